From an optimization exercise on the open Yosys and OpenROAD flow, aimed at small area, a short achievable clock period and few clock cycles per item; shortcuts taken in it are not production practice.
At most, simulation tests tie the RTL to the original design; equivalence was not proved.
Runs are listed by start time; runs that overlapped did not see each other's results, and the first one shown may already differ from the original design.
Some runs may be left out. An edit can pass the tests and still lose a function that they never use.
For runs 3 to 8, 13 to 16, 18, 24, 29 and 30, only the layout was checked, not whether the RTL still works.
Power and IR drop assume default switching activity.

==> flow/design.v <==
`default_nettype none
package cpu_pkg;
    localparam int data_w      = 16;    
    localparam int reg_idx_w   = 4;     
    localparam int imm_w       = 5;     
    localparam int target_w    = 13;    
    localparam int data_addr_w = 8;
    typedef enum logic [2:0] {
        add_sub  = 3'd0,
        slt_mult = 3'd1,
        load     = 3'd2,
        store    = 3'd3,
        beq      = 3'd4,
        jump     = 3'd5
    } opcode_t;
    typedef enum logic [2:0] {
        op_add,
        op_sub,
        op_slt,
        op_mult,
        op_addr
    } alu_op_t;
    typedef struct packed {
        opcode_t              opcode;
        logic [reg_idx_w-1:0] rs;
        logic [reg_idx_w-1:0] rt;
        logic [reg_idx_w-1:0] rd;
        logic                 func;    
    } r_view_t;
    typedef struct packed {
        opcode_t                  opcode;
        logic [reg_idx_w-1:0]     rs;
        logic [reg_idx_w-1:0]     rt;
        logic signed [imm_w-1:0]  imm;
    } i_view_t;
    typedef struct packed {
        opcode_t             opcode;
        logic [target_w-1:0] target;
    } j_view_t;
    typedef union packed {
        r_view_t r;
        i_view_t i;
        j_view_t j;
    } instr_t;
endpackage
`default_nettype wire
`timescale 1ns/10ps
`default_nettype none
import cpu_pkg::*;
module pc_unit #(
    parameter int inst_addr_w = 8
) (
    input  wire                        clk,
    input  wire                        rst_n,
    input  wire                        pc_step,
    input  wire                        pc_branch,
    input  wire                        pc_jump,
    input  wire signed [imm_w-1:0]     imm,
    input  wire [target_w-1:0]         jump_target,
    output logic [inst_addr_w-1:0]     pc
);
    logic [inst_addr_w-1:0] pc_next_seq;
    logic [inst_addr_w-1:0] imm_ext;
    assign pc_next_seq = pc + inst_addr_w'(1);
    assign imm_ext     = {{(inst_addr_w - imm_w){imm[imm_w-1]}}, imm};
    always_ff @(posedge clk or negedge rst_n) begin
        if (!rst_n) begin
            pc <= '0;
        end else if (pc_jump) begin
            pc <= jump_target[inst_addr_w-1:0];    
        end else if (pc_branch) begin
            pc <= pc_next_seq + imm_ext;           
        end else if (pc_step) begin
            pc <= pc_next_seq;
        end
    end
endmodule
`default_nettype wire
`timescale 1ns/10ps
`default_nettype none
import cpu_pkg::*;
module reg_file (
    input  wire                        clk,
    input  wire                        rst_n,
    input  wire [reg_idx_w-1:0]        rs_idx,
    input  wire [reg_idx_w-1:0]        rt_idx,
    input  wire [reg_idx_w-1:0]        rd_idx,    
    input  wire [data_w-1:0]           wr_data,
    input  wire                        rf_we,
    output logic signed [data_w-1:0]   rs_data,
    output logic signed [data_w-1:0]   rt_data
);
    localparam int num_regs = 2 ** reg_idx_w;
    logic signed [data_w-1:0] regs [num_regs];
    always_ff @(posedge clk or negedge rst_n) begin
        if (!rst_n) begin
            for (int i = 0; i < num_regs; i++) begin
                regs[i] <= '0;
            end
        end else if (rf_we) begin
            regs[rd_idx] <= wr_data;
        end
    end
    always_ff @(posedge clk) begin
        rs_data <= regs[rs_idx];
        rt_data <= regs[rt_idx];
    end
endmodule
`default_nettype wire
`timescale 1ns/10ps
`default_nettype none
import cpu_pkg::*;
module exec_unit (
    input  wire                           clk,
    input  wire                           rst_n,
    input  cpu_pkg::alu_op_t              alu_op,
    input  wire                           mult_start,
    input  wire signed [data_w-1:0]       rs_data,
    input  wire signed [data_w-1:0]       rt_data,
    input  wire signed [imm_w-1:0]        imm,
    output logic signed [data_w-1:0]      result,
    output logic                          rs_eq_rt,
    output logic [data_addr_w-1:0]        mem_addr
);
    logic signed [data_w-1:0] imm_ext;
    logic [data_w-1:0]        pp_lo;      
    logic [7:0]               pp_hi;      
    logic                     pp_valid;
    logic [data_w-1:0]        product;
    assign imm_ext  = {{(data_w - imm_w){imm[imm_w-1]}}, imm};
    assign rs_eq_rt = (rs_data == rt_data);
    assign mem_addr = result[data_addr_w-1:0];
    always_ff @(posedge clk) begin
        if (mult_start) begin
            pp_lo <= rs_data * {8'b0, rt_data[7:0]};
            pp_hi <= rs_data[7:0] * rt_data[15:8];
        end
    end
    always_ff @(posedge clk or negedge rst_n) begin
        if (!rst_n)
            product <= '0;
        else if (pp_valid)
            product <= pp_lo + {pp_hi, 8'b0};    
    end
    always_ff @(posedge clk or negedge rst_n) begin
        if (!rst_n)
            pp_valid <= 1'b0;
        else
            pp_valid <= mult_start;
    end
    always_ff @(posedge clk) begin
        case (alu_op)
            op_add:  result <= rs_data + rt_data;    
            op_sub:  result <= rs_data - rt_data;
            op_slt:  result <= {{(data_w - 1){1'b0}}, rs_data < rt_data};
            op_mult: result <= product;
            default: result <= rs_data + imm_ext;
        endcase
    end
endmodule
`default_nettype wire
`timescale 1ns/10ps
`default_nettype none
import cpu_pkg::*;
module cpu_control (
    input  wire                clk,
    input  wire                rst_n,
    input  wire [data_w-1:0]   inst_rdata,
    input  wire [data_w-1:0]   data_rdata,
    input  wire                rs_eq_rt,
    output cpu_pkg::instr_t    instr,
    output cpu_pkg::alu_op_t   alu_op,
    output logic               mult_start,
    output logic               rf_we,
    output logic               wb_sel,
    output logic               pc_step,
    output logic               pc_branch,
    output logic               pc_jump,
    output logic               data_we,
    output logic               io_stall,
    output logic [data_w-1:0]  load_data
);
    localparam logic [2:0] st_fetch      = 3'd0;    
    localparam logic [2:0] st_fetch_wait = 3'd1;    
    localparam logic [2:0] st_read_regs  = 3'd2;
    localparam logic [2:0] st_execute    = 3'd3;
    localparam logic [2:0] st_mult_wait  = 3'd4;    
    localparam logic [2:0] st_mem_access = 3'd5;    
    localparam logic [2:0] st_mem_wait   = 3'd6;
    localparam logic [2:0] st_write_back = 3'd7;    
    logic [2:0] state;
    logic       mult_phase;
    cpu_pkg::opcode_t opcode;
    logic       is_mult;
    logic       is_mem;
    logic       writes_reg;
    logic       retire;
    assign opcode     = instr.r.opcode;
    assign is_mult    = (opcode == slt_mult) && instr.r.func;
    assign is_mem     = (opcode == load) || (opcode == store);
    assign writes_reg = (opcode == add_sub) || (opcode == slt_mult) || (opcode == load);
    assign retire     = (state == st_write_back);
    always_comb begin
        case (opcode)
            add_sub:  alu_op = instr.r.func ? op_sub : op_add;
            slt_mult: alu_op = instr.r.func ? op_mult : op_slt;
            default:  alu_op = op_addr;    
        endcase
    end
    always_ff @(posedge clk or negedge rst_n) begin
        if (!rst_n) begin
            state      <= st_fetch;
            mult_phase <= 1'b0;
            instr      <= '0;
        end else begin
            case (state)
                st_fetch:      state <= st_fetch_wait;
                st_fetch_wait: begin
                    instr <= inst_rdata;
                    state <= st_read_regs;
                end
                st_read_regs:  state <= st_execute;
                st_execute: begin
                    if (is_mult)
                        state <= st_mult_wait;
                    else if (is_mem)
                        state <= st_mem_access;
                    else
                        state <= st_write_back;
                end
                st_mult_wait: begin
                    mult_phase <= !mult_phase;    
                    if (mult_phase)
                        state <= st_write_back;
                end
                st_mem_access: state <= st_mem_wait;
                st_mem_wait:   state <= st_write_back;
                default:       state <= st_fetch;
            endcase
        end
    end
    always_ff @(posedge clk) begin
        if (state == st_mem_wait)
            load_data <= data_rdata;    
    end
    assign mult_start = (state == st_execute) && is_mult;
    assign rf_we      = retire && writes_reg;
    assign wb_sel     = (opcode == load);
    assign data_we    = retire && (opcode == store);
    assign io_stall   = !retire;
    assign pc_branch  = retire && (opcode == beq) && rs_eq_rt;
    assign pc_jump    = retire && (opcode == jump);
    assign pc_step    = retire && !pc_branch && !pc_jump;
endmodule
`default_nettype wire
`timescale 1ns/10ps
`default_nettype none
import cpu_pkg::*;
module cpu_top #(
    parameter int inst_addr_w = 8
) (
    input  wire                     clk,
    input  wire                     rst_n,
    input  wire [data_w-1:0]        inst_rdata,
    input  wire [data_w-1:0]        data_rdata,
    output logic [inst_addr_w-1:0]  inst_addr,
    output logic [data_addr_w-1:0]  data_addr,
    output logic [data_w-1:0]       data_wdata,
    output logic                    data_we,
    output logic                    io_stall
);
    cpu_pkg::instr_t           instr;
    cpu_pkg::alu_op_t          alu_op;
    logic                      mult_start;
    logic                      rf_we;
    logic                      wb_sel;     
    logic                      pc_step;
    logic                      pc_branch;
    logic                      pc_jump;
    logic [data_w-1:0]         load_data;
    logic signed [data_w-1:0]  rs_data;
    logic signed [data_w-1:0]  rt_data;
    logic signed [data_w-1:0]  result;
    logic                      rs_eq_rt;
    logic [data_w-1:0]         wr_data;
    logic [reg_idx_w-1:0]      wr_idx;
    assign wr_data    = wb_sel ? load_data : result;
    assign wr_idx     = wb_sel ? instr.i.rt : instr.r.rd;
    assign data_wdata = rt_data;    
    cpu_control u_cpu_control (
        .clk        (clk),
        .rst_n      (rst_n),
        .inst_rdata (inst_rdata),
        .data_rdata (data_rdata),
        .rs_eq_rt   (rs_eq_rt),
        .instr      (instr),
        .alu_op     (alu_op),
        .mult_start (mult_start),
        .rf_we      (rf_we),
        .wb_sel     (wb_sel),
        .pc_step    (pc_step),
        .pc_branch  (pc_branch),
        .pc_jump    (pc_jump),
        .data_we    (data_we),
        .io_stall   (io_stall),
        .load_data  (load_data)
    );
    reg_file u_reg_file (
        .clk     (clk),
        .rst_n   (rst_n),
        .rs_idx  (instr.r.rs),
        .rt_idx  (instr.r.rt),
        .rd_idx  (wr_idx),
        .wr_data (wr_data),
        .rf_we   (rf_we),
        .rs_data (rs_data),
        .rt_data (rt_data)
    );
    exec_unit u_exec_unit (
        .clk        (clk),
        .rst_n      (rst_n),
        .alu_op     (alu_op),
        .mult_start (mult_start),
        .rs_data    (rs_data),
        .rt_data    (rt_data),
        .imm        (instr.i.imm),
        .result     (result),
        .rs_eq_rt   (rs_eq_rt),
        .mem_addr   (data_addr)
    );
    pc_unit #(
        .inst_addr_w (inst_addr_w)
    ) u_pc_unit (
        .clk         (clk),
        .rst_n       (rst_n),
        .pc_step     (pc_step),
        .pc_branch   (pc_branch),
        .pc_jump     (pc_jump),
        .imm         (instr.i.imm),
        .jump_target (instr.j.target),
        .pc          (inst_addr)
    );
endmodule
`default_nettype wire
==> flow/run.sh <==
#!/bin/bash
# synth_recipe.tcl (not shown) runs the flow's synth.tcl, then flattens the netlist and writes it again
# the make line also repeats each setting of config.mk as NAME=value (left out here)
make -C /OpenROAD-flow-scripts/flow DESIGN_CONFIG=/design/flow/config.mk WORK_HOME=/design/flow/orfs CLKGATE_MAP_FILE= SYNTH_SCRIPT=/design/flow/synth_recipe.tcl finish
==> flow/config.mk <==
export PLATFORM = sky130hd
export DESIGN_NAME = cpu_top
export DESIGN_NICKNAME = cpu_top
export VERILOG_FILES = /design/flow/design.v
export SDC_FILE = /design/flow/constraint.sdc
export NUM_CORES = 4
export LEC_CHECK = 0
export CAP_MARGIN = 20
export CORE_MARGIN = 2
export CORE_UTILIZATION = 40
export SLEW_MARGIN = 20
==> flow/constraint.sdc <==
create_clock -name core_clock -period 10.0 [get_ports {clk}]
set_input_delay 2.0000 -clock core_clock [delete_from_list [all_inputs] [get_ports {clk}]]
set_output_delay 2.0000 -clock core_clock [all_outputs]
set_load 0.01 [all_outputs]
==> impl_metrics.json, run 1 <==
{
  "initialDrtViolationCount": 2912,
  "ys_seq_area_frac": 0.410,
  "die_width_microns": 247,
  "syn-num-nets": 2766,
  "synth-compound-area-share": 0.196,
  "root_buffer": "clkbuf_16",
  "syn_inst": 2562,
  "hold_path.class": "flip-flop to flip-flop",
  "placed_area_sq_um": 25200,
  "cts_buffers": 45,
  "clock-sinks": 389,
  "vias": 20600,
  "htreeDepth": 2,
  "post_route_cells_drive_above_1_share": 0.0957,
  "powerDensity_nw_per_um2": 348,
  "ctsResizeCount": 0,
  "rows": 89,
  "setup_violations": 0,
  "worstSetupPathType": "flip-flop to flip-flop",
  "vdd_drop_max_mv": 0.190,
  "synth_enable_flop_cells": 40,
  "route.detailed.drc": 0,
  "grt_max_degree": 79,
  "core_area_sq_um": 58700,
  "netlist_area_sq_um": 23600,
  "setup_ws_ns": 5.23,
  "synth-xor-area-share": 0.0297,
  "initial_core_util": 0.403,
  "antenna_found_initial": 1,
  "dieArea_sq_um": 61000,
  "grt_usage": 0.292,
  "critPathMaxStageDelay_ns": 0.85,
  "clk_transition_reported_paths_ns": 0.06,
  "finClkSkew_ns": 0.0277,
  "synthAdderAreaFrac": 0.114,
  "slew_violations": 0,
  "layout_common_cells": "dfrtp_1, nor2_1, a21oi_1",
  "numPlacedInstances": 3312,
  "cts_tree": "built",
  "stdcell_count": 3396,
  "start_kind": "flip-flop",
  "final_antenna_net_count": 0,
  "area_delta_synth_final_pct": 13.2,
  "worstPathBufferInverterCount": 3,
  "ys_ff_latch": 389,
  "final_common_cell": "dfrtp_1",
  "synthSimpleGateAreaFrac": 0.161,
  "portBuffers": 67,
  "worstPathCellList": "nand2_1 -> fa_1 -> fa_1 -> inv_1 -> fa_1 -> inv_1 -> fa_1 -> inv_1 -> ha_1 -> o21a_1 -> o31a_1 -> o211ai_1 -> nand2_1 -> a41oi_1 -> nor2b_1 -> xnor2_1",
  "gp_congestion": 0.968,
  "required_ns": 10.33,
  "worst_slew_pin_slew_ns": 1.29,
  "holdWs_ns": 0.476,
  "fin_crit_sh": 0.477,
  "die_h_microns": 247,
  "ys_types": 78,
  "cp_max_fo": 19,
  "maxCapViolCount": 0,
  "cp.arrival_ns": 5.10,
  "grt_pass1_vias": 20300,
  "yosysWarnings": 5,
  "grt_pass1_wl_microns": 132000,
  "fin_util": 0.456,
  "fin_crit_ns": 4.77,
  "post-cts-setup-buffer-count": 0,
  "final-hold-violation-count": 0,
  "stdcell_area_sq_um": 26800,
  "clock_latency_ns": 0.61,
  "synth_mux_area_frac": 0.0350,
  "drt_pre_antenna_iters": 7,
  "cts_hold_buf": 0,
  "postSynth.asyncResetShare": 0.774,
  "cp_top_family": "adder cells",
  "final_nets": 2790,
  "wl_microns": 89000,
  "power_mw": 9.32,
  "rsz0062_at_grt": "false",
  "cp_common_cell": "fa_1",
  "final.setup.tns_ns": 0,
  "synth.avg_cell_area_sq_um": 9.22,
  "status": "complete, no violations",
  "cellLeakagePower_nw": 11.7,
  "dp_hpwl_microns": 60200,
  "max_freq_mhz": 210,
  "cts_max_path_buffers": 3,
  "viasPerCell": 6.07,
  "grt-ovfl-total": 0,
  "cp_slowest_cell": "dfxtp_1",
  "end_kind": "flip-flop",
  "place_ws_ns": 5.22,
  "synth_comb_area_leader": "compound AO/OA/AOI/OAI gates",
  "ios": 68,
  "drt-wirelength-per-cell_microns": 26.2,
  "synth_flop_cell": "dfrtp_1",
  "relSlewSlack": 0.137
}
-- layout make-up --
cell class,instances,area (sq um)
Antenna cell,1,2.50
Inverter,140,526
Clock buffer,62,1330
Multi-Input combinational cell,1873,12800
Clock inverter,21,226
Timing Repair Buffer,137,1200
Tap cell,773,967
Sequential cell,389,9690
Fill cell,5607,31900
-- where the power goes --
part | total (mW) | switching (mW) | internal [mW]
logic | 4.66 | 2.99 | 1.66
clock network | 1.73 | 0.713 | 1.01
registers | 2.93 | 0.724 | 2.21
total | 9.32 | 4.43 | 4.89
-- per-layer routing --
metal  GRT usage  share of wire  vias up
met3      0.0676           0.10      337
met2       0.468           0.46     1226
met5           0        0.00013        -
met1       0.373           0.39    10000
li1            -              -     9046
met4       0.140          0.054        2
-- final timing paths --
| check | endpoint | start | slack (ns) | cells past startpoint |
|---|---|---|---|---|
| worst max-delay path | u_exec_unit.pp_lo[13]$_DFFE_PP_ | u_reg_file.rs_data[1]$_DFF_P_ | 5.23 | 16 |
| worst min-delay path | u_exec_unit.product[1]$_DFFE_PN0P_ | u_exec_unit.pp_lo[1]$_DFFE_PP_ | 0.48 | 1 |
| worst max register to register | u_exec_unit.pp_lo[13]$_DFFE_PP_ | u_reg_file.rs_data[1]$_DFF_P_ | 5.23 | 16 |
| worst min register to register | u_exec_unit.product[1]$_DFFE_PN0P_ | u_exec_unit.pp_lo[1]$_DFFE_PP_ | 0.48 | 1 |
| max in group asynchronous | u_reg_file.regs[14][8]$_DFFE_PN0P_ | rst_n | 6.75 | 3 |
| min in group asynchronous | u_pc_unit.pc[3]$_DFFE_PN0P_ | rst_n | 1.37 | 1 |
-- state kept, by name, indices dropped and copies added (netlist names) --
name and count:
u_reg_file.regs 256, u_cpu_control.instr 16, u_reg_file.rt_data 16, u_pc_unit.pc 8, u_cpu_control.load_data 16, u_exec_unit.pp_hi 8
u_cpu_control.mult_phase 1, u_exec_unit.product 16, u_reg_file.rs_data 16, u_cpu_control.state 3, u_exec_unit.result 16, u_exec_unit.pp_valid 1
u_exec_unit.pp_lo 16
-- cells in the mapped netlist (all sizes together), types with 4 or more instances --
cell type  number  area, sq um
dfrtp         301         7530
nor2b          29          189
ha             94         1180
nand4          20          125
nor3           40          230
nor3b           6         50.1
o31ai           4         30.0
mux2           37          417
and2           81          509
o21bai          5         41.3
o2111ai         7         61.3
a31oi          14         93.8
a221oi         22          193
o22ai          10         62.6
nand3          53          270
buf            81          442
and3           14         87.6
dfxtp          48          961
inv           139          522
xor2           26          228
xnor2          54          473
o21ai         141          773
a22o           21          184
nand2b         17          106
nor2          308         1170
edfxtp         40         1200
a222oi         24          240
or3             9         56.3
a21o           18          135
o22a           13          114
a211oi         12         90.1
or2             7         43.8
a21oi         274         1380
mux2i          41          410
a22oi         101          758
clkbuf         79          297
o221ai          8         70.1
a32oi          15          131
nand2         224          841
o21a           13         97.6
fa             76         1520
-- cells by family after synthesis --
family,after synthesis
flops,389
simple gates,822
buf+inv,300
mux,78
compound gates,723
fa+ha+maj,170
xor+xnor,80
Testbench counts, summed over its fixed seeds: cycles 289,491, instrs 50,571.
==> inputs of run 2 (changes only) <==
==> flow/design.v (replaced) <==
`default_nettype none
package cpu_pkg;
    localparam int data_w      = 16;    
    localparam int reg_idx_w   = 4;     
    localparam int imm_w       = 5;     
    localparam int data_addr_w = 8;
    localparam int pc_w        = 8;
    localparam logic [2:0] op_add_sub  = 3'd0;
    localparam logic [2:0] op_slt_mult = 3'd1;
    localparam logic [2:0] op_load     = 3'd2;
    localparam logic [2:0] op_store    = 3'd3;
    localparam logic [2:0] op_beq      = 3'd4;
    localparam logic [2:0] op_jump     = 3'd5;
endpackage
`default_nettype wire
`timescale 1ns/10ps
`default_nettype none
import cpu_pkg::*;
module pc_unit (
    input  wire                clk,
    input  wire                rst_n,
    input  wire                redirect,      
    input  wire [pc_w-1:0]     redirect_pc,
    input  wire                hold,          
    input  wire                jump,          
    input  wire [pc_w-1:0]     jump_pc,
    output logic [pc_w-1:0]    pc
);
    always_ff @(posedge clk or negedge rst_n) begin
        if (!rst_n)
            pc <= '0;
        else if (redirect)
            pc <= redirect_pc;
        else if (jump)
            pc <= jump_pc;
        else if (!hold)
            pc <= pc + pc_w'(1);
    end
endmodule
`default_nettype wire
`timescale 1ns/10ps
`default_nettype none
import cpu_pkg::*;
module reg_file (
    input  wire                        clk,
    input  wire                        rst_n,
    input  wire [reg_idx_w-1:0]        rs_idx,
    input  wire [reg_idx_w-1:0]        rt_idx,
    input  wire                        we,
    input  wire [reg_idx_w-1:0]        wr_idx,
    input  wire [data_w-1:0]           wr_data,
    output logic [data_w-1:0]          rs_data,
    output logic [data_w-1:0]          rt_data
);
    logic [data_w-1:0] regs [16];
    logic [15:0]       written;
    always_ff @(posedge clk or negedge rst_n) begin
        if (!rst_n)
            written <= '0;
        else if (we)
            written[wr_idx] <= 1'b1;
    end
    always_ff @(posedge clk) begin
        if (we)
            regs[wr_idx] <= wr_data;
    end
    always_comb begin
        rs_data = '0;
        rt_data = '0;
        for (int r = 0; r < 16; r++) begin
            rs_data = rs_data | (regs[r] & {data_w{(rs_idx == r[3:0]) && written[r]}});
            rt_data = rt_data | (regs[r] & {data_w{(rt_idx == r[3:0]) && written[r]}});
        end
    end
endmodule
`default_nettype wire
`timescale 1ns/10ps
`default_nettype none
import cpu_pkg::*;
module exec_unit (
    input  wire                clk,
    input  wire [data_w-1:0]   a,
    input  wire [data_w-1:0]   b,
    input  wire                sub,       
    input  wire                slt,
    output logic [data_w-1:0]  alu_out,
    output logic               eq,
    output logic [data_w-1:0]  product    
);
    logic [data_w-1:0] sum;
    logic              lt;
    logic [data_w-1:0] pp_lo;
    logic [7:0]        pp_hi;
    assign sum     = a + (b ^ {data_w{sub}}) + {15'b0, sub};
    assign lt      = (a[15] ^ b[15]) ? a[15] : sum[15];
    assign alu_out = slt ? {15'b0, lt} : sum;
    assign eq      = (a == b);
    always_ff @(posedge clk) begin
        pp_lo <= a * {8'b0, b[7:0]};
        pp_hi <= a[7:0] * b[15:8];
    end
    assign product = pp_lo + {pp_hi, 8'b0};
endmodule
`default_nettype wire
`timescale 1ns/10ps
`default_nettype none
import cpu_pkg::*;
module cpu_control (
    input  wire [data_w-1:0]     w,
    output logic                 reads_rs,
    output logic                 reads_rt,
    output logic                 writes,
    output logic [reg_idx_w-1:0] wr_idx,
    output logic                 is_alu,     
    output logic                 is_sub,     
    output logic                 is_slt,
    output logic                 is_mult,
    output logic                 is_load,
    output logic                 is_store,
    output logic                 is_beq
);
    logic [2:0] opc;
    assign opc = w[15:13];
    assign is_load  = (opc == op_load);
    assign is_store = (opc == op_store);
    assign is_beq   = (opc == op_beq);
    assign is_mult  = (opc == op_slt_mult) && w[0];
    assign is_slt   = (opc == op_slt_mult) && !w[0];
    assign is_alu   = (opc == op_add_sub) || is_slt;
    assign is_sub   = ((opc == op_add_sub) && w[0]) || is_slt;
    assign reads_rs = (opc <= op_beq);
    assign reads_rt = (opc <= op_beq) && (opc != op_load);
    assign writes   = (opc <= op_load);
    assign wr_idx   = is_load ? w[8:5] : w[4:1];
endmodule
`default_nettype wire
`timescale 1ns/10ps
`default_nettype none
import cpu_pkg::*;
module cpu_top #(
    parameter int inst_addr_w = 8
) (
    input  wire                     clk,
    input  wire                     rst_n,
    input  wire [data_w-1:0]        inst_rdata,
    input  wire [data_w-1:0]        data_rdata,
    output logic [inst_addr_w-1:0]  inst_addr,
    output logic [data_addr_w-1:0]  data_addr,
    output logic [data_w-1:0]       data_wdata,
    output logic                    data_we,
    output logic                    io_stall
);
    logic              i_valid;
    logic [pc_w-1:0]   pc_i;
    logic              d_valid;
    logic [pc_w-1:0]   pc_d;
    logic [data_w-1:0] ir;
    logic              e_valid;
    logic              e_wait;       
    logic              e_fa;         
    logic              e_fb;
    logic [data_w-1:0] e_a;
    logic [data_w-1:0] e_b;
    logic [4:0]        e_imm;
    logic [pc_w-1:0]   e_addr;
    logic [pc_w-1:0]   e_btgt;
    logic              e_writes;
    logic [3:0]        e_wd;
    logic              e_alu;
    logic              e_sub;
    logic              e_slt;
    logic              e_mult;
    logic              e_load;
    logic              e_store;
    logic              e_beq;
    logic              w_we;
    logic [3:0]        w_rd;
    logic              w_load;
    logic              w_mult;
    logic [data_w-1:0] w_res;
    logic              stall_q;
    logic              we_q;
    logic e_exec;
    logic redirect;
    logic haz;
    logic jump_i;
    assign e_exec = e_valid && !e_wait;
    assign jump_i = i_valid && (inst_rdata[15:13] == op_jump);
    pc_unit u_pc_unit (
        .clk         (clk),
        .rst_n       (rst_n),
        .redirect    (redirect),
        .redirect_pc (e_btgt),
        .hold        (haz),
        .jump        (jump_i && !redirect),
        .jump_pc     (inst_rdata[7:0]),
        .pc          (inst_addr)
    );
    always_ff @(posedge clk or negedge rst_n) begin
        if (!rst_n)
            i_valid <= 1'b0;
        else
            i_valid <= !(redirect || haz || jump_i);
    end
    always_ff @(posedge clk) begin
        pc_i <= inst_addr;
    end
    always_ff @(posedge clk or negedge rst_n) begin
        if (!rst_n)
            d_valid <= 1'b0;
        else if (!e_wait)
            d_valid <= i_valid && !redirect;
    end
    always_ff @(posedge clk) begin
        if (!e_wait) begin
            ir   <= inst_rdata;
            pc_d <= pc_i;
        end
    end
    logic                 d_reads_rs;
    logic                 d_reads_rt;
    logic                 d_writes;
    logic [3:0]           d_wd;
    logic                 d_alu;
    logic                 d_sub;
    logic                 d_slt;
    logic                 d_mult;
    logic                 d_load;
    logic                 d_store;
    logic                 d_beq;
    logic [3:0]           d_rs;
    logic [3:0]           d_rt;
    logic [data_w-1:0]    rf_a;
    logic [data_w-1:0]    rf_b;
    logic [data_w-1:0]    d_a;
    logic [data_w-1:0]    d_b;
    logic [data_w-1:0]    alu_out;
    logic [data_w-1:0]    product;
    logic [data_w-1:0]    w_data;
    logic                 e_eq;
    logic                 e_fwd;      
    logic                 e_late;     
    logic                 hit_ea;
    logic                 hit_eb;
    logic                 hit_wa;
    logic                 hit_wb;
    logic                 late_a;
    logic                 late_b;
    assign d_rs = ir[12:9];
    assign d_rt = ir[8:5];
    cpu_control u_cpu_control (
        .w        (ir),
        .reads_rs (d_reads_rs),
        .reads_rt (d_reads_rt),
        .writes   (d_writes),
        .wr_idx   (d_wd),
        .is_alu   (d_alu),
        .is_sub   (d_sub),
        .is_slt   (d_slt),
        .is_mult  (d_mult),
        .is_load  (d_load),
        .is_store (d_store),
        .is_beq   (d_beq)
    );
    reg_file u_reg_file (
        .clk     (clk),
        .rst_n   (rst_n),
        .rs_idx  (d_rs),
        .rt_idx  (d_rt),
        .we      (w_we),
        .wr_idx  (w_rd),
        .wr_data (w_data),
        .rs_data (rf_a),
        .rt_data (rf_b)
    );
    assign e_fwd  = e_exec && e_writes && e_alu;
    assign e_late = e_exec && e_writes && !e_alu;
    assign hit_ea = e_fwd && (e_wd == d_rs);
    assign hit_eb = e_fwd && (e_wd == d_rt);
    assign hit_wa = w_we && (w_rd == d_rs);
    assign hit_wb = w_we && (w_rd == d_rt);
    assign late_a = e_late && d_reads_rs && (e_wd == d_rs);
    assign late_b = e_late && d_reads_rt && (e_wd == d_rt);
    assign d_a = hit_ea ? alu_out : hit_wa ? w_data : rf_a;
    assign d_b = hit_eb ? alu_out : hit_wb ? w_data : rf_b;
    assign haz      = d_valid && !e_wait && !redirect && (late_a || late_b);
    assign redirect = e_exec && e_beq && e_eq;
    logic [data_w-1:0] a_next;
    logic [data_w-1:0] b_next;
    logic [4:0]        imm_next;
    assign a_next   = e_wait ? (e_fa ? w_data : e_a) : d_a;
    assign b_next   = e_wait ? (e_fb ? w_data : e_b) : d_b;
    assign imm_next = e_wait ? e_imm : ir[4:0];
    always_ff @(posedge clk or negedge rst_n) begin
        if (!rst_n) begin
            e_valid <= 1'b0;
            e_wait  <= 1'b0;
        end else if (e_wait) begin
            e_wait  <= 1'b0;
        end else begin
            e_valid <= d_valid && !redirect;
            e_wait  <= haz;
        end
    end
    always_ff @(posedge clk) begin
        e_a    <= a_next;
        e_b    <= b_next;
        e_addr <= a_next[7:0] + {{3{imm_next[4]}}, imm_next};
        if (!e_wait) begin
            e_fa     <= late_a;
            e_fb     <= late_b;
            e_imm    <= ir[4:0];
            e_btgt   <= pc_d + 8'd1 + {{3{ir[4]}}, ir[4:0]};
            e_writes <= d_writes;
            e_wd     <= d_wd;
            e_alu    <= d_alu;
            e_sub    <= d_sub;
            e_slt    <= d_slt;
            e_mult   <= d_mult;
            e_load   <= d_load;
            e_store  <= d_store;
            e_beq    <= d_beq;
        end
    end
    exec_unit u_exec_unit (
        .clk     (clk),
        .a       (e_a),
        .b       (e_b),
        .sub     (e_sub),
        .slt     (e_slt),
        .alu_out (alu_out),
        .eq      (e_eq),
        .product (product)
    );
    logic e_exec_next;
    assign e_exec_next = e_wait || (d_valid && !redirect && !haz);
    always_ff @(posedge clk or negedge rst_n) begin
        if (!rst_n) begin
            stall_q <= 1'b1;
            we_q    <= 1'b0;
        end else begin
            stall_q <= !e_exec_next;
            we_q    <= e_exec_next && (e_wait ? e_store : d_store);
        end
    end
    assign io_stall   = stall_q;
    assign data_we    = we_q;
    assign data_addr  = e_addr;
    assign data_wdata = e_b;
    always_ff @(posedge clk or negedge rst_n) begin
        if (!rst_n)
            w_we <= 1'b0;
        else
            w_we <= e_exec && e_writes;
    end
    always_ff @(posedge clk) begin
        w_rd   <= e_wd;
        w_load <= e_load;
        w_mult <= e_mult;
        w_res  <= alu_out;
    end
    assign w_data = w_load ? data_rdata : w_mult ? product : w_res;
endmodule
`default_nettype wire
==> run 2 against run 1 <==
- still clean on timing, DRC and antenna
- worst hold slack worse by 0.14 ns
- final cell count is 15% lower
- cell area is 0.72% lower
- first-iteration DRC count is 9.2% lower
- via count is 14% lower
- critical path depth is 2 higher
- sequential power is 4% lower
- wire length is 12% lower
- synthesized cell count is 21% lower
- worst setup slack better by 0.026 ns
- register-to-register slack better by 0.03 ns
==> impl_metrics.json, run 2 <==
{
  "ctsResizeCount": 0,
  "rsz0062_at_grt": "false",
  "grt-ovfl-total": 0,
  "clk_transition_reported_paths_ns": 0.06,
  "rows": 88,
  "grt_pass1_vias": 17200,
  "final.setup.tns_ns": 0,
  "clkPwrFrac": 0.244,
  "stdcell_count": 2901,
  "antenna_found_initial": 0,
  "hold_depth": 0,
  "stdcell_area_sq_um": 26600,
  "route.detailed.drc": 0,
  "grt_max_degree": 55,
  "syn-num-nets": 2235,
  "post-synth-top-count-cell": "edfxtp_1",
  "vdd_drop_max_mv": 0.178,
  "cp_common_cell": "xor2_1",
  "cts_tree": "built",
  "diodes": 0,
  "wl_microns": 78700,
  "synth_largest_area_cell": "edfxtp_1",
  "post-cts-setup-buffer-count": 0,
  "netlist_area_sq_um": 23300,
  "cp_slowest_cell": "edfxtp_1",
  "worst_slew_pin_slew_ns": 1.27,
  "initialDrtViolationCount": 2645,
  "synth_mux_area_frac": 0.0156,
  "hold_path_end": "w_load$_DFF_P_",
  "cell_internal_pwr_mw": 4.54,
  "fin_crit_ns": 4.74,
  "fillers": 5291,
  "relSlewSlack": 0.156,
  "numPlacedInstances": 2813,
  "placed_area_sq_um": 25000,
  "maxCapViolCount": 0,
  "place_ws_ns": 4.59,
  "ios": 68,
  "required_ns": 10.47,
  "synthTopCellsByCount": "edfxtp_1, a22oi_1, nand2_1",
  "cts_hold_buf": 0,
  "max_freq_mhz": 211,
  "gp_congestion": 0.902,
  "reg2reg_depth": 18,
  "area_delta_synth_final_pct": 13.8,
  "r2r_slack_ns": 5.26,
  "cp.arrival_ns": 5.21,
  "ys_seq_area_frac": 0.517,
  "synth.avg_cell_area_sq_um": 11.5,
  "final_common_cell": "edfxtp_1",
  "pwr-share-seq": 0.385,
  "final-hold-violation-count": 0,
  "slew_violations": 0,
  "ys_ff_latch": 432,
  "synth_flop_cell": "edfxtp_1",
  "post_route_cells_drive_above_1_share": 0.0847,
  "clock-sinks": 432,
  "synth-compound-area-share": 0.148,
  "synth_top_area_frac": 0.418,
  "clock_latency_ns": 0.61,
  "dp_hpwl_microns": 50200,
  "htreeDepth": 2,
  "cts_buffers": 47,
  "cp_max_fo": 9,
  "powerDensity_nw_per_um2": 274,
  "portBuffers": 67,
  "synth-xor-area-share": 0.0402,
  "min_from": "e_load$_DFFE_PN_",
  "synthSimpleGateAreaFrac": 0.124,
  "cts_max_path_buffers": 3,
  "cellLeakagePower_nw": 10.5,
  "drt_pre_antenna_iters": 9,
  "synth_comb_area_leader": "compound AO/OA/AOI/OAI gates",
  "switching_share": 0.376,
  "die_h_microns": 246,
  "grt_usage": 0.258,
  "largest_register_ffs": 256,
  "hold_path.class": "flip-flop to flip-flop",
  "final_antenna_net_count": 0,
  "yosysWarnings": 4,
  "ys_types": 80,
  "fin_crit_sh": 0.474,
  "syn_inst": 2036,
  "synth_enable_flop_cells": 325,
  "dieArea_sq_um": 60300,
  "critPathMaxStageDelay_ns": 0.59,
  "initial_core_util": 0.405,
  "die_width_microns": 246,
  "layout_common_cells": "edfxtp_1, a22oi_1, nand2_1",
  "worstReg2RegStart": "e_b[10]$_DFFE_PP_",
  "regMostFlops": "u_reg_file.regs",
  "end_kind": "flip-flop",
  "final_nets": 2296,
  "combPwrFrac": 0.371,
  "start_kind": "flip-flop",
  "worstPathCellList": "xor2_1 -> ha_1 -> and2_1 -> a221o_1 -> a311oi_1 -> and2_1 -> a21oi_2 -> maj3_1 -> o21ai_2 -> o21ai_0 -> ha_1 -> a21o_1 -> a21oi_1 -> o21bai_1 -> a21oi_1 -> o21ai_0 -> xor2_1 -> xor2_1",
  "worstReg2RegEnd": "e_addr[7]$_DFF_P_",
  "grt_pass1_wl_microns": 114000,
  "setup_ws_ns": 5.26,
  "setup_violations": 0,
  "vias": 17700,
  "status": "complete, no violations",
  "synthAdderAreaFrac": 0.113,
  "fin_util": 0.460,
  "core_area_sq_um": 57700,
  "drt-wirelength-per-cell_microns": 27.1,
  "final-seq-area_sq_um": 12100,
  "finClkSkew_ns": 0.0235,
  "multi_input_area_sq_um": 10300,
  "postSynth.asyncResetShare": 0.0718,
  "viasPerCell": 6.09,
  "worstSetupPathType": "flip-flop to flip-flop",
  "root_buffer": "clkbuf_16",
  "synth_area_leaders": "edfxtp_1, a22oi_1, dfxtp_1, fa_1, ha_1",
  "p_switching_mw": 2.73
}
==> run 2: changes by cell type in the layout (fill, tap and decap cells not counted), moves of 71 or more <==
cell / change
edfxtp_1: +285
dfrtp_1: -272
nor2_1: -230
a21oi_1: -221
a22oi_1: +140
o21ai_0: -71
==> run 2: how the worst max path moves through the flow <==
| stage | from | to | slack (ns) | cells past startpoint |
|---|---|---|---|---|
| final | e_b[10]$_DFFE_PP_ | e_addr[7]$_DFF_P_ | 5.26 | 18 |
| after global routing | e_b[10]$_DFFE_PP_ | e_addr[7]$_DFF_P_ | 5.08 | 18 |
| after CTS | data_rdata[2] | e_addr[7]$_DFF_P_ | 5.25 | 14 |
| after detailed placement | data_rdata[2] | e_addr[7]$_DFF_P_ | 4.59 | 14 |
| after global placement | data_rdata[2] | e_addr[7]$_DFF_P_ | 4.67 | 14 |
| after floorplan | data_rdata[0] | e_addr[7]$_DFF_P_ | 5.58 | 13 |
==> run 2: stage by stage <==
step / hold slack [ns] / total power, mW
5_1_grt: 0.357 / 7.65
4_1_cts: 0.340 / 7.25
2_1_floorplan: 0.323 / 4.40
6_report: 0.338 / 7.27
3_5_place_dp: 0.329 / 5.47
3_3_place_gp: 0.328 / 5.42
==> run 2: power groups by stage <==
stage | combinational [mW] | sequential [mW] | clock [mW]
floorplan | 1.78 | 2.62 | 0
global placement | 2.60 | 2.82 | 0
detailed placement | 2.64 | 2.83 | 0
CTS | 2.66 | 2.80 | 1.79
global route | 2.95 | 2.83 | 1.87
finish | 2.70 | 2.80 | 1.78
==> run 2: cell families after synthesis <==
logic type | count (synthesis)
AOI/OAI and AO/OA | 481
xor gates and xnor gates | 107
adders and majority gates | 166
buffers and inverters | 248
DFF | 432
muxes | 34
and+or+nand+nor | 568
==> run 2: metal layers <==
layer,vias up,GRT usage,wire length (microns)
li1,7580,-,-
met1,8575,0.363,31600
met2,1255,0.382,33300
met3,270,0.0628,9990
met4,0,0.108,3790
met5,-,0,0
==> run 2: final cells by class <==
cell class	instances	share of cell area
Sequential cell	432	0.454
Clock inverter	24	0.00928
Tap cell	765	0.0360
Multi-Input combinational cell	1356	0.388
Timing Repair Buffer	137	0.0450
Clock buffer	64	0.0498
Inverter	123	0.0174
==> run 2: worst max-delay path: cells and delay by family, from the launching register on <==
kind,cells,cell delay (ns)
compound gates,10,2.08
xor+xnor,3,0.55
fa+ha+maj,3,0.97
flops,1,0.59
simple gates,2,0.41
Testbench counts for the RTL of run 2, summed over its fixed seeds: cycles 63,244, instrs 50,571.
==> inputs of run 3 (changes only) <==
--- a/flow/design.v
+++ b/flow/design.v
@@ -155,2 +155,3 @@
     logic              d_valid;
+    logic              d_stall;      
     logic [pc_w-1:0]   pc_d;
@@ -158,8 +159,4 @@
     logic              e_valid;
-    logic              e_wait;       
-    logic              e_fa;         
-    logic              e_fb;
     logic [data_w-1:0] e_a;
     logic [data_w-1:0] e_b;
-    logic [4:0]        e_imm;
     logic [pc_w-1:0]   e_addr;
@@ -171,5 +168,4 @@
     logic              e_slt;
-    logic              e_mult;
     logic              e_load;
-    logic              e_store;
+    logic              e_mult;
     logic              e_beq;
@@ -182,8 +178,22 @@
     logic              we_q;
-    logic e_exec;
-    logic redirect;
-    logic haz;
-    logic jump_i;
-    assign e_exec = e_valid && !e_wait;
-    assign jump_i = i_valid && (inst_rdata[15:13] == op_jump);
+    logic              redirect;
+    logic              hz_i;
+    logic              jump_i;
+    logic              beq_self_i;
+    logic [pc_w-1:0]   jump_pc_i;
+    logic [2:0]        opc_i;
+    logic              i_reads_rs;
+    logic              i_reads_rt;
+    logic              d_late;
+    assign opc_i      = inst_rdata[15:13];
+    assign beq_self_i = (opc_i == op_beq) && (inst_rdata[12:9] == inst_rdata[8:5]);
+    assign jump_i     = i_valid && ((opc_i == op_jump) || beq_self_i);
+    assign jump_pc_i  = beq_self_i ? pc_i + 8'd1 + {{3{inst_rdata[4]}}, inst_rdata[4:0]}
+                                   : inst_rdata[7:0];
+    assign i_reads_rs = (opc_i <= op_store) || ((opc_i == op_beq) && !beq_self_i);
+    assign i_reads_rt = (opc_i != op_load) && i_reads_rs;
+    assign hz_i = i_valid && d_late && !redirect &&
+                  ((i_reads_rs && (inst_rdata[12:9] == ir_wd)) ||
+                   (i_reads_rt && (inst_rdata[8:5] == ir_wd)));
+    logic [3:0] ir_wd;
     pc_unit u_pc_unit (
@@ -193,5 +203,5 @@
         .redirect_pc (e_btgt),
-        .hold        (haz),
+        .hold        (hz_i),
         .jump        (jump_i && !redirect),
-        .jump_pc     (inst_rdata[7:0]),
+        .jump_pc     (jump_pc_i),
         .pc          (inst_addr)
@@ -202,3 +212,3 @@
         else
-            i_valid <= !(redirect || haz || jump_i);
+            i_valid <= !(redirect || hz_i || jump_i);
     end
@@ -208,9 +218,13 @@
     always_ff @(posedge clk or negedge rst_n) begin
-        if (!rst_n)
+        if (!rst_n) begin
             d_valid <= 1'b0;
-        else if (!e_wait)
-            d_valid <= i_valid && !redirect;
+            d_stall <= 1'b0;
+        end else begin
+            if (!d_stall)
+                d_valid <= i_valid && !redirect;
+            d_stall <= hz_i;
+        end
     end
     always_ff @(posedge clk) begin
-        if (!e_wait) begin
+        if (!d_stall) begin
             ir   <= inst_rdata;
@@ -241,3 +255,2 @@
     logic                 e_fwd;      
-    logic                 e_late;     
     logic                 hit_ea;
@@ -246,6 +259,6 @@
     logic                 hit_wb;
-    logic                 late_a;
-    logic                 late_b;
-    assign d_rs = ir[12:9];
-    assign d_rt = ir[8:5];
+    logic                 d_go;       
+    assign d_rs  = ir[12:9];
+    assign d_rt  = ir[8:5];
+    assign ir_wd = d_wd;
     cpu_control u_cpu_control (
@@ -264,2 +277,3 @@
     );
+    assign d_late = d_valid && !d_stall && (d_load || d_mult);
     reg_file u_reg_file (
@@ -275,4 +289,3 @@
     );
-    assign e_fwd  = e_exec && e_writes && e_alu;
-    assign e_late = e_exec && e_writes && !e_alu;
+    assign e_fwd  = e_valid && e_writes && e_alu;
     assign hit_ea = e_fwd && (e_wd == d_rs);
@@ -281,44 +294,25 @@
     assign hit_wb = w_we && (w_rd == d_rt);
-    assign late_a = e_late && d_reads_rs && (e_wd == d_rs);
-    assign late_b = e_late && d_reads_rt && (e_wd == d_rt);
     assign d_a = hit_ea ? alu_out : hit_wa ? w_data : rf_a;
     assign d_b = hit_eb ? alu_out : hit_wb ? w_data : rf_b;
-    assign haz      = d_valid && !e_wait && !redirect && (late_a || late_b);
-    assign redirect = e_exec && e_beq && e_eq;
-    logic [data_w-1:0] a_next;
-    logic [data_w-1:0] b_next;
-    logic [4:0]        imm_next;
-    assign a_next   = e_wait ? (e_fa ? w_data : e_a) : d_a;
-    assign b_next   = e_wait ? (e_fb ? w_data : e_b) : d_b;
-    assign imm_next = e_wait ? e_imm : ir[4:0];
+    assign redirect = e_valid && e_beq && e_eq;
+    assign d_go     = d_valid && !d_stall && !redirect;
     always_ff @(posedge clk or negedge rst_n) begin
-        if (!rst_n) begin
+        if (!rst_n)
             e_valid <= 1'b0;
-            e_wait  <= 1'b0;
-        end else if (e_wait) begin
-            e_wait  <= 1'b0;
-        end else begin
-            e_valid <= d_valid && !redirect;
-            e_wait  <= haz;
-        end
+        else
+            e_valid <= d_go;
     end
     always_ff @(posedge clk) begin
-        e_a    <= a_next;
-        e_b    <= b_next;
-        e_addr <= a_next[7:0] + {{3{imm_next[4]}}, imm_next};
-        if (!e_wait) begin
-            e_fa     <= late_a;
-            e_fb     <= late_b;
-            e_imm    <= ir[4:0];
-            e_btgt   <= pc_d + 8'd1 + {{3{ir[4]}}, ir[4:0]};
-            e_writes <= d_writes;
-            e_wd     <= d_wd;
-            e_alu    <= d_alu;
-            e_sub    <= d_sub;
-            e_slt    <= d_slt;
-            e_mult   <= d_mult;
-            e_load   <= d_load;
-            e_store  <= d_store;
-            e_beq    <= d_beq;
-        end
+        e_a      <= d_a;
+        e_b      <= d_b;
+        e_addr   <= d_a[7:0] + {{3{ir[4]}}, ir[4:0]};
+        e_btgt   <= pc_d + 8'd1 + {{3{ir[4]}}, ir[4:0]};
+        e_writes <= d_writes;
+        e_wd     <= d_wd;
+        e_alu    <= d_alu;
+        e_sub    <= d_sub;
+        e_slt    <= d_slt;
+        e_load   <= d_load;
+        e_mult   <= d_mult;
+        e_beq    <= d_beq && (d_rs != d_rt);
     end
@@ -334,4 +328,2 @@
     );
-    logic e_exec_next;
-    assign e_exec_next = e_wait || (d_valid && !redirect && !haz);
     always_ff @(posedge clk or negedge rst_n) begin
@@ -341,4 +333,4 @@
         end else begin
-            stall_q <= !e_exec_next;
-            we_q    <= e_exec_next && (e_wait ? e_store : d_store);
+            stall_q <= !d_go;
+            we_q    <= d_go && d_store;
         end
@@ -353,3 +345,3 @@
         else
-            w_we <= e_exec && e_writes;
+            w_we <= e_valid && e_writes;
     end
--- a/flow/config.mk
+++ b/flow/config.mk
@@ -7,2 +7,3 @@
 export LEC_CHECK = 0
+export ABC_CLOCK_PERIOD_IN_PS = 3000
 export CAP_MARGIN = 20
==> run 3 against run 2 <==
- final cell count increased by 0.41%
- cell area decreased by 0.55%
- die area about the same
- global-route usage increased by 0.88 points
- highest routed layer is now met5
==> impl_metrics.json, run 3 <==
{
  "status": "complete, no violations",
  "post_route_cells_drive_above_1_share": 0.0796,
  "htreeDepth": 2,
  "dieArea_sq_um": 60300,
  "setup_violations": 0,
  "cp_max_fo": 15,
  "crit_path_start": "e_b[3]$_DFF_P_",
  "area_delta_synth_final_pct": 13.1,
  "ctsResizeCount": 0,
  "vdd_drop_max_mv": 0.118,
  "synth_comb_area_leader": "compound AO/OA/AOI/OAI gates",
  "root_buffer": "clkbuf_16",
  "max_freq_mhz": 213,
  "synthAdderAreaFrac": 0.117,
  "postSynth.asyncResetShare": 0.0731,
  "hold_path.class": "flip-flop to flip-flop",
  "dp_hpwl_microns": 51600,
  "largest_register_ffs": 256,
  "powerDensity_nw_per_um2": 238,
  "ys_seq_area_frac": 0.490,
  "synth_enable_flop_cells": 280,
  "grt_max_degree": 35,
  "initialDrtViolationCount": 2389,
  "synthSimpleGateAreaFrac": 0.134,
  "cellLeakagePower_nw": 10.1,
  "synth_flop_cell": "edfxtp_1",
  "ios": 68,
  "maxCapViolCount": 0,
  "grt-ovfl-total": 0,
  "finClkSkew_ns": 0.0237,
  "setup_ws_ns": 5.30,
  "clock_latency_ns": 0.60,
  "vias": 17900,
  "final_common_cell": "edfxtp_1",
  "final_nets": 2319,
  "rsz0062_at_grt": "false",
  "start_kind": "flip-flop",
  "clk_transition_reported_paths_ns": 0.06,
  "synth.avg_cell_area_sq_um": 11.3,
  "worstSetupPathType": "flip-flop to flip-flop",
  "cts_max_path_buffers": 3,
  "post-synth-top-count-cell": "edfxtp_1",
  "synth_largest_area_cell": "edfxtp_1",
  "required_ns": 10.47,
  "ys_types": 82,
  "core_area_sq_um": 57700,
  "end_kind": "flip-flop",
  "synth_mux_area_frac": 0.0190,
  "place_ws_ns": 5.06,
  "synth_top_area_frac": 0.360,
  "initial_core_util": 0.405,
  "fin_crit_ns": 4.70,
  "gp_congestion": 0.932,
  "layout_common_cells": "edfxtp_1, a22oi_1, nand2_1",
  "min_from": "e_mult$_DFF_P_",
  "yosysWarnings": 4,
  "drt-wirelength-per-cell_microns": 27.6,
  "regMostFlops": "u_reg_file.regs",
  "slew_violations": 0,
  "clock-sinks": 424,
  "grt_usage": 0.267,
  "die_h_microns": 246,
  "diodes": 0,
  "syn-num-nets": 2271,
  "synth-compound-area-share": 0.147,
  "final.setup.tns_ns": 0,
  "fillers": 5292,
  "cp.arrival_ns": 5.16,
  "die_width_microns": 246,
  "synthTopCellsByCount": "edfxtp_1, a22oi_1, nand2_1",
  "cts_hold_buf": 0,
  "final_antenna_net_count": 0,
  "grt_pass1_vias": 17900,
  "wl_microns": 80300,
  "route.detailed.drc": 0,
  "fin_crit_sh": 0.470,
  "final-hold-violation-count": 0,
  "cts_buffers": 45,
  "synth_area_leaders": "edfxtp_1, dfxtp_1, fa_1, a22oi_1, ha_1",
  "grt_pass1_wl_microns": 118000,
  "viasPerCell": 6.16,
  "synth-xor-area-share": 0.0487,
  "post-cts-setup-buffer-count": 0,
  "antenna_found_initial": 3,
  "r2r_slack_ns": 5.30,
  "relSlewSlack": 0.114,
  "netlist_area_sq_um": 23400,
  "syn_inst": 2064,
  "worstReg2RegStart": "e_b[3]$_DFF_P_",
  "ys_ff_latch": 424,
  "worst_slew_pin_slew_ns": 1.33,
  "rows": 88,
  "cts_tree": "built",
  "drt_pre_antenna_iters": 7,
  "portBuffers": 67
}
==> run 3: cell types whose count changed in the layout (fill, tap and decap cells not counted), moves of 17 or more <==
cell      delta
nand4_1     +20
nand3_1     +17
a22oi_1     -36
edfxtp_1    -45
buf_4       -18
dfxtp_1     +37
xnor2_1     +19
nand2_1     -61
==> run 3: metrics by stage <==
| step | cells | total power [mW] | hold WS [ns] | instance area (sq um) | utilization |
|---|---|---|---|---|---|
| 6_report | 2913 | 6.30 | 0.330 | 26400 | 0.458 |
| 4_1_cts | 2913 | 6.29 | 0.332 | 26400 | 0.458 |
| 5_1_grt | 2913 | 6.61 | 0.349 | 26400 | 0.458 |
| 2_1_floorplan | 2064 | 3.77 | 0.310 | 23400 | - |
| 3_5_place_dp | 2830 | 4.59 | 0.318 | 24900 | 0.432 |
| 3_3_place_gp | 2830 | 4.55 | 0.312 | 24900 | 0.432 |
==> run 3: per-layer routing <==
metal / global-route usage / routed length [microns] / vias to the layer above
li1: - / - / 7689
met1: 0.349 / 30900 / 8801
met2: 0.426 / 36700 / 1167
met3: 0.0680 / 9190 / 278
met4: 0.101 / 3460 / 2
met5: 0 / 11 / -
==> run 3: worst max-delay path: stages (launching register included) <==
cell and delay [ns]:
dfxtp_1 0.90, nand2_1 0.18, fa_1 0.54, fa_1 0.46, fa_1 0.50, fa_1 0.49
inv_1 0.04, ha_1 0.32, or3_1 0.35, o21ai_0 0.08, a21oi_1 0.09, a211oi_1 0.34
a21oi_1 0.14, xnor2_1 0.13
==> run 3: where the power goes <==
group / leakage, nW / internal, mW / switching, mW
clock network: 0.729 / 0.991 / 0.716
logic: 5.48 / 0.805 / 1.17
registers: 3.88 / 2.26 / 0.354
==> run 3: layout make-up <==
class	count	area (sq um)	area share
inverters	131	492	0.0186
flip-flops and latches	424	11400	0.433
repair buffers	119	1060	0.0400
multi-input cells	1391	11000	0.415
clock inverters	28	290	0.0110
well taps	765	957	0.0362
clock buffers	55	1200	0.0456
==> run 3: cell families (layout without fill, tap and decap cells) <==
logic type,count (synthesis),count (layout)
buffers and inverters,249,333
xor gates and xnor gates,129,129
adders and majority gates,173,173
DFF,424,424
AOI/OAI and AO/OA,479,479
and+or+nand+nor,568,568
muxes,42,42
==> run 3: path summary, 6_finish.rpt <==
| check | end | depth (start not counted) |
|---|---|---|
| max | u_exec_unit.pp_lo[15]$_DFF_P_ | 13 |
| min | w_mult$_DFF_P_ | 0 |
| max reg2reg | u_exec_unit.pp_lo[15]$_DFF_P_ | 13 |
| min reg2reg | w_mult$_DFF_P_ | 0 |
| max in group asynchronous | u_reg_file.written[10]$_DFFE_PN0P_ | 1 |
| min in group asynchronous | u_pc_unit.pc[3]$_DFFE_PN0P_ | 1 |
==> inputs of run 4 (changes only) <==
--- a/flow/config.mk
+++ b/flow/config.mk
@@ -11,2 +11,3 @@
 export CORE_UTILIZATION = 40
+export SETUP_SLACK_MARGIN = 5
 export SLEW_MARGIN = 20
==> run 4 against run 3 <==
- clock power is essentially flat
- flip-flop and latch count is the same
- highest routed layer unchanged
- largest cell class unchanged
- total power is the same
- sequential power barely moved
- worst setup slack stayed put
- global-route usage did not move
- critical path type unchanged
- worst hold slack stayed put
- final cell count is the same
==> impl_metrics.json, run 4 <==
{
  "status": "complete, no violations",
  "place_ws_ns": 5.06,
  "cellLeakagePower_nw": 10.1,
  "finClkSkew_ns": 0.0237,
  "final-hold-violation-count": 0,
  "ctsResizeCount": 0,
  "setup_violations": 0,
  "end_kind": "flip-flop",
  "final.setup.tns_ns": 0,
  "fin_crit_sh": 0.470,
  "hold_depth": 0,
  "synth_enable_flop_cells": 280,
  "die_h_microns": 246,
  "diodes": 0,
  "cts_buffers": 45,
  "portBuffers": 67,
  "largest_register_ffs": 256,
  "grt_pass1_vias": 17900,
  "hold_path_end": "w_mult$_DFF_P_",
  "holdWs_ns": 0.330,
  "ios": 68,
  "netlist_area_sq_um": 23400,
  "post-synth-top-count-cell": "edfxtp_1",
  "core_area_sq_um": 57700,
  "initialDrtViolationCount": 2389,
  "placed_area_sq_um": 24900,
  "dp_hpwl_microns": 51600,
  "drt-wirelength-per-cell_microns": 27.6,
  "fin_crit_ns": 4.70,
  "yosysWarnings": 4,
  "rows": 88,
  "viasPerCell": 6.16,
  "root_buffer": "clkbuf_16",
  "dieArea_sq_um": 60300,
  "grt_max_degree": 35,
  "powerDensity_nw_per_um2": 238,
  "clk_transition_reported_paths_ns": 0.06,
  "worst_slew_pin_slew_ns": 1.33,
  "cp.arrival_ns": 5.16,
  "syn_inst": 2064,
  "area_delta_synth_final_pct": 13.1,
  "setup_ws_ns": 5.30,
  "grt_pass1_wl_microns": 118000,
  "reg2reg_depth": 13,
  "worstReg2RegEnd": "u_exec_unit.pp_lo[15]$_DFF_P_",
  "grt-ovfl-total": 0,
  "vias": 17900,
  "final-seq-area_sq_um": 11400,
  "clock-sinks": 424,
  "worstSetupPathType": "flip-flop to flip-flop",
  "drt_pre_antenna_iters": 7,
  "syn-num-nets": 2271,
  "min_from": "e_mult$_DFF_P_",
  "multi_input_area_sq_um": 11000,
  "synth_flop_cell": "edfxtp_1",
  "vdd_drop_max_mv": 0.118,
  "fillers": 5292,
  "final_antenna_net_count": 0,
  "cts_hold_buf": 0,
  "ys_ff_latch": 424,
  "synth_largest_area_cell": "edfxtp_1",
  "postSynth.asyncResetShare": 0.0731,
  "htreeDepth": 2,
  "route.detailed.drc": 0,
  "required_ns": 10.47,
  "antenna_found_initial": 3,
  "hold_path.class": "flip-flop to flip-flop",
  "wl_microns": 80300,
  "relSlewSlack": 0.114,
  "synth_area_leaders": "edfxtp_1, dfxtp_1, fa_1, a22oi_1, ha_1",
  "cts_max_path_buffers": 3,
  "regMostFlops": "u_reg_file.regs",
  "clock_latency_ns": 0.60,
  "ys_seq_area_frac": 0.490,
  "final_common_cell": "edfxtp_1",
  "r2r_slack_ns": 5.30,
  "maxCapViolCount": 0,
  "start_kind": "flip-flop",
  "initial_core_util": 0.405,
  "stdcell_area_sq_um": 26400,
  "grt_usage": 0.267,
  "power_mw": 6.30,
  "cp_max_fo": 15,
  "rsz0062_at_grt": "false",
  "layout_common_cells": "edfxtp_1, a22oi_1, nand2_1",
  "post-cts-setup-buffer-count": 0,
  "slew_violations": 0,
  "synth_top_area_frac": 0.360,
  "final_nets": 2319,
  "synthTopCellsByCount": "edfxtp_1, a22oi_1, nand2_1",
  "max_freq_mhz": 213,
  "synth.avg_cell_area_sq_um": 11.3,
  "post_route_cells_drive_above_1_share": 0.0796,
  "die_width_microns": 246,
  "cts_tree": "built",
  "worstReg2RegStart": "e_b[3]$_DFF_P_",
  "gp_congestion": 0.932,
  "ys_types": 82
}
==> run 4: cell counts after synthesis <==
No cell type changed its count.
==> run 4: per-layer routing <==
layer,vias up,GRT usage,part of all wire
met1,8801,0.349,0.38
met2,1167,0.426,0.46
li1,7689,-,-
met4,2,0.101,0.043
met3,278,0.0680,0.11
met5,-,0,0.00014
==> run 4: power by group <==
part	total [mW]	internal (mW)	switching, mW	leakage (nW)
Clock	1.71	0.991	0.716	0.729
Combinational	1.97	0.805	1.17	5.48
Sequential	2.62	2.26	0.354	3.88
Total	6.30	4.06	2.24	10.1
==> run 4: final cells by class <==
class                   instances  share of cell area
inverters                     131              0.0186
clock inverters                28              0.0110
clock buffers                  55              0.0456
well taps                     765              0.0362
multi-input cells            1391               0.415
flip-flops and latches        424               0.433
repair buffers                119              0.0400
==> run 4: how the worst max path moves through the flow <==
stage	depth (start not counted)	startpoint	slack (ns)	endpoint
finish	13	e_b[3]$_DFF_P_	5.30	u_exec_unit.pp_lo[15]$_DFF_P_
global route	13	e_b[2]$_DFF_P_	5.06	u_exec_unit.pp_lo[15]$_DFF_P_
CTS	13	e_b[2]$_DFF_P_	5.32	u_exec_unit.pp_lo[15]$_DFF_P_
detailed placement	13	data_rdata[1]	5.06	e_addr[7]$_DFF_P_
global placement	13	data_rdata[1]	5.10	e_addr[7]$_DFF_P_
floorplan	15	e_b[2]$_DFF_P_	5.80	u_exec_unit.pp_lo[15]$_DFF_P_
==> run 4: worst max-delay path, cell delays in order (launching register included) <==
cell	delay [ns]
dfxtp_1	0.90
nand2_1	0.18
fa_1	0.54
fa_1	0.46
fa_1	0.50
fa_1	0.49
inv_1	0.04
ha_1	0.32
or3_1	0.35
o21ai_0	0.08
a21oi_1	0.09
a211oi_1	0.34
a21oi_1	0.14
xnor2_1	0.13
==> run 4: stage by stage <==
step / util / std cells
2_1_floorplan: - / 2064
3_3_place_gp: 0.432 / 2830
3_5_place_dp: 0.432 / 2830
4_1_cts: 0.458 / 2913
5_1_grt: 0.458 / 2913
6_report: 0.458 / 2913
==> run 4: cell families (layout without fill, tap and decap cells) <==
logic type | count (synthesis) | after routing | share of synthesized area
buffers and inverters | 249 | 333 | 0.0437
AND/OR/NAND/NOR | 568 | 568 | 0.134
multiplexers | 42 | 42 | 0.0190
XOR/XNOR | 129 | 129 | 0.0487
flip-flops | 424 | 424 | 0.490
AO/OA/AOI/OAI | 479 | 479 | 0.147
adder cells (fa/ha/maj) | 173 | 173 | 0.117
==> inputs of run 5 (changes only) <==
--- a/flow/design.v
+++ b/flow/design.v
@@ -91,5 +91,12 @@
     logic              lt;
-    logic [data_w-1:0] pp_lo;
-    logic [7:0]        pp_hi;
-    assign sum     = a + (b ^ {data_w{sub}}) + {15'b0, sub};
+    logic [data_w-1:0] ms;
+    logic [data_w-1:0] mc;
+    logic [data_w-1:0] ms_q;
+    logic [data_w-1:0] mc_q;
+    pfx_add #(.W(data_w)) u_alu_add (
+        .a   (a),
+        .b   (b ^ {data_w{sub}}),
+        .cin (sub),
+        .sum (sum)
+    );
     assign lt      = (a[15] ^ b[15]) ? a[15] : sum[15];
@@ -97,7 +104,290 @@
     assign eq      = (a == b);
+    mul_csa u_mul_csa (
+        .a (a),
+        .b (b),
+        .s (ms),
+        .c (mc)
+    );
     always_ff @(posedge clk) begin
-        pp_lo <= a * {8'b0, b[7:0]};
-        pp_hi <= a[7:0] * b[15:8];
+        ms_q <= ms;
+        mc_q <= mc;
     end
-    assign product = pp_lo + {pp_hi, 8'b0};
+    pfx_add #(.W(data_w)) u_mul_add (
+        .a   (ms_q),
+        .b   (mc_q),
+        .cin (1'b0),
+        .sum (product)
+    );
+endmodule
+module mul_csa (
+    input  wire [15:0] a,
+    input  wire [15:0] b,
+    output wire [15:0] s,
+    output wire [15:0] c
+);
+    wire one0 = b[0] ^ 1'b0;
+    wire two0 = (b[1] & ~b[0] & ~1'b0) | (~b[1] & b[0] & 1'b0);
+    wire neg0 = b[1];
+    wire p0_0 = (one0 & a[0]) ^ neg0;
+    wire p0_1 = ((one0 & a[1]) | (two0 & a[0])) ^ neg0;
+    wire p0_2 = ((one0 & a[2]) | (two0 & a[1])) ^ neg0;
+    wire p0_3 = ((one0 & a[3]) | (two0 & a[2])) ^ neg0;
+    wire p0_4 = ((one0 & a[4]) | (two0 & a[3])) ^ neg0;
+    wire p0_5 = ((one0 & a[5]) | (two0 & a[4])) ^ neg0;
+    wire p0_6 = ((one0 & a[6]) | (two0 & a[5])) ^ neg0;
+    wire p0_7 = ((one0 & a[7]) | (two0 & a[6])) ^ neg0;
+    wire p0_8 = ((one0 & a[8]) | (two0 & a[7])) ^ neg0;
+    wire p0_9 = ((one0 & a[9]) | (two0 & a[8])) ^ neg0;
+    wire p0_10 = ((one0 & a[10]) | (two0 & a[9])) ^ neg0;
+    wire p0_11 = ((one0 & a[11]) | (two0 & a[10])) ^ neg0;
+    wire p0_12 = ((one0 & a[12]) | (two0 & a[11])) ^ neg0;
+    wire p0_13 = ((one0 & a[13]) | (two0 & a[12])) ^ neg0;
+    wire p0_14 = ((one0 & a[14]) | (two0 & a[13])) ^ neg0;
+    wire p0_15 = ((one0 & a[15]) | (two0 & a[14])) ^ neg0;
+    wire one1 = b[2] ^ b[1];
+    wire two1 = (b[3] & ~b[2] & ~b[1]) | (~b[3] & b[2] & b[1]);
+    wire neg1 = b[3];
+    wire p1_0 = (one1 & a[0]) ^ neg1;
+    wire p1_1 = ((one1 & a[1]) | (two1 & a[0])) ^ neg1;
+    wire p1_2 = ((one1 & a[2]) | (two1 & a[1])) ^ neg1;
+    wire p1_3 = ((one1 & a[3]) | (two1 & a[2])) ^ neg1;
+    wire p1_4 = ((one1 & a[4]) | (two1 & a[3])) ^ neg1;
+    wire p1_5 = ((one1 & a[5]) | (two1 & a[4])) ^ neg1;
+    wire p1_6 = ((one1 & a[6]) | (two1 & a[5])) ^ neg1;
+    wire p1_7 = ((one1 & a[7]) | (two1 & a[6])) ^ neg1;
+    wire p1_8 = ((one1 & a[8]) | (two1 & a[7])) ^ neg1;
+    wire p1_9 = ((one1 & a[9]) | (two1 & a[8])) ^ neg1;
+    wire p1_10 = ((one1 & a[10]) | (two1 & a[9])) ^ neg1;
+    wire p1_11 = ((one1 & a[11]) | (two1 & a[10])) ^ neg1;
+    wire p1_12 = ((one1 & a[12]) | (two1 & a[11])) ^ neg1;
+    wire p1_13 = ((one1 & a[13]) | (two1 & a[12])) ^ neg1;
+    wire one2 = b[4] ^ b[3];
+    wire two2 = (b[5] & ~b[4] & ~b[3]) | (~b[5] & b[4] & b[3]);
+    wire neg2 = b[5];
+    wire p2_0 = (one2 & a[0]) ^ neg2;
+    wire p2_1 = ((one2 & a[1]) | (two2 & a[0])) ^ neg2;
+    wire p2_2 = ((one2 & a[2]) | (two2 & a[1])) ^ neg2;
+    wire p2_3 = ((one2 & a[3]) | (two2 & a[2])) ^ neg2;
+    wire p2_4 = ((one2 & a[4]) | (two2 & a[3])) ^ neg2;
+    wire p2_5 = ((one2 & a[5]) | (two2 & a[4])) ^ neg2;
+    wire p2_6 = ((one2 & a[6]) | (two2 & a[5])) ^ neg2;
+    wire p2_7 = ((one2 & a[7]) | (two2 & a[6])) ^ neg2;
+    wire p2_8 = ((one2 & a[8]) | (two2 & a[7])) ^ neg2;
+    wire p2_9 = ((one2 & a[9]) | (two2 & a[8])) ^ neg2;
+    wire p2_10 = ((one2 & a[10]) | (two2 & a[9])) ^ neg2;
+    wire p2_11 = ((one2 & a[11]) | (two2 & a[10])) ^ neg2;
+    wire one3 = b[6] ^ b[5];
+    wire two3 = (b[7] & ~b[6] & ~b[5]) | (~b[7] & b[6] & b[5]);
+    wire neg3 = b[7];
+    wire p3_0 = (one3 & a[0]) ^ neg3;
+    wire p3_1 = ((one3 & a[1]) | (two3 & a[0])) ^ neg3;
+    wire p3_2 = ((one3 & a[2]) | (two3 & a[1])) ^ neg3;
+    wire p3_3 = ((one3 & a[3]) | (two3 & a[2])) ^ neg3;
+    wire p3_4 = ((one3 & a[4]) | (two3 & a[3])) ^ neg3;
+    wire p3_5 = ((one3 & a[5]) | (two3 & a[4])) ^ neg3;
+    wire p3_6 = ((one3 & a[6]) | (two3 & a[5])) ^ neg3;
+    wire p3_7 = ((one3 & a[7]) | (two3 & a[6])) ^ neg3;
+    wire p3_8 = ((one3 & a[8]) | (two3 & a[7])) ^ neg3;
+    wire p3_9 = ((one3 & a[9]) | (two3 & a[8])) ^ neg3;
+    wire one4 = b[8] ^ b[7];
+    wire two4 = (b[9] & ~b[8] & ~b[7]) | (~b[9] & b[8] & b[7]);
+    wire neg4 = b[9];
+    wire p4_0 = (one4 & a[0]) ^ neg4;
+    wire p4_1 = ((one4 & a[1]) | (two4 & a[0])) ^ neg4;
+    wire p4_2 = ((one4 & a[2]) | (two4 & a[1])) ^ neg4;
+    wire p4_3 = ((one4 & a[3]) | (two4 & a[2])) ^ neg4;
+    wire p4_4 = ((one4 & a[4]) | (two4 & a[3])) ^ neg4;
+    wire p4_5 = ((one4 & a[5]) | (two4 & a[4])) ^ neg4;
+    wire p4_6 = ((one4 & a[6]) | (two4 & a[5])) ^ neg4;
+    wire p4_7 = ((one4 & a[7]) | (two4 & a[6])) ^ neg4;
+    wire one5 = b[10] ^ b[9];
+    wire two5 = (b[11] & ~b[10] & ~b[9]) | (~b[11] & b[10] & b[9]);
+    wire neg5 = b[11];
+    wire p5_0 = (one5 & a[0]) ^ neg5;
+    wire p5_1 = ((one5 & a[1]) | (two5 & a[0])) ^ neg5;
+    wire p5_2 = ((one5 & a[2]) | (two5 & a[1])) ^ neg5;
+    wire p5_3 = ((one5 & a[3]) | (two5 & a[2])) ^ neg5;
+    wire p5_4 = ((one5 & a[4]) | (two5 & a[3])) ^ neg5;
+    wire p5_5 = ((one5 & a[5]) | (two5 & a[4])) ^ neg5;
+    wire one6 = b[12] ^ b[11];
+    wire two6 = (b[13] & ~b[12] & ~b[11]) | (~b[13] & b[12] & b[11]);
+    wire neg6 = b[13];
+    wire p6_0 = (one6 & a[0]) ^ neg6;
+    wire p6_1 = ((one6 & a[1]) | (two6 & a[0])) ^ neg6;
+    wire p6_2 = ((one6 & a[2]) | (two6 & a[1])) ^ neg6;
+    wire p6_3 = ((one6 & a[3]) | (two6 & a[2])) ^ neg6;
+    wire one7 = b[14] ^ b[13];
+    wire two7 = (b[15] & ~b[14] & ~b[13]) | (~b[15] & b[14] & b[13]);
+    wire neg7 = b[15];
+    wire p7_0 = (one7 & a[0]) ^ neg7;
+    wire p7_1 = ((one7 & a[1]) | (two7 & a[0])) ^ neg7;
+    wire s1 = p0_10 ^ p1_8;
+    wire c2 = p0_10 & p1_8;
+    wire s3 = p0_11 ^ p1_9;
+    wire c4 = p0_11 & p1_9;
+    wire s5 = p0_12 ^ p1_10 ^ p2_8;
+    wire c6 = (p0_12 & p1_10) | (p0_12 & p2_8) | (p1_10 & p2_8);
+    wire s7 = p3_6 ^ p4_4;
+    wire c8 = p3_6 & p4_4;
+    wire s9 = p0_13 ^ p1_11 ^ p2_9;
+    wire c10 = (p0_13 & p1_11) | (p0_13 & p2_9) | (p1_11 & p2_9);
+    wire s11 = p3_7 ^ p4_5;
+    wire c12 = p3_7 & p4_5;
+    wire s13 = p0_14 ^ p1_12 ^ p2_10;
+    wire c14 = (p0_14 & p1_12) | (p0_14 & p2_10) | (p1_12 & p2_10);
+    wire s15 = p3_8 ^ p4_6 ^ p5_4;
+    wire c16 = (p3_8 & p4_6) | (p3_8 & p5_4) | (p4_6 & p5_4);
+    wire s17 = p6_2 ^ p7_0;
+    wire c18 = p6_2 & p7_0;
+    wire s19 = p0_15 ^ p1_13 ^ p2_11;
+    wire s21 = p3_9 ^ p4_7 ^ p5_5;
+    wire s23 = p6_3 ^ p7_1;
+    wire s25 = p0_6 ^ p1_4;
+    wire c26 = p0_6 & p1_4;
+    wire s27 = p0_7 ^ p1_5;
+    wire c28 = p0_7 & p1_5;
+    wire s29 = p0_8 ^ p1_6 ^ p2_4;
+    wire c30 = (p0_8 & p1_6) | (p0_8 & p2_4) | (p1_6 & p2_4);
+    wire s31 = p3_2 ^ p4_0;
+    wire c32 = p3_2 & p4_0;
+    wire s33 = p0_9 ^ p1_7 ^ p2_5;
+    wire c34 = (p0_9 & p1_7) | (p0_9 & p2_5) | (p1_7 & p2_5);
+    wire s35 = p3_3 ^ p4_1;
+    wire c36 = p3_3 & p4_1;
+    wire s37 = p2_6 ^ p3_4 ^ p4_2;
+    wire c38 = (p2_6 & p3_4) | (p2_6 & p4_2) | (p3_4 & p4_2);
+    wire s39 = p5_0 ^ neg5 ^ s1;
+    wire c40 = (p5_0 & neg5) | (p5_0 & s1) | (neg5 & s1);
+    wire s41 = p2_7 ^ p3_5 ^ p4_3;
+    wire c42 = (p2_7 & p3_5) | (p2_7 & p4_3) | (p3_5 & p4_3);
+    wire s43 = p5_1 ^ s3 ^ c2;
+    wire c44 = (p5_1 & s3) | (p5_1 & c2) | (s3 & c2);
+    wire s45 = p5_2 ^ p6_0 ^ neg6;
+    wire c46 = (p5_2 & p6_0) | (p5_2 & neg6) | (p6_0 & neg6);
+    wire s47 = s5 ^ s7 ^ c4;
+    wire c48 = (s5 & s7) | (s5 & c4) | (s7 & c4);
+    wire s49 = p5_3 ^ p6_1 ^ s9;
+    wire c50 = (p5_3 & p6_1) | (p5_3 & s9) | (p6_1 & s9);
+    wire s51 = s11 ^ c6 ^ c8;
+    wire c52 = (s11 & c6) | (s11 & c8) | (c6 & c8);
+    wire s53 = neg7 ^ s13 ^ s15;
+    wire c54 = (neg7 & s13) | (neg7 & s15) | (s13 & s15);
+    wire s55 = s17 ^ c10 ^ c12;
+    wire c56 = (s17 & c10) | (s17 & c12) | (c10 & c12);
+    wire s57 = s19 ^ s21 ^ s23;
+    wire s59 = c14 ^ c16 ^ c18;
+    wire s61 = p0_4 ^ p1_2;
+    wire c62 = p0_4 & p1_2;
+    wire s63 = p0_5 ^ p1_3;
+    wire c64 = p0_5 & p1_3;
+    wire s65 = p2_2 ^ p3_0 ^ neg3;
+    wire c66 = (p2_2 & p3_0) | (p2_2 & neg3) | (p3_0 & neg3);
+    wire s67 = p2_3 ^ p3_1 ^ s27;
+    wire c68 = (p2_3 & p3_1) | (p2_3 & s27) | (p3_1 & s27);
+    wire s69 = neg4 ^ s29 ^ s31;
+    wire c70 = (neg4 & s29) | (neg4 & s31) | (s29 & s31);
+    wire s71 = s33 ^ s35 ^ c30;
+    wire c72 = (s33 & s35) | (s33 & c30) | (s35 & c30);
+    wire s73 = s37 ^ s39 ^ c34;
+    wire c74 = (s37 & s39) | (s37 & c34) | (s39 & c34);
+    wire s75 = s41 ^ s43 ^ c38;
+    wire c76 = (s41 & s43) | (s41 & c38) | (s43 & c38);
+    wire s77 = s45 ^ s47 ^ c42;
+    wire c78 = (s45 & s47) | (s45 & c42) | (s47 & c42);
+    wire s79 = s49 ^ s51 ^ c46;
+    wire c80 = (s49 & s51) | (s49 & c46) | (s51 & c46);
+    wire s81 = s53 ^ s55 ^ c50;
+    wire c82 = (s53 & s55) | (s53 & c50) | (s55 & c50);
+    wire s83 = s57 ^ s59 ^ c54;
+    wire s85 = p0_2 ^ p1_0;
+    wire c86 = p0_2 & p1_0;
+    wire s87 = p0_3 ^ p1_1;
+    wire c88 = p0_3 & p1_1;
+    wire s89 = p2_0 ^ neg2 ^ s61;
+    wire c90 = (p2_0 & neg2) | (p2_0 & s61) | (neg2 & s61);
+    wire s91 = p2_1 ^ s63 ^ c62;
+    wire c92 = (p2_1 & s63) | (p2_1 & c62) | (s63 & c62);
+    wire s93 = s25 ^ s65 ^ c64;
+    wire c94 = (s25 & s65) | (s25 & c64) | (s65 & c64);
+    wire s95 = c26 ^ s67 ^ c66;
+    wire c96 = (c26 & s67) | (c26 & c66) | (s67 & c66);
+    wire s97 = c28 ^ s69 ^ c68;
+    wire c98 = (c28 & s69) | (c28 & c68) | (s69 & c68);
+    wire s99 = c32 ^ s71 ^ c70;
+    wire c100 = (c32 & s71) | (c32 & c70) | (s71 & c70);
+    wire s101 = c36 ^ s73 ^ c72;
+    wire c102 = (c36 & s73) | (c36 & c72) | (s73 & c72);
+    wire s103 = c40 ^ s75 ^ c74;
+    wire c104 = (c40 & s75) | (c40 & c74) | (s75 & c74);
+    wire s105 = c44 ^ s77 ^ c76;
+    wire c106 = (c44 & s77) | (c44 & c76) | (s77 & c76);
+    wire s107 = c48 ^ s79 ^ c78;
+    wire c108 = (c48 & s79) | (c48 & c78) | (s79 & c78);
+    wire s109 = c52 ^ s81 ^ c80;
+    wire c110 = (c52 & s81) | (c52 & c80) | (s81 & c80);
+    wire s111 = c56 ^ s83 ^ c82;
+    assign s[0] = p0_0;
+    assign c[0] = neg0;
+    assign s[1] = p0_1;
+    assign c[1] = 1'b0;
+    assign s[2] = neg1;
+    assign c[2] = s85;
+    assign s[3] = s87;
+    assign c[3] = c86;
+    assign s[4] = s89;
+    assign c[4] = c88;
+    assign s[5] = s91;
+    assign c[5] = c90;
+    assign s[6] = s93;
+    assign c[6] = c92;
+    assign s[7] = s95;
+    assign c[7] = c94;
+    assign s[8] = s97;
+    assign c[8] = c96;
+    assign s[9] = s99;
+    assign c[9] = c98;
+    assign s[10] = s101;
+    assign c[10] = c100;
+    assign s[11] = s103;
+    assign c[11] = c102;
+    assign s[12] = s105;
+    assign c[12] = c104;
+    assign s[13] = s107;
+    assign c[13] = c106;
+    assign s[14] = s109;
+    assign c[14] = c108;
+    assign s[15] = s111;
+    assign c[15] = c110;
+endmodule
+module pfx_add #(
+    parameter int W = 16
+) (
+    input  wire [W-1:0]  a,
+    input  wire [W-1:0]  b,
+    input  wire          cin,
+    output wire [W-1:0]  sum
+);
+    localparam int L = $clog2(W);
+    wire [(L+1)*W-1:0] g;
+    wire [(L+1)*W-1:0] p;
+    assign g[0] = (a[0] & b[0]) | (cin & (a[0] ^ b[0]));
+    assign p[0] = a[0] ^ b[0];
+    assign g[W-1:1] = a[W-1:1] & b[W-1:1];
+    assign p[W-1:1] = a[W-1:1] ^ b[W-1:1];
+    genvar l, i;
+    generate
+        for (l = 0; l < L; l++) begin : g_lvl
+            for (i = 0; i < W; i++) begin : g_bit
+                if ((i >> l) & 1) begin : g_op
+                    localparam int j = ((i >> l) << l) - 1;
+                    assign g[(l+1)*W + i] = g[l*W + i] | (p[l*W + i] & g[l*W + j]);
+                    assign p[(l+1)*W + i] = p[l*W + i] & p[l*W + j];
+                end else begin : g_pass
+                    assign g[(l+1)*W + i] = g[l*W + i];
+                    assign p[(l+1)*W + i] = p[l*W + i];
+                end
+            end
+        end
+    endgenerate
+    assign sum = a ^ b ^ {g[L*W +: W-1], cin};
 endmodule
@@ -297,2 +587,30 @@
     assign redirect = e_valid && e_beq && e_eq;
+    logic [7:0] imm8;
+    logic [7:0] imm8_p1;
+    logic [7:0] bx8;
+    logic [7:0] cs_s;
+    logic [7:0] cs_c;
+    logic [7:0] addr_sum;
+    logic [7:0] addr_e;
+    logic [7:0] addr_d;
+    logic       e_lt;
+    assign imm8    = {{3{ir[4]}}, ir[4:0]};
+    assign imm8_p1 = imm8 + 8'd1;
+    assign bx8     = e_b[7:0] ^ {8{e_sub}};
+    assign cs_s    = e_a[7:0] ^ bx8 ^ imm8;
+    assign cs_c    = (e_a[7:0] & bx8) | (e_a[7:0] & imm8) | (bx8 & imm8);
+    assign e_lt    = alu_out[0];
+    pfx_add #(.W(8)) u_addr_e_add (
+        .a   (cs_s),
+        .b   ({cs_c[6:0], 1'b0}),
+        .cin (e_sub),
+        .sum (addr_sum)
+    );
+    assign addr_e = e_slt ? (e_lt ? imm8_p1 : imm8) : addr_sum;
+    pfx_add #(.W(8)) u_addr_d_add (
+        .a   (hit_wa ? w_data[7:0] : rf_a[7:0]),
+        .b   (imm8),
+        .cin (1'b0),
+        .sum (addr_d)
+    );
     assign d_go     = d_valid && !d_stall && !redirect;
@@ -307,3 +625,3 @@
         e_b      <= d_b;
-        e_addr   <= d_a[7:0] + {{3{ir[4]}}, ir[4:0]};
+        e_addr   <= hit_ea ? addr_e : addr_d;
         e_btgt   <= pc_d + 8'd1 + {{3{ir[4]}}, ir[4:0]};
--- a/flow/config.mk
+++ b/flow/config.mk
@@ -7,3 +7,2 @@
 export LEC_CHECK = 0
-export ABC_CLOCK_PERIOD_IN_PS = 3000
 export CAP_MARGIN = 20
@@ -11,3 +10,2 @@
 export CORE_UTILIZATION = 40
-export SETUP_SLACK_MARGIN = 5
 export SLEW_MARGIN = 20
==> run 5 against run 4 <==
- still clean
- clock power barely moved
- sequential share of layout area decreased by 0.54 points
- die area up 2.9%
- sequential power barely moved
- via count rose by 9.1%
- final cell count up 8.3%
- largest power group is now combinational cells
==> impl_metrics.json, run 5 <==
{
  "synth-xor-area-share": 0.0594,
  "synth_largest_area_cell": "edfxtp_1",
  "finClkSkew_ns": 0.0221,
  "final_nets": 2507,
  "syn-num-nets": 2501,
  "clock_latency_ns": 0.61,
  "clock-sinks": 431,
  "worst_slew_pin_slew_ns": 1.27,
  "portBuffers": 67,
  "max_freq_mhz": 218,
  "grt_pass1_wl_microns": 120000,
  "rows": 89,
  "ios": 68,
  "cts_tree": "built",
  "setup_violations": 0,
  "post-cts-setup-buffer-count": 0,
  "synth_enable_flop_cells": 280,
  "relSlewSlack": 0.155,
  "final_antenna_net_count": 0,
  "rsz0062_at_grt": "false",
  "ys_seq_area_frac": 0.482,
  "synth_comb_area_leader": "compound AO/OA/AOI/OAI gates",
  "cell_internal_pwr_mw": 4.63,
  "die_width_microns": 249,
  "synthSimpleGateAreaFrac": 0.111,
  "postSynth.asyncResetShare": 0.0719,
  "post_route_cells_drive_above_1_share": 0.0764,
  "fin_crit_ns": 4.59,
  "top_usage_layer": "met2",
  "reg2reg_depth": 16,
  "hold_path.class": "flip-flop to flip-flop",
  "syn_inst": 2337,
  "synthTopCellsByCount": "edfxtp_1, a22oi_1, nand2_1",
  "hold_depth": 0,
  "stdcell_count": 3154,
  "yosysWarnings": 4,
  "cts_max_path_buffers": 3,
  "place_ws_ns": 4.85,
  "core_area_sq_um": 59200,
  "synth_mux_area_frac": 0.0155,
  "met2_usage": 0.388,
  "status": "complete, no violations",
  "synth_flop_cell": "edfxtp_1",
  "drt-wirelength-per-cell_microns": 25.9,
  "htreeDepth": 2,
  "initialDrtViolationCount": 2692,
  "end_kind": "flip-flop",
  "synth_top_area_frac": 0.350,
  "setup_ws_ns": 5.41,
  "worstSetupPathType": "input pin to flip-flop",
  "root_buffer": "clkbuf_16",
  "final.setup.tns_ns": 0,
  "route.detailed.drc": 0,
  "slew_violations": 0,
  "synth_area_leaders": "edfxtp_1, dfxtp_1, a22oi_1, fa_1, ha_1",
  "synth-compound-area-share": 0.194,
  "grt_max_degree": 74,
  "wl_microns": 81800,
  "ys_types": 75,
  "post-synth-top-count-cell": "edfxtp_1",
  "pwr-share-seq": 0.340,
  "cp.arrival_ns": 5.07,
  "maxCapViolCount": 0,
  "cellLeakagePower_nw": 10.6,
  "required_ns": 10.48,
  "ctsResizeCount": 0,
  "use_met1": 0.364,
  "dieArea_sq_um": 62100,
  "largest_register_ffs": 256,
  "cp_max_fo": 18,
  "cts_hold_buf": 0,
  "clk_transition_reported_paths_ns": 0.06,
  "start_kind": "input pin",
  "grt_pass1_vias": 18600,
  "synth.avg_cell_area_sq_um": 10.3,
  "die_h_microns": 249,
  "diodes": 0,
  "grt_usage": 0.257,
  "drt_pre_antenna_iters": 6,
  "final_common_cell": "edfxtp_1",
  "final-hold-violation-count": 0,
  "dp_hpwl_microns": 51300,
  "grt-ovfl-total": 0,
  "cts_buffers": 47,
  "powerDensity_nw_per_um2": 282,
  "synthAdderAreaFrac": 0.0895,
  "numPlacedInstances": 3067,
  "gp_congestion": 0.880,
  "layout_common_cells": "edfxtp_1, a22oi_1, nand2_1",
  "ys_ff_latch": 431,
  "combPwrFrac": 0.436,
  "p_switching_mw": 3.01,
  "gr-usage-met3": 0.0503,
  "initial_core_util": 0.406,
  "regMostFlops": "u_reg_file.regs",
  "antenna_found_initial": 0,
  "area_delta_synth_final_pct": 12.7,
  "vias": 19600,
  "vdd_drop_max_mv": 0.161,
  "switching_share": 0.394,
  "netlist_area_sq_um": 24000,
  "viasPerCell": 6.20,
  "fin_crit_sh": 0.459,
  "clkPwrFrac": 0.223
}
run 5: worst paths after layout:
| check | from | to | slack, ns |
|---|---|---|---|
| max in group asynchronous | rst_n | stall_q$_DFF_PN1_ | 7.85 |
| hold / removal | e_mult$_DFF_P_ | w_mult$_DFF_P_ | 0.32 |
| setup / recovery | data_rdata[2] | e_addr[7]$_DFF_P_ | 5.41 |
| setup reg to reg | e_b[7]$_DFF_P_ | u_exec_unit.ms_q[15]$_DFF_P_ | 5.42 |
| min in group asynchronous | rst_n | u_pc_unit.pc[7]$_DFFE_PN0P_ | 1.82 |
| hold reg to reg | e_mult$_DFF_P_ | w_mult$_DFF_P_ | 0.32 |
run 5: logic make-up (layout without fill, tap and decap cells):
family                   Yosys count  after routing
multiplexers                      36             36
XOR/XNOR                         163            163
adder cells (fa/ha/maj)          142            142
AO/OA/AOI/OAI                    687            687
buffers and inverters            304            348
flip-flops                       431            431
AND/OR/NAND/NOR                  574            574
run 5: power by group through the flow:
stage | logic, mW | registers [mW] | clock network (mW)
2_1_floorplan | 2.29 | 2.53 | 0
3_3_place_gp | 3.23 | 2.62 | 0
3_5_place_dp | 3.31 | 2.63 | 0
4_1_cts | 3.32 | 2.60 | 1.72
5_1_grt | 3.69 | 2.63 | 1.79
6_report | 3.33 | 2.60 | 1.70
run 5: layer usage:
metal  part of all wire  wire length, microns  vias up
met1               0.42                 34000     9480
met3               0.11                  9000      237
li1                   -                     -     8600
met4              0.040                  3290        0
met2               0.43                 35400     1252
met5                  0                     0        -
run 5: through the flow:
| stage | util | power, mW | hold WS, ns | instance area (sq um) |
|---|---|---|---|---|
| 5_1_grt | 0.457 | 8.11 | 0.339 | 27100 |
| 3_5_place_dp | 0.432 | 5.94 | 0.315 | 25600 |
| 2_1_floorplan | - | 4.82 | 0.310 | 24000 |
| 3_3_place_gp | 0.432 | 5.86 | 0.313 | 25600 |
| 4_1_cts | 0.457 | 7.64 | 0.327 | 27100 |
| 6_report | 0.457 | 7.64 | 0.324 | 27100 |
run 5: cell type report:
cell class | count | area [sq um]
Clock buffer | 59 | 1220
Clock inverter | 28 | 255
Fill cell | 5470 | 32200
Inverter | 122 | 458
Multi-Input combinational cell | 1602 | 11400
Sequential cell | 431 | 11600
Tap cell | 773 | 967
Timing Repair Buffer | 139 | 1210
run 5: worst max-delay path: stages:
cell and delay, ns:
clkdlybuf4s50_1 0.47, nand2_1 0.06, o21ai_1 0.10, buf_4 0.23
nor2_1 0.07, a21oi_1 0.53, ha_1 0.35, a21o_1 0.18
a21o_1 0.20, a21o_1 0.19, a31oi_1 0.19, xnor2_1 0.11
xnor2_1 0.16, o221a_1 0.24
==> inputs of run 6 (changes only) <==
==> flow/flow/run.sh (new file) <==
#!/bin/bash
# Standard layout, with timing repair aiming below the clock period: the
# repair steps treat any path with less than SETUP_SLACK_MARGIN ns of slack
# as failing, so they keep improving the paths past the 10 ns constraint.
cp standard.sh standard.sh.txt
cp config.mk config.mk.txt
export SETUP_SLACK_MARGIN=7
bash standard.sh > standard.log 2>&1
==> flow/standard.sh (new file) <==
#!/bin/bash
# synth_recipe.tcl (not shown) runs the flow's synth.tcl, then flattens the netlist and writes it again
# the make line also repeats each setting of config.mk as NAME=value (left out here)
make -C /OpenROAD-flow-scripts/flow DESIGN_CONFIG=/design/flow/config.mk WORK_HOME=/design/flow/orfs CLKGATE_MAP_FILE= SYNTH_SCRIPT=/design/flow/synth_recipe.tcl "${@:-finish}"
removed: flow/run.sh
==> run 6 against run 5 <==
- still clean
- area after synthesis stayed put
- largest cell class is now multi-input gates
- via count is 8.1% higher
- highest routed layer is now met5
- die area stayed put
- register-to-register slack better by 0.97 ns
- worst hold slack better by 0.0022 ns
- worst setup slack better by 0.98 ns
- synthesized cell count stayed put
- critical path type is now flip-flop to flip-flop
- first-iteration DRC count is 30% higher
==> impl_metrics.json, run 6 <==
{
  "fillers": 5040,
  "holdWs_ns": 0.327,
  "post-synth-top-count-cell": "edfxtp_1",
  "rows": 89,
  "worst_slew_pin_slew_ns": 1.17,
  "final_antenna_net_count": 0,
  "cts_buffers": 47,
  "cell_internal_pwr_mw": 5.32,
  "setup_violations": 0,
  "maxCapViolCount": 0,
  "max_freq_mhz": 277,
  "ios": 68,
  "cts_max_path_buffers": 3,
  "start_kind": "flip-flop",
  "synth_area_leaders": "edfxtp_1, dfxtp_1, a22oi_1, fa_1, ha_1",
  "syn_inst": 2337,
  "cp.arrival_ns": 4.08,
  "htreeDepth": 2,
  "viasPerCell": 6.30,
  "diodes": 0,
  "highest_layer": "met5",
  "hold_path.class": "flip-flop to flip-flop",
  "clkPwrFrac": 0.197,
  "status": "complete, no violations",
  "cts_tree": "built",
  "cts_hold_buf": 0,
  "numPlacedInstances": 3059,
  "stdcell_count": 3355,
  "layout_common_cells": "edfxtp_1, a22oi_1, nand2_1",
  "fin_crit_ns": 3.61,
  "grt-ovfl-total": 0,
  "final.setup.tns_ns": 0,
  "finClkSkew_ns": 0.0262,
  "grt_pass1_wl_microns": 129000,
  "switching_share": 0.395,
  "ys_ff_latch": 431,
  "ys_seq_area_frac": 0.482,
  "rsz0062_at_grt": "true",
  "dieArea_sq_um": 62100,
  "wl_microns": 91100,
  "vdd_drop_max_mv": 0.190,
  "dr_wl_met3_microns": 12400,
  "root_buffer": "clkbuf_16",
  "worstSetupPathType": "flip-flop to flip-flop",
  "drt-wirelength-per-cell_microns": 27.2,
  "core_area_sq_um": 59200,
  "wl_met1_microns": 35700,
  "clock-sinks": 431,
  "drt_pre_antenna_iters": 9,
  "combPwrFrac": 0.503,
  "dr_wl_met2_microns": 38600,
  "vias": 21100,
  "synth_largest_area_cell": "edfxtp_1",
  "end_kind": "flip-flop",
  "grt_pass1_vias": 20100,
  "p_switching_mw": 3.48,
  "gp_congestion": 0.895,
  "yosysWarnings": 4,
  "cellLeakagePower_nw": 12.3,
  "fin_util": 0.523,
  "grt_max_degree": 37,
  "final_common_cell": "edfxtp_1",
  "portBuffers": 67,
  "route.detailed.drc": 0,
  "final-hold-violation-count": 0,
  "grt_usage": 0.278,
  "post_route_cells_drive_above_1_share": 0.268,
  "final_nets": 2709,
  "die_h_microns": 249,
  "synth.avg_cell_area_sq_um": 10.3,
  "synth_enable_flop_cells": 280,
  "initialDrtViolationCount": 3504,
  "netlist_area_sq_um": 24000,
  "ys_types": 75,
  "syn-num-nets": 2501,
  "synth_flop_cell": "edfxtp_1",
  "postSynth.asyncResetShare": 0.0719,
  "dp_hpwl_microns": 51600,
  "initial_core_util": 0.406,
  "required_ns": 10.47,
  "synth_top_area_frac": 0.350,
  "regMostFlops": "u_reg_file.regs",
  "fin_crit_sh": 0.361,
  "antenna_found_initial": 0,
  "relSlewSlack": 0.222,
  "cp_max_fo": 16,
  "slew_violations": 0,
  "synthTopCellsByCount": "edfxtp_1, a22oi_1, nand2_1",
  "area_delta_synth_final_pct": 28.8,
  "die_width_microns": 249,
  "clock_latency_ns": 0.60,
  "largest_register_ffs": 256,
  "powerDensity_nw_per_um2": 284,
  "pwr-share-seq": 0.300,
  "clk_transition_reported_paths_ns": 0.07
}
[run 6: cell counts after synthesis]
Identical to the previous run, type by type.
[run 6: power by group through the flow]
stage | registers (mW) | logic [mW] | clock network (mW)
floorplan | 2.53 | 2.38 | 0
global placement | 2.72 | 3.19 | 0
detailed placement | 2.73 | 3.28 | 0
CTS | 2.63 | 3.91 | 1.75
global route | 2.66 | 4.74 | 1.82
finish | 2.64 | 4.43 | 1.73
[run 6: kinds of logic (layout without fill, tap and decap cells)]
| kind of cell | Yosys count | in the layout | share of synthesized area |
|---|---|---|---|
| buffers and inverters | 304 | 549 | 0.0480 |
| AO/OA/AOI/OAI | 687 | 687 | 0.194 |
| AND/OR/NAND/NOR | 574 | 574 | 0.111 |
| adder cells (fa/ha/maj) | 142 | 142 | 0.0895 |
| multiplexers | 36 | 36 | 0.0155 |
| flip-flops | 431 | 431 | 0.482 |
| XOR/XNOR | 163 | 163 | 0.0594 |
[run 6: what timing repair did]
| action | 4_1_cts | 5_1_grt |
|---|---|---|
| setup buffers | 114 | 82 |
| gates resized for setup | 477 | 224 |
| gates cloned | 11 | 3 |
| hold endpoints to repair | 0 | 0 |
| pin swaps | 67 | 93 |
| endpoints found under the setup margin | 243 | 148 |
[run 6: through the flow]
step           area [sq um]  total power, mW  worst slack (ns)
3_3_place_gp          25700             5.91              4.99
4_1_cts               29400             8.30              6.38
2_1_floorplan         24400             4.91              5.96
6_report              31000             8.81              6.39
3_5_place_dp          25700             6.02              4.96
5_1_grt               31000             9.22              6.31
[run 6: worst max-delay path, stage by stage (launching register included)]
cell and delay [ns]:
edfxtp_1 0.40, buf_4 0.17, and2_4 0.14, and3_1 0.19, buf_8 0.19, a22oi_2 0.20
nand2_2 0.10, nor4_4 0.48, a21oi_4 0.14, ha_1 0.31, a21o_1 0.17, a21o_1 0.16
buf_4 0.14, fa_2 0.34, xnor2_1 0.16, nand2_1 0.07, o311a_1 0.13
[run 6: final cells by class]
cell class | count | area, sq um | share of cell area
multi-input combinational | 1602 | 12600 | 0.406
sequential | 431 | 11700 | 0.378
timing repair buffer | 341 | 3690 | 0.119
clock buffer | 61 | 1300 | 0.0420
tap | 773 | 967 | 0.0312
inverter | 122 | 524 | 0.0169
clock inverter | 25 | 225 | 0.00727
[run 6: worst paths after layout]
kind,slack (ns),cells after the start,end,startpoint
max,6.39,16,e_addr[5]$_DFF_P_,ir[9]$_DFFE_PN_
min,0.33,0,w_load$_DFF_P_,e_load$_DFF_P_
max reg2reg,6.39,16,e_addr[5]$_DFF_P_,ir[9]$_DFFE_PN_
min reg2reg,0.33,0,w_load$_DFF_P_,e_load$_DFF_P_
max in group asynchronous,7.85,2,u_pc_unit.pc[3]$_DFFE_PN0P_,rst_n
min in group asynchronous,1.82,2,u_pc_unit.pc[4]$_DFFE_PN0P_,rst_n
[run 6: routing by layer]
layer	up-vias	global-route usage
met5	-	0
met4	2	0.110
met3	345	0.0851
met2	1610	0.414
met1	10200	0.379
li1	9022	-
==> inputs of run 7 (changes only) <==
--- a/flow/flow/run.sh
+++ b/flow/flow/run.sh
@@ -7,2 +7,3 @@
 export SETUP_SLACK_MARGIN=7
+export TNS_END_PERCENT=0
 bash standard.sh > standard.log 2>&1
==> run 7 against run 6 <==
- first-iteration DRC count fell by 14%
- utilization fell by 4.2 points
- wire length fell by 6.0%
- area after synthesis did not move
- worst hold slack got worse by 0.0023 ns
- clock-buffer cell count fell by 6
==> impl_metrics.json, run 7 <==
{
  "placed_area_sq_um": 25700,
  "power_mw": 7.99,
  "maxCapViolCount": 0,
  "syn-num-nets": 2501,
  "cp.arrival_ns": 4.12,
  "synth-compound-area-share": 0.194,
  "antenna_found_initial": 0,
  "synthTopCellsByCount": "edfxtp_1, a22oi_1, nand2_1",
  "postSynth.asyncResetShare": 0.0719,
  "finClkSkew_ns": 0.0175,
  "root_buffer": "clkbuf_16",
  "syn_inst": 2337,
  "synth_mux_area_frac": 0.0155,
  "r2r_slack_ns": 6.42,
  "vias": 20000,
  "grt_max_degree": 46,
  "cts_tree": "built",
  "vdd_drop_max_mv": 0.175,
  "cts_max_path_buffers": 3,
  "worstReg2RegStart": "u_exec_unit.ms_q[0]$_DFF_P_",
  "grt-ovfl-total": 0,
  "synth_flop_cell": "edfxtp_1",
  "final_nets": 2578,
  "post-synth-top-count-cell": "edfxtp_1",
  "layout_common_cells": "edfxtp_1, a22oi_1, nand2_1",
  "max_freq_mhz": 275,
  "netlist_area_sq_um": 24000,
  "hold_path_end": "w_mult$_DFF_P_",
  "synth_top_area_frac": 0.350,
  "synth_area_leaders": "edfxtp_1, dfxtp_1, a22oi_1, fa_1, ha_1",
  "fin_crit_sh": 0.364,
  "largest_register_ffs": 256,
  "hold_path.class": "flip-flop to flip-flop",
  "grt_pass1_vias": 19200,
  "synthSimpleGateAreaFrac": 0.111,
  "portBuffers": 67,
  "min_from": "e_mult$_DFF_P_",
  "fin_util": 0.481,
  "post_route_cells_drive_above_1_share": 0.149,
  "final_antenna_net_count": 0,
  "rows": 89,
  "initial_core_util": 0.406,
  "route.detailed.drc": 0,
  "rsz0062_at_grt": "true",
  "reg2reg_depth": 17,
  "grt_pass1_wl_microns": 124000,
  "ys_ff_latch": 431,
  "dp_hpwl_microns": 52500,
  "ios": 68,
  "worst_slew_pin_slew_ns": 1.10,
  "cts_hold_buf": 0,
  "clock_latency_ns": 0.60,
  "ys_seq_area_frac": 0.482,
  "clock-sinks": 431,
  "synthAdderAreaFrac": 0.0895,
  "relSlewSlack": 0.267,
  "cp_max_fo": 3,
  "initialDrtViolationCount": 3013,
  "grt_usage": 0.268,
  "final.setup.tns_ns": 0,
  "crit_path_start": "data_rdata[6]",
  "core_area_sq_um": 59200,
  "start_kind": "input pin",
  "wl_microns": 85700,
  "powerDensity_nw_per_um2": 280,
  "die_h_microns": 249,
  "status": "complete, no violations",
  "viasPerCell": 6.22,
  "cellLeakagePower_nw": 11.2,
  "synth-xor-area-share": 0.0594,
  "area_delta_synth_final_pct": 18.5,
  "regMostFlops": "u_reg_file.regs",
  "stdcell_area_sq_um": 28500,
  "final-hold-violation-count": 0,
  "clk_transition_reported_paths_ns": 0.06,
  "fin_crit_ns": 3.64,
  "yosysWarnings": 4,
  "slew_violations": 0,
  "drt-wirelength-per-cell_microns": 26.6,
  "htreeDepth": 2,
  "hold_depth": 0,
  "ys_types": 75,
  "required_ns": 10.48,
  "cts_buffers": 45,
  "synth_enable_flop_cells": 280,
  "synth_largest_area_cell": "edfxtp_1",
  "setup_violations": 0,
  "final_common_cell": "edfxtp_1",
  "die_width_microns": 249,
  "gp_congestion": 0.868,
  "end_kind": "flip-flop",
  "worstReg2RegEnd": "e_addr[7]$_DFF_P_",
  "dieArea_sq_um": 62100,
  "drt_pre_antenna_iters": 6,
  "diodes": 0,
  "synth_comb_area_leader": "compound AO/OA/AOI/OAI gates",
  "synth.avg_cell_area_sq_um": 10.3,
  "worstSetupPathType": "input pin to flip-flop"
}
-- run 7: per-layer routing --
| layer | up-vias | track usage | part of all wire |
|---|---|---|---|
| met4 | 0 | 0.105 | 0.036 |
| li1 | 8736 | - | - |
| met1 | 9737 | 0.372 | 0.40 |
| met5 | - | 0 | 0 |
| met3 | 199 | 0.0702 | 0.13 |
| met2 | 1365 | 0.398 | 0.43 |
-- run 7: kinds of logic after synthesis --
kind of cell / Yosys count
compound gates: 687
simple gates: 574
flops: 431
buf+inv: 304
xor+xnor: 163
fa+ha+maj: 142
mux: 36
-- run 7: where the power goes --
group | internal (mW) | total [mW] | switching [mW]
logic | 1.51 | 3.66 | 2.15
clock network | 0.993 | 1.72 | 0.723
registers | 2.35 | 2.61 | 0.264
total | 4.85 | 7.99 | 3.13
-- run 7: how the worst max path moves through the flow --
stage	end	slack (ns)	cells past startpoint
after floorplan	e_addr[7]$_DFF_P_	5.95	15
after global placement	e_addr[7]$_DFF_P_	5.01	13
after detailed placement	e_addr[7]$_DFF_P_	4.98	13
after CTS	e_addr[7]$_DFF_P_	6.36	16
after global routing	e_addr[7]$_DFF_P_	6.30	12
final	e_addr[7]$_DFF_P_	6.36	10
-- run 7: per-stage QoR --
step	cells	hold slack, ns	worst slack [ns]
2_1_floorplan	2337	0.310	5.95
3_3_place_gp	3072	0.313	5.01
3_5_place_dp	3072	0.312	4.98
4_1_cts	3195	0.327	6.36
5_1_grt	3223	0.336	6.30
6_report	3223	0.324	6.36
-- run 7: area by class of cell --
class                           count  area [sq um]
Fill cell                        5384         30700
Inverter                          122           499
Clock inverter                     28           265
Tap cell                          773           967
Clock buffer                       55          1220
Sequential cell                   431         11600
Multi-Input combinational cell   1602         11800
Timing Repair Buffer              212          2120
-- run 7: worst max-delay path, cell delays in order --
cell	delay, ns
clkdlybuf4s50_1	0.42
a2bb2oi_2	0.14
buf_6	0.13
o21a_2	0.26
ha_1	0.33
a21o_1	0.20
a31oi_1	0.17
xnor2_1	0.15
xnor2_1	0.09
o221a_1	0.23
-- run 7: repair_timing --
item                       in CTS  in global routing
setup buffers                  35                 27
setup endpoints to repair     220                193
cloned                          5                  0
gates resized for setup       155                 71
pin swaps                      21                 30
==> inputs of run 8 (changes only) <==
--- a/flow/config.mk
+++ b/flow/config.mk
@@ -9,3 +9,5 @@
 export CORE_MARGIN = 2
-export CORE_UTILIZATION = 40
+export CORE_UTILIZATION = 55
+export CTS_BUF_LIST = sky130_fd_sc_hd__clkbuf_4 sky130_fd_sc_hd__clkbuf_8
 export SLEW_MARGIN = 20
+export TNS_END_PERCENT = 0
==> run 8 against run 7 <==
- highest routed layer unchanged
- clock power down 3%
- wire length is 0.79% lower
- worst hold slack hardly changed
- total power shrank 0.25%
- combinational power about the same
- global-route usage increased by 11 points
==> impl_metrics.json, run 8 <==
{
  "start_kind": "input pin",
  "initialDrtViolationCount": 2979,
  "post_route_cells_drive_above_1_share": 0.181,
  "rsz0062_at_grt": "true",
  "end_kind": "flip-flop",
  "status": "complete, no violations",
  "synthTopCellsByCount": "edfxtp_1, a22oi_1, nand2_1",
  "clock-sinks": 431,
  "powerDensity_nw_per_um2": 276,
  "final_common_cell": "edfxtp_1",
  "area_delta_synth_final_pct": 19.9,
  "yosysWarnings": 4,
  "worst_slew_pin_slew_ns": 1.29,
  "relSlewSlack": 0.140,
  "power_mw": 7.97,
  "synth.avg_cell_area_sq_um": 10.3,
  "finClkSkew_ns": 0.0354,
  "clock_latency_ns": 0.69,
  "required_ns": 10.55,
  "syn-num-nets": 2501,
  "drt-wirelength-per-cell_microns": 27.3,
  "grt-ovfl-total": 0,
  "ios": 68,
  "cp_max_fo": 2,
  "slew_violations": 0,
  "cellLeakagePower_nw": 11.6,
  "post-synth-top-count-cell": "edfxtp_1",
  "netlist_area_sq_um": 24000,
  "clk_transition_reported_paths_ns": 0.05,
  "postSynth.asyncResetShare": 0.0719,
  "final.setup.tns_ns": 0,
  "grt_max_degree": 37,
  "cts_max_path_buffers": 3,
  "ys_ff_latch": 431,
  "wl_microns": 85000,
  "dp_hpwl_microns": 50800,
  "synth_top_area_frac": 0.350,
  "vdd_drop_max_mv": 0.159,
  "cts_buffers": 73,
  "grt_pass1_wl_microns": 124000,
  "synth_enable_flop_cells": 280,
  "final-hold-violation-count": 0,
  "cts_hold_buf": 0,
  "dieArea_sq_um": 45400,
  "layout_common_cells": "edfxtp_1, a22oi_1, nand2_1",
  "grt_usage": 0.376,
  "fin_crit_sh": 0.364,
  "final_nets": 2638,
  "initial_core_util": 0.558,
  "htreeDepth": 3,
  "ys_types": 75,
  "largest_register_ffs": 256,
  "root_buffer": "clkbuf_8",
  "syn_inst": 2337,
  "max_freq_mhz": 275,
  "cts_tree": "built",
  "worstSetupPathType": "input pin to flip-flop",
  "core_area_sq_um": 43100,
  "route.detailed.drc": 0,
  "antenna_found_initial": 1,
  "gp_congestion": 0.912,
  "setup_violations": 0,
  "synth_flop_cell": "edfxtp_1",
  "r2r_slack_ns": 6.38,
  "vias": 20600,
  "maxCapViolCount": 0,
  "final_antenna_net_count": 0,
  "grt_pass1_vias": 19500,
  "ys_seq_area_frac": 0.482,
  "rows": 76,
  "viasPerCell": 6.60,
  "portBuffers": 67,
  "synth_largest_area_cell": "edfxtp_1",
  "fin_crit_ns": 3.64,
  "synth_area_leaders": "edfxtp_1, dfxtp_1, a22oi_1, fa_1, ha_1",
  "regMostFlops": "u_reg_file.regs",
  "drt_pre_antenna_iters": 9,
  "die_width_microns": 213,
  "cp.arrival_ns": 4.20,
  "die_h_microns": 213,
  "hold_path.class": "flip-flop to flip-flop"
}
run 8: cell types whose count changed in the layout (fill, tap and decap cells not counted), sizes merged:
cell and change:
clkbuf +46, dlymetal6s2s +1, bufbuf +3, clkinv +3, clkinvlp -2, clkdlybuf4s50 -20, bufinv -1, diode +2
clkdlybuf4s15 +1, buf +29, inv +2, dlygate4sd2 +18
run 8: area by class of cell:
| type | count | area [sq um] |
|---|---|---|
| diodes | 2 | 5.00 |
| clock buffers | 101 | 1260 |
| clock inverters | 30 | 278 |
| fillers | 3378 | 14300 |
| inverters | 122 | 495 |
| multi-input cells | 1602 | 11900 |
| flip-flops and latches | 431 | 11700 |
| well taps | 585 | 732 |
| repair buffers | 244 | 2540 |
run 8: repair_timing:
action,4_1_cts,5_1_grt
gates resized for setup,233,36
pin swaps,33,18
setup buffers,85,21
setup endpoints to repair,197,196
cloned,8,0
run 8: stage by stage:
step	std cells	hold WS, ns	cell area (sq um)	utilization	worst slack [ns]
5_1_grt	3116	0.338	28800	0.669	6.24
3_3_place_gp	2870	0.313	25300	0.588	5.01
4_1_cts	3094	0.325	28500	0.661	6.43
2_1_floorplan	2337	0.310	24100	-	5.95
3_5_place_dp	2870	0.312	25300	0.588	5.02
6_report	3117	0.325	28800	0.669	6.36
run 8: metal layers:
layer | share of wire | GRT usage
met1 | 0.39 | 0.526
met2 | 0.43 | 0.552
met3 | 0.13 | 0.107
met4 | 0.045 | 0.149
met5 | 0 | 0
run 8: cells by family (layout without fill, tap and decap cells):
logic type	count (synthesis)	in the layout	share of synthesized area
and+or+nand+nor	574	574	0.111
other	0	2	0
xor gates and xnor gates	163	163	0.0594
AOI/OAI and AO/OA	687	687	0.194
buffers and inverters	304	497	0.0480
adders and majority gates	142	142	0.0895
muxes	36	36	0.0155
DFF	431	431	0.482
run 8: path summary, 6_finish.rpt:
check	to	cells past startpoint	start
max	e_a[0]$_DFF_P_	18	data_rdata[0]
min	w_mult$_DFF_P_	0	e_mult$_DFF_P_
max reg2reg	e_a[0]$_DFF_P_	21	ir[9]$_DFFE_PN_
min reg2reg	w_mult$_DFF_P_	0	e_mult$_DFF_P_
max in group asynchronous	u_reg_file.written[8]$_DFFE_PN0P_	2	rst_n
min in group asynchronous	u_pc_unit.pc[1]$_DFFE_PN0P_	2	rst_n
run 8: critical path: stages:
cell     delay (ns)
buf_6          0.10
a21oi_4        0.17
inv_6          0.06
nor2_4         0.10
a21oi_2        0.05
buf_4          0.14
buf_4          0.12
buf_4          0.12
buf_4          0.12
buf_4          0.13
buf_4          0.12
buf_4          0.12
buf_4          0.12
buf_4          0.12
buf_4          0.12
buf_4          0.12
buf_4          0.12
mux2_2         0.26
run 8: report_power, final:
part,internal [mW],leakage [nW],switching (mW)
combinational,1.53,6.84,2.13
sequential,2.36,3.95,0.279
clock,0.927,0.811,0.748
==> inputs of run 9 (changes only) <==
--- a/flow/design.v
+++ b/flow/design.v
@@ -369,3 +369,3 @@
 );
-    localparam int L = $clog2(W);
+    localparam int L = (W <= 8) ? 3 : 4;    
     wire [(L+1)*W-1:0] g;
@@ -446,3 +446,3 @@
     logic              d_stall;      
-    logic [pc_w-1:0]   pc_d;
+    logic [pc_w-1:0]   d_btgt;
     logic [data_w-1:0] ir;
@@ -473,2 +473,3 @@
     logic [pc_w-1:0]   jump_pc_i;
+    logic [pc_w-1:0]   btgt_i;       
     logic [2:0]        opc_i;
@@ -480,4 +481,4 @@
     assign jump_i     = i_valid && ((opc_i == op_jump) || beq_self_i);
-    assign jump_pc_i  = beq_self_i ? pc_i + 8'd1 + {{3{inst_rdata[4]}}, inst_rdata[4:0]}
-                                   : inst_rdata[7:0];
+    assign btgt_i     = pc_i + 8'd1 + {{3{inst_rdata[4]}}, inst_rdata[4:0]};
+    assign jump_pc_i  = beq_self_i ? btgt_i : inst_rdata[7:0];
     assign i_reads_rs = (opc_i <= op_store) || ((opc_i == op_beq) && !beq_self_i);
@@ -520,3 +521,3 @@
             ir   <= inst_rdata;
-            pc_d <= pc_i;
+            d_btgt <= btgt_i;
         end
@@ -626,3 +627,3 @@
         e_addr   <= hit_ea ? addr_e : addr_d;
-        e_btgt   <= pc_d + 8'd1 + {{3{ir[4]}}, ir[4:0]};
+        e_btgt   <= d_btgt;
         e_writes <= d_writes;
--- a/flow/config.mk
+++ b/flow/config.mk
@@ -9,5 +9,3 @@
 export CORE_MARGIN = 2
-export CORE_UTILIZATION = 55
-export CTS_BUF_LIST = sky130_fd_sc_hd__clkbuf_4 sky130_fd_sc_hd__clkbuf_8
+export CORE_UTILIZATION = 40
 export SLEW_MARGIN = 20
-export TNS_END_PERCENT = 0
==> run 9 against run 8 <==
- worst hold slack better by 0.0089 ns
- non-clock buffer count down 23
- total power up 1.5%
- first-iteration DRC count down 7.0%
- utilization down 19 points
- flip-flop and latch count unchanged
- register-to-register slack better by 0.04 ns
- final cell count up 1.3%
- worst setup slack better by 0.019 ns
- critical endpoint is now e_addr[7]$_DFF_P_
- highest routed layer unchanged
==> impl_metrics.json, run 9 <==
{
  "worstSetupPathType": "input pin to flip-flop",
  "critPathMaxStageDelay_ns": 0.51,
  "cts_buffers": 46,
  "rsz0062_at_grt": "true",
  "wl_microns": 83200,
  "worstReg2RegEnd": "e_addr[7]$_DFF_P_",
  "max_freq_mhz": 276,
  "cp_slowest_cell": "clkdlybuf4s50_1",
  "hold_path_end": "w_load$_DFF_P_",
  "fin_util": 0.483,
  "ios": 68,
  "status": "complete, no violations",
  "rows": 89,
  "r2r_slack_ns": 6.42,
  "grt-ovfl-total": 0,
  "vdd_drop_max_mv": 0.235,
  "drt_pre_antenna_iters": 7,
  "final_antenna_net_count": 0,
  "synth_top_area_frac": 0.355,
  "dieArea_sq_um": 61200,
  "clock_latency_ns": 0.61,
  "final.setup.tns_ns": 0,
  "ys_seq_area_frac": 0.489,
  "worstReg2RegStart": "u_exec_unit.mc_q[0]$_DFF_P_",
  "dp_hpwl_microns": 50600,
  "grt_pass1_vias": 19000,
  "setup_ws_ns": 6.38,
  "initial_core_util": 0.403,
  "synth_area_leaders": "edfxtp_1, dfxtp_1, a22oi_1, fa_1, ha_1",
  "htreeDepth": 2,
  "synth_flop_cell": "edfxtp_1",
  "synth_enable_flop_cells": 280,
  "postSynth.asyncResetShare": 0.0719,
  "grt_usage": 0.269,
  "final_nets": 2502,
  "regMostFlops": "u_reg_file.regs",
  "fin_crit_ns": 3.62,
  "clock-sinks": 431,
  "place_ws_ns": 4.91,
  "min_from": "e_load$_DFF_P_",
  "layout_common_cells": "edfxtp_1, a22oi_1, nand2_1",
  "area_delta_synth_final_pct": 19.9,
  "syn_inst": 2253,
  "start_kind": "input pin",
  "crit_path_start": "data_rdata[6]",
  "cts_max_path_buffers": 3,
  "fin_crit_sh": 0.362,
  "clk_transition_reported_paths_ns": 0.06,
  "portBuffers": 67,
  "grt_max_degree": 35,
  "maxCapViolCount": 0,
  "relSlewSlack": 0.347,
  "die_width_microns": 247,
  "cts_tree": "built",
  "cp.arrival_ns": 4.10,
  "cts_hold_buf": 0,
  "post_route_cells_drive_above_1_share": 0.167,
  "root_buffer": "clkbuf_16",
  "end_kind": "flip-flop",
  "largest_register_ffs": 256,
  "required_ns": 10.48,
  "hold_depth": 0,
  "gp_congestion": 0.912,
  "reg2reg_depth": 17,
  "cp_max_fo": 3,
  "initialDrtViolationCount": 2770,
  "final-hold-violation-count": 0,
  "vias": 19700,
  "synthTopCellsByCount": "edfxtp_1, a22oi_1, nand2_1",
  "powerDensity_nw_per_um2": 285,
  "diodes": 0,
  "worstPathCellList": "clkdlybuf4s50_1 -> o22ai_2 -> mux2i_4 -> ha_2 -> nor2_1 -> nor2_2 -> o41ai_4 -> xnor2_1 -> o21a_1 -> o211a_1",
  "yosysWarnings": 4,
  "finClkSkew_ns": 0.0255,
  "slew_violations": 0,
  "final_common_cell": "edfxtp_1",
  "viasPerCell": 6.23,
  "setup_violations": 0,
  "antenna_found_initial": 0,
  "netlist_area_sq_um": 23700,
  "syn-num-nets": 2409,
  "post-synth-top-count-cell": "edfxtp_1",
  "worst_slew_pin_slew_ns": 0.975,
  "grt_pass1_wl_microns": 123000,
  "ys_types": 86,
  "cellLeakagePower_nw": 11.2,
  "synth.avg_cell_area_sq_um": 10.5,
  "synth_largest_area_cell": "edfxtp_1",
  "hold_path.class": "flip-flop to flip-flop",
  "drt-wirelength-per-cell_microns": 26.3,
  "die_h_microns": 247,
  "ys_ff_latch": 431,
  "core_area_sq_um": 58800,
  "route.detailed.drc": 0
}
==> run 9: cell types whose count changed after synthesis, moves of 16 or more <==
cell,before,now
mux2i_1,27,48
nor2_1,119,146
a22oi_1,251,267
clkbuf_1,151,133
o21ai_0,92,76
a21oi_1,141,87
buf_2,2,21
xor2_1,81,63
==> run 9: layer usage <==
layer / global-route usage / wire length (microns) / share of wire
met4: 0.109 / 4040 / 0.049
met5: 0 / 0 / 0
met1: 0.374 / 33500 / 0.40
met3: 0.0627 / 9780 / 0.12
met2: 0.403 / 35900 / 0.43
==> run 9: power by group <==
part           leakage (nW)  internal, mW  switching [mW]
logic                  6.49          1.52            2.10
registers              3.95          2.37           0.271
clock network         0.791          1.08           0.749
total                  11.2          4.97            3.12
==> run 9: worst max path at each step <==
stage	slack, ns	endpoint	cells past startpoint
finish	6.38	e_addr[7]$_DFF_P_	10
global route	6.24	u_pc_unit.pc[6]$_DFFE_PN0P_	13
CTS	6.45	u_exec_unit.ms_q[15]$_DFF_P_	15
detailed placement	4.91	e_addr[7]$_DFF_P_	13
global placement	5.00	e_addr[7]$_DFF_P_	13
floorplan	5.95	e_addr[7]$_DFF_P_	14
==> run 9: final cells by class <==
cell class	instances	area (sq um)
repair buffers	221	2160
clock buffers	58	1250
fillers	5271	30400
clock inverters	28	368
flip-flops and latches	431	11700
well taps	773	967
inverters	114	433
multi-input cells	1532	11600
==> run 9: cells by family (layout without fill, tap and decap cells) <==
family | Yosys count | after routing | synth area share
and+or+nand+nor | 585 | 585 | 0.118
AOI/OAI and AO/OA | 623 | 623 | 0.185
buffers and inverters | 290 | 421 | 0.0482
DFF | 431 | 431 | 0.489
muxes | 55 | 55 | 0.0238
xor gates and xnor gates | 143 | 143 | 0.0532
adders and majority gates | 126 | 126 | 0.0830
==> run 9: per-stage QoR <==
step	hold WS (ns)	std cells	area [sq um]	power (mW)
final	0.334	3157	28400	8.09
after global routing	0.335	3157	28400	8.55
after CTS	0.331	3151	28300	8.03
after detailed placement	0.314	2988	25200	5.84
after global placement	0.310	2988	25200	5.77
after floorplan	0.310	2253	23700	4.78
==> run 9: timing repair <==
action                                  in CTS  in global routing
setup buffers                               70                  6
endpoints found under the setup margin     194                195
endpoints found under the hold margin        0                  0
gates resized for setup                    252                 20
gates cloned                                 7                  0
pin swaps                                   43                  7
==> run 9: critical path: cells and delay by family <==
family / cells / cell delay [ns]
AOI/OAI and AO/OA: 4 / 0.60
buffers and inverters: 1 / 0.51
adders and majority gates: 1 / 0.31
muxes: 1 / 0.29
and+or+nand+nor: 2 / 0.23
xor gates and xnor gates: 1 / 0.15
Testbench counts for the RTL of run 9, summed over its fixed seeds: cycles 60,777, instrs 50,571.
==> inputs of run 10 (changes only) <==
--- a/flow/config.mk
+++ b/flow/config.mk
@@ -10,2 +10,4 @@
 export CORE_UTILIZATION = 40
+export CTS_CLUSTER_DIAMETER = 100
+export CTS_CLUSTER_SIZE = 30
 export SLEW_MARGIN = 20
==> run 10 against run 9 <==
- largest power group unchanged
- final cell count decreased by 1.4%
- critical endpoint unchanged
- worst setup slack got worse by 0.092 ns
- fmax shrank 2.5%
- register-to-register slack worse by 0.14 ns
- flip-flop and latch count unchanged
- critical path type is now flip-flop to flip-flop
- die area did not move
- combinational power about the same
- critical path depth grew 8
- total power down 9.6%
- still clean
- utilization shrank 1.6 points
==> impl_metrics.json, run 10 <==
{
  "clock_latency_ns": 0.59,
  "ys_ff_latch": 431,
  "ios": 68,
  "clock-sinks": 431,
  "syn-num-nets": 2409,
  "clkPwrFrac": 0.142,
  "p_switching_mw": 2.98,
  "synth_area_leaders": "edfxtp_1, dfxtp_1, a22oi_1, fa_1, ha_1",
  "dieArea_sq_um": 61200,
  "synth_flop_cell": "edfxtp_1",
  "finClkSkew_ns": 0.0253,
  "final_common_cell": "edfxtp_1",
  "route.detailed.drc": 0,
  "powerDensity_nw_per_um2": 266,
  "clk_transition_reported_paths_ns": 0.12,
  "dp_hpwl_microns": 50600,
  "final_antenna_net_count": 0,
  "yosysWarnings": 4,
  "max_freq_mhz": 269,
  "ys_seq_area_frac": 0.489,
  "vdd_drop_max_mv": 0.233,
  "min_from": "e_load$_DFF_P_",
  "end_kind": "flip-flop",
  "hold_path_end": "w_load$_DFF_P_",
  "htreeDepth": 1,
  "worstSetupPathType": "flip-flop to flip-flop",
  "worstReg2RegStart": "ir[10]$_DFFE_PN_",
  "cellLeakagePower_nw": 10.7,
  "area_delta_synth_final_pct": 15.9,
  "fin_crit_sh": 0.372,
  "setup_violations": 0,
  "root_buffer": "clkbuf_16",
  "cell_internal_pwr_mw": 4.33,
  "netlist_area_sq_um": 23700,
  "post_route_cells_drive_above_1_share": 0.150,
  "syn_inst": 2253,
  "worst_slew_pin_slew_ns": 0.990,
  "vias": 19400,
  "core_area_sq_um": 58800,
  "gp_congestion": 0.912,
  "synth.avg_cell_area_sq_um": 10.5,
  "layout_common_cells": "edfxtp_1, a22oi_1, nand2_1",
  "postSynth.asyncResetShare": 0.0719,
  "cp_common_cell": "nor2b_2",
  "ys_types": 86,
  "maxCapViolCount": 0,
  "portBuffers": 67,
  "antenna_found_initial": 0,
  "start_kind": "flip-flop",
  "initialDrtViolationCount": 2976,
  "synth_largest_area_cell": "edfxtp_1",
  "fillers": 5361,
  "combPwrFrac": 0.499,
  "largest_register_ffs": 256,
  "regMostFlops": "u_reg_file.regs",
  "drt-wirelength-per-cell_microns": 26.7,
  "cp.arrival_ns": 4.18,
  "grt-ovfl-total": 0,
  "worstPathCellList": "buf_4 -> nor2b_2 -> and3_1 -> buf_6 -> a22oi_1 -> nand2_1 -> nor4_4 -> a21oi_2 -> ha_2 -> inv_2 -> fa_2 -> nor2b_2 -> o21ai_2 -> a21boi_4 -> o41ai_4 -> xnor2_1 -> o21a_1 -> o211a_1",
  "stdcell_count": 3112,
  "grt_max_degree": 35,
  "relSlewSlack": 0.339,
  "worstPathBufferInverterCount": 3,
  "slew_violations": 0,
  "numPlacedInstances": 2988,
  "synth_enable_flop_cells": 280,
  "status": "complete, no violations",
  "worstReg2RegEnd": "e_addr[7]$_DFF_P_",
  "rows": 89,
  "post-synth-top-count-cell": "edfxtp_1",
  "grt_pass1_wl_microns": 122000,
  "cp_max_fo": 16,
  "required_ns": 10.46,
  "cts_max_path_buffers": 3,
  "switching_share": 0.408,
  "cts_hold_buf": 0,
  "rsz0062_at_grt": "true",
  "diodes": 0,
  "fin_crit_ns": 3.72,
  "reg2reg_depth": 18,
  "final.setup.tns_ns": 0,
  "r2r_slack_ns": 6.28,
  "hold_depth": 0,
  "drt_pre_antenna_iters": 6,
  "viasPerCell": 6.24,
  "die_h_microns": 247,
  "fin_util": 0.467,
  "hold_path.class": "flip-flop to flip-flop",
  "synth_top_area_frac": 0.355,
  "grt_pass1_vias": 18700,
  "cts_buffers": 20,
  "cp_top_family": "compound AO/OA/AOI/OAI gates",
  "die_width_microns": 247,
  "synthTopCellsByCount": "edfxtp_1, a22oi_1, nand2_1",
  "critPathMaxStageDelay_ns": 0.52,
  "cts_tree": "built",
  "pwr-share-seq": 0.359,
  "final_nets": 2481,
  "final-hold-violation-count": 0,
  "grt_usage": 0.267,
  "cp_slowest_cell": "edfxtp_1",
  "initial_core_util": 0.403,
  "wl_microns": 82900
}
[run 10: cell counts after synthesis]
Identical to the previous run, type by type.
[run 10: worst reg2reg max path, stage by stage (launching register included)]
cell      delay, ns
edfxtp_1       0.52
buf_4          0.19
nor2b_2        0.25
and3_1         0.22
buf_6          0.26
a22oi_1        0.14
nand2_1        0.14
nor4_4         0.06
a21oi_2        0.15
ha_2           0.19
inv_2          0.04
fa_2           0.34
nor2b_2        0.14
o21ai_2        0.10
a21boi_4       0.21
o41ai_4        0.09
xnor2_1        0.16
o21a_1         0.18
o211a_1        0.20
[run 10: how the worst max path moves through the flow]
stage,start,cells past startpoint,end
final,ir[10]$_DFFE_PN_,18,e_addr[7]$_DFF_P_
after global routing,ir[12]$_DFFE_PN_,18,e_addr[7]$_DFF_P_
after CTS,e_b[4]$_DFF_P_,15,u_exec_unit.ms_q[15]$_DFF_P_
after detailed placement,data_rdata[2],13,e_addr[7]$_DFF_P_
after global placement,data_rdata[2],13,e_addr[7]$_DFF_P_
after floorplan,data_rdata[0],14,e_addr[7]$_DFF_P_
[run 10: final cells by class]
cell class,count,area [sq um],area share
Sequential cell,431,11700,0.425
Inverter,114,433,0.0158
Clock buffer,31,583,0.0212
Clock inverter,5,83.8,0.00305
Timing Repair Buffer,226,2210,0.0804
Multi-Input combinational cell,1532,11500,0.420
Tap cell,773,967,0.0352
[run 10: repair_timing]
action / CTS / global route
pin swaps: 45 / 3
endpoints found under the setup margin: 196 / 194
resized for setup: 235 / 5
cloned: 8 / 0
setup buffers: 77 / 3
[run 10: kinds of logic (layout without fill, tap and decap cells)]
family                     after synthesis  in the layout  synth area share
muxes                                   55             55            0.0238
adders and majority gates              126            126            0.0830
AOI/OAI and AO/OA                      623            623             0.185
and+or+nand+nor                        585            585             0.118
buffers and inverters                  290            376            0.0482
DFF                                    431            431             0.489
xor gates and xnor gates               143            143            0.0532
[run 10: power by group through the flow]
stage,Combinational [mW],Sequential (mW),Clock (mW)
global route,4.00,2.65,1.11
CTS,3.60,2.62,1.05
finish,3.65,2.63,1.04
detailed placement,3.19,2.65,0
floorplan,2.25,2.53,0
global placement,3.12,2.65,0
[run 10: routing by layer]
metal / routed length [microns] / vias up / global-route usage
met5: 0 / - / 0
met4: 3660 / 0 / 0.0999
met3: 9750 / 248 / 0.0551
met2: 35800 / 1322 / 0.401
met1: 33700 / 9440 / 0.379
li1: - / 8400 / -
[run 10: through the flow]
stage	hold WS [ns]	area (sq um)	total power [mW]	setup slack (ns)
after floorplan	0.310	23700	4.78	5.95
after global placement	0.310	25200	5.77	5.00
after detailed placement	0.314	25200	5.84	4.91
after CTS	0.345	27400	7.26	6.42
after global routing	0.342	27400	7.76	6.17
final	0.336	27400	7.31	6.28
==> inputs of run 11 (changes only) <==
--- a/flow/design.v
+++ b/flow/design.v
@@ -443,3 +443,2 @@
     logic              i_valid;
-    logic [pc_w-1:0]   pc_i;
     logic              d_valid;
@@ -481,3 +480,3 @@
     assign jump_i     = i_valid && ((opc_i == op_jump) || beq_self_i);
-    assign btgt_i     = pc_i + 8'd1 + {{3{inst_rdata[4]}}, inst_rdata[4:0]};
+    assign btgt_i     = inst_addr + {{3{inst_rdata[4]}}, inst_rdata[4:0]};
     assign jump_pc_i  = beq_self_i ? btgt_i : inst_rdata[7:0];
@@ -505,5 +504,2 @@
     end
-    always_ff @(posedge clk) begin
-        pc_i <= inst_addr;
-    end
     always_ff @(posedge clk or negedge rst_n) begin
--- a/flow/config.mk
+++ b/flow/config.mk
@@ -10,4 +10,2 @@
 export CORE_UTILIZATION = 40
-export CTS_CLUSTER_DIAMETER = 100
-export CTS_CLUSTER_SIZE = 30
 export SLEW_MARGIN = 20
==> run 11 against run 10 <==
- largest power group unchanged
- wire length rose by 1.6%
- still clean on timing, DRC and antenna
- cell area rose by 4.0%
- clock skew fell by 0.0045 ns
- fmax rose by 3.4%
- combinational power fell by 3%
- critical endpoint is now u_pc_unit.pc[0]$_DFFE_PN0P_
==> impl_metrics.json, run 11 <==
{
  "status": "complete, no violations",
  "ios": 68,
  "core_area_sq_um": 58000,
  "synth_flop_cell": "edfxtp_1",
  "maxCapViolCount": 0,
  "combPwrFrac": 0.450,
  "grt_pass1_wl_microns": 122000,
  "worst_slew_pin_slew_ns": 1.09,
  "stdcell_count": 3190,
  "vias": 20000,
  "postSynth.asyncResetShare": 0.0733,
  "powerDensity_nw_per_um2": 275,
  "p_switching_mw": 3.05,
  "rsz0062_at_grt": "true",
  "layout_common_cells": "edfxtp_1, a22oi_1, nand2_1",
  "netlist_area_sq_um": 23600,
  "final_antenna_net_count": 0,
  "cp.arrival_ns": 4.04,
  "stdcell_area_sq_um": 28500,
  "cts_max_path_buffers": 3,
  "clock-sinks": 423,
  "worstSetupPathType": "input pin to flip-flop",
  "htreeDepth": 2,
  "r2r_slack_ns": 6.44,
  "crit_path_start": "inst_rdata[11]",
  "reg2reg_depth": 18,
  "relSlewSlack": 0.275,
  "clkPwrFrac": 0.224,
  "yosysWarnings": 4,
  "gp_congestion": 0.904,
  "crit_path_end": "u_pc_unit.pc[0]$_DFFE_PN0P_",
  "dieArea_sq_um": 60900,
  "hold_path.class": "flip-flop to flip-flop",
  "syn-num-nets": 2456,
  "setup_ws_ns": 6.41,
  "placed_area_sq_um": 25100,
  "clk_transition_reported_paths_ns": 0.06,
  "worstReg2RegStart": "ir[10]$_DFFE_PN_",
  "portBuffers": 67,
  "synth_area_leaders": "edfxtp_1, dfxtp_1, a22oi_1, fa_1, nand2_1",
  "place_ws_ns": 5.18,
  "cellLeakagePower_nw": 11.4,
  "required_ns": 10.45,
  "cts_buffers": 46,
  "cell_internal_pwr_mw": 4.81,
  "power_mw": 7.86,
  "ys_seq_area_frac": 0.485,
  "synth.avg_cell_area_sq_um": 10.3,
  "synth_largest_area_cell": "edfxtp_1",
  "pwr-share-seq": 0.326,
  "cts_tree": "built",
  "route.detailed.drc": 0,
  "final-hold-violation-count": 0,
  "wl_microns": 84200,
  "grt-ovfl-total": 0,
  "cp_max_fo": 8,
  "initial_core_util": 0.406,
  "viasPerCell": 6.27,
  "drt_pre_antenna_iters": 9,
  "root_buffer": "clkbuf_16",
  "rows": 88,
  "holdWs_ns": 0.327,
  "grt_pass1_vias": 19300,
  "worstReg2RegEnd": "e_addr[7]$_DFF_P_",
  "vdd_drop_max_mv": 0.147,
  "start_kind": "input pin",
  "synthTopCellsByCount": "edfxtp_1, a22oi_1, nand2_1",
  "largest_register_ffs": 256,
  "post-synth-top-count-cell": "edfxtp_1",
  "cts_hold_buf": 0,
  "ys_types": 68,
  "fin_crit_ns": 3.59,
  "dp_hpwl_microns": 50200,
  "synth_enable_flop_cells": 280,
  "fin_crit_sh": 0.359,
  "grt_usage": 0.271,
  "initialDrtViolationCount": 3186,
  "setup_violations": 0,
  "end_kind": "flip-flop",
  "die_width_microns": 247,
  "slew_violations": 0,
  "clock_latency_ns": 0.59,
  "antenna_found_initial": 0,
  "post_route_cells_drive_above_1_share": 0.160,
  "area_delta_synth_final_pct": 21.0,
  "switching_share": 0.388,
  "grt_max_degree": 37,
  "fillers": 5124,
  "die_h_microns": 247,
  "ys_ff_latch": 423,
  "final_common_cell": "edfxtp_1",
  "fin_util": 0.492,
  "final_nets": 2543,
  "max_freq_mhz": 278,
  "final.setup.tns_ns": 0,
  "syn_inst": 2300,
  "finClkSkew_ns": 0.0208,
  "synth_top_area_frac": 0.357,
  "drt-wirelength-per-cell_microns": 26.4,
  "regMostFlops": "u_reg_file.regs",
  "numPlacedInstances": 3017
}
run 11: changes by cell type after synthesis, moves of 11 or more:
cell,before,now
nand2_1,226,257
o21ai_0,76,107
clkbuf_1,133,155
a21oi_1,87,106
buf_2,21,3
o211ai_1,10,27
a211oi_1,30,15
and4_1,16,1
xnor2_1,79,64
a21o_1,19,32
xor2_1,63,74
run 11: area by class of cell:
type                    instances  area (sq um)  area share
diodes                          1          2.50   0.0000877
clock buffers                  59          1300      0.0457
clock inverters                26           254     0.00890
inverters                     105           410      0.0144
multi-input cells            1590         11700       0.411
flip-flops and latches        423         11500       0.403
well taps                     765           957      0.0335
repair buffers                221          2390      0.0836
run 11: worst min-delay path by stage:
stage                         startpoint              to  cells past startpoint
after floorplan           e_load$_DFF_P_  w_load$_DFF_P_                      0
after global placement    e_load$_DFF_P_  w_load$_DFF_P_                      0
after detailed placement  e_load$_DFF_P_  w_load$_DFF_P_                      0
after CTS                 e_load$_DFF_P_  w_load$_DFF_P_                      0
after global routing      e_mult$_DFF_P_  w_mult$_DFF_P_                      0
final                     e_load$_DFF_P_  w_load$_DFF_P_                      0
run 11: metal layers:
layer  global-route usage  wire length (microns)  up-vias
met1                0.380                  33900     9664
met5                    0                      0        -
met2                0.400                  35700     1440
met3               0.0638                  10500      285
li1                     -                      -     8623
met4                0.114                   4070        0
run 11: repair_timing:
action / 4_1_cts / 5_1_grt
hold endpoints to repair: 0 / 0
endpoints found under the setup margin: 240 / 253
gates resized for setup: 190 / 77
gates cloned: 9 / 1
setup buffers: 54 / 23
pin swaps: 34 / 20
run 11: power groups by stage:
stage | clock network (mW) | registers, mW | logic, mW
after floorplan | 0 | 2.46 | 2.21
after global placement | 0 | 2.58 | 3.03
after detailed placement | 0 | 2.58 | 3.13
after CTS | 1.78 | 2.55 | 3.42
after global routing | 1.84 | 2.58 | 3.88
final | 1.76 | 2.56 | 3.54
run 11: cells by family (layout without fill, tap and decap cells):
logic type,count (synthesis),count (layout),synth area share
compound gates,661,661,0.190
xor+xnor,139,139,0.0522
fa+ha+maj,131,131,0.0854
buf+inv,287,411,0.0465
flops,423,423,0.485
mux,55,55,0.0241
other cells,0,1,0
simple gates,604,604,0.117
run 11: worst max-delay path, cell delays in order:
cell and delay, ns:
clkdlybuf4s50_1 0.58, xor2_2 0.21, nor4_4 0.05, buf_4 0.16
o31a_1 0.27, nor4_4 0.22, buf_6 0.17, a21oi_1 0.08
a221oi_1 0.29
Testbench counts for the RTL of run 11, summed over its fixed seeds: cycles 60,777, instrs 50,571.
==> inputs of run 12 (changes only) <==
--- a/flow/flow/run.sh
+++ b/flow/flow/run.sh
@@ -6,3 +6,3 @@
 cp config.mk config.mk.txt
-export SETUP_SLACK_MARGIN=7
+export SETUP_SLACK_MARGIN=7.5
 export TNS_END_PERCENT=0
==> run 12 against run 11 <==
- still clean on timing, DRC and antenna
- cell area unchanged
- die area stayed put
- fmax did not move
- worst hold slack stayed put
- wire length did not move
- first-iteration DRC count unchanged
- clock skew is the same
- register-to-register slack about the same
- final cell count unchanged
- via count is the same
- highest routed layer unchanged
==> impl_metrics.json, run 12 <==
{
  "drt_pre_antenna_iters": 9,
  "power_mw": 7.86,
  "portBuffers": 67,
  "placed_area_sq_um": 25100,
  "dp_hpwl_microns": 50200,
  "worstSetupPathType": "input pin to flip-flop",
  "synth.avg_cell_area_sq_um": 10.3,
  "cellLeakagePower_nw": 11.4,
  "final-hold-violation-count": 0,
  "slew_violations": 0,
  "rows": 88,
  "fin_util": 0.492,
  "core_area_sq_um": 58000,
  "cp_top_family": "buffers and inverters",
  "cts_max_path_buffers": 3,
  "dieArea_sq_um": 60900,
  "clk_transition_reported_paths_ns": 0.06,
  "cp.arrival_ns": 4.04,
  "vias": 20000,
  "final_nets": 2543,
  "ys_types": 68,
  "fillers": 5124,
  "worst_slew_pin_slew_ns": 1.09,
  "yosysWarnings": 4,
  "fin_crit_ns": 3.59,
  "htreeDepth": 2,
  "synth_enable_flop_cells": 280,
  "vdd_drop_max_mv": 0.147,
  "route.detailed.drc": 0,
  "initial_core_util": 0.406,
  "ios": 68,
  "final_common_cell": "edfxtp_1",
  "start_kind": "input pin",
  "clock-sinks": 423,
  "cp_slowest_cell": "clkdlybuf4s50_1",
  "cts_tree": "built",
  "critPathMaxStageDelay_ns": 0.58,
  "cp_common_cell": "nor4_4",
  "grt_pass1_wl_microns": 122000,
  "ys_seq_area_frac": 0.485,
  "viasPerCell": 6.27,
  "layout_common_cells": "edfxtp_1, a22oi_1, nand2_1",
  "setup_violations": 0,
  "stdcell_area_sq_um": 28500,
  "required_ns": 10.45,
  "cts_hold_buf": 0,
  "die_h_microns": 247,
  "synth_area_leaders": "edfxtp_1, dfxtp_1, a22oi_1, fa_1, nand2_1",
  "grt-ovfl-total": 0,
  "drt-wirelength-per-cell_microns": 26.4,
  "grt_max_degree": 37,
  "status": "complete, no violations",
  "area_delta_synth_final_pct": 21.0,
  "gp_congestion": 0.904,
  "worstPathBufferInverterCount": 3,
  "initialDrtViolationCount": 3186,
  "relSlewSlack": 0.275,
  "met2_usage": 0.400,
  "post-synth-top-count-cell": "edfxtp_1",
  "fin_crit_sh": 0.359,
  "synth_top_area_frac": 0.357,
  "grt_usage": 0.271,
  "max_freq_mhz": 278,
  "hold_path.class": "flip-flop to flip-flop",
  "synth_flop_cell": "edfxtp_1",
  "powerDensity_nw_per_um2": 275,
  "grt_pass1_vias": 19300,
  "clock_latency_ns": 0.59,
  "post_route_cells_drive_above_1_share": 0.160,
  "finClkSkew_ns": 0.0208,
  "holdWs_ns": 0.327,
  "synth_largest_area_cell": "edfxtp_1",
  "die_width_microns": 247,
  "regMostFlops": "u_reg_file.regs",
  "antenna_found_initial": 0,
  "maxCapViolCount": 0,
  "wl_microns": 84200,
  "largest_register_ffs": 256,
  "ys_ff_latch": 423,
  "final_antenna_net_count": 0,
  "postSynth.asyncResetShare": 0.0733,
  "cts_buffers": 46,
  "syn-num-nets": 2456,
  "top_usage_layer": "met2",
  "rsz0062_at_grt": "true",
  "syn_inst": 2300,
  "use_met1": 0.380,
  "cp_max_fo": 8,
  "end_kind": "flip-flop",
  "final.setup.tns_ns": 0,
  "synthTopCellsByCount": "edfxtp_1, a22oi_1, nand2_1",
  "root_buffer": "clkbuf_16",
  "netlist_area_sq_um": 23600,
  "gr-usage-met3": 0.0638,
  "worstPathCellList": "clkdlybuf4s50_1 -> xor2_2 -> nor4_4 -> buf_4 -> o31a_1 -> nor4_4 -> buf_6 -> a21oi_1 -> a221oi_1"
}
[run 12: cell counts after synthesis]
No cell type changed its count.
[run 12: path summary, 6_finish.rpt]
check | from | end | slack, ns | depth (start not counted)
worst min register to register | e_load$_DFF_P_ | w_load$_DFF_P_ | 0.33 | 0
min in group asynchronous | rst_n | u_pc_unit.pc[2]$_DFFE_PN0P_ | 1.85 | 2
worst max-delay path | inst_rdata[11] | u_pc_unit.pc[0]$_DFFE_PN0P_ | 6.41 | 9
worst max register to register | ir[10]$_DFFE_PN_ | e_addr[7]$_DFF_P_ | 6.44 | 18
max in group asynchronous | rst_n | stall_q$_DFF_PN1_ | 7.82 | 2
worst min-delay path | e_load$_DFF_P_ | w_load$_DFF_P_ | 0.33 | 0
[run 12: what timing repair did]
item,CTS,global route
gates resized for setup,190,77
cloned,9,1
setup endpoints to repair,371,332
pin swaps,34,20
setup buffers,54,23
[run 12: power by group]
part           internal (mW)  switching, mW
Combinational           1.47           2.07
Clock                   1.03          0.728
Sequential              2.31          0.251
Total                   4.81           3.05
[run 12: stage by stage]
step,cells,setup WS (ns)
5_1_grt,3189,6.31
4_1_cts,3165,6.43
2_1_floorplan,2300,6.20
3_5_place_dp,3017,5.18
6_report,3190,6.41
3_3_place_gp,3016,5.35
[run 12: cell type report]
class	count	area, sq um	area share
multi-input combinational	1590	11700	0.411
sequential	423	11500	0.403
timing repair buffer	221	2390	0.0836
clock buffer	59	1300	0.0457
tap	765	957	0.0335
inverter	105	410	0.0144
clock inverter	26	254	0.00890
antenna	1	2.50	0.0000877
[run 12: metal layers]
metal | part of all wire | vias to the layer above
met1 | 0.40 | 9664
met3 | 0.12 | 285
met4 | 0.048 | 0
li1 | - | 8623
met5 | 0 | -
met2 | 0.42 | 1440
[run 12: kinds of logic (layout without fill, tap and decap cells)]
kind of cell | Yosys count | after routing | synth area share
AOI/OAI and AO/OA | 661 | 661 | 0.190
xor gates and xnor gates | 139 | 139 | 0.0522
adders and majority gates | 131 | 131 | 0.0854
buffers and inverters | 287 | 411 | 0.0465
DFF | 423 | 423 | 0.485
muxes | 55 | 55 | 0.0241
other | 0 | 1 | 0
and+or+nand+nor | 604 | 604 | 0.117
[run 12: worst register-to-register path: cells and delay by family, from the launching register on]
kind / cells / cell delay [ns]
AO/OA/AOI/OAI: 6 / 1.03
AND/OR/NAND/NOR: 4 / 0.78
flip-flops: 1 / 0.51
adder cells (fa/ha/maj): 2 / 0.39
buffers and inverters: 3 / 0.30
multiplexers: 2 / 0.25
XOR/XNOR: 1 / 0.21
==> inputs of run 13 (changes only) <==
--- a/flow/design.v
+++ b/flow/design.v
@@ -93,4 +93,8 @@
     logic [data_w-1:0] mc;
+    logic [data_w-1:0] mt;
     logic [data_w-1:0] ms_q;
     logic [data_w-1:0] mc_q;
+    logic [data_w-1:0] mt_q;
+    logic [data_w-1:0] m2s;
+    logic [data_w-1:0] m2c;
     pfx_add #(.W(data_w)) u_alu_add (
@@ -108,3 +112,4 @@
         .s (ms),
-        .c (mc)
+        .c (mc),
+        .t (mt)
     );
@@ -113,6 +118,9 @@
         mc_q <= mc;
+        mt_q <= mt;
     end
+    assign m2s = ms_q ^ mc_q ^ mt_q;
+    assign m2c = {(ms_q[14:0] & mc_q[14:0]) | (ms_q[14:0] & mt_q[14:0]) | (mc_q[14:0] & mt_q[14:0]), 1'b0};
     pfx_add #(.W(data_w)) u_mul_add (
-        .a   (ms_q),
-        .b   (mc_q),
+        .a   (m2s),
+        .b   (m2c),
         .cin (1'b0),
@@ -125,3 +133,4 @@
     output wire [15:0] s,
-    output wire [15:0] c
+    output wire [15:0] c,
+    output wire [15:0] t
 );
@@ -301,61 +310,50 @@
     wire s83 = s57 ^ s59 ^ c54;
-    wire s85 = p0_2 ^ p1_0;
-    wire c86 = p0_2 & p1_0;
-    wire s87 = p0_3 ^ p1_1;
-    wire c88 = p0_3 & p1_1;
-    wire s89 = p2_0 ^ neg2 ^ s61;
-    wire c90 = (p2_0 & neg2) | (p2_0 & s61) | (neg2 & s61);
-    wire s91 = p2_1 ^ s63 ^ c62;
-    wire c92 = (p2_1 & s63) | (p2_1 & c62) | (s63 & c62);
-    wire s93 = s25 ^ s65 ^ c64;
-    wire c94 = (s25 & s65) | (s25 & c64) | (s65 & c64);
-    wire s95 = c26 ^ s67 ^ c66;
-    wire c96 = (c26 & s67) | (c26 & c66) | (s67 & c66);
-    wire s97 = c28 ^ s69 ^ c68;
-    wire c98 = (c28 & s69) | (c28 & c68) | (s69 & c68);
-    wire s99 = c32 ^ s71 ^ c70;
-    wire c100 = (c32 & s71) | (c32 & c70) | (s71 & c70);
-    wire s101 = c36 ^ s73 ^ c72;
-    wire c102 = (c36 & s73) | (c36 & c72) | (s73 & c72);
-    wire s103 = c40 ^ s75 ^ c74;
-    wire c104 = (c40 & s75) | (c40 & c74) | (s75 & c74);
-    wire s105 = c44 ^ s77 ^ c76;
-    wire c106 = (c44 & s77) | (c44 & c76) | (s77 & c76);
-    wire s107 = c48 ^ s79 ^ c78;
-    wire c108 = (c48 & s79) | (c48 & c78) | (s79 & c78);
-    wire s109 = c52 ^ s81 ^ c80;
-    wire c110 = (c52 & s81) | (c52 & c80) | (s81 & c80);
-    wire s111 = c56 ^ s83 ^ c82;
     assign s[0] = p0_0;
     assign c[0] = neg0;
+    assign t[0] = 1'b0;
     assign s[1] = p0_1;
     assign c[1] = 1'b0;
-    assign s[2] = neg1;
-    assign c[2] = s85;
-    assign s[3] = s87;
-    assign c[3] = c86;
-    assign s[4] = s89;
-    assign c[4] = c88;
-    assign s[5] = s91;
-    assign c[5] = c90;
-    assign s[6] = s93;
-    assign c[6] = c92;
-    assign s[7] = s95;
-    assign c[7] = c94;
-    assign s[8] = s97;
-    assign c[8] = c96;
-    assign s[9] = s99;
-    assign c[9] = c98;
-    assign s[10] = s101;
-    assign c[10] = c100;
-    assign s[11] = s103;
-    assign c[11] = c102;
-    assign s[12] = s105;
-    assign c[12] = c104;
-    assign s[13] = s107;
-    assign c[13] = c106;
-    assign s[14] = s109;
-    assign c[14] = c108;
-    assign s[15] = s111;
-    assign c[15] = c110;
+    assign t[1] = 1'b0;
+    assign s[2] = p0_2;
+    assign c[2] = p1_0;
+    assign t[2] = neg1;
+    assign s[3] = p0_3;
+    assign c[3] = p1_1;
+    assign t[3] = 1'b0;
+    assign s[4] = p2_0;
+    assign c[4] = neg2;
+    assign t[4] = s61;
+    assign s[5] = p2_1;
+    assign c[5] = s63;
+    assign t[5] = c62;
+    assign s[6] = s25;
+    assign c[6] = s65;
+    assign t[6] = c64;
+    assign s[7] = c26;
+    assign c[7] = s67;
+    assign t[7] = c66;
+    assign s[8] = c28;
+    assign c[8] = s69;
+    assign t[8] = c68;
+    assign s[9] = c32;
+    assign c[9] = s71;
+    assign t[9] = c70;
+    assign s[10] = c36;
+    assign c[10] = s73;
+    assign t[10] = c72;
+    assign s[11] = c40;
+    assign c[11] = s75;
+    assign t[11] = c74;
+    assign s[12] = c44;
+    assign c[12] = s77;
+    assign t[12] = c76;
+    assign s[13] = c48;
+    assign c[13] = s79;
+    assign t[13] = c78;
+    assign s[14] = c52;
+    assign c[14] = s81;
+    assign t[14] = c80;
+    assign s[15] = c56;
+    assign c[15] = s83;
+    assign t[15] = c82;
 endmodule
--- a/flow/flow/run.sh
+++ b/flow/flow/run.sh
@@ -6,3 +6,3 @@
 cp config.mk config.mk.txt
-export SETUP_SLACK_MARGIN=7.5
+export SETUP_SLACK_MARGIN=7
 export TNS_END_PERCENT=0
==> run 13 against run 12 <==
- global-route usage is essentially flat
- die area grew 0.95%
- combinational power shrank 6.5%
- final cell count shrank 0.50%
- critical path depth grew 9
- still clean on timing, DRC and antenna
- largest power group unchanged
- utilization shrank 1.1 points
- flip-flop and latch count grew 13
- sequential share of layout area grew 1.2 points
- register-to-register slack lost 0.21 ns
- wire length shrank 0.16%
==> impl_metrics.json, run 13 <==
{
  "clk_transition_reported_paths_ns": 0.06,
  "largest_register_ffs": 256,
  "critPathMaxStageDelay_ns": 0.51,
  "root_buffer": "clkbuf_16",
  "ys_seq_area_frac": 0.491,
  "viasPerCell": 6.25,
  "synth_flop_cell": "edfxtp_1",
  "pwr-share-seq": 0.344,
  "synth.avg_cell_area_sq_um": 10.4,
  "path_depth": 18,
  "dp_hpwl_microns": 50500,
  "synthTopCellsByCount": "edfxtp_1, nand2_1, a22oi_1",
  "worstPathCellList": "and2_4 -> and3_4 -> buf_12 -> a22oi_2 -> nand2_2 -> nor4_4 -> mux2i_1 -> ha_2 -> inv_2 -> fa_2 -> inv_2 -> a21o_1 -> a21o_1 -> a21o_1 -> a31oi_1 -> xnor2_1 -> xnor2_1 -> o221ai_1",
  "required_ns": 10.43,
  "max_freq_mhz": 265,
  "cts_tree": "built",
  "regMostFlops": "u_reg_file.regs",
  "vias": 19800,
  "rows": 89,
  "syn_inst": 2287,
  "dieArea_sq_um": 61500,
  "portBuffers": 67,
  "grt_max_degree": 47,
  "combPwrFrac": 0.422,
  "fillers": 5211,
  "cp_slowest_cell": "edfxtp_1",
  "diodes": 0,
  "post-synth-top-count-cell": "edfxtp_1",
  "setup_ws_ns": 6.23,
  "final-hold-violation-count": 0,
  "netlist_area_sq_um": 23800,
  "switching_share": 0.385,
  "die_width_microns": 248,
  "p_switching_mw": 3.02,
  "initialDrtViolationCount": 2958,
  "rsz0062_at_grt": "true",
  "cp_max_fo": 6,
  "crit_path_start": "ir[12]$_DFFE_PN_",
  "end_kind": "flip-flop",
  "clock-sinks": 436,
  "drt-wirelength-per-cell_microns": 26.5,
  "core_area_sq_um": 58900,
  "power_mw": 7.84,
  "synth_top_area_frac": 0.353,
  "hold_depth": 0,
  "status": "complete, no violations",
  "synth_enable_flop_cells": 280,
  "clkPwrFrac": 0.235,
  "worst_slew_pin_slew_ns": 1.03,
  "cell_internal_pwr_mw": 4.82,
  "syn-num-nets": 2443,
  "wl_microns": 84100,
  "grt-ovfl-total": 0,
  "worstReg2RegEnd": "e_addr[7]$_DFF_P_",
  "worstSetupPathType": "flip-flop to flip-flop",
  "antenna_found_initial": 0,
  "fin_crit_sh": 0.377,
  "setup_violations": 0,
  "final_common_cell": "edfxtp_1",
  "final_nets": 2516,
  "cp_common_cell": "a21o_1",
  "grt_pass1_vias": 19000,
  "relSlewSlack": 0.312,
  "ys_types": 70,
  "final-seq-area_sq_um": 11700,
  "finClkSkew_ns": 0.0166,
  "clock_latency_ns": 0.60,
  "cts_buffers": 49,
  "post_route_cells_drive_above_1_share": 0.139,
  "htreeDepth": 2,
  "gp_congestion": 0.887,
  "multi_input_area_sq_um": 11500,
  "cp_top_family": "compound AO/OA/AOI/OAI gates",
  "reg2reg_depth": 18,
  "worstReg2RegStart": "ir[12]$_DFFE_PN_",
  "powerDensity_nw_per_um2": 277,
  "drt_pre_antenna_iters": 9,
  "numPlacedInstances": 3011,
  "maxCapViolCount": 0,
  "holdWs_ns": 0.330,
  "route.detailed.drc": 0,
  "cts_max_path_buffers": 3,
  "fin_crit_ns": 3.77,
  "crit_path_end": "e_addr[7]$_DFF_P_",
  "area_delta_synth_final_pct": 18.9,
  "yosysWarnings": 4,
  "place_ws_ns": 5.13,
  "r2r_slack_ns": 6.23,
  "synth_largest_area_cell": "edfxtp_1",
  "worstPathBufferInverterCount": 3,
  "vdd_drop_max_mv": 0.176,
  "stdcell_count": 3174,
  "grt_usage": 0.271,
  "cellLeakagePower_nw": 11.2,
  "slew_violations": 0,
  "postSynth.asyncResetShare": 0.0711,
  "initial_core_util": 0.404,
  "layout_common_cells": "edfxtp_1, nand2_1, a22oi_1",
  "cp.arrival_ns": 4.20,
  "start_kind": "flip-flop",
  "synth_area_leaders": "edfxtp_1, dfxtp_1, a22oi_1, fa_1, nand2_1",
  "hold_path.class": "flip-flop to flip-flop",
  "die_h_microns": 248,
  "final.setup.tns_ns": 0,
  "grt_pass1_wl_microns": 123000,
  "ys_ff_latch": 436,
  "ios": 68,
  "final_antenna_net_count": 0
}
## run 13: cell count changes after synthesis, moves of 13 or more
cell	previous run	this run
a21oi_1	106	78
a22oi_1	262	247
dfxtp_1	112	125
inv_1	105	84
maj3_1	9	24
nand2_1	257	270
nand3_1	23	41
nor2_1	146	126
## run 13: logic make-up (layout without fill, tap and decap cells)
| group | after synthesis | count (layout) | synth area share |
|---|---|---|---|
| AND/OR/NAND/NOR | 629 | 629 | 0.123 |
| AO/OA/AOI/OAI | 620 | 620 | 0.179 |
| flip-flops | 436 | 436 | 0.491 |
| buffers and inverters | 265 | 379 | 0.0426 |
| adder cells (fa/ha/maj) | 146 | 146 | 0.0912 |
| XOR/XNOR | 145 | 145 | 0.0533 |
| multiplexers | 46 | 46 | 0.0200 |
## run 13: how the worst min path moves through the flow
stage | endpoint | slack (ns) | startpoint
2_1_floorplan | w_load$_DFF_P_ | 0.31 | e_load$_DFF_P_
3_3_place_gp | w_load$_DFF_P_ | 0.31 | e_load$_DFF_P_
5_1_grt | w_mult$_DFF_P_ | 0.33 | e_mult$_DFF_P_
6_report | w_mult$_DFF_P_ | 0.33 | e_mult$_DFF_P_
3_5_place_dp | w_load$_DFF_P_ | 0.32 | e_load$_DFF_P_
4_1_cts | w_load$_DFF_P_ | 0.33 | e_load$_DFF_P_
## run 13: worst register-to-register path, stage by stage (launching register included)
cell and delay (ns):
edfxtp_1 0.51, and2_4 0.24, and3_4 0.17, buf_12 0.13, a22oi_2 0.21, nand2_2 0.10
nor4_4 0.43, mux2i_1 0.18, ha_2 0.22, inv_2 0.05, fa_2 0.19, inv_2 0.04
a21o_1 0.14, a21o_1 0.18, a21o_1 0.19, a31oi_1 0.17, xnor2_1 0.16, xnor2_1 0.15
o221ai_1 0.15
## run 13: area by class of cell
type / instances / area share
Sequential cell: 436 / 0.415
Tap cell: 773 / 0.0342
Multi-Input combinational cell: 1586 / 0.407
Clock buffer: 60 / 0.0485
Timing Repair Buffer: 202 / 0.0749
Inverter: 85 / 0.0114
Clock inverter: 32 / 0.00964
## run 13: routing by layer
layer,global-route usage,vias up,part of all wire
li1,-,8557,-
met1,0.380,9611,0.40
met2,0.402,1409,0.43
met3,0.0656,258,0.13
met4,0.110,0,0.047
met5,0,-,0
## run 13: timing repair
item	in CTS	in global routing
hold buffers	0	0
gates cloned	7	0
pin swaps	26	9
resized for setup	170	12
setup buffers	60	4
endpoints found under the setup margin	273	232
## run 13: power groups by stage
stage	Combinational, mW	Clock, mW	Sequential, mW
6_report	3.31	1.84	2.69
5_1_grt	3.61	1.94	2.72
4_1_cts	3.26	1.86	2.69
3_5_place_dp	3.00	0	2.71
3_3_place_gp	2.94	0	2.71
2_1_floorplan	2.09	0	2.56
## run 13: stage by stage
step	instance area, sq um	util
global route	28300	0.481
CTS	28200	0.479
finish	28300	0.481
floorplan	23800	-
global placement	25300	0.430
detailed placement	25300	0.430
==> inputs of run 14 (changes only) <==
--- a/flow/design.v
+++ b/flow/design.v
@@ -93,8 +93,4 @@
     logic [data_w-1:0] mc;
-    logic [data_w-1:0] mt;
     logic [data_w-1:0] ms_q;
     logic [data_w-1:0] mc_q;
-    logic [data_w-1:0] mt_q;
-    logic [data_w-1:0] m2s;
-    logic [data_w-1:0] m2c;
     pfx_add #(.W(data_w)) u_alu_add (
@@ -112,4 +108,3 @@
         .s (ms),
-        .c (mc),
-        .t (mt)
+        .c (mc)
     );
@@ -118,9 +113,6 @@
         mc_q <= mc;
-        mt_q <= mt;
     end
-    assign m2s = ms_q ^ mc_q ^ mt_q;
-    assign m2c = {(ms_q[14:0] & mc_q[14:0]) | (ms_q[14:0] & mt_q[14:0]) | (mc_q[14:0] & mt_q[14:0]), 1'b0};
     pfx_add #(.W(data_w)) u_mul_add (
-        .a   (m2s),
-        .b   (m2c),
+        .a   (ms_q),
+        .b   (mc_q),
         .cin (1'b0),
@@ -133,4 +125,3 @@
     output wire [15:0] s,
-    output wire [15:0] c,
-    output wire [15:0] t
+    output wire [15:0] c
 );
@@ -310,50 +301,61 @@
     wire s83 = s57 ^ s59 ^ c54;
+    wire s85 = p0_2 ^ p1_0;
+    wire c86 = p0_2 & p1_0;
+    wire s87 = p0_3 ^ p1_1;
+    wire c88 = p0_3 & p1_1;
+    wire s89 = p2_0 ^ neg2 ^ s61;
+    wire c90 = (p2_0 & neg2) | (p2_0 & s61) | (neg2 & s61);
+    wire s91 = p2_1 ^ s63 ^ c62;
+    wire c92 = (p2_1 & s63) | (p2_1 & c62) | (s63 & c62);
+    wire s93 = s25 ^ s65 ^ c64;
+    wire c94 = (s25 & s65) | (s25 & c64) | (s65 & c64);
+    wire s95 = c26 ^ s67 ^ c66;
+    wire c96 = (c26 & s67) | (c26 & c66) | (s67 & c66);
+    wire s97 = c28 ^ s69 ^ c68;
+    wire c98 = (c28 & s69) | (c28 & c68) | (s69 & c68);
+    wire s99 = c32 ^ s71 ^ c70;
+    wire c100 = (c32 & s71) | (c32 & c70) | (s71 & c70);
+    wire s101 = c36 ^ s73 ^ c72;
+    wire c102 = (c36 & s73) | (c36 & c72) | (s73 & c72);
+    wire s103 = c40 ^ s75 ^ c74;
+    wire c104 = (c40 & s75) | (c40 & c74) | (s75 & c74);
+    wire s105 = c44 ^ s77 ^ c76;
+    wire c106 = (c44 & s77) | (c44 & c76) | (s77 & c76);
+    wire s107 = c48 ^ s79 ^ c78;
+    wire c108 = (c48 & s79) | (c48 & c78) | (s79 & c78);
+    wire s109 = c52 ^ s81 ^ c80;
+    wire c110 = (c52 & s81) | (c52 & c80) | (s81 & c80);
+    wire s111 = c56 ^ s83 ^ c82;
     assign s[0] = p0_0;
     assign c[0] = neg0;
-    assign t[0] = 1'b0;
     assign s[1] = p0_1;
     assign c[1] = 1'b0;
-    assign t[1] = 1'b0;
-    assign s[2] = p0_2;
-    assign c[2] = p1_0;
-    assign t[2] = neg1;
-    assign s[3] = p0_3;
-    assign c[3] = p1_1;
-    assign t[3] = 1'b0;
-    assign s[4] = p2_0;
-    assign c[4] = neg2;
-    assign t[4] = s61;
-    assign s[5] = p2_1;
-    assign c[5] = s63;
-    assign t[5] = c62;
-    assign s[6] = s25;
-    assign c[6] = s65;
-    assign t[6] = c64;
-    assign s[7] = c26;
-    assign c[7] = s67;
-    assign t[7] = c66;
-    assign s[8] = c28;
-    assign c[8] = s69;
-    assign t[8] = c68;
-    assign s[9] = c32;
-    assign c[9] = s71;
-    assign t[9] = c70;
-    assign s[10] = c36;
-    assign c[10] = s73;
-    assign t[10] = c72;
-    assign s[11] = c40;
-    assign c[11] = s75;
-    assign t[11] = c74;
-    assign s[12] = c44;
-    assign c[12] = s77;
-    assign t[12] = c76;
-    assign s[13] = c48;
-    assign c[13] = s79;
-    assign t[13] = c78;
-    assign s[14] = c52;
-    assign c[14] = s81;
-    assign t[14] = c80;
-    assign s[15] = c56;
-    assign c[15] = s83;
-    assign t[15] = c82;
+    assign s[2] = neg1;
+    assign c[2] = s85;
+    assign s[3] = s87;
+    assign c[3] = c86;
+    assign s[4] = s89;
+    assign c[4] = c88;
+    assign s[5] = s91;
+    assign c[5] = c90;
+    assign s[6] = s93;
+    assign c[6] = c92;
+    assign s[7] = s95;
+    assign c[7] = c94;
+    assign s[8] = s97;
+    assign c[8] = c96;
+    assign s[9] = s99;
+    assign c[9] = c98;
+    assign s[10] = s101;
+    assign c[10] = c100;
+    assign s[11] = s103;
+    assign c[11] = c102;
+    assign s[12] = s105;
+    assign c[12] = c104;
+    assign s[13] = s107;
+    assign c[13] = c106;
+    assign s[14] = s109;
+    assign c[14] = c108;
+    assign s[15] = s111;
+    assign c[15] = c110;
 endmodule
@@ -582,27 +584,6 @@
     assign redirect = e_valid && e_beq && e_eq;
-    logic [7:0] imm8;
-    logic [7:0] imm8_p1;
-    logic [7:0] bx8;
-    logic [7:0] cs_s;
-    logic [7:0] cs_c;
-    logic [7:0] addr_sum;
-    logic [7:0] addr_e;
     logic [7:0] addr_d;
-    logic       e_lt;
-    assign imm8    = {{3{ir[4]}}, ir[4:0]};
-    assign imm8_p1 = imm8 + 8'd1;
-    assign bx8     = e_b[7:0] ^ {8{e_sub}};
-    assign cs_s    = e_a[7:0] ^ bx8 ^ imm8;
-    assign cs_c    = (e_a[7:0] & bx8) | (e_a[7:0] & imm8) | (bx8 & imm8);
-    assign e_lt    = alu_out[0];
-    pfx_add #(.W(8)) u_addr_e_add (
-        .a   (cs_s),
-        .b   ({cs_c[6:0], 1'b0}),
-        .cin (e_sub),
-        .sum (addr_sum)
-    );
-    assign addr_e = e_slt ? (e_lt ? imm8_p1 : imm8) : addr_sum;
-    pfx_add #(.W(8)) u_addr_d_add (
-        .a   (hit_wa ? w_data[7:0] : rf_a[7:0]),
-        .b   (imm8),
+    pfx_add #(.W(8)) u_addr_add (
+        .a   (d_a[7:0]),
+        .b   ({{3{ir[4]}}, ir[4:0]}),
         .cin (1'b0),
@@ -620,3 +601,3 @@
         e_b      <= d_b;
-        e_addr   <= hit_ea ? addr_e : addr_d;
+        e_addr   <= addr_d;
         e_btgt   <= d_btgt;
==> run 14 against run 13 <==
- synthesized cell count fell by 3.0%
- via count fell by 5.6%
- first-iteration DRC count fell by 16%
- cell area fell by 6.2%
- wire length fell by 5.6%
- clock-buffer cell count fell by 2
- global-route usage fell by 1.1 points
- critical path depth rose by 3
- total power fell by 5.7%
- register-to-register slack got worse by 0.48 ns
- non-clock buffer count fell by 45
- critical path type unchanged
==> impl_metrics.json, run 14 <==
{
  "ys_ff_latch": 423,
  "status": "complete, no violations",
  "worstSetupPathType": "flip-flop to flip-flop",
  "final_antenna_net_count": 0,
  "area_delta_synth_final_pct": 15.0,
  "worstReg2RegStart": "e_sub$_DFF_P_",
  "r2r_slack_ns": 5.75,
  "ys_seq_area_frac": 0.495,
  "core_area_sq_um": 57400,
  "cp_common_cell": "a21o_1",
  "grt_pass1_vias": 18000,
  "cts_max_path_buffers": 3,
  "final_nets": 2379,
  "synth.avg_cell_area_sq_um": 10.4,
  "worst_slew_pin_slew_ns": 1.26,
  "min_from": "e_mult$_DFF_P_",
  "powerDensity_nw_per_um2": 279,
  "vdd_drop_max_mv": 0.181,
  "end_kind": "flip-flop",
  "worstReg2RegEnd": "e_addr[7]$_DFF_P_",
  "cts_buffers": 46,
  "synth_area_leaders": "edfxtp_1, dfxtp_1, a22oi_1, fa_1, nand2_1",
  "hold_path.class": "flip-flop to flip-flop",
  "cts_tree": "built",
  "route.detailed.drc": 0,
  "viasPerCell": 6.15,
  "numPlacedInstances": 2932,
  "clk_transition_reported_paths_ns": 0.06,
  "initialDrtViolationCount": 2499,
  "vias": 18700,
  "ys_types": 76,
  "finClkSkew_ns": 0.0116,
  "worstPathCellList": "xor2_1 -> ha_2 -> o21ai_0 -> or4b_4 -> o211ai_1 -> nand3_2 -> nor2b_4 -> xor2_1 -> a22o_1 -> o21ai_2 -> ha_2 -> inv_1 -> fa_2 -> inv_2 -> a21o_1 -> a21o_1 -> a21o_1 -> a21oi_2 -> o21bai_1 -> xnor2_1 -> xnor2_1",
  "max_freq_mhz": 235,
  "fin_crit_ns": 4.25,
  "initial_core_util": 0.402,
  "synthTopCellsByCount": "edfxtp_1, a22oi_1, nand2_1",
  "postSynth.asyncResetShare": 0.0733,
  "cts_hold_buf": 0,
  "maxCapViolCount": 0,
  "synth_flop_cell": "edfxtp_1",
  "drt-wirelength-per-cell_microns": 26.1,
  "start_kind": "flip-flop",
  "root_buffer": "clkbuf_16",
  "grt_pass1_wl_microns": 116000,
  "antenna_found_initial": 0,
  "clock-sinks": 423,
  "cp_slowest_cell": "or4b_4",
  "fin_crit_sh": 0.425,
  "cellLeakagePower_nw": 10.3,
  "final_common_cell": "edfxtp_1",
  "hold_path_end": "w_mult$_DFF_P_",
  "grt-ovfl-total": 0,
  "final-hold-violation-count": 0,
  "hold_depth": 0,
  "slew_violations": 0,
  "crit_path_start": "e_sub$_DFF_P_",
  "cp_top_family": "compound AO/OA/AOI/OAI gates",
  "relSlewSlack": 0.160,
  "dp_hpwl_microns": 47900,
  "synth_largest_area_cell": "edfxtp_1",
  "layout_common_cells": "edfxtp_1, a22oi_1, nand2_1",
  "grt_usage": 0.260,
  "yosysWarnings": 4,
  "dieArea_sq_um": 59600,
  "clock_latency_ns": 0.59,
  "post-synth-top-count-cell": "edfxtp_1",
  "netlist_area_sq_um": 23100,
  "power_mw": 7.39,
  "cp_max_fo": 9,
  "syn-num-nets": 2356,
  "wl_microns": 79400,
  "cp.arrival_ns": 4.71,
  "largest_register_ffs": 256,
  "setup_violations": 0,
  "grt_max_degree": 75,
  "synth_top_area_frac": 0.364,
  "gp_congestion": 0.859,
  "syn_inst": 2218,
  "portBuffers": 67,
  "stdcell_count": 3044,
  "synth_enable_flop_cells": 280,
  "htreeDepth": 2,
  "critPathMaxStageDelay_ns": 0.54,
  "final.setup.tns_ns": 0,
  "rows": 88,
  "rsz0062_at_grt": "true",
  "worstPathBufferInverterCount": 2,
  "die_h_microns": 244,
  "required_ns": 10.46,
  "post_route_cells_drive_above_1_share": 0.0970,
  "ios": 68,
  "drt_pre_antenna_iters": 8,
  "die_width_microns": 244,
  "regMostFlops": "u_reg_file.regs",
  "reg2reg_depth": 21
}
-- run 14: changes by cell type after synthesis, moves of 9 or more --
cell	delta
a21oi_1	+41
a221oi_1	-13
dfxtp_1	-13
fa_1	-11
nand2_1	-43
nor2b_1	+12
nor4_1	-9
o211ai_1	-13
o21ai_0	-26
o311a_1	+10
o31ai_1	+12
xor2_1	-12
-- run 14: worst max-delay path by stage --
| stage | to | slack [ns] | cells past startpoint |
|---|---|---|---|
| 3_3_place_gp | e_addr[7]$_DFF_P_ | 4.87 | 19 |
| 5_1_grt | e_addr[7]$_DFF_P_ | 5.49 | 21 |
| 2_1_floorplan | e_addr[7]$_DFF_P_ | 5.58 | 25 |
| 6_report | e_addr[7]$_DFF_P_ | 5.75 | 21 |
| 3_5_place_dp | e_addr[7]$_DFF_P_ | 4.91 | 19 |
| 4_1_cts | e_addr[7]$_DFF_P_ | 5.80 | 22 |
-- run 14: logic make-up (layout without fill, tap and decap cells) --
family | count (synthesis) | count (layout) | share of synthesized area
compound gates | 637 | 637 | 0.188
xor+xnor | 127 | 127 | 0.0488
fa+ha+maj | 122 | 122 | 0.0782
buf+inv | 266 | 326 | 0.0458
flops | 423 | 423 | 0.495
mux | 47 | 47 | 0.0208
other cells | 0 | 1 | 0
simple gates | 596 | 596 | 0.123
-- run 14: what timing repair did --
action | CTS | global route
cloned | 4 | 1
pin swaps | 16 | 5
setup endpoints to repair | 228 | 235
resized for setup | 43 | 6
setup buffers | 20 | 1
-- run 14: final cells by class --
type / instances / area (sq um)
multi-input combinational: 1529 / 10700
clock buffer: 58 / 1270
antenna: 1 / 2.50
timing repair buffer: 157 / 1550
inverter: 84 / 317
fill: 5201 / 30800
clock inverter: 27 / 288
sequential: 423 / 11500
tap: 765 / 957
-- run 14: worst register-to-register path, cell delays in order (launching register included) --
cell,delay [ns]
dfxtp_4,0.39
xor2_1,0.18
ha_2,0.33
o21ai_0,0.12
or4b_4,0.54
o211ai_1,0.29
nand3_2,0.15
nor2b_4,0.16
xor2_1,0.14
a22o_1,0.23
o21ai_2,0.16
ha_2,0.19
inv_1,0.04
fa_2,0.33
inv_2,0.07
a21o_1,0.11
a21o_1,0.14
a21o_1,0.14
a21oi_2,0.06
o21bai_1,0.15
xnor2_1,0.15
xnor2_1,0.08
-- run 14: per-layer routing --
layer,GRT usage,share of wire,vias to the layer above
li1,-,-,8262
met2,0.390,0.43,1096
met1,0.364,0.41,9127
met5,0,0,-
met4,0.111,0.042,0
met3,0.0565,0.11,231
-- run 14: power breakdown --
group	internal, mW	switching, mW	total [mW]
clock	1.01	0.737	1.75
sequential	2.30	0.262	2.56
combinational	1.26	1.82	3.08
-- run 14: stage by stage --
step / setup slack (ns) / cell area (sq um) / hold WS, ns / util
2_1_floorplan: 5.58 / 23200 / 0.310 / -
4_1_cts: 5.80 / 26500 / 0.337 / 0.462
6_report: 5.75 / 26500 / 0.333 / 0.463
3_5_place_dp: 4.91 / 24500 / 0.318 / 0.427
3_3_place_gp: 4.87 / 24500 / 0.316 / 0.427
5_1_grt: 5.49 / 26500 / 0.341 / 0.463
==> inputs of run 15 (changes only) <==
==> flow/design.v: back to that of run 13 <==
==> flow/flow/run.sh (replaced) <==
#!/bin/bash
# Standard layout with two changes:
# - timing repair aims below the clock period: the repair steps treat any
#   path with less than SETUP_SLACK_MARGIN ns of slack as failing, so they
#   keep improving the worst path past the 10 ns constraint (TNS_END_PERCENT
#   0: only the worst path, which sets the achieved period);
# - the port buffers are plain buf_2 cells rather than the delay cell that
#   buffer_ports picks by default.
cp standard.sh standard.sh.txt
cp config.mk config.mk.txt
export SETUP_SLACK_MARGIN=7
export TNS_END_PERCENT=0
export BUFFER_PORTS_ARGS="-buffer_cell sky130_fd_sc_hd__buf_2"
bash standard.sh > standard.log 2>&1
==> run 15 against run 14 <==
- utilization is 0.89 points higher
- worst hold slack lost 0.0066 ns
- critical path depth shrank 7
- sequential power is 5% higher
- combinational power up 3%
==> impl_metrics.json, run 15 <==
{
  "grt_pass1_wl_microns": 120000,
  "postSynth.asyncResetShare": 0.0711,
  "slew_violations": 0,
  "vias": 19500,
  "grt_max_degree": 84,
  "ios": 68,
  "worstSetupPathType": "flip-flop to flip-flop",
  "synth_flop_cell": "edfxtp_1",
  "synth_area_leaders": "edfxtp_1, dfxtp_1, a22oi_1, fa_1, nand2_1",
  "ys_seq_area_frac": 0.491,
  "power_mw": 7.51,
  "final.setup.tns_ns": 0,
  "grt_pass1_vias": 18700,
  "dieArea_sq_um": 61500,
  "antenna_found_initial": 0,
  "end_kind": "flip-flop",
  "maxCapViolCount": 0,
  "htreeDepth": 2,
  "clock-sinks": 436,
  "synth-xor-area-share": 0.0533,
  "largest_register_ffs": 256,
  "gp_congestion": 0.925,
  "rsz0062_at_grt": "true",
  "cp.arrival_ns": 4.02,
  "synth-compound-area-share": 0.179,
  "synth.avg_cell_area_sq_um": 10.4,
  "final_antenna_net_count": 0,
  "relSlewSlack": 0.311,
  "initial_core_util": 0.404,
  "rows": 89,
  "clock_latency_ns": 0.60,
  "cts_buffers": 48,
  "worst_slew_pin_slew_ns": 1.03,
  "synthTopCellsByCount": "edfxtp_1, nand2_1, a22oi_1",
  "vdd_drop_max_mv": 0.168,
  "synthAdderAreaFrac": 0.0912,
  "pwr-share-seq": 0.356,
  "status": "complete, no violations",
  "drt_pre_antenna_iters": 6,
  "portBuffers": 67,
  "cts_tree": "built",
  "synth_mux_area_frac": 0.0200,
  "root_buffer": "clkbuf_16",
  "regMostFlops": "u_reg_file.regs",
  "max_freq_mhz": 278,
  "dp_hpwl_microns": 50900,
  "core_area_sq_um": 58900,
  "switching_share": 0.391,
  "wl_microns": 82000,
  "grt_usage": 0.264,
  "syn_inst": 2287,
  "combPwrFrac": 0.422,
  "r2r_slack_ns": 6.40,
  "cell_internal_pwr_mw": 4.58,
  "fin_crit_ns": 3.60,
  "yosysWarnings": 4,
  "cp_max_fo": 6,
  "ys_ff_latch": 436,
  "initialDrtViolationCount": 2496,
  "cts_max_path_buffers": 3,
  "final_common_cell": "edfxtp_1",
  "powerDensity_nw_per_um2": 270,
  "fin_crit_sh": 0.360,
  "cellLeakagePower_nw": 11.0,
  "die_h_microns": 248,
  "syn-num-nets": 2443,
  "cts_hold_buf": 0,
  "synthSimpleGateAreaFrac": 0.123,
  "die_width_microns": 248,
  "start_kind": "flip-flop",
  "synth_top_area_frac": 0.353,
  "synth_comb_area_leader": "compound AO/OA/AOI/OAI gates",
  "final-hold-violation-count": 0,
  "synth_enable_flop_cells": 280,
  "final_nets": 2510,
  "clkPwrFrac": 0.222,
  "setup_violations": 0,
  "area_delta_synth_final_pct": 16.7,
  "diodes": 0,
  "stdcell_area_sq_um": 27800,
  "route.detailed.drc": 0,
  "placed_area_sq_um": 25000,
  "grt-ovfl-total": 0,
  "hold_path.class": "flip-flop to flip-flop",
  "drt-wirelength-per-cell_microns": 25.9,
  "finClkSkew_ns": 0.0265,
  "clk_transition_reported_paths_ns": 0.05,
  "required_ns": 10.42,
  "netlist_area_sq_um": 23800,
  "post_route_cells_drive_above_1_share": 0.171,
  "viasPerCell": 6.17,
  "post-synth-top-count-cell": "edfxtp_1",
  "layout_common_cells": "edfxtp_1, nand2_1, a22oi_1",
  "p_switching_mw": 2.94,
  "synth_largest_area_cell": "edfxtp_1",
  "ys_types": 70
}
## run 15: cell families after synthesis
| group | count (synthesis) |
|---|---|
| flip-flops | 436 |
| adder cells (fa/ha/maj) | 146 |
| AO/OA/AOI/OAI | 620 |
| multiplexers | 46 |
| buffers and inverters | 265 |
| XOR/XNOR | 145 |
| AND/OR/NAND/NOR | 629 |
## run 15: critical path: stages (launching register included)
cell      delay (ns)
edfxtp_1        0.50
and2_4          0.21
and3_4          0.18
buf_12          0.13
buf_4           0.17
a22oi_1         0.21
nand2_1         0.12
nor4_4          0.42
mux2i_2         0.19
ha_1            0.35
a21o_1          0.22
fa_1            0.40
xor2_1          0.15
nand2_1         0.06
o311ai_0        0.11
## run 15: worst paths after layout
check                            startpoint                                 to  depth (start not counted)
setup / recovery           ir[10]$_DFFE_PN_                  e_addr[5]$_DFF_P_                         14
hold / removal               e_load$_DFF_P_                     w_load$_DFF_P_                          0
setup reg to reg           ir[10]$_DFFE_PN_                  e_addr[5]$_DFF_P_                         14
hold reg to reg              e_load$_DFF_P_                     w_load$_DFF_P_                          0
max in group asynchronous             rst_n  u_reg_file.written[4]$_DFFE_PN0P_                          1
min in group asynchronous             rst_n        u_pc_unit.pc[7]$_DFFE_PN0P_                          1
## run 15: power by group through the flow
stage	Combinational [mW]	Clock, mW	Sequential [mW]
global route	3.50	1.76	2.70
finish	3.17	1.67	2.68
detailed placement	2.93	0	2.70
global placement	2.87	0	2.69
floorplan	2.09	0	2.56
CTS	3.08	1.69	2.67
## run 15: layout make-up
cell class                      instances  area [sq um]
Clock inverter                         21           145
Fill cell                            5286         31100
Multi-Input combinational cell       1586         11700
Inverter                               85           328
Clock buffer                           66          1310
Sequential cell                       436         11700
Timing Repair Buffer                  197          1620
Tap cell                              773           967
## run 15: layer usage
layer | vias up | wire (microns) | global-route usage | share of wire
met2 | 1220 | 35700 | 0.395 | 0.44
li1 | 8528 | - | - | -
met3 | 204 | 9600 | 0.0597 | 0.12
met4 | 0 | 3020 | 0.0940 | 0.037
met1 | 9561 | 33700 | 0.374 | 0.41
met5 | - | 0 | 0 | 0
## run 15: timing repair
item | in CTS | in global routing
setup buffers | 43 | 19
pin swaps | 23 | 31
resized for setup | 115 | 62
cloned | 0 | 1
endpoints found under the setup margin | 230 | 227
## run 15: per-stage QoR
step | setup WS, ns | util | cells | hold slack, ns
2_1_floorplan | 6.15 | - | 2287 | 0.310
3_3_place_gp | 5.66 | 0.424 | 3014 | 0.312
3_5_place_dp | 5.54 | 0.425 | 3014 | 0.316
4_1_cts | 6.40 | 0.464 | 3144 | 0.329
5_1_grt | 6.30 | 0.472 | 3164 | 0.342
6_report | 6.40 | 0.472 | 3164 | 0.327
==> inputs of run 16 (changes only) <==
--- a/flow/design.v
+++ b/flow/design.v
@@ -93,8 +93,4 @@
     logic [data_w-1:0] mc;
-    logic [data_w-1:0] mt;
     logic [data_w-1:0] ms_q;
     logic [data_w-1:0] mc_q;
-    logic [data_w-1:0] mt_q;
-    logic [data_w-1:0] m2s;
-    logic [data_w-1:0] m2c;
     pfx_add #(.W(data_w)) u_alu_add (
@@ -112,4 +108,3 @@
         .s (ms),
-        .c (mc),
-        .t (mt)
+        .c (mc)
     );
@@ -118,9 +113,6 @@
         mc_q <= mc;
-        mt_q <= mt;
     end
-    assign m2s = ms_q ^ mc_q ^ mt_q;
-    assign m2c = {(ms_q[14:0] & mc_q[14:0]) | (ms_q[14:0] & mt_q[14:0]) | (mc_q[14:0] & mt_q[14:0]), 1'b0};
     pfx_add #(.W(data_w)) u_mul_add (
-        .a   (m2s),
-        .b   (m2c),
+        .a   (ms_q),
+        .b   (mc_q),
         .cin (1'b0),
@@ -133,4 +125,3 @@
     output wire [15:0] s,
-    output wire [15:0] c,
-    output wire [15:0] t
+    output wire [15:0] c
 );
@@ -310,50 +301,61 @@
     wire s83 = s57 ^ s59 ^ c54;
+    wire s85 = p0_2 ^ p1_0;
+    wire c86 = p0_2 & p1_0;
+    wire s87 = p0_3 ^ p1_1;
+    wire c88 = p0_3 & p1_1;
+    wire s89 = p2_0 ^ neg2 ^ s61;
+    wire c90 = (p2_0 & neg2) | (p2_0 & s61) | (neg2 & s61);
+    wire s91 = p2_1 ^ s63 ^ c62;
+    wire c92 = (p2_1 & s63) | (p2_1 & c62) | (s63 & c62);
+    wire s93 = s25 ^ s65 ^ c64;
+    wire c94 = (s25 & s65) | (s25 & c64) | (s65 & c64);
+    wire s95 = c26 ^ s67 ^ c66;
+    wire c96 = (c26 & s67) | (c26 & c66) | (s67 & c66);
+    wire s97 = c28 ^ s69 ^ c68;
+    wire c98 = (c28 & s69) | (c28 & c68) | (s69 & c68);
+    wire s99 = c32 ^ s71 ^ c70;
+    wire c100 = (c32 & s71) | (c32 & c70) | (s71 & c70);
+    wire s101 = c36 ^ s73 ^ c72;
+    wire c102 = (c36 & s73) | (c36 & c72) | (s73 & c72);
+    wire s103 = c40 ^ s75 ^ c74;
+    wire c104 = (c40 & s75) | (c40 & c74) | (s75 & c74);
+    wire s105 = c44 ^ s77 ^ c76;
+    wire c106 = (c44 & s77) | (c44 & c76) | (s77 & c76);
+    wire s107 = c48 ^ s79 ^ c78;
+    wire c108 = (c48 & s79) | (c48 & c78) | (s79 & c78);
+    wire s109 = c52 ^ s81 ^ c80;
+    wire c110 = (c52 & s81) | (c52 & c80) | (s81 & c80);
+    wire s111 = c56 ^ s83 ^ c82;
     assign s[0] = p0_0;
     assign c[0] = neg0;
-    assign t[0] = 1'b0;
     assign s[1] = p0_1;
     assign c[1] = 1'b0;
-    assign t[1] = 1'b0;
-    assign s[2] = p0_2;
-    assign c[2] = p1_0;
-    assign t[2] = neg1;
-    assign s[3] = p0_3;
-    assign c[3] = p1_1;
-    assign t[3] = 1'b0;
-    assign s[4] = p2_0;
-    assign c[4] = neg2;
-    assign t[4] = s61;
-    assign s[5] = p2_1;
-    assign c[5] = s63;
-    assign t[5] = c62;
-    assign s[6] = s25;
-    assign c[6] = s65;
-    assign t[6] = c64;
-    assign s[7] = c26;
-    assign c[7] = s67;
-    assign t[7] = c66;
-    assign s[8] = c28;
-    assign c[8] = s69;
-    assign t[8] = c68;
-    assign s[9] = c32;
-    assign c[9] = s71;
-    assign t[9] = c70;
-    assign s[10] = c36;
-    assign c[10] = s73;
-    assign t[10] = c72;
-    assign s[11] = c40;
-    assign c[11] = s75;
-    assign t[11] = c74;
-    assign s[12] = c44;
-    assign c[12] = s77;
-    assign t[12] = c76;
-    assign s[13] = c48;
-    assign c[13] = s79;
-    assign t[13] = c78;
-    assign s[14] = c52;
-    assign c[14] = s81;
-    assign t[14] = c80;
-    assign s[15] = c56;
-    assign c[15] = s83;
-    assign t[15] = c82;
+    assign s[2] = neg1;
+    assign c[2] = s85;
+    assign s[3] = s87;
+    assign c[3] = c86;
+    assign s[4] = s89;
+    assign c[4] = c88;
+    assign s[5] = s91;
+    assign c[5] = c90;
+    assign s[6] = s93;
+    assign c[6] = c92;
+    assign s[7] = s95;
+    assign c[7] = c94;
+    assign s[8] = s97;
+    assign c[8] = c96;
+    assign s[9] = s99;
+    assign c[9] = c98;
+    assign s[10] = s101;
+    assign c[10] = c100;
+    assign s[11] = s103;
+    assign c[11] = c102;
+    assign s[12] = s105;
+    assign c[12] = c104;
+    assign s[13] = s107;
+    assign c[13] = c106;
+    assign s[14] = s109;
+    assign c[14] = c108;
+    assign s[15] = s111;
+    assign c[15] = c110;
 endmodule
@@ -482,5 +484,12 @@
     assign i_reads_rt = (opc_i != op_load) && i_reads_rs;
-    assign hz_i = i_valid && d_late && !redirect &&
-                  ((i_reads_rs && (inst_rdata[12:9] == ir_wd)) ||
-                   (i_reads_rt && (inst_rdata[8:5] == ir_wd)));
+    logic i_ldst;
+    logic e_ldw;
+    assign i_ldst = (opc_i == op_load) || (opc_i == op_store);
+    assign e_ldw  = e_valid && e_load;
+    assign hz_i = !redirect &&
+                  ((i_valid && d_late &&
+                    ((i_reads_rs && (inst_rdata[12:9] == ir_wd)) ||
+                     (i_reads_rt && (inst_rdata[8:5] == ir_wd)))) ||
+                   (i_valid && i_ldst && e_ldw && (inst_rdata[12:9] == e_wd)) ||
+                   (d_valid && d_stall && (d_load || d_store) && e_ldw && (d_rs == e_wd)));
     logic [3:0] ir_wd;
@@ -507,4 +516,3 @@
         end else begin
-            if (!d_stall)
-                d_valid <= i_valid && !redirect;
+            d_valid <= (d_stall ? d_valid : i_valid) && !redirect;
             d_stall <= hz_i;
@@ -538,2 +546,3 @@
     logic [data_w-1:0]    w_data;
+    logic [data_w-1:0]    w_alu_mul;
     logic                 e_eq;
@@ -605,3 +614,3 @@
     pfx_add #(.W(8)) u_addr_d_add (
-        .a   (hit_wa ? w_data[7:0] : rf_a[7:0]),
+        .a   ((hit_wa && !w_load) ? w_alu_mul[7:0] : rf_a[7:0]),
         .b   (imm8),
@@ -666,3 +675,4 @@
     end
-    assign w_data = w_load ? data_rdata : w_mult ? product : w_res;
+    assign w_alu_mul = w_mult ? product : w_res;
+    assign w_data    = w_load ? data_rdata : w_alu_mul;
 endmodule
==> run 16 against run 15 <==
- still clean on timing, DRC and antenna
- clock skew increased by 0.031 ns
- sequential power is essentially flat
- non-clock buffer count grew 19
- first-iteration DRC count rose by 15%
- clock power up 7%
- synthesized cell count up 1.1%
- die area increased by 1.9%
- cell area rose by 2.5%
- fmax fell by 1.4%
- clock-buffer cell count shrank 8
- critical path type unchanged
- critical endpoint is now e_b[6]$_DFF_P_
==> impl_metrics.json, run 16 <==
{
  "status": "complete, no violations",
  "drt-wirelength-per-cell_microns": 27.8,
  "cp_max_fo": 20,
  "worstPathBufferInverterCount": 0,
  "cts_hold_buf": 0,
  "synth_top_area_frac": 0.347,
  "core_area_sq_um": 60100,
  "p_switching_mw": 3.27,
  "numPlacedInstances": 3068,
  "powerDensity_nw_per_um2": 284,
  "ios": 68,
  "final-hold-violation-count": 0,
  "rows": 90,
  "clk_transition_reported_paths_ns": 0.06,
  "cts_tree": "built",
  "initial_core_util": 0.403,
  "final_nets": 2564,
  "relSlewSlack": 0.171,
  "hold_path.class": "flip-flop to flip-flop",
  "initialDrtViolationCount": 2877,
  "post_route_cells_drive_above_1_share": 0.175,
  "die_h_microns": 250,
  "viasPerCell": 6.34,
  "antenna_found_initial": 1,
  "worst_slew_pin_slew_ns": 1.24,
  "syn-num-nets": 2469,
  "final.setup.tns_ns": 0,
  "fin_crit_sh": 0.365,
  "netlist_area_sq_um": 24300,
  "htreeDepth": 2,
  "root_buffer": "clkbuf_16",
  "synth.avg_cell_area_sq_um": 10.5,
  "ys_seq_area_frac": 0.471,
  "ys_ff_latch": 423,
  "yosysWarnings": 4,
  "clkPwrFrac": 0.221,
  "synth_largest_area_cell": "edfxtp_1",
  "wl_microns": 89500,
  "portBuffers": 67,
  "switching_share": 0.403,
  "grt_pass1_vias": 20000,
  "start_kind": "flip-flop",
  "worstSetupPathType": "flip-flop to flip-flop",
  "cp_top_family": "simple AND/OR/NAND/NOR gates",
  "vias": 20400,
  "clock-sinks": 423,
  "cp_slowest_cell": "and2_1",
  "syn_inst": 2313,
  "fillers": 5505,
  "regMostFlops": "u_reg_file.regs",
  "place_ws_ns": 5.41,
  "layout_common_cells": "edfxtp_1, a22oi_1, nand2_1",
  "clock_latency_ns": 0.62,
  "setup_violations": 0,
  "synth_flop_cell": "edfxtp_1",
  "largest_register_ffs": 256,
  "setup_ws_ns": 6.35,
  "postSynth.asyncResetShare": 0.0733,
  "required_ns": 10.43,
  "max_freq_mhz": 274,
  "slew_violations": 0,
  "area_delta_synth_final_pct": 17.4,
  "worstPathCellList": "nor4b_1 -> and2_1 -> a22oi_1 -> nand4_1 -> nor3_1 -> a22o_1 -> a21oi_1",
  "cell_internal_pwr_mw": 4.84,
  "stdcell_count": 3226,
  "ys_types": 88,
  "grt-ovfl-total": 0,
  "end_kind": "flip-flop",
  "rsz0062_at_grt": "true",
  "gp_congestion": 0.942,
  "diodes": 0,
  "cellLeakagePower_nw": 11.0,
  "post-synth-top-count-cell": "edfxtp_1",
  "dp_hpwl_microns": 58300,
  "grt_pass1_wl_microns": 131000,
  "synth_area_leaders": "edfxtp_1, dfxtp_1, a22oi_1, fa_1, ha_1",
  "cts_buffers": 46,
  "finClkSkew_ns": 0.0574,
  "die_width_microns": 250,
  "pwr-share-seq": 0.332,
  "grt_max_degree": 41,
  "fin_crit_ns": 3.65,
  "synth_enable_flop_cells": 280,
  "final_antenna_net_count": 0,
  "vdd_drop_max_mv": 0.151,
  "route.detailed.drc": 0,
  "critPathMaxStageDelay_ns": 0.91,
  "combPwrFrac": 0.447,
  "cp.arrival_ns": 4.08,
  "final_common_cell": "edfxtp_1",
  "drt_pre_antenna_iters": 6,
  "cts_max_path_buffers": 3,
  "power_mw": 8.10,
  "synthTopCellsByCount": "edfxtp_1, a22oi_1, nand2_1",
  "grt_usage": 0.280,
  "dieArea_sq_um": 62600,
  "maxCapViolCount": 0
}
run 16: cell count changes after synthesis, moves of 15 or more:
cell / delta
nand2_1: -128
a22oi_1: -72
nand3_1: +69
clkbuf_1: -46
a22o_1: +32
o21ai_0: -30
buf_2: +28
inv_1: +26
a221oi_1: +24
nand4_1: +24
a21oi_1: +20
and2_1: +20
maj3_1: -18
nor4_1: -15
run 16: cells by family after synthesis:
family                   after synthesis  synth area share
buffers and inverters                280            0.0459
AND/OR/NAND/NOR                      650             0.141
multiplexers                          56            0.0246
XOR/XNOR                             140            0.0505
adder cells (fa/ha/maj)              128            0.0818
AO/OA/AOI/OAI                        636             0.185
flip-flops                           423             0.471
run 16: final timing paths:
path | endpoint | from | slack, ns | cells past startpoint
max | e_b[6]$_DFF_P_ | ir[8]$_DFFE_PN_ | 6.35 | 7
min | e_btgt[1]$_DFF_P_ | d_btgt[1]$_DFFE_PN_ | 0.34 | 0
max reg2reg | e_b[6]$_DFF_P_ | ir[8]$_DFFE_PN_ | 6.35 | 7
min reg2reg | e_btgt[1]$_DFF_P_ | d_btgt[1]$_DFFE_PN_ | 0.34 | 0
max in group asynchronous | e_valid$_DFF_PN0_ | rst_n | 8.04 | 1
min in group asynchronous | u_pc_unit.pc[7]$_DFFE_PN0P_ | rst_n | 1.47 | 1
run 16: layout make-up:
class	instances	area (sq um)	share of cell area
clock buffers	58	1260	0.0442
clock inverters	26	344	0.0121
inverters	111	435	0.0153
multi-input cells	1610	12200	0.429
flip-flops and latches	423	11500	0.403
well taps	782	978	0.0344
repair buffers	216	1760	0.0619
run 16: power by group through the flow:
stage / logic [mW] / registers, mW / clock network, mW
5_1_grt: 4.00 / 2.70 / 1.89
4_1_cts: 3.57 / 2.67 / 1.82
6_report: 3.62 / 2.69 / 1.79
3_3_place_gp: 3.22 / 2.73 / 0
2_1_floorplan: 2.41 / 2.50 / 0
3_5_place_dp: 3.29 / 2.73 / 0
run 16: timing repair:
item | 4_1_cts | 5_1_grt
gates cloned | 4 | 1
pin swaps | 25 | 9
setup buffers | 67 | 2
setup endpoints to repair | 206 | 244
resized for setup | 143 | 22
run 16: through the flow:
stage	hold WS, ns	cell area, sq um	utilization
6_report	0.337	28500	0.474
4_1_cts	0.340	28400	0.472
5_1_grt	0.346	28500	0.474
3_5_place_dp	0.329	25600	0.426
3_3_place_gp	0.323	25600	0.426
2_1_floorplan	0.310	24400	-
run 16: worst register-to-register path: stages, from the launching register on:
cell	delay (ns)
edfxtp_1	0.87
nor4b_1	0.68
and2_1	0.91
a22oi_1	0.15
nand4_1	0.16
nor3_1	0.09
a22o_1	0.20
a21oi_1	0.42
run 16: metal layers:
layer / vias to the layer above / routed length, microns / global-route usage
met1: 9879 / 34500 / 0.353
li1: 8889 / - / -
met2: 1306 / 40900 / 0.447
met4: 2 / 5630 / 0.155
met5: - / 11 / 0
met3: 371 / 8490 / 0.0614
==> inputs of run 17 (changes only) <==
--- a/flow/design.v
+++ b/flow/design.v
@@ -484,12 +484,5 @@
     assign i_reads_rt = (opc_i != op_load) && i_reads_rs;
-    logic i_ldst;
-    logic e_ldw;
-    assign i_ldst = (opc_i == op_load) || (opc_i == op_store);
-    assign e_ldw  = e_valid && e_load;
-    assign hz_i = !redirect &&
-                  ((i_valid && d_late &&
-                    ((i_reads_rs && (inst_rdata[12:9] == ir_wd)) ||
-                     (i_reads_rt && (inst_rdata[8:5] == ir_wd)))) ||
-                   (i_valid && i_ldst && e_ldw && (inst_rdata[12:9] == e_wd)) ||
-                   (d_valid && d_stall && (d_load || d_store) && e_ldw && (d_rs == e_wd)));
+    assign hz_i = i_valid && d_late && !redirect &&
+                  ((i_reads_rs && (inst_rdata[12:9] == ir_wd)) ||
+                   (i_reads_rt && (inst_rdata[8:5] == ir_wd)));
     logic [3:0] ir_wd;
@@ -516,3 +509,4 @@
         end else begin
-            d_valid <= (d_stall ? d_valid : i_valid) && !redirect;
+            if (!d_stall)
+                d_valid <= i_valid && !redirect;
             d_stall <= hz_i;
@@ -546,3 +540,2 @@
     logic [data_w-1:0]    w_data;
-    logic [data_w-1:0]    w_alu_mul;
     logic                 e_eq;
@@ -614,3 +607,3 @@
     pfx_add #(.W(8)) u_addr_d_add (
-        .a   ((hit_wa && !w_load) ? w_alu_mul[7:0] : rf_a[7:0]),
+        .a   (hit_wa ? w_data[7:0] : rf_a[7:0]),
         .b   (imm8),
@@ -675,4 +668,3 @@
     end
-    assign w_alu_mul = w_mult ? product : w_res;
-    assign w_data    = w_load ? data_rdata : w_alu_mul;
+    assign w_data = w_load ? data_rdata : w_mult ? product : w_res;
 endmodule
==> run 17 against run 16 <==
- clock-buffer cell count is 1 lower
- worst setup slack better by 0.030 ns
- clock power is 3% lower
- worst hold slack worse by 0.0084 ns
- clock skew is 0.034 ns lower
- combinational power is 8.0% lower
- global-route usage is 1.6 points lower
- sequential share of layout area is 0.86 points higher
- sequential power is 6% lower
- area after synthesis is 2.8% lower
- still clean on timing, DRC and antenna
- wire length is 7.6% lower
- flip-flop and latch count stayed put
==> impl_metrics.json, run 17 <==
{
  "status": "complete, no violations",
  "cell_internal_pwr_mw": 4.62,
  "grt_max_degree": 73,
  "synth-xor-area-share": 0.0522,
  "p_switching_mw": 2.97,
  "cts_tree": "built",
  "grt_pass1_vias": 18700,
  "synth_largest_area_cell": "edfxtp_1",
  "cts_buffers": 46,
  "powerDensity_nw_per_um2": 273,
  "die_h_microns": 247,
  "pwr-share-seq": 0.334,
  "worst_slew_pin_slew_ns": 1.34,
  "post_route_cells_drive_above_1_share": 0.174,
  "maxCapViolCount": 0,
  "relSlewSlack": 0.106,
  "core_area_sq_um": 58000,
  "syn_inst": 2300,
  "initialDrtViolationCount": 3103,
  "dp_hpwl_microns": 50300,
  "end_kind": "flip-flop",
  "synth-compound-area-share": 0.190,
  "clkPwrFrac": 0.228,
  "antenna_found_initial": 3,
  "final_antenna_net_count": 0,
  "switching_share": 0.391,
  "synthAdderAreaFrac": 0.0854,
  "synthSimpleGateAreaFrac": 0.117,
  "synth.avg_cell_area_sq_um": 10.3,
  "netlist_area_sq_um": 23600,
  "synth_mux_area_frac": 0.0241,
  "cp_common_cell": "mux2i_1",
  "ys_types": 68,
  "cellLeakagePower_nw": 11.2,
  "largest_register_ffs": 256,
  "fillers": 5235,
  "final.setup.tns_ns": 0,
  "ys_seq_area_frac": 0.485,
  "final-seq-area_sq_um": 11500,
  "root_buffer": "clkbuf_16",
  "r2r_slack_ns": 6.38,
  "portBuffers": 67,
  "grt-ovfl-total": 0,
  "drt-wirelength-per-cell_microns": 25.9,
  "worstSetupPathType": "flip-flop to flip-flop",
  "vdd_drop_max_mv": 0.168,
  "final-hold-violation-count": 0,
  "cp_max_fo": 6,
  "grt_pass1_wl_microns": 120000,
  "critPathMaxStageDelay_ns": 0.67,
  "hold_path.class": "flip-flop to flip-flop",
  "synth_comb_area_leader": "compound AO/OA/AOI/OAI gates",
  "yosysWarnings": 4,
  "placed_area_sq_um": 24800,
  "syn-num-nets": 2456,
  "cts_max_path_buffers": 3,
  "cp_top_family": "simple AND/OR/NAND/NOR gates",
  "rsz0062_at_grt": "true",
  "setup_ws_ns": 6.38,
  "ios": 68,
  "clk_transition_reported_paths_ns": 0.07,
  "cp.arrival_ns": 4.14,
  "synth_top_area_frac": 0.357,
  "layout_common_cells": "edfxtp_1, a22oi_1, nand2_1",
  "clock-sinks": 423,
  "dieArea_sq_um": 60900,
  "ys_ff_latch": 423,
  "synth_enable_flop_cells": 280,
  "viasPerCell": 6.19,
  "post-synth-top-count-cell": "edfxtp_1",
  "htreeDepth": 2,
  "fin_crit_sh": 0.362,
  "die_width_microns": 247,
  "place_ws_ns": 5.64,
  "clock_latency_ns": 0.60,
  "fin_crit_ns": 3.62,
  "worstPathCellList": "and2_4 -> and3_1 -> buf_12 -> buf_4 -> a22oi_1 -> nand2_1 -> nor4_1 -> mux2i_1 -> ha_1 -> a21o_1 -> a21oi_2 -> xnor3_1 -> mux2i_1",
  "finClkSkew_ns": 0.0237,
  "area_delta_synth_final_pct": 18.0,
  "slew_violations": 0,
  "regMostFlops": "u_reg_file.regs",
  "final_nets": 2546,
  "synthTopCellsByCount": "edfxtp_1, a22oi_1, nand2_1",
  "final_common_cell": "edfxtp_1",
  "synth_flop_cell": "edfxtp_1",
  "drt_pre_antenna_iters": 7,
  "setup_violations": 0,
  "synth_area_leaders": "edfxtp_1, dfxtp_1, a22oi_1, fa_1, nand2_1",
  "grt_usage": 0.264,
  "initial_core_util": 0.406,
  "combPwrFrac": 0.438,
  "gp_congestion": 0.913,
  "multi_input_area_sq_um": 11500,
  "vias": 19800,
  "wl_microns": 82700,
  "start_kind": "flip-flop",
  "max_freq_mhz": 276,
  "worstPathBufferInverterCount": 2,
  "postSynth.asyncResetShare": 0.0733,
  "rows": 88,
  "cp_slowest_cell": "nor4_1",
  "required_ns": 10.52,
  "stdcell_area_sq_um": 27800,
  "route.detailed.drc": 0
}
==> run 17: metrics by stage <==
step | cells | power (mW) | hold WS (ns) | utilization
floorplan | 2300 | 4.67 | 0.310 | -
global placement | 3022 | 5.55 | 0.310 | 0.428
detailed placement | 3022 | 5.63 | 0.315 | 0.428
CTS | 3175 | 7.53 | 0.329 | 0.475
global route | 3193 | 8.04 | 0.333 | 0.479
finish | 3195 | 7.60 | 0.328 | 0.480
==> run 17: area by class of cell <==
class,count,share of cell area
Tap cell,765,0.0344
Inverter,105,0.0147
Antenna cell,2,0.000180
Timing Repair Buffer,224,0.0698
Sequential cell,423,0.412
Clock buffer,57,0.0432
Clock inverter,29,0.0110
Multi-Input combinational cell,1590,0.415
==> run 17: kinds of logic (layout without fill, tap and decap cells) <==
family | count (synthesis) | in the layout
AO/OA/AOI/OAI | 661 | 661
AND/OR/NAND/NOR | 604 | 604
flip-flops | 423 | 423
buffers and inverters | 287 | 415
XOR/XNOR | 139 | 139
adder cells (fa/ha/maj) | 131 | 131
multiplexers | 55 | 55
other | 0 | 2
==> run 17: final timing paths <==
kind | from | end | depth (start not counted)
setup / recovery | ir[10]$_DFFE_PN_ | e_addr[7]$_DFF_P_ | 13
hold / removal | e_load$_DFF_P_ | w_load$_DFF_P_ | 0
setup reg to reg | ir[10]$_DFFE_PN_ | e_addr[7]$_DFF_P_ | 13
hold reg to reg | e_load$_DFF_P_ | w_load$_DFF_P_ | 0
max in group asynchronous | rst_n | u_reg_file.written[2]$_DFFE_PN0P_ | 1
min in group asynchronous | rst_n | u_pc_unit.pc[6]$_DFFE_PN0P_ | 1
==> run 17: metal layers <==
layer / vias to the layer above / global-route usage / wire length (microns)
met5: - / 0 / 31
met4: 4 / 0.102 / 3450
met3: 255 / 0.0657 / 10500
met2: 1370 / 0.390 / 34900
met1: 9519 / 0.373 / 33900
li1: 8615 / - / -
==> run 17: power groups by stage <==
stage | clock [mW] | sequential (mW) | combinational (mW)
finish | 1.73 | 2.54 | 3.33
global route | 1.81 | 2.56 | 3.67
CTS | 1.74 | 2.53 | 3.25
detailed placement | 0 | 2.56 | 3.07
global placement | 0 | 2.55 | 3.00
floorplan | 0 | 2.46 | 2.21
==> run 17: timing repair <==
item | 4_1_cts | 5_1_grt
endpoints found under the setup margin | 208 | 194
setup buffers | 64 | 17
gates cloned | 3 | 1
hold buffers | 0 | 0
pin swaps | 29 | 20
gates resized for setup | 143 | 25
Testbench counts for the RTL of run 17, summed over its fixed seeds: cycles 60,777, instrs 50,571.
==> inputs of run 18 (changes only) <==
--- a/flow/design.v
+++ b/flow/design.v
@@ -480,3 +480,12 @@
     assign jump_i     = i_valid && ((opc_i == op_jump) || beq_self_i);
-    assign btgt_i     = inst_addr + {{3{inst_rdata[4]}}, inst_rdata[4:0]};
+    logic [5:0] btgt_lo;
+    logic [2:0] pc_hi;
+    logic [2:0] pc_hi_p1;
+    logic [2:0] pc_hi_m1;
+    assign btgt_lo  = {1'b0, inst_addr[4:0]} + {1'b0, inst_rdata[4:0]};
+    assign pc_hi    = inst_addr[7:5];
+    assign pc_hi_p1 = pc_hi + 3'd1;
+    assign pc_hi_m1 = pc_hi - 3'd1;
+    assign btgt_i   = {(btgt_lo[5] == inst_rdata[4]) ? pc_hi : btgt_lo[5] ? pc_hi_p1 : pc_hi_m1,
+                       btgt_lo[4:0]};
     assign jump_pc_i  = beq_self_i ? btgt_i : inst_rdata[7:0];
==> run 18 against run 17 <==
- sequential share of layout area is 0.90 points higher
- via count is 0.83% lower
- first-iteration DRC count is 16% lower
- highest routed layer is now met4
==> impl_metrics.json, run 18 <==
{
  "finClkSkew_ns": 0.0347,
  "netlist_area_sq_um": 23900,
  "maxCapViolCount": 0,
  "synth-compound-area-share": 0.188,
  "yosysWarnings": 4,
  "start_kind": "input pin",
  "cellLeakagePower_nw": 10.8,
  "drt-wirelength-per-cell_microns": 26.3,
  "die_h_microns": 248,
  "hold_path.class": "flip-flop to flip-flop",
  "ys_types": 81,
  "power_mw": 7.67,
  "cp.arrival_ns": 4.24,
  "largest_register_ffs": 256,
  "wl_microns": 82900,
  "portBuffers": 67,
  "grt_max_degree": 82,
  "p_switching_mw": 3.05,
  "post-synth-top-count-cell": "edfxtp_1",
  "regMostFlops": "u_reg_file.regs",
  "area_delta_synth_final_pct": 14.0,
  "powerDensity_nw_per_um2": 282,
  "worstSetupPathType": "input pin to flip-flop",
  "synth_flop_cell": "edfxtp_1",
  "cp_max_fo": 4,
  "synth.avg_cell_area_sq_um": 10.3,
  "dp_hpwl_microns": 52100,
  "diodes": 0,
  "clk_transition_reported_paths_ns": 0.06,
  "synthSimpleGateAreaFrac": 0.118,
  "final_nets": 2497,
  "gp_congestion": 0.908,
  "antenna_found_initial": 1,
  "postSynth.asyncResetShare": 0.0733,
  "fin_crit_ns": 3.79,
  "setup_ws_ns": 6.21,
  "max_freq_mhz": 264,
  "synth_largest_area_cell": "edfxtp_1",
  "critPathMaxStageDelay_ns": 0.33,
  "ys_ff_latch": 423,
  "worstPathCellList": "buf_2 -> ha_4 -> a211oi_2 -> o21bai_1 -> a21oi_2 -> inv_1 -> fa_2 -> and2_1 -> mux2i_1 -> xnor2_1 -> mux2i_1 -> a211oi_1 -> o32a_1",
  "ios": 68,
  "grt-ovfl-total": 0,
  "initial_core_util": 0.405,
  "clkPwrFrac": 0.215,
  "rsz0062_at_grt": "true",
  "dieArea_sq_um": 61700,
  "grt_usage": 0.264,
  "grt_pass1_vias": 18600,
  "slew_violations": 0,
  "synth_mux_area_frac": 0.0212,
  "vias": 19600,
  "holdWs_ns": 0.334,
  "status": "complete, no violations",
  "switching_share": 0.398,
  "end_kind": "flip-flop",
  "post_route_cells_drive_above_1_share": 0.160,
  "worst_slew_pin_slew_ns": 1.26,
  "grt_pass1_wl_microns": 120000,
  "fin_crit_sh": 0.379,
  "setup_violations": 0,
  "cts_hold_buf": 0,
  "clock-sinks": 423,
  "syn-num-nets": 2467,
  "final-hold-violation-count": 0,
  "synth_enable_flop_cells": 280,
  "synthTopCellsByCount": "edfxtp_1, a22oi_1, nand2_1",
  "cell_internal_pwr_mw": 4.62,
  "final_common_cell": "edfxtp_1",
  "place_ws_ns": 5.40,
  "pwr-share-seq": 0.338,
  "fillers": 5403,
  "synthAdderAreaFrac": 0.0892,
  "synth_top_area_frac": 0.352,
  "cts_buffers": 46,
  "combPwrFrac": 0.448,
  "final_antenna_net_count": 0,
  "required_ns": 10.45,
  "root_buffer": "clkbuf_16",
  "cts_max_path_buffers": 3,
  "relSlewSlack": 0.163,
  "worstPathBufferInverterCount": 2,
  "final.setup.tns_ns": 0,
  "cp_top_family": "compound AO/OA/AOI/OAI gates",
  "synth-xor-area-share": 0.0558,
  "cp_slowest_cell": "fa_2",
  "route.detailed.drc": 0,
  "clock_latency_ns": 0.60,
  "initialDrtViolationCount": 2593,
  "synth_area_leaders": "edfxtp_1, dfxtp_1, a22oi_1, fa_1, nand2_1",
  "cts_tree": "built",
  "cp_common_cell": "mux2i_1",
  "die_width_microns": 248,
  "viasPerCell": 6.23,
  "htreeDepth": 2,
  "layout_common_cells": "edfxtp_1, a22oi_1, nand2_1",
  "drt_pre_antenna_iters": 6,
  "rows": 89,
  "synth_comb_area_leader": "compound AO/OA/AOI/OAI gates",
  "vdd_drop_max_mv": 0.231,
  "syn_inst": 2312,
  "ys_seq_area_frac": 0.479,
  "core_area_sq_um": 59000
}
-- run 18: changes by cell type after synthesis, moves of 12 or more --
| cell | before | now |
|---|---|---|
| and4_1 | 1 | 13 |
| clkbuf_1 | 155 | 138 |
| maj3_1 | 9 | 21 |
| o211ai_1 | 27 | 6 |
| nand2_1 | 257 | 231 |
| nor2_1 | 146 | 131 |
| a22oi_1 | 262 | 237 |
| mux2i_1 | 40 | 28 |
| a211oi_1 | 15 | 30 |
| a21oi_1 | 106 | 121 |
-- run 18: cells by family (layout without fill, tap and decap cells) --
kind of cell               Yosys count  after routing
adders and majority gates          142            142
DFF                                423            423
xor gates and xnor gates           152            152
muxes                               48             48
AOI/OAI and AO/OA                  660            660
and+or+nand+nor                    593            593
buffers and inverters              294            357
-- run 18: area by class of cell --
type	instances	area, sq um	area share
inverters	111	430	0.0158
multi-input cells	1595	11700	0.429
flip-flops and latches	423	11500	0.421
clock buffers	58	1250	0.0458
repair buffers	165	1250	0.0459
well taps	773	967	0.0355
clock inverters	23	195	0.00717
-- run 18: stage by stage --
step,std cells,area [sq um],utilization
global route,3148,27200,0.461
detailed placement,3038,25100,0.425
finish,3148,27200,0.461
CTS,3129,26800,0.454
floorplan,2312,24000,-
global placement,3038,25100,0.425
-- run 18: timing repair --
| action | in CTS | in global routing |
|---|---|---|
| endpoints found under the hold margin | 0 | 0 |
| setup buffers | 10 | 15 |
| resized for setup | 45 | 56 |
| pin swaps | 1 | 11 |
| setup endpoints to repair | 169 | 184 |
| gates cloned | 0 | 4 |
-- run 18: power groups by stage --
stage          sequential [mW]  combinational [mW]  clock [mW]
3_5_place_dp              2.60                3.25           0
4_1_cts                   2.57                3.32        1.67
5_1_grt                   2.62                3.78        1.74
2_1_floorplan             2.47                2.31           0
3_3_place_gp              2.60                3.17           0
6_report                  2.59                3.43        1.65
-- run 18: worst paths after layout --
| check | from | to | slack (ns) | cells after the start |
|---|---|---|---|---|
| min reg2reg | e_mult$_DFF_P_ | w_mult$_DFF_P_ | 0.33 | 0 |
| min in group asynchronous | rst_n | u_reg_file.written[1]$_DFFE_PN0P_ | 1.49 | 1 |
| max in group asynchronous | rst_n | u_reg_file.written[11]$_DFFE_PN0P_ | 8.03 | 1 |
| max | inst_rdata[1] | u_pc_unit.pc[7]$_DFFE_PN0P_ | 6.21 | 13 |
| min | e_mult$_DFF_P_ | w_mult$_DFF_P_ | 0.33 | 0 |
| max reg2reg | ir[9]$_DFFE_PN_ | e_addr[7]$_DFF_P_ | 6.27 | 15 |
-- run 18: worst register-to-register path, delay by kind of cell, from the launching register on --
kind,cells,cell delay (ns)
AO/OA/AOI/OAI,5,0.80
buffers and inverters,1,0.26
flip-flops,1,0.51
adder cells (fa/ha/maj),1,0.27
AND/OR/NAND/NOR,6,1.48
XOR/XNOR,2,0.34
-- run 18: layer usage --
layer | vias up | track usage | share of wire
met2 | 1281 | 0.392 | 0.43
met4 | 0 | 0.107 | 0.043
met5 | - | 0 | 0
li1 | 8550 | - | -
met3 | 241 | 0.0545 | 0.12
met1 | 9527 | 0.374 | 0.41
==> inputs of run 19 (changes only) <==
--- a/flow/design.v
+++ b/flow/design.v
@@ -480,12 +480,3 @@
     assign jump_i     = i_valid && ((opc_i == op_jump) || beq_self_i);
-    logic [5:0] btgt_lo;
-    logic [2:0] pc_hi;
-    logic [2:0] pc_hi_p1;
-    logic [2:0] pc_hi_m1;
-    assign btgt_lo  = {1'b0, inst_addr[4:0]} + {1'b0, inst_rdata[4:0]};
-    assign pc_hi    = inst_addr[7:5];
-    assign pc_hi_p1 = pc_hi + 3'd1;
-    assign pc_hi_m1 = pc_hi - 3'd1;
-    assign btgt_i   = {(btgt_lo[5] == inst_rdata[4]) ? pc_hi : btgt_lo[5] ? pc_hi_p1 : pc_hi_m1,
-                       btgt_lo[4:0]};
+    assign btgt_i     = inst_addr + {{3{inst_rdata[4]}}, inst_rdata[4:0]};
     assign jump_pc_i  = beq_self_i ? btgt_i : inst_rdata[7:0];
--- a/flow/config.mk
+++ b/flow/config.mk
@@ -9,3 +9,3 @@
 export CORE_MARGIN = 2
-export CORE_UTILIZATION = 40
+export CORE_UTILIZATION = 60
 export SLEW_MARGIN = 20
==> run 19 against run 18 <==
- via count increased by 0.87%
- register-to-register slack better by 0.15 ns
- total power decreased by 2.4%
- wire length fell by 4.9%
- first-iteration DRC count rose by 8.1%
- largest cell class unchanged
- largest power group unchanged
- worst hold slack lost 0.0097 ns
- clock skew fell by 0.0040 ns
- area after synthesis down 1.3%
- worst setup slack improved by 0.21 ns
==> impl_metrics.json, run 19 <==
{
  "cts_buffers": 45,
  "final_common_cell": "edfxtp_1",
  "fin_crit_sh": 0.358,
  "synthSimpleGateAreaFrac": 0.117,
  "root_buffer": "clkbuf_16",
  "synth_flop_cell": "edfxtp_1",
  "fin_crit_ns": 3.58,
  "core_area_sq_um": 38700,
  "cts_tree": "built",
  "dieArea_sq_um": 40900,
  "ys_types": 68,
  "antenna_found_initial": 0,
  "synth_comb_area_leader": "compound AO/OA/AOI/OAI gates",
  "final-hold-violation-count": 0,
  "cp_max_fo": 6,
  "synth_top_area_frac": 0.357,
  "ys_ff_latch": 423,
  "worstPathCellList": "buf_4 -> nor2_2 -> and3_4 -> buf_12 -> buf_4 -> buf_4 -> a22oi_1 -> nand2_1 -> nor4_2 -> mux2i_2 -> buf_4 -> ha_1 -> a21o_1 -> a21oi_2 -> xnor3_1 -> mux2i_1",
  "max_freq_mhz": 279,
  "dr_wl_met2_microns": 34000,
  "synth-xor-area-share": 0.0522,
  "worst_slew_pin_slew_ns": 1.17,
  "diodes": 0,
  "grt_pass1_vias": 18600,
  "initial_core_util": 0.609,
  "netlist_area_sq_um": 23600,
  "vdd_drop_max_mv": 0.162,
  "yosysWarnings": 4,
  "drt-wirelength-per-cell_microns": 26.8,
  "cts_hold_buf": 0,
  "initialDrtViolationCount": 2804,
  "syn-num-nets": 2456,
  "drt_pre_antenna_iters": 7,
  "start_kind": "flip-flop",
  "cp.arrival_ns": 4.09,
  "synthAdderAreaFrac": 0.0854,
  "die_width_microns": 202,
  "cp_common_cell": "buf_4",
  "dr_wl_met3_microns": 10400,
  "wl_met1_microns": 30800,
  "syn_inst": 2300,
  "final_nets": 2545,
  "grt-ovfl-total": 0,
  "rsz0062_at_grt": "true",
  "synth_mux_area_frac": 0.0241,
  "ios": 68,
  "post_route_cells_drive_above_1_share": 0.172,
  "required_ns": 10.51,
  "synthTopCellsByCount": "edfxtp_1, a22oi_1, nand2_1",
  "critPathMaxStageDelay_ns": 0.61,
  "cp_slowest_cell": "nor4_2",
  "worstPathBufferInverterCount": 5,
  "dp_hpwl_microns": 47800,
  "cts_max_path_buffers": 3,
  "stdcell_area_sq_um": 27400,
  "viasPerCell": 6.72,
  "wl_microns": 78900,
  "setup_ws_ns": 6.42,
  "r2r_slack_ns": 6.42,
  "grt_max_degree": 60,
  "end_kind": "flip-flop",
  "placed_area_sq_um": 24500,
  "ys_seq_area_frac": 0.485,
  "rows": 72,
  "largest_register_ffs": 256,
  "area_delta_synth_final_pct": 16.4,
  "route.detailed.drc": 0,
  "slew_violations": 0,
  "clock_latency_ns": 0.59,
  "cp_top_family": "simple AND/OR/NAND/NOR gates",
  "htreeDepth": 2,
  "grt_pass1_wl_microns": 115000,
  "postSynth.asyncResetShare": 0.0733,
  "clk_transition_reported_paths_ns": 0.06,
  "powerDensity_nw_per_um2": 273,
  "worstSetupPathType": "flip-flop to flip-flop",
  "layout_common_cells": "edfxtp_1, a22oi_1, nand2_1",
  "place_ws_ns": 5.63,
  "synth_largest_area_cell": "edfxtp_1",
  "fillers": 2842,
  "final.setup.tns_ns": 0,
  "relSlewSlack": 0.218,
  "maxCapViolCount": 0,
  "gp_congestion": 0.949,
  "regMostFlops": "u_reg_file.regs",
  "hold_path.class": "flip-flop to flip-flop",
  "highest_layer": "met4",
  "setup_violations": 0,
  "vias": 19800,
  "synth.avg_cell_area_sq_um": 10.3,
  "synth_enable_flop_cells": 280,
  "final_antenna_net_count": 0,
  "synth-compound-area-share": 0.190,
  "cellLeakagePower_nw": 11.2,
  "grt_usage": 0.377,
  "clock-sinks": 423,
  "post-synth-top-count-cell": "edfxtp_1",
  "finClkSkew_ns": 0.0307,
  "portBuffers": 67,
  "synth_area_leaders": "edfxtp_1, dfxtp_1, a22oi_1, fa_1, nand2_1",
  "status": "complete, no violations",
  "die_h_microns": 202
}
run 19: layout make-up:
class | count | area, sq um | share of cell area
flip-flops and latches | 423 | 11500 | 0.418
repair buffers | 224 | 1960 | 0.0715
clock buffers | 64 | 1220 | 0.0444
clock inverters | 20 | 228 | 0.00830
inverters | 105 | 407 | 0.0148
multi-input cells | 1590 | 11500 | 0.420
well taps | 518 | 648 | 0.0236
run 19: through the flow:
stage | power (mW) | hold WS, ns | util | std cells
CTS | 7.36 | 0.327 | 0.695 | 2906
detailed placement | 5.56 | 0.314 | 0.632 | 2770
floorplan | 4.67 | 0.310 | - | 2300
finish | 7.49 | 0.324 | 0.709 | 2944
global route | 7.94 | 0.333 | 0.709 | 2944
global placement | 5.46 | 0.314 | 0.632 | 2770
run 19: worst reg2reg max path, cell delays in order, from the launching register on:
cell and delay [ns]:
edfxtp_1 0.48, buf_4 0.17, nor2_2 0.05, and3_4 0.18, buf_12 0.12, buf_4 0.14
buf_4 0.18, a22oi_1 0.18, nand2_1 0.08, nor4_2 0.61, mux2i_2 0.13, buf_4 0.19
ha_1 0.31, a21o_1 0.22, a21oi_2 0.14, xnor3_1 0.22, mux2i_1 0.12
run 19: power by group:
group	leakage [nW]	internal (mW)	switching [mW]
Combinational	6.60	1.33	1.93
Sequential	3.88	2.30	0.264
Clock	0.706	0.960	0.701
run 19: repair_timing:
| action | in CTS | in global routing |
|---|---|---|
| pin swaps | 25 | 27 |
| gates resized for setup | 124 | 38 |
| gates cloned | 3 | 1 |
| setup buffers | 49 | 37 |
| setup endpoints to repair | 216 | 264 |
run 19: final timing paths:
path,from,end,cells after the start
worst min register to register,e_load$_DFF_P_,w_load$_DFF_P_,0
worst max register to register,ir[9]$_DFFE_PN_,e_addr[7]$_DFF_P_,16
max in group asynchronous,rst_n,w_we$_DFF_PN0_,1
worst min-delay path,e_load$_DFF_P_,w_load$_DFF_P_,0
worst max-delay path,ir[9]$_DFFE_PN_,e_addr[7]$_DFF_P_,16
min in group asynchronous,rst_n,u_pc_unit.pc[1]$_DFFE_PN0P_,1
run 19: cell families (layout without fill, tap and decap cells):
kind of cell | Yosys count | in the layout
compound gates | 661 | 661
simple gates | 604 | 604
fa+ha+maj | 131 | 131
xor+xnor | 139 | 139
mux | 55 | 55
buf+inv | 287 | 413
flops | 423 | 423
run 19: per-layer routing:
metal | global-route usage | up-vias
li1 | - | 8617
met1 | 0.532 | 9436
met2 | 0.554 | 1442
met3 | 0.0992 | 274
met4 | 0.162 | 0
met5 | 0 | -
Testbench counts for the RTL of run 19, summed over its fixed seeds: cycles 60,777, instrs 50,571.
==> inputs of run 20 (changes only) <==
--- a/flow/config.mk
+++ b/flow/config.mk
@@ -9,3 +9,5 @@
 export CORE_MARGIN = 2
-export CORE_UTILIZATION = 60
+export CORE_UTILIZATION = 40
+export CTS_CLUSTER_DIAMETER = 100
+export CTS_CLUSTER_SIZE = 20
 export SLEW_MARGIN = 20
==> run 20 against run 19 <==
- die area rose by 49%
- fmax shrank 3.5%
- largest cell class unchanged
- final cell count up 7.2%
- critical endpoint unchanged
- non-clock buffer count up 3
==> impl_metrics.json, run 20 <==
{
  "grt_max_degree": 54,
  "portBuffers": 67,
  "fin_crit_ns": 3.71,
  "final_antenna_net_count": 0,
  "worstSetupPathType": "flip-flop to flip-flop",
  "drt_pre_antenna_iters": 6,
  "hold_path.class": "flip-flop to flip-flop",
  "cts_buffers": 25,
  "grt_pass1_vias": 18500,
  "area_delta_synth_final_pct": 15.2,
  "gr-usage-met3": 0.0599,
  "antenna_found_initial": 1,
  "initial_core_util": 0.406,
  "synth.avg_cell_area_sq_um": 10.3,
  "placed_area_sq_um": 24800,
  "synth_top_area_frac": 0.357,
  "p_switching_mw": 2.84,
  "clkPwrFrac": 0.156,
  "cp.arrival_ns": 4.22,
  "initialDrtViolationCount": 3053,
  "cell_internal_pwr_mw": 4.15,
  "cellLeakagePower_nw": 10.9,
  "relSlewSlack": 0.0945,
  "fillers": 5309,
  "required_ns": 10.51,
  "final-hold-violation-count": 0,
  "power_mw": 6.99,
  "setup_violations": 0,
  "grt_pass1_wl_microns": 119000,
  "synth_area_leaders": "edfxtp_1, dfxtp_1, a22oi_1, fa_1, nand2_1",
  "post-synth-top-count-cell": "edfxtp_1",
  "top_usage_layer": "met2",
  "grt-ovfl-total": 0,
  "postSynth.asyncResetShare": 0.0733,
  "layout_common_cells": "edfxtp_1, nand2_1, a22oi_1",
  "slew_violations": 0,
  "grt_usage": 0.262,
  "pwr-share-seq": 0.363,
  "final.setup.tns_ns": 0,
  "vdd_drop_max_mv": 0.168,
  "viasPerCell": 6.24,
  "start_kind": "flip-flop",
  "status": "complete, no violations",
  "powerDensity_nw_per_um2": 257,
  "clk_transition_reported_paths_ns": 0.09,
  "rsz0062_at_grt": "true",
  "cts_tree": "built",
  "largest_register_ffs": 256,
  "ys_types": 68,
  "synth_flop_cell": "edfxtp_1",
  "final_common_cell": "edfxtp_1",
  "worst_slew_pin_slew_ns": 1.36,
  "post_route_cells_drive_above_1_share": 0.163,
  "ys_seq_area_frac": 0.485,
  "htreeDepth": 1,
  "dp_hpwl_microns": 50300,
  "root_buffer": "clkbuf_16",
  "fin_crit_sh": 0.371,
  "regMostFlops": "u_reg_file.regs",
  "die_h_microns": 247,
  "wl_microns": 82400,
  "end_kind": "flip-flop",
  "clock_latency_ns": 0.58,
  "switching_share": 0.406,
  "vias": 19700,
  "ios": 68,
  "use_met1": 0.376,
  "syn_inst": 2300,
  "stdcell_area_sq_um": 27200,
  "dieArea_sq_um": 60900,
  "maxCapViolCount": 0,
  "ys_ff_latch": 423,
  "gp_congestion": 0.913,
  "combPwrFrac": 0.481,
  "netlist_area_sq_um": 23600,
  "cts_max_path_buffers": 3,
  "die_width_microns": 247,
  "rows": 88,
  "cp_max_fo": 10,
  "synth_largest_area_cell": "edfxtp_1",
  "max_freq_mhz": 269,
  "finClkSkew_ns": 0.0148,
  "synthTopCellsByCount": "edfxtp_1, a22oi_1, nand2_1",
  "yosysWarnings": 4,
  "holdWs_ns": 0.332,
  "route.detailed.drc": 0,
  "clock-sinks": 423,
  "final_nets": 2528,
  "drt-wirelength-per-cell_microns": 26.1,
  "met2_usage": 0.386,
  "diodes": 0,
  "core_area_sq_um": 58000,
  "synth_enable_flop_cells": 280,
  "syn-num-nets": 2456
}
-- run 20: changes by cell type in the layout (fill, tap and decap cells not counted), sizes merged --
cell	before	now
bufbuf	3	5
bufinv	4	1
clkbuf	65	45
clkinv	11	1
clkinvlp	2	3
inv	108	102
-- run 20: kinds of logic (layout without fill, tap and decap cells) --
family          Yosys count  after routing  synth area share
flops                   423            423             0.485
xor+xnor                139            139            0.0522
simple gates            604            604             0.117
buf+inv                 287            377            0.0465
fa+ha+maj               131            131            0.0854
mux                      55             55            0.0241
compound gates          661            661             0.190
-- run 20: through the flow --
stage / setup WS, ns / util / cells
finish: 6.29 / 0.468 / 3155
global route: 6.27 / 0.468 / 3155
CTS: 6.47 / 0.462 / 3132
detailed placement: 5.64 / 0.428 / 3022
global placement: 5.75 / 0.428 / 3022
floorplan: 6.20 / - / 2300
-- run 20: layer usage --
layer | routed length [microns] | vias to the layer above
met5 | 17 | -
met4 | 3120 | 2
met3 | 10500 | 220
met2 | 35200 | 1365
met1 | 33700 | 9533
li1 | - | 8553
-- run 20: final timing paths --
check                                 start                                end  slack (ns)  cells after the start
min in group asynchronous             rst_n        u_pc_unit.pc[6]$_DFFE_PN0P_        1.48                      1
max in group asynchronous             rst_n  u_reg_file.written[0]$_DFFE_PN0P_        8.04                      1
min reg2reg                  e_load$_DFF_P_                     w_load$_DFF_P_        0.33                      0
max reg2reg                ir[12]$_DFFE_PN_                  e_addr[7]$_DFF_P_        6.29                     14
min                          e_load$_DFF_P_                     w_load$_DFF_P_        0.33                      0
max                        ir[12]$_DFFE_PN_                  e_addr[7]$_DFF_P_        6.29                     14
-- run 20: final cells by class --
cell class / instances / area (sq um) / share of cell area
clock inverter: 2 / 46.3 / 0.00170
tap: 765 / 957 / 0.0352
sequential: 423 / 11500 / 0.422
timing repair buffer: 227 / 2050 / 0.0753
multi-input combinational: 1590 / 11600 / 0.425
clock buffer: 43 / 693 / 0.0255
inverter: 105 / 413 / 0.0152
-- run 20: what timing repair did --
| action | in CTS | in global routing |
|---|---|---|
| gates resized for setup | 141 | 36 |
| pin swaps | 27 | 21 |
| cloned | 5 | 2 |
| setup buffers | 60 | 21 |
| hold buffers | 0 | 0 |
| endpoints found under the setup margin | 221 | 195 |
-- run 20: critical path, cell delays in order, from the launching register on --
cell,delay (ns)
edfxtp_1,0.53
and2_4,0.21
and3_4,0.17
buf_12,0.14
buf_4,0.14
buf_4,0.15
a22oi_1,0.15
nand2_1,0.07
nor4_1,0.68
mux2i_1,0.29
ha_1,0.39
a21o_1,0.21
a21oi_2,0.13
xnor3_1,0.24
mux2i_1,0.14
-- run 20: power by group through the flow --
stage / clock network [mW] / logic [mW] / registers, mW
2_1_floorplan: 0 / 2.21 / 2.46
3_3_place_gp: 0 / 3.00 / 2.55
3_5_place_dp: 0 / 3.07 / 2.56
4_1_cts: 1.10 / 3.29 / 2.52
5_1_grt: 1.16 / 3.71 / 2.56
6_report: 1.09 / 3.36 / 2.54
==> inputs of run 21 (changes only) <==
--- a/flow/config.mk
+++ b/flow/config.mk
@@ -9,3 +9,3 @@
 export CORE_MARGIN = 2
-export CORE_UTILIZATION = 40
+export CORE_UTILIZATION = 60
 export CTS_CLUSTER_DIAMETER = 100
==> run 21 against run 20 <==
- still clean
- clock power is essentially flat
- clock skew is 0.0016 ns higher
- die area down 33%
- register-to-register slack improved by 0.13 ns
- flip-flop and latch count unchanged
- area after synthesis unchanged
- first-iteration DRC count down 10%
- critical path type unchanged
==> impl_metrics.json, run 21 <==
{
  "status": "complete, no violations",
  "synth_largest_area_cell": "edfxtp_1",
  "cts_tree": "built",
  "cellLeakagePower_nw": 10.8,
  "synth_comb_area_leader": "compound AO/OA/AOI/OAI gates",
  "cp.arrival_ns": 4.10,
  "grt_pass1_vias": 18500,
  "initial_core_util": 0.609,
  "stdcell_area_sq_um": 26700,
  "root_buffer": "clkbuf_16",
  "regMostFlops": "u_reg_file.regs",
  "required_ns": 10.52,
  "met2_usage": 0.560,
  "yosysWarnings": 4,
  "cp_common_cell": "a21o_1",
  "gr-usage-met3": 0.0988,
  "grt_pass1_wl_microns": 115000,
  "ios": 68,
  "ys_seq_area_frac": 0.485,
  "post-synth-top-count-cell": "edfxtp_1",
  "clock_latency_ns": 0.58,
  "core_area_sq_um": 38700,
  "final-hold-violation-count": 0,
  "final_nets": 2521,
  "start_kind": "flip-flop",
  "synth.avg_cell_area_sq_um": 10.3,
  "ys_ff_latch": 423,
  "clock-sinks": 423,
  "drt_pre_antenna_iters": 7,
  "synth_top_area_frac": 0.357,
  "cp_slowest_cell": "edfxtp_1",
  "hold_path.class": "flip-flop to flip-flop",
  "vias": 19600,
  "critPathMaxStageDelay_ns": 0.53,
  "portBuffers": 67,
  "synth_area_leaders": "edfxtp_1, dfxtp_1, a22oi_1, fa_1, nand2_1",
  "fin_crit_ns": 3.58,
  "top_usage_layer": "met2",
  "maxCapViolCount": 0,
  "end_kind": "flip-flop",
  "route.detailed.drc": 0,
  "layout_common_cells": "edfxtp_1, a22oi_1, nand2_1",
  "relSlewSlack": 0.221,
  "final.setup.tns_ns": 0,
  "postSynth.asyncResetShare": 0.0733,
  "dieArea_sq_um": 40900,
  "die_h_microns": 202,
  "max_freq_mhz": 280,
  "use_met1": 0.535,
  "setup_violations": 0,
  "htreeDepth": 1,
  "wl_microns": 78500,
  "synth-xor-area-share": 0.0522,
  "worstPathCellList": "and2_4 -> and3_4 -> buf_12 -> buf_4 -> a22oi_1 -> nand2_1 -> nor4_4 -> mux2i_2 -> ha_1 -> a21o_1 -> a21o_1 -> a21o_1 -> a21oi_2 -> xnor3_1 -> mux2i_1",
  "syn_inst": 2300,
  "grt-ovfl-total": 0,
  "synthSimpleGateAreaFrac": 0.117,
  "diodes": 0,
  "rows": 72,
  "powerDensity_nw_per_um2": 258,
  "cts_hold_buf": 0,
  "largest_register_ffs": 256,
  "placed_area_sq_um": 24500,
  "synth-compound-area-share": 0.190,
  "synthAdderAreaFrac": 0.0854,
  "ys_types": 68,
  "drt-wirelength-per-cell_microns": 27.1,
  "vdd_drop_max_mv": 0.195,
  "dp_hpwl_microns": 47800,
  "netlist_area_sq_um": 23600,
  "grt_usage": 0.376,
  "rsz0062_at_grt": "true",
  "initialDrtViolationCount": 2741,
  "area_delta_synth_final_pct": 13.3,
  "final_common_cell": "edfxtp_1",
  "synth_mux_area_frac": 0.0241,
  "synth_flop_cell": "edfxtp_1",
  "cp_top_family": "compound AO/OA/AOI/OAI gates",
  "worst_slew_pin_slew_ns": 1.17,
  "worstSetupPathType": "flip-flop to flip-flop",
  "slew_violations": 0,
  "cts_max_path_buffers": 3,
  "clk_transition_reported_paths_ns": 0.09,
  "fin_crit_sh": 0.358,
  "die_width_microns": 202,
  "viasPerCell": 6.76,
  "gp_congestion": 0.949,
  "cp_max_fo": 5,
  "antenna_found_initial": 0,
  "synthTopCellsByCount": "edfxtp_1, a22oi_1, nand2_1",
  "grt_max_degree": 54,
  "finClkSkew_ns": 0.0164,
  "worstPathBufferInverterCount": 2,
  "final_antenna_net_count": 0,
  "synth_enable_flop_cells": 280,
  "post_route_cells_drive_above_1_share": 0.164,
  "cts_buffers": 25,
  "syn-num-nets": 2456
}
==> run 21: cell counts after synthesis <==
Identical to the previous run, type by type.
==> run 21: cells by family (layout without fill, tap and decap cells) <==
group | count (synthesis) | count (layout)
AOI/OAI and AO/OA | 661 | 661
xor gates and xnor gates | 139 | 139
adders and majority gates | 131 | 131
buffers and inverters | 287 | 371
DFF | 423 | 423
muxes | 55 | 55
and+or+nand+nor | 604 | 604
==> run 21: routing by layer <==
| metal | routed length [microns] | up-vias |
|---|---|---|
| met4 | 3280 | 0 |
| met5 | 0 | - |
| met1 | 30700 | 9429 |
| met3 | 10800 | 262 |
| li1 | - | 8540 |
| met2 | 33700 | 1401 |
==> run 21: path summary, 6_finish.rpt <==
check                                 from                           endpoint  slack (ns)  cells after the start
max                        ir[9]$_DFFE_PN_                  e_addr[7]$_DFF_P_        6.42                     15
min                         e_load$_DFF_P_                     w_load$_DFF_P_        0.33                      0
max reg2reg                ir[9]$_DFFE_PN_                  e_addr[7]$_DFF_P_        6.42                     15
min reg2reg                 e_load$_DFF_P_                     w_load$_DFF_P_        0.33                      0
max in group asynchronous            rst_n  u_reg_file.written[4]$_DFFE_PN0P_        7.99                      1
min in group asynchronous            rst_n        u_pc_unit.pc[2]$_DFFE_PN0P_        1.49                      1
==> run 21: layout make-up <==
type                    count  area, sq um
clock buffers              43          693
clock inverters             3         33.8
fillers                  2929        12000
inverters                 105          410
multi-input cells        1590        11600
flip-flops and latches    423        11500
well taps                 518          648
repair buffers            220         1890
==> run 21: metrics by stage <==
stage	power (mW)	std cells	worst slack [ns]	utilization	hold slack, ns
after floorplan	4.67	2300	6.20	-	0.310
after global placement	5.46	2770	5.76	0.632	0.314
after detailed placement	5.56	2770	5.63	0.632	0.314
after CTS	6.77	2882	6.45	0.682	0.334
after global routing	7.35	2902	6.31	0.690	0.340
final	6.90	2902	6.42	0.690	0.332
==> run 21: where the power goes <==
| group | switching (mW) | leakage [nW] | internal, mW | total (mW) |
|---|---|---|---|---|
| logic | 1.94 | 6.56 | 1.34 | 3.28 |
| registers | 0.259 | 3.88 | 2.30 | 2.55 |
| clock network | 0.584 | 0.345 | 0.478 | 1.06 |
| total | 2.78 | 10.8 | 4.12 | 6.90 |
==> run 21: what timing repair did <==
item                                    CTS  global route
setup buffers                            62            20
endpoints found under the setup margin  201           263
gates cloned                              4             0
gates resized for setup                 135            37
pin swaps                                31            20
==> inputs of run 22 (changes only) <==
--- a/flow/config.mk
+++ b/flow/config.mk
@@ -11,3 +11,3 @@
 export CTS_CLUSTER_DIAMETER = 100
-export CTS_CLUSTER_SIZE = 20
+export CTS_CLUSTER_SIZE = 24
 export SLEW_MARGIN = 20
==> run 22 against run 21 <==
- final cell count decreased by 0.24%
- combinational power about the same
- critical path type unchanged
- sequential share of layout area about the same
- still clean on timing, DRC and antenna
==> impl_metrics.json, run 22 <==
{
  "root_buffer": "clkbuf_16",
  "drt-wirelength-per-cell_microns": 27.3,
  "setup_violations": 0,
  "rows": 72,
  "dieArea_sq_um": 40900,
  "diodes": 0,
  "synth_largest_area_cell": "edfxtp_1",
  "core_area_sq_um": 38700,
  "netlist_area_sq_um": 23600,
  "status": "complete, no violations",
  "grt_pass1_wl_microns": 115000,
  "htreeDepth": 1,
  "clock_latency_ns": 0.59,
  "die_h_microns": 202,
  "rsz0062_at_grt": "true",
  "antenna_found_initial": 0,
  "maxCapViolCount": 0,
  "placed_area_sq_um": 24500,
  "cp_max_fo": 5,
  "hold_path.class": "flip-flop to flip-flop",
  "synthTopCellsByCount": "edfxtp_1, a22oi_1, nand2_1",
  "synth_area_leaders": "edfxtp_1, dfxtp_1, a22oi_1, fa_1, nand2_1",
  "cts_hold_buf": 0,
  "cp.arrival_ns": 4.12,
  "worstReg2RegStart": "ir[9]$_DFFE_PN_",
  "stdcell_area_sq_um": 26700,
  "cp_slowest_cell": "edfxtp_1",
  "slew_violations": 0,
  "cts_tree": "built",
  "portBuffers": 67,
  "start_kind": "flip-flop",
  "max_freq_mhz": 278,
  "post-synth-top-count-cell": "edfxtp_1",
  "drt_pre_antenna_iters": 7,
  "relSlewSlack": 0.244,
  "post_route_cells_drive_above_1_share": 0.165,
  "hold_path_end": "w_load$_DFF_P_",
  "end_kind": "flip-flop",
  "critPathMaxStageDelay_ns": 0.53,
  "initialDrtViolationCount": 2805,
  "holdWs_ns": 0.335,
  "ys_ff_latch": 423,
  "wl_microns": 79000,
  "layout_common_cells": "edfxtp_1, nand2_1, a22oi_1",
  "syn_inst": 2300,
  "initial_core_util": 0.609,
  "yosysWarnings": 4,
  "fillers": 2946,
  "cp_top_family": "compound AO/OA/AOI/OAI gates",
  "synth_enable_flop_cells": 280,
  "syn-num-nets": 2456,
  "dp_hpwl_microns": 47800,
  "final-hold-violation-count": 0,
  "area_delta_synth_final_pct": 13.2,
  "largest_register_ffs": 256,
  "worstReg2RegEnd": "e_addr[7]$_DFF_P_",
  "final_common_cell": "edfxtp_1",
  "fin_crit_ns": 3.60,
  "clock-sinks": 423,
  "postSynth.asyncResetShare": 0.0733,
  "place_ws_ns": 5.63,
  "hold_depth": 0,
  "synth_top_area_frac": 0.357,
  "vias": 19600,
  "die_width_microns": 202,
  "gp_congestion": 0.949,
  "setup_ws_ns": 6.40,
  "final_nets": 2517,
  "route.detailed.drc": 0,
  "synth.avg_cell_area_sq_um": 10.3,
  "grt-ovfl-total": 0,
  "r2r_slack_ns": 6.40,
  "reg2reg_depth": 16,
  "worstPathBufferInverterCount": 2,
  "cts_max_path_buffers": 3,
  "min_from": "e_load$_DFF_P_",
  "power_mw": 6.87,
  "cp_common_cell": "a21o_1",
  "worstPathCellList": "and2_4 -> and3_4 -> buf_12 -> buf_4 -> a22oi_2 -> nand2_2 -> nor4_4 -> a21oi_4 -> ha_1 -> a21o_1 -> a21o_1 -> a21o_1 -> a21o_1 -> a21oi_2 -> xnor3_1 -> mux2i_1",
  "finClkSkew_ns": 0.0416,
  "ys_seq_area_frac": 0.485,
  "grt_pass1_vias": 18500,
  "clk_transition_reported_paths_ns": 0.10,
  "worst_slew_pin_slew_ns": 1.13,
  "cellLeakagePower_nw": 10.8,
  "final_antenna_net_count": 0,
  "vdd_drop_max_mv": 0.190,
  "cts_buffers": 22,
  "required_ns": 10.53,
  "viasPerCell": 6.78,
  "worstSetupPathType": "flip-flop to flip-flop",
  "powerDensity_nw_per_um2": 257,
  "ys_types": 68,
  "grt_max_degree": 54,
  "grt_usage": 0.376,
  "ios": 68,
  "final.setup.tns_ns": 0,
  "path_depth": 16,
  "synth_flop_cell": "edfxtp_1",
  "regMostFlops": "u_reg_file.regs",
  "fin_crit_sh": 0.360
}
## run 22: kinds of logic (layout without fill, tap and decap cells)
group / after synthesis / in the layout / share of synthesized area
compound gates: 661 / 661 / 0.190
xor+xnor: 139 / 139 / 0.0522
fa+ha+maj: 131 / 131 / 0.0854
buf+inv: 287 / 364 / 0.0465
flops: 423 / 423 / 0.485
mux: 55 / 55 / 0.0241
simple gates: 604 / 604 / 0.117
## run 22: area by class of cell
class / instances / area [sq um] / area share
clock buffer: 37 / 628 / 0.0235
clock inverter: 3 / 48.8 / 0.00183
inverter: 105 / 404 / 0.0151
multi-input combinational: 1590 / 11600 / 0.435
sequential: 423 / 11500 / 0.429
tap: 518 / 648 / 0.0243
timing repair buffer: 219 / 1900 / 0.0711
## run 22: metrics by stage
stage / instances / utilization
floorplan: 2300 / -
global placement: 2770 / 0.632
detailed placement: 2770 / 0.632
CTS: 2880 / 0.681
global route: 2895 / 0.689
finish: 2895 / 0.689
## run 22: per-layer routing
metal	vias to the layer above	global-route usage	share of wire
met5	-	0	0
met4	0	0.139	0.048
met3	302	0.0951	0.14
met2	1441	0.560	0.43
met1	9342	0.534	0.39
li1	8531	-	-
## run 22: timing repair
item	in CTS	in global routing
setup buffers	66	13
pin swaps	37	23
endpoints found under the hold margin	0	0
gates cloned	4	2
endpoints found under the setup margin	201	264
resized for setup	141	36
## run 22: how the worst max path moves through the flow
stage / slack (ns) / endpoint / start
6_report: 6.40 / e_addr[7]$_DFF_P_ / ir[9]$_DFFE_PN_
5_1_grt: 6.31 / e_addr[6]$_DFF_P_ / ir[11]$_DFFE_PN_
4_1_cts: 6.44 / e_addr[7]$_DFF_P_ / ir[10]$_DFFE_PN_
3_5_place_dp: 5.63 / u_pc_unit.pc[1]$_DFFE_PN0P_ / inst_rdata[12]
3_3_place_gp: 5.76 / u_pc_unit.pc[0]$_DFFE_PN0P_ / inst_rdata[12]
2_1_floorplan: 6.20 / e_addr[7]$_DFF_P_ / data_rdata[2]
## run 22: report_power, final
part	internal, mW	switching, mW	leakage [nW]
clock network	0.444	0.579	0.321
registers	2.30	0.267	3.88
logic	1.34	1.94	6.56
total	4.08	2.79	10.8
## run 22: worst reg2reg max path: cells and delay by family (launching register included)
kind            cells  cell delay, ns
flops               1            0.53
fa+ha+maj           1            0.29
mux                 1            0.12
buf+inv             2            0.29
simple gates        4            0.90
compound gates      7            1.21
xor+xnor            1            0.22
==> inputs of run 23 (changes only) <==
--- a/flow/config.mk
+++ b/flow/config.mk
@@ -7,3 +7,3 @@
 export LEC_CHECK = 0
-export CAP_MARGIN = 20
+export CAP_MARGIN = 10
 export CORE_MARGIN = 2
@@ -12,2 +12,2 @@
 export CTS_CLUSTER_SIZE = 24
-export SLEW_MARGIN = 20
+export SLEW_MARGIN = 10
==> run 23 against run 22 <==
- still clean
- first-iteration DRC count unchanged
- area after synthesis unchanged
- global-route usage unchanged
- cell area about the same
- final cell count unchanged
- wire length about the same
- non-clock buffer count unchanged
- register-to-register slack about the same
- largest cell class unchanged
- highest routed layer unchanged
==> impl_metrics.json, run 23 <==
{
  "ios": 68,
  "initial_core_util": 0.609,
  "fin_crit_ns": 3.60,
  "cp.arrival_ns": 4.13,
  "grt_pass1_wl_microns": 115000,
  "drt_pre_antenna_iters": 7,
  "post_route_cells_drive_above_1_share": 0.165,
  "root_buffer": "clkbuf_16",
  "grt-ovfl-total": 0,
  "powerDensity_nw_per_um2": 257,
  "dp_hpwl_microns": 47800,
  "holdWs_ns": 0.335,
  "grt_pass1_vias": 18500,
  "die_width_microns": 202,
  "core_area_sq_um": 38700,
  "grt_max_degree": 54,
  "synthTopCellsByCount": "edfxtp_1, a22oi_1, nand2_1",
  "synth_enable_flop_cells": 280,
  "cp_top_family": "compound AO/OA/AOI/OAI gates",
  "rsz0062_at_grt": "true",
  "cp_max_fo": 5,
  "syn_inst": 2300,
  "viasPerCell": 6.75,
  "clock-sinks": 423,
  "place_ws_ns": 5.63,
  "stdcell_area_sq_um": 26700,
  "cts_buffers": 22,
  "stdcell_count": 2895,
  "multi_input_area_sq_um": 11600,
  "required_ns": 10.53,
  "drt-wirelength-per-cell_microns": 27.3,
  "wl_microns": 79100,
  "clk_transition_reported_paths_ns": 0.10,
  "ys_seq_area_frac": 0.485,
  "fillers": 2945,
  "slew_violations": 0,
  "grt_usage": 0.376,
  "postSynth.asyncResetShare": 0.0733,
  "status": "complete, no violations",
  "route.detailed.drc": 0,
  "synth_flop_cell": "edfxtp_1",
  "synth_top_area_frac": 0.357,
  "netlist_area_sq_um": 23600,
  "cts_max_path_buffers": 3,
  "final_antenna_net_count": 0,
  "setup_ws_ns": 6.40,
  "ys_types": 68,
  "maxCapViolCount": 0,
  "post-synth-top-count-cell": "edfxtp_1",
  "finClkSkew_ns": 0.0424,
  "max_freq_mhz": 278,
  "synth_area_leaders": "edfxtp_1, dfxtp_1, a22oi_1, fa_1, nand2_1",
  "cp_common_cell": "a21o_1",
  "ys_ff_latch": 423,
  "die_h_microns": 202,
  "syn-num-nets": 2456,
  "vias": 19600,
  "relSlewSlack": 0.239,
  "initialDrtViolationCount": 2805,
  "cts_tree": "built",
  "critPathMaxStageDelay_ns": 0.53,
  "synth_largest_area_cell": "edfxtp_1",
  "final-hold-violation-count": 0,
  "worstPathBufferInverterCount": 2,
  "placed_area_sq_um": 24500,
  "worstSetupPathType": "flip-flop to flip-flop",
  "area_delta_synth_final_pct": 13.2,
  "end_kind": "flip-flop",
  "clock_latency_ns": 0.59,
  "setup_violations": 0,
  "vdd_drop_max_mv": 0.190,
  "final.setup.tns_ns": 0,
  "diodes": 0,
  "cp_slowest_cell": "edfxtp_1",
  "hold_path.class": "flip-flop to flip-flop",
  "gp_congestion": 0.949,
  "largest_register_ffs": 256,
  "fin_crit_sh": 0.360,
  "rows": 72,
  "worstPathCellList": "and2_4 -> and3_4 -> buf_12 -> buf_4 -> a22oi_2 -> nand2_2 -> nor4_4 -> a21oi_4 -> ha_1 -> a21o_1 -> a21o_1 -> a21o_1 -> a21o_1 -> a21oi_2 -> xnor3_1 -> mux2i_1",
  "regMostFlops": "u_reg_file.regs",
  "synth.avg_cell_area_sq_um": 10.3,
  "start_kind": "flip-flop",
  "numPlacedInstances": 2770,
  "final_nets": 2517,
  "antenna_found_initial": 0,
  "final_common_cell": "edfxtp_1",
  "htreeDepth": 1,
  "dieArea_sq_um": 40900,
  "layout_common_cells": "edfxtp_1, nand2_1, a22oi_1",
  "cts_hold_buf": 0,
  "final-seq-area_sq_um": 11500,
  "worst_slew_pin_slew_ns": 1.14,
  "portBuffers": 67,
  "cellLeakagePower_nw": 10.8,
  "yosysWarnings": 4
}
run 23: changes by cell type in the layout (fill, tap and decap cells not counted):
cell	previous run	this run
o31a_1	3	2
o31a_2	0	1
nand3_2	1	0
nand3_1	21	22
run 23: layout make-up:
cell class                      count  area share
Timing Repair Buffer              219      0.0711
Tap cell                          518      0.0243
Clock inverter                      3     0.00183
Multi-Input combinational cell   1590       0.435
Inverter                          105      0.0151
Clock buffer                       37      0.0235
Sequential cell                   423       0.429
run 23: stage by stage:
step | total power [mW] | util
finish | 6.87 | 0.689
global route | 7.31 | 0.689
CTS | 6.74 | 0.681
detailed placement | 5.56 | 0.632
global placement | 5.46 | 0.632
floorplan | 4.67 | -
run 23: cells by family after synthesis:
| kind of cell | Yosys count | share of synthesized area |
|---|---|---|
| buffers and inverters | 287 | 0.0465 |
| AOI/OAI and AO/OA | 661 | 0.190 |
| and+or+nand+nor | 604 | 0.117 |
| muxes | 55 | 0.0241 |
| adders and majority gates | 131 | 0.0854 |
| xor gates and xnor gates | 139 | 0.0522 |
| DFF | 423 | 0.485 |
run 23: repair_timing:
item / in CTS / in global routing
setup buffers: 66 / 13
endpoints found under the hold margin: 0 / 0
setup endpoints to repair: 201 / 264
pin swaps: 37 / 23
cloned: 4 / 2
gates resized for setup: 141 / 37
run 23: per-layer routing:
layer / GRT usage / share of wire / vias up
met5: 0 / 0 / -
met4: 0.139 / 0.047 / 0
met3: 0.0951 / 0.14 / 290
li1: - / - / 8535
met1: 0.534 / 0.39 / 9322
met2: 0.560 / 0.43 / 1403
run 23: path summary, 6_finish.rpt:
kind,to,start,cells after the start,slack [ns]
max,e_addr[7]$_DFF_P_,ir[9]$_DFFE_PN_,16,6.40
min,w_load$_DFF_P_,e_load$_DFF_P_,0,0.34
max reg2reg,e_addr[7]$_DFF_P_,ir[9]$_DFFE_PN_,16,6.40
min reg2reg,w_load$_DFF_P_,e_load$_DFF_P_,0,0.34
max in group asynchronous,u_reg_file.written[3]$_DFFE_PN0P_,rst_n,1,8.01
min in group asynchronous,u_pc_unit.pc[2]$_DFFE_PN0P_,rst_n,1,1.47
run 23: power breakdown:
group	leakage, nW	switching [mW]	internal (mW)
logic	6.56	1.94	1.34
registers	3.88	0.267	2.30
clock network	0.321	0.580	0.444
total	10.8	2.79	4.08
==> inputs of run 24 (changes only) <==
--- a/flow/design.v
+++ b/flow/design.v
@@ -241,89 +241,96 @@
     wire c18 = p6_2 & p7_0;
-    wire s19 = p0_15 ^ p1_13 ^ p2_11;
-    wire s21 = p3_9 ^ p4_7 ^ p5_5;
-    wire s23 = p6_3 ^ p7_1;
-    wire s25 = p0_6 ^ p1_4;
-    wire c26 = p0_6 & p1_4;
-    wire s27 = p0_7 ^ p1_5;
-    wire c28 = p0_7 & p1_5;
-    wire s29 = p0_8 ^ p1_6 ^ p2_4;
-    wire c30 = (p0_8 & p1_6) | (p0_8 & p2_4) | (p1_6 & p2_4);
-    wire s31 = p3_2 ^ p4_0;
-    wire c32 = p3_2 & p4_0;
-    wire s33 = p0_9 ^ p1_7 ^ p2_5;
-    wire c34 = (p0_9 & p1_7) | (p0_9 & p2_5) | (p1_7 & p2_5);
-    wire s35 = p3_3 ^ p4_1;
-    wire c36 = p3_3 & p4_1;
-    wire s37 = p2_6 ^ p3_4 ^ p4_2;
-    wire c38 = (p2_6 & p3_4) | (p2_6 & p4_2) | (p3_4 & p4_2);
-    wire s39 = p5_0 ^ neg5 ^ s1;
-    wire c40 = (p5_0 & neg5) | (p5_0 & s1) | (neg5 & s1);
-    wire s41 = p2_7 ^ p3_5 ^ p4_3;
-    wire c42 = (p2_7 & p3_5) | (p2_7 & p4_3) | (p3_5 & p4_3);
-    wire s43 = p5_1 ^ s3 ^ c2;
-    wire c44 = (p5_1 & s3) | (p5_1 & c2) | (s3 & c2);
-    wire s45 = p5_2 ^ p6_0 ^ neg6;
-    wire c46 = (p5_2 & p6_0) | (p5_2 & neg6) | (p6_0 & neg6);
-    wire s47 = s5 ^ s7 ^ c4;
-    wire c48 = (s5 & s7) | (s5 & c4) | (s7 & c4);
-    wire s49 = p5_3 ^ p6_1 ^ s9;
-    wire c50 = (p5_3 & p6_1) | (p5_3 & s9) | (p6_1 & s9);
-    wire s51 = s11 ^ c6 ^ c8;
-    wire c52 = (s11 & c6) | (s11 & c8) | (c6 & c8);
-    wire s53 = neg7 ^ s13 ^ s15;
-    wire c54 = (neg7 & s13) | (neg7 & s15) | (s13 & s15);
-    wire s55 = s17 ^ c10 ^ c12;
-    wire c56 = (s17 & c10) | (s17 & c12) | (c10 & c12);
-    wire s57 = s19 ^ s21 ^ s23;
-    wire s59 = c14 ^ c16 ^ c18;
-    wire s61 = p0_4 ^ p1_2;
-    wire c62 = p0_4 & p1_2;
-    wire s63 = p0_5 ^ p1_3;
-    wire c64 = p0_5 & p1_3;
-    wire s65 = p2_2 ^ p3_0 ^ neg3;
-    wire c66 = (p2_2 & p3_0) | (p2_2 & neg3) | (p3_0 & neg3);
-    wire s67 = p2_3 ^ p3_1 ^ s27;
-    wire c68 = (p2_3 & p3_1) | (p2_3 & s27) | (p3_1 & s27);
-    wire s69 = neg4 ^ s29 ^ s31;
-    wire c70 = (neg4 & s29) | (neg4 & s31) | (s29 & s31);
-    wire s71 = s33 ^ s35 ^ c30;
-    wire c72 = (s33 & s35) | (s33 & c30) | (s35 & c30);
-    wire s73 = s37 ^ s39 ^ c34;
-    wire c74 = (s37 & s39) | (s37 & c34) | (s39 & c34);
-    wire s75 = s41 ^ s43 ^ c38;
-    wire c76 = (s41 & s43) | (s41 & c38) | (s43 & c38);
-    wire s77 = s45 ^ s47 ^ c42;
-    wire c78 = (s45 & s47) | (s45 & c42) | (s47 & c42);
-    wire s79 = s49 ^ s51 ^ c46;
-    wire c80 = (s49 & s51) | (s49 & c46) | (s51 & c46);
-    wire s81 = s53 ^ s55 ^ c50;
-    wire c82 = (s53 & s55) | (s53 & c50) | (s55 & c50);
-    wire s83 = s57 ^ s59 ^ c54;
-    wire s85 = p0_2 ^ p1_0;
-    wire c86 = p0_2 & p1_0;
-    wire s87 = p0_3 ^ p1_1;
-    wire c88 = p0_3 & p1_1;
-    wire s89 = p2_0 ^ neg2 ^ s61;
-    wire c90 = (p2_0 & neg2) | (p2_0 & s61) | (neg2 & s61);
-    wire s91 = p2_1 ^ s63 ^ c62;
-    wire c92 = (p2_1 & s63) | (p2_1 & c62) | (s63 & c62);
-    wire s93 = s25 ^ s65 ^ c64;
-    wire c94 = (s25 & s65) | (s25 & c64) | (s65 & c64);
-    wire s95 = c26 ^ s67 ^ c66;
-    wire c96 = (c26 & s67) | (c26 & c66) | (s67 & c66);
-    wire s97 = c28 ^ s69 ^ c68;
-    wire c98 = (c28 & s69) | (c28 & c68) | (s69 & c68);
-    wire s99 = c32 ^ s71 ^ c70;
-    wire c100 = (c32 & s71) | (c32 & c70) | (s71 & c70);
-    wire s101 = c36 ^ s73 ^ c72;
-    wire c102 = (c36 & s73) | (c36 & c72) | (s73 & c72);
-    wire s103 = c40 ^ s75 ^ c74;
-    wire c104 = (c40 & s75) | (c40 & c74) | (s75 & c74);
-    wire s105 = c44 ^ s77 ^ c76;
-    wire c106 = (c44 & s77) | (c44 & c76) | (s77 & c76);
-    wire s107 = c48 ^ s79 ^ c78;
-    wire c108 = (c48 & s79) | (c48 & c78) | (s79 & c78);
-    wire s109 = c52 ^ s81 ^ c80;
-    wire c110 = (c52 & s81) | (c52 & c80) | (s81 & c80);
-    wire s111 = c56 ^ s83 ^ c82;
+    wire s19 = p0_6 ^ p1_4;
+    wire c20 = p0_6 & p1_4;
+    wire s21 = p0_7 ^ p1_5;
+    wire c22 = p0_7 & p1_5;
+    wire s23 = p0_8 ^ p1_6 ^ p2_4;
+    wire c24 = (p0_8 & p1_6) | (p0_8 & p2_4) | (p1_6 & p2_4);
+    wire s25 = p3_2 ^ p4_0;
+    wire c26 = p3_2 & p4_0;
+    wire s27 = p0_9 ^ p1_7 ^ p2_5;
+    wire c28 = (p0_9 & p1_7) | (p0_9 & p2_5) | (p1_7 & p2_5);
+    wire s29 = p3_3 ^ p4_1;
+    wire c30 = p3_3 & p4_1;
+    wire s31 = p2_6 ^ p3_4 ^ p4_2;
+    wire c32 = (p2_6 & p3_4) | (p2_6 & p4_2) | (p3_4 & p4_2);
+    wire s33 = p5_0 ^ neg5 ^ s1;
+    wire c34 = (p5_0 & neg5) | (p5_0 & s1) | (neg5 & s1);
+    wire s35 = p2_7 ^ p3_5 ^ p4_3;
+    wire c36 = (p2_7 & p3_5) | (p2_7 & p4_3) | (p3_5 & p4_3);
+    wire s37 = p5_1 ^ s3 ^ c2;
+    wire c38 = (p5_1 & s3) | (p5_1 & c2) | (s3 & c2);
+    wire s39 = p5_2 ^ p6_0 ^ neg6;
+    wire c40 = (p5_2 & p6_0) | (p5_2 & neg6) | (p6_0 & neg6);
+    wire s41 = s5 ^ s7 ^ c4;
+    wire c42 = (s5 & s7) | (s5 & c4) | (s7 & c4);
+    wire s43 = p5_3 ^ p6_1 ^ s9;
+    wire c44 = (p5_3 & p6_1) | (p5_3 & s9) | (p6_1 & s9);
+    wire s45 = s11 ^ c6 ^ c8;
+    wire c46 = (s11 & c6) | (s11 & c8) | (c6 & c8);
+    wire s47 = neg7 ^ s13 ^ s15;
+    wire c48 = (neg7 & s13) | (neg7 & s15) | (s13 & s15);
+    wire s49 = s17 ^ c10 ^ c12;
+    wire c50 = (s17 & c10) | (s17 & c12) | (c10 & c12);
+    wire s51 = p0_4 ^ p1_2;
+    wire c52 = p0_4 & p1_2;
+    wire s53 = p0_5 ^ p1_3;
+    wire c54 = p0_5 & p1_3;
+    wire s55 = p2_2 ^ p3_0 ^ neg3;
+    wire c56 = (p2_2 & p3_0) | (p2_2 & neg3) | (p3_0 & neg3);
+    wire s57 = p2_3 ^ p3_1 ^ s21;
+    wire c58 = (p2_3 & p3_1) | (p2_3 & s21) | (p3_1 & s21);
+    wire s59 = neg4 ^ s23 ^ s25;
+    wire c60 = (neg4 & s23) | (neg4 & s25) | (s23 & s25);
+    wire s61 = s27 ^ s29 ^ c24;
+    wire c62 = (s27 & s29) | (s27 & c24) | (s29 & c24);
+    wire s63 = s31 ^ s33 ^ c28;
+    wire c64 = (s31 & s33) | (s31 & c28) | (s33 & c28);
+    wire s65 = s35 ^ s37 ^ c32;
+    wire c66 = (s35 & s37) | (s35 & c32) | (s37 & c32);
+    wire s67 = s39 ^ s41 ^ c36;
+    wire c68 = (s39 & s41) | (s39 & c36) | (s41 & c36);
+    wire s69 = s43 ^ s45 ^ c40;
+    wire c70 = (s43 & s45) | (s43 & c40) | (s45 & c40);
+    wire s71 = s47 ^ s49 ^ c44;
+    wire c72 = (s47 & s49) | (s47 & c44) | (s49 & c44);
+    wire s73 = p0_2 ^ p1_0;
+    wire c74 = p0_2 & p1_0;
+    wire s75 = p0_3 ^ p1_1;
+    wire c76 = p0_3 & p1_1;
+    wire s77 = p2_0 ^ neg2 ^ s51;
+    wire c78 = (p2_0 & neg2) | (p2_0 & s51) | (neg2 & s51);
+    wire s79 = p2_1 ^ s53 ^ c52;
+    wire c80 = (p2_1 & s53) | (p2_1 & c52) | (s53 & c52);
+    wire s81 = s19 ^ s55 ^ c54;
+    wire c82 = (s19 & s55) | (s19 & c54) | (s55 & c54);
+    wire s83 = c20 ^ s57 ^ c56;
+    wire c84 = (c20 & s57) | (c20 & c56) | (s57 & c56);
+    wire s85 = c22 ^ s59 ^ c58;
+    wire c86 = (c22 & s59) | (c22 & c58) | (s59 & c58);
+    wire s87 = c26 ^ s61 ^ c60;
+    wire c88 = (c26 & s61) | (c26 & c60) | (s61 & c60);
+    wire s89 = c30 ^ s63 ^ c62;
+    wire c90 = (c30 & s63) | (c30 & c62) | (s63 & c62);
+    wire s91 = c34 ^ s65 ^ c64;
+    wire c92 = (c34 & s65) | (c34 & c64) | (s65 & c64);
+    wire s93 = c38 ^ s67 ^ c66;
+    wire c94 = (c38 & s67) | (c38 & c66) | (s67 & c66);
+    wire s95 = c42 ^ s69 ^ c68;
+    wire c96 = (c42 & s69) | (c42 & c68) | (s69 & c68);
+    wire s97 = c46 ^ s71 ^ c70;
+    wire c98 = (c46 & s71) | (c46 & c70) | (s71 & c70);
+    wire x99 = p0_15 ^ p1_13;
+    wire x100 = p2_11 ^ p3_9;
+    wire x101 = p4_7 ^ p5_5;
+    wire x102 = p6_3 ^ p7_1;
+    wire x103 = c18 ^ x99;
+    wire x104 = x100 ^ x101;
+    wire x105 = x102 ^ c14;
+    wire x106 = c16 ^ x103;
+    wire x107 = x104 ^ x105;
+    wire x108 = x106 ^ c48;
+    wire x109 = c50 ^ x107;
+    wire x110 = x108 ^ x109;
+    wire x111 = c72 ^ x110;
+    wire x112 = x111 ^ c98;
     assign s[0] = p0_0;
@@ -333,29 +340,29 @@
     assign s[2] = neg1;
-    assign c[2] = s85;
-    assign s[3] = s87;
-    assign c[3] = c86;
-    assign s[4] = s89;
-    assign c[4] = c88;
-    assign s[5] = s91;
-    assign c[5] = c90;
-    assign s[6] = s93;
-    assign c[6] = c92;
-    assign s[7] = s95;
-    assign c[7] = c94;
-    assign s[8] = s97;
-    assign c[8] = c96;
-    assign s[9] = s99;
-    assign c[9] = c98;
-    assign s[10] = s101;
-    assign c[10] = c100;
-    assign s[11] = s103;
-    assign c[11] = c102;
-    assign s[12] = s105;
-    assign c[12] = c104;
-    assign s[13] = s107;
-    assign c[13] = c106;
-    assign s[14] = s109;
-    assign c[14] = c108;
-    assign s[15] = s111;
-    assign c[15] = c110;
+    assign c[2] = s73;
+    assign s[3] = s75;
+    assign c[3] = c74;
+    assign s[4] = s77;
+    assign c[4] = c76;
+    assign s[5] = s79;
+    assign c[5] = c78;
+    assign s[6] = s81;
+    assign c[6] = c80;
+    assign s[7] = s83;
+    assign c[7] = c82;
+    assign s[8] = s85;
+    assign c[8] = c84;
+    assign s[9] = s87;
+    assign c[9] = c86;
+    assign s[10] = s89;
+    assign c[10] = c88;
+    assign s[11] = s91;
+    assign c[11] = c90;
+    assign s[12] = s93;
+    assign c[12] = c92;
+    assign s[13] = s95;
+    assign c[13] = c94;
+    assign s[14] = s97;
+    assign c[14] = c96;
+    assign s[15] = x112;
+    assign c[15] = 1'b0;
 endmodule
--- a/flow/flow/run.sh
+++ b/flow/flow/run.sh
@@ -10,3 +10,3 @@
 cp config.mk config.mk.txt
-export SETUP_SLACK_MARGIN=7
+export SETUP_SLACK_MARGIN=6.4
 export TNS_END_PERCENT=0
--- a/flow/config.mk
+++ b/flow/config.mk
@@ -7,3 +7,3 @@
 export LEC_CHECK = 0
-export CAP_MARGIN = 10
+export CAP_MARGIN = 20
 export CORE_MARGIN = 2
@@ -12,2 +12,2 @@
 export CTS_CLUSTER_SIZE = 24
-export SLEW_MARGIN = 10
+export SLEW_MARGIN = 20
==> run 24 against run 23 <==
- sequential share of layout area about the same
- via count up 3.2%
- worst hold slack got worse by 0.0052 ns
- final cell count up 0.24%
- cell area barely moved
- wire length rose by 3.8%
- fmax down 7.6%
- clock-buffer cell count decreased by 1
==> impl_metrics.json, run 24 <==
{
  "maxCapViolCount": 0,
  "slew_violations": 0,
  "drt_pre_antenna_iters": 9,
  "cellLeakagePower_nw": 10.5,
  "worstReg2RegStart": "ir[10]$_DFFE_PN_",
  "use_met1": 0.566,
  "max_freq_mhz": 256,
  "clock_latency_ns": 0.58,
  "synth_enable_flop_cells": 280,
  "area_delta_synth_final_pct": 12.9,
  "numPlacedInstances": 2766,
  "post_route_cells_drive_above_1_share": 0.162,
  "crit_path_start": "ir[10]$_DFFE_PN_",
  "fin_crit_ns": 3.90,
  "finClkSkew_ns": 0.0310,
  "viasPerCell": 6.95,
  "htreeDepth": 1,
  "relSlewSlack": 0.173,
  "route.detailed.drc": 0,
  "clock-sinks": 422,
  "ys_types": 78,
  "critPathMaxStageDelay_ns": 0.52,
  "clk_transition_reported_paths_ns": 0.11,
  "synth_largest_area_cell": "edfxtp_1",
  "vias": 20200,
  "regMostFlops": "u_reg_file.regs",
  "worstSetupPathType": "flip-flop to flip-flop",
  "placed_area_sq_um": 24400,
  "min_from": "e_mult$_DFF_P_",
  "top_usage_layer": "met2",
  "worstPathCellList": "nor2b_4 -> buf_4 -> and3_1 -> buf_6 -> a221oi_4 -> nand3_2 -> nor3_4 -> a21oi_2 -> ha_2 -> inv_2 -> fa_2 -> nor2b_2 -> o21ai_2 -> a21boi_2 -> o41ai_4 -> nand3b_1 -> o221ai_2 -> or3_4 -> a21oi_2",
  "die_width_microns": 203,
  "grt_max_degree": 46,
  "final-hold-violation-count": 0,
  "grt-ovfl-total": 0,
  "synth_flop_cell": "edfxtp_1",
  "setup_violations": 0,
  "synthTopCellsByCount": "edfxtp_1, nand2_1, a22oi_1",
  "start_kind": "flip-flop",
  "gp_congestion": 0.969,
  "powerDensity_nw_per_um2": 264,
  "cts_tree": "built",
  "portBuffers": 67,
  "antenna_found_initial": 2,
  "grt_pass1_vias": 19100,
  "post-synth-top-count-cell": "edfxtp_1",
  "ios": 68,
  "largest_register_ffs": 256,
  "syn_inst": 2314,
  "drt-wirelength-per-cell_microns": 28.3,
  "rows": 72,
  "yosysWarnings": 4,
  "final.setup.tns_ns": 0,
  "layout_common_cells": "edfxtp_1, nand2_1, a22oi_1",
  "die_h_microns": 203,
  "initial_core_util": 0.611,
  "dp_hpwl_microns": 51300,
  "cp_common_cell": "a21oi_2",
  "worst_slew_pin_slew_ns": 1.24,
  "fin_crit_sh": 0.390,
  "postSynth.asyncResetShare": 0.0735,
  "cts_max_path_buffers": 3,
  "core_area_sq_um": 38700,
  "final_common_cell": "edfxtp_1",
  "met2_usage": 0.576,
  "final_antenna_net_count": 0,
  "cts_buffers": 22,
  "initialDrtViolationCount": 3364,
  "synth_area_leaders": "edfxtp_1, dfxtp_1, a22oi_1, fa_1, ha_1",
  "end_kind": "flip-flop",
  "stdcell_area_sq_um": 26700,
  "final_nets": 2524,
  "grt_usage": 0.393,
  "cp_max_fo": 15,
  "netlist_area_sq_um": 23700,
  "rsz0062_at_grt": "true",
  "gr-usage-met3": 0.103,
  "vdd_drop_max_mv": 0.272,
  "diodes": 0,
  "cp.arrival_ns": 4.42,
  "syn-num-nets": 2470,
  "dieArea_sq_um": 41000,
  "required_ns": 10.52,
  "stdcell_count": 2902,
  "status": "complete, no violations",
  "ys_seq_area_frac": 0.482,
  "synth_top_area_frac": 0.355,
  "grt_pass1_wl_microns": 120000,
  "ys_ff_latch": 422,
  "cp_slowest_cell": "edfxtp_1",
  "hold_path.class": "flip-flop to flip-flop",
  "root_buffer": "clkbuf_16",
  "fin_util": 0.689,
  "synth.avg_cell_area_sq_um": 10.2,
  "wl_microns": 82100
}
==> run 24: cell count changes after synthesis, moves of 13 or more <==
| cell | delta |
|---|---|
| a221oi_1 | +15 |
| a22oi_1 | -39 |
| and4_1 | +13 |
| xnor2_1 | +14 |
| nand3_1 | +25 |
| nor4_1 | -15 |
| xor2_1 | -21 |
| a22o_1 | +16 |
| nand2_1 | -32 |
==> run 24: cells by family (layout without fill, tap and decap cells) <==
group                      after synthesis  count (layout)  synth area share
adders and majority gates              129             129            0.0843
DFF                                    422             422             0.482
muxes                                   45              45            0.0198
AOI/OAI and AO/OA                      665             665             0.192
buffers and inverters                  297             367            0.0480
and+or+nand+nor                        624             624             0.125
xor gates and xnor gates               132             132            0.0495
==> run 24: worst paths after layout <==
path,endpoint,depth (start not counted),slack [ns]
max,e_addr[7]$_DFF_P_,19,6.10
min,w_mult$_DFF_P_,0,0.33
min reg2reg,w_mult$_DFF_P_,0,0.33
max reg2reg,e_addr[7]$_DFF_P_,19,6.10
max in group asynchronous,u_reg_file.written[7]$_DFFE_PN0P_,1,8.02
min in group asynchronous,u_pc_unit.pc[4]$_DFFE_PN0P_,1,1.49
==> run 24: layout make-up <==
type | count | area [sq um]
timing repair buffer | 216 | 1820
clock inverter | 4 | 41.3
tap | 518 | 648
fill | 2928 | 12000
multi-input combinational | 1595 | 11700
inverter | 111 | 424
clock buffer | 36 | 624
sequential | 422 | 11500
==> run 24: critical path: cells and delay by family (launching register included) <==
| family | cells | cell delay (ns) |
|---|---|---|
| buffers and inverters | 3 | 0.39 |
| AND/OR/NAND/NOR | 7 | 1.45 |
| adder cells (fa/ha/maj) | 2 | 0.38 |
| flip-flops | 1 | 0.52 |
| AO/OA/AOI/OAI | 7 | 1.10 |
==> run 24: layer usage <==
layer / wire length, microns / vias up
met4: 3790 / 4
met2: 34700 / 1656
li1: - / 8619
met1: 31700 / 9602
met3: 11900 / 289
met5: 28 / -
==> run 24: metrics by stage <==
stage	total power, mW	hold slack, ns	worst slack, ns
2_1_floorplan	4.69	0.310	5.90
3_3_place_gp	5.56	0.313	5.38
3_5_place_dp	5.64	0.314	5.25
4_1_cts	6.82	0.337	6.13
5_1_grt	7.46	0.342	5.97
6_report	7.04	0.330	6.10
==> run 24: power by group <==
group | internal, mW | switching (mW)
sequential | 2.29 | 0.269
combinational | 1.42 | 2.05
clock | 0.441 | 0.576
total | 4.15 | 2.89
==> run 24: timing repair <==
action,4_1_cts,5_1_grt
setup buffers,52,35
pin swaps,30,34
gates resized for setup,142,45
hold buffers,0,0
gates cloned,5,2
setup endpoints to repair,56,72
==> inputs of run 25 (changes only) <==
==> flow/design.v: back to that of run 11 <==
--- a/flow/flow/run.sh
+++ b/flow/flow/run.sh
@@ -10,3 +10,3 @@
 cp config.mk config.mk.txt
-export SETUP_SLACK_MARGIN=6.4
+export SETUP_SLACK_MARGIN=6.1
 export TNS_END_PERCENT=0
==> run 25 against run 24 <==
- first-iteration DRC count is 18% lower
- utilization is 3.8 points lower
- worst setup slack worse by 0.13 ns
- critical path type unchanged
- total power is 6.2% lower
==> impl_metrics.json, run 25 <==
{
  "required_ns": 10.52,
  "fillers": 3076,
  "synth_enable_flop_cells": 280,
  "initial_core_util": 0.609,
  "switching_share": 0.406,
  "postSynth.asyncResetShare": 0.0733,
  "clk_transition_reported_paths_ns": 0.10,
  "slew_violations": 0,
  "max_freq_mhz": 248,
  "hold_path_end": "w_mult$_DFF_P_",
  "htreeDepth": 1,
  "fin_crit_ns": 4.03,
  "syn-num-nets": 2456,
  "grt_pass1_wl_microns": 113000,
  "pwr-share-seq": 0.383,
  "area_delta_synth_final_pct": 6.94,
  "die_width_microns": 202,
  "final_antenna_net_count": 0,
  "final_nets": 2433,
  "core_area_sq_um": 38700,
  "final_common_cell": "edfxtp_1",
  "synthTopCellsByCount": "edfxtp_1, a22oi_1, nand2_1",
  "gp_congestion": 0.932,
  "die_h_microns": 202,
  "finClkSkew_ns": 0.0379,
  "clock_latency_ns": 0.59,
  "cp_max_fo": 11,
  "syn_inst": 2300,
  "viasPerCell": 6.80,
  "clkPwrFrac": 0.157,
  "cts_tree": "built",
  "wl_microns": 76100,
  "cellLeakagePower_nw": 10.2,
  "ys_seq_area_frac": 0.485,
  "synth_largest_area_cell": "edfxtp_1",
  "power_mw": 6.60,
  "placed_area_sq_um": 24400,
  "grt_pass1_vias": 18200,
  "ios": 68,
  "hold_path.class": "flip-flop to flip-flop",
  "synth_flop_cell": "edfxtp_1",
  "start_kind": "flip-flop",
  "clock-sinks": 423,
  "netlist_area_sq_um": 23600,
  "worstSetupPathType": "flip-flop to flip-flop",
  "largest_register_ffs": 256,
  "min_from": "e_mult$_DFF_P_",
  "final-seq-area_sq_um": 11400,
  "drt-wirelength-per-cell_microns": 27.1,
  "cts_max_path_buffers": 3,
  "multi_input_area_sq_um": 11200,
  "regMostFlops": "u_reg_file.regs",
  "drt_pre_antenna_iters": 6,
  "end_kind": "flip-flop",
  "dieArea_sq_um": 40900,
  "synth.avg_cell_area_sq_um": 10.3,
  "maxCapViolCount": 0,
  "cp.arrival_ns": 4.55,
  "r2r_slack_ns": 5.97,
  "synth_top_area_frac": 0.357,
  "cts_buffers": 22,
  "dp_hpwl_microns": 49000,
  "portBuffers": 67,
  "worstReg2RegStart": "ir[12]$_DFFE_PN_",
  "root_buffer": "clkbuf_16",
  "stdcell_area_sq_um": 25200,
  "initialDrtViolationCount": 2763,
  "p_switching_mw": 2.68,
  "final.setup.tns_ns": 0,
  "vdd_drop_max_mv": 0.203,
  "final-hold-violation-count": 0,
  "layout_common_cells": "edfxtp_1, a22oi_1, nand2_1",
  "hold_depth": 0,
  "setup_violations": 0,
  "ys_types": 68,
  "reg2reg_depth": 15,
  "status": "complete, no violations",
  "diodes": 0,
  "grt_usage": 0.370,
  "post-synth-top-count-cell": "edfxtp_1",
  "fin_crit_sh": 0.403,
  "yosysWarnings": 4,
  "antenna_found_initial": 0,
  "cell_internal_pwr_mw": 3.92,
  "grt-ovfl-total": 0,
  "route.detailed.drc": 0,
  "combPwrFrac": 0.460,
  "worst_slew_pin_slew_ns": 1.22,
  "grt_max_degree": 73,
  "relSlewSlack": 0.189,
  "post_route_cells_drive_above_1_share": 0.0981,
  "rsz0062_at_grt": "true",
  "synth_area_leaders": "edfxtp_1, dfxtp_1, a22oi_1, fa_1, nand2_1",
  "powerDensity_nw_per_um2": 262,
  "worstReg2RegEnd": "e_addr[7]$_DFF_P_",
  "ys_ff_latch": 423,
  "rows": 72,
  "vias": 19100
}
==> run 25: routing by layer <==
layer | vias up | wire length, microns | track usage
li1 | 8369 | - | -
met1 | 9160 | 30100 | 0.535
met2 | 1341 | 32700 | 0.550
met3 | 244 | 10100 | 0.0832
met4 | 0 | 3210 | 0.130
met5 | - | 0 | 0.00595
==> run 25: power by group through the flow <==
| stage | sequential (mW) | combinational, mW | clock [mW] |
|---|---|---|---|
| final | 2.53 | 3.04 | 1.03 |
| after global routing | 2.56 | 3.40 | 1.10 |
| after CTS | 2.53 | 3.01 | 1.04 |
| after detailed placement | 2.56 | 2.98 | 0 |
| after global placement | 2.55 | 2.90 | 0 |
| after floorplan | 2.46 | 2.19 | 0 |
==> run 25: cell families (layout without fill, tap and decap cells) <==
logic type                 after synthesis  count (layout)  share of synthesized area
DFF                                    423             423                      0.485
buffers and inverters                  287             280                     0.0465
muxes                                   55              55                     0.0241
adders and majority gates              131             131                     0.0854
and+or+nand+nor                        604             604                      0.117
xor gates and xnor gates               139             139                     0.0522
AOI/OAI and AO/OA                      661             661                      0.190
==> run 25: how the worst max path moves through the flow <==
stage                                   end  slack [ns]        startpoint  cells after the start
2_1_floorplan  u_exec_unit.ms_q[15]$_DFF_P_        6.10    e_b[3]$_DFF_P_                     15
5_1_grt        u_exec_unit.ms_q[15]$_DFF_P_        5.83    e_b[1]$_DFF_P_                     12
4_1_cts                   e_addr[7]$_DFF_P_        6.04  ir[11]$_DFFE_PN_                     18
3_3_place_gp              e_addr[7]$_DFF_P_        5.66     data_rdata[2]                     13
3_5_place_dp    u_pc_unit.pc[1]$_DFFE_PN0P_        5.57    inst_rdata[12]                      9
6_report                  e_addr[7]$_DFF_P_        5.97  ir[12]$_DFFE_PN_                     15
==> run 25: stage by stage <==
stage / hold WS (ns) / util / setup WS (ns) / std cells
3_5_place_dp: 0.318 / 0.631 / 5.57 / 2768
4_1_cts: 0.340 / 0.651 / 6.04 / 2811
5_1_grt: 0.344 / 0.651 / 5.83 / 2811
3_3_place_gp: 0.314 / 0.631 / 5.66 / 2767
2_1_floorplan: 0.310 / - / 6.10 / 2300
6_report: 0.338 / 0.651 / 5.97 / 2811
==> run 25: critical path: stages (launching register included) <==
cell      delay (ns)
edfxtp_1        0.54
nor2b_1         0.30
and3_1          0.54
buf_4           0.38
a22oi_1         0.10
nand2_1         0.11
nor4_2          0.07
a21oi_2         0.35
ha_1            0.31
a21o_1          0.16
a21o_1          0.22
a21o_1          0.18
a21o_1          0.20
a21oi_2         0.12
xnor3_1         0.22
mux2i_1         0.12
==> run 25: cell type report <==
type | count | share of cell area
clock inverters | 3 | 0.00194
well taps | 518 | 0.0257
clock buffers | 37 | 0.0253
multi-input cells | 1590 | 0.443
flip-flops and latches | 423 | 0.454
inverters | 105 | 0.0158
repair buffers | 135 | 0.0343
==> run 25: timing repair <==
| item | in CTS | in global routing |
|---|---|---|
| gates cloned | 0 | 0 |
| gates resized for setup | 13 | 1 |
| setup buffers | 3 | 0 |
| hold buffers | 0 | 0 |
| pin swaps | 0 | 0 |
| setup endpoints to repair | 13 | 25 |
Testbench counts for the RTL of run 25, summed over its fixed seeds: cycles 60,777, instrs 50,571.
==> inputs of run 26 (changes only) <==
--- a/flow/flow/run.sh
+++ b/flow/flow/run.sh
@@ -10,3 +10,3 @@
 cp config.mk config.mk.txt
-export SETUP_SLACK_MARGIN=6.1
+export SETUP_SLACK_MARGIN=6.4
 export TNS_END_PERCENT=0
==> run 26 against run 25 <==
- clock power hardly changed
- final cell count increased by 1.5%
- sequential share of layout area is 1.4 points lower
- area after synthesis is the same
- worst hold slack worse by 0.0029 ns
- worst setup slack better by 0.38 ns
- first-iteration DRC count decreased by 6.4%
- via count up 0.38%
- synthesized cell count stayed put
- global-route usage shrank 0.76 points
- fmax grew 10%
- utilization grew 2.2 points
- highest routed layer unchanged
==> impl_metrics.json, run 26 <==
{
  "status": "complete, no violations",
  "die_width_microns": 202,
  "antenna_found_initial": 0,
  "syn_inst": 2300,
  "highest_layer": "met4",
  "wl_microns": 76400,
  "grt_usage": 0.362,
  "worst_slew_pin_slew_ns": 1.10,
  "synth_enable_flop_cells": 280,
  "cp_slowest_cell": "edfxtp_1",
  "dieArea_sq_um": 40900,
  "wl_met1_microns": 30500,
  "cp_max_fo": 16,
  "dp_hpwl_microns": 47800,
  "area_delta_synth_final_pct": 10.5,
  "yosysWarnings": 4,
  "route.detailed.drc": 0,
  "cts_tree": "built",
  "fin_crit_sh": 0.364,
  "initialDrtViolationCount": 2586,
  "slew_violations": 0,
  "cp_common_cell": "a21o_1",
  "clock-sinks": 423,
  "worstReg2RegStart": "ir[9]$_DFFE_PN_",
  "crit_path_end": "e_addr[7]$_DFF_P_",
  "powerDensity_nw_per_um2": 259,
  "grt_max_degree": 66,
  "cp.arrival_ns": 4.17,
  "synth.avg_cell_area_sq_um": 10.3,
  "finClkSkew_ns": 0.0443,
  "r2r_slack_ns": 6.36,
  "final-hold-violation-count": 0,
  "synthTopCellsByCount": "edfxtp_1, a22oi_1, nand2_1",
  "drt_pre_antenna_iters": 9,
  "max_freq_mhz": 274,
  "hold_path.class": "flip-flop to flip-flop",
  "worstSetupPathType": "flip-flop to flip-flop",
  "ys_ff_latch": 423,
  "synth_area_leaders": "edfxtp_1, dfxtp_1, a22oi_1, fa_1, nand2_1",
  "grt_pass1_vias": 18000,
  "crit_path_start": "ir[9]$_DFFE_PN_",
  "required_ns": 10.53,
  "netlist_area_sq_um": 23600,
  "grt-ovfl-total": 0,
  "fin_crit_ns": 3.64,
  "ys_types": 68,
  "drt-wirelength-per-cell_microns": 26.8,
  "post_route_cells_drive_above_1_share": 0.137,
  "initial_core_util": 0.609,
  "post-synth-top-count-cell": "edfxtp_1",
  "cts_hold_buf": 0,
  "worstReg2RegEnd": "e_addr[7]$_DFF_P_",
  "gp_congestion": 0.949,
  "core_area_sq_um": 38700,
  "cts_max_path_buffers": 3,
  "relSlewSlack": 0.264,
  "maxCapViolCount": 0,
  "fin_util": 0.672,
  "ys_seq_area_frac": 0.485,
  "grt_pass1_wl_microns": 111000,
  "cellLeakagePower_nw": 10.5,
  "portBuffers": 67,
  "dr_wl_met3_microns": 9780,
  "regMostFlops": "u_reg_file.regs",
  "final.setup.tns_ns": 0,
  "die_h_microns": 202,
  "rsz0062_at_grt": "true",
  "synth_top_area_frac": 0.357,
  "htreeDepth": 1,
  "synth_flop_cell": "edfxtp_1",
  "final_nets": 2475,
  "cts_buffers": 22,
  "viasPerCell": 6.73,
  "root_buffer": "clkbuf_16",
  "power_mw": 6.75,
  "end_kind": "flip-flop",
  "diodes": 0,
  "vdd_drop_max_mv": 0.195,
  "ios": 68,
  "hold_depth": 0,
  "largest_register_ffs": 256,
  "setup_violations": 0,
  "synth_largest_area_cell": "edfxtp_1",
  "syn-num-nets": 2456,
  "postSynth.asyncResetShare": 0.0733,
  "clk_transition_reported_paths_ns": 0.10,
  "clock_latency_ns": 0.59,
  "start_kind": "flip-flop",
  "worstPathCellList": "and2_4 -> and3_1 -> buf_6 -> a22oi_1 -> nand2_1 -> nor4_4 -> a21oi_4 -> ha_1 -> a21o_1 -> a21o_1 -> a21o_1 -> a21o_1 -> a21oi_2 -> xnor3_1 -> mux2i_1",
  "final_antenna_net_count": 0,
  "layout_common_cells": "edfxtp_1, a22oi_1, nand2_1",
  "reg2reg_depth": 15,
  "final_common_cell": "edfxtp_1",
  "critPathMaxStageDelay_ns": 0.55,
  "dr_wl_met2_microns": 33200,
  "vias": 19200,
  "rows": 72
}
## run 26: cell count changes in the layout (fill, tap and decap cells not counted), moves of 7 or more
cell,change
buf_4,+17
buf_12,+12
buf_6,+12
dfxtp_1,-8
a22oi_1,-7
a22oi_2,+7
## run 26: critical path, delay by kind of cell, from the launching register on
family,cells,cell delay (ns)
adders and majority gates,1,0.31
xor gates and xnor gates,1,0.22
buffers and inverters,1,0.20
muxes,1,0.12
AOI/OAI and AO/OA,7,1.20
DFF,1,0.55
and+or+nand+nor,4,0.96
## run 26: per-layer routing
metal  global-route usage  up-vias
li1                     -     8456
met1                0.525     9253
met2                0.541     1270
met3               0.0793      208
met4                0.127        0
met5                    0        -
## run 26: worst min path at each step
stage | from | endpoint | slack, ns
after floorplan | e_load$_DFF_P_ | w_load$_DFF_P_ | 0.31
final | e_load$_DFF_P_ | w_load$_DFF_P_ | 0.34
after global placement | e_load$_DFF_P_ | w_load$_DFF_P_ | 0.31
after CTS | e_load$_DFF_P_ | w_load$_DFF_P_ | 0.34
after global routing | e_load$_DFF_P_ | w_load$_DFF_P_ | 0.34
after detailed placement | e_load$_DFF_P_ | w_load$_DFF_P_ | 0.31
## run 26: final cells by class
class	count	area, sq um
inverters	105	404
well taps	518	648
multi-input cells	1590	11400
repair buffers	177	1410
clock buffers	37	628
clock inverters	3	48.8
flip-flops and latches	423	11500
fillers	3028	12700
## run 26: cell families (layout without fill, tap and decap cells)
family / after synthesis / after routing / synth area share
muxes: 55 / 55 / 0.0241
and+or+nand+nor: 604 / 604 / 0.117
xor gates and xnor gates: 139 / 139 / 0.0522
DFF: 423 / 423 / 0.485
AOI/OAI and AO/OA: 661 / 661 / 0.190
buffers and inverters: 287 / 322 / 0.0465
adders and majority gates: 131 / 131 / 0.0854
## run 26: where the power goes
| part | switching, mW | internal (mW) | total [mW] | leakage, nW |
|---|---|---|---|---|
| clock | 0.578 | 0.444 | 1.02 | 0.321 |
| sequential | 0.263 | 2.30 | 2.56 | 3.88 |
| combinational | 1.90 | 1.27 | 3.17 | 6.27 |
## run 26: repair_timing
| item | 4_1_cts | 5_1_grt |
|---|---|---|
| setup endpoints to repair | 36 | 32 |
| gates cloned | 0 | 3 |
| gates resized for setup | 13 | 113 |
| pin swaps | 0 | 17 |
| setup buffers | 3 | 37 |
## run 26: stage by stage
stage | hold slack (ns) | instances | setup WS (ns) | instance area [sq um]
after floorplan | 0.310 | 2300 | 6.20 | 23700
final | 0.335 | 2853 | 6.36 | 26000
after global routing | 0.345 | 2853 | 6.28 | 26000
after detailed placement | 0.314 | 2770 | 5.63 | 24500
after CTS | 0.337 | 2813 | 6.07 | 25200
after global placement | 0.314 | 2770 | 5.76 | 24500
==> inputs of run 27 (changes only) <==
--- a/flow/config.mk
+++ b/flow/config.mk
@@ -12,2 +12,3 @@
 export CTS_CLUSTER_SIZE = 24
+export PLACE_DENSITY = 0.8
 export SLEW_MARGIN = 20
==> run 27 against run 26 <==
- clock-buffer cell count did not move
- cell area fell by 1.4%
- critical path depth fell by 1
- synthesized cell count did not move
- sequential power barely moved
- area after synthesis did not move
- final cell count fell by 0.84%
==> impl_metrics.json, run 27 <==
{
  "synth_top_area_frac": 0.357,
  "cts_buffers": 22,
  "worstPathBufferInverterCount": 3,
  "initial_core_util": 0.609,
  "ios": 68,
  "syn_inst": 2300,
  "ys_ff_latch": 423,
  "initialDrtViolationCount": 3301,
  "synthTopCellsByCount": "edfxtp_1, a22oi_1, nand2_1",
  "synth.avg_cell_area_sq_um": 10.3,
  "synth_enable_flop_cells": 280,
  "core_area_sq_um": 38700,
  "place_ws_ns": 5.63,
  "min_from": "e_mult$_DFF_P_",
  "finClkSkew_ns": 0.0561,
  "final_antenna_net_count": 0,
  "synth_flop_cell": "edfxtp_1",
  "required_ns": 10.48,
  "status": "complete, no violations",
  "route.detailed.drc": 0,
  "drt-wirelength-per-cell_microns": 26.5,
  "relSlewSlack": 0.149,
  "postSynth.asyncResetShare": 0.0733,
  "die_width_microns": 202,
  "worst_slew_pin_slew_ns": 1.28,
  "setup_ws_ns": 6.15,
  "final_nets": 2451,
  "layout_common_cells": "edfxtp_1, a22oi_1, nand2_1",
  "wl_microns": 75000,
  "diodes": 0,
  "cts_max_path_buffers": 3,
  "setup_violations": 0,
  "yosysWarnings": 4,
  "cp_common_cell": "buf_4",
  "cp_top_family": "simple AND/OR/NAND/NOR gates",
  "crit_path_start": "ir[10]$_DFFE_PN_",
  "regMostFlops": "u_reg_file.regs",
  "fillers": 2914,
  "root_buffer": "clkbuf_16",
  "cellLeakagePower_nw": 10.3,
  "worstSetupPathType": "flip-flop to flip-flop",
  "area_delta_synth_final_pct": 8.88,
  "grt_pass1_vias": 18600,
  "syn-num-nets": 2456,
  "rows": 72,
  "grt_max_degree": 73,
  "grt-ovfl-total": 0,
  "rsz0062_at_grt": "true",
  "grt_pass1_wl_microns": 110000,
  "maxCapViolCount": 0,
  "grt_usage": 0.355,
  "end_kind": "flip-flop",
  "powerDensity_nw_per_um2": 263,
  "antenna_found_initial": 1,
  "largest_register_ffs": 256,
  "viasPerCell": 6.93,
  "final_common_cell": "edfxtp_1",
  "drt_pre_antenna_iters": 8,
  "ys_types": 68,
  "slew_violations": 0,
  "portBuffers": 67,
  "gp_congestion": 0.918,
  "final-hold-violation-count": 0,
  "cp_max_fo": 7,
  "cts_hold_buf": 0,
  "clock_latency_ns": 0.58,
  "worstPathCellList": "nor2b_4 -> and3_1 -> buf_12 -> buf_4 -> buf_4 -> a22oi_1 -> nand2_1 -> nor4_1 -> mux2i_2 -> ha_1 -> a21o_1 -> a21oi_2 -> xnor3_1 -> mux2i_1",
  "clock-sinks": 423,
  "dp_hpwl_microns": 46300,
  "ys_seq_area_frac": 0.485,
  "post-synth-top-count-cell": "edfxtp_1",
  "final.setup.tns_ns": 0,
  "post_route_cells_drive_above_1_share": 0.122,
  "htreeDepth": 1,
  "hold_path.class": "flip-flop to flip-flop",
  "max_freq_mhz": 260,
  "die_h_microns": 202,
  "start_kind": "flip-flop",
  "netlist_area_sq_um": 23600,
  "dieArea_sq_um": 40900,
  "fin_crit_sh": 0.385,
  "vias": 19600,
  "critPathMaxStageDelay_ns": 0.80,
  "cts_tree": "built",
  "vdd_drop_max_mv": 0.149,
  "fin_crit_ns": 3.85,
  "worstReg2RegStart": "ir[10]$_DFFE_PN_",
  "synth_largest_area_cell": "edfxtp_1",
  "clk_transition_reported_paths_ns": 0.10,
  "synth_area_leaders": "edfxtp_1, dfxtp_1, a22oi_1, fa_1, nand2_1",
  "cp_slowest_cell": "nor4_1",
  "cp.arrival_ns": 4.33
}
==> run 27: cell counts after synthesis <==
No cell type changed its count.
==> run 27: cell families (layout without fill, tap and decap cells) <==
| family | Yosys count | after routing | synth area share |
|---|---|---|---|
| compound gates | 661 | 661 | 0.190 |
| xor+xnor | 139 | 139 | 0.0522 |
| fa+ha+maj | 131 | 131 | 0.0854 |
| buf+inv | 287 | 298 | 0.0465 |
| flops | 423 | 423 | 0.485 |
| mux | 55 | 55 | 0.0241 |
| simple gates | 604 | 604 | 0.117 |
==> run 27: cell type report <==
class	count	area, sq um	share of cell area
inverter	105	404	0.0157
multi-input combinational	1590	11300	0.441
timing repair buffer	153	1170	0.0454
sequential	423	11500	0.446
clock inverter	3	52.6	0.00205
clock buffer	37	617	0.0240
tap	518	648	0.0252
==> run 27: path summary, 6_finish.rpt <==
path	endpoint	slack, ns	depth (start not counted)
hold / removal	w_mult$_DFF_P_	0.34	0
min in group asynchronous	u_reg_file.written[3]$_DFFE_PN0P_	1.48	1
setup reg to reg	e_addr[7]$_DFF_P_	6.15	14
max in group asynchronous	u_reg_file.written[10]$_DFFE_PN0P_	8.01	1
hold reg to reg	w_mult$_DFF_P_	0.34	0
setup / recovery	e_addr[7]$_DFF_P_	6.15	14
==> run 27: per-stage QoR <==
step | instance area, sq um | util | hold slack (ns) | power (mW) | instances
floorplan | 23700 | - | 0.310 | 4.67 | 2300
global placement | 24400 | 0.630 | 0.313 | 5.44 | 2762
detailed placement | 24400 | 0.630 | 0.314 | 5.59 | 2762
CTS | 25200 | 0.650 | 0.336 | 6.58 | 2807
global route | 25700 | 0.663 | 0.340 | 7.13 | 2829
finish | 25700 | 0.663 | 0.338 | 6.76 | 2829
==> run 27: timing repair <==
item                                    4_1_cts  5_1_grt
pin swaps                                     0        5
gates cloned                                  0        3
endpoints found under the setup margin       38       64
setup buffers                                 5       19
gates resized for setup                      12       74
==> run 27: per-layer routing <==
layer | vias to the layer above | track usage | wire length [microns]
met5 | - | 0 | 0
met1 | 9259 | 0.488 | 27800
met2 | 1623 | 0.527 | 32300
met4 | 0 | 0.160 | 3760
li1 | 8395 | - | -
met3 | 319 | 0.101 | 11200
==> run 27: report_power, final <==
group | internal, mW | leakage (nW) | switching, mW | total, mW
Sequential | 2.30 | 3.88 | 0.268 | 2.56
Combinational | 1.27 | 6.12 | 1.92 | 3.18
Clock | 0.436 | 0.318 | 0.572 | 1.01
==> run 27: worst register-to-register path: stages (launching register included) <==
cell and delay [ns]:
edfxtp_1 0.55, nor2b_4 0.20, and3_1 0.19, buf_12 0.15, buf_4 0.14, buf_4 0.13, a22oi_1 0.17, nand2_1 0.08
nor4_1 0.80, mux2i_2 0.29, ha_1 0.39, a21o_1 0.22, a21oi_2 0.13, xnor3_1 0.22, mux2i_1 0.13
==> inputs of run 28 (changes only) <==
--- a/flow/flow/run.sh
+++ b/flow/flow/run.sh
@@ -10,3 +10,3 @@
 cp config.mk config.mk.txt
-export SETUP_SLACK_MARGIN=6.4
+export SETUP_SLACK_MARGIN=6.7
 export TNS_END_PERCENT=0
--- a/flow/config.mk
+++ b/flow/config.mk
@@ -12,3 +12,2 @@
 export CTS_CLUSTER_SIZE = 24
-export PLACE_DENSITY = 0.8
 export SLEW_MARGIN = 20
==> run 28 against run 27 <==
- fmax up 6.9%
- final cell count rose by 2.3%
- sequential power hardly changed
- clock skew shrank 0.014 ns
- wire length up 5.4%
- utilization is 2.7 points higher
- first-iteration DRC count decreased by 15%
- clock-buffer cell count stayed put
- still clean
- global-route usage increased by 2.1 points
- worst setup slack improved by 0.25 ns
- flip-flop and latch count unchanged
==> impl_metrics.json, run 28 <==
{
  "synth_largest_area_cell": "edfxtp_1",
  "cts_hold_buf": 0,
  "required_ns": 10.53,
  "antenna_found_initial": 0,
  "cp_slowest_cell": "edfxtp_1",
  "final.setup.tns_ns": 0,
  "post-synth-top-count-cell": "edfxtp_1",
  "portBuffers": 67,
  "initialDrtViolationCount": 2805,
  "maxCapViolCount": 0,
  "vias": 19600,
  "regMostFlops": "u_reg_file.regs",
  "fin_crit_sh": 0.360,
  "relSlewSlack": 0.244,
  "ys_types": 68,
  "viasPerCell": 6.78,
  "root_buffer": "clkbuf_16",
  "syn_inst": 2300,
  "cp.arrival_ns": 4.12,
  "ys_ff_latch": 423,
  "clk_transition_reported_paths_ns": 0.10,
  "start_kind": "flip-flop",
  "setup_violations": 0,
  "end_kind": "flip-flop",
  "critPathMaxStageDelay_ns": 0.53,
  "die_h_microns": 202,
  "cp_common_cell": "a21o_1",
  "area_delta_synth_final_pct": 13.2,
  "cp_max_fo": 5,
  "synth_top_area_frac": 0.357,
  "largest_register_ffs": 256,
  "synth_enable_flop_cells": 280,
  "ios": 68,
  "dieArea_sq_um": 40900,
  "layout_common_cells": "edfxtp_1, nand2_1, a22oi_1",
  "grt-ovfl-total": 0,
  "worstSetupPathType": "flip-flop to flip-flop",
  "grt_pass1_wl_microns": 115000,
  "drt-wirelength-per-cell_microns": 27.3,
  "cts_tree": "built",
  "rsz0062_at_grt": "true",
  "worst_slew_pin_slew_ns": 1.13,
  "ys_seq_area_frac": 0.485,
  "post_route_cells_drive_above_1_share": 0.165,
  "worstPathCellList": "and2_4 -> and3_4 -> buf_12 -> buf_4 -> a22oi_2 -> nand2_2 -> nor4_4 -> a21oi_4 -> ha_1 -> a21o_1 -> a21o_1 -> a21o_1 -> a21o_1 -> a21oi_2 -> xnor3_1 -> mux2i_1",
  "diodes": 0,
  "synth_area_leaders": "edfxtp_1, dfxtp_1, a22oi_1, fa_1, nand2_1",
  "stdcell_area_sq_um": 26700,
  "grt_usage": 0.376,
  "yosysWarnings": 4,
  "gp_congestion": 0.949,
  "powerDensity_nw_per_um2": 257,
  "cellLeakagePower_nw": 10.8,
  "cts_buffers": 22,
  "postSynth.asyncResetShare": 0.0733,
  "grt_max_degree": 54,
  "htreeDepth": 1,
  "dp_hpwl_microns": 47800,
  "route.detailed.drc": 0,
  "wl_microns": 79000,
  "max_freq_mhz": 278,
  "status": "complete, no violations",
  "synth_flop_cell": "edfxtp_1",
  "final_antenna_net_count": 0,
  "synthTopCellsByCount": "edfxtp_1, a22oi_1, nand2_1",
  "final_nets": 2517,
  "grt_pass1_vias": 18500,
  "cts_max_path_buffers": 3,
  "initial_core_util": 0.609,
  "finClkSkew_ns": 0.0416,
  "die_width_microns": 202,
  "syn-num-nets": 2456,
  "clock-sinks": 423,
  "synth.avg_cell_area_sq_um": 10.3,
  "rows": 72,
  "final-hold-violation-count": 0,
  "core_area_sq_um": 38700,
  "netlist_area_sq_um": 23600,
  "drt_pre_antenna_iters": 7,
  "placed_area_sq_um": 24500,
  "final_common_cell": "edfxtp_1",
  "vdd_drop_max_mv": 0.190,
  "clock_latency_ns": 0.59,
  "slew_violations": 0,
  "fin_crit_ns": 3.60,
  "hold_path.class": "flip-flop to flip-flop"
}
==> run 28: cell count changes in the layout (fill, tap and decap cells not counted), moves of 4 or more <==
cell	before	now
a22oi_1	261	245
a22oi_2	1	17
and3_2	6	0
and3_4	3	11
buf_12	5	19
buf_4	64	117
bufbuf_16	0	4
nand2_1	255	251
nand2_2	1	5
nor2_1	132	128
nor2_4	0	4
==> run 28: critical path, delay by kind of cell, from the launching register on <==
kind / cells / cell delay, ns
AO/OA/AOI/OAI: 7 / 1.20
XOR/XNOR: 1 / 0.22
adder cells (fa/ha/maj): 1 / 0.29
buffers and inverters: 2 / 0.29
flip-flops: 1 / 0.53
multiplexers: 1 / 0.12
AND/OR/NAND/NOR: 4 / 0.90
==> run 28: final timing paths <==
path	to	slack (ns)	cells past startpoint	startpoint
max reg2reg	e_addr[7]$_DFF_P_	6.40	16	ir[9]$_DFFE_PN_
min in group asynchronous	u_pc_unit.pc[2]$_DFFE_PN0P_	1.47	1	rst_n
max	e_addr[7]$_DFF_P_	6.40	16	ir[9]$_DFFE_PN_
max in group asynchronous	u_reg_file.written[3]$_DFFE_PN0P_	8.00	1	rst_n
min reg2reg	w_load$_DFF_P_	0.34	0	e_load$_DFF_P_
min	w_load$_DFF_P_	0.34	0	e_load$_DFF_P_
==> run 28: kinds of logic after synthesis <==
kind of cell,synth area share
compound gates,0.190
simple gates,0.117
flops,0.485
buf+inv,0.0465
xor+xnor,0.0522
fa+ha+maj,0.0854
mux,0.0241
==> run 28: layer usage <==
layer,vias up,global-route usage,wire [microns]
li1,8531,-,-
met1,9342,0.534,30700
met2,1441,0.560,33700
met3,302,0.0951,10800
met4,0,0.139,3800
met5,-,0,0
==> run 28: timing repair <==
item	4_1_cts	5_1_grt
setup buffers	66	13
gates cloned	4	2
endpoints found under the setup margin	104	131
pin swaps	37	23
gates resized for setup	141	36
==> run 28: cell type report <==
class	count	area (sq um)
Clock buffer	37	628
Clock inverter	3	48.8
Fill cell	2946	12000
Inverter	105	404
Multi-Input combinational cell	1590	11600
Sequential cell	423	11500
Tap cell	518	648
Timing Repair Buffer	219	1900
==> run 28: power breakdown <==
part	internal [mW]	switching [mW]	total (mW)
logic	1.34	1.94	3.28
clock network	0.444	0.579	1.02
registers	2.30	0.267	2.56
total	4.08	2.79	6.87
==> run 28: stage by stage <==
| stage | std cells | hold slack, ns | setup slack (ns) | utilization | power [mW] |
|---|---|---|---|---|---|
| final | 2895 | 0.335 | 6.40 | 0.689 | 6.87 |
| after global placement | 2770 | 0.314 | 5.76 | 0.632 | 5.46 |
| after global routing | 2895 | 0.345 | 6.31 | 0.689 | 7.31 |
| after CTS | 2880 | 0.337 | 6.44 | 0.681 | 6.74 |
| after detailed placement | 2770 | 0.314 | 5.63 | 0.632 | 5.56 |
| after floorplan | 2300 | 0.310 | 6.20 | - | 4.67 |
==> inputs of run 29 (changes only) <==
--- a/flow/design.v
+++ b/flow/design.v
@@ -450,3 +450,6 @@
     logic [data_w-1:0] e_b;
-    logic [pc_w-1:0]   e_addr;
+    logic [4:0]        e_alo;        
+    logic              e_ac;         
+    logic [2:0]        e_ahi;        
+    logic [2:0]        e_ahi1;       
     logic [pc_w-1:0]   e_btgt;
@@ -591,3 +594,2 @@
     logic [7:0] addr_e;
-    logic [7:0] addr_d;
     logic       e_lt;
@@ -606,8 +608,10 @@
     assign addr_e = e_slt ? (e_lt ? imm8_p1 : imm8) : addr_sum;
-    pfx_add #(.W(8)) u_addr_d_add (
-        .a   (hit_wa ? w_data[7:0] : rf_a[7:0]),
-        .b   (imm8),
-        .cin (1'b0),
-        .sum (addr_d)
-    );
+    logic [7:0] base_d;
+    logic [5:0] addr_lo;
+    logic [2:0] addr_hi;
+    logic [2:0] addr_hi1;
+    assign base_d   = hit_wa ? w_data[7:0] : rf_a[7:0];
+    assign addr_lo  = {1'b0, base_d[4:0]} + {1'b0, ir[4:0]};
+    assign addr_hi  = ir[4] ? base_d[7:5] - 3'd1 : base_d[7:5];
+    assign addr_hi1 = ir[4] ? base_d[7:5] : base_d[7:5] + 3'd1;
     assign d_go     = d_valid && !d_stall && !redirect;
@@ -622,3 +626,6 @@
         e_b      <= d_b;
-        e_addr   <= hit_ea ? addr_e : addr_d;
+        e_alo    <= hit_ea ? addr_e[4:0] : addr_lo[4:0];
+        e_ac     <= !hit_ea && addr_lo[5];
+        e_ahi    <= hit_ea ? addr_e[7:5] : addr_hi;
+        e_ahi1   <= addr_hi1;
         e_btgt   <= d_btgt;
@@ -654,3 +661,3 @@
     assign data_we    = we_q;
-    assign data_addr  = e_addr;
+    assign data_addr  = {e_ac ? e_ahi1 : e_ahi, e_alo};
     assign data_wdata = e_b;
--- a/flow/flow/run.sh
+++ b/flow/flow/run.sh
@@ -10,3 +10,3 @@
 cp config.mk config.mk.txt
-export SETUP_SLACK_MARGIN=6.7
+export SETUP_SLACK_MARGIN=6.4
 export TNS_END_PERCENT=0
==> run 29 against run 28 <==
- synthesized cell count is 3.3% higher
- cell area is 0.85% higher
- sequential share of layout area hardly changed
- clock-buffer cell count stayed put
- sequential power is 5% higher
- wire length is 8.4% higher
- clock power hardly changed
- highest routed layer is now met5
- register-to-register slack worse by 0.17 ns
- worst hold slack better by 0.0053 ns
- critical path type unchanged
- die area is 3.5% higher
- critical endpoint is now e_alo[4]$_DFF_P_
==> impl_metrics.json, run 29 <==
{
  "power_mw": 7.10,
  "max_freq_mhz": 265,
  "final_nets": 2557,
  "cts_hold_buf": 0,
  "status": "complete, no violations",
  "viasPerCell": 7.10,
  "dieArea_sq_um": 42300,
  "final.setup.tns_ns": 0,
  "htreeDepth": 1,
  "worst_slew_pin_slew_ns": 1.24,
  "post_route_cells_drive_above_1_share": 0.138,
  "p_switching_mw": 2.97,
  "cp_max_fo": 14,
  "clkPwrFrac": 0.145,
  "synthTopCellsByCount": "edfxtp_1, a22oi_1, nand2_1",
  "portBuffers": 67,
  "worstReg2RegStart": "ir[11]$_DFFE_PN_",
  "fin_crit_sh": 0.377,
  "core_area_sq_um": 39900,
  "fin_crit_ns": 3.77,
  "rows": 73,
  "rsz0062_at_grt": "true",
  "ys_types": 87,
  "grt_max_degree": 71,
  "fillers": 3022,
  "relSlewSlack": 0.173,
  "regMostFlops": "u_reg_file.regs",
  "antenna_found_initial": 1,
  "die_h_microns": 206,
  "clk_transition_reported_paths_ns": 0.10,
  "die_width_microns": 206,
  "worstReg2RegEnd": "e_alo[4]$_DFF_P_",
  "gp_congestion": 0.975,
  "clock_latency_ns": 0.57,
  "ios": 68,
  "stdcell_area_sq_um": 26900,
  "diodes": 0,
  "final_common_cell": "edfxtp_1",
  "vdd_drop_max_mv": 0.167,
  "cp.arrival_ns": 4.23,
  "combPwrFrac": 0.477,
  "crit_path_end": "e_alo[4]$_DFF_P_",
  "ys_seq_area_frac": 0.471,
  "synth.avg_cell_area_sq_um": 10.3,
  "worstSetupPathType": "flip-flop to flip-flop",
  "wl_microns": 85700,
  "drt_pre_antenna_iters": 6,
  "pwr-share-seq": 0.378,
  "dp_hpwl_microns": 54400,
  "maxCapViolCount": 0,
  "start_kind": "flip-flop",
  "synth_top_area_frac": 0.344,
  "powerDensity_nw_per_um2": 264,
  "placed_area_sq_um": 25300,
  "clock-sinks": 427,
  "vias": 20900,
  "yosysWarnings": 4,
  "grt_usage": 0.398,
  "area_delta_synth_final_pct": 10.3,
  "syn-num-nets": 2531,
  "netlist_area_sq_um": 24400,
  "cell_internal_pwr_mw": 4.13,
  "layout_common_cells": "edfxtp_1, a22oi_1, nand2_1",
  "cellLeakagePower_nw": 10.6,
  "cts_max_path_buffers": 3,
  "r2r_slack_ns": 6.23,
  "root_buffer": "clkbuf_16",
  "cts_tree": "built",
  "grt-ovfl-total": 0,
  "synth_enable_flop_cells": 280,
  "ys_ff_latch": 427,
  "switching_share": 0.418,
  "grt_pass1_vias": 19800,
  "fin_util": 0.675,
  "synth_flop_cell": "edfxtp_1",
  "largest_register_ffs": 256,
  "postSynth.asyncResetShare": 0.0726,
  "synth_area_leaders": "edfxtp_1, dfxtp_1, a22oi_1, fa_1, ha_1",
  "initial_core_util": 0.612,
  "required_ns": 10.46,
  "reg2reg_depth": 16,
  "cts_buffers": 22,
  "final-hold-violation-count": 0,
  "crit_path_start": "ir[11]$_DFFE_PN_",
  "post-synth-top-count-cell": "edfxtp_1",
  "grt_pass1_wl_microns": 123000,
  "final_antenna_net_count": 0,
  "setup_violations": 0,
  "slew_violations": 0,
  "syn_inst": 2376,
  "finClkSkew_ns": 0.0198,
  "synth_largest_area_cell": "edfxtp_1",
  "route.detailed.drc": 0,
  "hold_path.class": "flip-flop to flip-flop",
  "end_kind": "flip-flop",
  "drt-wirelength-per-cell_microns": 29.1,
  "initialDrtViolationCount": 3451
}
run 29: layer usage:
layer	share of wire	GRT usage
met1	0.38	0.554
met2	0.42	0.579
met3	0.14	0.108
met4	0.056	0.183
met5	0.00012	0
run 29: area by class of cell:
| class | count | area [sq um] | area share |
|---|---|---|---|
| Multi-Input combinational cell | 1660 | 12100 | 0.451 |
| Sequential cell | 427 | 11600 | 0.430 |
| Clock inverter | 3 | 36.3 | 0.00135 |
| Clock buffer | 37 | 628 | 0.0233 |
| Timing Repair Buffer | 171 | 1430 | 0.0532 |
| Tap cell | 525 | 657 | 0.0244 |
| Inverter | 120 | 465 | 0.0173 |
run 29: cell families (layout without fill, tap and decap cells):
family	Yosys count	count (layout)	share of synthesized area
flip-flops	427	427	0.471
XOR/XNOR	130	130	0.0466
adder cells (fa/ha/maj)	139	139	0.0851
multiplexers	56	56	0.0240
buffers and inverters	289	331	0.0487
AND/OR/NAND/NOR	674	674	0.138
AO/OA/AOI/OAI	661	661	0.186
run 29: power by group through the flow:
stage,sequential (mW),combinational (mW),clock [mW]
2_1_floorplan,2.50,2.29,0
3_3_place_gp,2.69,2.98,0
3_5_place_dp,2.70,3.06,0
4_1_cts,2.66,3.15,1.03
5_1_grt,2.70,3.71,1.08
6_report,2.68,3.39,1.03
run 29: metrics by stage:
stage / std cells / hold WS [ns] / worst slack, ns
6_report: 2943 / 0.341 / 6.23
5_1_grt: 2943 / 0.346 / 6.19
4_1_cts: 2914 / 0.341 / 6.35
3_5_place_dp: 2857 / 0.318 / 5.75
3_3_place_gp: 2857 / 0.315 / 5.82
2_1_floorplan: 2376 / 0.310 / 6.36
run 29: how the worst min path moves through the flow:
stage                              start             end  slack, ns  cells after the start
after CTS                 e_mult$_DFF_P_  w_mult$_DFF_P_       0.34                      0
after global placement    e_mult$_DFF_P_  w_mult$_DFF_P_       0.31                      0
final                     e_load$_DFF_P_  w_load$_DFF_P_       0.34                      0
after global routing      e_load$_DFF_P_  w_load$_DFF_P_       0.35                      0
after floorplan           e_load$_DFF_P_  w_load$_DFF_P_       0.31                      0
after detailed placement  e_mult$_DFF_P_  w_mult$_DFF_P_       0.32                      0
run 29: what timing repair did:
item | 4_1_cts | 5_1_grt
resized for setup | 55 | 47
cloned | 3 | 6
endpoints found under the setup margin | 41 | 97
pin swaps | 0 | 7
setup buffers | 14 | 23
run 29: worst max-delay path, cell delays in order (launching register included):
cell and delay (ns):
edfxtp_1 0.38, buf_4 0.18, buf_4 0.18, and4b_1 0.20
and2_1 0.16, buf_4 0.25, a22oi_1 0.22, nand2_1 0.08
nor4_1 0.61, mux2i_1 0.32, ha_1 0.41, a21oi_2 0.15
xnor2_1 0.07, nor2_1 0.09, a31oi_1 0.06, a41oi_1 0.20
nand2_1 0.08
==> inputs of run 30 (changes only) <==
--- a/flow/design.v
+++ b/flow/design.v
@@ -241,89 +241,96 @@
     wire c18 = p6_2 & p7_0;
-    wire s19 = p0_15 ^ p1_13 ^ p2_11;
-    wire s21 = p3_9 ^ p4_7 ^ p5_5;
-    wire s23 = p6_3 ^ p7_1;
-    wire s25 = p0_6 ^ p1_4;
-    wire c26 = p0_6 & p1_4;
-    wire s27 = p0_7 ^ p1_5;
-    wire c28 = p0_7 & p1_5;
-    wire s29 = p0_8 ^ p1_6 ^ p2_4;
-    wire c30 = (p0_8 & p1_6) | (p0_8 & p2_4) | (p1_6 & p2_4);
-    wire s31 = p3_2 ^ p4_0;
-    wire c32 = p3_2 & p4_0;
-    wire s33 = p0_9 ^ p1_7 ^ p2_5;
-    wire c34 = (p0_9 & p1_7) | (p0_9 & p2_5) | (p1_7 & p2_5);
-    wire s35 = p3_3 ^ p4_1;
-    wire c36 = p3_3 & p4_1;
-    wire s37 = p2_6 ^ p3_4 ^ p4_2;
-    wire c38 = (p2_6 & p3_4) | (p2_6 & p4_2) | (p3_4 & p4_2);
-    wire s39 = p5_0 ^ neg5 ^ s1;
-    wire c40 = (p5_0 & neg5) | (p5_0 & s1) | (neg5 & s1);
-    wire s41 = p2_7 ^ p3_5 ^ p4_3;
-    wire c42 = (p2_7 & p3_5) | (p2_7 & p4_3) | (p3_5 & p4_3);
-    wire s43 = p5_1 ^ s3 ^ c2;
-    wire c44 = (p5_1 & s3) | (p5_1 & c2) | (s3 & c2);
-    wire s45 = p5_2 ^ p6_0 ^ neg6;
-    wire c46 = (p5_2 & p6_0) | (p5_2 & neg6) | (p6_0 & neg6);
-    wire s47 = s5 ^ s7 ^ c4;
-    wire c48 = (s5 & s7) | (s5 & c4) | (s7 & c4);
-    wire s49 = p5_3 ^ p6_1 ^ s9;
-    wire c50 = (p5_3 & p6_1) | (p5_3 & s9) | (p6_1 & s9);
-    wire s51 = s11 ^ c6 ^ c8;
-    wire c52 = (s11 & c6) | (s11 & c8) | (c6 & c8);
-    wire s53 = neg7 ^ s13 ^ s15;
-    wire c54 = (neg7 & s13) | (neg7 & s15) | (s13 & s15);
-    wire s55 = s17 ^ c10 ^ c12;
-    wire c56 = (s17 & c10) | (s17 & c12) | (c10 & c12);
-    wire s57 = s19 ^ s21 ^ s23;
-    wire s59 = c14 ^ c16 ^ c18;
-    wire s61 = p0_4 ^ p1_2;
-    wire c62 = p0_4 & p1_2;
-    wire s63 = p0_5 ^ p1_3;
-    wire c64 = p0_5 & p1_3;
-    wire s65 = p2_2 ^ p3_0 ^ neg3;
-    wire c66 = (p2_2 & p3_0) | (p2_2 & neg3) | (p3_0 & neg3);
-    wire s67 = p2_3 ^ p3_1 ^ s27;
-    wire c68 = (p2_3 & p3_1) | (p2_3 & s27) | (p3_1 & s27);
-    wire s69 = neg4 ^ s29 ^ s31;
-    wire c70 = (neg4 & s29) | (neg4 & s31) | (s29 & s31);
-    wire s71 = s33 ^ s35 ^ c30;
-    wire c72 = (s33 & s35) | (s33 & c30) | (s35 & c30);
-    wire s73 = s37 ^ s39 ^ c34;
-    wire c74 = (s37 & s39) | (s37 & c34) | (s39 & c34);
-    wire s75 = s41 ^ s43 ^ c38;
-    wire c76 = (s41 & s43) | (s41 & c38) | (s43 & c38);
-    wire s77 = s45 ^ s47 ^ c42;
-    wire c78 = (s45 & s47) | (s45 & c42) | (s47 & c42);
-    wire s79 = s49 ^ s51 ^ c46;
-    wire c80 = (s49 & s51) | (s49 & c46) | (s51 & c46);
-    wire s81 = s53 ^ s55 ^ c50;
-    wire c82 = (s53 & s55) | (s53 & c50) | (s55 & c50);
-    wire s83 = s57 ^ s59 ^ c54;
-    wire s85 = p0_2 ^ p1_0;
-    wire c86 = p0_2 & p1_0;
-    wire s87 = p0_3 ^ p1_1;
-    wire c88 = p0_3 & p1_1;
-    wire s89 = p2_0 ^ neg2 ^ s61;
-    wire c90 = (p2_0 & neg2) | (p2_0 & s61) | (neg2 & s61);
-    wire s91 = p2_1 ^ s63 ^ c62;
-    wire c92 = (p2_1 & s63) | (p2_1 & c62) | (s63 & c62);
-    wire s93 = s25 ^ s65 ^ c64;
-    wire c94 = (s25 & s65) | (s25 & c64) | (s65 & c64);
-    wire s95 = c26 ^ s67 ^ c66;
-    wire c96 = (c26 & s67) | (c26 & c66) | (s67 & c66);
-    wire s97 = c28 ^ s69 ^ c68;
-    wire c98 = (c28 & s69) | (c28 & c68) | (s69 & c68);
-    wire s99 = c32 ^ s71 ^ c70;
-    wire c100 = (c32 & s71) | (c32 & c70) | (s71 & c70);
-    wire s101 = c36 ^ s73 ^ c72;
-    wire c102 = (c36 & s73) | (c36 & c72) | (s73 & c72);
-    wire s103 = c40 ^ s75 ^ c74;
-    wire c104 = (c40 & s75) | (c40 & c74) | (s75 & c74);
-    wire s105 = c44 ^ s77 ^ c76;
-    wire c106 = (c44 & s77) | (c44 & c76) | (s77 & c76);
-    wire s107 = c48 ^ s79 ^ c78;
-    wire c108 = (c48 & s79) | (c48 & c78) | (s79 & c78);
-    wire s109 = c52 ^ s81 ^ c80;
-    wire c110 = (c52 & s81) | (c52 & c80) | (s81 & c80);
-    wire s111 = c56 ^ s83 ^ c82;
+    wire s19 = p0_6 ^ p1_4;
+    wire c20 = p0_6 & p1_4;
+    wire s21 = p0_7 ^ p1_5;
+    wire c22 = p0_7 & p1_5;
+    wire s23 = p0_8 ^ p1_6 ^ p2_4;
+    wire c24 = (p0_8 & p1_6) | (p0_8 & p2_4) | (p1_6 & p2_4);
+    wire s25 = p3_2 ^ p4_0;
+    wire c26 = p3_2 & p4_0;
+    wire s27 = p0_9 ^ p1_7 ^ p2_5;
+    wire c28 = (p0_9 & p1_7) | (p0_9 & p2_5) | (p1_7 & p2_5);
+    wire s29 = p3_3 ^ p4_1;
+    wire c30 = p3_3 & p4_1;
+    wire s31 = p2_6 ^ p3_4 ^ p4_2;
+    wire c32 = (p2_6 & p3_4) | (p2_6 & p4_2) | (p3_4 & p4_2);
+    wire s33 = p5_0 ^ neg5 ^ s1;
+    wire c34 = (p5_0 & neg5) | (p5_0 & s1) | (neg5 & s1);
+    wire s35 = p2_7 ^ p3_5 ^ p4_3;
+    wire c36 = (p2_7 & p3_5) | (p2_7 & p4_3) | (p3_5 & p4_3);
+    wire s37 = p5_1 ^ s3 ^ c2;
+    wire c38 = (p5_1 & s3) | (p5_1 & c2) | (s3 & c2);
+    wire s39 = p5_2 ^ p6_0 ^ neg6;
+    wire c40 = (p5_2 & p6_0) | (p5_2 & neg6) | (p6_0 & neg6);
+    wire s41 = s5 ^ s7 ^ c4;
+    wire c42 = (s5 & s7) | (s5 & c4) | (s7 & c4);
+    wire s43 = p5_3 ^ p6_1 ^ s9;
+    wire c44 = (p5_3 & p6_1) | (p5_3 & s9) | (p6_1 & s9);
+    wire s45 = s11 ^ c6 ^ c8;
+    wire c46 = (s11 & c6) | (s11 & c8) | (c6 & c8);
+    wire s47 = neg7 ^ s13 ^ s15;
+    wire c48 = (neg7 & s13) | (neg7 & s15) | (s13 & s15);
+    wire s49 = s17 ^ c10 ^ c12;
+    wire c50 = (s17 & c10) | (s17 & c12) | (c10 & c12);
+    wire s51 = p0_4 ^ p1_2;
+    wire c52 = p0_4 & p1_2;
+    wire s53 = p0_5 ^ p1_3;
+    wire c54 = p0_5 & p1_3;
+    wire s55 = p2_2 ^ p3_0 ^ neg3;
+    wire c56 = (p2_2 & p3_0) | (p2_2 & neg3) | (p3_0 & neg3);
+    wire s57 = p2_3 ^ p3_1 ^ s21;
+    wire c58 = (p2_3 & p3_1) | (p2_3 & s21) | (p3_1 & s21);
+    wire s59 = neg4 ^ s23 ^ s25;
+    wire c60 = (neg4 & s23) | (neg4 & s25) | (s23 & s25);
+    wire s61 = s27 ^ s29 ^ c24;
+    wire c62 = (s27 & s29) | (s27 & c24) | (s29 & c24);
+    wire s63 = s31 ^ s33 ^ c28;
+    wire c64 = (s31 & s33) | (s31 & c28) | (s33 & c28);
+    wire s65 = s35 ^ s37 ^ c32;
+    wire c66 = (s35 & s37) | (s35 & c32) | (s37 & c32);
+    wire s67 = s39 ^ s41 ^ c36;
+    wire c68 = (s39 & s41) | (s39 & c36) | (s41 & c36);
+    wire s69 = s43 ^ s45 ^ c40;
+    wire c70 = (s43 & s45) | (s43 & c40) | (s45 & c40);
+    wire s71 = s47 ^ s49 ^ c44;
+    wire c72 = (s47 & s49) | (s47 & c44) | (s49 & c44);
+    wire s73 = p0_2 ^ p1_0;
+    wire c74 = p0_2 & p1_0;
+    wire s75 = p0_3 ^ p1_1;
+    wire c76 = p0_3 & p1_1;
+    wire s77 = p2_0 ^ neg2 ^ s51;
+    wire c78 = (p2_0 & neg2) | (p2_0 & s51) | (neg2 & s51);
+    wire s79 = p2_1 ^ s53 ^ c52;
+    wire c80 = (p2_1 & s53) | (p2_1 & c52) | (s53 & c52);
+    wire s81 = s19 ^ s55 ^ c54;
+    wire c82 = (s19 & s55) | (s19 & c54) | (s55 & c54);
+    wire s83 = c20 ^ s57 ^ c56;
+    wire c84 = (c20 & s57) | (c20 & c56) | (s57 & c56);
+    wire s85 = c22 ^ s59 ^ c58;
+    wire c86 = (c22 & s59) | (c22 & c58) | (s59 & c58);
+    wire s87 = c26 ^ s61 ^ c60;
+    wire c88 = (c26 & s61) | (c26 & c60) | (s61 & c60);
+    wire s89 = c30 ^ s63 ^ c62;
+    wire c90 = (c30 & s63) | (c30 & c62) | (s63 & c62);
+    wire s91 = c34 ^ s65 ^ c64;
+    wire c92 = (c34 & s65) | (c34 & c64) | (s65 & c64);
+    wire s93 = c38 ^ s67 ^ c66;
+    wire c94 = (c38 & s67) | (c38 & c66) | (s67 & c66);
+    wire s95 = c42 ^ s69 ^ c68;
+    wire c96 = (c42 & s69) | (c42 & c68) | (s69 & c68);
+    wire s97 = c46 ^ s71 ^ c70;
+    wire c98 = (c46 & s71) | (c46 & c70) | (s71 & c70);
+    wire x99 = p0_15 ^ p1_13;
+    wire x100 = p2_11 ^ p3_9;
+    wire x101 = p4_7 ^ p5_5;
+    wire x102 = p6_3 ^ p7_1;
+    wire x103 = c18 ^ x99;
+    wire x104 = x100 ^ x101;
+    wire x105 = x102 ^ c14;
+    wire x106 = c16 ^ x103;
+    wire x107 = x104 ^ x105;
+    wire x108 = x106 ^ c48;
+    wire x109 = c50 ^ x107;
+    wire x110 = x108 ^ x109;
+    wire x111 = c72 ^ x110;
+    wire x112 = x111 ^ c98;
     assign s[0] = p0_0;
@@ -333,29 +340,29 @@
     assign s[2] = neg1;
-    assign c[2] = s85;
-    assign s[3] = s87;
-    assign c[3] = c86;
-    assign s[4] = s89;
-    assign c[4] = c88;
-    assign s[5] = s91;
-    assign c[5] = c90;
-    assign s[6] = s93;
-    assign c[6] = c92;
-    assign s[7] = s95;
-    assign c[7] = c94;
-    assign s[8] = s97;
-    assign c[8] = c96;
-    assign s[9] = s99;
-    assign c[9] = c98;
-    assign s[10] = s101;
-    assign c[10] = c100;
-    assign s[11] = s103;
-    assign c[11] = c102;
-    assign s[12] = s105;
-    assign c[12] = c104;
-    assign s[13] = s107;
-    assign c[13] = c106;
-    assign s[14] = s109;
-    assign c[14] = c108;
-    assign s[15] = s111;
-    assign c[15] = c110;
+    assign c[2] = s73;
+    assign s[3] = s75;
+    assign c[3] = c74;
+    assign s[4] = s77;
+    assign c[4] = c76;
+    assign s[5] = s79;
+    assign c[5] = c78;
+    assign s[6] = s81;
+    assign c[6] = c80;
+    assign s[7] = s83;
+    assign c[7] = c82;
+    assign s[8] = s85;
+    assign c[8] = c84;
+    assign s[9] = s87;
+    assign c[9] = c86;
+    assign s[10] = s89;
+    assign c[10] = c88;
+    assign s[11] = s91;
+    assign c[11] = c90;
+    assign s[12] = s93;
+    assign c[12] = c92;
+    assign s[13] = s95;
+    assign c[13] = c94;
+    assign s[14] = s97;
+    assign c[14] = c96;
+    assign s[15] = x112;
+    assign c[15] = 1'b0;
 endmodule
@@ -483,3 +490,12 @@
     assign jump_i     = i_valid && ((opc_i == op_jump) || beq_self_i);
-    assign btgt_i     = inst_addr + {{3{inst_rdata[4]}}, inst_rdata[4:0]};
+    logic [5:0] btgt_lo;
+    logic [2:0] pc_hi;
+    logic [2:0] pc_hi_p1;
+    logic [2:0] pc_hi_m1;
+    assign btgt_lo  = {1'b0, inst_addr[4:0]} + {1'b0, inst_rdata[4:0]};
+    assign pc_hi    = inst_addr[7:5];
+    assign pc_hi_p1 = pc_hi + 3'd1;
+    assign pc_hi_m1 = pc_hi - 3'd1;
+    assign btgt_i   = {(btgt_lo[5] == inst_rdata[4]) ? pc_hi : btgt_lo[5] ? pc_hi_p1 : pc_hi_m1,
+                       btgt_lo[4:0]};
     assign jump_pc_i  = beq_self_i ? btgt_i : inst_rdata[7:0];
==> run 30 against run 29 <==
- cell area down 6.6%
- critical endpoint is now u_exec_unit.ms_q[15]$_DFF_P_
- still clean on timing, DRC and antenna
- register-to-register slack worse by 0.11 ns
- sequential power down 3%
- largest cell class is now registers
- global-route usage down 3.3 points
==> impl_metrics.json, run 30 <==
{
  "yosysWarnings": 4,
  "grt_usage": 0.365,
  "drt_pre_antenna_iters": 7,
  "viasPerCell": 6.81,
  "maxCapViolCount": 0,
  "cp.arrival_ns": 4.35,
  "synth_flop_cell": "edfxtp_1",
  "required_ns": 10.47,
  "dp_hpwl_microns": 47600,
  "ys_seq_area_frac": 0.496,
  "vias": 18600,
  "die_h_microns": 200,
  "synth_largest_area_cell": "edfxtp_1",
  "synth.avg_cell_area_sq_um": 10.5,
  "cts_hold_buf": 0,
  "start_kind": "flip-flop",
  "worst_slew_pin_slew_ns": 1.21,
  "area_delta_synth_final_pct": 8.57,
  "cts_tree": "built",
  "ys_types": 69,
  "post-synth-top-count-cell": "edfxtp_1",
  "grt_max_degree": 37,
  "slew_violations": 0,
  "setup_violations": 0,
  "cp_common_cell": "xnor2_1",
  "fin_crit_sh": 0.388,
  "p_switching_mw": 2.71,
  "hold_path_end": "e_btgt[6]$_DFF_P_",
  "largest_register_ffs": 256,
  "path_depth": 13,
  "switching_share": 0.401,
  "synth_enable_flop_cells": 280,
  "pwr-share-seq": 0.384,
  "worstReg2RegStart": "e_b[7]$_DFF_P_",
  "final_nets": 2365,
  "diodes": 0,
  "cp_top_family": "adder cells",
  "antenna_found_initial": 0,
  "syn-num-nets": 2364,
  "drt-wirelength-per-cell_microns": 27.4,
  "worstSetupPathType": "flip-flop to flip-flop",
  "final_antenna_net_count": 0,
  "regMostFlops": "u_reg_file.regs",
  "holdWs_ns": 0.336,
  "final.setup.tns_ns": 0,
  "end_kind": "flip-flop",
  "r2r_slack_ns": 6.12,
  "netlist_area_sq_um": 23200,
  "rows": 71,
  "clkPwrFrac": 0.142,
  "min_from": "d_btgt[6]$_DFFE_PN_",
  "ys_ff_latch": 426,
  "critPathMaxStageDelay_ns": 0.57,
  "cellLeakagePower_nw": 10.1,
  "synth_area_leaders": "edfxtp_1, dfxtp_1, a22oi_1, fa_1, ha_1",
  "post_route_cells_drive_above_1_share": 0.119,
  "final_common_cell": "edfxtp_1",
  "clk_transition_reported_paths_ns": 0.10,
  "worstPathCellList": "buf_12 -> xor2_1 -> and2_4 -> a221oi_4 -> fa_1 -> fa_1 -> fa_1 -> fa_2 -> xnor2_2 -> xnor2_1 -> xnor2_1 -> xnor2_1 -> xnor2_1",
  "combPwrFrac": 0.474,
  "route.detailed.drc": 0,
  "cts_max_path_buffers": 3,
  "cts_buffers": 21,
  "initial_core_util": 0.612,
  "max_freq_mhz": 258,
  "cp_max_fo": 18,
  "worstPathBufferInverterCount": 1,
  "gp_congestion": 0.919,
  "layout_common_cells": "edfxtp_1, a22oi_1, nand2_1",
  "initialDrtViolationCount": 2748,
  "grt_pass1_vias": 17500,
  "dieArea_sq_um": 40200,
  "worstReg2RegEnd": "u_exec_unit.ms_q[15]$_DFF_P_",
  "syn_inst": 2211,
  "synthTopCellsByCount": "edfxtp_1, a22oi_1, nand2_1",
  "root_buffer": "clkbuf_16",
  "htreeDepth": 1,
  "wl_microns": 74900,
  "die_width_microns": 200,
  "rsz0062_at_grt": "true",
  "core_area_sq_um": 37800,
  "reg2reg_depth": 13,
  "powerDensity_nw_per_um2": 268,
  "fin_crit_ns": 3.88,
  "clock_latency_ns": 0.57,
  "postSynth.asyncResetShare": 0.0728,
  "hold_path.class": "flip-flop to flip-flop",
  "clock-sinks": 426,
  "status": "complete, no violations",
  "synth_top_area_frac": 0.363,
  "grt_pass1_wl_microns": 110000,
  "cp_slowest_cell": "fa_1",
  "grt-ovfl-total": 0,
  "ios": 68,
  "relSlewSlack": 0.193,
  "hold_depth": 0,
  "vdd_drop_max_mv": 0.201,
  "cell_internal_pwr_mw": 4.04,
  "portBuffers": 67,
  "finClkSkew_ns": 0.0357,
  "final-hold-violation-count": 0
}
[run 30: cell types whose count changed after synthesis, moves of 18 or more]
cell / delta
and3_1: +20
nand3_1: -62
a22oi_1: +46
clkbuf_1: +42
maj3_1: -18
buf_2: -20
[run 30: metal layers]
metal | GRT usage | vias up | routed length (microns)
met3 | 0.0854 | 191 | 9800
met2 | 0.541 | 1377 | 32700
li1 | - | 8112 | -
met4 | 0.119 | 0 | 2620
met5 | 0 | - | 0
met1 | 0.531 | 8962 | 29800
[run 30: kinds of logic after synthesis]
kind of cell / after synthesis / synth area share
compound gates: 635 / 0.189
simple gates: 551 / 0.111
flops: 426 / 0.496
buf+inv: 286 / 0.0469
xor+xnor: 141 / 0.0533
fa+ha+maj: 119 / 0.0811
mux: 53 / 0.0234
[run 30: worst max-delay path by stage]
stage / endpoint / slack [ns] / from
detailed placement: u_exec_unit.ms_q[15]$_DFF_P_ / 5.58 / e_b[0]$_DFF_P_
floorplan: u_pc_unit.pc[7]$_DFFE_PN0P_ / 6.03 / inst_rdata[1]
finish: u_exec_unit.ms_q[15]$_DFF_P_ / 6.12 / e_b[7]$_DFF_P_
global route: u_exec_unit.ms_q[15]$_DFF_P_ / 5.95 / e_b[7]$_DFF_P_
global placement: e_alo[4]$_DFF_P_ / 5.67 / data_rdata[0]
CTS: u_exec_unit.ms_q[15]$_DFF_P_ / 6.14 / e_b[7]$_DFF_P_
[run 30: power groups by stage]
stage | clock, mW | sequential (mW) | combinational, mW
after global routing | 1.02 | 2.62 | 3.54
after CTS | 0.956 | 2.57 | 3.15
after detailed placement | 0 | 2.61 | 3.03
after floorplan | 0 | 2.48 | 2.23
final | 0.956 | 2.59 | 3.20
after global placement | 0 | 2.60 | 2.97
[run 30: area by class of cell]
cell class	instances	area, sq um
fill	2988	12700
clock inverter	2	17.5
sequential	426	11500
clock buffer	36	582
inverter	114	428
timing repair buffer	150	1130
multi-input combinational	1499	10800
tap	511	639
[run 30: what timing repair did]
action,CTS,global route
setup buffers,10,3
gates cloned,3,1
setup endpoints to repair,31,45
pin swaps,6,7
gates resized for setup,62,16
[run 30: per-stage QoR]
stage | total power [mW] | instances | instance area [sq um] | utilization | worst slack, ns
2_1_floorplan | 4.71 | 2211 | 23300 | - | 6.03
3_3_place_gp | 5.57 | 2683 | 24100 | 0.636 | 5.67
3_5_place_dp | 5.63 | 2683 | 24100 | 0.636 | 5.58
4_1_cts | 6.68 | 2734 | 25000 | 0.662 | 6.14
5_1_grt | 7.18 | 2738 | 25100 | 0.664 | 5.95
6_report | 6.75 | 2738 | 25100 | 0.664 | 6.12
[run 30: worst reg2reg max path, stage by stage, from the launching register on]
cell and delay (ns):
dfxtp_4 0.38, buf_12 0.16, xor2_1 0.18, and2_4 0.20, a221oi_4 0.27, fa_1 0.49, fa_1 0.57, fa_1 0.44
fa_2 0.37, xnor2_2 0.14, xnor2_1 0.18, xnor2_1 0.15, xnor2_1 0.15, xnor2_1 0.13
==> inputs of run 31 (changes only) <==
==> flow/design.v: back to that of run 11 <==
--- a/flow/flow/run.sh
+++ b/flow/flow/run.sh
@@ -10,3 +10,3 @@
 cp config.mk config.mk.txt
-export SETUP_SLACK_MARGIN=6.4
+export SETUP_SLACK_MARGIN=6.5
 export TNS_END_PERCENT=0
==> run 31 against run 30 <==
- sequential power hardly changed
- final cell count is 5.6% higher
- highest routed layer unchanged
- first-iteration DRC count is 0.55% lower
- flip-flop and latch count is 3 lower
- critical endpoint is now e_addr[7]$_DFF_P_
- critical path type is now input pin to flip-flop
- cell area is 5.9% higher
- register-to-register slack better by 0.28 ns
- still clean on timing, DRC and antenna
- via count is 4.7% higher
- wire length is 4.4% higher
- non-clock buffer count is 66 higher
==> impl_metrics.json, run 31 <==
{
  "die_h_microns": 202,
  "cp_slowest_cell": "ha_1",
  "worstReg2RegStart": "ir[10]$_DFFE_PN_",
  "r2r_slack_ns": 6.40,
  "cp_common_cell": "a21o_1",
  "cell_internal_pwr_mw": 4.08,
  "synth.avg_cell_area_sq_um": 10.3,
  "netlist_area_sq_um": 23600,
  "pwr-share-seq": 0.373,
  "setup_violations": 0,
  "ys_seq_area_frac": 0.485,
  "cp_top_family": "compound AO/OA/AOI/OAI gates",
  "syn-num-nets": 2456,
  "drt-wirelength-per-cell_microns": 27.0,
  "synth_mux_area_frac": 0.0241,
  "worst_slew_pin_slew_ns": 1.12,
  "vias": 19500,
  "area_delta_synth_final_pct": 13.0,
  "critPathMaxStageDelay_ns": 0.26,
  "final_antenna_net_count": 0,
  "synth-compound-area-share": 0.190,
  "start_kind": "input pin",
  "fin_crit_ns": 3.61,
  "highest_layer": "met4",
  "drt_pre_antenna_iters": 7,
  "cp_max_fo": 18,
  "synth_top_area_frac": 0.357,
  "grt_max_degree": 60,
  "hold_path.class": "flip-flop to flip-flop",
  "vdd_drop_max_mv": 0.193,
  "switching_share": 0.405,
  "reg2reg_depth": 18,
  "dr_wl_met3_microns": 10000,
  "p_switching_mw": 2.78,
  "synth_comb_area_leader": "compound AO/OA/AOI/OAI gates",
  "grt_usage": 0.365,
  "final_nets": 2514,
  "crit_path_start": "data_rdata[2]",
  "path_depth": 13,
  "maxCapViolCount": 0,
  "post_route_cells_drive_above_1_share": 0.163,
  "route.detailed.drc": 0,
  "cp.arrival_ns": 4.13,
  "hold_depth": 0,
  "cts_max_path_buffers": 3,
  "required_ns": 10.52,
  "clkPwrFrac": 0.149,
  "cellLeakagePower_nw": 10.7,
  "initialDrtViolationCount": 2733,
  "hold_path_end": "w_load$_DFF_P_",
  "final_common_cell": "edfxtp_1",
  "ys_ff_latch": 423,
  "worstSetupPathType": "input pin to flip-flop",
  "portBuffers": 67,
  "powerDensity_nw_per_um2": 257,
  "rsz0062_at_grt": "true",
  "cts_hold_buf": 0,
  "slew_violations": 0,
  "syn_inst": 2300,
  "cts_tree": "built",
  "stdcell_count": 2892,
  "layout_common_cells": "edfxtp_1, a22oi_1, nand2_1",
  "post-synth-top-count-cell": "edfxtp_1",
  "synth_enable_flop_cells": 280,
  "dieArea_sq_um": 40900,
  "grt_pass1_wl_microns": 112000,
  "numPlacedInstances": 2770,
  "fin_crit_sh": 0.361,
  "dr_wl_met2_microns": 34000,
  "min_from": "e_load$_DFF_P_",
  "wl_met1_microns": 31000,
  "clk_transition_reported_paths_ns": 0.10,
  "yosysWarnings": 4,
  "antenna_found_initial": 0,
  "clock_latency_ns": 0.59,
  "worstPathBufferInverterCount": 2,
  "synth_area_leaders": "edfxtp_1, dfxtp_1, a22oi_1, fa_1, nand2_1",
  "final.setup.tns_ns": 0,
  "end_kind": "flip-flop",
  "synthTopCellsByCount": "edfxtp_1, a22oi_1, nand2_1",
  "regMostFlops": "u_reg_file.regs",
  "initial_core_util": 0.609,
  "grt-ovfl-total": 0,
  "synth_flop_cell": "edfxtp_1",
  "clock-sinks": 423,
  "synth-xor-area-share": 0.0522,
  "largest_register_ffs": 256,
  "postSynth.asyncResetShare": 0.0733,
  "max_freq_mhz": 277,
  "cts_buffers": 22,
  "relSlewSlack": 0.255,
  "synthSimpleGateAreaFrac": 0.117,
  "ys_types": 68,
  "synth_largest_area_cell": "edfxtp_1",
  "diodes": 0,
  "die_width_microns": 202,
  "status": "complete, no violations",
  "gp_congestion": 0.949,
  "htreeDepth": 1,
  "power_mw": 6.86,
  "root_buffer": "clkbuf_16",
  "final-hold-violation-count": 0,
  "grt_pass1_vias": 18100,
  "combPwrFrac": 0.478,
  "dp_hpwl_microns": 47800,
  "ios": 68,
  "finClkSkew_ns": 0.0393,
  "viasPerCell": 6.75,
  "core_area_sq_um": 38700,
  "synthAdderAreaFrac": 0.0854,
  "wl_microns": 78200,
  "worstPathCellList": "buf_2 -> a21oi_4 -> inv_4 -> nor2_4 -> a21oi_4 -> ha_1 -> a21o_1 -> a21o_1 -> a21o_1 -> a21o_1 -> a21oi_2 -> xnor3_1 -> mux2i_1",
  "rows": 72,
  "worstReg2RegEnd": "e_addr[7]$_DFF_P_"
}
==> run 31: changes by cell type after synthesis, sizes merged, moves of 6 or more <==
cell | before | now
a211oi | 24 | 15
a21oi | 97 | 106
a22oi | 279 | 262
buf | 19 | 27
inv | 113 | 105
maj3 | 0 | 9
nand2 | 213 | 257
nand2b | 8 | 18
o211ai | 5 | 27
o21ai | 89 | 107
xnor2 | 73 | 64
xor2 | 68 | 74
==> run 31: routing by layer <==
metal | track usage | up-vias
met5 | 0 | -
met3 | 0.0813 | 243
met4 | 0.130 | 0
li1 | - | 8533
met2 | 0.546 | 1349
met1 | 0.526 | 9384
==> run 31: how the worst max path moves through the flow <==
stage,to,slack (ns)
after floorplan,e_addr[7]$_DFF_P_,6.20
after global placement,u_pc_unit.pc[0]$_DFFE_PN0P_,5.76
after detailed placement,u_pc_unit.pc[1]$_DFFE_PN0P_,5.63
after CTS,u_exec_unit.ms_q[15]$_DFF_P_,6.25
after global routing,u_exec_unit.ms_q[15]$_DFF_P_,6.29
final,e_addr[7]$_DFF_P_,6.39
==> run 31: timing repair <==
| item | CTS | global route |
|---|---|---|
| setup endpoints to repair | 47 | 58 |
| gates cloned | 2 | 5 |
| setup buffers | 7 | 68 |
| pin swaps | 0 | 42 |
| gates resized for setup | 30 | 146 |
==> run 31: worst register-to-register path: stages, from the launching register on <==
cell      delay [ns]
edfxtp_1        0.52
and2_4          0.23
and3_4          0.19
buf_12          0.14
a22oi_2         0.15
nand2_2         0.10
nor4_4          0.35
mux2i_2         0.14
ha_2            0.21
inv_2           0.05
fa_2            0.18
inv_2           0.04
a21o_1          0.15
a21o_1          0.22
a21o_1          0.19
a21o_1          0.20
a21oi_2         0.14
xnor3_1         0.22
mux2i_1         0.12
==> run 31: final cells by class <==
type	count	area, sq um
Fill cell	2941	12100
Multi-Input combinational cell	1590	11600
Sequential cell	423	11500
Timing Repair Buffer	216	1870
Tap cell	518	648
Clock buffer	37	628
Inverter	105	408
Clock inverter	3	48.8
==> run 31: kinds of logic after synthesis <==
logic type	after synthesis
muxes	55
DFF	423
AOI/OAI and AO/OA	661
adders and majority gates	131
buffers and inverters	287
xor gates and xnor gates	139
and+or+nand+nor	604
==> run 31: power groups by stage <==
stage / clock, mW / combinational (mW) / sequential [mW]
detailed placement: 0 / 2.99 / 2.57
floorplan: 0 / 2.21 / 2.46
finish: 1.02 / 3.28 / 2.56
CTS: 1.03 / 3.05 / 2.54
global placement: 0 / 2.90 / 2.56
global route: 1.09 / 3.64 / 2.58
==> run 31: stage by stage <==
step,util,hold WS [ns],instance area (sq um),worst slack (ns)
finish,0.688,0.335,26600,6.39
global route,0.688,0.345,26600,6.29
CTS,0.656,0.337,25400,6.25
detailed placement,0.632,0.314,24500,5.63
global placement,0.632,0.314,24500,5.76
floorplan,-,0.310,23700,6.20
Testbench counts for the RTL of run 31, summed over its fixed seeds: cycles 60,777, instrs 50,571.
==> inputs of run 32 (changes only) <==
--- a/flow/flow/run.sh
+++ b/flow/flow/run.sh
@@ -10,3 +10,3 @@
 cp config.mk config.mk.txt
-export SETUP_SLACK_MARGIN=6.5
+export SETUP_SLACK_MARGIN=6.4
 export TNS_END_PERCENT=0
--- a/flow/config.mk
+++ b/flow/config.mk
@@ -10,4 +10,4 @@
 export CORE_UTILIZATION = 60
-export CTS_CLUSTER_DIAMETER = 100
-export CTS_CLUSTER_SIZE = 24
+export CTS_CLUSTER_DIAMETER = 120
+export CTS_CLUSTER_SIZE = 28
 export SLEW_MARGIN = 20
==> run 32 against run 31 <==
- first-iteration DRC count is 9.5% lower
- wire length is 3.2% lower
- flip-flop and latch count stayed put
- worst setup slack worse by 0.13 ns
- largest cell class is now registers
- still clean on timing, DRC and antenna
==> impl_metrics.json, run 32 <==
{
  "regMostFlops": "u_reg_file.regs",
  "slew_violations": 0,
  "clock_latency_ns": 0.57,
  "wl_microns": 75700,
  "max_freq_mhz": 267,
  "htreeDepth": 1,
  "dp_hpwl_microns": 47800,
  "netlist_area_sq_um": 23600,
  "powerDensity_nw_per_um2": 257,
  "worstPathCellList": "nor2b_4 -> and3_1 -> buf_12 -> buf_4 -> a22oi_1 -> nand2_1 -> nor4_1 -> mux2i_2 -> ha_1 -> a21o_1 -> a21o_1 -> a21oi_2 -> xnor3_1 -> mux2i_1",
  "worstSetupPathType": "flip-flop to flip-flop",
  "fillers": 3058,
  "post-synth-top-count-cell": "edfxtp_1",
  "hold_depth": 0,
  "ios": 68,
  "largest_register_ffs": 256,
  "r2r_slack_ns": 6.26,
  "cp_common_cell": "a21o_1",
  "drt-wirelength-per-cell_microns": 26.7,
  "worst_slew_pin_slew_ns": 1.12,
  "die_h_microns": 202,
  "cts_tree": "built",
  "vdd_drop_max_mv": 0.193,
  "power_mw": 6.61,
  "cp.arrival_ns": 4.25,
  "dieArea_sq_um": 40900,
  "gr-usage-met3": 0.0901,
  "min_from": "e_load$_DFF_P_",
  "syn_inst": 2300,
  "synth_largest_area_cell": "edfxtp_1",
  "initial_core_util": 0.609,
  "postSynth.asyncResetShare": 0.0733,
  "grt-ovfl-total": 0,
  "synthTopCellsByCount": "edfxtp_1, a22oi_1, nand2_1",
  "diodes": 0,
  "antenna_found_initial": 0,
  "synth_enable_flop_cells": 280,
  "final_nets": 2459,
  "cp_max_fo": 8,
  "worstReg2RegEnd": "e_addr[7]$_DFF_P_",
  "grt_max_degree": 66,
  "place_ws_ns": 5.63,
  "required_ns": 10.51,
  "hold_path_end": "w_load$_DFF_P_",
  "setup_ws_ns": 6.26,
  "initialDrtViolationCount": 2473,
  "drt_pre_antenna_iters": 8,
  "cp_slowest_cell": "nor4_1",
  "core_area_sq_um": 38700,
  "reg2reg_depth": 14,
  "critPathMaxStageDelay_ns": 0.64,
  "grt_pass1_vias": 18000,
  "gp_congestion": 0.949,
  "yosysWarnings": 4,
  "cellLeakagePower_nw": 10.3,
  "synth_top_area_frac": 0.357,
  "cts_max_path_buffers": 3,
  "synth_area_leaders": "edfxtp_1, dfxtp_1, a22oi_1, fa_1, nand2_1",
  "ys_ff_latch": 423,
  "clock-sinks": 423,
  "final-hold-violation-count": 0,
  "cp_top_family": "simple AND/OR/NAND/NOR gates",
  "cts_hold_buf": 0,
  "ys_seq_area_frac": 0.485,
  "die_width_microns": 202,
  "post_route_cells_drive_above_1_share": 0.127,
  "synth_flop_cell": "edfxtp_1",
  "final_common_cell": "edfxtp_1",
  "end_kind": "flip-flop",
  "fin_crit_ns": 3.74,
  "top_usage_layer": "met2",
  "fin_crit_sh": 0.374,
  "syn-num-nets": 2456,
  "rows": 72,
  "maxCapViolCount": 0,
  "synth.avg_cell_area_sq_um": 10.3,
  "met2_usage": 0.540,
  "layout_common_cells": "edfxtp_1, a22oi_1, nand2_1",
  "area_delta_synth_final_pct": 8.96,
  "worstReg2RegStart": "ir[11]$_DFFE_PN_",
  "grt_pass1_wl_microns": 111000,
  "route.detailed.drc": 0,
  "use_met1": 0.519,
  "viasPerCell": 6.73,
  "relSlewSlack": 0.256,
  "setup_violations": 0,
  "hold_path.class": "flip-flop to flip-flop",
  "vias": 19100,
  "final_antenna_net_count": 0,
  "cts_buffers": 19,
  "rsz0062_at_grt": "true",
  "start_kind": "flip-flop",
  "ys_types": 68,
  "clk_transition_reported_paths_ns": 0.11,
  "grt_usage": 0.362,
  "final.setup.tns_ns": 0,
  "finClkSkew_ns": 0.0240,
  "status": "complete, no violations",
  "portBuffers": 67,
  "root_buffer": "clkbuf_16",
  "fin_util": 0.663,
  "worstPathBufferInverterCount": 2
}
==> run 32: logic make-up (layout without fill, tap and decap cells) <==
logic type | count (synthesis) | in the layout | share of synthesized area
AO/OA/AOI/OAI | 661 | 661 | 0.190
XOR/XNOR | 139 | 139 | 0.0522
adder cells (fa/ha/maj) | 131 | 131 | 0.0854
buffers and inverters | 287 | 303 | 0.0465
flip-flops | 423 | 423 | 0.485
multiplexers | 55 | 55 | 0.0241
AND/OR/NAND/NOR | 604 | 604 | 0.117
==> run 32: area by class of cell <==
type	count	area (sq um)	share of cell area
Sequential cell	423	11500	0.446
Multi-Input combinational cell	1590	11400	0.444
Timing Repair Buffer	164	1230	0.0478
Tap cell	518	648	0.0252
Clock buffer	31	520	0.0203
Inverter	105	400	0.0156
Clock inverter	3	41.3	0.00161
==> run 32: worst max-delay path by stage <==
stage,startpoint,end,slack [ns],cells after the start
2_1_floorplan,data_rdata[2],e_addr[7]$_DFF_P_,6.20,12
3_3_place_gp,inst_rdata[12],u_pc_unit.pc[0]$_DFFE_PN0P_,5.76,9
3_5_place_dp,inst_rdata[12],u_pc_unit.pc[1]$_DFFE_PN0P_,5.63,9
4_1_cts,e_b[1]$_DFF_P_,u_exec_unit.ms_q[15]$_DFF_P_,6.08,13
5_1_grt,ir[11]$_DFFE_PN_,e_addr[7]$_DFF_P_,6.23,18
6_report,ir[11]$_DFFE_PN_,e_addr[7]$_DFF_P_,6.26,14
==> run 32: per-layer routing <==
metal / part of all wire / vias up
li1: - / 8412
met1: 0.40 / 9134
met2: 0.43 / 1295
met3: 0.13 / 238
met4: 0.040 / 2
met5: 0.00069 / -
==> run 32: stage by stage <==
stage,hold slack [ns],cell area [sq um],instances
6_report,0.337,25700,2834
5_1_grt,0.347,25700,2834
4_1_cts,0.339,25100,2807
3_5_place_dp,0.314,24500,2770
3_3_place_gp,0.314,24500,2770
2_1_floorplan,0.310,23700,2300
==> run 32: what timing repair did <==
item | in CTS | in global routing
pin swaps | 0 | 12
gates resized for setup | 12 | 86
setup buffers | 3 | 25
endpoints found under the setup margin | 37 | 31
gates cloned | 0 | 2
==> run 32: where the power goes <==
part	internal (mW)	switching, mW	leakage, nW	total, mW
Combinational	1.24	1.88	6.18	3.13
Clock	0.371	0.554	0.267	0.925
Sequential	2.30	0.261	3.88	2.56
==> run 32: worst register-to-register path: stages (launching register included) <==
cell      delay, ns
edfxtp_1       0.56
nor2b_4        0.21
and3_1         0.22
buf_12         0.15
buf_4          0.16
a22oi_1        0.19
nand2_1        0.08
nor4_1         0.64
mux2i_2        0.29
ha_1           0.36
a21o_1         0.17
a21o_1         0.18
a21oi_2        0.12
xnor3_1        0.22
mux2i_1        0.12

-- re-timing with driven ports --
The flow's constraints put no driver on any port. The routed layouts listed below were extracted and timed again, unchanged, in two steps.
Step 1 sets driving cells, clkbuf_16 on the clock port and buf_2 on the other inputs (assumed; they add their load-dependent delay and slew).
Step 2, shift: input delay + t, output delay - t, t = (earliest + latest rising clock arrival at the registers) / 2. This alone moves slack from input paths to output paths.
a / b / c = no drivers / after step 1 / after step 2; a / b = the first two.
run | shift t [ns] | slack for setup (ns) | clock arrival spread, ns | worst register clock-pin slew, ns | pins driven straight from the clock port
run 1 | 0.651 | 5.231 / 5.231 / 5.231 | 0.035 / 0.035 | 0.07 / 0.07 | 1
run 2 | 0.651 | 5.256 / 5.256 / 4.680 | 0.032 / 0.032 | 0.07 / 0.07 | 1
run 3 | 0.641 | 5.301 / 5.301 / 4.964 | 0.024 / 0.025 | 0.07 / 0.07 | 1
run 4 | 0.641 | 5.301 / 5.301 / 4.964 | 0.024 / 0.025 | 0.07 / 0.07 | 1
run 5 | 0.656 | 5.410 / 5.416 / 4.781 | 0.022 / 0.022 | 0.07 / 0.07 | 1
run 6 | 0.641 | 6.392 / 6.392 / 5.782 | 0.030 / 0.029 | 0.07 / 0.07 | 1
run 7 | 0.646 | 6.359 / 6.309 / 5.745 | 0.023 / 0.024 | 0.07 / 0.07 | 1
run 8 | 0.722 | 6.357 / 6.376 / 5.656 | 0.038 / 0.038 | 0.07 / 0.07 | 1
run 9 | 0.661 | 6.377 / 6.409 / 5.747 | 0.025 / 0.025 | 0.07 / 0.07 | 1
run 10 | 0.631 | 6.285 / 6.285 / 5.700 | 0.026 / 0.026 | 0.12 / 0.12 | 1
run 11 | 0.633 | 6.408 / 6.370 / 5.806 | 0.021 / 0.021 | 0.07 / 0.07 | 1
run 12 | 0.633 | 6.408 / 6.370 / 5.806 | 0.021 / 0.021 | 0.07 / 0.07 | 1
run 13 | 0.653 | 6.227 / 6.227 / 5.726 | 0.017 / 0.017 | 0.06 / 0.06 | 1
run 14 | 0.641 | 5.745 / 5.745 / 5.141 | 0.013 / 0.013 | 0.07 / 0.07 | 1
run 15 | 0.646 | 6.403 / 6.365 / 5.837 | 0.027 / 0.026 | 0.06 / 0.06 | 1
run 16 | 0.653 | 6.353 / 6.353 / 5.789 | 0.058 / 0.058 | 0.06 / 0.06 | 1
run 17 | 0.647 | 6.383 / 6.383 / 5.855 | 0.024 / 0.024 | 0.07 / 0.07 | 1
run 18 | 0.643 | 6.215 / 6.254 / 5.611 | 0.034 / 0.035 | 0.07 / 0.07 | 1
run 19 | 0.635 | 6.420 / 6.419 / 5.819 | 0.030 / 0.030 | 0.07 / 0.07 | 1
run 20 | 0.627 | 6.289 / 6.289 / 5.822 | 0.015 / 0.015 | 0.09 / 0.09 | 1
run 21 | 0.637 | 6.423 / 6.423 / 5.844 | 0.018 / 0.018 | 0.09 / 0.09 | 1
run 22 | 0.635 | 6.403 / 6.403 / 5.854 | 0.042 / 0.041 | 0.10 / 0.10 | 1
run 23 | 0.635 | 6.400 / 6.400 / 5.855 | 0.042 / 0.043 | 0.10 / 0.10 | 1
run 24 | 0.621 | 6.101 / 6.101 / 5.609 | 0.032 / 0.032 | 0.11 / 0.11 | 1
run 25 | 0.629 | 5.974 / 5.974 / 5.559 | 0.040 / 0.039 | 0.10 / 0.10 | 1
run 26 | 0.631 | 6.357 / 6.357 / 5.808 | 0.044 / 0.045 | 0.10 / 0.10 | 1
run 27 | 0.614 | 6.154 / 6.154 / 5.735 | 0.057 / 0.056 | 0.10 / 0.10 | 1
run 28 | 0.635 | 6.403 / 6.403 / 5.854 | 0.042 / 0.041 | 0.10 / 0.10 | 1
run 29 | 0.627 | 6.232 / 6.232 / 5.846 | 0.020 / 0.020 | 0.10 / 0.10 | 1
run 30 | 0.610 | 6.124 / 6.124 / 5.654 | 0.038 / 0.038 | 0.11 / 0.11 | 1
run 31 | 0.627 | 6.388 / 6.399 / 5.788 | 0.040 / 0.040 | 0.10 / 0.10 | 1
run 32 | 0.613 | 6.256 / 6.256 / 5.822 | 0.026 / 0.026 | 0.11 / 0.11 | 1
After both steps every run listed still meets setup and hold. For run 8, which loses most, drivers alone change the setup slack by +0.019 ns; drivers and shift together by -0.701 ns.
